From an optimization exercise on the open Yosys and OpenROAD flow, aimed at small area, a short achievable clock period and few clock cycles per item; shortcuts taken in it are not production practice.
Function was checked by simulation only, so behaviour that the tests miss may differ from the original.
The runs stand in the order in which they began. Some may have run side by side, so a run need not build on the results above it, and the first need not be the original design.
The series may have gaps, and a smaller design here may also do less where the tests do not look.

==> flow/design.v <==
package abkf_pkg;
  localparam int unsigned CFG_IDX_W = 2;
  localparam logic [CFG_IDX_W-1:0] CFG_ANGLE_NOISE = 2'd0;
  localparam logic [CFG_IDX_W-1:0] CFG_BIAS_NOISE  = 2'd1;
  localparam logic [CFG_IDX_W-1:0] CFG_MEAS_NOISE  = 2'd2;
  localparam logic [CFG_IDX_W-1:0] CFG_START_ANGLE = 2'd3;
  typedef enum logic [4:0] {
    OP_RATE      = 5'd0,
    OP_ANG_PRED  = 5'd1,
    OP_CBD       = 5'd2,
    OP_T1        = 5'd3,
    OP_T2        = 5'd4,
    OP_T3        = 5'd5,
    OP_P00_PRED  = 5'd6,
    OP_P01_PRED  = 5'd7,
    OP_P10_PRED  = 5'd8,
    OP_P11_PRED  = 5'd9,
    OP_INNOV     = 5'd10,
    OP_GAIN      = 5'd11,
    OP_RESID     = 5'd12,
    OP_ANG_CORR  = 5'd13,
    OP_BIAS_CORR = 5'd14,
    OP_P10_CORR  = 5'd15,
    OP_P00_CORR  = 5'd16,
    OP_P11_CORR  = 5'd17,
    OP_P01_CORR  = 5'd18
  } abkf_op_e;
  localparam abkf_op_e OP_FIRST = OP_RATE;
  localparam abkf_op_e OP_LAST  = OP_P01_CORR;
  typedef struct packed {
    logic     load;
    logic     issue;
    abkf_op_e op;
    logic     capture;
  } abkf_cmd_t;
  typedef struct packed {
    logic done;
  } abkf_sts_t;
endpackage
module abkf_div #(
  parameter int unsigned DW = 32,
  parameter int unsigned FB = 16
) (
  input  logic                 clk_i,
  input  logic                 rst_ni,
  input  logic                 start_i,
  input  logic signed [DW-1:0] num0_i,
  input  logic signed [DW-1:0] num1_i,
  input  logic signed [DW-1:0] den_i,
  output logic                 done_o,
  output logic signed [DW-1:0] quo0_o,
  output logic signed [DW-1:0] quo1_o
);
  localparam int unsigned N  = DW + FB;
  localparam int unsigned CW = $clog2(N + 1);
  localparam logic [N-1:0] LIM_P = {{(N-DW+1){1'b0}}, {(DW-1){1'b1}}};
  localparam logic [N-1:0] LIM_N = LIM_P + 1'b1;
  localparam logic [CW-1:0] CNT_LAST = N - 1;
  function automatic logic [DW-1:0] mag(input logic signed [DW-1:0] x);
    logic [DW-1:0] r;
    r = x[DW-1] ? -x : x;
    mag = r;
  endfunction
  logic                 busy_q, busy_d;
  logic                 done_q, done_d;
  logic [CW-1:0]        cnt_q, cnt_d;
  logic [DW-1:0]        den_q, den_d;
  logic [1:0]           neg_q, neg_d;
  logic [1:0][N-1:0]    sh_q;
  logic [1:0][N-1:0]    sh_d;
  logic [1:0][DW-1:0]   rem_q;
  logic [1:0][DW-1:0]   rem_d;
  logic [1:0][N-1:0]    quo_q;
  logic [1:0][N-1:0]    quo_d;
  logic [1:0][DW-1:0]   res_q;
  logic [1:0][DW-1:0]   res_d;
  always_comb begin
    logic [DW:0]   rs;
    logic          ge;
    logic [N-1:0]  lim;
    logic [N-1:0]  qc;
    logic [DW:0]   rd;
    rd     = '0;
    rs     = '0;
    ge     = 1'b0;
    lim    = '0;
    qc     = '0;
    busy_d = busy_q;
    done_d = 1'b0;
    cnt_d  = cnt_q;
    den_d  = den_q;
    neg_d  = neg_q;
    for (int l = 0; l < 2; l++) begin
      sh_d[l]  = sh_q[l];
      rem_d[l] = rem_q[l];
      quo_d[l] = quo_q[l];
      res_d[l] = res_q[l];
    end
    if (start_i) begin
      busy_d   = 1'b1;
      cnt_d    = '0;
      den_d    = mag(den_i);
      neg_d[0] = num0_i[DW-1] ^ den_i[DW-1];
      neg_d[1] = num1_i[DW-1] ^ den_i[DW-1];
      sh_d[0]  = {mag(num0_i), {FB{1'b0}}};
      sh_d[1]  = {mag(num1_i), {FB{1'b0}}};
      for (int l = 0; l < 2; l++) begin
        rem_d[l] = '0;
        quo_d[l] = '0;
      end
    end else if (busy_q) begin
      for (int l = 0; l < 2; l++) begin
        rs       = {rem_q[l], sh_q[l][N-1]};
        ge       = rs >= {1'b0, den_q};
        rd       = rs - {1'b0, den_q};
        rem_d[l] = ge ? rd[DW-1:0] : rs[DW-1:0];
        quo_d[l] = {quo_q[l][N-2:0], ge};
        sh_d[l]  = sh_q[l] << 1;
        lim      = neg_q[l] ? LIM_N : LIM_P;
        qc       = (quo_d[l] > lim) ? lim : quo_d[l];
        if (cnt_q == CNT_LAST) begin
          res_d[l] = neg_q[l] ? -qc[DW-1:0] : qc[DW-1:0];
        end
      end
      if (cnt_q == CNT_LAST) begin
        busy_d = 1'b0;
        done_d = 1'b1;
      end else begin
        cnt_d = cnt_q + 1'b1;
      end
    end
  end
  always_ff @(posedge clk_i or negedge rst_ni) begin
    if (!rst_ni) begin
      busy_q <= 1'b0;
      done_q <= 1'b0;
      cnt_q  <= '0;
    end else begin
      busy_q <= busy_d;
      done_q <= done_d;
      cnt_q  <= cnt_d;
    end
  end
  always_ff @(posedge clk_i) begin
    den_q <= den_d;
    neg_q <= neg_d;
    for (int l = 0; l < 2; l++) begin
      sh_q[l]  <= sh_d[l];
      rem_q[l] <= rem_d[l];
      quo_q[l] <= quo_d[l];
      res_q[l] <= res_d[l];
    end
  end
  assign done_o = done_q;
  assign quo0_o = $signed(res_q[0]);
  assign quo1_o = $signed(res_q[1]);
endmodule
module abkf_dp #(
  parameter int unsigned DW = 32,
  parameter int unsigned FB = 16
) (
  input  logic                             clk_i,
  input  logic                             rst_ni,
  input  abkf_pkg::abkf_cmd_t              cmd_i,
  output abkf_pkg::abkf_sts_t              sts_o,
  input  logic                             cfg_we_i,
  input  logic [abkf_pkg::CFG_IDX_W-1:0]   cfg_index_i,
  input  logic [31:0]                      cfg_data_i,
  input  logic signed [31:0]               measured_angle_i,
  input  logic signed [31:0]               gyro_rate_i,
  input  logic [15:0]                      time_step_i,
  output logic signed [31:0]               angle_estimate_o,
  output logic signed [31:0]               bias_estimate_o
);
  localparam int unsigned XW  = ((DW > 32) ? DW : 32) + 2;
  localparam int unsigned NCH = (DW + 15) / 16;
  localparam int unsigned BW  = NCH * 16;
  localparam int unsigned PW  = DW + BW;
  localparam int unsigned MCW = (NCH > 1) ? $clog2(NCH) : 1;
  localparam logic signed [63:0] MAXV_64 = (64'sd1 <<< (DW - 1)) - 64'sd1;
  localparam logic signed [63:0] MINV_64 = -(64'sd1 <<< (DW - 1));
  localparam logic signed [63:0] ONE_64  = 64'sd1 <<< FB;
  localparam logic signed [XW-1:0] MAXV_X = MAXV_64[XW-1:0];
  localparam logic signed [XW-1:0] MINV_X = MINV_64[XW-1:0];
  localparam logic signed [XW-1:0] OMAX_X = 64'sd2147483647;
  localparam logic signed [XW-1:0] OMIN_X = -64'sd2147483648;
  localparam logic signed [DW-1:0] ONE =
    (FB >= DW - 1) ? {1'b0, {(DW-1){1'b1}}} : ONE_64[DW-1:0];
  localparam logic [PW-1:0] LIM_P = {{(PW-DW+1){1'b0}}, {(DW-1){1'b1}}};
  localparam logic [PW-1:0] LIM_N = LIM_P + 1'b1;
  localparam logic [MCW-1:0] MCNT_LAST = NCH - 1;
  function automatic logic signed [DW-1:0] sat_x(input logic signed [XW-1:0] x);
    logic signed [DW-1:0] r;
    if (x > MAXV_X) r = MAXV_X[DW-1:0];
    else if (x < MINV_X) r = MINV_X[DW-1:0];
    else r = x[DW-1:0];
    sat_x = r;
  endfunction
  function automatic logic signed [DW-1:0] add_s(input logic signed [DW-1:0] a,
                                                 input logic signed [DW-1:0] b);
    logic signed [DW-1:0] r;
    logic signed [XW-1:0] xa, xb;
    xa = a;
    xb = b;
    r = sat_x(xa + xb);
    add_s = r;
  endfunction
  function automatic logic signed [DW-1:0] sub_s(input logic signed [DW-1:0] a,
                                                 input logic signed [DW-1:0] b);
    logic signed [DW-1:0] r;
    logic signed [XW-1:0] xa, xb;
    xa = a;
    xb = b;
    r = sat_x(xa - xb);
    sub_s = r;
  endfunction
  function automatic logic [DW-1:0] mag(input logic signed [DW-1:0] x);
    logic [DW-1:0] r;
    r = x[DW-1] ? -x : x;
    mag = r;
  endfunction
  function automatic logic signed [31:0] sat_o(input logic signed [DW-1:0] v);
    logic signed [XW-1:0] x;
    logic signed [31:0]   r;
    x = v;
    if (x > OMAX_X) r = OMAX_X[31:0];
    else if (x < OMIN_X) r = OMIN_X[31:0];
    else r = x[31:0];
    sat_o = r;
  endfunction
  logic signed [DW-1:0] angle_q, angle_d, bias_q, bias_d;
  logic signed [DW-1:0] p00_q, p00_d, p01_q, p01_d, p10_q, p10_d, p11_q, p11_d;
  logic [30:0]          qa_q, qa_d, qb_q, qb_d, rm_q, rm_d;
  logic                 done_q, done_d;
  logic                 mul_busy_q, mul_busy_d, mul_fin_q, mul_fin_d;
  logic [MCW-1:0]       mul_cnt_q, mul_cnt_d;
  abkf_pkg::abkf_op_e   pend_q, pend_d;
  logic                 div_wait_q, div_wait_d;
  logic signed [DW-1:0] meas_q, meas_d, gyro_q, gyro_d;
  logic [15:0]          dt_q, dt_d;
  logic signed [DW-1:0] tmp_q, tmp_d, cbd_q, cbd_d, k0_q, k0_d, k1_q, k1_d;
  logic [DW-1:0]        mul_a_q, mul_a_d;
  logic [BW-1:0]        mul_b_q, mul_b_d;
  logic [PW-1:0]        mul_acc_q, mul_acc_d;
  logic                 mul_neg_q, mul_neg_d, mul_fx_q, mul_fx_d;
  logic signed [31:0]   oang_q, oang_d, obias_q, obias_d;
  logic                 div_start, div_done;
  logic signed [DW-1:0] div_q0, div_q1;
  logic signed [DW-1:0] mul_res;
  logic signed [DW-1:0] qa_s, qb_s, rm_s;
  logic [PW-1:0]        mul_sh, mul_lim, mul_cl;
  logic [DW+15:0]       mul_pp;
  assign qa_s = sat_x($signed({{(XW-31){1'b0}}, qa_q}));
  assign qb_s = sat_x($signed({{(XW-31){1'b0}}, qb_q}));
  assign rm_s = sat_x($signed({{(XW-31){1'b0}}, rm_q}));
  assign mul_pp  = {16'd0, mul_a_q} * {{DW{1'b0}}, mul_b_q[BW-1 -: 16]};
  assign mul_sh  = mul_fx_q ? (mul_acc_q >> FB) : (mul_acc_q >> 16);
  assign mul_lim = mul_neg_q ? LIM_N : LIM_P;
  assign mul_cl  = (mul_sh > mul_lim) ? mul_lim : mul_sh;
  assign mul_res = mul_neg_q ? -$signed(mul_cl[DW-1:0]) : $signed(mul_cl[DW-1:0]);
  abkf_div #(.DW(DW), .FB(FB)) u_div (
    .clk_i  (clk_i),
    .rst_ni (rst_ni),
    .start_i(div_start),
    .num0_i (p00_q),
    .num1_i (p10_q),
    .den_i  (tmp_q),
    .done_o (div_done),
    .quo0_o (div_q0),
    .quo1_o (div_q1)
  );
  always_comb begin
    logic                 mstart;
    logic                 mfx;
    logic signed [DW-1:0] ma;
    logic signed [DW-1:0] mb;
    angle_d = angle_q; bias_d = bias_q;
    p00_d = p00_q; p01_d = p01_q; p10_d = p10_q; p11_d = p11_q;
    qa_d = qa_q; qb_d = qb_q; rm_d = rm_q;
    done_d = 1'b0;
    mul_busy_d = mul_busy_q; mul_fin_d = 1'b0; mul_cnt_d = mul_cnt_q;
    pend_d = pend_q; div_wait_d = div_wait_q;
    meas_d = meas_q; gyro_d = gyro_q; dt_d = dt_q;
    tmp_d = tmp_q; cbd_d = cbd_q; k0_d = k0_q; k1_d = k1_q;
    mul_a_d = mul_a_q; mul_b_d = mul_b_q; mul_acc_d = mul_acc_q;
    mul_neg_d = mul_neg_q; mul_fx_d = mul_fx_q;
    oang_d = oang_q; obias_d = obias_q;
    div_start = 1'b0;
    mstart = 1'b0; mfx = 1'b0; ma = tmp_q; mb = tmp_q;
    if (cfg_we_i) begin
      unique case (cfg_index_i)
        abkf_pkg::CFG_ANGLE_NOISE: qa_d = cfg_data_i[30:0];
        abkf_pkg::CFG_BIAS_NOISE:  qb_d = cfg_data_i[30:0];
        abkf_pkg::CFG_MEAS_NOISE:  rm_d = cfg_data_i[30:0];
        abkf_pkg::CFG_START_ANGLE: begin
          angle_d = sat_x({{(XW-32){cfg_data_i[31]}}, cfg_data_i});
          bias_d  = '0;
          p00_d   = ONE;
          p01_d   = '0;
          p10_d   = '0;
          p11_d   = ONE;
        end
        default: ;
      endcase
    end
    if (cmd_i.load) begin
      meas_d = sat_x({{(XW-32){measured_angle_i[31]}}, measured_angle_i});
      gyro_d = sat_x({{(XW-32){gyro_rate_i[31]}}, gyro_rate_i});
      dt_d   = time_step_i;
    end
    if (cmd_i.capture) begin
      oang_d  = sat_o(angle_q);
      obias_d = sat_o(bias_q);
    end
    if (cmd_i.issue) begin
      unique case (cmd_i.op)
        abkf_pkg::OP_RATE:     begin tmp_d = sub_s(gyro_q, bias_q); done_d = 1'b1; end
        abkf_pkg::OP_T1:       begin tmp_d = sub_s(cbd_q, p01_q); done_d = 1'b1; end
        abkf_pkg::OP_T2:       begin tmp_d = sub_s(tmp_q, p10_q); done_d = 1'b1; end
        abkf_pkg::OP_T3:       begin tmp_d = add_s(tmp_q, qa_s); done_d = 1'b1; end
        abkf_pkg::OP_P01_PRED: begin p01_d = sub_s(p01_q, cbd_q); done_d = 1'b1; end
        abkf_pkg::OP_P10_PRED: begin p10_d = sub_s(p10_q, cbd_q); done_d = 1'b1; end
        abkf_pkg::OP_INNOV:    begin tmp_d = add_s(p00_q, rm_s); done_d = 1'b1; end
        abkf_pkg::OP_RESID:    begin tmp_d = sub_s(meas_q, angle_q); done_d = 1'b1; end
        abkf_pkg::OP_GAIN: begin
          if (tmp_q == '0) begin
            k0_d   = '0;
            k1_d   = '0;
            done_d = 1'b1;
          end else begin
            div_start  = 1'b1;
            div_wait_d = 1'b1;
          end
        end
        abkf_pkg::OP_ANG_PRED:  begin mstart = 1'b1; ma = tmp_q; end
        abkf_pkg::OP_CBD:       begin mstart = 1'b1; ma = p11_q; end
        abkf_pkg::OP_P00_PRED:  begin mstart = 1'b1; ma = tmp_q; end
        abkf_pkg::OP_P11_PRED:  begin mstart = 1'b1; ma = qb_s; end
        abkf_pkg::OP_ANG_CORR:  begin mstart = 1'b1; mfx = 1'b1; ma = k0_q; mb = tmp_q; end
        abkf_pkg::OP_BIAS_CORR: begin mstart = 1'b1; mfx = 1'b1; ma = k1_q; mb = tmp_q; end
        abkf_pkg::OP_P10_CORR:  begin mstart = 1'b1; mfx = 1'b1; ma = k1_q; mb = p00_q; end
        abkf_pkg::OP_P00_CORR:  begin mstart = 1'b1; mfx = 1'b1; ma = k0_q; mb = p00_q; end
        abkf_pkg::OP_P11_CORR:  begin mstart = 1'b1; mfx = 1'b1; ma = k1_q; mb = p01_q; end
        abkf_pkg::OP_P01_CORR:  begin mstart = 1'b1; mfx = 1'b1; ma = k0_q; mb = p01_q; end
        default: ;
      endcase
    end
    if (mstart) begin
      pend_d     = cmd_i.op;
      mul_fx_d   = mfx;
      mul_a_d    = mag(ma);
      mul_b_d    = mfx ? {{(BW-DW){1'b0}}, mag(mb)} : {{(BW-16){1'b0}}, dt_q};
      mul_neg_d  = mfx ? (ma[DW-1] ^ mb[DW-1]) : ma[DW-1];
      mul_acc_d  = '0;
      mul_cnt_d  = '0;
      mul_busy_d = 1'b1;
    end else if (mul_busy_q) begin
      mul_acc_d = (mul_acc_q << 16) + {{(PW-DW-16){1'b0}}, mul_pp};
      mul_b_d   = mul_b_q << 16;
      if (mul_cnt_q == MCNT_LAST) begin
        mul_busy_d = 1'b0;
        mul_fin_d  = 1'b1;
      end else begin
        mul_cnt_d = mul_cnt_q + 1'b1;
      end
    end
    if (mul_fin_q) begin
      done_d = 1'b1;
      case (pend_q)
        abkf_pkg::OP_ANG_PRED:  angle_d = add_s(angle_q, mul_res);
        abkf_pkg::OP_CBD:       cbd_d   = mul_res;
        abkf_pkg::OP_P00_PRED:  p00_d   = add_s(p00_q, mul_res);
        abkf_pkg::OP_P11_PRED:  p11_d   = add_s(p11_q, mul_res);
        abkf_pkg::OP_ANG_CORR:  angle_d = add_s(angle_q, mul_res);
        abkf_pkg::OP_BIAS_CORR: bias_d  = add_s(bias_q, mul_res);
        abkf_pkg::OP_P10_CORR:  p10_d   = sub_s(p10_q, mul_res);
        abkf_pkg::OP_P00_CORR:  p00_d   = sub_s(p00_q, mul_res);
        abkf_pkg::OP_P11_CORR:  p11_d   = sub_s(p11_q, mul_res);
        abkf_pkg::OP_P01_CORR:  p01_d   = sub_s(p01_q, mul_res);
        default: ;
      endcase
    end
    if (div_wait_q && div_done) begin
      k0_d       = div_q0;
      k1_d       = div_q1;
      div_wait_d = 1'b0;
      done_d     = 1'b1;
    end
  end
  always_ff @(posedge clk_i or negedge rst_ni) begin
    if (!rst_ni) begin
      angle_q    <= '0;
      bias_q     <= '0;
      p00_q      <= ONE;
      p01_q      <= '0;
      p10_q      <= '0;
      p11_q      <= ONE;
      qa_q       <= 31'd66;
      qb_q       <= 31'd197;
      rm_q       <= 31'd1966;
      done_q     <= 1'b0;
      mul_busy_q <= 1'b0;
      mul_fin_q  <= 1'b0;
      mul_cnt_q  <= '0;
      pend_q     <= abkf_pkg::OP_FIRST;
      div_wait_q <= 1'b0;
    end else begin
      angle_q    <= angle_d;
      bias_q     <= bias_d;
      p00_q      <= p00_d;
      p01_q      <= p01_d;
      p10_q      <= p10_d;
      p11_q      <= p11_d;
      qa_q       <= qa_d;
      qb_q       <= qb_d;
      rm_q       <= rm_d;
      done_q     <= done_d;
      mul_busy_q <= mul_busy_d;
      mul_fin_q  <= mul_fin_d;
      mul_cnt_q  <= mul_cnt_d;
      pend_q     <= pend_d;
      div_wait_q <= div_wait_d;
    end
  end
  always_ff @(posedge clk_i) begin
    meas_q    <= meas_d;
    gyro_q    <= gyro_d;
    dt_q      <= dt_d;
    tmp_q     <= tmp_d;
    cbd_q     <= cbd_d;
    k0_q      <= k0_d;
    k1_q      <= k1_d;
    mul_a_q   <= mul_a_d;
    mul_b_q   <= mul_b_d;
    mul_acc_q <= mul_acc_d;
    mul_neg_q <= mul_neg_d;
    mul_fx_q  <= mul_fx_d;
    oang_q    <= oang_d;
    obias_q   <= obias_d;
  end
  assign sts_o.done       = done_q;
  assign angle_estimate_o = oang_q;
  assign bias_estimate_o  = obias_q;
endmodule
module abkf_ctrl (
  input  logic                clk_i,
  input  logic                rst_ni,
  input  logic                in_valid_i,
  output logic                in_stall_o,
  output logic                out_valid_o,
  input  logic                out_stall_i,
  output abkf_pkg::abkf_cmd_t cmd_o,
  input  abkf_pkg::abkf_sts_t sts_i
);
  localparam logic [1:0] ST_IDLE   = 2'd0;
  localparam logic [1:0] ST_ISSUE  = 2'd1;
  localparam logic [1:0] ST_WAIT   = 2'd2;
  localparam logic [1:0] ST_FINISH = 2'd3;
  logic [1:0]         state_q, state_d;
  abkf_pkg::abkf_op_e op_q, op_d;
  logic               out_valid_q, out_valid_d;
  always_comb begin
    state_d     = state_q;
    op_d        = op_q;
    out_valid_d = out_valid_q & out_stall_i;
    cmd_o.load    = 1'b0;
    cmd_o.issue   = 1'b0;
    cmd_o.op      = op_q;
    cmd_o.capture = 1'b0;
    unique case (state_q)
      ST_IDLE: begin
        if (in_valid_i) begin
          cmd_o.load = 1'b1;
          op_d       = abkf_pkg::OP_FIRST;
          state_d    = ST_ISSUE;
        end
      end
      ST_ISSUE: begin
        cmd_o.issue = 1'b1;
        state_d     = ST_WAIT;
      end
      ST_WAIT: begin
        if (sts_i.done) begin
          if (op_q == abkf_pkg::OP_LAST) begin
            state_d = ST_FINISH;
          end else begin
            op_d    = abkf_pkg::abkf_op_e'(op_q + 5'd1);
            state_d = ST_ISSUE;
          end
        end
      end
      ST_FINISH: begin
        if (!out_valid_q || !out_stall_i) begin
          cmd_o.capture = 1'b1;
          out_valid_d   = 1'b1;
          state_d       = ST_IDLE;
        end
      end
      default: state_d = ST_IDLE;
    endcase
  end
  always_ff @(posedge clk_i or negedge rst_ni) begin
    if (!rst_ni) begin
      state_q     <= ST_IDLE;
      op_q        <= abkf_pkg::OP_FIRST;
      out_valid_q <= 1'b0;
    end else begin
      state_q     <= state_d;
      op_q        <= op_d;
      out_valid_q <= out_valid_d;
    end
  end
  assign in_stall_o  = (state_q != ST_IDLE);
  assign out_valid_o = out_valid_q;
endmodule
module angle_bias_kalman_filter #(
  parameter int unsigned FRAC_BITS  = 16,
  parameter int unsigned DATA_WIDTH = 32
) (
  input  logic                           clk_i,
  input  logic                           rst_ni,
  input  logic                           in_valid_i,
  output logic                           in_stall_o,
  input  logic signed [31:0]             measured_angle_i,
  input  logic signed [31:0]             gyro_rate_i,
  input  logic [15:0]                    time_step_i,
  output logic                           out_valid_o,
  input  logic                           out_stall_i,
  output logic signed [31:0]             angle_estimate_o,
  output logic signed [31:0]             bias_estimate_o,
  input  logic                           cfg_valid_i,
  output logic                           cfg_ready_o,
  input  logic [abkf_pkg::CFG_IDX_W-1:0] cfg_index_i,
  input  logic [31:0]                    cfg_data_i
);
  abkf_pkg::abkf_cmd_t cmd;
  abkf_pkg::abkf_sts_t sts;
  assign cfg_ready_o = 1'b1;
  abkf_ctrl u_ctrl (
    .clk_i      (clk_i),
    .rst_ni     (rst_ni),
    .in_valid_i (in_valid_i),
    .in_stall_o (in_stall_o),
    .out_valid_o(out_valid_o),
    .out_stall_i(out_stall_i),
    .cmd_o      (cmd),
    .sts_i      (sts)
  );
  abkf_dp #(.DW(DATA_WIDTH), .FB(FRAC_BITS)) u_dp (
    .clk_i           (clk_i),
    .rst_ni          (rst_ni),
    .cmd_i           (cmd),
    .sts_o           (sts),
    .cfg_we_i        (cfg_valid_i & cfg_ready_o),
    .cfg_index_i     (cfg_index_i),
    .cfg_data_i      (cfg_data_i),
    .measured_angle_i(measured_angle_i),
    .gyro_rate_i     (gyro_rate_i),
    .time_step_i     (time_step_i),
    .angle_estimate_o(angle_estimate_o),
    .bias_estimate_o (bias_estimate_o)
  );
endmodule
==> flow/run.sh <==
#!/bin/bash
# synth_recipe.tcl (not shown) runs the flow's synth.tcl, then flattens the netlist and writes it again
# the make line also repeats each setting of config.mk as NAME=value (left out here)
make -C /OpenROAD-flow-scripts/flow DESIGN_CONFIG=/design/flow/config.mk WORK_HOME=/design/flow/orfs CLKGATE_MAP_FILE= SYNTH_SCRIPT=/design/flow/synth_recipe.tcl finish
==> flow/config.mk <==
export PLATFORM = sky130hd
export DESIGN_NAME = angle_bias_kalman_filter
export DESIGN_NICKNAME = angle_bias_kalman_filter
export VERILOG_FILES = /design/flow/design.v
export SDC_FILE = /design/flow/constraint.sdc
export NUM_CORES = 4
export LEC_CHECK = 0
export CAP_MARGIN = 20
export CORE_MARGIN = 2
export CORE_UTILIZATION = 40
export SLEW_MARGIN = 20
==> flow/constraint.sdc <==
create_clock -name core_clock -period 12.0 [get_ports {clk_i}]
set_input_delay 2.4000 -clock core_clock [delete_from_list [all_inputs] [get_ports {clk_i}]]
set_output_delay 2.4000 -clock core_clock [all_outputs]
set_load 0.01 [all_outputs]
==> results of run 1 <==
[per-stage QoR]
| step | std cells | utilization [%] | hold slack (ns) | setup WS [ns] | instance area (um2) |
|---|---|---|---|---|---|
| global placement | 14000 | 42.3 | 0.439 | 1.71 | 102000 |
| global route | 14200 | 44.1 | 0.484 | 0.775 | 106000 |
| CTS | 14200 | 44.0 | 0.460 | 1.71 | 106000 |
| detailed placement | 14000 | 42.3 | 0.447 | 1.75 | 102000 |
| finish | 14300 | 44.1 | 0.457 | 1.58 | 106000 |
| floorplan | 11100 | - | 0.426 | 2.65 | 96500 |
[critical path: cells and delay by family (launching register included)]
kind | cells | cell delay (ns)
AO/OA/AOI/OAI | 12 | 4.11
buffers and inverters | 6 | 1.66
adder cells (fa/ha/maj) | 3 | 1.05
XOR/XNOR | 1 | 0.08
flip-flops | 1 | 0.67
AND/OR/NAND/NOR | 12 | 2.71
[state kept, by name, indices dropped and copies added, names as in the netlist, 64 cells and up]
| name | flops |
|---|---|
| u_dp.u_div.sh_q | 64 |
| u_dp.u_div.quo_q | 94 |
| u_dp.u_div.rem_q | 64 |
| u_dp.u_div.res_q | 64 |
| u_dp.mul_acc_q | 64 |
[path summary, 6_finish.rpt]
kind	to	slack, ns	depth (start not counted)
worst max-delay path	u_dp.p01_q[16]	1.58	34
worst min-delay path	u_dp.mul_acc_q[62]	0.46	2
worst max register to register	u_dp.p01_q[16]	1.58	34
worst min register to register	u_dp.mul_acc_q[62]	0.46	2
max in group asynchronous	u_dp.p00_q[8]	8.22	3
min in group asynchronous	u_dp.u_div.cnt_q[3]	1.45	1
[synthesized netlist by cell type, types with 51 or more instances]
cell / number
nand2_1: 1004
a21oi_1: 966
inv_1: 959
ha_1: 842
nor2_1: 792
clkbuf_1: 645
o21ai_0: 625
edfxtp_1: 499
fa_1: 468
xnor2_1: 390
a21o_1: 318
dfrtp_1: 295
xor2_1: 254
dfxtp_1: 222
and2_1: 194
mux2i_1: 170
nand3_1: 155
nor3_1: 146
and3_1: 136
nand2b_1: 132
a31oi_1: 121
a211oi_1: 120
nor2b_1: 112
o21a_1: 110
a22oi_1: 94
mux2_2: 94
o21bai_1: 92
nand4_1: 90
o31ai_1: 73
or3_1: 73
o22ai_1: 68
o211ai_1: 57
a221o_1: 54
a221oi_1: 51
[metal layers]
layer,vias up,track usage [%]
li1,38900,-
met1,42700,39.7
met2,4078,49.7
met3,988,6.51
met4,16,22.4
met5,-,0
[cell families after synthesis]
| kind of cell | count (synthesis) | share of synthesized area [%] |
|---|---|---|
| XOR/XNOR | 644 | 5.84 |
| flip-flops | 1032 | 28.2 |
| other | 1 | 0.00388 |
| adder cells (fa/ha/maj) | 1310 | 20.6 |
| AND/OR/NAND/NOR | 3048 | 15.0 |
| buffers and inverters | 1651 | 6.49 |
| AO/OA/AOI/OAI | 3158 | 21.0 |
| multiplexers | 264 | 2.86 |
[area by class of cell]
cell class / count / area share (%)
flip-flops and latches: 1032 / 25.7
repair buffers: 388 / 3.24
inverters: 965 / 3.42
clock buffers: 143 / 2.92
diodes: 39 / 0.0921
well taps: 3185 / 3.76
clock inverters: 80 / 1.01
multi-input cells: 8425 / 59.8
==> impl_summary.txt, run 1 <==
----------------------------------------------------
[Run status]
  Run status ... timing/DRC/antenna clean

[Yosys]
  Post-synth design cell area ... 96500 um2
  Count of cell types in the netlist ... 102
  Area share of the leading cell type in the synthesized netlist ... 15.5%
  Yosys top cell by area ... edfxtp_1
  Number of instances in the synthesized netlist ... 11100
  Largest cells by area after synthesis ... edfxtp_1, ha_1, fa_1
  Share of synthesized registers carrying an async set or reset ... 30.1%
  Post-synthesis area per instance ... 8.69 um2
  Synthesized Nets ... 12500
  Synthesis Warnings ... 3
  Most used DFF post-synth ... edfxtp_1
  Post-synth EDFFs ... 499
  Number of storage elements in the synthesis netlist ... 1032
  Share of synthesized area occupied by flip-flops and latches ... 28.2%

[CTS]
  Number of buffers inserted for hold repair after clock tree synthesis ... 0
  Clock insertion delay at the later pin of the skew report ... 0.87 ns
  TritonCTS clock tree ... built
  Post-cts repair resize count ... 0
  Number of clock buffers inserted by TritonCTS ... 117
  Number of H-tree levels ... 3
  CTS clock-pin slew for the worst setup and hold paths ... 0.06 ns
  Clock tree root buffer cell ... clkbuf_16
  Post-CTS Repair Setup Buffers ... 0
  Number of sinks handled by clock tree synthesis ... 1032
  Clock buffer depth ... 3

[STA]
  Final worst path period need ... 10.42 ns
  Total of endpoints with negative setup slack in the final report ... 0
  Setup TNS ... 0 ns
  Final number of hold-violating endpoints ... 0
  Highest achievable clock rate ... 0.0960 GHz
  Unrepaired setup endpoints after global routing ... no
  Max-Slew Margin vs Limit ... 16.4%
  Part of the cycle the worst path needs ... 86.8%
  Maximum clock skew at final layout ... 0.103 ns
  Final Slew Violations ... 0
  Slew at the pin with the worst max-slew slack ... 1.25 ns

[Floorplanning]
  Placeable core area ... 240000 um2
  Initial core utilization ... 40.2%
  Number of cell rows ... 180
  I/O pin total ... 186
  Width of the die ... 495 um
  Die H ... 495 um
  Full die area ... 245000 um2

[Detailed routing]
  Number of vias per cell ... 6.08
  Met1 Routed Length ... 157000 um
  Top routing layer used ... met5
  Number of vias after detailed routing ... 86700
  Routed wl met3 ... 34000 um
  Met2 wire length ... 177000 um
  Post-detailed-routing wire length ... 401000 um
  DRC Markers ... 0
  ANT nets after route ... 0
  WL/cell ... 28.1 um
  Number of iterations in the first detailed-routing pass ... 7
  Starting DRC count in detailed routing ... 9463

[Critical path]
  Kind of end point of the critical path ... flip-flop
  CP Data Required Time ... 12.72 ns
  Maximum fanout encountered on the critical timing path ... 35
  Category of the critical setup timing path ... reg -> reg
  Worst Path Arrival ... 11.14 ns
  Critical path startpoint category ... flip-flop
  Cell with the largest stage delay on the worst path ... o21a_1
  Launch instance of the worst register-to-register path ... u_dp.mul_neg_q
  Worst path max stage delay ... 0.83 ns
  Origin of the worst setup path ... u_dp.mul_neg_q

[GRT]
  Number of antenna violations at the first check in global routing ... 66
  Overall Global Routing Usage ... 32.0%
  Number of global-route vias before repair ... 84000
  Largest net degree at the start of global routing ... 145
  Wire length of the first global-routing pass ... 577000 um
  Grt ovf ... 0

[Layout]
  Area growth from synthesis to layout ... 9.78%
  Fraction of layout cells with a size suffix above 1 ... 5.87%
  Leading cell type in the layout, fill and taps excluded ... nand2_1
  Fill cells ... 23400
  Commonest cells after routing, fill and taps aside ... nand2_1, a21oi_1, inv_1
  Area occupied by multi-input gates ... 63400 um2
  Area taken by flip-flops and latches ... 27200 um2
  Final #Nets ... 12400

[Place]
  Placer's final routability congestion estimate ... 1.06
  Port buffer count ... 184
  DPL Wire Length ... 311000 um

[Min path]
  Type of the worst min-delay path ... reg -> reg
  Hold Path Origin ... u_dp.mul_acc_q[62]

[Job]
  Max-Cap Viols ... 0

----------------------------------------------------
Testbench counts, summed over its fixed seeds: cycles 142,808, items 1,200.
Power of run 1 is left out: the tool's default activity adds up to more than one toggle a clock period on the data nets, which glitch-free logic cannot reach.
==> inputs of run 2 (changes only) <==
==> flow/design.v (replaced) <==
package abkf_pkg;
  localparam int unsigned CFG_IDX_W = 2;
endpackage
module abkf_div_step (
  input  logic [31:0] d_i,
  input  logic [31:0] r_i,
  input  logic [31:0] q_i,
  input  logic [1:0]  fill_i,
  output logic [31:0] r_o,
  output logic [31:0] q_o,
  output logic        lost_o
);
  logic [31:0] r [0:2];
  logic [31:0] q [0:2];
  logic [1:0]  lost;
  assign r[0] = r_i;
  assign q[0] = q_i;
  for (genvar k = 0; k < 2; k++) begin : g_step
    logic [32:0] rs;
    logic [33:0] df;
    logic        ge;
    assign rs = {r[k], fill_i[k] ? 1'b0 : q[k][31]};
    assign df = {1'b0, rs} - {2'b0, d_i};
    assign ge = ~df[33];
    assign r[k+1] = ge ? df[31:0] : rs[31:0];
    assign q[k+1] = {q[k][30:0], ge};
    assign lost[k] = fill_i[k] & q[k][31];
  end
  assign r_o    = r[2];
  assign q_o    = q[2];
  assign lost_o = |lost;
endmodule
module abkf_fu (
  input  logic signed [31:0]   a_i,
  input  logic                 nega_i,
  input  logic [18:0]        b_i,
  input  logic signed [31:0]   x_i,
  input  logic                 wide_i,
  input  logic signed [34:0]   ext_i,
  output logic signed [34:0]   fo_o,
  output logic signed [31:0]   res_o
);
  wire one0 = b_i[0] ^ 1'b0;
  wire two0 = (b_i[1] & ~b_i[0] & ~1'b0) | (~b_i[1] & b_i[0] & 1'b0);
  wire neg0 = b_i[1] ^ nega_i;
  wire one1 = b_i[2] ^ b_i[1];
  wire two1 = (b_i[3] & ~b_i[2] & ~b_i[1]) | (~b_i[3] & b_i[2] & b_i[1]);
  wire neg1 = b_i[3] ^ nega_i;
  wire one2 = b_i[4] ^ b_i[3];
  wire two2 = (b_i[5] & ~b_i[4] & ~b_i[3]) | (~b_i[5] & b_i[4] & b_i[3]);
  wire neg2 = b_i[5] ^ nega_i;
  wire one3 = b_i[6] ^ b_i[5];
  wire two3 = (b_i[7] & ~b_i[6] & ~b_i[5]) | (~b_i[7] & b_i[6] & b_i[5]);
  wire neg3 = b_i[7] ^ nega_i;
  wire one4 = b_i[8] ^ b_i[7];
  wire two4 = (b_i[9] & ~b_i[8] & ~b_i[7]) | (~b_i[9] & b_i[8] & b_i[7]);
  wire neg4 = b_i[9] ^ nega_i;
  wire one5 = b_i[10] ^ b_i[9];
  wire two5 = (b_i[11] & ~b_i[10] & ~b_i[9]) | (~b_i[11] & b_i[10] & b_i[9]);
  wire neg5 = b_i[11] ^ nega_i;
  wire one6 = b_i[12] ^ b_i[11];
  wire two6 = (b_i[13] & ~b_i[12] & ~b_i[11]) | (~b_i[13] & b_i[12] & b_i[11]);
  wire neg6 = b_i[13] ^ nega_i;
  wire one7 = b_i[14] ^ b_i[13];
  wire two7 = (b_i[15] & ~b_i[14] & ~b_i[13]) | (~b_i[15] & b_i[14] & b_i[13]);
  wire neg7 = b_i[15] ^ nega_i;
  wire one8 = b_i[16] ^ b_i[15];
  wire two8 = (b_i[17] & ~b_i[16] & ~b_i[15]) | (~b_i[17] & b_i[16] & b_i[15]);
  wire neg8 = b_i[17] ^ nega_i;
  wire one9 = b_i[18] ^ b_i[17];
  wire two9 = (1'b0 & ~b_i[18] & ~b_i[17]) | (~1'b0 & b_i[18] & b_i[17]);
  wire neg9 = 1'b0 ^ nega_i;
  wire [33:0] ae = {a_i[31], a_i[31], a_i};
  wire [33:0] pp0;
  assign pp0[0] = (one0 & ae[0]) ^ neg0;
  for (genvar i = 1; i < 34; i++) begin : g_pp0
    assign pp0[i] = ((one0 & ae[i]) | (two0 & ae[i-1])) ^ neg0;
  end
  wire [33:0] pp1;
  assign pp1[0] = (one1 & ae[0]) ^ neg1;
  for (genvar i = 1; i < 34; i++) begin : g_pp1
    assign pp1[i] = ((one1 & ae[i]) | (two1 & ae[i-1])) ^ neg1;
  end
  wire [33:0] pp2;
  assign pp2[0] = (one2 & ae[0]) ^ neg2;
  for (genvar i = 1; i < 34; i++) begin : g_pp2
    assign pp2[i] = ((one2 & ae[i]) | (two2 & ae[i-1])) ^ neg2;
  end
  wire [33:0] pp3;
  assign pp3[0] = (one3 & ae[0]) ^ neg3;
  for (genvar i = 1; i < 34; i++) begin : g_pp3
    assign pp3[i] = ((one3 & ae[i]) | (two3 & ae[i-1])) ^ neg3;
  end
  wire [33:0] pp4;
  assign pp4[0] = (one4 & ae[0]) ^ neg4;
  for (genvar i = 1; i < 34; i++) begin : g_pp4
    assign pp4[i] = ((one4 & ae[i]) | (two4 & ae[i-1])) ^ neg4;
  end
  wire [33:0] pp5;
  assign pp5[0] = (one5 & ae[0]) ^ neg5;
  for (genvar i = 1; i < 34; i++) begin : g_pp5
    assign pp5[i] = ((one5 & ae[i]) | (two5 & ae[i-1])) ^ neg5;
  end
  wire [33:0] pp6;
  assign pp6[0] = (one6 & ae[0]) ^ neg6;
  for (genvar i = 1; i < 34; i++) begin : g_pp6
    assign pp6[i] = ((one6 & ae[i]) | (two6 & ae[i-1])) ^ neg6;
  end
  wire [33:0] pp7;
  assign pp7[0] = (one7 & ae[0]) ^ neg7;
  for (genvar i = 1; i < 34; i++) begin : g_pp7
    assign pp7[i] = ((one7 & ae[i]) | (two7 & ae[i-1])) ^ neg7;
  end
  wire [33:0] pp8;
  assign pp8[0] = (one8 & ae[0]) ^ neg8;
  for (genvar i = 1; i < 34; i++) begin : g_pp8
    assign pp8[i] = ((one8 & ae[i]) | (two8 & ae[i-1])) ^ neg8;
  end
  wire [33:0] pp9;
  assign pp9[0] = (one9 & ae[0]) ^ neg9;
  for (genvar i = 1; i < 34; i++) begin : g_pp9
    assign pp9[i] = ((one9 & ae[i]) | (two9 & ae[i-1])) ^ neg9;
  end
  wire rneg = (a_i[31] ^ nega_i) & ~wide_i;
  wire rr0 = wide_i ? ext_i[0] : rneg;
  wire rr1 = wide_i ? ext_i[1] : rneg;
  wire rr2 = wide_i ? ext_i[2] : rneg;
  wire rr3 = wide_i ? ext_i[3] : rneg;
  wire rr4 = wide_i ? ext_i[4] : rneg;
  wire rr5 = wide_i ? ext_i[5] : rneg;
  wire rr6 = wide_i ? ext_i[6] : rneg;
  wire rr7 = wide_i ? ext_i[7] : rneg;
  wire rr8 = wide_i ? ext_i[8] : rneg;
  wire rr9 = wide_i ? ext_i[9] : rneg;
  wire rr10 = wide_i ? ext_i[10] : rneg;
  wire rr11 = wide_i ? ext_i[11] : rneg;
  wire rr12 = wide_i ? ext_i[12] : rneg;
  wire rr13 = wide_i ? ext_i[13] : rneg;
  wire rr14 = wide_i ? ext_i[14] : rneg;
  wire rr15 = wide_i ? ext_i[15] : rneg;
  wire rr16 = wide_i & ext_i[16];
  wire rr17 = wide_i & ext_i[17];
  wire rr18 = wide_i & ext_i[18];
  wire rr19 = wide_i & ext_i[19];
  wire rr20 = wide_i & ext_i[20];
  wire rr21 = wide_i & ext_i[21];
  wire rr22 = wide_i & ext_i[22];
  wire rr23 = wide_i & ext_i[23];
  wire rr24 = wide_i & ext_i[24];
  wire rr25 = wide_i & ext_i[25];
  wire rr26 = wide_i & ext_i[26];
  wire rr27 = wide_i & ext_i[27];
  wire rr28 = wide_i & ext_i[28];
  wire rr29 = wide_i & ext_i[29];
  wire rr30 = wide_i & ext_i[30];
  wire rr31 = wide_i & ext_i[31];
  wire rr32 = wide_i & ext_i[32];
  wire rr33 = wide_i & ext_i[33];
  wire rr34 = wide_i & ext_i[34];
  wire s1, c2;
  assign s1 = pp0[14] ^ pp1[12];
  assign c2 = pp0[14] & pp1[12];
  wire s3, c4;
  assign s3 = pp0[15] ^ pp1[13];
  assign c4 = pp0[15] & pp1[13];
  wire s5, c6;
  assign s5 = pp0[16] ^ pp1[14] ^ pp2[12];
  assign c6 = (pp0[16] & pp1[14]) | (pp0[16] & pp2[12]) | (pp1[14] & pp2[12]);
  wire s7, c8;
  assign s7 = pp3[10] ^ pp4[8] ^ pp5[6];
  assign c8 = (pp3[10] & pp4[8]) | (pp3[10] & pp5[6]) | (pp4[8] & pp5[6]);
  wire s9, c10;
  assign s9 = pp0[17] ^ pp1[15] ^ pp2[13];
  assign c10 = (pp0[17] & pp1[15]) | (pp0[17] & pp2[13]) | (pp1[15] & pp2[13]);
  wire s11, c12;
  assign s11 = pp3[11] ^ pp4[9] ^ pp5[7];
  assign c12 = (pp3[11] & pp4[9]) | (pp3[11] & pp5[7]) | (pp4[9] & pp5[7]);
  wire s13, c14;
  assign s13 = pp0[18] ^ pp1[16] ^ pp2[14];
  assign c14 = (pp0[18] & pp1[16]) | (pp0[18] & pp2[14]) | (pp1[16] & pp2[14]);
  wire s15, c16;
  assign s15 = pp3[12] ^ pp4[10] ^ pp5[8];
  assign c16 = (pp3[12] & pp4[10]) | (pp3[12] & pp5[8]) | (pp4[10] & pp5[8]);
  wire s17, c18;
  assign s17 = pp6[6] ^ pp7[4] ^ pp8[2];
  assign c18 = (pp6[6] & pp7[4]) | (pp6[6] & pp8[2]) | (pp7[4] & pp8[2]);
  wire s19, c20;
  assign s19 = pp0[19] ^ pp1[17] ^ pp2[15];
  assign c20 = (pp0[19] & pp1[17]) | (pp0[19] & pp2[15]) | (pp1[17] & pp2[15]);
  wire s21, c22;
  assign s21 = pp3[13] ^ pp4[11] ^ pp5[9];
  assign c22 = (pp3[13] & pp4[11]) | (pp3[13] & pp5[9]) | (pp4[11] & pp5[9]);
  wire s23, c24;
  assign s23 = pp6[7] ^ pp7[5] ^ pp8[3];
  assign c24 = (pp6[7] & pp7[5]) | (pp6[7] & pp8[3]) | (pp7[5] & pp8[3]);
  wire s25, c26;
  assign s25 = pp0[20] ^ pp1[18] ^ pp2[16];
  assign c26 = (pp0[20] & pp1[18]) | (pp0[20] & pp2[16]) | (pp1[18] & pp2[16]);
  wire s27, c28;
  assign s27 = pp3[14] ^ pp4[12] ^ pp5[10];
  assign c28 = (pp3[14] & pp4[12]) | (pp3[14] & pp5[10]) | (pp4[12] & pp5[10]);
  wire s29, c30;
  assign s29 = pp6[8] ^ pp7[6] ^ pp8[4];
  assign c30 = (pp6[8] & pp7[6]) | (pp6[8] & pp8[4]) | (pp7[6] & pp8[4]);
  wire s31, c32;
  assign s31 = pp0[21] ^ pp1[19] ^ pp2[17];
  assign c32 = (pp0[21] & pp1[19]) | (pp0[21] & pp2[17]) | (pp1[19] & pp2[17]);
  wire s33, c34;
  assign s33 = pp3[15] ^ pp4[13] ^ pp5[11];
  assign c34 = (pp3[15] & pp4[13]) | (pp3[15] & pp5[11]) | (pp4[13] & pp5[11]);
  wire s35, c36;
  assign s35 = pp6[9] ^ pp7[7] ^ pp8[5];
  assign c36 = (pp6[9] & pp7[7]) | (pp6[9] & pp8[5]) | (pp7[7] & pp8[5]);
  wire s37, c38;
  assign s37 = pp0[22] ^ pp1[20] ^ pp2[18];
  assign c38 = (pp0[22] & pp1[20]) | (pp0[22] & pp2[18]) | (pp1[20] & pp2[18]);
  wire s39, c40;
  assign s39 = pp3[16] ^ pp4[14] ^ pp5[12];
  assign c40 = (pp3[16] & pp4[14]) | (pp3[16] & pp5[12]) | (pp4[14] & pp5[12]);
  wire s41, c42;
  assign s41 = pp6[10] ^ pp7[8] ^ pp8[6];
  assign c42 = (pp6[10] & pp7[8]) | (pp6[10] & pp8[6]) | (pp7[8] & pp8[6]);
  wire s43, c44;
  assign s43 = pp0[23] ^ pp1[21] ^ pp2[19];
  assign c44 = (pp0[23] & pp1[21]) | (pp0[23] & pp2[19]) | (pp1[21] & pp2[19]);
  wire s45, c46;
  assign s45 = pp3[17] ^ pp4[15] ^ pp5[13];
  assign c46 = (pp3[17] & pp4[15]) | (pp3[17] & pp5[13]) | (pp4[15] & pp5[13]);
  wire s47, c48;
  assign s47 = pp6[11] ^ pp7[9] ^ pp8[7];
  assign c48 = (pp6[11] & pp7[9]) | (pp6[11] & pp8[7]) | (pp7[9] & pp8[7]);
  wire s49, c50;
  assign s49 = pp0[24] ^ pp1[22] ^ pp2[20];
  assign c50 = (pp0[24] & pp1[22]) | (pp0[24] & pp2[20]) | (pp1[22] & pp2[20]);
  wire s51, c52;
  assign s51 = pp3[18] ^ pp4[16] ^ pp5[14];
  assign c52 = (pp3[18] & pp4[16]) | (pp3[18] & pp5[14]) | (pp4[16] & pp5[14]);
  wire s53, c54;
  assign s53 = pp6[12] ^ pp7[10] ^ pp8[8];
  assign c54 = (pp6[12] & pp7[10]) | (pp6[12] & pp8[8]) | (pp7[10] & pp8[8]);
  wire s55, c56;
  assign s55 = pp0[25] ^ pp1[23] ^ pp2[21];
  assign c56 = (pp0[25] & pp1[23]) | (pp0[25] & pp2[21]) | (pp1[23] & pp2[21]);
  wire s57, c58;
  assign s57 = pp3[19] ^ pp4[17] ^ pp5[15];
  assign c58 = (pp3[19] & pp4[17]) | (pp3[19] & pp5[15]) | (pp4[17] & pp5[15]);
  wire s59, c60;
  assign s59 = pp6[13] ^ pp7[11] ^ pp8[9];
  assign c60 = (pp6[13] & pp7[11]) | (pp6[13] & pp8[9]) | (pp7[11] & pp8[9]);
  wire s61, c62;
  assign s61 = pp0[26] ^ pp1[24] ^ pp2[22];
  assign c62 = (pp0[26] & pp1[24]) | (pp0[26] & pp2[22]) | (pp1[24] & pp2[22]);
  wire s63, c64;
  assign s63 = pp3[20] ^ pp4[18] ^ pp5[16];
  assign c64 = (pp3[20] & pp4[18]) | (pp3[20] & pp5[16]) | (pp4[18] & pp5[16]);
  wire s65, c66;
  assign s65 = pp6[14] ^ pp7[12] ^ pp8[10];
  assign c66 = (pp6[14] & pp7[12]) | (pp6[14] & pp8[10]) | (pp7[12] & pp8[10]);
  wire s67, c68;
  assign s67 = pp0[27] ^ pp1[25] ^ pp2[23];
  assign c68 = (pp0[27] & pp1[25]) | (pp0[27] & pp2[23]) | (pp1[25] & pp2[23]);
  wire s69, c70;
  assign s69 = pp3[21] ^ pp4[19] ^ pp5[17];
  assign c70 = (pp3[21] & pp4[19]) | (pp3[21] & pp5[17]) | (pp4[19] & pp5[17]);
  wire s71, c72;
  assign s71 = pp6[15] ^ pp7[13] ^ pp8[11];
  assign c72 = (pp6[15] & pp7[13]) | (pp6[15] & pp8[11]) | (pp7[13] & pp8[11]);
  wire s73, c74;
  assign s73 = pp0[28] ^ pp1[26] ^ pp2[24];
  assign c74 = (pp0[28] & pp1[26]) | (pp0[28] & pp2[24]) | (pp1[26] & pp2[24]);
  wire s75, c76;
  assign s75 = pp3[22] ^ pp4[20] ^ pp5[18];
  assign c76 = (pp3[22] & pp4[20]) | (pp3[22] & pp5[18]) | (pp4[20] & pp5[18]);
  wire s77, c78;
  assign s77 = pp6[16] ^ pp7[14] ^ pp8[12];
  assign c78 = (pp6[16] & pp7[14]) | (pp6[16] & pp8[12]) | (pp7[14] & pp8[12]);
  wire s79, c80;
  assign s79 = pp0[29] ^ pp1[27] ^ pp2[25];
  assign c80 = (pp0[29] & pp1[27]) | (pp0[29] & pp2[25]) | (pp1[27] & pp2[25]);
  wire s81, c82;
  assign s81 = pp3[23] ^ pp4[21] ^ pp5[19];
  assign c82 = (pp3[23] & pp4[21]) | (pp3[23] & pp5[19]) | (pp4[21] & pp5[19]);
  wire s83, c84;
  assign s83 = pp6[17] ^ pp7[15] ^ pp8[13];
  assign c84 = (pp6[17] & pp7[15]) | (pp6[17] & pp8[13]) | (pp7[15] & pp8[13]);
  wire s85, c86;
  assign s85 = pp0[30] ^ pp1[28] ^ pp2[26];
  assign c86 = (pp0[30] & pp1[28]) | (pp0[30] & pp2[26]) | (pp1[28] & pp2[26]);
  wire s87, c88;
  assign s87 = pp3[24] ^ pp4[22] ^ pp5[20];
  assign c88 = (pp3[24] & pp4[22]) | (pp3[24] & pp5[20]) | (pp4[22] & pp5[20]);
  wire s89, c90;
  assign s89 = pp6[18] ^ pp7[16] ^ pp8[14];
  assign c90 = (pp6[18] & pp7[16]) | (pp6[18] & pp8[14]) | (pp7[16] & pp8[14]);
  wire s91, c92;
  assign s91 = pp0[31] ^ pp1[29] ^ pp2[27];
  assign c92 = (pp0[31] & pp1[29]) | (pp0[31] & pp2[27]) | (pp1[29] & pp2[27]);
  wire s93, c94;
  assign s93 = pp3[25] ^ pp4[23] ^ pp5[21];
  assign c94 = (pp3[25] & pp4[23]) | (pp3[25] & pp5[21]) | (pp4[23] & pp5[21]);
  wire s95, c96;
  assign s95 = pp6[19] ^ pp7[17] ^ pp8[15];
  assign c96 = (pp6[19] & pp7[17]) | (pp6[19] & pp8[15]) | (pp7[17] & pp8[15]);
  wire s97, c98;
  assign s97 = pp0[32] ^ pp1[30] ^ pp2[28];
  assign c98 = (pp0[32] & pp1[30]) | (pp0[32] & pp2[28]) | (pp1[30] & pp2[28]);
  wire s99, c100;
  assign s99 = pp3[26] ^ pp4[24] ^ pp5[22];
  assign c100 = (pp3[26] & pp4[24]) | (pp3[26] & pp5[22]) | (pp4[24] & pp5[22]);
  wire s101, c102;
  assign s101 = pp6[20] ^ pp7[18] ^ pp8[16];
  assign c102 = (pp6[20] & pp7[18]) | (pp6[20] & pp8[16]) | (pp7[18] & pp8[16]);
  wire s103, c104;
  assign s103 = ~pp0[33] ^ pp1[31] ^ pp2[29];
  assign c104 = (~pp0[33] & pp1[31]) | (~pp0[33] & pp2[29]) | (pp1[31] & pp2[29]);
  wire s105, c106;
  assign s105 = pp3[27] ^ pp4[25] ^ pp5[23];
  assign c106 = (pp3[27] & pp4[25]) | (pp3[27] & pp5[23]) | (pp4[25] & pp5[23]);
  wire s107, c108;
  assign s107 = pp6[21] ^ pp7[19] ^ pp8[17];
  assign c108 = (pp6[21] & pp7[19]) | (pp6[21] & pp8[17]) | (pp7[19] & pp8[17]);
  wire s109, c110;
  assign s109 = pp9[15] ^ x_i[17];
  assign c110 = pp9[15] & x_i[17];
  wire s111, c112;
  assign s111 = pp1[32] ^ pp2[30] ^ pp3[28];
  assign c112 = (pp1[32] & pp2[30]) | (pp1[32] & pp3[28]) | (pp2[30] & pp3[28]);
  wire s113, c114;
  assign s113 = pp4[26] ^ pp5[24] ^ pp6[22];
  assign c114 = (pp4[26] & pp5[24]) | (pp4[26] & pp6[22]) | (pp5[24] & pp6[22]);
  wire s115, c116;
  assign s115 = pp7[20] ^ pp8[18] ^ pp9[16];
  assign c116 = (pp7[20] & pp8[18]) | (pp7[20] & pp9[16]) | (pp8[18] & pp9[16]);
  wire s117, c118;
  assign s117 = ~pp1[33] ^ pp2[31] ^ pp3[29];
  assign c118 = (~pp1[33] & pp2[31]) | (~pp1[33] & pp3[29]) | (pp2[31] & pp3[29]);
  wire s119, c120;
  assign s119 = pp4[27] ^ pp5[25] ^ pp6[23];
  assign c120 = (pp4[27] & pp5[25]) | (pp4[27] & pp6[23]) | (pp5[25] & pp6[23]);
  wire s121, c122;
  assign s121 = pp2[32] ^ pp3[30] ^ pp4[28];
  assign c122 = (pp2[32] & pp3[30]) | (pp2[32] & pp4[28]) | (pp3[30] & pp4[28]);
  wire s123, c124;
  assign s123 = pp5[26] ^ pp6[24];
  assign c124 = pp5[26] & pp6[24];
  wire s125, c126;
  assign s125 = ~pp2[33] ^ pp3[31] ^ pp4[29];
  assign c126 = (~pp2[33] & pp3[31]) | (~pp2[33] & pp4[29]) | (pp3[31] & pp4[29]);
  wire s127, c128;
  assign s127 = pp3[32] ^ pp4[30];
  assign c128 = pp3[32] & pp4[30];
  wire s129, c130;
  assign s129 = pp0[8] ^ pp1[6];
  assign c130 = pp0[8] & pp1[6];
  wire s131, c132;
  assign s131 = pp0[9] ^ pp1[7];
  assign c132 = pp0[9] & pp1[7];
  wire s133, c134;
  assign s133 = pp0[10] ^ pp1[8] ^ pp2[6];
  assign c134 = (pp0[10] & pp1[8]) | (pp0[10] & pp2[6]) | (pp1[8] & pp2[6]);
  wire s135, c136;
  assign s135 = pp3[4] ^ pp4[2];
  assign c136 = pp3[4] & pp4[2];
  wire s137, c138;
  assign s137 = pp0[11] ^ pp1[9] ^ pp2[7];
  assign c138 = (pp0[11] & pp1[9]) | (pp0[11] & pp2[7]) | (pp1[9] & pp2[7]);
  wire s139, c140;
  assign s139 = pp3[5] ^ pp4[3];
  assign c140 = pp3[5] & pp4[3];
  wire s141, c142;
  assign s141 = pp0[12] ^ pp1[10] ^ pp2[8];
  assign c142 = (pp0[12] & pp1[10]) | (pp0[12] & pp2[8]) | (pp1[10] & pp2[8]);
  wire s143, c144;
  assign s143 = pp3[6] ^ pp4[4] ^ pp5[2];
  assign c144 = (pp3[6] & pp4[4]) | (pp3[6] & pp5[2]) | (pp4[4] & pp5[2]);
  wire s145, c146;
  assign s145 = pp6[0] ^ neg6;
  assign c146 = pp6[0] & neg6;
  wire s147, c148;
  assign s147 = pp0[13] ^ pp1[11] ^ pp2[9];
  assign c148 = (pp0[13] & pp1[11]) | (pp0[13] & pp2[9]) | (pp1[11] & pp2[9]);
  wire s149, c150;
  assign s149 = pp3[7] ^ pp4[5] ^ pp5[3];
  assign c150 = (pp3[7] & pp4[5]) | (pp3[7] & pp5[3]) | (pp4[5] & pp5[3]);
  wire s151, c152;
  assign s151 = pp6[1] ^ rr13;
  assign c152 = pp6[1] & rr13;
  wire s153, c154;
  assign s153 = s1 ^ pp2[10] ^ pp3[8];
  assign c154 = (s1 & pp2[10]) | (s1 & pp3[8]) | (pp2[10] & pp3[8]);
  wire s155, c156;
  assign s155 = pp4[6] ^ pp5[4] ^ pp6[2];
  assign c156 = (pp4[6] & pp5[4]) | (pp4[6] & pp6[2]) | (pp5[4] & pp6[2]);
  wire s157, c158;
  assign s157 = pp7[0] ^ neg7 ^ rr14;
  assign c158 = (pp7[0] & neg7) | (pp7[0] & rr14) | (neg7 & rr14);
  wire s159, c160;
  assign s159 = c2 ^ s3 ^ pp2[11];
  assign c160 = (c2 & s3) | (c2 & pp2[11]) | (s3 & pp2[11]);
  wire s161, c162;
  assign s161 = pp3[9] ^ pp4[7] ^ pp5[5];
  assign c162 = (pp3[9] & pp4[7]) | (pp3[9] & pp5[5]) | (pp4[7] & pp5[5]);
  wire s163, c164;
  assign s163 = pp6[3] ^ pp7[1] ^ rr15;
  assign c164 = (pp6[3] & pp7[1]) | (pp6[3] & rr15) | (pp7[1] & rr15);
  wire s165, c166;
  assign s165 = c4 ^ s5 ^ s7;
  assign c166 = (c4 & s5) | (c4 & s7) | (s5 & s7);
  wire s167, c168;
  assign s167 = pp6[4] ^ pp7[2] ^ pp8[0];
  assign c168 = (pp6[4] & pp7[2]) | (pp6[4] & pp8[0]) | (pp7[2] & pp8[0]);
  wire s169, c170;
  assign s169 = neg8 ^ x_i[0] ^ rr16;
  assign c170 = (neg8 & x_i[0]) | (neg8 & rr16) | (x_i[0] & rr16);
  wire s171, c172;
  assign s171 = c6 ^ c8 ^ s9;
  assign c172 = (c6 & c8) | (c6 & s9) | (c8 & s9);
  wire s173, c174;
  assign s173 = s11 ^ pp6[5] ^ pp7[3];
  assign c174 = (s11 & pp6[5]) | (s11 & pp7[3]) | (pp6[5] & pp7[3]);
  wire s175, c176;
  assign s175 = pp8[1] ^ x_i[1] ^ rr17;
  assign c176 = (pp8[1] & x_i[1]) | (pp8[1] & rr17) | (x_i[1] & rr17);
  wire s177, c178;
  assign s177 = c10 ^ c12 ^ s13;
  assign c178 = (c10 & c12) | (c10 & s13) | (c12 & s13);
  wire s179, c180;
  assign s179 = s15 ^ s17 ^ pp9[0];
  assign c180 = (s15 & s17) | (s15 & pp9[0]) | (s17 & pp9[0]);
  wire s181, c182;
  assign s181 = neg9 ^ x_i[2] ^ rr18;
  assign c182 = (neg9 & x_i[2]) | (neg9 & rr18) | (x_i[2] & rr18);
  wire s183, c184;
  assign s183 = c14 ^ c16 ^ c18;
  assign c184 = (c14 & c16) | (c14 & c18) | (c16 & c18);
  wire s185, c186;
  assign s185 = s19 ^ s21 ^ s23;
  assign c186 = (s19 & s21) | (s19 & s23) | (s21 & s23);
  wire s187, c188;
  assign s187 = pp9[1] ^ x_i[3] ^ rr19;
  assign c188 = (pp9[1] & x_i[3]) | (pp9[1] & rr19) | (x_i[3] & rr19);
  wire s189, c190;
  assign s189 = c20 ^ c22 ^ c24;
  assign c190 = (c20 & c22) | (c20 & c24) | (c22 & c24);
  wire s191, c192;
  assign s191 = s25 ^ s27 ^ s29;
  assign c192 = (s25 & s27) | (s25 & s29) | (s27 & s29);
  wire s193, c194;
  assign s193 = pp9[2] ^ x_i[4] ^ rr20;
  assign c194 = (pp9[2] & x_i[4]) | (pp9[2] & rr20) | (x_i[4] & rr20);
  wire s195, c196;
  assign s195 = c26 ^ c28 ^ c30;
  assign c196 = (c26 & c28) | (c26 & c30) | (c28 & c30);
  wire s197, c198;
  assign s197 = s31 ^ s33 ^ s35;
  assign c198 = (s31 & s33) | (s31 & s35) | (s33 & s35);
  wire s199, c200;
  assign s199 = pp9[3] ^ x_i[5] ^ rr21;
  assign c200 = (pp9[3] & x_i[5]) | (pp9[3] & rr21) | (x_i[5] & rr21);
  wire s201, c202;
  assign s201 = c32 ^ c34 ^ c36;
  assign c202 = (c32 & c34) | (c32 & c36) | (c34 & c36);
  wire s203, c204;
  assign s203 = s37 ^ s39 ^ s41;
  assign c204 = (s37 & s39) | (s37 & s41) | (s39 & s41);
  wire s205, c206;
  assign s205 = pp9[4] ^ x_i[6] ^ rr22;
  assign c206 = (pp9[4] & x_i[6]) | (pp9[4] & rr22) | (x_i[6] & rr22);
  wire s207, c208;
  assign s207 = c38 ^ c40 ^ c42;
  assign c208 = (c38 & c40) | (c38 & c42) | (c40 & c42);
  wire s209, c210;
  assign s209 = s43 ^ s45 ^ s47;
  assign c210 = (s43 & s45) | (s43 & s47) | (s45 & s47);
  wire s211, c212;
  assign s211 = pp9[5] ^ x_i[7] ^ rr23;
  assign c212 = (pp9[5] & x_i[7]) | (pp9[5] & rr23) | (x_i[7] & rr23);
  wire s213, c214;
  assign s213 = c44 ^ c46 ^ c48;
  assign c214 = (c44 & c46) | (c44 & c48) | (c46 & c48);
  wire s215, c216;
  assign s215 = s49 ^ s51 ^ s53;
  assign c216 = (s49 & s51) | (s49 & s53) | (s51 & s53);
  wire s217, c218;
  assign s217 = pp9[6] ^ x_i[8] ^ rr24;
  assign c218 = (pp9[6] & x_i[8]) | (pp9[6] & rr24) | (x_i[8] & rr24);
  wire s219, c220;
  assign s219 = c50 ^ c52 ^ c54;
  assign c220 = (c50 & c52) | (c50 & c54) | (c52 & c54);
  wire s221, c222;
  assign s221 = s55 ^ s57 ^ s59;
  assign c222 = (s55 & s57) | (s55 & s59) | (s57 & s59);
  wire s223, c224;
  assign s223 = pp9[7] ^ x_i[9] ^ rr25;
  assign c224 = (pp9[7] & x_i[9]) | (pp9[7] & rr25) | (x_i[9] & rr25);
  wire s225, c226;
  assign s225 = c56 ^ c58 ^ c60;
  assign c226 = (c56 & c58) | (c56 & c60) | (c58 & c60);
  wire s227, c228;
  assign s227 = s61 ^ s63 ^ s65;
  assign c228 = (s61 & s63) | (s61 & s65) | (s63 & s65);
  wire s229, c230;
  assign s229 = pp9[8] ^ x_i[10] ^ rr26;
  assign c230 = (pp9[8] & x_i[10]) | (pp9[8] & rr26) | (x_i[10] & rr26);
  wire s231, c232;
  assign s231 = c62 ^ c64 ^ c66;
  assign c232 = (c62 & c64) | (c62 & c66) | (c64 & c66);
  wire s233, c234;
  assign s233 = s67 ^ s69 ^ s71;
  assign c234 = (s67 & s69) | (s67 & s71) | (s69 & s71);
  wire s235, c236;
  assign s235 = pp9[9] ^ x_i[11] ^ rr27;
  assign c236 = (pp9[9] & x_i[11]) | (pp9[9] & rr27) | (x_i[11] & rr27);
  wire s237, c238;
  assign s237 = c68 ^ c70 ^ c72;
  assign c238 = (c68 & c70) | (c68 & c72) | (c70 & c72);
  wire s239, c240;
  assign s239 = s73 ^ s75 ^ s77;
  assign c240 = (s73 & s75) | (s73 & s77) | (s75 & s77);
  wire s241, c242;
  assign s241 = pp9[10] ^ x_i[12] ^ rr28;
  assign c242 = (pp9[10] & x_i[12]) | (pp9[10] & rr28) | (x_i[12] & rr28);
  wire s243, c244;
  assign s243 = c74 ^ c76 ^ c78;
  assign c244 = (c74 & c76) | (c74 & c78) | (c76 & c78);
  wire s245, c246;
  assign s245 = s79 ^ s81 ^ s83;
  assign c246 = (s79 & s81) | (s79 & s83) | (s81 & s83);
  wire s247, c248;
  assign s247 = pp9[11] ^ x_i[13] ^ rr29;
  assign c248 = (pp9[11] & x_i[13]) | (pp9[11] & rr29) | (x_i[13] & rr29);
  wire s249, c250;
  assign s249 = c80 ^ c82 ^ c84;
  assign c250 = (c80 & c82) | (c80 & c84) | (c82 & c84);
  wire s251, c252;
  assign s251 = s85 ^ s87 ^ s89;
  assign c252 = (s85 & s87) | (s85 & s89) | (s87 & s89);
  wire s253, c254;
  assign s253 = pp9[12] ^ x_i[14] ^ rr30;
  assign c254 = (pp9[12] & x_i[14]) | (pp9[12] & rr30) | (x_i[14] & rr30);
  wire s255, c256;
  assign s255 = c86 ^ c88 ^ c90;
  assign c256 = (c86 & c88) | (c86 & c90) | (c88 & c90);
  wire s257, c258;
  assign s257 = s91 ^ s93 ^ s95;
  assign c258 = (s91 & s93) | (s91 & s95) | (s93 & s95);
  wire s259, c260;
  assign s259 = pp9[13] ^ x_i[15] ^ rr31;
  assign c260 = (pp9[13] & x_i[15]) | (pp9[13] & rr31) | (x_i[15] & rr31);
  wire s261, c262;
  assign s261 = c92 ^ c94 ^ c96;
  assign c262 = (c92 & c94) | (c92 & c96) | (c94 & c96);
  wire s263, c264;
  assign s263 = s97 ^ s99 ^ s101;
  assign c264 = (s97 & s99) | (s97 & s101) | (s99 & s101);
  wire s265, c266;
  assign s265 = pp9[14] ^ x_i[16] ^ rr32;
  assign c266 = (pp9[14] & x_i[16]) | (pp9[14] & rr32) | (x_i[16] & rr32);
  wire s267, c268;
  assign s267 = c98 ^ c100 ^ c102;
  assign c268 = (c98 & c100) | (c98 & c102) | (c100 & c102);
  wire s269, c270;
  assign s269 = s103 ^ s105 ^ s107;
  assign c270 = (s103 & s105) | (s103 & s107) | (s105 & s107);
  wire s271, c272;
  assign s271 = s109 ^ rr33 ^ 1'b1;
  assign c272 = (s109 & rr33) | (s109 & 1'b1) | (rr33 & 1'b1);
  wire s273, c274;
  assign s273 = c104 ^ c106 ^ c108;
  assign c274 = (c104 & c106) | (c104 & c108) | (c106 & c108);
  wire s275, c276;
  assign s275 = c110 ^ s111 ^ s113;
  assign c276 = (c110 & s111) | (c110 & s113) | (s111 & s113);
  wire s277, c278;
  assign s277 = s115 ^ x_i[18] ^ ~rr34;
  assign c278 = (s115 & x_i[18]) | (s115 & ~rr34) | (x_i[18] & ~rr34);
  wire s279, c280;
  assign s279 = c112 ^ c114 ^ c116;
  assign c280 = (c112 & c114) | (c112 & c116) | (c114 & c116);
  wire s281, c282;
  assign s281 = s117 ^ s119 ^ pp7[21];
  assign c282 = (s117 & s119) | (s117 & pp7[21]) | (s119 & pp7[21]);
  wire s283, c284;
  assign s283 = pp8[19] ^ pp9[17] ^ x_i[19];
  assign c284 = (pp8[19] & pp9[17]) | (pp8[19] & x_i[19]) | (pp9[17] & x_i[19]);
  wire s285, c286;
  assign s285 = c118 ^ c120 ^ s121;
  assign c286 = (c118 & c120) | (c118 & s121) | (c120 & s121);
  wire s287, c288;
  assign s287 = s123 ^ pp7[22] ^ pp8[20];
  assign c288 = (s123 & pp7[22]) | (s123 & pp8[20]) | (pp7[22] & pp8[20]);
  wire s289, c290;
  assign s289 = pp9[18] ^ x_i[20] ^ 1'b1;
  assign c290 = (pp9[18] & x_i[20]) | (pp9[18] & 1'b1) | (x_i[20] & 1'b1);
  wire s291, c292;
  assign s291 = c122 ^ c124 ^ s125;
  assign c292 = (c122 & c124) | (c122 & s125) | (c124 & s125);
  wire s293, c294;
  assign s293 = pp5[27] ^ pp6[25] ^ pp7[23];
  assign c294 = (pp5[27] & pp6[25]) | (pp5[27] & pp7[23]) | (pp6[25] & pp7[23]);
  wire s295, c296;
  assign s295 = pp8[21] ^ pp9[19] ^ x_i[21];
  assign c296 = (pp8[21] & pp9[19]) | (pp8[21] & x_i[21]) | (pp9[19] & x_i[21]);
  wire s297, c298;
  assign s297 = c126 ^ s127 ^ pp5[28];
  assign c298 = (c126 & s127) | (c126 & pp5[28]) | (s127 & pp5[28]);
  wire s299, c300;
  assign s299 = pp6[26] ^ pp7[24] ^ pp8[22];
  assign c300 = (pp6[26] & pp7[24]) | (pp6[26] & pp8[22]) | (pp7[24] & pp8[22]);
  wire s301, c302;
  assign s301 = pp9[20] ^ x_i[22] ^ 1'b1;
  assign c302 = (pp9[20] & x_i[22]) | (pp9[20] & 1'b1) | (x_i[22] & 1'b1);
  wire s303, c304;
  assign s303 = c128 ^ ~pp3[33] ^ pp4[31];
  assign c304 = (c128 & ~pp3[33]) | (c128 & pp4[31]) | (~pp3[33] & pp4[31]);
  wire s305, c306;
  assign s305 = pp5[29] ^ pp6[27] ^ pp7[25];
  assign c306 = (pp5[29] & pp6[27]) | (pp5[29] & pp7[25]) | (pp6[27] & pp7[25]);
  wire s307, c308;
  assign s307 = pp8[23] ^ pp9[21] ^ x_i[23];
  assign c308 = (pp8[23] & pp9[21]) | (pp8[23] & x_i[23]) | (pp9[21] & x_i[23]);
  wire s309, c310;
  assign s309 = pp4[32] ^ pp5[30] ^ pp6[28];
  assign c310 = (pp4[32] & pp5[30]) | (pp4[32] & pp6[28]) | (pp5[30] & pp6[28]);
  wire s311, c312;
  assign s311 = pp7[26] ^ pp8[24] ^ pp9[22];
  assign c312 = (pp7[26] & pp8[24]) | (pp7[26] & pp9[22]) | (pp8[24] & pp9[22]);
  wire s313, c314;
  assign s313 = x_i[24] ^ 1'b1;
  assign c314 = x_i[24] & 1'b1;
  wire s315, c316;
  assign s315 = ~pp4[33] ^ pp5[31] ^ pp6[29];
  assign c316 = (~pp4[33] & pp5[31]) | (~pp4[33] & pp6[29]) | (pp5[31] & pp6[29]);
  wire s317, c318;
  assign s317 = pp7[27] ^ pp8[25] ^ pp9[23];
  assign c318 = (pp7[27] & pp8[25]) | (pp7[27] & pp9[23]) | (pp8[25] & pp9[23]);
  wire s319, c320;
  assign s319 = pp5[32] ^ pp6[30] ^ pp7[28];
  assign c320 = (pp5[32] & pp6[30]) | (pp5[32] & pp7[28]) | (pp6[30] & pp7[28]);
  wire s321, c322;
  assign s321 = pp8[26] ^ pp9[24];
  assign c322 = pp8[26] & pp9[24];
  wire s323, c324;
  assign s323 = ~pp5[33] ^ pp6[31] ^ pp7[29];
  assign c324 = (~pp5[33] & pp6[31]) | (~pp5[33] & pp7[29]) | (pp6[31] & pp7[29]);
  wire s325, c326;
  assign s325 = pp6[32] ^ pp7[30];
  assign c326 = pp6[32] & pp7[30];
  wire s327, c328;
  assign s327 = pp0[4] ^ pp1[2];
  assign c328 = pp0[4] & pp1[2];
  wire s329, c330;
  assign s329 = pp0[5] ^ pp1[3];
  assign c330 = pp0[5] & pp1[3];
  wire s331, c332;
  assign s331 = pp0[6] ^ pp1[4] ^ pp2[2];
  assign c332 = (pp0[6] & pp1[4]) | (pp0[6] & pp2[2]) | (pp1[4] & pp2[2]);
  wire s333, c334;
  assign s333 = pp3[0] ^ neg3;
  assign c334 = pp3[0] & neg3;
  wire s335, c336;
  assign s335 = pp0[7] ^ pp1[5] ^ pp2[3];
  assign c336 = (pp0[7] & pp1[5]) | (pp0[7] & pp2[3]) | (pp1[5] & pp2[3]);
  wire s337, c338;
  assign s337 = pp3[1] ^ rr7;
  assign c338 = pp3[1] & rr7;
  wire s339, c340;
  assign s339 = s129 ^ pp2[4] ^ pp3[2];
  assign c340 = (s129 & pp2[4]) | (s129 & pp3[2]) | (pp2[4] & pp3[2]);
  wire s341, c342;
  assign s341 = pp4[0] ^ neg4 ^ rr8;
  assign c342 = (pp4[0] & neg4) | (pp4[0] & rr8) | (neg4 & rr8);
  wire s343, c344;
  assign s343 = c130 ^ s131 ^ pp2[5];
  assign c344 = (c130 & s131) | (c130 & pp2[5]) | (s131 & pp2[5]);
  wire s345, c346;
  assign s345 = pp3[3] ^ pp4[1] ^ rr9;
  assign c346 = (pp3[3] & pp4[1]) | (pp3[3] & rr9) | (pp4[1] & rr9);
  wire s347, c348;
  assign s347 = c132 ^ s133 ^ s135;
  assign c348 = (c132 & s133) | (c132 & s135) | (s133 & s135);
  wire s349, c350;
  assign s349 = pp5[0] ^ neg5 ^ rr10;
  assign c350 = (pp5[0] & neg5) | (pp5[0] & rr10) | (neg5 & rr10);
  wire s351, c352;
  assign s351 = c134 ^ c136 ^ s137;
  assign c352 = (c134 & c136) | (c134 & s137) | (c136 & s137);
  wire s353, c354;
  assign s353 = s139 ^ pp5[1] ^ rr11;
  assign c354 = (s139 & pp5[1]) | (s139 & rr11) | (pp5[1] & rr11);
  wire s355, c356;
  assign s355 = c138 ^ c140 ^ s141;
  assign c356 = (c138 & c140) | (c138 & s141) | (c140 & s141);
  wire s357, c358;
  assign s357 = s143 ^ s145 ^ rr12;
  assign c358 = (s143 & s145) | (s143 & rr12) | (s145 & rr12);
  wire s359, c360;
  assign s359 = c142 ^ c144 ^ c146;
  assign c360 = (c142 & c144) | (c142 & c146) | (c144 & c146);
  wire s361, c362;
  assign s361 = s147 ^ s149 ^ s151;
  assign c362 = (s147 & s149) | (s147 & s151) | (s149 & s151);
  wire s363, c364;
  assign s363 = c148 ^ c150 ^ c152;
  assign c364 = (c148 & c150) | (c148 & c152) | (c150 & c152);
  wire s365, c366;
  assign s365 = s153 ^ s155 ^ s157;
  assign c366 = (s153 & s155) | (s153 & s157) | (s155 & s157);
  wire s367, c368;
  assign s367 = c154 ^ c156 ^ c158;
  assign c368 = (c154 & c156) | (c154 & c158) | (c156 & c158);
  wire s369, c370;
  assign s369 = s159 ^ s161 ^ s163;
  assign c370 = (s159 & s161) | (s159 & s163) | (s161 & s163);
  wire s371, c372;
  assign s371 = c160 ^ c162 ^ c164;
  assign c372 = (c160 & c162) | (c160 & c164) | (c162 & c164);
  wire s373, c374;
  assign s373 = s165 ^ s167 ^ s169;
  assign c374 = (s165 & s167) | (s165 & s169) | (s167 & s169);
  wire s375, c376;
  assign s375 = c166 ^ c168 ^ c170;
  assign c376 = (c166 & c168) | (c166 & c170) | (c168 & c170);
  wire s377, c378;
  assign s377 = s171 ^ s173 ^ s175;
  assign c378 = (s171 & s173) | (s171 & s175) | (s173 & s175);
  wire s379, c380;
  assign s379 = c172 ^ c174 ^ c176;
  assign c380 = (c172 & c174) | (c172 & c176) | (c174 & c176);
  wire s381, c382;
  assign s381 = s177 ^ s179 ^ s181;
  assign c382 = (s177 & s179) | (s177 & s181) | (s179 & s181);
  wire s383, c384;
  assign s383 = c178 ^ c180 ^ c182;
  assign c384 = (c178 & c180) | (c178 & c182) | (c180 & c182);
  wire s385, c386;
  assign s385 = s183 ^ s185 ^ s187;
  assign c386 = (s183 & s185) | (s183 & s187) | (s185 & s187);
  wire s387, c388;
  assign s387 = c184 ^ c186 ^ c188;
  assign c388 = (c184 & c186) | (c184 & c188) | (c186 & c188);
  wire s389, c390;
  assign s389 = s189 ^ s191 ^ s193;
  assign c390 = (s189 & s191) | (s189 & s193) | (s191 & s193);
  wire s391, c392;
  assign s391 = c190 ^ c192 ^ c194;
  assign c392 = (c190 & c192) | (c190 & c194) | (c192 & c194);
  wire s393, c394;
  assign s393 = s195 ^ s197 ^ s199;
  assign c394 = (s195 & s197) | (s195 & s199) | (s197 & s199);
  wire s395, c396;
  assign s395 = c196 ^ c198 ^ c200;
  assign c396 = (c196 & c198) | (c196 & c200) | (c198 & c200);
  wire s397, c398;
  assign s397 = s201 ^ s203 ^ s205;
  assign c398 = (s201 & s203) | (s201 & s205) | (s203 & s205);
  wire s399, c400;
  assign s399 = c202 ^ c204 ^ c206;
  assign c400 = (c202 & c204) | (c202 & c206) | (c204 & c206);
  wire s401, c402;
  assign s401 = s207 ^ s209 ^ s211;
  assign c402 = (s207 & s209) | (s207 & s211) | (s209 & s211);
  wire s403, c404;
  assign s403 = c208 ^ c210 ^ c212;
  assign c404 = (c208 & c210) | (c208 & c212) | (c210 & c212);
  wire s405, c406;
  assign s405 = s213 ^ s215 ^ s217;
  assign c406 = (s213 & s215) | (s213 & s217) | (s215 & s217);
  wire s407, c408;
  assign s407 = c214 ^ c216 ^ c218;
  assign c408 = (c214 & c216) | (c214 & c218) | (c216 & c218);
  wire s409, c410;
  assign s409 = s219 ^ s221 ^ s223;
  assign c410 = (s219 & s221) | (s219 & s223) | (s221 & s223);
  wire s411, c412;
  assign s411 = c220 ^ c222 ^ c224;
  assign c412 = (c220 & c222) | (c220 & c224) | (c222 & c224);
  wire s413, c414;
  assign s413 = s225 ^ s227 ^ s229;
  assign c414 = (s225 & s227) | (s225 & s229) | (s227 & s229);
  wire s415, c416;
  assign s415 = c226 ^ c228 ^ c230;
  assign c416 = (c226 & c228) | (c226 & c230) | (c228 & c230);
  wire s417, c418;
  assign s417 = s231 ^ s233 ^ s235;
  assign c418 = (s231 & s233) | (s231 & s235) | (s233 & s235);
  wire s419, c420;
  assign s419 = c232 ^ c234 ^ c236;
  assign c420 = (c232 & c234) | (c232 & c236) | (c234 & c236);
  wire s421, c422;
  assign s421 = s237 ^ s239 ^ s241;
  assign c422 = (s237 & s239) | (s237 & s241) | (s239 & s241);
  wire s423, c424;
  assign s423 = c238 ^ c240 ^ c242;
  assign c424 = (c238 & c240) | (c238 & c242) | (c240 & c242);
  wire s425, c426;
  assign s425 = s243 ^ s245 ^ s247;
  assign c426 = (s243 & s245) | (s243 & s247) | (s245 & s247);
  wire s427, c428;
  assign s427 = c244 ^ c246 ^ c248;
  assign c428 = (c244 & c246) | (c244 & c248) | (c246 & c248);
  wire s429, c430;
  assign s429 = s249 ^ s251 ^ s253;
  assign c430 = (s249 & s251) | (s249 & s253) | (s251 & s253);
  wire s431, c432;
  assign s431 = c250 ^ c252 ^ c254;
  assign c432 = (c250 & c252) | (c250 & c254) | (c252 & c254);
  wire s433, c434;
  assign s433 = s255 ^ s257 ^ s259;
  assign c434 = (s255 & s257) | (s255 & s259) | (s257 & s259);
  wire s435, c436;
  assign s435 = c256 ^ c258 ^ c260;
  assign c436 = (c256 & c258) | (c256 & c260) | (c258 & c260);
  wire s437, c438;
  assign s437 = s261 ^ s263 ^ s265;
  assign c438 = (s261 & s263) | (s261 & s265) | (s263 & s265);
  wire s439, c440;
  assign s439 = c262 ^ c264 ^ c266;
  assign c440 = (c262 & c264) | (c262 & c266) | (c264 & c266);
  wire s441, c442;
  assign s441 = s267 ^ s269 ^ s271;
  assign c442 = (s267 & s269) | (s267 & s271) | (s269 & s271);
  wire s443, c444;
  assign s443 = c268 ^ c270 ^ c272;
  assign c444 = (c268 & c270) | (c268 & c272) | (c270 & c272);
  wire s445, c446;
  assign s445 = s273 ^ s275 ^ s277;
  assign c446 = (s273 & s275) | (s273 & s277) | (s275 & s277);
  wire s447, c448;
  assign s447 = c274 ^ c276 ^ c278;
  assign c448 = (c274 & c276) | (c274 & c278) | (c276 & c278);
  wire s449, c450;
  assign s449 = s279 ^ s281 ^ s283;
  assign c450 = (s279 & s281) | (s279 & s283) | (s281 & s283);
  wire s451, c452;
  assign s451 = c280 ^ c282 ^ c284;
  assign c452 = (c280 & c282) | (c280 & c284) | (c282 & c284);
  wire s453, c454;
  assign s453 = s285 ^ s287 ^ s289;
  assign c454 = (s285 & s287) | (s285 & s289) | (s287 & s289);
  wire s455, c456;
  assign s455 = c286 ^ c288 ^ c290;
  assign c456 = (c286 & c288) | (c286 & c290) | (c288 & c290);
  wire s457, c458;
  assign s457 = s291 ^ s293 ^ s295;
  assign c458 = (s291 & s293) | (s291 & s295) | (s293 & s295);
  wire s459, c460;
  assign s459 = c292 ^ c294 ^ c296;
  assign c460 = (c292 & c294) | (c292 & c296) | (c294 & c296);
  wire s461, c462;
  assign s461 = s297 ^ s299 ^ s301;
  assign c462 = (s297 & s299) | (s297 & s301) | (s299 & s301);
  wire s463, c464;
  assign s463 = c298 ^ c300 ^ c302;
  assign c464 = (c298 & c300) | (c298 & c302) | (c300 & c302);
  wire s465, c466;
  assign s465 = s303 ^ s305 ^ s307;
  assign c466 = (s303 & s305) | (s303 & s307) | (s305 & s307);
  wire s467, c468;
  assign s467 = c304 ^ c306 ^ c308;
  assign c468 = (c304 & c306) | (c304 & c308) | (c306 & c308);
  wire s469, c470;
  assign s469 = s309 ^ s311 ^ s313;
  assign c470 = (s309 & s311) | (s309 & s313) | (s311 & s313);
  wire s471, c472;
  assign s471 = c310 ^ c312 ^ c314;
  assign c472 = (c310 & c312) | (c310 & c314) | (c312 & c314);
  wire s473, c474;
  assign s473 = s315 ^ s317 ^ x_i[25];
  assign c474 = (s315 & s317) | (s315 & x_i[25]) | (s317 & x_i[25]);
  wire s475, c476;
  assign s475 = c316 ^ c318 ^ s319;
  assign c476 = (c316 & c318) | (c316 & s319) | (c318 & s319);
  wire s477, c478;
  assign s477 = s321 ^ x_i[26] ^ 1'b1;
  assign c478 = (s321 & x_i[26]) | (s321 & 1'b1) | (x_i[26] & 1'b1);
  wire s479, c480;
  assign s479 = c320 ^ c322 ^ s323;
  assign c480 = (c320 & c322) | (c320 & s323) | (c322 & s323);
  wire s481, c482;
  assign s481 = pp8[27] ^ pp9[25] ^ x_i[27];
  assign c482 = (pp8[27] & pp9[25]) | (pp8[27] & x_i[27]) | (pp9[25] & x_i[27]);
  wire s483, c484;
  assign s483 = c324 ^ s325 ^ pp8[28];
  assign c484 = (c324 & s325) | (c324 & pp8[28]) | (s325 & pp8[28]);
  wire s485, c486;
  assign s485 = pp9[26] ^ x_i[28] ^ 1'b1;
  assign c486 = (pp9[26] & x_i[28]) | (pp9[26] & 1'b1) | (x_i[28] & 1'b1);
  wire s487, c488;
  assign s487 = c326 ^ ~pp6[33] ^ pp7[31];
  assign c488 = (c326 & ~pp6[33]) | (c326 & pp7[31]) | (~pp6[33] & pp7[31]);
  wire s489, c490;
  assign s489 = pp8[29] ^ pp9[27] ^ x_i[29];
  assign c490 = (pp8[29] & pp9[27]) | (pp8[29] & x_i[29]) | (pp9[27] & x_i[29]);
  wire s491, c492;
  assign s491 = pp7[32] ^ pp8[30] ^ pp9[28];
  assign c492 = (pp7[32] & pp8[30]) | (pp7[32] & pp9[28]) | (pp8[30] & pp9[28]);
  wire s493, c494;
  assign s493 = x_i[30] ^ 1'b1;
  assign c494 = x_i[30] & 1'b1;
  wire s495, c496;
  assign s495 = ~pp7[33] ^ pp8[31] ^ pp9[29];
  assign c496 = (~pp7[33] & pp8[31]) | (~pp7[33] & pp9[29]) | (pp8[31] & pp9[29]);
  wire s497, c498;
  assign s497 = ~x_i[31] ^ 1'b1;
  assign c498 = ~x_i[31] & 1'b1;
  wire s499, c500;
  assign s499 = pp0[2] ^ pp1[0];
  assign c500 = pp0[2] & pp1[0];
  wire s501, c502;
  assign s501 = pp0[3] ^ pp1[1];
  assign c502 = pp0[3] & pp1[1];
  wire s503, c504;
  assign s503 = s327 ^ pp2[0] ^ neg2;
  assign c504 = (s327 & pp2[0]) | (s327 & neg2) | (pp2[0] & neg2);
  wire s505, c506;
  assign s505 = c328 ^ s329 ^ pp2[1];
  assign c506 = (c328 & s329) | (c328 & pp2[1]) | (s329 & pp2[1]);
  wire s507, c508;
  assign s507 = c330 ^ s331 ^ s333;
  assign c508 = (c330 & s331) | (c330 & s333) | (s331 & s333);
  wire s509, c510;
  assign s509 = c332 ^ c334 ^ s335;
  assign c510 = (c332 & c334) | (c332 & s335) | (c334 & s335);
  wire s511, c512;
  assign s511 = c336 ^ c338 ^ s339;
  assign c512 = (c336 & c338) | (c336 & s339) | (c338 & s339);
  wire s513, c514;
  assign s513 = c340 ^ c342 ^ s343;
  assign c514 = (c340 & c342) | (c340 & s343) | (c342 & s343);
  wire s515, c516;
  assign s515 = c344 ^ c346 ^ s347;
  assign c516 = (c344 & c346) | (c344 & s347) | (c346 & s347);
  wire s517, c518;
  assign s517 = c348 ^ c350 ^ s351;
  assign c518 = (c348 & c350) | (c348 & s351) | (c350 & s351);
  wire s519, c520;
  assign s519 = c352 ^ c354 ^ s355;
  assign c520 = (c352 & c354) | (c352 & s355) | (c354 & s355);
  wire s521, c522;
  assign s521 = c356 ^ c358 ^ s359;
  assign c522 = (c356 & c358) | (c356 & s359) | (c358 & s359);
  wire s523, c524;
  assign s523 = c360 ^ c362 ^ s363;
  assign c524 = (c360 & c362) | (c360 & s363) | (c362 & s363);
  wire s525, c526;
  assign s525 = c364 ^ c366 ^ s367;
  assign c526 = (c364 & c366) | (c364 & s367) | (c366 & s367);
  wire s527, c528;
  assign s527 = c368 ^ c370 ^ s371;
  assign c528 = (c368 & c370) | (c368 & s371) | (c370 & s371);
  wire s529, c530;
  assign s529 = c372 ^ c374 ^ s375;
  assign c530 = (c372 & c374) | (c372 & s375) | (c374 & s375);
  wire s531, c532;
  assign s531 = c376 ^ c378 ^ s379;
  assign c532 = (c376 & c378) | (c376 & s379) | (c378 & s379);
  wire s533, c534;
  assign s533 = c380 ^ c382 ^ s383;
  assign c534 = (c380 & c382) | (c380 & s383) | (c382 & s383);
  wire s535, c536;
  assign s535 = c384 ^ c386 ^ s387;
  assign c536 = (c384 & c386) | (c384 & s387) | (c386 & s387);
  wire s537, c538;
  assign s537 = c388 ^ c390 ^ s391;
  assign c538 = (c388 & c390) | (c388 & s391) | (c390 & s391);
  wire s539, c540;
  assign s539 = c392 ^ c394 ^ s395;
  assign c540 = (c392 & c394) | (c392 & s395) | (c394 & s395);
  wire s541, c542;
  assign s541 = c396 ^ c398 ^ s399;
  assign c542 = (c396 & c398) | (c396 & s399) | (c398 & s399);
  wire s543, c544;
  assign s543 = c400 ^ c402 ^ s403;
  assign c544 = (c400 & c402) | (c400 & s403) | (c402 & s403);
  wire s545, c546;
  assign s545 = c404 ^ c406 ^ s407;
  assign c546 = (c404 & c406) | (c404 & s407) | (c406 & s407);
  wire s547, c548;
  assign s547 = c408 ^ c410 ^ s411;
  assign c548 = (c408 & c410) | (c408 & s411) | (c410 & s411);
  wire s549, c550;
  assign s549 = c412 ^ c414 ^ s415;
  assign c550 = (c412 & c414) | (c412 & s415) | (c414 & s415);
  wire s551, c552;
  assign s551 = c416 ^ c418 ^ s419;
  assign c552 = (c416 & c418) | (c416 & s419) | (c418 & s419);
  wire s553, c554;
  assign s553 = c420 ^ c422 ^ s423;
  assign c554 = (c420 & c422) | (c420 & s423) | (c422 & s423);
  wire s555, c556;
  assign s555 = c424 ^ c426 ^ s427;
  assign c556 = (c424 & c426) | (c424 & s427) | (c426 & s427);
  wire s557, c558;
  assign s557 = c428 ^ c430 ^ s431;
  assign c558 = (c428 & c430) | (c428 & s431) | (c430 & s431);
  wire s559, c560;
  assign s559 = c432 ^ c434 ^ s435;
  assign c560 = (c432 & c434) | (c432 & s435) | (c434 & s435);
  wire s561, c562;
  assign s561 = c436 ^ c438 ^ s439;
  assign c562 = (c436 & c438) | (c436 & s439) | (c438 & s439);
  wire s563, c564;
  assign s563 = c440 ^ c442 ^ s443;
  assign c564 = (c440 & c442) | (c440 & s443) | (c442 & s443);
  wire s565, c566;
  assign s565 = c444 ^ c446 ^ s447;
  assign c566 = (c444 & c446) | (c444 & s447) | (c446 & s447);
  wire s567, c568;
  assign s567 = c448 ^ c450 ^ s451;
  assign c568 = (c448 & c450) | (c448 & s451) | (c450 & s451);
  wire s569, c570;
  assign s569 = c452 ^ c454 ^ s455;
  assign c570 = (c452 & c454) | (c452 & s455) | (c454 & s455);
  wire s571, c572;
  assign s571 = c456 ^ c458 ^ s459;
  assign c572 = (c456 & c458) | (c456 & s459) | (c458 & s459);
  wire s573, c574;
  assign s573 = c460 ^ c462 ^ s463;
  assign c574 = (c460 & c462) | (c460 & s463) | (c462 & s463);
  wire s575, c576;
  assign s575 = c464 ^ c466 ^ s467;
  assign c576 = (c464 & c466) | (c464 & s467) | (c466 & s467);
  wire s577, c578;
  assign s577 = c468 ^ c470 ^ s471;
  assign c578 = (c468 & c470) | (c468 & s471) | (c470 & s471);
  wire s579, c580;
  assign s579 = c472 ^ c474 ^ s475;
  assign c580 = (c472 & c474) | (c472 & s475) | (c474 & s475);
  wire s581, c582;
  assign s581 = c476 ^ c478 ^ s479;
  assign c582 = (c476 & c478) | (c476 & s479) | (c478 & s479);
  wire s583, c584;
  assign s583 = c480 ^ c482 ^ s483;
  assign c584 = (c480 & c482) | (c480 & s483) | (c482 & s483);
  wire s585, c586;
  assign s585 = c484 ^ c486 ^ s487;
  assign c586 = (c484 & c486) | (c484 & s487) | (c486 & s487);
  wire s587, c588;
  assign s587 = c488 ^ c490 ^ s491;
  assign c588 = (c488 & c490) | (c488 & s491) | (c490 & s491);
  wire s589, c590;
  assign s589 = c492 ^ c494 ^ s495;
  assign c590 = (c492 & c494) | (c492 & s495) | (c494 & s495);
  wire s591, c592;
  assign s591 = c496 ^ c498 ^ pp8[32];
  assign c592 = (c496 & c498) | (c496 & pp8[32]) | (c498 & pp8[32]);
  wire s593, c594;
  assign s593 = pp0[0] ^ neg0;
  assign c594 = pp0[0] & neg0;
  wire s595, c596;
  assign s595 = pp0[1] ^ rr1;
  assign c596 = pp0[1] & rr1;
  wire s597, c598;
  assign s597 = s499 ^ neg1 ^ rr2;
  assign c598 = (s499 & neg1) | (s499 & rr2) | (neg1 & rr2);
  wire s599, c600;
  assign s599 = c500 ^ s501 ^ rr3;
  assign c600 = (c500 & s501) | (c500 & rr3) | (s501 & rr3);
  wire s601, c602;
  assign s601 = c502 ^ s503 ^ rr4;
  assign c602 = (c502 & s503) | (c502 & rr4) | (s503 & rr4);
  wire s603, c604;
  assign s603 = c504 ^ s505 ^ rr5;
  assign c604 = (c504 & s505) | (c504 & rr5) | (s505 & rr5);
  wire s605, c606;
  assign s605 = c506 ^ s507 ^ rr6;
  assign c606 = (c506 & s507) | (c506 & rr6) | (s507 & rr6);
  wire s607, c608;
  assign s607 = c508 ^ s509 ^ s337;
  assign c608 = (c508 & s509) | (c508 & s337) | (s509 & s337);
  wire s609, c610;
  assign s609 = c510 ^ s511 ^ s341;
  assign c610 = (c510 & s511) | (c510 & s341) | (s511 & s341);
  wire s611, c612;
  assign s611 = c512 ^ s513 ^ s345;
  assign c612 = (c512 & s513) | (c512 & s345) | (s513 & s345);
  wire s613, c614;
  assign s613 = c514 ^ s515 ^ s349;
  assign c614 = (c514 & s515) | (c514 & s349) | (s515 & s349);
  wire s615, c616;
  assign s615 = c516 ^ s517 ^ s353;
  assign c616 = (c516 & s517) | (c516 & s353) | (s517 & s353);
  wire s617, c618;
  assign s617 = c518 ^ s519 ^ s357;
  assign c618 = (c518 & s519) | (c518 & s357) | (s519 & s357);
  wire s619, c620;
  assign s619 = c520 ^ s521 ^ s361;
  assign c620 = (c520 & s521) | (c520 & s361) | (s521 & s361);
  wire s621, c622;
  assign s621 = c522 ^ s523 ^ s365;
  assign c622 = (c522 & s523) | (c522 & s365) | (s523 & s365);
  wire s623, c624;
  assign s623 = c524 ^ s525 ^ s369;
  assign c624 = (c524 & s525) | (c524 & s369) | (s525 & s369);
  wire s625, c626;
  assign s625 = c526 ^ s527 ^ s373;
  assign c626 = (c526 & s527) | (c526 & s373) | (s527 & s373);
  wire s627, c628;
  assign s627 = c528 ^ s529 ^ s377;
  assign c628 = (c528 & s529) | (c528 & s377) | (s529 & s377);
  wire s629, c630;
  assign s629 = c530 ^ s531 ^ s381;
  assign c630 = (c530 & s531) | (c530 & s381) | (s531 & s381);
  wire s631, c632;
  assign s631 = c532 ^ s533 ^ s385;
  assign c632 = (c532 & s533) | (c532 & s385) | (s533 & s385);
  wire s633, c634;
  assign s633 = c534 ^ s535 ^ s389;
  assign c634 = (c534 & s535) | (c534 & s389) | (s535 & s389);
  wire s635, c636;
  assign s635 = c536 ^ s537 ^ s393;
  assign c636 = (c536 & s537) | (c536 & s393) | (s537 & s393);
  wire s637, c638;
  assign s637 = c538 ^ s539 ^ s397;
  assign c638 = (c538 & s539) | (c538 & s397) | (s539 & s397);
  wire s639, c640;
  assign s639 = c540 ^ s541 ^ s401;
  assign c640 = (c540 & s541) | (c540 & s401) | (s541 & s401);
  wire s641, c642;
  assign s641 = c542 ^ s543 ^ s405;
  assign c642 = (c542 & s543) | (c542 & s405) | (s543 & s405);
  wire s643, c644;
  assign s643 = c544 ^ s545 ^ s409;
  assign c644 = (c544 & s545) | (c544 & s409) | (s545 & s409);
  wire s645, c646;
  assign s645 = c546 ^ s547 ^ s413;
  assign c646 = (c546 & s547) | (c546 & s413) | (s547 & s413);
  wire s647, c648;
  assign s647 = c548 ^ s549 ^ s417;
  assign c648 = (c548 & s549) | (c548 & s417) | (s549 & s417);
  wire s649, c650;
  assign s649 = c550 ^ s551 ^ s421;
  assign c650 = (c550 & s551) | (c550 & s421) | (s551 & s421);
  wire s651, c652;
  assign s651 = c552 ^ s553 ^ s425;
  assign c652 = (c552 & s553) | (c552 & s425) | (s553 & s425);
  wire s653, c654;
  assign s653 = c554 ^ s555 ^ s429;
  assign c654 = (c554 & s555) | (c554 & s429) | (s555 & s429);
  wire s655, c656;
  assign s655 = c556 ^ s557 ^ s433;
  assign c656 = (c556 & s557) | (c556 & s433) | (s557 & s433);
  wire s657, c658;
  assign s657 = c558 ^ s559 ^ s437;
  assign c658 = (c558 & s559) | (c558 & s437) | (s559 & s437);
  wire s659, c660;
  assign s659 = c560 ^ s561 ^ s441;
  assign c660 = (c560 & s561) | (c560 & s441) | (s561 & s441);
  wire s661, c662;
  assign s661 = c562 ^ s563 ^ s445;
  assign c662 = (c562 & s563) | (c562 & s445) | (s563 & s445);
  wire s663, c664;
  assign s663 = c564 ^ s565 ^ s449;
  assign c664 = (c564 & s565) | (c564 & s449) | (s565 & s449);
  wire s665, c666;
  assign s665 = c566 ^ s567 ^ s453;
  assign c666 = (c566 & s567) | (c566 & s453) | (s567 & s453);
  wire s667, c668;
  assign s667 = c568 ^ s569 ^ s457;
  assign c668 = (c568 & s569) | (c568 & s457) | (s569 & s457);
  wire s669, c670;
  assign s669 = c570 ^ s571 ^ s461;
  assign c670 = (c570 & s571) | (c570 & s461) | (s571 & s461);
  wire s671, c672;
  assign s671 = c572 ^ s573 ^ s465;
  assign c672 = (c572 & s573) | (c572 & s465) | (s573 & s465);
  wire s673, c674;
  assign s673 = c574 ^ s575 ^ s469;
  assign c674 = (c574 & s575) | (c574 & s469) | (s575 & s469);
  wire s675, c676;
  assign s675 = c576 ^ s577 ^ s473;
  assign c676 = (c576 & s577) | (c576 & s473) | (s577 & s473);
  wire s677, c678;
  assign s677 = c578 ^ s579 ^ s477;
  assign c678 = (c578 & s579) | (c578 & s477) | (s579 & s477);
  wire s679, c680;
  assign s679 = c580 ^ s581 ^ s481;
  assign c680 = (c580 & s581) | (c580 & s481) | (s581 & s481);
  wire s681, c682;
  assign s681 = c582 ^ s583 ^ s485;
  assign c682 = (c582 & s583) | (c582 & s485) | (s583 & s485);
  wire s683, c684;
  assign s683 = c584 ^ s585 ^ s489;
  assign c684 = (c584 & s585) | (c584 & s489) | (s585 & s489);
  wire s685, c686;
  assign s685 = c586 ^ s587 ^ s493;
  assign c686 = (c586 & s587) | (c586 & s493) | (s587 & s493);
  wire s687, c688;
  assign s687 = c588 ^ s589 ^ s497;
  assign c688 = (c588 & s589) | (c588 & s497) | (s589 & s497);
  wire s689, c690;
  assign s689 = c590 ^ s591 ^ pp9[30];
  assign c690 = (c590 & s591) | (c590 & pp9[30]) | (s591 & pp9[30]);
  wire s691, c692;
  assign s691 = c592 ^ ~pp8[33] ^ pp9[31];
  assign c692 = (c592 & ~pp8[33]) | (c592 & pp9[31]) | (~pp8[33] & pp9[31]);
  wire s693, c694;
  assign s693 = pp9[32] ^ 1'b1;
  assign c694 = pp9[32] & 1'b1;
  wire [51:0] ra, rb;
  assign ra[0] = s593;
  assign rb[0] = rr0;
  assign ra[1] = c594;
  assign rb[1] = s595;
  assign ra[2] = c596;
  assign rb[2] = s597;
  assign ra[3] = c598;
  assign rb[3] = s599;
  assign ra[4] = c600;
  assign rb[4] = s601;
  assign ra[5] = c602;
  assign rb[5] = s603;
  assign ra[6] = c604;
  assign rb[6] = s605;
  assign ra[7] = c606;
  assign rb[7] = s607;
  assign ra[8] = c608;
  assign rb[8] = s609;
  assign ra[9] = c610;
  assign rb[9] = s611;
  assign ra[10] = c612;
  assign rb[10] = s613;
  assign ra[11] = c614;
  assign rb[11] = s615;
  assign ra[12] = c616;
  assign rb[12] = s617;
  assign ra[13] = c618;
  assign rb[13] = s619;
  assign ra[14] = c620;
  assign rb[14] = s621;
  assign ra[15] = c622;
  assign rb[15] = s623;
  assign ra[16] = c624;
  assign rb[16] = s625;
  assign ra[17] = c626;
  assign rb[17] = s627;
  assign ra[18] = c628;
  assign rb[18] = s629;
  assign ra[19] = c630;
  assign rb[19] = s631;
  assign ra[20] = c632;
  assign rb[20] = s633;
  assign ra[21] = c634;
  assign rb[21] = s635;
  assign ra[22] = c636;
  assign rb[22] = s637;
  assign ra[23] = c638;
  assign rb[23] = s639;
  assign ra[24] = c640;
  assign rb[24] = s641;
  assign ra[25] = c642;
  assign rb[25] = s643;
  assign ra[26] = c644;
  assign rb[26] = s645;
  assign ra[27] = c646;
  assign rb[27] = s647;
  assign ra[28] = c648;
  assign rb[28] = s649;
  assign ra[29] = c650;
  assign rb[29] = s651;
  assign ra[30] = c652;
  assign rb[30] = s653;
  assign ra[31] = c654;
  assign rb[31] = s655;
  assign ra[32] = c656;
  assign rb[32] = s657;
  assign ra[33] = c658;
  assign rb[33] = s659;
  assign ra[34] = c660;
  assign rb[34] = s661;
  assign ra[35] = c662;
  assign rb[35] = s663;
  assign ra[36] = c664;
  assign rb[36] = s665;
  assign ra[37] = c666;
  assign rb[37] = s667;
  assign ra[38] = c668;
  assign rb[38] = s669;
  assign ra[39] = c670;
  assign rb[39] = s671;
  assign ra[40] = c672;
  assign rb[40] = s673;
  assign ra[41] = c674;
  assign rb[41] = s675;
  assign ra[42] = c676;
  assign rb[42] = s677;
  assign ra[43] = c678;
  assign rb[43] = s679;
  assign ra[44] = c680;
  assign rb[44] = s681;
  assign ra[45] = c682;
  assign rb[45] = s683;
  assign ra[46] = c684;
  assign rb[46] = s685;
  assign ra[47] = c686;
  assign rb[47] = s687;
  assign ra[48] = c688;
  assign rb[48] = s689;
  assign ra[49] = c690;
  assign rb[49] = s691;
  assign ra[50] = c692;
  assign rb[50] = s693;
  assign ra[51] = c694;
  assign rb[51] = ~pp9[33];
  logic [51:0] s;
  logic [51:0] o;
  assign s = ra + rb;
  assign o = wide_i ? s : {{16{s[51]}}, s[51:16]};
  assign fo_o = o[34:0];
  always_comb begin
    if (o[51:31] == {21{1'b0}} || o[51:31] == {21{1'b1}}) res_o = o[31:0];
    else if (o[51]) res_o = 32'sh8000_0000;
    else res_o = 32'sh7fff_ffff;
  end
endmodule
module abkf_add (
  input  logic signed [31:0] x_i,
  input  logic signed [31:0] y_i,
  input  logic               sub_i,
  output logic signed [31:0] res_o
);
  logic signed [32:0] s;
  assign s = {x_i[31], x_i} + ({y_i[31], y_i} ^ {33{sub_i}}) + {32'd0, sub_i};
  always_comb begin
    if (s[32] == s[31]) res_o = s[31:0];
    else if (s[32]) res_o = 32'sh8000_0000;
    else res_o = 32'sh7fff_ffff;
  end
endmodule
module abkf_mag (
  input  logic signed [31:0] x_i,
  output logic [31:0]        m_o
);
  assign m_o = x_i[31] ? (32'd0 - x_i) : x_i;
endmodule
module angle_bias_kalman_filter #(
  parameter int unsigned FRAC_BITS  = 16,
  parameter int unsigned DATA_WIDTH = 32
) (
  input  logic                           clk_i,
  input  logic                           rst_ni,
  input  logic                           in_valid_i,
  output logic                           in_stall_o,
  input  logic signed [31:0]             measured_angle_i,
  input  logic signed [31:0]             gyro_rate_i,
  input  logic [15:0]                    time_step_i,
  output logic                           out_valid_o,
  input  logic                           out_stall_i,
  output logic signed [31:0]             angle_estimate_o,
  output logic signed [31:0]             bias_estimate_o,
  input  logic                           cfg_valid_i,
  output logic                           cfg_ready_o,
  input  logic [abkf_pkg::CFG_IDX_W-1:0] cfg_index_i,
  input  logic [31:0]                    cfg_data_i
);
  localparam logic [3:0] ST_IDLE = 4'd0;    
  localparam logic [3:0] ST_C    = 4'd1;    
  localparam logic [3:0] ST_U1   = 4'd2;    
  localparam logic [3:0] ST_U2   = 4'd3;    
  localparam logic [3:0] ST_T    = 4'd4;    
  localparam logic [3:0] ST_P00  = 4'd5;    
  localparam logic [3:0] ST_S    = 4'd6;    
  localparam logic [3:0] ST_Y    = 4'd7;    
  localparam logic [3:0] ST_DIV  = 4'd8;    
  localparam logic [3:0] ST_FIX  = 4'd9;    
  localparam logic [3:0] ST_K10  = 4'd10;   
  localparam logic [3:0] ST_K11  = 4'd11;   
  localparam logic [3:0] ST_K00  = 4'd12;   
  localparam logic [3:0] ST_K01  = 4'd13;   
  localparam logic [3:0] ST_KB   = 4'd14;   
  localparam logic [3:0] ST_KA   = 4'd15;   
  localparam logic signed [31:0] ONE = 32'sd65536;
  localparam int A_P11 = 0, A_T1 = 1, A_QB = 2, A_C = 3, A_P00 = 4, A_P01 = 5, A_R1 = 6;
  localparam int X_ANG = 0, X_P11 = 1, X_P00 = 2, X_P01 = 3, X_P10 = 4, X_BIAS = 5;
  localparam int F_C = 0, F_ANG = 1, F_P11 = 2, F_P00 = 3, F_P01 = 4, F_P10 = 5, F_BIAS = 6,
                 F_R0 = 7, F_R1 = 8;
  localparam int AX_G = 0, AX_C = 1, AX_T1 = 2, AX_P10 = 3, AX_P00 = 4, AX_M = 5;
  localparam int AY_BIAS = 0, AY_P01 = 1, AY_P10 = 2, AY_QA = 3, AY_C = 4, AY_RM = 5, AY_ANG = 6;
  localparam int D_T1 = 0, D_P10 = 1, D_C = 2;
  logic signed [31:0] ang_q, bias_q, p00_q, p01_q, p10_q, p11_q;
  logic [30:0]        qa_q, qb_q, rm_q;
  logic [3:0]         st_q, st_d;
  logic [1:0]         ph_q, ph_d;
  logic               ov_q, ov_d;
  logic               stall_q, stall_d;
  logic [6:0]         asel_q, asel_d;
  logic [5:0]         xsel_q, xsel_d;
  logic [8:0]         fdst_q, fdst_d;
  logic               fneg_q, fneg_d, fwide_q, fwide_d, kone_q, kone_d;
  logic [18:0]        fb_q, fb_d;
  logic [5:0]         axs_q, axs_d;
  logic [6:0]         ays_q, ays_d;
  logic [2:0]         adst_q, adst_d;
  logic               asub_q, asub_d;
  logic signed [31:0] t1_q, c_q;
  logic [31:0]        d_q, q0_q, q1_q, r1_q;
  logic signed [34:0] r0_q;
  logic               kn0_q, kn1_q, dz_q, gen_q, lost0_q, lost1_q, fq0_q, fq1_q;
  logic [4:0]         dc_q;
  logic [31:0]        d_d, q0_d, q1_d, r1_d;
  logic signed [34:0] r0_d;
  logic               kn0_d, kn1_d, dz_d, gen_d, lost0_d, lost1_d, fq0_d, fq1_d;
  logic [4:0]         dc_d;
  logic signed [31:0] ax, ay, ares;
  always_comb begin
    ax = '0;
    ay = '0;
    if (axs_q[AX_G])   ax = ax | gyro_rate_i;
    if (axs_q[AX_C])   ax = ax | c_q;
    if (axs_q[AX_T1])  ax = ax | t1_q;
    if (axs_q[AX_P10]) ax = ax | p10_q;
    if (axs_q[AX_P00]) ax = ax | p00_q;
    if (axs_q[AX_M])   ax = ax | measured_angle_i;
    if (ays_q[AY_BIAS]) ay = ay | bias_q;
    if (ays_q[AY_P01])  ay = ay | p01_q;
    if (ays_q[AY_P10])  ay = ay | p10_q;
    if (ays_q[AY_QA])   ay = ay | $signed({1'b0, qa_q});
    if (ays_q[AY_C])    ay = ay | c_q;
    if (ays_q[AY_RM])   ay = ay | $signed({1'b0, rm_q});
    if (ays_q[AY_ANG])  ay = ay | ang_q;
  end
  abkf_add u_add (.x_i(ax), .y_i(ay), .sub_i(asub_q), .res_o(ares));
  logic signed [31:0] fa, fx, fres;
  logic signed [34:0] fo;
  always_comb begin
    fa = '0;
    fx = '0;
    if (asel_q[A_P11]) fa = fa | p11_q;
    if (asel_q[A_T1])  fa = fa | t1_q;
    if (asel_q[A_QB])  fa = fa | $signed({1'b0, qb_q});
    if (asel_q[A_C])   fa = fa | c_q;
    if (asel_q[A_P00]) fa = fa | p00_q;
    if (asel_q[A_P01]) fa = fa | p01_q;
    if (asel_q[A_R1])  fa = fa | $signed(r1_q);
    if (xsel_q[X_ANG])  fx = fx | ang_q;
    if (xsel_q[X_P11])  fx = fx | p11_q;
    if (xsel_q[X_P00])  fx = fx | p00_q;
    if (xsel_q[X_P01])  fx = fx | p01_q;
    if (xsel_q[X_P10])  fx = fx | p10_q;
    if (xsel_q[X_BIAS]) fx = fx | bias_q;
  end
  abkf_fu u_fu (
    .a_i(fa), .nega_i(fneg_q), .b_i(fb_q), .x_i(fx), .wide_i(fwide_q),
    .ext_i(r0_q), .fo_o(fo), .res_o(fres)
  );
  logic [31:0] n0, n1, dmag;
  logic [31:0] r0n, r1n, q0n, q1n;
  logic        l0n, l1n;
  logic [1:0]  fill;
  abkf_mag u_m0 (.x_i(p00_q), .m_o(n0));
  abkf_mag u_m1 (.x_i(p10_q), .m_o(n1));
  abkf_mag u_md (.x_i(ares),  .m_o(dmag));
  assign fill[0] = gen_q && (dc_q >= 5'd16);
  assign fill[1] = gen_q && (dc_q >= 5'd16);
  abkf_div_step u_l0 (.d_i(d_q), .r_i(r0_q[31:0]), .q_i(q0_q), .fill_i(fill),
                      .r_o(r0n), .q_o(q0n), .lost_o(l0n));
  abkf_div_step u_l1 (.d_i(d_q), .r_i(r1_q), .q_i(q1_q), .fill_i(fill),
                      .r_o(r1n), .q_o(q1n), .lost_o(l1n));
  logic div_redo, div_run;
  assign div_run  = (st_q == ST_Y && !dz_q) || st_q == ST_DIV;
  assign div_redo = div_run && !gen_q && dc_q == 5'd1 && (q0_q[1] | q1_q[1]);
  always_comb begin
    d_d = d_q; q0_d = q0_q; q1_d = q1_q; r0_d = r0_q; r1_d = r1_q;
    kn0_d = kn0_q; kn1_d = kn1_q; dz_d = dz_q; gen_d = gen_q;
    lost0_d = lost0_q; lost1_d = lost1_q; fq0_d = fq0_q; fq1_d = fq1_q; dc_d = dc_q;
    if (st_q == ST_S) begin
      d_d     = dmag;
      dz_d    = (ares == '0);
      kn0_d   = p00_q[31] ^ ares[31];
      kn1_d   = p10_q[31] ^ ares[31];
      r0_d    = {7'b0, n0[31:4]};
      q0_d    = {n0[3:0], 28'd0};
      r1_d    = {4'b0, n1[31:4]};
      q1_d    = {n1[3:0], 28'd0};
      gen_d   = 1'b0;
      lost0_d = 1'b0;
      lost1_d = 1'b0;
      fq0_d   = 1'b1;
      fq1_d   = 1'b1;
      dc_d    = '0;
    end else if (st_q == ST_Y && dz_q) begin
      q0_d = '0;
      q1_d = '0;
    end else if (div_redo) begin
      r0_d  = '0;
      q0_d  = n0;
      r1_d  = '0;
      q1_d  = n1;
      gen_d = 1'b1;
      dc_d  = '0;
    end else if (div_run) begin
      r0_d    = {3'b0, r0n};
      q0_d    = q0n;
      r1_d    = r1n;
      q1_d    = q1n;
      lost0_d = lost0_q | l0n;
      lost1_d = lost1_q | l1n;
      dc_d    = dc_q + 5'd1;
    end else if (st_q == ST_FIX) begin
      if (lost0_q || q0_q[31]) q0_d = kn0_q ? 32'h8000_0000 : 32'h7fff_ffff;
      if (lost1_q || q1_q[31]) q1_d = kn1_q ? 32'h8000_0000 : 32'h7fff_ffff;
      fq0_d = !(lost0_q || q0_q[31]) && q0_q[30:19] == '0;
      fq1_d = !(lost1_q || q1_q[31]) && q1_q[30:19] == '0;
    end else begin
      if (fdst_q[F_R0]) r0_d = fo;
      if (fdst_q[F_R1]) r1_d = fres;
    end
  end
  always_ff @(posedge clk_i) begin
    d_q <= d_d; q0_q <= q0_d; q1_q <= q1_d; r0_q <= r0_d; r1_q <= r1_d;
    kn0_q <= kn0_d; kn1_q <= kn1_d; dz_q <= dz_d; gen_q <= gen_d;
    lost0_q <= lost0_d; lost1_q <= lost1_d; fq0_q <= fq0_d; fq1_q <= fq1_d; dc_q <= dc_d;
  end
  logic go, kdone;
  assign go    = in_valid_i && !(ov_q && out_stall_i);
  assign kdone = (ph_q == 2'd2) || (ph_q == 2'd0 && kone_q);
  always_comb begin
    st_d = st_q;
    ph_d = ph_q;
    ov_d = ov_q && out_stall_i;
    unique case (st_q)
      ST_IDLE: if (go) st_d = ST_C;
      ST_C:    st_d = ST_U1;
      ST_U1:   st_d = ST_U2;
      ST_U2:   st_d = ST_T;
      ST_T:    st_d = ST_P00;
      ST_P00:  st_d = ST_S;
      ST_S:    st_d = ST_Y;
      ST_Y:    st_d = dz_q ? ST_K10 : ST_DIV;
      ST_DIV: begin
        if (div_redo) st_d = ST_DIV;
        else if (!gen_q && dc_q == 5'd9) st_d = ST_K10;
        else if (gen_q && dc_q == 5'd23) st_d = ST_FIX;
      end
      ST_FIX:  st_d = ST_K10;
      default: begin    
        if (kdone) begin
          ph_d = 2'd0;
          if (st_q == ST_KA) begin
            st_d = ST_IDLE;
            ov_d = 1'b1;
          end else begin
            st_d = st_q + 4'd1;
          end
        end else begin
          ph_d = ph_q + 2'd1;
        end
      end
    endcase
  end
  logic        nkn, nsub, nsm;
  logic [31:0] nkm;
  logic        nfq;
  always_comb begin
    nkn = kn0_q; nkm = q0_d; nfq = fq0_d; nsub = 1'b1; nsm = 1'b1;
    unique case (st_d)
      ST_K10: begin nkn = kn1_q; nkm = q1_d; nfq = fq1_d; nsm = (p00_q[31:28] == 4'h0 || p00_q[31:28] == 4'hf); end
      ST_K11: begin nkn = kn1_q; nkm = q1_d; nfq = fq1_d; nsm = (p01_q[31:28] == 4'h0 || p01_q[31:28] == 4'hf); end
      ST_K00: begin nkn = kn0_q; nkm = q0_d; nfq = fq0_d; nsm = (p00_q[31:28] == 4'h0 || p00_q[31:28] == 4'hf); end
      ST_K01: begin nkn = kn0_q; nkm = q0_d; nfq = fq0_d; nsm = (p01_q[31:28] == 4'h0 || p01_q[31:28] == 4'hf); end
      ST_KB:  begin nkn = kn1_q; nkm = q1_d; nfq = fq1_d; nsub = 1'b0; nsm = (c_q[31:28] == 4'h0 || c_q[31:28] == 4'hf); end
      ST_KA:  begin nkn = kn0_q; nkm = q0_d; nfq = fq0_d; nsub = 1'b0; nsm = (c_q[31:28] == 4'h0 || c_q[31:28] == 4'hf); end
      default: ;
    endcase
    kone_d = nfq && (nsm || dz_q);
  end
  always_comb begin
    asel_d = '0; xsel_d = '0; fdst_d = '0; fneg_d = 1'b0; fwide_d = 1'b0;
    axs_d = '0; ays_d = '0; adst_d = '0; asub_d = 1'b1;
    fb_d = fb_q;
    if (st_q == ST_IDLE) fb_d = {3'b0, time_step_i};
    unique case (st_d)
      ST_IDLE: begin axs_d[AX_G] = 1'b1; ays_d[AY_BIAS] = 1'b1; adst_d[D_T1] = 1'b1; end
      ST_C:    begin asel_d[A_P11] = 1'b1; fdst_d[F_C] = 1'b1; end
      ST_U1:   begin asel_d[A_T1] = 1'b1; xsel_d[X_ANG] = 1'b1; fdst_d[F_ANG] = 1'b1;
                     axs_d[AX_C] = 1'b1; ays_d[AY_P01] = 1'b1; adst_d[D_T1] = 1'b1; end
      ST_U2:   begin asel_d[A_QB] = 1'b1; xsel_d[X_P11] = 1'b1; fdst_d[F_P11] = 1'b1;
                     axs_d[AX_T1] = 1'b1; ays_d[AY_P10] = 1'b1; adst_d[D_T1] = 1'b1; end
      ST_T:    begin axs_d[AX_T1] = 1'b1; ays_d[AY_QA] = 1'b1; asub_d = 1'b0; adst_d[D_T1] = 1'b1; end
      ST_P00:  begin asel_d[A_T1] = 1'b1; xsel_d[X_P00] = 1'b1; fdst_d[F_P00] = 1'b1;
                     axs_d[AX_P10] = 1'b1; ays_d[AY_C] = 1'b1; adst_d[D_P10] = 1'b1; end
      ST_S:    begin asel_d[A_C] = 1'b1; fneg_d = 1'b1; fb_d = 19'h10000; xsel_d[X_P01] = 1'b1;
                     fdst_d[F_P01] = 1'b1;
                     axs_d[AX_P00] = 1'b1; ays_d[AY_RM] = 1'b1; asub_d = 1'b0; end
      ST_Y:    begin axs_d[AX_M] = 1'b1; ays_d[AY_ANG] = 1'b1; adst_d[D_C] = 1'b1; end
      ST_DIV, ST_FIX: ;
      default: begin    
        if (ph_d == 2'd2) begin
          asel_d[A_R1] = 1'b1; fneg_d = nsub; fb_d = 19'h10000;
        end else if (ph_d == 2'd1) begin
          fneg_d = nkn; fb_d = {3'b0, nkm[31:19], 3'b0}; fwide_d = 1'b1; fdst_d[F_R1] = 1'b1;
        end else begin
          fneg_d = kone_d ? (nkn ^ nsub) : nkn; fb_d = nkm[18:0];
          if (!kone_d) fdst_d[F_R0] = 1'b1;
        end
        if (ph_d == 2'd1 || ph_d == 2'd0) begin
          unique case (st_d)
            ST_K10, ST_K00: asel_d[A_P00] = 1'b1;
            ST_K11, ST_K01: asel_d[A_P01] = 1'b1;
            default:        asel_d[A_C] = 1'b1;
          endcase
        end
        if (ph_d == 2'd2 || (ph_d == 2'd0 && kone_d)) begin
          unique case (st_d)
            ST_K10:  begin xsel_d[X_P10] = 1'b1;  fdst_d[F_P10] = 1'b1; end
            ST_K11:  begin xsel_d[X_P11] = 1'b1;  fdst_d[F_P11] = 1'b1; end
            ST_K00:  begin xsel_d[X_P00] = 1'b1;  fdst_d[F_P00] = 1'b1; end
            ST_K01:  begin xsel_d[X_P01] = 1'b1;  fdst_d[F_P01] = 1'b1; end
            ST_KB:   begin xsel_d[X_BIAS] = 1'b1; fdst_d[F_BIAS] = 1'b1; end
            default: begin xsel_d[X_ANG] = 1'b1;  fdst_d[F_ANG] = 1'b1; end
          endcase
        end
      end
    endcase
    stall_d = !(st_d == ST_KA && (ph_d == 2'd2 || (ph_d == 2'd0 && kone_d)));
  end
  always_ff @(posedge clk_i or negedge rst_ni) begin
    if (!rst_ni) begin
      st_q    <= ST_IDLE;
      ph_q    <= 2'd0;
      ov_q    <= 1'b0;
      stall_q <= 1'b1;
      asel_q  <= '0;
      xsel_q  <= '0;
      fdst_q  <= '0;
      fneg_q  <= 1'b0;
      fwide_q <= 1'b0;
      kone_q  <= 1'b0;
      axs_q   <= 6'b000001;
      ays_q   <= 7'b0000001;
      adst_q  <= 3'b001;
      asub_q  <= 1'b1;
    end else begin
      st_q    <= st_d;
      ph_q    <= ph_d;
      ov_q    <= ov_d;
      stall_q <= stall_d;
      asel_q  <= asel_d;
      xsel_q  <= xsel_d;
      fdst_q  <= fdst_d;
      fneg_q  <= fneg_d;
      fwide_q <= fwide_d;
      kone_q  <= kone_d;
      axs_q   <= axs_d;
      ays_q   <= ays_d;
      adst_q  <= adst_d;
      asub_q  <= asub_d;
    end
  end
  always_ff @(posedge clk_i) begin
    fb_q <= fb_d;
  end
  always_ff @(posedge clk_i or negedge rst_ni) begin
    if (!rst_ni) begin
      ang_q  <= '0;
      bias_q <= '0;
      p00_q  <= ONE;
      p01_q  <= '0;
      p10_q  <= '0;
      p11_q  <= ONE;
      qa_q   <= 31'd66;
      qb_q   <= 31'd197;
      rm_q   <= 31'd1966;
    end else begin
      if (fdst_q[F_ANG])  ang_q  <= fres;
      if (fdst_q[F_BIAS]) bias_q <= fres;
      if (fdst_q[F_P00])  p00_q  <= fres;
      if (fdst_q[F_P01])  p01_q  <= fres;
      if (fdst_q[F_P10])  p10_q  <= fres;
      if (adst_q[D_P10])  p10_q  <= ares;
      if (fdst_q[F_P11])  p11_q  <= fres;
      if (cfg_valid_i) begin
        unique case (cfg_index_i)
          2'd0: qa_q <= cfg_data_i[30:0];
          2'd1: qb_q <= cfg_data_i[30:0];
          2'd2: rm_q <= cfg_data_i[30:0];
          default: begin
            ang_q  <= $signed(cfg_data_i);
            bias_q <= '0;
            p00_q  <= ONE;
            p01_q  <= '0;
            p10_q  <= '0;
            p11_q  <= ONE;
          end
        endcase
      end
    end
  end
  always_ff @(posedge clk_i) begin
    if (adst_q[D_T1]) t1_q <= ares;
    if (fdst_q[F_C]) c_q <= fres;
    else if (adst_q[D_C]) c_q <= ares;
  end
  assign in_stall_o       = stall_q;
  assign out_valid_o      = ov_q;
  assign cfg_ready_o      = 1'b1;
  assign angle_estimate_o = ang_q;
  assign bias_estimate_o  = bias_q;
endmodule
==> impl_summary.txt, run 2 <==
----------------------------------------------------
[GRT]
  Overall Global Routing Usage ... 43.1%
  Number of antenna violations at the first check in global routing ... 25
  Wire length of the first global-routing pass ... 460000 um
  Largest net degree at the start of global routing ... 84
  Number of global-route vias before repair ... 56600
  Grt ovf ... 0

[Layout]
  Final #Nets ... 7497
  Largest register FFs ... 35
  Leading cell type in the layout, fill and taps excluded ... a22oi_1
  Area growth from synthesis to layout ... 11.3%
  Final non-filler cell total ... 8807
  Post-layout instance area ... 66000 um2
  Fraction of layout cells with a size suffix above 1 ... 9.72%
  Fill cells ... 14600
  Largest reg by FF count ... r0_q
  Commonest cells after routing, fill and taps aside ... a22oi_1, xnor2_1, a21oi_1

[Yosys]
  Number of storage elements in the synthesis netlist ... 578
  Area share of the leading cell type in the synthesized netlist ... 12.6%
  Leading cell type by number of instances after synthesis ... a22oi_1
  Most used DFF post-synth ... dfrtp_1
  Number of instances in the synthesized netlist ... 6868
  Most instantiated cells after synthesis ... a22oi_1, clkbuf_1, xnor2_1, a21oi_1, inv_1
  Post-synth EDFFs ... 174
  Count of cell types in the netlist ... 105
  Share of synthesized registers carrying an async set or reset ... 55.2%
  Share of synthesized area occupied by flip-flops and latches ... 25.2%
  Synthesized Nets ... 7554
  Post-synthesis area per instance ... 8.63 um2
  Yosys top cell by area ... dfrtp_1
  Largest cells by area after synthesis ... dfrtp_1, fa_1, edfxtp_1
  Post-synth design cell area ... 59200 um2
  Synthesis Warnings ... 6

[Floorplanning]
  Full die area ... 151000 um2
  Width of the die ... 389 um
  Placeable core area ... 147000 um2
  Die H ... 389 um
  Initial core utilization ... 40.2%
  Number of cell rows ... 141
  I/O pin total ... 186

[Critical path]
  Cell seen most often among critical-path stages ... fa_1
  Kind of end point of the critical path ... flip-flop
  Critical path startpoint category ... flip-flop
  Maximum fanout encountered on the critical timing path ... 25
  Category of the critical setup timing path ... reg -> reg
  Worst path max stage delay ... 0.97 ns
  Largest delay contributor family on the critical path ... compound AO/OA/AOI/OAI gates
  CP Data Required Time ... 12.53 ns
  Cell with the largest stage delay on the worst path ... a222oi_1
  Sum of buffers and inverters on the critical path ... 7
  Worst Path Arrival ... 11.52 ns

[Min path]
  Type of the worst min-delay path ... reg -> reg

[Detailed routing]
  Number of vias after detailed routing ... 61100
  WL/cell ... 38.0 um
  DRC Markers ... 0
  Number of iterations in the first detailed-routing pass ... 10
  ANT nets after route ... 0
  Number of vias per cell ... 6.94
  Post-detailed-routing wire length ... 334000 um
  Starting DRC count in detailed routing ... 10800

[CTS]
  Number of sinks handled by clock tree synthesis ... 578
  Clock buffer depth ... 3
  Clock insertion delay at the later pin of the skew report ... 0.70 ns
  CTS clock-pin slew for the worst setup and hold paths ... 0.07 ns
  Number of buffers inserted for hold repair after clock tree synthesis ... 0
  Post-CTS Repair Setup Buffers ... 0
  Number of H-tree levels ... 3
  Post-cts repair resize count ... 0
  TritonCTS clock tree ... built
  Clock tree root buffer cell ... clkbuf_16
  Number of clock buffers inserted by TritonCTS ... 66

[STA]
  Part of the cycle the worst path needs ... 91.6%
  Slew at the pin with the worst max-slew slack ... 1.35 ns
  Total of endpoints with negative setup slack in the final report ... 0
  Maximum clock skew at final layout ... 0.0354 ns
  Final number of hold-violating endpoints ... 0
  Min setup slack post-route ... 1.01 ns
  Final worst path period need ... 10.99 ns
  Setup TNS ... 0 ns
  Final Slew Violations ... 0
  Highest achievable clock rate ... 0.0910 GHz
  Max-Slew Margin vs Limit ... 9.75%
  Unrepaired setup endpoints after global routing ... no

[Run status]
  Run status ... timing/DRC/antenna clean

[Place]
  Placer's final routability congestion estimate ... 1.10
  Port buffer count ... 184
  DPL Wire Length ... 254000 um
  Worst Setup Slack post-DPL ... 1.50 ns
  Post-Place Cell Area ... 63700 um2
  Cell count after placement ... 8670

[Job]
  Max-Cap Viols ... 0

----------------------------------------------------
-- run 2: cell count changes in the layout (fill, tap and decap cells not counted), moves of 400 or more --
cell,before,now
nand2_1,1003,394
ha_1,842,250
a22oi_1,94,624
inv_1,958,468
a21oi_1,960,473
nor2_1,785,385
-- run 2: worst reg2reg max path, delay by kind of cell (launching register included) --
family | cells | cell delay [ns]
buf+inv | 7 | 1.56
xor+xnor | 2 | 0.39
flops | 1 | 0.65
fa+ha+maj | 6 | 2.89
compound gates | 8 | 4.27
simple gates | 6 | 1.06
-- run 2: kinds of logic (layout without fill, tap and decap cells) --
kind of cell             after synthesis  count (layout)  synth area share, %
XOR/XNOR                             628             628                 9.28
adder cells (fa/ha/maj)              569             569                 16.0
buffers and inverters               1042            1038                 6.72
AO/OA/AOI/OAI                       2308            2308                 26.1
multiplexers                         259             259                 4.79
flip-flops                           578             578                 25.2
other                                  1              14              0.00633
AND/OR/NAND/NOR                     1483            1483                 11.9
-- run 2: area by class of cell --
cell class / count / area [um2] / share of cell area (%)
flip-flops and latches: 578 / 15000 / 22.7
clock inverters: 24 / 183 / 0.277
inverters: 475 / 1790 / 2.71
multi-input cells: 5248 / 40800 / 61.9
diodes: 13 / 32.5 / 0.0493
well taps: 1930 / 2410 / 3.66
repair buffers: 442 / 3870 / 5.86
clock buffers: 97 / 1920 / 2.91
-- run 2: per-layer routing --
metal | GRT usage [%] | share of wire (%) | up-vias
li1 | - | - | 24900
met5 | 0.415 | 0.076 | -
met1 | 53.6 | 36 | 30100
met3 | 13.9 | 13 | 1188
met2 | 61.5 | 41 | 4853
met4 | 33.4 | 9.7 | 27
-- run 2: final timing paths --
kind | startpoint | to | slack [ns] | cells past startpoint
max in group asynchronous | rst_ni | fdst_q[8] | 7.96 | 3
min in group asynchronous | rst_ni | bias_q[3] | 1.65 | 1
worst max-delay path | ays_q[2] | p10_q[13] | 1.01 | 29
worst min register to register | r0_q[34] | r0_q[34] | 0.48 | 2
worst min-delay path | r0_q[34] | r0_q[34] | 0.48 | 2
worst max register to register | ays_q[2] | p10_q[13] | 1.01 | 29
-- run 2: stage by stage --
step | utilization, % | hold slack, ns
after global placement | 43.2 | 0.462
after detailed placement | 43.2 | 0.470
final | 44.7 | 0.481
after global routing | 44.7 | 0.519
after floorplan | - | 0.448
after CTS | 44.6 | 0.484
Testbench counts for the RTL of run 2, summed over its fixed seeds: cycles 27,608, items 1,200.
Power of run 2 is left out for the same reason.
==> inputs of run 3 (changes only) <==
--- a/flow/design.v
+++ b/flow/design.v
@@ -32,44 +32,50 @@
 endmodule
 module abkf_fu (
   input  logic signed [31:0]   a_i,
+  input  logic [9:0]         one_i,
+  input  logic [9:0]         two_i,
+  input  logic [9:0]         neg_i,
   input  logic                 nega_i,
-  input  logic [18:0]        b_i,
   input  logic signed [31:0]   x_i,
+  input  logic                 negx_i,
   input  logic                 wide_i,
   input  logic signed [34:0]   ext_i,
   output logic signed [34:0]   fo_o,
-  output logic signed [31:0]   res_o
+  output logic signed [31:0]   res_o,
+  output logic [31:0]          wres_o,
+  output logic                 wovf_o,
+  output logic                 wsgn_o
 );
-  wire one0 = b_i[0] ^ 1'b0;
-  wire two0 = (b_i[1] & ~b_i[0] & ~1'b0) | (~b_i[1] & b_i[0] & 1'b0);
-  wire neg0 = b_i[1] ^ nega_i;
-  wire one1 = b_i[2] ^ b_i[1];
-  wire two1 = (b_i[3] & ~b_i[2] & ~b_i[1]) | (~b_i[3] & b_i[2] & b_i[1]);
-  wire neg1 = b_i[3] ^ nega_i;
-  wire one2 = b_i[4] ^ b_i[3];
-  wire two2 = (b_i[5] & ~b_i[4] & ~b_i[3]) | (~b_i[5] & b_i[4] & b_i[3]);
-  wire neg2 = b_i[5] ^ nega_i;
-  wire one3 = b_i[6] ^ b_i[5];
-  wire two3 = (b_i[7] & ~b_i[6] & ~b_i[5]) | (~b_i[7] & b_i[6] & b_i[5]);
-  wire neg3 = b_i[7] ^ nega_i;
-  wire one4 = b_i[8] ^ b_i[7];
-  wire two4 = (b_i[9] & ~b_i[8] & ~b_i[7]) | (~b_i[9] & b_i[8] & b_i[7]);
-  wire neg4 = b_i[9] ^ nega_i;
-  wire one5 = b_i[10] ^ b_i[9];
-  wire two5 = (b_i[11] & ~b_i[10] & ~b_i[9]) | (~b_i[11] & b_i[10] & b_i[9]);
-  wire neg5 = b_i[11] ^ nega_i;
-  wire one6 = b_i[12] ^ b_i[11];
-  wire two6 = (b_i[13] & ~b_i[12] & ~b_i[11]) | (~b_i[13] & b_i[12] & b_i[11]);
-  wire neg6 = b_i[13] ^ nega_i;
-  wire one7 = b_i[14] ^ b_i[13];
-  wire two7 = (b_i[15] & ~b_i[14] & ~b_i[13]) | (~b_i[15] & b_i[14] & b_i[13]);
-  wire neg7 = b_i[15] ^ nega_i;
-  wire one8 = b_i[16] ^ b_i[15];
-  wire two8 = (b_i[17] & ~b_i[16] & ~b_i[15]) | (~b_i[17] & b_i[16] & b_i[15]);
-  wire neg8 = b_i[17] ^ nega_i;
-  wire one9 = b_i[18] ^ b_i[17];
-  wire two9 = (1'b0 & ~b_i[18] & ~b_i[17]) | (~1'b0 & b_i[18] & b_i[17]);
-  wire neg9 = 1'b0 ^ nega_i;
+  wire one0 = one_i[0];
+  wire two0 = two_i[0];
+  wire neg0 = neg_i[0];
+  wire one1 = one_i[1];
+  wire two1 = two_i[1];
+  wire neg1 = neg_i[1];
+  wire one2 = one_i[2];
+  wire two2 = two_i[2];
+  wire neg2 = neg_i[2];
+  wire one3 = one_i[3];
+  wire two3 = two_i[3];
+  wire neg3 = neg_i[3];
+  wire one4 = one_i[4];
+  wire two4 = two_i[4];
+  wire neg4 = neg_i[4];
+  wire one5 = one_i[5];
+  wire two5 = two_i[5];
+  wire neg5 = neg_i[5];
+  wire one6 = one_i[6];
+  wire two6 = two_i[6];
+  wire neg6 = neg_i[6];
+  wire one7 = one_i[7];
+  wire two7 = two_i[7];
+  wire neg7 = neg_i[7];
+  wire one8 = one_i[8];
+  wire two8 = two_i[8];
+  wire neg8 = neg_i[8];
+  wire one9 = one_i[9];
+  wire two9 = two_i[9];
+  wire neg9 = neg_i[9];
   wire [33:0] ae = {a_i[31], a_i[31], a_i};
   wire [33:0] pp0;
   assign pp0[0] = (one0 & ae[0]) ^ neg0;
@@ -121,7 +127,8 @@
   for (genvar i = 1; i < 34; i++) begin : g_pp9
     assign pp9[i] = ((one9 & ae[i]) | (two9 & ae[i-1])) ^ neg9;
   end
-  wire rneg = (a_i[31] ^ nega_i) & ~wide_i;
+  wire [32:0] xe = {x_i[31], x_i} ^ {33{negx_i}};
+  wire rneg = a_i[31] ^ nega_i;
   wire rr0 = wide_i ? ext_i[0] : rneg;
   wire rr1 = wide_i ? ext_i[1] : rneg;
   wire rr2 = wide_i ? ext_i[2] : rneg;
@@ -138,7 +145,7 @@
   wire rr13 = wide_i ? ext_i[13] : rneg;
   wire rr14 = wide_i ? ext_i[14] : rneg;
   wire rr15 = wide_i ? ext_i[15] : rneg;
-  wire rr16 = wide_i & ext_i[16];
+  wire rr16 = wide_i ? ext_i[16] : negx_i;
   wire rr17 = wide_i & ext_i[17];
   wire rr18 = wide_i & ext_i[18];
   wire rr19 = wide_i & ext_i[19];
@@ -320,8 +327,8 @@
   assign s107 = pp6[21] ^ pp7[19] ^ pp8[17];
   assign c108 = (pp6[21] & pp7[19]) | (pp6[21] & pp8[17]) | (pp7[19] & pp8[17]);
   wire s109, c110;
-  assign s109 = pp9[15] ^ x_i[17];
-  assign c110 = pp9[15] & x_i[17];
+  assign s109 = pp9[15] ^ xe[17];
+  assign c110 = pp9[15] & xe[17];
   wire s111, c112;
   assign s111 = pp1[32] ^ pp2[30] ^ pp3[28];
   assign c112 = (pp1[32] & pp2[30]) | (pp1[32] & pp3[28]) | (pp2[30] & pp3[28]);
@@ -410,8 +417,8 @@
   assign s167 = pp6[4] ^ pp7[2] ^ pp8[0];
   assign c168 = (pp6[4] & pp7[2]) | (pp6[4] & pp8[0]) | (pp7[2] & pp8[0]);
   wire s169, c170;
-  assign s169 = neg8 ^ x_i[0] ^ rr16;
-  assign c170 = (neg8 & x_i[0]) | (neg8 & rr16) | (x_i[0] & rr16);
+  assign s169 = neg8 ^ xe[0] ^ rr16;
+  assign c170 = (neg8 & xe[0]) | (neg8 & rr16) | (xe[0] & rr16);
   wire s171, c172;
   assign s171 = c6 ^ c8 ^ s9;
   assign c172 = (c6 & c8) | (c6 & s9) | (c8 & s9);
@@ -419,8 +426,8 @@
   assign s173 = s11 ^ pp6[5] ^ pp7[3];
   assign c174 = (s11 & pp6[5]) | (s11 & pp7[3]) | (pp6[5] & pp7[3]);
   wire s175, c176;
-  assign s175 = pp8[1] ^ x_i[1] ^ rr17;
-  assign c176 = (pp8[1] & x_i[1]) | (pp8[1] & rr17) | (x_i[1] & rr17);
+  assign s175 = pp8[1] ^ xe[1] ^ rr17;
+  assign c176 = (pp8[1] & xe[1]) | (pp8[1] & rr17) | (xe[1] & rr17);
   wire s177, c178;
   assign s177 = c10 ^ c12 ^ s13;
   assign c178 = (c10 & c12) | (c10 & s13) | (c12 & s13);
@@ -428,8 +435,8 @@
   assign s179 = s15 ^ s17 ^ pp9[0];
   assign c180 = (s15 & s17) | (s15 & pp9[0]) | (s17 & pp9[0]);
   wire s181, c182;
-  assign s181 = neg9 ^ x_i[2] ^ rr18;
-  assign c182 = (neg9 & x_i[2]) | (neg9 & rr18) | (x_i[2] & rr18);
+  assign s181 = neg9 ^ xe[2] ^ rr18;
+  assign c182 = (neg9 & xe[2]) | (neg9 & rr18) | (xe[2] & rr18);
   wire s183, c184;
   assign s183 = c14 ^ c16 ^ c18;
   assign c184 = (c14 & c16) | (c14 & c18) | (c16 & c18);
@@ -437,8 +444,8 @@
   assign s185 = s19 ^ s21 ^ s23;
   assign c186 = (s19 & s21) | (s19 & s23) | (s21 & s23);
   wire s187, c188;
-  assign s187 = pp9[1] ^ x_i[3] ^ rr19;
-  assign c188 = (pp9[1] & x_i[3]) | (pp9[1] & rr19) | (x_i[3] & rr19);
+  assign s187 = pp9[1] ^ xe[3] ^ rr19;
+  assign c188 = (pp9[1] & xe[3]) | (pp9[1] & rr19) | (xe[3] & rr19);
   wire s189, c190;
   assign s189 = c20 ^ c22 ^ c24;
   assign c190 = (c20 & c22) | (c20 & c24) | (c22 & c24);
@@ -446,8 +453,8 @@
   assign s191 = s25 ^ s27 ^ s29;
   assign c192 = (s25 & s27) | (s25 & s29) | (s27 & s29);
   wire s193, c194;
-  assign s193 = pp9[2] ^ x_i[4] ^ rr20;
-  assign c194 = (pp9[2] & x_i[4]) | (pp9[2] & rr20) | (x_i[4] & rr20);
+  assign s193 = pp9[2] ^ xe[4] ^ rr20;
+  assign c194 = (pp9[2] & xe[4]) | (pp9[2] & rr20) | (xe[4] & rr20);
   wire s195, c196;
   assign s195 = c26 ^ c28 ^ c30;
   assign c196 = (c26 & c28) | (c26 & c30) | (c28 & c30);
@@ -455,8 +462,8 @@
   assign s197 = s31 ^ s33 ^ s35;
   assign c198 = (s31 & s33) | (s31 & s35) | (s33 & s35);
   wire s199, c200;
-  assign s199 = pp9[3] ^ x_i[5] ^ rr21;
-  assign c200 = (pp9[3] & x_i[5]) | (pp9[3] & rr21) | (x_i[5] & rr21);
+  assign s199 = pp9[3] ^ xe[5] ^ rr21;
+  assign c200 = (pp9[3] & xe[5]) | (pp9[3] & rr21) | (xe[5] & rr21);
   wire s201, c202;
   assign s201 = c32 ^ c34 ^ c36;
   assign c202 = (c32 & c34) | (c32 & c36) | (c34 & c36);
@@ -464,8 +471,8 @@
   assign s203 = s37 ^ s39 ^ s41;
   assign c204 = (s37 & s39) | (s37 & s41) | (s39 & s41);
   wire s205, c206;
-  assign s205 = pp9[4] ^ x_i[6] ^ rr22;
-  assign c206 = (pp9[4] & x_i[6]) | (pp9[4] & rr22) | (x_i[6] & rr22);
+  assign s205 = pp9[4] ^ xe[6] ^ rr22;
+  assign c206 = (pp9[4] & xe[6]) | (pp9[4] & rr22) | (xe[6] & rr22);
   wire s207, c208;
   assign s207 = c38 ^ c40 ^ c42;
   assign c208 = (c38 & c40) | (c38 & c42) | (c40 & c42);
@@ -473,8 +480,8 @@
   assign s209 = s43 ^ s45 ^ s47;
   assign c210 = (s43 & s45) | (s43 & s47) | (s45 & s47);
   wire s211, c212;
-  assign s211 = pp9[5] ^ x_i[7] ^ rr23;
-  assign c212 = (pp9[5] & x_i[7]) | (pp9[5] & rr23) | (x_i[7] & rr23);
+  assign s211 = pp9[5] ^ xe[7] ^ rr23;
+  assign c212 = (pp9[5] & xe[7]) | (pp9[5] & rr23) | (xe[7] & rr23);
   wire s213, c214;
   assign s213 = c44 ^ c46 ^ c48;
   assign c214 = (c44 & c46) | (c44 & c48) | (c46 & c48);
@@ -482,8 +489,8 @@
   assign s215 = s49 ^ s51 ^ s53;
   assign c216 = (s49 & s51) | (s49 & s53) | (s51 & s53);
   wire s217, c218;
-  assign s217 = pp9[6] ^ x_i[8] ^ rr24;
-  assign c218 = (pp9[6] & x_i[8]) | (pp9[6] & rr24) | (x_i[8] & rr24);
+  assign s217 = pp9[6] ^ xe[8] ^ rr24;
+  assign c218 = (pp9[6] & xe[8]) | (pp9[6] & rr24) | (xe[8] & rr24);
   wire s219, c220;
   assign s219 = c50 ^ c52 ^ c54;
   assign c220 = (c50 & c52) | (c50 & c54) | (c52 & c54);
@@ -491,8 +498,8 @@
   assign s221 = s55 ^ s57 ^ s59;
   assign c222 = (s55 & s57) | (s55 & s59) | (s57 & s59);
   wire s223, c224;
-  assign s223 = pp9[7] ^ x_i[9] ^ rr25;
-  assign c224 = (pp9[7] & x_i[9]) | (pp9[7] & rr25) | (x_i[9] & rr25);
+  assign s223 = pp9[7] ^ xe[9] ^ rr25;
+  assign c224 = (pp9[7] & xe[9]) | (pp9[7] & rr25) | (xe[9] & rr25);
   wire s225, c226;
   assign s225 = c56 ^ c58 ^ c60;
   assign c226 = (c56 & c58) | (c56 & c60) | (c58 & c60);
@@ -500,8 +507,8 @@
   assign s227 = s61 ^ s63 ^ s65;
   assign c228 = (s61 & s63) | (s61 & s65) | (s63 & s65);
   wire s229, c230;
-  assign s229 = pp9[8] ^ x_i[10] ^ rr26;
-  assign c230 = (pp9[8] & x_i[10]) | (pp9[8] & rr26) | (x_i[10] & rr26);
+  assign s229 = pp9[8] ^ xe[10] ^ rr26;
+  assign c230 = (pp9[8] & xe[10]) | (pp9[8] & rr26) | (xe[10] & rr26);
   wire s231, c232;
   assign s231 = c62 ^ c64 ^ c66;
   assign c232 = (c62 & c64) | (c62 & c66) | (c64 & c66);
@@ -509,8 +516,8 @@
   assign s233 = s67 ^ s69 ^ s71;
   assign c234 = (s67 & s69) | (s67 & s71) | (s69 & s71);
   wire s235, c236;
-  assign s235 = pp9[9] ^ x_i[11] ^ rr27;
-  assign c236 = (pp9[9] & x_i[11]) | (pp9[9] & rr27) | (x_i[11] & rr27);
+  assign s235 = pp9[9] ^ xe[11] ^ rr27;
+  assign c236 = (pp9[9] & xe[11]) | (pp9[9] & rr27) | (xe[11] & rr27);
   wire s237, c238;
   assign s237 = c68 ^ c70 ^ c72;
   assign c238 = (c68 & c70) | (c68 & c72) | (c70 & c72);
@@ -518,8 +525,8 @@
   assign s239 = s73 ^ s75 ^ s77;
   assign c240 = (s73 & s75) | (s73 & s77) | (s75 & s77);
   wire s241, c242;
-  assign s241 = pp9[10] ^ x_i[12] ^ rr28;
-  assign c242 = (pp9[10] & x_i[12]) | (pp9[10] & rr28) | (x_i[12] & rr28);
+  assign s241 = pp9[10] ^ xe[12] ^ rr28;
+  assign c242 = (pp9[10] & xe[12]) | (pp9[10] & rr28) | (xe[12] & rr28);
   wire s243, c244;
   assign s243 = c74 ^ c76 ^ c78;
   assign c244 = (c74 & c76) | (c74 & c78) | (c76 & c78);
@@ -527,8 +534,8 @@
   assign s245 = s79 ^ s81 ^ s83;
   assign c246 = (s79 & s81) | (s79 & s83) | (s81 & s83);
   wire s247, c248;
-  assign s247 = pp9[11] ^ x_i[13] ^ rr29;
-  assign c248 = (pp9[11] & x_i[13]) | (pp9[11] & rr29) | (x_i[13] & rr29);
+  assign s247 = pp9[11] ^ xe[13] ^ rr29;
+  assign c248 = (pp9[11] & xe[13]) | (pp9[11] & rr29) | (xe[13] & rr29);
   wire s249, c250;
   assign s249 = c80 ^ c82 ^ c84;
   assign c250 = (c80 & c82) | (c80 & c84) | (c82 & c84);
@@ -536,8 +543,8 @@
   assign s251 = s85 ^ s87 ^ s89;
   assign c252 = (s85 & s87) | (s85 & s89) | (s87 & s89);
   wire s253, c254;
-  assign s253 = pp9[12] ^ x_i[14] ^ rr30;
-  assign c254 = (pp9[12] & x_i[14]) | (pp9[12] & rr30) | (x_i[14] & rr30);
+  assign s253 = pp9[12] ^ xe[14] ^ rr30;
+  assign c254 = (pp9[12] & xe[14]) | (pp9[12] & rr30) | (xe[14] & rr30);
   wire s255, c256;
   assign s255 = c86 ^ c88 ^ c90;
   assign c256 = (c86 & c88) | (c86 & c90) | (c88 & c90);
@@ -545,8 +552,8 @@
   assign s257 = s91 ^ s93 ^ s95;
   assign c258 = (s91 & s93) | (s91 & s95) | (s93 & s95);
   wire s259, c260;
-  assign s259 = pp9[13] ^ x_i[15] ^ rr31;
-  assign c260 = (pp9[13] & x_i[15]) | (pp9[13] & rr31) | (x_i[15] & rr31);
+  assign s259 = pp9[13] ^ xe[15] ^ rr31;
+  assign c260 = (pp9[13] & xe[15]) | (pp9[13] & rr31) | (xe[15] & rr31);
   wire s261, c262;
   assign s261 = c92 ^ c94 ^ c96;
   assign c262 = (c92 & c94) | (c92 & c96) | (c94 & c96);
@@ -554,8 +561,8 @@
   assign s263 = s97 ^ s99 ^ s101;
   assign c264 = (s97 & s99) | (s97 & s101) | (s99 & s101);
   wire s265, c266;
-  assign s265 = pp9[14] ^ x_i[16] ^ rr32;
-  assign c266 = (pp9[14] & x_i[16]) | (pp9[14] & rr32) | (x_i[16] & rr32);
+  assign s265 = pp9[14] ^ xe[16] ^ rr32;
+  assign c266 = (pp9[14] & xe[16]) | (pp9[14] & rr32) | (xe[16] & rr32);
   wire s267, c268;
   assign s267 = c98 ^ c100 ^ c102;
   assign c268 = (c98 & c100) | (c98 & c102) | (c100 & c102);
@@ -572,8 +579,8 @@
   assign s275 = c110 ^ s111 ^ s113;
   assign c276 = (c110 & s111) | (c110 & s113) | (s111 & s113);
   wire s277, c278;
-  assign s277 = s115 ^ x_i[18] ^ ~rr34;
-  assign c278 = (s115 & x_i[18]) | (s115 & ~rr34) | (x_i[18] & ~rr34);
+  assign s277 = s115 ^ xe[18] ^ ~rr34;
+  assign c278 = (s115 & xe[18]) | (s115 & ~rr34) | (xe[18] & ~rr34);
   wire s279, c280;
   assign s279 = c112 ^ c114 ^ c116;
   assign c280 = (c112 & c114) | (c112 & c116) | (c114 & c116);
@@ -581,8 +588,8 @@
   assign s281 = s117 ^ s119 ^ pp7[21];
   assign c282 = (s117 & s119) | (s117 & pp7[21]) | (s119 & pp7[21]);
   wire s283, c284;
-  assign s283 = pp8[19] ^ pp9[17] ^ x_i[19];
-  assign c284 = (pp8[19] & pp9[17]) | (pp8[19] & x_i[19]) | (pp9[17] & x_i[19]);
+  assign s283 = pp8[19] ^ pp9[17] ^ xe[19];
+  assign c284 = (pp8[19] & pp9[17]) | (pp8[19] & xe[19]) | (pp9[17] & xe[19]);
   wire s285, c286;
   assign s285 = c118 ^ c120 ^ s121;
   assign c286 = (c118 & c120) | (c118 & s121) | (c120 & s121);
@@ -590,8 +597,8 @@
   assign s287 = s123 ^ pp7[22] ^ pp8[20];
   assign c288 = (s123 & pp7[22]) | (s123 & pp8[20]) | (pp7[22] & pp8[20]);
   wire s289, c290;
-  assign s289 = pp9[18] ^ x_i[20] ^ 1'b1;
-  assign c290 = (pp9[18] & x_i[20]) | (pp9[18] & 1'b1) | (x_i[20] & 1'b1);
+  assign s289 = pp9[18] ^ xe[20] ^ 1'b1;
+  assign c290 = (pp9[18] & xe[20]) | (pp9[18] & 1'b1) | (xe[20] & 1'b1);
   wire s291, c292;
   assign s291 = c122 ^ c124 ^ s125;
   assign c292 = (c122 & c124) | (c122 & s125) | (c124 & s125);
@@ -599,8 +606,8 @@
   assign s293 = pp5[27] ^ pp6[25] ^ pp7[23];
   assign c294 = (pp5[27] & pp6[25]) | (pp5[27] & pp7[23]) | (pp6[25] & pp7[23]);
   wire s295, c296;
-  assign s295 = pp8[21] ^ pp9[19] ^ x_i[21];
-  assign c296 = (pp8[21] & pp9[19]) | (pp8[21] & x_i[21]) | (pp9[19] & x_i[21]);
+  assign s295 = pp8[21] ^ pp9[19] ^ xe[21];
+  assign c296 = (pp8[21] & pp9[19]) | (pp8[21] & xe[21]) | (pp9[19] & xe[21]);
   wire s297, c298;
   assign s297 = c126 ^ s127 ^ pp5[28];
   assign c298 = (c126 & s127) | (c126 & pp5[28]) | (s127 & pp5[28]);
@@ -608,8 +615,8 @@
   assign s299 = pp6[26] ^ pp7[24] ^ pp8[22];
   assign c300 = (pp6[26] & pp7[24]) | (pp6[26] & pp8[22]) | (pp7[24] & pp8[22]);
   wire s301, c302;
-  assign s301 = pp9[20] ^ x_i[22] ^ 1'b1;
-  assign c302 = (pp9[20] & x_i[22]) | (pp9[20] & 1'b1) | (x_i[22] & 1'b1);
+  assign s301 = pp9[20] ^ xe[22] ^ 1'b1;
+  assign c302 = (pp9[20] & xe[22]) | (pp9[20] & 1'b1) | (xe[22] & 1'b1);
   wire s303, c304;
   assign s303 = c128 ^ ~pp3[33] ^ pp4[31];
   assign c304 = (c128 & ~pp3[33]) | (c128 & pp4[31]) | (~pp3[33] & pp4[31]);
@@ -617,8 +624,8 @@
   assign s305 = pp5[29] ^ pp6[27] ^ pp7[25];
   assign c306 = (pp5[29] & pp6[27]) | (pp5[29] & pp7[25]) | (pp6[27] & pp7[25]);
   wire s307, c308;
-  assign s307 = pp8[23] ^ pp9[21] ^ x_i[23];
-  assign c308 = (pp8[23] & pp9[21]) | (pp8[23] & x_i[23]) | (pp9[21] & x_i[23]);
+  assign s307 = pp8[23] ^ pp9[21] ^ xe[23];
+  assign c308 = (pp8[23] & pp9[21]) | (pp8[23] & xe[23]) | (pp9[21] & xe[23]);
   wire s309, c310;
   assign s309 = pp4[32] ^ pp5[30] ^ pp6[28];
   assign c310 = (pp4[32] & pp5[30]) | (pp4[32] & pp6[28]) | (pp5[30] & pp6[28]);
@@ -626,8 +633,8 @@
   assign s311 = pp7[26] ^ pp8[24] ^ pp9[22];
   assign c312 = (pp7[26] & pp8[24]) | (pp7[26] & pp9[22]) | (pp8[24] & pp9[22]);
   wire s313, c314;
-  assign s313 = x_i[24] ^ 1'b1;
-  assign c314 = x_i[24] & 1'b1;
+  assign s313 = xe[24] ^ 1'b1;
+  assign c314 = xe[24] & 1'b1;
   wire s315, c316;
   assign s315 = ~pp4[33] ^ pp5[31] ^ pp6[29];
   assign c316 = (~pp4[33] & pp5[31]) | (~pp4[33] & pp6[29]) | (pp5[31] & pp6[29]);
@@ -866,451 +873,449 @@
   assign s471 = c310 ^ c312 ^ c314;
   assign c472 = (c310 & c312) | (c310 & c314) | (c312 & c314);
   wire s473, c474;
-  assign s473 = s315 ^ s317 ^ x_i[25];
-  assign c474 = (s315 & s317) | (s315 & x_i[25]) | (s317 & x_i[25]);
+  assign s473 = s315 ^ s317 ^ xe[25];
+  assign c474 = (s315 & s317) | (s315 & xe[25]) | (s317 & xe[25]);
   wire s475, c476;
   assign s475 = c316 ^ c318 ^ s319;
   assign c476 = (c316 & c318) | (c316 & s319) | (c318 & s319);
   wire s477, c478;
-  assign s477 = s321 ^ x_i[26] ^ 1'b1;
-  assign c478 = (s321 & x_i[26]) | (s321 & 1'b1) | (x_i[26] & 1'b1);
+  assign s477 = s321 ^ xe[26] ^ 1'b1;
+  assign c478 = (s321 & xe[26]) | (s321 & 1'b1) | (xe[26] & 1'b1);
   wire s479, c480;
   assign s479 = c320 ^ c322 ^ s323;
   assign c480 = (c320 & c322) | (c320 & s323) | (c322 & s323);
   wire s481, c482;
-  assign s481 = pp8[27] ^ pp9[25] ^ x_i[27];
-  assign c482 = (pp8[27] & pp9[25]) | (pp8[27] & x_i[27]) | (pp9[25] & x_i[27]);
+  assign s481 = pp8[27] ^ pp9[25] ^ xe[27];
+  assign c482 = (pp8[27] & pp9[25]) | (pp8[27] & xe[27]) | (pp9[25] & xe[27]);
   wire s483, c484;
   assign s483 = c324 ^ s325 ^ pp8[28];
   assign c484 = (c324 & s325) | (c324 & pp8[28]) | (s325 & pp8[28]);
   wire s485, c486;
-  assign s485 = pp9[26] ^ x_i[28] ^ 1'b1;
-  assign c486 = (pp9[26] & x_i[28]) | (pp9[26] & 1'b1) | (x_i[28] & 1'b1);
+  assign s485 = pp9[26] ^ xe[28] ^ 1'b1;
+  assign c486 = (pp9[26] & xe[28]) | (pp9[26] & 1'b1) | (xe[28] & 1'b1);
   wire s487, c488;
   assign s487 = c326 ^ ~pp6[33] ^ pp7[31];
   assign c488 = (c326 & ~pp6[33]) | (c326 & pp7[31]) | (~pp6[33] & pp7[31]);
   wire s489, c490;
-  assign s489 = pp8[29] ^ pp9[27] ^ x_i[29];
-  assign c490 = (pp8[29] & pp9[27]) | (pp8[29] & x_i[29]) | (pp9[27] & x_i[29]);
+  assign s489 = pp8[29] ^ pp9[27] ^ xe[29];
+  assign c490 = (pp8[29] & pp9[27]) | (pp8[29] & xe[29]) | (pp9[27] & xe[29]);
   wire s491, c492;
   assign s491 = pp7[32] ^ pp8[30] ^ pp9[28];
   assign c492 = (pp7[32] & pp8[30]) | (pp7[32] & pp9[28]) | (pp8[30] & pp9[28]);
   wire s493, c494;
-  assign s493 = x_i[30] ^ 1'b1;
-  assign c494 = x_i[30] & 1'b1;
+  assign s493 = xe[30] ^ 1'b1;
+  assign c494 = xe[30] & 1'b1;
   wire s495, c496;
   assign s495 = ~pp7[33] ^ pp8[31] ^ pp9[29];
   assign c496 = (~pp7[33] & pp8[31]) | (~pp7[33] & pp9[29]) | (pp8[31] & pp9[29]);
   wire s497, c498;
-  assign s497 = ~x_i[31] ^ 1'b1;
-  assign c498 = ~x_i[31] & 1'b1;
+  assign s497 = pp0[2] ^ pp1[0];
+  assign c498 = pp0[2] & pp1[0];
   wire s499, c500;
-  assign s499 = pp0[2] ^ pp1[0];
-  assign c500 = pp0[2] & pp1[0];
+  assign s499 = pp0[3] ^ pp1[1];
+  assign c500 = pp0[3] & pp1[1];
   wire s501, c502;
-  assign s501 = pp0[3] ^ pp1[1];
-  assign c502 = pp0[3] & pp1[1];
+  assign s501 = s327 ^ pp2[0] ^ neg2;
+  assign c502 = (s327 & pp2[0]) | (s327 & neg2) | (pp2[0] & neg2);
   wire s503, c504;
-  assign s503 = s327 ^ pp2[0] ^ neg2;
-  assign c504 = (s327 & pp2[0]) | (s327 & neg2) | (pp2[0] & neg2);
+  assign s503 = c328 ^ s329 ^ pp2[1];
+  assign c504 = (c328 & s329) | (c328 & pp2[1]) | (s329 & pp2[1]);
   wire s505, c506;
-  assign s505 = c328 ^ s329 ^ pp2[1];
-  assign c506 = (c328 & s329) | (c328 & pp2[1]) | (s329 & pp2[1]);
+  assign s505 = c330 ^ s331 ^ s333;
+  assign c506 = (c330 & s331) | (c330 & s333) | (s331 & s333);
   wire s507, c508;
-  assign s507 = c330 ^ s331 ^ s333;
-  assign c508 = (c330 & s331) | (c330 & s333) | (s331 & s333);
+  assign s507 = c332 ^ c334 ^ s335;
+  assign c508 = (c332 & c334) | (c332 & s335) | (c334 & s335);
   wire s509, c510;
-  assign s509 = c332 ^ c334 ^ s335;
-  assign c510 = (c332 & c334) | (c332 & s335) | (c334 & s335);
+  assign s509 = c336 ^ c338 ^ s339;
+  assign c510 = (c336 & c338) | (c336 & s339) | (c338 & s339);
   wire s511, c512;
-  assign s511 = c336 ^ c338 ^ s339;
-  assign c512 = (c336 & c338) | (c336 & s339) | (c338 & s339);
+  assign s511 = c340 ^ c342 ^ s343;
+  assign c512 = (c340 & c342) | (c340 & s343) | (c342 & s343);
   wire s513, c514;
-  assign s513 = c340 ^ c342 ^ s343;
-  assign c514 = (c340 & c342) | (c340 & s343) | (c342 & s343);
+  assign s513 = c344 ^ c346 ^ s347;
+  assign c514 = (c344 & c346) | (c344 & s347) | (c346 & s347);
   wire s515, c516;
-  assign s515 = c344 ^ c346 ^ s347;
-  assign c516 = (c344 & c346) | (c344 & s347) | (c346 & s347);
+  assign s515 = c348 ^ c350 ^ s351;
+  assign c516 = (c348 & c350) | (c348 & s351) | (c350 & s351);
   wire s517, c518;
-  assign s517 = c348 ^ c350 ^ s351;
-  assign c518 = (c348 & c350) | (c348 & s351) | (c350 & s351);
+  assign s517 = c352 ^ c354 ^ s355;
+  assign c518 = (c352 & c354) | (c352 & s355) | (c354 & s355);
   wire s519, c520;
-  assign s519 = c352 ^ c354 ^ s355;
-  assign c520 = (c352 & c354) | (c352 & s355) | (c354 & s355);
+  assign s519 = c356 ^ c358 ^ s359;
+  assign c520 = (c356 & c358) | (c356 & s359) | (c358 & s359);
   wire s521, c522;
-  assign s521 = c356 ^ c358 ^ s359;
-  assign c522 = (c356 & c358) | (c356 & s359) | (c358 & s359);
+  assign s521 = c360 ^ c362 ^ s363;
+  assign c522 = (c360 & c362) | (c360 & s363) | (c362 & s363);
   wire s523, c524;
-  assign s523 = c360 ^ c362 ^ s363;
-  assign c524 = (c360 & c362) | (c360 & s363) | (c362 & s363);
+  assign s523 = c364 ^ c366 ^ s367;
+  assign c524 = (c364 & c366) | (c364 & s367) | (c366 & s367);
   wire s525, c526;
-  assign s525 = c364 ^ c366 ^ s367;
-  assign c526 = (c364 & c366) | (c364 & s367) | (c366 & s367);
+  assign s525 = c368 ^ c370 ^ s371;
+  assign c526 = (c368 & c370) | (c368 & s371) | (c370 & s371);
   wire s527, c528;
-  assign s527 = c368 ^ c370 ^ s371;
-  assign c528 = (c368 & c370) | (c368 & s371) | (c370 & s371);
+  assign s527 = c372 ^ c374 ^ s375;
+  assign c528 = (c372 & c374) | (c372 & s375) | (c374 & s375);
   wire s529, c530;
-  assign s529 = c372 ^ c374 ^ s375;
-  assign c530 = (c372 & c374) | (c372 & s375) | (c374 & s375);
+  assign s529 = c376 ^ c378 ^ s379;
+  assign c530 = (c376 & c378) | (c376 & s379) | (c378 & s379);
   wire s531, c532;
-  assign s531 = c376 ^ c378 ^ s379;
-  assign c532 = (c376 & c378) | (c376 & s379) | (c378 & s379);
+  assign s531 = c380 ^ c382 ^ s383;
+  assign c532 = (c380 & c382) | (c380 & s383) | (c382 & s383);
   wire s533, c534;
-  assign s533 = c380 ^ c382 ^ s383;
-  assign c534 = (c380 & c382) | (c380 & s383) | (c382 & s383);
+  assign s533 = c384 ^ c386 ^ s387;
+  assign c534 = (c384 & c386) | (c384 & s387) | (c386 & s387);
   wire s535, c536;
-  assign s535 = c384 ^ c386 ^ s387;
-  assign c536 = (c384 & c386) | (c384 & s387) | (c386 & s387);
+  assign s535 = c388 ^ c390 ^ s391;
+  assign c536 = (c388 & c390) | (c388 & s391) | (c390 & s391);
   wire s537, c538;
-  assign s537 = c388 ^ c390 ^ s391;
-  assign c538 = (c388 & c390) | (c388 & s391) | (c390 & s391);
+  assign s537 = c392 ^ c394 ^ s395;
+  assign c538 = (c392 & c394) | (c392 & s395) | (c394 & s395);
   wire s539, c540;
-  assign s539 = c392 ^ c394 ^ s395;
-  assign c540 = (c392 & c394) | (c392 & s395) | (c394 & s395);
+  assign s539 = c396 ^ c398 ^ s399;
+  assign c540 = (c396 & c398) | (c396 & s399) | (c398 & s399);
   wire s541, c542;
-  assign s541 = c396 ^ c398 ^ s399;
-  assign c542 = (c396 & c398) | (c396 & s399) | (c398 & s399);
+  assign s541 = c400 ^ c402 ^ s403;
+  assign c542 = (c400 & c402) | (c400 & s403) | (c402 & s403);
   wire s543, c544;
-  assign s543 = c400 ^ c402 ^ s403;
-  assign c544 = (c400 & c402) | (c400 & s403) | (c402 & s403);
+  assign s543 = c404 ^ c406 ^ s407;
+  assign c544 = (c404 & c406) | (c404 & s407) | (c406 & s407);
   wire s545, c546;
-  assign s545 = c404 ^ c406 ^ s407;
-  assign c546 = (c404 & c406) | (c404 & s407) | (c406 & s407);
+  assign s545 = c408 ^ c410 ^ s411;
+  assign c546 = (c408 & c410) | (c408 & s411) | (c410 & s411);
   wire s547, c548;
-  assign s547 = c408 ^ c410 ^ s411;
-  assign c548 = (c408 & c410) | (c408 & s411) | (c410 & s411);
+  assign s547 = c412 ^ c414 ^ s415;
+  assign c548 = (c412 & c414) | (c412 & s415) | (c414 & s415);
   wire s549, c550;
-  assign s549 = c412 ^ c414 ^ s415;
-  assign c550 = (c412 & c414) | (c412 & s415) | (c414 & s415);
+  assign s549 = c416 ^ c418 ^ s419;
+  assign c550 = (c416 & c418) | (c416 & s419) | (c418 & s419);
   wire s551, c552;
-  assign s551 = c416 ^ c418 ^ s419;
-  assign c552 = (c416 & c418) | (c416 & s419) | (c418 & s419);
+  assign s551 = c420 ^ c422 ^ s423;
+  assign c552 = (c420 & c422) | (c420 & s423) | (c422 & s423);
   wire s553, c554;
-  assign s553 = c420 ^ c422 ^ s423;
-  assign c554 = (c420 & c422) | (c420 & s423) | (c422 & s423);
+  assign s553 = c424 ^ c426 ^ s427;
+  assign c554 = (c424 & c426) | (c424 & s427) | (c426 & s427);
   wire s555, c556;
-  assign s555 = c424 ^ c426 ^ s427;
-  assign c556 = (c424 & c426) | (c424 & s427) | (c426 & s427);
+  assign s555 = c428 ^ c430 ^ s431;
+  assign c556 = (c428 & c430) | (c428 & s431) | (c430 & s431);
   wire s557, c558;
-  assign s557 = c428 ^ c430 ^ s431;
-  assign c558 = (c428 & c430) | (c428 & s431) | (c430 & s431);
+  assign s557 = c432 ^ c434 ^ s435;
+  assign c558 = (c432 & c434) | (c432 & s435) | (c434 & s435);
   wire s559, c560;
-  assign s559 = c432 ^ c434 ^ s435;
-  assign c560 = (c432 & c434) | (c432 & s435) | (c434 & s435);
+  assign s559 = c436 ^ c438 ^ s439;
+  assign c560 = (c436 & c438) | (c436 & s439) | (c438 & s439);
   wire s561, c562;
-  assign s561 = c436 ^ c438 ^ s439;
-  assign c562 = (c436 & c438) | (c436 & s439) | (c438 & s439);
+  assign s561 = c440 ^ c442 ^ s443;
+  assign c562 = (c440 & c442) | (c440 & s443) | (c442 & s443);
   wire s563, c564;
-  assign s563 = c440 ^ c442 ^ s443;
-  assign c564 = (c440 & c442) | (c440 & s443) | (c442 & s443);
+  assign s563 = c444 ^ c446 ^ s447;
+  assign c564 = (c444 & c446) | (c444 & s447) | (c446 & s447);
   wire s565, c566;
-  assign s565 = c444 ^ c446 ^ s447;
-  assign c566 = (c444 & c446) | (c444 & s447) | (c446 & s447);
+  assign s565 = c448 ^ c450 ^ s451;
+  assign c566 = (c448 & c450) | (c448 & s451) | (c450 & s451);
   wire s567, c568;
-  assign s567 = c448 ^ c450 ^ s451;
-  assign c568 = (c448 & c450) | (c448 & s451) | (c450 & s451);
+  assign s567 = c452 ^ c454 ^ s455;
+  assign c568 = (c452 & c454) | (c452 & s455) | (c454 & s455);
   wire s569, c570;
-  assign s569 = c452 ^ c454 ^ s455;
-  assign c570 = (c452 & c454) | (c452 & s455) | (c454 & s455);
+  assign s569 = c456 ^ c458 ^ s459;
+  assign c570 = (c456 & c458) | (c456 & s459) | (c458 & s459);
   wire s571, c572;
-  assign s571 = c456 ^ c458 ^ s459;
-  assign c572 = (c456 & c458) | (c456 & s459) | (c458 & s459);
+  assign s571 = c460 ^ c462 ^ s463;
+  assign c572 = (c460 & c462) | (c460 & s463) | (c462 & s463);
   wire s573, c574;
-  assign s573 = c460 ^ c462 ^ s463;
-  assign c574 = (c460 & c462) | (c460 & s463) | (c462 & s463);
+  assign s573 = c464 ^ c466 ^ s467;
+  assign c574 = (c464 & c466) | (c464 & s467) | (c466 & s467);
   wire s575, c576;
-  assign s575 = c464 ^ c466 ^ s467;
-  assign c576 = (c464 & c466) | (c464 & s467) | (c466 & s467);
+  assign s575 = c468 ^ c470 ^ s471;
+  assign c576 = (c468 & c470) | (c468 & s471) | (c470 & s471);
   wire s577, c578;
-  assign s577 = c468 ^ c470 ^ s471;
-  assign c578 = (c468 & c470) | (c468 & s471) | (c470 & s471);
+  assign s577 = c472 ^ c474 ^ s475;
+  assign c578 = (c472 & c474) | (c472 & s475) | (c474 & s475);
   wire s579, c580;
-  assign s579 = c472 ^ c474 ^ s475;
-  assign c580 = (c472 & c474) | (c472 & s475) | (c474 & s475);
+  assign s579 = c476 ^ c478 ^ s479;
+  assign c580 = (c476 & c478) | (c476 & s479) | (c478 & s479);
   wire s581, c582;
-  assign s581 = c476 ^ c478 ^ s479;
-  assign c582 = (c476 & c478) | (c476 & s479) | (c478 & s479);
+  assign s581 = c480 ^ c482 ^ s483;
+  assign c582 = (c480 & c482) | (c480 & s483) | (c482 & s483);
   wire s583, c584;
-  assign s583 = c480 ^ c482 ^ s483;
-  assign c584 = (c480 & c482) | (c480 & s483) | (c482 & s483);
+  assign s583 = c484 ^ c486 ^ s487;
+  assign c584 = (c484 & c486) | (c484 & s487) | (c486 & s487);
   wire s585, c586;
-  assign s585 = c484 ^ c486 ^ s487;
-  assign c586 = (c484 & c486) | (c484 & s487) | (c486 & s487);
+  assign s585 = c488 ^ c490 ^ s491;
+  assign c586 = (c488 & c490) | (c488 & s491) | (c490 & s491);
   wire s587, c588;
-  assign s587 = c488 ^ c490 ^ s491;
-  assign c588 = (c488 & c490) | (c488 & s491) | (c490 & s491);
+  assign s587 = c492 ^ c494 ^ s495;
+  assign c588 = (c492 & c494) | (c492 & s495) | (c494 & s495);
   wire s589, c590;
-  assign s589 = c492 ^ c494 ^ s495;
-  assign c590 = (c492 & c494) | (c492 & s495) | (c494 & s495);
+  assign s589 = c496 ^ pp8[32] ^ pp9[30];
+  assign c590 = (c496 & pp8[32]) | (c496 & pp9[30]) | (pp8[32] & pp9[30]);
   wire s591, c592;
-  assign s591 = c496 ^ c498 ^ pp8[32];
-  assign c592 = (c496 & c498) | (c496 & pp8[32]) | (c498 & pp8[32]);
+  assign s591 = pp0[0] ^ neg0;
+  assign c592 = pp0[0] & neg0;
   wire s593, c594;
-  assign s593 = pp0[0] ^ neg0;
-  assign c594 = pp0[0] & neg0;
+  assign s593 = pp0[1] ^ rr1;
+  assign c594 = pp0[1] & rr1;
   wire s595, c596;
-  assign s595 = pp0[1] ^ rr1;
-  assign c596 = pp0[1] & rr1;
+  assign s595 = s497 ^ neg1 ^ rr2;
+  assign c596 = (s497 & neg1) | (s497 & rr2) | (neg1 & rr2);
   wire s597, c598;
-  assign s597 = s499 ^ neg1 ^ rr2;
-  assign c598 = (s499 & neg1) | (s499 & rr2) | (neg1 & rr2);
+  assign s597 = c498 ^ s499 ^ rr3;
+  assign c598 = (c498 & s499) | (c498 & rr3) | (s499 & rr3);
   wire s599, c600;
-  assign s599 = c500 ^ s501 ^ rr3;
-  assign c600 = (c500 & s501) | (c500 & rr3) | (s501 & rr3);
+  assign s599 = c500 ^ s501 ^ rr4;
+  assign c600 = (c500 & s501) | (c500 & rr4) | (s501 & rr4);
   wire s601, c602;
-  assign s601 = c502 ^ s503 ^ rr4;
-  assign c602 = (c502 & s503) | (c502 & rr4) | (s503 & rr4);
+  assign s601 = c502 ^ s503 ^ rr5;
+  assign c602 = (c502 & s503) | (c502 & rr5) | (s503 & rr5);
   wire s603, c604;
-  assign s603 = c504 ^ s505 ^ rr5;
-  assign c604 = (c504 & s505) | (c504 & rr5) | (s505 & rr5);
+  assign s603 = c504 ^ s505 ^ rr6;
+  assign c604 = (c504 & s505) | (c504 & rr6) | (s505 & rr6);
   wire s605, c606;
-  assign s605 = c506 ^ s507 ^ rr6;
-  assign c606 = (c506 & s507) | (c506 & rr6) | (s507 & rr6);
+  assign s605 = c506 ^ s507 ^ s337;
+  assign c606 = (c506 & s507) | (c506 & s337) | (s507 & s337);
   wire s607, c608;
-  assign s607 = c508 ^ s509 ^ s337;
-  assign c608 = (c508 & s509) | (c508 & s337) | (s509 & s337);
+  assign s607 = c508 ^ s509 ^ s341;
+  assign c608 = (c508 & s509) | (c508 & s341) | (s509 & s341);
   wire s609, c610;
-  assign s609 = c510 ^ s511 ^ s341;
-  assign c610 = (c510 & s511) | (c510 & s341) | (s511 & s341);
+  assign s609 = c510 ^ s511 ^ s345;
+  assign c610 = (c510 & s511) | (c510 & s345) | (s511 & s345);
   wire s611, c612;
-  assign s611 = c512 ^ s513 ^ s345;
-  assign c612 = (c512 & s513) | (c512 & s345) | (s513 & s345);
+  assign s611 = c512 ^ s513 ^ s349;
+  assign c612 = (c512 & s513) | (c512 & s349) | (s513 & s349);
   wire s613, c614;
-  assign s613 = c514 ^ s515 ^ s349;
-  assign c614 = (c514 & s515) | (c514 & s349) | (s515 & s349);
+  assign s613 = c514 ^ s515 ^ s353;
+  assign c614 = (c514 & s515) | (c514 & s353) | (s515 & s353);
   wire s615, c616;
-  assign s615 = c516 ^ s517 ^ s353;
-  assign c616 = (c516 & s517) | (c516 & s353) | (s517 & s353);
+  assign s615 = c516 ^ s517 ^ s357;
+  assign c616 = (c516 & s517) | (c516 & s357) | (s517 & s357);
   wire s617, c618;
-  assign s617 = c518 ^ s519 ^ s357;
-  assign c618 = (c518 & s519) | (c518 & s357) | (s519 & s357);
+  assign s617 = c518 ^ s519 ^ s361;
+  assign c618 = (c518 & s519) | (c518 & s361) | (s519 & s361);
   wire s619, c620;
-  assign s619 = c520 ^ s521 ^ s361;
-  assign c620 = (c520 & s521) | (c520 & s361) | (s521 & s361);
+  assign s619 = c520 ^ s521 ^ s365;
+  assign c620 = (c520 & s521) | (c520 & s365) | (s521 & s365);
   wire s621, c622;
-  assign s621 = c522 ^ s523 ^ s365;
-  assign c622 = (c522 & s523) | (c522 & s365) | (s523 & s365);
+  assign s621 = c522 ^ s523 ^ s369;
+  assign c622 = (c522 & s523) | (c522 & s369) | (s523 & s369);
   wire s623, c624;
-  assign s623 = c524 ^ s525 ^ s369;
-  assign c624 = (c524 & s525) | (c524 & s369) | (s525 & s369);
+  assign s623 = c524 ^ s525 ^ s373;
+  assign c624 = (c524 & s525) | (c524 & s373) | (s525 & s373);
   wire s625, c626;
-  assign s625 = c526 ^ s527 ^ s373;
-  assign c626 = (c526 & s527) | (c526 & s373) | (s527 & s373);
+  assign s625 = c526 ^ s527 ^ s377;
+  assign c626 = (c526 & s527) | (c526 & s377) | (s527 & s377);
   wire s627, c628;
-  assign s627 = c528 ^ s529 ^ s377;
-  assign c628 = (c528 & s529) | (c528 & s377) | (s529 & s377);
+  assign s627 = c528 ^ s529 ^ s381;
+  assign c628 = (c528 & s529) | (c528 & s381) | (s529 & s381);
   wire s629, c630;
-  assign s629 = c530 ^ s531 ^ s381;
-  assign c630 = (c530 & s531) | (c530 & s381) | (s531 & s381);
+  assign s629 = c530 ^ s531 ^ s385;
+  assign c630 = (c530 & s531) | (c530 & s385) | (s531 & s385);
   wire s631, c632;
-  assign s631 = c532 ^ s533 ^ s385;
-  assign c632 = (c532 & s533) | (c532 & s385) | (s533 & s385);
+  assign s631 = c532 ^ s533 ^ s389;
+  assign c632 = (c532 & s533) | (c532 & s389) | (s533 & s389);
   wire s633, c634;
-  assign s633 = c534 ^ s535 ^ s389;
-  assign c634 = (c534 & s535) | (c534 & s389) | (s535 & s389);
+  assign s633 = c534 ^ s535 ^ s393;
+  assign c634 = (c534 & s535) | (c534 & s393) | (s535 & s393);
   wire s635, c636;
-  assign s635 = c536 ^ s537 ^ s393;
-  assign c636 = (c536 & s537) | (c536 & s393) | (s537 & s393);
+  assign s635 = c536 ^ s537 ^ s397;
+  assign c636 = (c536 & s537) | (c536 & s397) | (s537 & s397);
   wire s637, c638;
-  assign s637 = c538 ^ s539 ^ s397;
-  assign c638 = (c538 & s539) | (c538 & s397) | (s539 & s397);
+  assign s637 = c538 ^ s539 ^ s401;
+  assign c638 = (c538 & s539) | (c538 & s401) | (s539 & s401);
   wire s639, c640;
-  assign s639 = c540 ^ s541 ^ s401;
-  assign c640 = (c540 & s541) | (c540 & s401) | (s541 & s401);
+  assign s639 = c540 ^ s541 ^ s405;
+  assign c640 = (c540 & s541) | (c540 & s405) | (s541 & s405);
   wire s641, c642;
-  assign s641 = c542 ^ s543 ^ s405;
-  assign c642 = (c542 & s543) | (c542 & s405) | (s543 & s405);
+  assign s641 = c542 ^ s543 ^ s409;
+  assign c642 = (c542 & s543) | (c542 & s409) | (s543 & s409);
   wire s643, c644;
-  assign s643 = c544 ^ s545 ^ s409;
-  assign c644 = (c544 & s545) | (c544 & s409) | (s545 & s409);
+  assign s643 = c544 ^ s545 ^ s413;
+  assign c644 = (c544 & s545) | (c544 & s413) | (s545 & s413);
   wire s645, c646;
-  assign s645 = c546 ^ s547 ^ s413;
-  assign c646 = (c546 & s547) | (c546 & s413) | (s547 & s413);
+  assign s645 = c546 ^ s547 ^ s417;
+  assign c646 = (c546 & s547) | (c546 & s417) | (s547 & s417);
   wire s647, c648;
-  assign s647 = c548 ^ s549 ^ s417;
-  assign c648 = (c548 & s549) | (c548 & s417) | (s549 & s417);
+  assign s647 = c548 ^ s549 ^ s421;
+  assign c648 = (c548 & s549) | (c548 & s421) | (s549 & s421);
   wire s649, c650;
-  assign s649 = c550 ^ s551 ^ s421;
-  assign c650 = (c550 & s551) | (c550 & s421) | (s551 & s421);
+  assign s649 = c550 ^ s551 ^ s425;
+  assign c650 = (c550 & s551) | (c550 & s425) | (s551 & s425);
   wire s651, c652;
-  assign s651 = c552 ^ s553 ^ s425;
-  assign c652 = (c552 & s553) | (c552 & s425) | (s553 & s425);
+  assign s651 = c552 ^ s553 ^ s429;
+  assign c652 = (c552 & s553) | (c552 & s429) | (s553 & s429);
   wire s653, c654;
-  assign s653 = c554 ^ s555 ^ s429;
-  assign c654 = (c554 & s555) | (c554 & s429) | (s555 & s429);
+  assign s653 = c554 ^ s555 ^ s433;
+  assign c654 = (c554 & s555) | (c554 & s433) | (s555 & s433);
   wire s655, c656;
-  assign s655 = c556 ^ s557 ^ s433;
-  assign c656 = (c556 & s557) | (c556 & s433) | (s557 & s433);
+  assign s655 = c556 ^ s557 ^ s437;
+  assign c656 = (c556 & s557) | (c556 & s437) | (s557 & s437);
   wire s657, c658;
-  assign s657 = c558 ^ s559 ^ s437;
-  assign c658 = (c558 & s559) | (c558 & s437) | (s559 & s437);
+  assign s657 = c558 ^ s559 ^ s441;
+  assign c658 = (c558 & s559) | (c558 & s441) | (s559 & s441);
   wire s659, c660;
-  assign s659 = c560 ^ s561 ^ s441;
-  assign c660 = (c560 & s561) | (c560 & s441) | (s561 & s441);
+  assign s659 = c560 ^ s561 ^ s445;
+  assign c660 = (c560 & s561) | (c560 & s445) | (s561 & s445);
   wire s661, c662;
-  assign s661 = c562 ^ s563 ^ s445;
-  assign c662 = (c562 & s563) | (c562 & s445) | (s563 & s445);
+  assign s661 = c562 ^ s563 ^ s449;
+  assign c662 = (c562 & s563) | (c562 & s449) | (s563 & s449);
   wire s663, c664;
-  assign s663 = c564 ^ s565 ^ s449;
-  assign c664 = (c564 & s565) | (c564 & s449) | (s565 & s449);
+  assign s663 = c564 ^ s565 ^ s453;
+  assign c664 = (c564 & s565) | (c564 & s453) | (s565 & s453);
   wire s665, c666;
-  assign s665 = c566 ^ s567 ^ s453;
-  assign c666 = (c566 & s567) | (c566 & s453) | (s567 & s453);
+  assign s665 = c566 ^ s567 ^ s457;
+  assign c666 = (c566 & s567) | (c566 & s457) | (s567 & s457);
   wire s667, c668;
-  assign s667 = c568 ^ s569 ^ s457;
-  assign c668 = (c568 & s569) | (c568 & s457) | (s569 & s457);
+  assign s667 = c568 ^ s569 ^ s461;
+  assign c668 = (c568 & s569) | (c568 & s461) | (s569 & s461);
   wire s669, c670;
-  assign s669 = c570 ^ s571 ^ s461;
-  assign c670 = (c570 & s571) | (c570 & s461) | (s571 & s461);
+  assign s669 = c570 ^ s571 ^ s465;
+  assign c670 = (c570 & s571) | (c570 & s465) | (s571 & s465);
   wire s671, c672;
-  assign s671 = c572 ^ s573 ^ s465;
-  assign c672 = (c572 & s573) | (c572 & s465) | (s573 & s465);
+  assign s671 = c572 ^ s573 ^ s469;
+  assign c672 = (c572 & s573) | (c572 & s469) | (s573 & s469);
   wire s673, c674;
-  assign s673 = c574 ^ s575 ^ s469;
-  assign c674 = (c574 & s575) | (c574 & s469) | (s575 & s469);
+  assign s673 = c574 ^ s575 ^ s473;
+  assign c674 = (c574 & s575) | (c574 & s473) | (s575 & s473);
   wire s675, c676;
-  assign s675 = c576 ^ s577 ^ s473;
-  assign c676 = (c576 & s577) | (c576 & s473) | (s577 & s473);
+  assign s675 = c576 ^ s577 ^ s477;
+  assign c676 = (c576 & s577) | (c576 & s477) | (s577 & s477);
   wire s677, c678;
-  assign s677 = c578 ^ s579 ^ s477;
-  assign c678 = (c578 & s579) | (c578 & s477) | (s579 & s477);
+  assign s677 = c578 ^ s579 ^ s481;
+  assign c678 = (c578 & s579) | (c578 & s481) | (s579 & s481);
   wire s679, c680;
-  assign s679 = c580 ^ s581 ^ s481;
-  assign c680 = (c580 & s581) | (c580 & s481) | (s581 & s481);
+  assign s679 = c580 ^ s581 ^ s485;
+  assign c680 = (c580 & s581) | (c580 & s485) | (s581 & s485);
   wire s681, c682;
-  assign s681 = c582 ^ s583 ^ s485;
-  assign c682 = (c582 & s583) | (c582 & s485) | (s583 & s485);
+  assign s681 = c582 ^ s583 ^ s489;
+  assign c682 = (c582 & s583) | (c582 & s489) | (s583 & s489);
   wire s683, c684;
-  assign s683 = c584 ^ s585 ^ s489;
-  assign c684 = (c584 & s585) | (c584 & s489) | (s585 & s489);
+  assign s683 = c584 ^ s585 ^ s493;
+  assign c684 = (c584 & s585) | (c584 & s493) | (s585 & s493);
   wire s685, c686;
-  assign s685 = c586 ^ s587 ^ s493;
-  assign c686 = (c586 & s587) | (c586 & s493) | (s587 & s493);
+  assign s685 = c586 ^ s587 ^ xe[31];
+  assign c686 = (c586 & s587) | (c586 & xe[31]) | (s587 & xe[31]);
   wire s687, c688;
-  assign s687 = c588 ^ s589 ^ s497;
-  assign c688 = (c588 & s589) | (c588 & s497) | (s589 & s497);
+  assign s687 = c588 ^ s589 ^ ~xe[32];
+  assign c688 = (c588 & s589) | (c588 & ~xe[32]) | (s589 & ~xe[32]);
   wire s689, c690;
-  assign s689 = c590 ^ s591 ^ pp9[30];
-  assign c690 = (c590 & s591) | (c590 & pp9[30]) | (s591 & pp9[30]);
+  assign s689 = c590 ^ ~pp8[33] ^ pp9[31];
+  assign c690 = (c590 & ~pp8[33]) | (c590 & pp9[31]) | (~pp8[33] & pp9[31]);
   wire s691, c692;
-  assign s691 = c592 ^ ~pp8[33] ^ pp9[31];
-  assign c692 = (c592 & ~pp8[33]) | (c592 & pp9[31]) | (~pp8[33] & pp9[31]);
-  wire s693, c694;
-  assign s693 = pp9[32] ^ 1'b1;
-  assign c694 = pp9[32] & 1'b1;
+  assign s691 = pp9[32] ^ 1'b1;
+  assign c692 = pp9[32] & 1'b1;
   wire [51:0] ra, rb;
-  assign ra[0] = s593;
+  assign ra[0] = s591;
   assign rb[0] = rr0;
-  assign ra[1] = c594;
-  assign rb[1] = s595;
-  assign ra[2] = c596;
-  assign rb[2] = s597;
-  assign ra[3] = c598;
-  assign rb[3] = s599;
-  assign ra[4] = c600;
-  assign rb[4] = s601;
-  assign ra[5] = c602;
-  assign rb[5] = s603;
-  assign ra[6] = c604;
-  assign rb[6] = s605;
-  assign ra[7] = c606;
-  assign rb[7] = s607;
-  assign ra[8] = c608;
-  assign rb[8] = s609;
-  assign ra[9] = c610;
-  assign rb[9] = s611;
-  assign ra[10] = c612;
-  assign rb[10] = s613;
-  assign ra[11] = c614;
-  assign rb[11] = s615;
-  assign ra[12] = c616;
-  assign rb[12] = s617;
-  assign ra[13] = c618;
-  assign rb[13] = s619;
-  assign ra[14] = c620;
-  assign rb[14] = s621;
-  assign ra[15] = c622;
-  assign rb[15] = s623;
-  assign ra[16] = c624;
-  assign rb[16] = s625;
-  assign ra[17] = c626;
-  assign rb[17] = s627;
-  assign ra[18] = c628;
-  assign rb[18] = s629;
-  assign ra[19] = c630;
-  assign rb[19] = s631;
-  assign ra[20] = c632;
-  assign rb[20] = s633;
-  assign ra[21] = c634;
-  assign rb[21] = s635;
-  assign ra[22] = c636;
-  assign rb[22] = s637;
-  assign ra[23] = c638;
-  assign rb[23] = s639;
-  assign ra[24] = c640;
-  assign rb[24] = s641;
-  assign ra[25] = c642;
-  assign rb[25] = s643;
-  assign ra[26] = c644;
-  assign rb[26] = s645;
-  assign ra[27] = c646;
-  assign rb[27] = s647;
-  assign ra[28] = c648;
-  assign rb[28] = s649;
-  assign ra[29] = c650;
-  assign rb[29] = s651;
-  assign ra[30] = c652;
-  assign rb[30] = s653;
-  assign ra[31] = c654;
-  assign rb[31] = s655;
-  assign ra[32] = c656;
-  assign rb[32] = s657;
-  assign ra[33] = c658;
-  assign rb[33] = s659;
-  assign ra[34] = c660;
-  assign rb[34] = s661;
-  assign ra[35] = c662;
-  assign rb[35] = s663;
-  assign ra[36] = c664;
-  assign rb[36] = s665;
-  assign ra[37] = c666;
-  assign rb[37] = s667;
-  assign ra[38] = c668;
-  assign rb[38] = s669;
-  assign ra[39] = c670;
-  assign rb[39] = s671;
-  assign ra[40] = c672;
-  assign rb[40] = s673;
-  assign ra[41] = c674;
-  assign rb[41] = s675;
-  assign ra[42] = c676;
-  assign rb[42] = s677;
-  assign ra[43] = c678;
-  assign rb[43] = s679;
-  assign ra[44] = c680;
-  assign rb[44] = s681;
-  assign ra[45] = c682;
-  assign rb[45] = s683;
-  assign ra[46] = c684;
-  assign rb[46] = s685;
-  assign ra[47] = c686;
-  assign rb[47] = s687;
-  assign ra[48] = c688;
-  assign rb[48] = s689;
-  assign ra[49] = c690;
-  assign rb[49] = s691;
-  assign ra[50] = c692;
-  assign rb[50] = s693;
-  assign ra[51] = c694;
+  assign ra[1] = c592;
+  assign rb[1] = s593;
+  assign ra[2] = c594;
+  assign rb[2] = s595;
+  assign ra[3] = c596;
+  assign rb[3] = s597;
+  assign ra[4] = c598;
+  assign rb[4] = s599;
+  assign ra[5] = c600;
+  assign rb[5] = s601;
+  assign ra[6] = c602;
+  assign rb[6] = s603;
+  assign ra[7] = c604;
+  assign rb[7] = s605;
+  assign ra[8] = c606;
+  assign rb[8] = s607;
+  assign ra[9] = c608;
+  assign rb[9] = s609;
+  assign ra[10] = c610;
+  assign rb[10] = s611;
+  assign ra[11] = c612;
+  assign rb[11] = s613;
+  assign ra[12] = c614;
+  assign rb[12] = s615;
+  assign ra[13] = c616;
+  assign rb[13] = s617;
+  assign ra[14] = c618;
+  assign rb[14] = s619;
+  assign ra[15] = c620;
+  assign rb[15] = s621;
+  assign ra[16] = c622;
+  assign rb[16] = s623;
+  assign ra[17] = c624;
+  assign rb[17] = s625;
+  assign ra[18] = c626;
+  assign rb[18] = s627;
+  assign ra[19] = c628;
+  assign rb[19] = s629;
+  assign ra[20] = c630;
+  assign rb[20] = s631;
+  assign ra[21] = c632;
+  assign rb[21] = s633;
+  assign ra[22] = c634;
+  assign rb[22] = s635;
+  assign ra[23] = c636;
+  assign rb[23] = s637;
+  assign ra[24] = c638;
+  assign rb[24] = s639;
+  assign ra[25] = c640;
+  assign rb[25] = s641;
+  assign ra[26] = c642;
+  assign rb[26] = s643;
+  assign ra[27] = c644;
+  assign rb[27] = s645;
+  assign ra[28] = c646;
+  assign rb[28] = s647;
+  assign ra[29] = c648;
+  assign rb[29] = s649;
+  assign ra[30] = c650;
+  assign rb[30] = s651;
+  assign ra[31] = c652;
+  assign rb[31] = s653;
+  assign ra[32] = c654;
+  assign rb[32] = s655;
+  assign ra[33] = c656;
+  assign rb[33] = s657;
+  assign ra[34] = c658;
+  assign rb[34] = s659;
+  assign ra[35] = c660;
+  assign rb[35] = s661;
+  assign ra[36] = c662;
+  assign rb[36] = s663;
+  assign ra[37] = c664;
+  assign rb[37] = s665;
+  assign ra[38] = c666;
+  assign rb[38] = s667;
+  assign ra[39] = c668;
+  assign rb[39] = s669;
+  assign ra[40] = c670;
+  assign rb[40] = s671;
+  assign ra[41] = c672;
+  assign rb[41] = s673;
+  assign ra[42] = c674;
+  assign rb[42] = s675;
+  assign ra[43] = c676;
+  assign rb[43] = s677;
+  assign ra[44] = c678;
+  assign rb[44] = s679;
+  assign ra[45] = c680;
+  assign rb[45] = s681;
+  assign ra[46] = c682;
+  assign rb[46] = s683;
+  assign ra[47] = c684;
+  assign rb[47] = s685;
+  assign ra[48] = c686;
+  assign rb[48] = s687;
+  assign ra[49] = c688;
+  assign rb[49] = s689;
+  assign ra[50] = c690;
+  assign rb[50] = s691;
+  assign ra[51] = c692;
   assign rb[51] = ~pp9[33];
   logic [51:0] s;
-  logic [51:0] o;
   assign s = ra + rb;
-  assign o = wide_i ? s : {{16{s[51]}}, s[51:16]};
-  assign fo_o = o[34:0];
+  assign fo_o = s[34+16:16];
+  assign wres_o = s[31:0];
+  assign wovf_o = !(s[51:31] == {21{1'b0}} || s[51:31] == {21{1'b1}});
+  assign wsgn_o = s[51];
   always_comb begin
-    if (o[51:31] == {21{1'b0}} || o[51:31] == {21{1'b1}}) res_o = o[31:0];
-    else if (o[51]) res_o = 32'sh8000_0000;
+    if (s[51:47] == 5'b00000 || s[51:47] == 5'b11111) res_o = s[47:16];
+    else if (s[51]) res_o = 32'sh8000_0000;
     else res_o = 32'sh7fff_ffff;
   end
 endmodule
@@ -1359,90 +1364,83 @@
   localparam logic [3:0] ST_U1   = 4'd2;    
   localparam logic [3:0] ST_U2   = 4'd3;    
   localparam logic [3:0] ST_T    = 4'd4;    
-  localparam logic [3:0] ST_P00  = 4'd5;    
-  localparam logic [3:0] ST_S    = 4'd6;    
-  localparam logic [3:0] ST_Y    = 4'd7;    
-  localparam logic [3:0] ST_DIV  = 4'd8;    
-  localparam logic [3:0] ST_FIX  = 4'd9;    
-  localparam logic [3:0] ST_K10  = 4'd10;   
-  localparam logic [3:0] ST_K11  = 4'd11;   
-  localparam logic [3:0] ST_K00  = 4'd12;   
-  localparam logic [3:0] ST_K01  = 4'd13;   
-  localparam logic [3:0] ST_KB   = 4'd14;   
-  localparam logic [3:0] ST_KA   = 4'd15;   
+  localparam logic [3:0] ST_S    = 4'd5;    
+  localparam logic [3:0] ST_Y    = 4'd6;    
+  localparam logic [3:0] ST_DIV  = 4'd7;    
+  localparam logic [3:0] ST_FIX  = 4'd8;    
+  localparam logic [3:0] ST_K10  = 4'd9;    
+  localparam logic [3:0] ST_K11  = 4'd10;   
+  localparam logic [3:0] ST_K00  = 4'd11;   
+  localparam logic [3:0] ST_K01  = 4'd12;   
+  localparam logic [3:0] ST_KB   = 4'd13;   
+  localparam logic [3:0] ST_KA   = 4'd14;   
   localparam logic signed [31:0] ONE = 32'sd65536;
-  localparam int A_P11 = 0, A_T1 = 1, A_QB = 2, A_C = 3, A_P00 = 4, A_P01 = 5, A_R1 = 6;
-  localparam int X_ANG = 0, X_P11 = 1, X_P00 = 2, X_P01 = 3, X_P10 = 4, X_BIAS = 5;
-  localparam int F_C = 0, F_ANG = 1, F_P11 = 2, F_P00 = 3, F_P01 = 4, F_P10 = 5, F_BIAS = 6,
+  localparam int X_ANG = 0, X_P10 = 1, X_P00 = 2, X_P01 = 3, X_P11 = 4, X_BIAS = 5, X_M = 6;
+  localparam int F_T1 = 0, F_ANG = 1, F_P10 = 2, F_P00 = 3, F_P01 = 4, F_P11 = 5, F_BIAS = 6,
                  F_R0 = 7, F_R1 = 8;
-  localparam int AX_G = 0, AX_C = 1, AX_T1 = 2, AX_P10 = 3, AX_P00 = 4, AX_M = 5;
-  localparam int AY_BIAS = 0, AY_P01 = 1, AY_P10 = 2, AY_QA = 3, AY_C = 4, AY_RM = 5, AY_ANG = 6;
-  localparam int D_T1 = 0, D_P10 = 1, D_C = 2;
+  localparam int AX_G = 0, AX_T1 = 1, AX_P00 = 2, AX_M = 3;
+  localparam int AY_BIAS = 0, AY_P10 = 1, AY_QA = 2, AY_RM = 3, AY_ANG = 4;
+  localparam int D_C = 0, D_T1 = 1;
   logic signed [31:0] ang_q, bias_q, p00_q, p01_q, p10_q, p11_q;
   logic [30:0]        qa_q, qb_q, rm_q;
   logic [3:0]         st_q, st_d;
   logic [1:0]         ph_q, ph_d;
   logic               ov_q, ov_d;
   logic               stall_q, stall_d;
-  logic [6:0]         asel_q, asel_d;
-  logic [5:0]         xsel_q, xsel_d;
-  logic [8:0]         fdst_q, fdst_d;
-  logic               fneg_q, fneg_d, fwide_q, fwide_d, kone_q, kone_d;
+  logic signed [31:0] fa_q, fa_d;
+  logic [9:0]         one_q, two_q, neg_q, one_d, two_d, neg_d;
   logic [18:0]        fb_q, fb_d;
-  logic [5:0]         axs_q, axs_d;
-  logic [6:0]         ays_q, ays_d;
-  logic [2:0]         adst_q, adst_d;
+  logic               fneg_q, fneg_d, fnegx_q, fnegx_d, fwide_q, fwide_d, kone_q, kone_d;
+  logic [6:0]         xsel_q, xsel_d;
+  logic [8:0]         fdst_q, fdst_d;
+  logic [3:0]         axs_q, axs_d;
+  logic [4:0]         ays_q, ays_d;
+  logic [1:0]         adst_q, adst_d;
   logic               asub_q, asub_d;
   logic signed [31:0] t1_q, c_q;
   logic [31:0]        d_q, q0_q, q1_q, r1_q;
   logic signed [34:0] r0_q;
   logic               kn0_q, kn1_q, dz_q, gen_q, lost0_q, lost1_q, fq0_q, fq1_q;
+  logic               wovf_q, wsgn_q;
   logic [4:0]         dc_q;
   logic [31:0]        d_d, q0_d, q1_d, r1_d;
   logic signed [34:0] r0_d;
   logic               kn0_d, kn1_d, dz_d, gen_d, lost0_d, lost1_d, fq0_d, fq1_d;
+  logic               wovf_d, wsgn_d;
   logic [4:0]         dc_d;
-  logic signed [31:0] ax, ay, ares;
+  logic signed [31:0] px, py, pres, ax, ay, ares;
+  assign px = axs_q[AX_M] ? measured_angle_i : gyro_rate_i;
+  assign py = axs_q[AX_M] ? ang_q : bias_q;
+  abkf_add u_padd (.x_i(px), .y_i(py), .sub_i(1'b1), .res_o(pres));
   always_comb begin
     ax = '0;
     ay = '0;
-    if (axs_q[AX_G])   ax = ax | gyro_rate_i;
-    if (axs_q[AX_C])   ax = ax | c_q;
     if (axs_q[AX_T1])  ax = ax | t1_q;
-    if (axs_q[AX_P10]) ax = ax | p10_q;
     if (axs_q[AX_P00]) ax = ax | p00_q;
-    if (axs_q[AX_M])   ax = ax | measured_angle_i;
-    if (ays_q[AY_BIAS]) ay = ay | bias_q;
-    if (ays_q[AY_P01])  ay = ay | p01_q;
     if (ays_q[AY_P10])  ay = ay | p10_q;
     if (ays_q[AY_QA])   ay = ay | $signed({1'b0, qa_q});
-    if (ays_q[AY_C])    ay = ay | c_q;
     if (ays_q[AY_RM])   ay = ay | $signed({1'b0, rm_q});
-    if (ays_q[AY_ANG])  ay = ay | ang_q;
   end
   abkf_add u_add (.x_i(ax), .y_i(ay), .sub_i(asub_q), .res_o(ares));
-  logic signed [31:0] fa, fx, fres;
+  logic signed [31:0] fx, fres, msat;
   logic signed [34:0] fo;
+  logic [31:0]        wres;
+  logic               wovf, wsgn;
+  assign msat = wovf_q ? (wsgn_q ? 32'sh8000_0000 : 32'sh7fff_ffff) : $signed(r1_q);
   always_comb begin
-    fa = '0;
     fx = '0;
-    if (asel_q[A_P11]) fa = fa | p11_q;
-    if (asel_q[A_T1])  fa = fa | t1_q;
-    if (asel_q[A_QB])  fa = fa | $signed({1'b0, qb_q});
-    if (asel_q[A_C])   fa = fa | c_q;
-    if (asel_q[A_P00]) fa = fa | p00_q;
-    if (asel_q[A_P01]) fa = fa | p01_q;
-    if (asel_q[A_R1])  fa = fa | $signed(r1_q);
     if (xsel_q[X_ANG])  fx = fx | ang_q;
-    if (xsel_q[X_P11])  fx = fx | p11_q;
+    if (xsel_q[X_P10])  fx = fx | p10_q;
     if (xsel_q[X_P00])  fx = fx | p00_q;
     if (xsel_q[X_P01])  fx = fx | p01_q;
-    if (xsel_q[X_P10])  fx = fx | p10_q;
+    if (xsel_q[X_P11])  fx = fx | p11_q;
     if (xsel_q[X_BIAS]) fx = fx | bias_q;
+    if (xsel_q[X_M])    fx = fx | msat;
   end
   abkf_fu u_fu (
-    .a_i(fa), .nega_i(fneg_q), .b_i(fb_q), .x_i(fx), .wide_i(fwide_q),
-    .ext_i(r0_q), .fo_o(fo), .res_o(fres)
+    .a_i(fa_q), .one_i(one_q), .two_i(two_q), .neg_i(neg_q), .nega_i(fneg_q),
+    .x_i(fx), .negx_i(fnegx_q), .wide_i(fwide_q), .ext_i(r0_q),
+    .fo_o(fo), .res_o(fres), .wres_o(wres), .wovf_o(wovf), .wsgn_o(wsgn)
   );
   logic [31:0] n0, n1, dmag;
   logic [31:0] r0n, r1n, q0n, q1n;
@@ -1464,6 +1462,7 @@
     d_d = d_q; q0_d = q0_q; q1_d = q1_q; r0_d = r0_q; r1_d = r1_q;
     kn0_d = kn0_q; kn1_d = kn1_q; dz_d = dz_q; gen_d = gen_q;
     lost0_d = lost0_q; lost1_d = lost1_q; fq0_d = fq0_q; fq1_d = fq1_q; dc_d = dc_q;
+    wovf_d = wovf_q; wsgn_d = wsgn_q;
     if (st_q == ST_S) begin
       d_d     = dmag;
       dz_d    = (ares == '0);
@@ -1504,28 +1503,32 @@
       fq1_d = !(lost1_q || q1_q[31]) && q1_q[30:19] == '0;
     end else begin
       if (fdst_q[F_R0]) r0_d = fo;
-      if (fdst_q[F_R1]) r1_d = fres;
+      if (fdst_q[F_R1]) begin
+        r1_d   = wres;
+        wovf_d = wovf;
+        wsgn_d = wsgn;
+      end
     end
   end
   always_ff @(posedge clk_i) begin
     d_q <= d_d; q0_q <= q0_d; q1_q <= q1_d; r0_q <= r0_d; r1_q <= r1_d;
     kn0_q <= kn0_d; kn1_q <= kn1_d; dz_q <= dz_d; gen_q <= gen_d;
     lost0_q <= lost0_d; lost1_q <= lost1_d; fq0_q <= fq0_d; fq1_q <= fq1_d; dc_q <= dc_d;
+    wovf_q <= wovf_d; wsgn_q <= wsgn_d;
   end
-  logic go, kdone;
-  assign go    = in_valid_i && !(ov_q && out_stall_i);
-  assign kdone = (ph_q == 2'd2) || (ph_q == 2'd0 && kone_q);
+  logic kdone, hold_out;
+  assign kdone    = (ph_q == 2'd2) || (ph_q == 2'd0 && kone_q);
+  assign hold_out = ov_q && out_stall_i;
   always_comb begin
     st_d = st_q;
     ph_d = ph_q;
-    ov_d = ov_q && out_stall_i;
+    ov_d = hold_out;
     unique case (st_q)
-      ST_IDLE: if (go) st_d = ST_C;
-      ST_C:    st_d = ST_U1;
+      ST_IDLE: if (in_valid_i) st_d = ST_C;
+      ST_C:    if (!hold_out) st_d = ST_U1;    
       ST_U1:   st_d = ST_U2;
       ST_U2:   st_d = ST_T;
-      ST_T:    st_d = ST_P00;
-      ST_P00:  st_d = ST_S;
+      ST_T:    st_d = ST_S;
       ST_S:    st_d = ST_Y;
       ST_Y:    st_d = dz_q ? ST_K10 : ST_DIV;
       ST_DIV: begin
@@ -1538,7 +1541,7 @@
         if (kdone) begin
           ph_d = 2'd0;
           if (st_q == ST_KA) begin
-            st_d = ST_IDLE;
+            st_d = in_valid_i ? ST_C : ST_IDLE;
             ov_d = 1'b1;
           end else begin
             st_d = st_q + 4'd1;
@@ -1552,68 +1555,105 @@
   logic        nkn, nsub, nsm;
   logic [31:0] nkm;
   logic        nfq;
+  function automatic logic small28(input logic [31:0] v);
+    small28 = (v[31:28] == 4'h0) || (v[31:28] == 4'hf);
+  endfunction
   always_comb begin
     nkn = kn0_q; nkm = q0_d; nfq = fq0_d; nsub = 1'b1; nsm = 1'b1;
     unique case (st_d)
-      ST_K10: begin nkn = kn1_q; nkm = q1_d; nfq = fq1_d; nsm = (p00_q[31:28] == 4'h0 || p00_q[31:28] == 4'hf); end
-      ST_K11: begin nkn = kn1_q; nkm = q1_d; nfq = fq1_d; nsm = (p01_q[31:28] == 4'h0 || p01_q[31:28] == 4'hf); end
-      ST_K00: begin nkn = kn0_q; nkm = q0_d; nfq = fq0_d; nsm = (p00_q[31:28] == 4'h0 || p00_q[31:28] == 4'hf); end
-      ST_K01: begin nkn = kn0_q; nkm = q0_d; nfq = fq0_d; nsm = (p01_q[31:28] == 4'h0 || p01_q[31:28] == 4'hf); end
-      ST_KB:  begin nkn = kn1_q; nkm = q1_d; nfq = fq1_d; nsub = 1'b0; nsm = (c_q[31:28] == 4'h0 || c_q[31:28] == 4'hf); end
-      ST_KA:  begin nkn = kn0_q; nkm = q0_d; nfq = fq0_d; nsub = 1'b0; nsm = (c_q[31:28] == 4'h0 || c_q[31:28] == 4'hf); end
+      ST_K10: begin nkn = kn1_q; nkm = q1_d; nfq = fq1_d; nsm = small28(p00_q); end
+      ST_K11: begin nkn = kn1_q; nkm = q1_d; nfq = fq1_d; nsm = small28(p01_q); end
+      ST_K00: begin nkn = kn0_q; nkm = q0_d; nfq = fq0_d; nsm = small28(p00_q); end
+      ST_K01: begin nkn = kn0_q; nkm = q0_d; nfq = fq0_d; nsm = small28(p01_q); end
+      ST_KB:  begin nkn = kn1_q; nkm = q1_d; nfq = fq1_d; nsub = 1'b0; nsm = small28(c_q); end
+      ST_KA:  begin nkn = kn0_q; nkm = q0_d; nfq = fq0_d; nsub = 1'b0; nsm = small28(c_q); end
       default: ;
     endcase
     kone_d = nfq && (nsm || dz_q);
   end
   always_comb begin
-    asel_d = '0; xsel_d = '0; fdst_d = '0; fneg_d = 1'b0; fwide_d = 1'b0;
+    xsel_d = '0; fdst_d = '0; fneg_d = 1'b0; fnegx_d = 1'b0; fwide_d = 1'b0;
     axs_d = '0; ays_d = '0; adst_d = '0; asub_d = 1'b1;
     fb_d = fb_q;
-    if (st_q == ST_IDLE) fb_d = {3'b0, time_step_i};
+    fa_d = fa_q;
+    if (st_q == ST_IDLE || st_q == ST_KA) fb_d = {3'b0, time_step_i};
     unique case (st_d)
-      ST_IDLE: begin axs_d[AX_G] = 1'b1; ays_d[AY_BIAS] = 1'b1; adst_d[D_T1] = 1'b1; end
-      ST_C:    begin asel_d[A_P11] = 1'b1; fdst_d[F_C] = 1'b1; end
-      ST_U1:   begin asel_d[A_T1] = 1'b1; xsel_d[X_ANG] = 1'b1; fdst_d[F_ANG] = 1'b1;
-                     axs_d[AX_C] = 1'b1; ays_d[AY_P01] = 1'b1; adst_d[D_T1] = 1'b1; end
-      ST_U2:   begin asel_d[A_QB] = 1'b1; xsel_d[X_P11] = 1'b1; fdst_d[F_P11] = 1'b1;
-                     axs_d[AX_T1] = 1'b1; ays_d[AY_P10] = 1'b1; adst_d[D_T1] = 1'b1; end
-      ST_T:    begin axs_d[AX_T1] = 1'b1; ays_d[AY_QA] = 1'b1; asub_d = 1'b0; adst_d[D_T1] = 1'b1; end
-      ST_P00:  begin asel_d[A_T1] = 1'b1; xsel_d[X_P00] = 1'b1; fdst_d[F_P00] = 1'b1;
-                     axs_d[AX_P10] = 1'b1; ays_d[AY_C] = 1'b1; adst_d[D_P10] = 1'b1; end
-      ST_S:    begin asel_d[A_C] = 1'b1; fneg_d = 1'b1; fb_d = 19'h10000; xsel_d[X_P01] = 1'b1;
-                     fdst_d[F_P01] = 1'b1;
-                     axs_d[AX_P00] = 1'b1; ays_d[AY_RM] = 1'b1; asub_d = 1'b0; end
-      ST_Y:    begin axs_d[AX_M] = 1'b1; ays_d[AY_ANG] = 1'b1; adst_d[D_C] = 1'b1; end
+      ST_IDLE: begin
+        axs_d[AX_G] = 1'b1; ays_d[AY_BIAS] = 1'b1; adst_d[D_C] = 1'b1;
+      end
+      ST_C: begin
+        fa_d = p11_q; xsel_d[X_P01] = 1'b1; fnegx_d = 1'b1; fdst_d[F_T1] = 1'b1;
+      end
+      ST_U1: begin
+        fa_d = c_q; xsel_d[X_ANG] = 1'b1; fdst_d[F_ANG] = 1'b1;
+        axs_d[AX_T1] = 1'b1; ays_d[AY_P10] = 1'b1; adst_d[D_T1] = 1'b1;
+      end
+      ST_U2: begin
+        fa_d = p11_q; fneg_d = 1'b1; xsel_d[X_P10] = 1'b1; fdst_d[F_P10] = 1'b1;
+        axs_d[AX_T1] = 1'b1; ays_d[AY_QA] = 1'b1; asub_d = 1'b0; adst_d[D_T1] = 1'b1;
+      end
+      ST_T: begin
+        fa_d = ares; xsel_d[X_P00] = 1'b1; fdst_d[F_P00] = 1'b1;
+      end
+      ST_S: begin
+        fa_d = p11_q; fneg_d = 1'b1; xsel_d[X_P01] = 1'b1; fdst_d[F_P01] = 1'b1;
+        axs_d[AX_P00] = 1'b1; ays_d[AY_RM] = 1'b1; asub_d = 1'b0;
+      end
+      ST_Y: begin
+        fa_d = $signed({1'b0, qb_q}); xsel_d[X_P11] = 1'b1; fdst_d[F_P11] = 1'b1;
+        axs_d[AX_M] = 1'b1; ays_d[AY_ANG] = 1'b1; adst_d[D_C] = 1'b1;
+      end
       ST_DIV, ST_FIX: ;
       default: begin    
         if (ph_d == 2'd2) begin
-          asel_d[A_R1] = 1'b1; fneg_d = nsub; fb_d = 19'h10000;
-        end else if (ph_d == 2'd1) begin
-          fneg_d = nkn; fb_d = {3'b0, nkm[31:19], 3'b0}; fwide_d = 1'b1; fdst_d[F_R1] = 1'b1;
-        end else begin
-          fneg_d = kone_d ? (nkn ^ nsub) : nkn; fb_d = nkm[18:0];
-          if (!kone_d) fdst_d[F_R0] = 1'b1;
-        end
-        if (ph_d == 2'd1 || ph_d == 2'd0) begin
+          fb_d = 19'h10000; fnegx_d = nsub;
+          xsel_d[X_M] = 1'b1;
           unique case (st_d)
-            ST_K10, ST_K00: asel_d[A_P00] = 1'b1;
-            ST_K11, ST_K01: asel_d[A_P01] = 1'b1;
-            default:        asel_d[A_C] = 1'b1;
+            ST_K10:  begin fa_d = p10_q;  fdst_d[F_P10] = 1'b1; end
+            ST_K11:  begin fa_d = p11_q;  fdst_d[F_P11] = 1'b1; end
+            ST_K00:  begin fa_d = p00_q;  fdst_d[F_P00] = 1'b1; end
+            ST_K01:  begin fa_d = p01_q;  fdst_d[F_P01] = 1'b1; end
+            ST_KB:   begin fa_d = bias_q; fdst_d[F_BIAS] = 1'b1; end
+            default: begin fa_d = ang_q;  fdst_d[F_ANG] = 1'b1; end
           endcase
-        end
-        if (ph_d == 2'd2 || (ph_d == 2'd0 && kone_d)) begin
+        end else begin
           unique case (st_d)
-            ST_K10:  begin xsel_d[X_P10] = 1'b1;  fdst_d[F_P10] = 1'b1; end
-            ST_K11:  begin xsel_d[X_P11] = 1'b1;  fdst_d[F_P11] = 1'b1; end
-            ST_K00:  begin xsel_d[X_P00] = 1'b1;  fdst_d[F_P00] = 1'b1; end
-            ST_K01:  begin xsel_d[X_P01] = 1'b1;  fdst_d[F_P01] = 1'b1; end
-            ST_KB:   begin xsel_d[X_BIAS] = 1'b1; fdst_d[F_BIAS] = 1'b1; end
-            default: begin xsel_d[X_ANG] = 1'b1;  fdst_d[F_ANG] = 1'b1; end
+            ST_K10, ST_K00: fa_d = p00_q;
+            ST_K11, ST_K01: fa_d = p01_q;
+            default:        fa_d = c_q;
           endcase
+          if (ph_d == 2'd1) begin
+            fneg_d = nkn; fb_d = {3'b0, nkm[31:19], 3'b0}; fwide_d = 1'b1; fdst_d[F_R1] = 1'b1;
+          end else if (kone_d) begin
+            fneg_d = nkn ^ nsub; fb_d = nkm[18:0];
+            unique case (st_d)
+              ST_K10:  begin xsel_d[X_P10] = 1'b1;  fdst_d[F_P10] = 1'b1; end
+              ST_K11:  begin xsel_d[X_P11] = 1'b1;  fdst_d[F_P11] = 1'b1; end
+              ST_K00:  begin xsel_d[X_P00] = 1'b1;  fdst_d[F_P00] = 1'b1; end
+              ST_K01:  begin xsel_d[X_P01] = 1'b1;  fdst_d[F_P01] = 1'b1; end
+              ST_KB:   begin xsel_d[X_BIAS] = 1'b1; fdst_d[F_BIAS] = 1'b1; end
+              default: begin xsel_d[X_ANG] = 1'b1;  fdst_d[F_ANG] = 1'b1; end
+            endcase
+          end else begin
+            fneg_d = nkn; fb_d = nkm[18:0]; fdst_d[F_R0] = 1'b1;
+          end
+        end
+        if (st_d == ST_KA) begin
+          axs_d[AX_G] = 1'b1; ays_d[AY_BIAS] = 1'b1;
+          if (ph_d == 2'd2 || (ph_d == 2'd0 && kone_d)) adst_d[D_C] = 1'b1;
         end
       end
     endcase
-    stall_d = !(st_d == ST_KA && (ph_d == 2'd2 || (ph_d == 2'd0 && kone_d)));
+    for (int k = 0; k < 10; k++) begin
+      logic b2, b1, b0;
+      b2 = (2 * k + 1 < 19) ? fb_d[2 * k + 1] : 1'b0;
+      b1 = (2 * k < 19) ? fb_d[2 * k] : 1'b0;
+      b0 = (k > 0) ? fb_d[2 * k - 1] : 1'b0;
+      one_d[k] = b1 ^ b0;
+      two_d[k] = (b2 & ~b1 & ~b0) | (~b2 & b1 & b0);
+      neg_d[k] = b2 ^ fneg_d;
+    end
+    stall_d = (st_d != ST_Y);
   end
   always_ff @(posedge clk_i or negedge rst_ni) begin
     if (!rst_ni) begin
@@ -1621,25 +1661,23 @@
       ph_q    <= 2'd0;
       ov_q    <= 1'b0;
       stall_q <= 1'b1;
-      asel_q  <= '0;
       xsel_q  <= '0;
       fdst_q  <= '0;
-      fneg_q  <= 1'b0;
+      fnegx_q <= 1'b0;
       fwide_q <= 1'b0;
       kone_q  <= 1'b0;
-      axs_q   <= 6'b000001;
-      ays_q   <= 7'b0000001;
-      adst_q  <= 3'b001;
+      axs_q   <= 4'b0001;
+      ays_q   <= 5'b00001;
+      adst_q  <= 2'b01;
       asub_q  <= 1'b1;
     end else begin
       st_q    <= st_d;
       ph_q    <= ph_d;
       ov_q    <= ov_d;
       stall_q <= stall_d;
-      asel_q  <= asel_d;
       xsel_q  <= xsel_d;
       fdst_q  <= fdst_d;
-      fneg_q  <= fneg_d;
+      fnegx_q <= fnegx_d;
       fwide_q <= fwide_d;
       kone_q  <= kone_d;
       axs_q   <= axs_d;
@@ -1649,7 +1687,12 @@
     end
   end
   always_ff @(posedge clk_i) begin
-    fb_q <= fb_d;
+    fb_q   <= fb_d;
+    fa_q   <= fa_d;
+    fneg_q <= fneg_d;
+    one_q  <= one_d;
+    two_q  <= two_d;
+    neg_q  <= neg_d;
   end
   always_ff @(posedge clk_i or negedge rst_ni) begin
     if (!rst_ni) begin
@@ -1668,7 +1711,6 @@
       if (fdst_q[F_P00])  p00_q  <= fres;
       if (fdst_q[F_P01])  p01_q  <= fres;
       if (fdst_q[F_P10])  p10_q  <= fres;
-      if (adst_q[D_P10])  p10_q  <= ares;
       if (fdst_q[F_P11])  p11_q  <= fres;
       if (cfg_valid_i) begin
         unique case (cfg_index_i)
@@ -1688,9 +1730,9 @@
     end
   end
   always_ff @(posedge clk_i) begin
-    if (adst_q[D_T1]) t1_q <= ares;
-    if (fdst_q[F_C]) c_q <= fres;
-    else if (adst_q[D_C]) c_q <= ares;
+    if (fdst_q[F_T1]) t1_q <= fres;
+    else if (adst_q[D_T1]) t1_q <= ares;
+    if (adst_q[D_C]) c_q <= pres;
   end
   assign in_stall_o       = stall_q;
   assign out_valid_o      = ov_q;
==> impl_summary.txt, run 3 <==
----------------------------------------------------
[Run status]
  Run status ... timing/DRC/antenna clean

[STA]
  Final worst path period need ... 9.36 ns
  Part of the cycle the worst path needs ... 78.0%
  Final number of hold-violating endpoints ... 0
  Final Slew Violations ... 0
  Highest achievable clock rate ... 0.107 GHz
  Setup TNS ... 0 ns
  Slew at the pin with the worst max-slew slack ... 1.32 ns
  Total of endpoints with negative setup slack in the final report ... 0
  Unrepaired setup endpoints after global routing ... no
  Max-Slew Margin vs Limit ... 11.7%
  Maximum clock skew at final layout ... 0.0602 ns

[Yosys]
  Post-synthesis area per instance ... 8.86 um2
  Synthesized Nets ... 7746
  Number of storage elements in the synthesis netlist ... 640
  Most instantiated cells after synthesis ... clkbuf_1, nor2_1, a21oi_1, a22oi_1, o21ai_0
  Most used DFF post-synth ... dfrtp_1
  Synthesis Warnings ... 6
  Count of cell types in the netlist ... 109
  Number of instances in the synthesized netlist ... 7033
  Share of synthesized registers carrying an async set or reset ... 49.7%
  Largest cells by area after synthesis ... dfrtp_1, fa_1, edfxtp_1
  Leading cell type by number of instances after synthesis ... clkbuf_1
  Area share of the leading cell type in the synthesized netlist ... 12.0%
  Share of synthesized area occupied by flip-flops and latches ... 26.2%
  Post-synth EDFFs ... 189
  Yosys top cell by area ... dfrtp_1
  Post-synth design cell area ... 62300 um2

[CTS]
  Clock tree root buffer cell ... clkbuf_16
  Post-CTS Repair Setup Buffers ... 0
  Clock insertion delay at the later pin of the skew report ... 0.75 ns
  Clock buffer depth ... 3
  Number of H-tree levels ... 3
  TritonCTS clock tree ... built
  Number of clock buffers inserted by TritonCTS ... 79
  Number of sinks handled by clock tree synthesis ... 640
  Post-cts repair resize count ... 0
  CTS clock-pin slew for the worst setup and hold paths ... 0.07 ns
  Number of buffers inserted for hold repair after clock tree synthesis ... 0

[GRT]
  Routing usage on met2 ... 54.1%
  Met3 track demand over resource ... 11.5%
  Overall Global Routing Usage ... 38.5%
  Number of antenna violations at the first check in global routing ... 31
  Largest net degree at the start of global routing ... 148
  Most crowded layer after global routing ... met2
  Wire length of the first global-routing pass ... 437000 um
  Met1 demand-to-capacity share in global routing ... 50.7%
  Grt ovf ... 0
  Number of global-route vias before repair ... 56100

[Floorplanning]
  Initial core utilization ... 40.3%
  Width of the die ... 399 um
  Number of cell rows ... 144
  Die H ... 399 um
  I/O pin total ... 186
  Full die area ... 159000 um2
  Placeable core area ... 154000 um2

[Place]
  Port buffer count ... 184
  Placer's final routability congestion estimate ... 1.07
  Cell count after placement ... 8885
  DPL Wire Length ... 237000 um

[Layout]
  Commonest cells after routing, fill and taps aside ... a21oi_1, nor2_1, a22oi_1
  Largest reg by FF count ... r0_q
  Final #Nets ... 7636
  Leading cell type in the layout, fill and taps excluded ... a21oi_1
  Fill cells ... 15000
  Final non-filler cell total ... 9047
  Fraction of layout cells with a size suffix above 1 ... 9.66%
  Largest register FFs ... 35
  Area growth from synthesis to layout ... 11.1%
  Area occupied by multi-input gates ... 42800 um2
  Area taken by flip-flops and latches ... 16300 um2

[Min path]
  Type of the worst min-delay path ... reg -> reg
  Endpoint of the worst hold-timing path ... fq0_q
  Hold Path Origin ... fq0_q
  Worst hold path stage count ... 2

[Critical path]
  Register-to-register setup slack ... 2.64 ns
  Maximum fanout encountered on the critical timing path ... 21
  CP Data Required Time ... 12.67 ns
  Category of the critical setup timing path ... reg -> reg
  Worst reg2reg path depth ... 23
  Worst Path Arrival ... 10.02 ns
  Launch instance of the worst register-to-register path ... xsel_q[3]
  Worst reg2reg endpoint ... ang_q[27]
  Critical path startpoint category ... flip-flop
  Kind of end point of the critical path ... flip-flop

[Detailed routing]
  Number of vias after detailed routing ... 60200
  Starting DRC count in detailed routing ... 8625
  Number of iterations in the first detailed-routing pass ... 9
  Post-detailed-routing wire length ... 313000 um
  DRC Markers ... 0
  ANT nets after route ... 0
  Number of vias per cell ... 6.65
  WL/cell ... 34.6 um

[Job]
  Max-Cap Viols ... 0

----------------------------------------------------
==> run 3: changes by cell type after synthesis, moves of 111 or more <==
| cell | delta |
|---|---|
| nand3_1 | -134 |
| a211oi_1 | +111 |
| a22oi_1 | -191 |
| inv_1 | -152 |
| xor2_1 | +268 |
| xnor2_1 | -189 |
| nor2_1 | +112 |
==> run 3: cell type report <==
cell class | count | share of cell area (%)
multi-input combinational | 5481 | 61.9
sequential | 640 | 23.6
timing repair buffer | 394 | 4.95
tap | 2044 | 3.70
clock buffer | 104 | 3.14
inverter | 327 | 1.78
clock inverter | 43 | 0.882
antenna | 14 | 0.0506
==> run 3: layer usage <==
metal | vias up | share of wire (%)
met5 | - | 0.043
met4 | 20 | 8.4
met3 | 851 | 12
met2 | 4035 | 41
met1 | 29800 | 39
li1 | 25400 | -
==> run 3: worst max-delay path by stage <==
stage,startpoint,slack [ns],endpoint,cells past startpoint
floorplan,asub_q,4.57,d_q[30],31
global placement,xsel_q[3],2.93,ang_q[27],23
detailed placement,xsel_q[3],2.90,ang_q[27],23
CTS,xsel_q[3],2.82,ang_q[27],23
global route,ays_q[1],2.52,d_q[30],25
finish,xsel_q[3],2.64,ang_q[27],23
==> run 3: cell families after synthesis <==
group           count (synthesis)  share of synthesized area (%)
compound gates               2350                           25.5
simple gates                 1499                           11.4
buf+inv                       912                           5.55
xor+xnor                      708                           9.97
flops                         640                           26.2
fa+ha+maj                     602                           15.9
mux                           321                           5.51
other cells                     1                        0.00602
==> run 3: per-stage QoR <==
step | setup WS [ns] | cell area [um2] | hold WS [ns] | util, %
detailed placement | 2.90 | 66400 | 0.477 | 43.0
global route | 2.52 | 69200 | 0.520 | 44.8
CTS | 2.82 | 69100 | 0.492 | 44.8
floorplan | 4.57 | 62300 | 0.439 | -
global placement | 2.93 | 66300 | 0.457 | 42.9
finish | 2.64 | 69200 | 0.492 | 44.8
==> run 3: worst max-delay path, stage by stage, from the launching register on <==
cell and delay [ns]:
dfrtp_1 0.74, buf_4 0.39, a22oi_1 0.35, nand4_1 0.40, xor2_1 0.33, fa_1 0.57, inv_1 0.07, fa_1 0.44
fa_1 0.52, inv_1 0.06, fa_1 0.50, ha_1 0.47, nand4_1 0.26, nor4b_1 0.62, o211ai_1 0.27, nand3_1 0.31
nand4_1 0.19, a21o_1 0.22, a221oi_1 0.37, and3_1 0.35, and2_1 0.73, nor2_2 0.34, or3b_2 0.54, a31oi_1 0.18
Testbench counts for the RTL of run 3, summed over its fixed seeds: cycles 25,216, items 1,200.
Power of run 3 is left out for the same reason.
==> inputs of run 4 (changes only) <==
--- a/flow/design.v
+++ b/flow/design.v
@@ -32,9 +32,13 @@
 endmodule
 module abkf_fu (
   input  logic signed [31:0]   a_i,
+  input  logic signed [31:0]   an_i,
   input  logic [9:0]         one_i,
   input  logic [9:0]         two_i,
   input  logic [9:0]         neg_i,
+  input  logic [9:0]         onen_i,
+  input  logic [9:0]         twon_i,
+  input  logic [9:0]         negn_i,
   input  logic                 nega_i,
   input  logic signed [31:0]   x_i,
   input  logic                 negx_i,
@@ -49,83 +53,144 @@
   wire one0 = one_i[0];
   wire two0 = two_i[0];
   wire neg0 = neg_i[0];
+  wire oneh0 = ~onen_i[0];
+  wire twoh0 = ~twon_i[0];
+  wire negh0 = ~negn_i[0];
   wire one1 = one_i[1];
   wire two1 = two_i[1];
   wire neg1 = neg_i[1];
+  wire oneh1 = ~onen_i[1];
+  wire twoh1 = ~twon_i[1];
+  wire negh1 = ~negn_i[1];
   wire one2 = one_i[2];
   wire two2 = two_i[2];
   wire neg2 = neg_i[2];
+  wire oneh2 = ~onen_i[2];
+  wire twoh2 = ~twon_i[2];
+  wire negh2 = ~negn_i[2];
   wire one3 = one_i[3];
   wire two3 = two_i[3];
   wire neg3 = neg_i[3];
+  wire oneh3 = ~onen_i[3];
+  wire twoh3 = ~twon_i[3];
+  wire negh3 = ~negn_i[3];
   wire one4 = one_i[4];
   wire two4 = two_i[4];
   wire neg4 = neg_i[4];
+  wire oneh4 = ~onen_i[4];
+  wire twoh4 = ~twon_i[4];
+  wire negh4 = ~negn_i[4];
   wire one5 = one_i[5];
   wire two5 = two_i[5];
   wire neg5 = neg_i[5];
+  wire oneh5 = ~onen_i[5];
+  wire twoh5 = ~twon_i[5];
+  wire negh5 = ~negn_i[5];
   wire one6 = one_i[6];
   wire two6 = two_i[6];
   wire neg6 = neg_i[6];
+  wire oneh6 = ~onen_i[6];
+  wire twoh6 = ~twon_i[6];
+  wire negh6 = ~negn_i[6];
   wire one7 = one_i[7];
   wire two7 = two_i[7];
   wire neg7 = neg_i[7];
+  wire oneh7 = ~onen_i[7];
+  wire twoh7 = ~twon_i[7];
+  wire negh7 = ~negn_i[7];
   wire one8 = one_i[8];
   wire two8 = two_i[8];
   wire neg8 = neg_i[8];
+  wire oneh8 = ~onen_i[8];
+  wire twoh8 = ~twon_i[8];
+  wire negh8 = ~negn_i[8];
   wire one9 = one_i[9];
   wire two9 = two_i[9];
   wire neg9 = neg_i[9];
-  wire [33:0] ae = {a_i[31], a_i[31], a_i};
+  wire oneh9 = ~onen_i[9];
+  wire twoh9 = ~twon_i[9];
+  wire negh9 = ~negn_i[9];
+  wire [33:0] ae0 = {a_i[31], a_i[31], a_i};
+  wire [33:0] ae1 = ~{an_i[31], an_i[31], an_i};
   wire [33:0] pp0;
-  assign pp0[0] = (one0 & ae[0]) ^ neg0;
-  for (genvar i = 1; i < 34; i++) begin : g_pp0
-    assign pp0[i] = ((one0 & ae[i]) | (two0 & ae[i-1])) ^ neg0;
+  assign pp0[0] = (one0 & ae0[0]) ^ neg0;
+  for (genvar i = 1; i < 17; i++) begin : g_pp0
+    assign pp0[i] = ((one0 & ae0[i]) | (two0 & ae0[i-1])) ^ neg0;
+  end
+  for (genvar i = 17; i < 34; i++) begin : g_pph0
+    assign pp0[i] = ((oneh0 & ae0[i]) | (twoh0 & ae0[i-1])) ^ negh0;
   end
   wire [33:0] pp1;
-  assign pp1[0] = (one1 & ae[0]) ^ neg1;
-  for (genvar i = 1; i < 34; i++) begin : g_pp1
-    assign pp1[i] = ((one1 & ae[i]) | (two1 & ae[i-1])) ^ neg1;
+  assign pp1[0] = (one1 & ae0[0]) ^ neg1;
+  for (genvar i = 1; i < 17; i++) begin : g_pp1
+    assign pp1[i] = ((one1 & ae0[i]) | (two1 & ae0[i-1])) ^ neg1;
+  end
+  for (genvar i = 17; i < 34; i++) begin : g_pph1
+    assign pp1[i] = ((oneh1 & ae0[i]) | (twoh1 & ae0[i-1])) ^ negh1;
   end
   wire [33:0] pp2;
-  assign pp2[0] = (one2 & ae[0]) ^ neg2;
-  for (genvar i = 1; i < 34; i++) begin : g_pp2
-    assign pp2[i] = ((one2 & ae[i]) | (two2 & ae[i-1])) ^ neg2;
+  assign pp2[0] = (one2 & ae0[0]) ^ neg2;
+  for (genvar i = 1; i < 17; i++) begin : g_pp2
+    assign pp2[i] = ((one2 & ae0[i]) | (two2 & ae0[i-1])) ^ neg2;
+  end
+  for (genvar i = 17; i < 34; i++) begin : g_pph2
+    assign pp2[i] = ((oneh2 & ae0[i]) | (twoh2 & ae0[i-1])) ^ negh2;
   end
   wire [33:0] pp3;
-  assign pp3[0] = (one3 & ae[0]) ^ neg3;
-  for (genvar i = 1; i < 34; i++) begin : g_pp3
-    assign pp3[i] = ((one3 & ae[i]) | (two3 & ae[i-1])) ^ neg3;
+  assign pp3[0] = (one3 & ae0[0]) ^ neg3;
+  for (genvar i = 1; i < 17; i++) begin : g_pp3
+    assign pp3[i] = ((one3 & ae0[i]) | (two3 & ae0[i-1])) ^ neg3;
+  end
+  for (genvar i = 17; i < 34; i++) begin : g_pph3
+    assign pp3[i] = ((oneh3 & ae0[i]) | (twoh3 & ae0[i-1])) ^ negh3;
   end
   wire [33:0] pp4;
-  assign pp4[0] = (one4 & ae[0]) ^ neg4;
-  for (genvar i = 1; i < 34; i++) begin : g_pp4
-    assign pp4[i] = ((one4 & ae[i]) | (two4 & ae[i-1])) ^ neg4;
+  assign pp4[0] = (one4 & ae0[0]) ^ neg4;
+  for (genvar i = 1; i < 17; i++) begin : g_pp4
+    assign pp4[i] = ((one4 & ae0[i]) | (two4 & ae0[i-1])) ^ neg4;
+  end
+  for (genvar i = 17; i < 34; i++) begin : g_pph4
+    assign pp4[i] = ((oneh4 & ae0[i]) | (twoh4 & ae0[i-1])) ^ negh4;
   end
   wire [33:0] pp5;
-  assign pp5[0] = (one5 & ae[0]) ^ neg5;
-  for (genvar i = 1; i < 34; i++) begin : g_pp5
-    assign pp5[i] = ((one5 & ae[i]) | (two5 & ae[i-1])) ^ neg5;
+  assign pp5[0] = (one5 & ae1[0]) ^ neg5;
+  for (genvar i = 1; i < 17; i++) begin : g_pp5
+    assign pp5[i] = ((one5 & ae1[i]) | (two5 & ae1[i-1])) ^ neg5;
+  end
+  for (genvar i = 17; i < 34; i++) begin : g_pph5
+    assign pp5[i] = ((oneh5 & ae1[i]) | (twoh5 & ae1[i-1])) ^ negh5;
   end
   wire [33:0] pp6;
-  assign pp6[0] = (one6 & ae[0]) ^ neg6;
-  for (genvar i = 1; i < 34; i++) begin : g_pp6
-    assign pp6[i] = ((one6 & ae[i]) | (two6 & ae[i-1])) ^ neg6;
+  assign pp6[0] = (one6 & ae1[0]) ^ neg6;
+  for (genvar i = 1; i < 17; i++) begin : g_pp6
+    assign pp6[i] = ((one6 & ae1[i]) | (two6 & ae1[i-1])) ^ neg6;
+  end
+  for (genvar i = 17; i < 34; i++) begin : g_pph6
+    assign pp6[i] = ((oneh6 & ae1[i]) | (twoh6 & ae1[i-1])) ^ negh6;
   end
   wire [33:0] pp7;
-  assign pp7[0] = (one7 & ae[0]) ^ neg7;
-  for (genvar i = 1; i < 34; i++) begin : g_pp7
-    assign pp7[i] = ((one7 & ae[i]) | (two7 & ae[i-1])) ^ neg7;
+  assign pp7[0] = (one7 & ae1[0]) ^ neg7;
+  for (genvar i = 1; i < 17; i++) begin : g_pp7
+    assign pp7[i] = ((one7 & ae1[i]) | (two7 & ae1[i-1])) ^ neg7;
+  end
+  for (genvar i = 17; i < 34; i++) begin : g_pph7
+    assign pp7[i] = ((oneh7 & ae1[i]) | (twoh7 & ae1[i-1])) ^ negh7;
   end
   wire [33:0] pp8;
-  assign pp8[0] = (one8 & ae[0]) ^ neg8;
-  for (genvar i = 1; i < 34; i++) begin : g_pp8
-    assign pp8[i] = ((one8 & ae[i]) | (two8 & ae[i-1])) ^ neg8;
+  assign pp8[0] = (one8 & ae1[0]) ^ neg8;
+  for (genvar i = 1; i < 17; i++) begin : g_pp8
+    assign pp8[i] = ((one8 & ae1[i]) | (two8 & ae1[i-1])) ^ neg8;
+  end
+  for (genvar i = 17; i < 34; i++) begin : g_pph8
+    assign pp8[i] = ((oneh8 & ae1[i]) | (twoh8 & ae1[i-1])) ^ negh8;
   end
   wire [33:0] pp9;
-  assign pp9[0] = (one9 & ae[0]) ^ neg9;
-  for (genvar i = 1; i < 34; i++) begin : g_pp9
-    assign pp9[i] = ((one9 & ae[i]) | (two9 & ae[i-1])) ^ neg9;
+  assign pp9[0] = (one9 & ae1[0]) ^ neg9;
+  for (genvar i = 1; i < 17; i++) begin : g_pp9
+    assign pp9[i] = ((one9 & ae1[i]) | (two9 & ae1[i-1])) ^ neg9;
+  end
+  for (genvar i = 17; i < 34; i++) begin : g_pph9
+    assign pp9[i] = ((oneh9 & ae1[i]) | (twoh9 & ae1[i-1])) ^ negh9;
   end
   wire [32:0] xe = {x_i[31], x_i} ^ {33{negx_i}};
   wire rneg = a_i[31] ^ nega_i;
@@ -1339,6 +1404,24 @@
 );
   assign m_o = x_i[31] ? (32'd0 - x_i) : x_i;
 endmodule
+module abkf_add3 (
+  input  logic signed [31:0] x_i,
+  input  logic signed [31:0] y_i,
+  input  logic [30:0]        z_i,
+  output logic signed [31:0] res_o
+);
+  logic signed [32:0] d;
+  logic signed [33:0] w;
+  assign d = {x_i[31], x_i} - {y_i[31], y_i};
+  assign w = {{2{x_i[31]}}, x_i} - {{2{y_i[31]}}, y_i} + {3'b000, z_i};
+  always_comb begin
+    if (d[32:31] == 2'b01) res_o = 32'sh7fff_ffff;              
+    else if (d[32:31] == 2'b10) res_o = {1'b1, z_i};            
+    else if (w[33:31] == 3'b000 || w[33:31] == 3'b111) res_o = w[31:0];
+    else if (w[33]) res_o = 32'sh8000_0000;
+    else res_o = 32'sh7fff_ffff;
+  end
+endmodule
 module angle_bias_kalman_filter #(
   parameter int unsigned FRAC_BITS  = 16,
   parameter int unsigned DATA_WIDTH = 32
@@ -1362,24 +1445,23 @@
   localparam logic [3:0] ST_IDLE = 4'd0;    
   localparam logic [3:0] ST_C    = 4'd1;    
   localparam logic [3:0] ST_U1   = 4'd2;    
-  localparam logic [3:0] ST_U2   = 4'd3;    
-  localparam logic [3:0] ST_T    = 4'd4;    
-  localparam logic [3:0] ST_S    = 4'd5;    
-  localparam logic [3:0] ST_Y    = 4'd6;    
-  localparam logic [3:0] ST_DIV  = 4'd7;    
-  localparam logic [3:0] ST_FIX  = 4'd8;    
-  localparam logic [3:0] ST_K10  = 4'd9;    
-  localparam logic [3:0] ST_K11  = 4'd10;   
-  localparam logic [3:0] ST_K00  = 4'd11;   
-  localparam logic [3:0] ST_K01  = 4'd12;   
-  localparam logic [3:0] ST_KB   = 4'd13;   
-  localparam logic [3:0] ST_KA   = 4'd14;   
+  localparam logic [3:0] ST_T    = 4'd3;    
+  localparam logic [3:0] ST_S    = 4'd4;    
+  localparam logic [3:0] ST_Y    = 4'd5;    
+  localparam logic [3:0] ST_DIV  = 4'd6;    
+  localparam logic [3:0] ST_FIX  = 4'd7;    
+  localparam logic [3:0] ST_K10  = 4'd8;    
+  localparam logic [3:0] ST_K11  = 4'd9;    
+  localparam logic [3:0] ST_K00  = 4'd10;   
+  localparam logic [3:0] ST_K01  = 4'd11;   
+  localparam logic [3:0] ST_KB   = 4'd12;   
+  localparam logic [3:0] ST_KA   = 4'd13;   
   localparam logic signed [31:0] ONE = 32'sd65536;
   localparam int X_ANG = 0, X_P10 = 1, X_P00 = 2, X_P01 = 3, X_P11 = 4, X_BIAS = 5, X_M = 6;
   localparam int F_T1 = 0, F_ANG = 1, F_P10 = 2, F_P00 = 3, F_P01 = 4, F_P11 = 5, F_BIAS = 6,
                  F_R0 = 7, F_R1 = 8;
   localparam int AX_G = 0, AX_T1 = 1, AX_P00 = 2, AX_M = 3;
-  localparam int AY_BIAS = 0, AY_P10 = 1, AY_QA = 2, AY_RM = 3, AY_ANG = 4;
+  localparam int AY_P10 = 0, AY_RM = 1;
   localparam int D_C = 0, D_T1 = 1;
   logic signed [31:0] ang_q, bias_q, p00_q, p01_q, p10_q, p11_q;
   logic [30:0]        qa_q, qb_q, rm_q;
@@ -1387,46 +1469,41 @@
   logic [1:0]         ph_q, ph_d;
   logic               ov_q, ov_d;
   logic               stall_q, stall_d;
-  logic signed [31:0] fa_q, fa_d;
+  logic signed [31:0] fa_q, fa_d, fan_q;
   logic [9:0]         one_q, two_q, neg_q, one_d, two_d, neg_d;
+  logic [9:0]         onen_q, twon_q, negn_q;
   logic [18:0]        fb_q, fb_d;
   logic               fneg_q, fneg_d, fnegx_q, fnegx_d, fwide_q, fwide_d, kone_q, kone_d;
   logic [6:0]         xsel_q, xsel_d;
   logic [8:0]         fdst_q, fdst_d;
   logic [3:0]         axs_q, axs_d;
-  logic [4:0]         ays_q, ays_d;
+  logic [1:0]         ays_q, ays_d;
   logic [1:0]         adst_q, adst_d;
   logic               asub_q, asub_d;
   logic signed [31:0] t1_q, c_q;
-  logic [31:0]        d_q, q0_q, q1_q, r1_q;
+  logic [31:0]        d_q, q0_q, q1_q;
+  logic [32:0]        r1_q;
   logic signed [34:0] r0_q;
   logic               kn0_q, kn1_q, dz_q, gen_q, lost0_q, lost1_q, fq0_q, fq1_q;
   logic               wovf_q, wsgn_q;
   logic [4:0]         dc_q;
-  logic [31:0]        d_d, q0_d, q1_d, r1_d;
+  logic [31:0]        d_d, q0_d, q1_d;
+  logic [32:0]        r1_d;
   logic signed [34:0] r0_d;
   logic               kn0_d, kn1_d, dz_d, gen_d, lost0_d, lost1_d, fq0_d, fq1_d;
   logic               wovf_d, wsgn_d;
   logic [4:0]         dc_d;
-  logic signed [31:0] px, py, pres, ax, ay, ares;
+  logic signed [31:0] px, py, pres, ares, ares2;
   assign px = axs_q[AX_M] ? measured_angle_i : gyro_rate_i;
   assign py = axs_q[AX_M] ? ang_q : bias_q;
   abkf_add u_padd (.x_i(px), .y_i(py), .sub_i(1'b1), .res_o(pres));
-  always_comb begin
-    ax = '0;
-    ay = '0;
-    if (axs_q[AX_T1])  ax = ax | t1_q;
-    if (axs_q[AX_P00]) ax = ax | p00_q;
-    if (ays_q[AY_P10])  ay = ay | p10_q;
-    if (ays_q[AY_QA])   ay = ay | $signed({1'b0, qa_q});
-    if (ays_q[AY_RM])   ay = ay | $signed({1'b0, rm_q});
-  end
-  abkf_add u_add (.x_i(ax), .y_i(ay), .sub_i(asub_q), .res_o(ares));
+  abkf_add u_add (.x_i(p00_q), .y_i($signed({1'b0, rm_q})), .sub_i(1'b0), .res_o(ares));
+  abkf_add3 u_add3 (.x_i(t1_q), .y_i(p10_q), .z_i(qa_q), .res_o(ares2));
   logic signed [31:0] fx, fres, msat;
   logic signed [34:0] fo;
   logic [31:0]        wres;
   logic               wovf, wsgn;
-  assign msat = wovf_q ? (wsgn_q ? 32'sh8000_0000 : 32'sh7fff_ffff) : $signed(r1_q);
+  assign msat = wovf_q ? (wsgn_q ? 32'sh8000_0000 : 32'sh7fff_ffff) : $signed(r1_q[31:0]);
   always_comb begin
     fx = '0;
     if (xsel_q[X_ANG])  fx = fx | ang_q;
@@ -1438,12 +1515,14 @@
     if (xsel_q[X_M])    fx = fx | msat;
   end
   abkf_fu u_fu (
-    .a_i(fa_q), .one_i(one_q), .two_i(two_q), .neg_i(neg_q), .nega_i(fneg_q),
+    .a_i(fa_q), .an_i(fan_q), .one_i(one_q), .two_i(two_q), .neg_i(neg_q),
+    .onen_i(onen_q), .twon_i(twon_q), .negn_i(negn_q), .nega_i(fneg_q),
     .x_i(fx), .negx_i(fnegx_q), .wide_i(fwide_q), .ext_i(r0_q),
     .fo_o(fo), .res_o(fres), .wres_o(wres), .wovf_o(wovf), .wsgn_o(wsgn)
   );
   logic [31:0] n0, n1, dmag;
-  logic [31:0] r0n, r1n, q0n, q1n;
+  logic [31:0] r0n, r1n;
+  logic [31:0] q0n, q1n;
   logic        l0n, l1n;
   logic [1:0]  fill;
   abkf_mag u_m0 (.x_i(p00_q), .m_o(n0));
@@ -1453,10 +1532,10 @@
   assign fill[1] = gen_q && (dc_q >= 5'd16);
   abkf_div_step u_l0 (.d_i(d_q), .r_i(r0_q[31:0]), .q_i(q0_q), .fill_i(fill),
                       .r_o(r0n), .q_o(q0n), .lost_o(l0n));
-  abkf_div_step u_l1 (.d_i(d_q), .r_i(r1_q), .q_i(q1_q), .fill_i(fill),
+  abkf_div_step u_l1 (.d_i(d_q), .r_i(r1_q[31:0]), .q_i(q1_q), .fill_i(fill),
                       .r_o(r1n), .q_o(q1n), .lost_o(l1n));
   logic div_redo, div_run;
-  assign div_run  = (st_q == ST_Y && !dz_q) || st_q == ST_DIV;
+  assign div_run  = (st_q == ST_Y || st_q == ST_DIV) && !dz_q;
   assign div_redo = div_run && !gen_q && dc_q == 5'd1 && (q0_q[1] | q1_q[1]);
   always_comb begin
     d_d = d_q; q0_d = q0_q; q1_d = q1_q; r0_d = r0_q; r1_d = r1_q;
@@ -1470,7 +1549,7 @@
       kn1_d   = p10_q[31] ^ ares[31];
       r0_d    = {7'b0, n0[31:4]};
       q0_d    = {n0[3:0], 28'd0};
-      r1_d    = {4'b0, n1[31:4]};
+      r1_d    = {5'b0, n1[31:4]};
       q1_d    = {n1[3:0], 28'd0};
       gen_d   = 1'b0;
       lost0_d = 1'b0;
@@ -1478,7 +1557,7 @@
       fq0_d   = 1'b1;
       fq1_d   = 1'b1;
       dc_d    = '0;
-    end else if (st_q == ST_Y && dz_q) begin
+    end else if (st_q == ST_DIV && dz_q) begin
       q0_d = '0;
       q1_d = '0;
     end else if (div_redo) begin
@@ -1491,7 +1570,7 @@
     end else if (div_run) begin
       r0_d    = {3'b0, r0n};
       q0_d    = q0n;
-      r1_d    = r1n;
+      r1_d    = {1'b0, r1n};
       q1_d    = q1n;
       lost0_d = lost0_q | l0n;
       lost1_d = lost1_q | l1n;
@@ -1504,7 +1583,7 @@
     end else begin
       if (fdst_q[F_R0]) r0_d = fo;
       if (fdst_q[F_R1]) begin
-        r1_d   = wres;
+        r1_d   = {1'b0, wres};
         wovf_d = wovf;
         wsgn_d = wsgn;
       end
@@ -1526,13 +1605,13 @@
     unique case (st_q)
       ST_IDLE: if (in_valid_i) st_d = ST_C;
       ST_C:    if (!hold_out) st_d = ST_U1;    
-      ST_U1:   st_d = ST_U2;
-      ST_U2:   st_d = ST_T;
+      ST_U1:   st_d = ST_T;
       ST_T:    st_d = ST_S;
       ST_S:    st_d = ST_Y;
-      ST_Y:    st_d = dz_q ? ST_K10 : ST_DIV;
+      ST_Y:    st_d = ST_DIV;
       ST_DIV: begin
-        if (div_redo) st_d = ST_DIV;
+        if (dz_q) st_d = ST_K10;
+        else if (div_redo) st_d = ST_DIV;
         else if (!gen_q && dc_q == 5'd9) st_d = ST_K10;
         else if (gen_q && dc_q == 5'd23) st_d = ST_FIX;
       end
@@ -1579,31 +1658,32 @@
     if (st_q == ST_IDLE || st_q == ST_KA) fb_d = {3'b0, time_step_i};
     unique case (st_d)
       ST_IDLE: begin
-        axs_d[AX_G] = 1'b1; ays_d[AY_BIAS] = 1'b1; adst_d[D_C] = 1'b1;
+        axs_d[AX_G] = 1'b1; adst_d[D_C] = 1'b1;
       end
       ST_C: begin
         fa_d = p11_q; xsel_d[X_P01] = 1'b1; fnegx_d = 1'b1; fdst_d[F_T1] = 1'b1;
       end
       ST_U1: begin
-        fa_d = c_q; xsel_d[X_ANG] = 1'b1; fdst_d[F_ANG] = 1'b1;
-        axs_d[AX_T1] = 1'b1; ays_d[AY_P10] = 1'b1; adst_d[D_T1] = 1'b1;
-      end
-      ST_U2: begin
         fa_d = p11_q; fneg_d = 1'b1; xsel_d[X_P10] = 1'b1; fdst_d[F_P10] = 1'b1;
-        axs_d[AX_T1] = 1'b1; ays_d[AY_QA] = 1'b1; asub_d = 1'b0; adst_d[D_T1] = 1'b1;
+        axs_d[AX_T1] = 1'b1; ays_d[AY_P10] = 1'b1; adst_d[D_T1] = 1'b1;
       end
       ST_T: begin
-        fa_d = ares; xsel_d[X_P00] = 1'b1; fdst_d[F_P00] = 1'b1;
+        fa_d = ares2; xsel_d[X_P00] = 1'b1; fdst_d[F_P00] = 1'b1;
       end
       ST_S: begin
-        fa_d = p11_q; fneg_d = 1'b1; xsel_d[X_P01] = 1'b1; fdst_d[F_P01] = 1'b1;
+        fa_d = c_q; xsel_d[X_ANG] = 1'b1; fdst_d[F_ANG] = 1'b1;
         axs_d[AX_P00] = 1'b1; ays_d[AY_RM] = 1'b1; asub_d = 1'b0;
       end
       ST_Y: begin
-        fa_d = $signed({1'b0, qb_q}); xsel_d[X_P11] = 1'b1; fdst_d[F_P11] = 1'b1;
-        axs_d[AX_M] = 1'b1; ays_d[AY_ANG] = 1'b1; adst_d[D_C] = 1'b1;
+        fa_d = p11_q; fneg_d = 1'b1; xsel_d[X_P01] = 1'b1; fdst_d[F_P01] = 1'b1;
+        axs_d[AX_M] = 1'b1; adst_d[D_C] = 1'b1;
+      end
+      ST_DIV: begin
+        if (st_q == ST_Y) begin
+          fa_d = $signed({1'b0, qb_q}); xsel_d[X_P11] = 1'b1; fdst_d[F_P11] = 1'b1;
+        end
       end
-      ST_DIV, ST_FIX: ;
+      ST_FIX: ;
       default: begin    
         if (ph_d == 2'd2) begin
           fb_d = 19'h10000; fnegx_d = nsub;
@@ -1639,7 +1719,7 @@
           end
         end
         if (st_d == ST_KA) begin
-          axs_d[AX_G] = 1'b1; ays_d[AY_BIAS] = 1'b1;
+          axs_d[AX_G] = 1'b1;
           if (ph_d == 2'd2 || (ph_d == 2'd0 && kone_d)) adst_d[D_C] = 1'b1;
         end
       end
@@ -1667,7 +1747,7 @@
       fwide_q <= 1'b0;
       kone_q  <= 1'b0;
       axs_q   <= 4'b0001;
-      ays_q   <= 5'b00001;
+      ays_q   <= 2'b00;
       adst_q  <= 2'b01;
       asub_q  <= 1'b1;
     end else begin
@@ -1689,10 +1769,14 @@
   always_ff @(posedge clk_i) begin
     fb_q   <= fb_d;
     fa_q   <= fa_d;
+    fan_q  <= ~fa_d;
     fneg_q <= fneg_d;
     one_q  <= one_d;
     two_q  <= two_d;
     neg_q  <= neg_d;
+    onen_q <= ~one_d;
+    twon_q <= ~two_d;
+    negn_q <= ~neg_d;
   end
   always_ff @(posedge clk_i or negedge rst_ni) begin
     if (!rst_ni) begin
@@ -1731,7 +1815,7 @@
   end
   always_ff @(posedge clk_i) begin
     if (fdst_q[F_T1]) t1_q <= fres;
-    else if (adst_q[D_T1]) t1_q <= ares;
+    else if (adst_q[D_T1]) t1_q <= ares2;
     if (adst_q[D_C]) c_q <= pres;
   end
   assign in_stall_o       = stall_q;
--- a/flow/config.mk
+++ b/flow/config.mk
@@ -8,4 +8,5 @@
 export CAP_MARGIN = 20
 export CORE_MARGIN = 2
 export CORE_UTILIZATION = 40
+export SETUP_SLACK_MARGIN = 5
 export SLEW_MARGIN = 20
==> impl_summary.txt, run 4 <==
----------------------------------------------------
[Detailed routing]
  Number of vias per cell ... 6.67
  ANT nets after route ... 0
  Post-detailed-routing wire length ... 369000 um
  Number of iterations in the first detailed-routing pass ... 9
  Starting DRC count in detailed routing ... 9429
  Number of vias after detailed routing ... 66600
  DRC Markers ... 0
  WL/cell ... 36.9 um

[Yosys]
  Share of synthesized area occupied by flip-flops and latches ... 26.1%
  Post-synth EDFFs ... 157
  Number of instances in the synthesized netlist ... 7564
  Leading cell type by number of instances after synthesis ... a21oi_1
  Number of storage elements in the synthesis netlist ... 698
  Largest cells by area after synthesis ... dfrtp_1, fa_1, edfxtp_1
  Synthesis Warnings ... 7
  Synthesized Nets ... 8341
  Most used DFF post-synth ... dfrtp_1
  Post-synth design cell area ... 65700 um2
  Share of synthesized registers carrying an async set or reset ... 45.0%
  Count of cell types in the netlist ... 105
  Post-synthesis area per instance ... 8.69 um2
  Yosys top cell by area ... dfrtp_1
  Most instantiated cells after synthesis ... a21oi_1, o21ai_0, nand2_1, nor2_1, clkbuf_1
  Area share of the leading cell type in the synthesized netlist ... 11.3%

[Floorplanning]
  Placeable core area ... 163000 um2
  I/O pin total ... 186
  Full die area ... 168000 um2
  Number of cell rows ... 148
  Initial core utilization ... 40.3%
  Die H ... 409 um
  Width of the die ... 409 um

[GRT]
  Grt ovf ... 0
  Wire length of the first global-routing pass ... 502000 um
  Largest net degree at the start of global routing ... 104
  Met3 track demand over resource ... 16.1%
  Number of antenna violations at the first check in global routing ... 47
  Number of global-route vias before repair ... 62600
  Most crowded layer after global routing ... met2
  Overall Global Routing Usage ... 42.5%
  Met1 demand-to-capacity share in global routing ... 54.1%
  Routing usage on met2 ... 58.8%

[Layout]
  Final #Nets ... 8504
  Largest register FFs ... 35
  Fraction of layout cells with a size suffix above 1 ... 19.7%
  Largest reg by FF count ... r0_q
  Leading cell type in the layout, fill and taps excluded ... o21ai_0
  Final non-filler cell total ... 9997
  Area taken by flip-flops and latches ... 17300 um2
  Commonest cells after routing, fill and taps aside ... o21ai_0, a21oi_1, nand2_1
  Fill cells ... 15700
  Area growth from synthesis to layout ... 20.2%
  Area occupied by multi-input gates ... 48700 um2

[Critical path]
  Category of the critical setup timing path ... reg -> reg
  Worst path max stage delay ... 0.59 ns
  Launch instance of the worst register-to-register path ... wovf_q
  Worst reg2reg endpoint ... t1_q[9]
  Worst reg2reg path depth ... 27
  Cell with the largest stage delay on the worst path ... fa_2
  Worst Path Arrival ... 8.24 ns
  Maximum fanout encountered on the critical timing path ... 5
  Kind of end point of the critical path ... flip-flop
  Critical path startpoint category ... flip-flop
  Register-to-register setup slack ... 4.20 ns
  CP Data Required Time ... 12.45 ns

[CTS]
  Number of buffers inserted for hold repair after clock tree synthesis ... 0
  Number of clock buffers inserted by TritonCTS ... 86
  Number of sinks handled by clock tree synthesis ... 698
  Clock tree root buffer cell ... clkbuf_16
  Number of H-tree levels ... 3
  Clock insertion delay at the later pin of the skew report ... 0.74 ns
  CTS clock-pin slew for the worst setup and hold paths ... 0.06 ns
  TritonCTS clock tree ... built
  Clock buffer depth ... 3

[Place]
  DPL Wire Length ... 280000 um
  Placer's final routability congestion estimate ... 1.08
  Port buffer count ... 184
  Cell count after placement ... 9612

[STA]
  Final number of hold-violating endpoints ... 0
  Highest achievable clock rate ... 0.128 GHz
  Unrepaired setup endpoints after global routing ... yes
  Maximum clock skew at final layout ... 0.0440 ns
  Max-Slew Margin vs Limit ... 14.2%
  Final worst path period need ... 7.80 ns
  Setup TNS ... 0 ns
  Part of the cycle the worst path needs ... 65.0%
  Total of endpoints with negative setup slack in the final report ... 0
  Final Slew Violations ... 0
  Slew at the pin with the worst max-slew slack ... 1.28 ns
  Final worst hold slack ... 0.493 ns

[Min path]
  Endpoint of the worst hold-timing path ... fq1_q
  Hold Path Origin ... fq1_q
  Worst hold path stage count ... 2
  Type of the worst min-delay path ... reg -> reg

[Run status]
  Run status ... timing/DRC/antenna clean

[Job]
  Max-Cap Viols ... 0

----------------------------------------------------
## run 4: cell count changes after synthesis, moves of 69 or more
cell / previous run / this run
inv_1: 318 / 387
o21ai_0: 425 / 591
o22ai_1: 41 / 299
a21oi_1: 499 / 707
xnor2_1: 296 / 382
a22oi_1: 433 / 182
dfxtp_1: 133 / 227
a222oi_1: 81 / 0
a211oi_1: 168 / 65
## run 4: cell families after synthesis
group / after synthesis / synth area share (%)
other: 1 / 0.00571
buffers and inverters: 939 / 5.57
DFF: 698 / 26.1
muxes: 316 / 5.16
and+or+nand+nor: 1502 / 10.7
adders and majority gates: 666 / 16.3
AOI/OAI and AO/OA: 2705 / 26.3
xor gates and xnor gates: 737 / 9.82
## run 4: worst max-delay path by stage
stage	slack, ns	cells after the start	to	from
floorplan	5.02	26	t1_q[18]	onen_q[6]
global placement	2.23	25	p10_q[12]	wovf_q
detailed placement	2.10	25	t1_q[0]	wovf_q
CTS	4.50	26	t1_q[1]	wovf_q
global route	4.16	27	t1_q[9]	wovf_q
finish	4.20	27	t1_q[9]	wovf_q
## run 4: metal layers
layer | vias to the layer above | wire length (um) | part of all wire [%]
li1 | 27900 | - | -
met1 | 33200 | 143000 | 39
met2 | 4603 | 147000 | 40
met3 | 988 | 47900 | 13
met4 | 28 | 30900 | 8.4
met5 | - | 184 | 0.050
## run 4: layout make-up
class	instances	area share [%]
Antenna cell	21	0.0665
Clock buffer	115	3.15
Clock inverter	47	0.543
Inverter	407	2.07
Multi-Input combinational cell	5930	61.7
Sequential cell	698	21.8
Tap cell	2175	3.44
Timing Repair Buffer	602	7.20
Timing Repair inverter	2	0.0158
## run 4: repair_timing
| action | CTS | global route |
|---|---|---|
| setup buffers | 131 | 56 |
| pin swaps | 277 | 128 |
| resized for setup | 687 | 315 |
| cloned | 13 | 1 |
| setup endpoints to repair | 388 | 363 |
## run 4: metrics by stage
| step | cell area, um2 | setup slack [ns] | util [%] |
|---|---|---|---|
| 6_report | 79000 | 4.20 | 48.5 |
| 5_1_grt | 79000 | 4.16 | 48.5 |
| 4_1_cts | 77100 | 4.50 | 47.3 |
| 3_5_place_dp | 70200 | 2.10 | 43.1 |
| 3_3_place_gp | 70200 | 2.23 | 43.1 |
| 2_1_floorplan | 65800 | 5.02 | - |
## run 4: worst max-delay path: cells and delay by family, from the launching register on
family,cells,cell delay (ns)
adder cells (fa/ha/maj),5,2.24
XOR/XNOR,2,0.55
flip-flops,1,0.49
buffers and inverters,6,0.83
AND/OR/NAND/NOR,6,1.66
AO/OA/AOI/OAI,6,1.25
multiplexers,2,0.49
Testbench counts for the RTL of run 4, summed over its fixed seeds: cycles 24,016, items 1,200.
Power of run 4 is left out for the same reason.
==> inputs of run 5 (changes only) <==
--- a/flow/design.v
+++ b/flow/design.v
@@ -32,86 +32,82 @@
 endmodule
 module abkf_fu (
   input  logic signed [31:0]   a_i,
-  input  logic signed [31:0]   an_i,
   input  logic [9:0]         one_i,
   input  logic [9:0]         two_i,
   input  logic [9:0]         neg_i,
-  input  logic [9:0]         onen_i,
-  input  logic [9:0]         twon_i,
-  input  logic [9:0]         negn_i,
   input  logic                 nega_i,
   input  logic signed [31:0]   x_i,
   input  logic                 negx_i,
   input  logic                 wide_i,
   input  logic signed [34:0]   ext_i,
   output logic signed [34:0]   fo_o,
-  output logic signed [31:0]   res_o,
-  output logic [31:0]          wres_o,
-  output logic                 wovf_o,
-  output logic                 wsgn_o
+  output logic [31:0]          raw_o,
+  output logic                 rovf_o,
+  output logic                 rsgn_o,
+  output logic [47:0]          wres_o
 );
   wire one0 = one_i[0];
   wire two0 = two_i[0];
   wire neg0 = neg_i[0];
-  wire oneh0 = ~onen_i[0];
-  wire twoh0 = ~twon_i[0];
-  wire negh0 = ~negn_i[0];
+  wire oneh0 = one_i[0];
+  wire twoh0 = two_i[0];
+  wire negh0 = neg_i[0];
   wire one1 = one_i[1];
   wire two1 = two_i[1];
   wire neg1 = neg_i[1];
-  wire oneh1 = ~onen_i[1];
-  wire twoh1 = ~twon_i[1];
-  wire negh1 = ~negn_i[1];
+  wire oneh1 = one_i[1];
+  wire twoh1 = two_i[1];
+  wire negh1 = neg_i[1];
   wire one2 = one_i[2];
   wire two2 = two_i[2];
   wire neg2 = neg_i[2];
-  wire oneh2 = ~onen_i[2];
-  wire twoh2 = ~twon_i[2];
-  wire negh2 = ~negn_i[2];
+  wire oneh2 = one_i[2];
+  wire twoh2 = two_i[2];
+  wire negh2 = neg_i[2];
   wire one3 = one_i[3];
   wire two3 = two_i[3];
   wire neg3 = neg_i[3];
-  wire oneh3 = ~onen_i[3];
-  wire twoh3 = ~twon_i[3];
-  wire negh3 = ~negn_i[3];
+  wire oneh3 = one_i[3];
+  wire twoh3 = two_i[3];
+  wire negh3 = neg_i[3];
   wire one4 = one_i[4];
   wire two4 = two_i[4];
   wire neg4 = neg_i[4];
-  wire oneh4 = ~onen_i[4];
-  wire twoh4 = ~twon_i[4];
-  wire negh4 = ~negn_i[4];
+  wire oneh4 = one_i[4];
+  wire twoh4 = two_i[4];
+  wire negh4 = neg_i[4];
   wire one5 = one_i[5];
   wire two5 = two_i[5];
   wire neg5 = neg_i[5];
-  wire oneh5 = ~onen_i[5];
-  wire twoh5 = ~twon_i[5];
-  wire negh5 = ~negn_i[5];
+  wire oneh5 = one_i[5];
+  wire twoh5 = two_i[5];
+  wire negh5 = neg_i[5];
   wire one6 = one_i[6];
   wire two6 = two_i[6];
   wire neg6 = neg_i[6];
-  wire oneh6 = ~onen_i[6];
-  wire twoh6 = ~twon_i[6];
-  wire negh6 = ~negn_i[6];
+  wire oneh6 = one_i[6];
+  wire twoh6 = two_i[6];
+  wire negh6 = neg_i[6];
   wire one7 = one_i[7];
   wire two7 = two_i[7];
   wire neg7 = neg_i[7];
-  wire oneh7 = ~onen_i[7];
-  wire twoh7 = ~twon_i[7];
-  wire negh7 = ~negn_i[7];
+  wire oneh7 = one_i[7];
+  wire twoh7 = two_i[7];
+  wire negh7 = neg_i[7];
   wire one8 = one_i[8];
   wire two8 = two_i[8];
   wire neg8 = neg_i[8];
-  wire oneh8 = ~onen_i[8];
-  wire twoh8 = ~twon_i[8];
-  wire negh8 = ~negn_i[8];
+  wire oneh8 = one_i[8];
+  wire twoh8 = two_i[8];
+  wire negh8 = neg_i[8];
   wire one9 = one_i[9];
   wire two9 = two_i[9];
   wire neg9 = neg_i[9];
-  wire oneh9 = ~onen_i[9];
-  wire twoh9 = ~twon_i[9];
-  wire negh9 = ~negn_i[9];
+  wire oneh9 = one_i[9];
+  wire twoh9 = two_i[9];
+  wire negh9 = neg_i[9];
   wire [33:0] ae0 = {a_i[31], a_i[31], a_i};
-  wire [33:0] ae1 = ~{an_i[31], an_i[31], an_i};
+  wire [33:0] ae1 = ae0;
   wire [33:0] pp0;
   assign pp0[0] = (one0 & ae0[0]) ^ neg0;
   for (genvar i = 1; i < 17; i++) begin : g_pp0
@@ -1375,14 +1371,10 @@
   logic [51:0] s;
   assign s = ra + rb;
   assign fo_o = s[34+16:16];
-  assign wres_o = s[31:0];
-  assign wovf_o = !(s[51:31] == {21{1'b0}} || s[51:31] == {21{1'b1}});
-  assign wsgn_o = s[51];
-  always_comb begin
-    if (s[51:47] == 5'b00000 || s[51:47] == 5'b11111) res_o = s[47:16];
-    else if (s[51]) res_o = 32'sh8000_0000;
-    else res_o = 32'sh7fff_ffff;
-  end
+  assign wres_o = s[47:0];
+  assign raw_o  = s[47:16];
+  assign rovf_o = !(s[51:47] == 5'b00000 || s[51:47] == 5'b11111);
+  assign rsgn_o = s[51];
 endmodule
 module abkf_add (
   input  logic signed [31:0] x_i,
@@ -1464,69 +1456,85 @@
   localparam int AY_P10 = 0, AY_RM = 1;
   localparam int D_C = 0, D_T1 = 1;
   logic signed [31:0] ang_q, bias_q, p00_q, p01_q, p10_q, p11_q;
+  logic               ang_v, bias_v, p00_v, p01_v, p10_v, p11_v;
+  logic               ang_n, bias_n, p00_n, p01_n, p10_n, p11_n;
   logic [30:0]        qa_q, qb_q, rm_q;
+  logic signed [31:0] ang_s, bias_s, p00_s, p01_s, p10_s, p11_s, t1_s;
   logic [3:0]         st_q, st_d;
   logic [1:0]         ph_q, ph_d;
   logic               ov_q, ov_d;
   logic               stall_q, stall_d;
-  logic signed [31:0] fa_q, fa_d, fan_q;
+  logic signed [31:0] fa_q, fa_d, fx_q, fx_d;
   logic [9:0]         one_q, two_q, neg_q, one_d, two_d, neg_d;
-  logic [9:0]         onen_q, twon_q, negn_q;
   logic [18:0]        fb_q, fb_d;
   logic               fneg_q, fneg_d, fnegx_q, fnegx_d, fwide_q, fwide_d, kone_q, kone_d;
-  logic [6:0]         xsel_q, xsel_d;
+  logic [6:0]         xsel_d;
   logic [8:0]         fdst_q, fdst_d;
   logic [3:0]         axs_q, axs_d;
   logic [1:0]         ays_q, ays_d;
   logic [1:0]         adst_q, adst_d;
   logic               asub_q, asub_d;
   logic signed [31:0] t1_q, c_q;
+  logic               t1_v, t1_n;
   logic [31:0]        d_q, q0_q, q1_q;
-  logic [32:0]        r1_q;
+  logic [47:0]        r1_q;
   logic signed [34:0] r0_q;
   logic               kn0_q, kn1_q, dz_q, gen_q, lost0_q, lost1_q, fq0_q, fq1_q;
-  logic               wovf_q, wsgn_q;
   logic [4:0]         dc_q;
   logic [31:0]        d_d, q0_d, q1_d;
-  logic [32:0]        r1_d;
+  logic [47:0]        r1_d;
   logic signed [34:0] r0_d;
   logic               kn0_d, kn1_d, dz_d, gen_d, lost0_d, lost1_d, fq0_d, fq1_d;
-  logic               wovf_d, wsgn_d;
   logic [4:0]         dc_d;
+  function automatic logic signed [31:0] sat32(input logic [31:0] v, input logic o,
+                                               input logic n);
+    sat32 = o ? (n ? 32'sh8000_0000 : 32'sh7fff_ffff) : $signed(v);
+  endfunction
+  assign ang_s  = sat32(ang_q, ang_v, ang_n);
+  assign bias_s = sat32(bias_q, bias_v, bias_n);
+  assign p00_s  = sat32(p00_q, p00_v, p00_n);
+  assign p01_s  = sat32(p01_q, p01_v, p01_n);
+  assign p10_s  = sat32(p10_q, p10_v, p10_n);
+  assign p11_s  = sat32(p11_q, p11_v, p11_n);
+  assign t1_s   = sat32(t1_q, t1_v, t1_n);
   logic signed [31:0] px, py, pres, ares, ares2;
   assign px = axs_q[AX_M] ? measured_angle_i : gyro_rate_i;
-  assign py = axs_q[AX_M] ? ang_q : bias_q;
+  assign py = axs_q[AX_M] ? ang_s : bias_s;
   abkf_add u_padd (.x_i(px), .y_i(py), .sub_i(1'b1), .res_o(pres));
-  abkf_add u_add (.x_i(p00_q), .y_i($signed({1'b0, rm_q})), .sub_i(1'b0), .res_o(ares));
-  abkf_add3 u_add3 (.x_i(t1_q), .y_i(p10_q), .z_i(qa_q), .res_o(ares2));
-  logic signed [31:0] fx, fres, msat;
+  logic [32:0] ssum;
+  assign ssum = {p00_s[31], p00_s} + {2'b0, rm_q};
+  assign ares = (ssum[32:31] == 2'b01) ? 32'sh7fff_ffff : $signed(ssum[31:0]);
+  abkf_add3 u_add3 (.x_i(t1_s), .y_i(p10_s), .z_i(qa_q), .res_o(ares2));
+  logic signed [31:0] msat;
+  logic [31:0]        fraw;
+  logic [47:0]        wres;
   logic signed [34:0] fo;
-  logic [31:0]        wres;
-  logic               wovf, wsgn;
-  assign msat = wovf_q ? (wsgn_q ? 32'sh8000_0000 : 32'sh7fff_ffff) : $signed(r1_q[31:0]);
+  logic               fovf, fsgn;
+  assign msat = (r1_q[47:31] == '0 || r1_q[47:31] == '1) ? $signed(r1_q[31:0]) :
+                (r1_q[47] ? 32'sh8000_0000 : 32'sh7fff_ffff);
   always_comb begin
-    fx = '0;
-    if (xsel_q[X_ANG])  fx = fx | ang_q;
-    if (xsel_q[X_P10])  fx = fx | p10_q;
-    if (xsel_q[X_P00])  fx = fx | p00_q;
-    if (xsel_q[X_P01])  fx = fx | p01_q;
-    if (xsel_q[X_P11])  fx = fx | p11_q;
-    if (xsel_q[X_BIAS]) fx = fx | bias_q;
-    if (xsel_q[X_M])    fx = fx | msat;
+    fx_d = '0;
+    if (xsel_d[X_ANG])  fx_d = fx_d | ang_s;
+    if (xsel_d[X_P10])  fx_d = fx_d | p10_s;
+    if (xsel_d[X_P00])  fx_d = fx_d | p00_s;
+    if (xsel_d[X_P01])  fx_d = fx_d | p01_s;
+    if (xsel_d[X_P11])  fx_d = fx_d | p11_s;
+    if (xsel_d[X_BIAS]) fx_d = fx_d | bias_s;
+    if (xsel_d[X_M])    fx_d = fx_d | msat;
   end
   abkf_fu u_fu (
-    .a_i(fa_q), .an_i(fan_q), .one_i(one_q), .two_i(two_q), .neg_i(neg_q),
-    .onen_i(onen_q), .twon_i(twon_q), .negn_i(negn_q), .nega_i(fneg_q),
-    .x_i(fx), .negx_i(fnegx_q), .wide_i(fwide_q), .ext_i(r0_q),
-    .fo_o(fo), .res_o(fres), .wres_o(wres), .wovf_o(wovf), .wsgn_o(wsgn)
+    .a_i(fa_q), .one_i(one_q), .two_i(two_q), .neg_i(neg_q), .nega_i(fneg_q),
+    .x_i(fx_q), .negx_i(fnegx_q), .wide_i(fwide_q), .ext_i(r0_q),
+    .fo_o(fo), .raw_o(fraw), .rovf_o(fovf), .rsgn_o(fsgn),
+    .wres_o(wres)
   );
   logic [31:0] n0, n1, dmag;
   logic [31:0] r0n, r1n;
   logic [31:0] q0n, q1n;
   logic        l0n, l1n;
   logic [1:0]  fill;
-  abkf_mag u_m0 (.x_i(p00_q), .m_o(n0));
-  abkf_mag u_m1 (.x_i(p10_q), .m_o(n1));
+  abkf_mag u_m0 (.x_i(p00_s), .m_o(n0));
+  abkf_mag u_m1 (.x_i(p10_s), .m_o(n1));
   abkf_mag u_md (.x_i(ares),  .m_o(dmag));
   assign fill[0] = gen_q && (dc_q >= 5'd16);
   assign fill[1] = gen_q && (dc_q >= 5'd16);
@@ -1541,15 +1549,22 @@
     d_d = d_q; q0_d = q0_q; q1_d = q1_q; r0_d = r0_q; r1_d = r1_q;
     kn0_d = kn0_q; kn1_d = kn1_q; dz_d = dz_q; gen_d = gen_q;
     lost0_d = lost0_q; lost1_d = lost1_q; fq0_d = fq0_q; fq1_d = fq1_q; dc_d = dc_q;
-    wovf_d = wovf_q; wsgn_d = wsgn_q;
-    if (st_q == ST_S) begin
+    if (div_run && !div_redo) begin
+      r0_d    = {3'b0, r0n};
+      q0_d    = q0n;
+      r1_d    = {16'b0, r1n};
+      q1_d    = q1n;
+      lost0_d = lost0_q | l0n;
+      lost1_d = lost1_q | l1n;
+      dc_d    = dc_q + 5'd1;
+    end else if (st_q == ST_S) begin
       d_d     = dmag;
-      dz_d    = (ares == '0);
-      kn0_d   = p00_q[31] ^ ares[31];
-      kn1_d   = p10_q[31] ^ ares[31];
+      dz_d    = (ssum == '0);
+      kn0_d   = p00_s[31] ^ ssum[32];
+      kn1_d   = p10_s[31] ^ ssum[32];
       r0_d    = {7'b0, n0[31:4]};
       q0_d    = {n0[3:0], 28'd0};
-      r1_d    = {5'b0, n1[31:4]};
+      r1_d    = {20'b0, n1[31:4]};
       q1_d    = {n1[3:0], 28'd0};
       gen_d   = 1'b0;
       lost0_d = 1'b0;
@@ -1567,14 +1582,6 @@
       q1_d  = n1;
       gen_d = 1'b1;
       dc_d  = '0;
-    end else if (div_run) begin
-      r0_d    = {3'b0, r0n};
-      q0_d    = q0n;
-      r1_d    = {1'b0, r1n};
-      q1_d    = q1n;
-      lost0_d = lost0_q | l0n;
-      lost1_d = lost1_q | l1n;
-      dc_d    = dc_q + 5'd1;
     end else if (st_q == ST_FIX) begin
       if (lost0_q || q0_q[31]) q0_d = kn0_q ? 32'h8000_0000 : 32'h7fff_ffff;
       if (lost1_q || q1_q[31]) q1_d = kn1_q ? 32'h8000_0000 : 32'h7fff_ffff;
@@ -1582,21 +1589,16 @@
       fq1_d = !(lost1_q || q1_q[31]) && q1_q[30:19] == '0;
     end else begin
       if (fdst_q[F_R0]) r0_d = fo;
-      if (fdst_q[F_R1]) begin
-        r1_d   = {1'b0, wres};
-        wovf_d = wovf;
-        wsgn_d = wsgn;
-      end
+      if (fdst_q[F_R1]) r1_d = wres;
     end
   end
   always_ff @(posedge clk_i) begin
     d_q <= d_d; q0_q <= q0_d; q1_q <= q1_d; r0_q <= r0_d; r1_q <= r1_d;
     kn0_q <= kn0_d; kn1_q <= kn1_d; dz_q <= dz_d; gen_q <= gen_d;
     lost0_q <= lost0_d; lost1_q <= lost1_d; fq0_q <= fq0_d; fq1_q <= fq1_d; dc_q <= dc_d;
-    wovf_q <= wovf_d; wsgn_q <= wsgn_d;
   end
   logic kdone, hold_out;
-  assign kdone    = (ph_q == 2'd2) || (ph_q == 2'd0 && kone_q);
+  assign kdone    = (ph_q == 2'd3) || (ph_q == 2'd0 && kone_q);
   assign hold_out = ov_q && out_stall_i;
   always_comb begin
     st_d = st_q;
@@ -1640,10 +1642,10 @@
   always_comb begin
     nkn = kn0_q; nkm = q0_d; nfq = fq0_d; nsub = 1'b1; nsm = 1'b1;
     unique case (st_d)
-      ST_K10: begin nkn = kn1_q; nkm = q1_d; nfq = fq1_d; nsm = small28(p00_q); end
-      ST_K11: begin nkn = kn1_q; nkm = q1_d; nfq = fq1_d; nsm = small28(p01_q); end
-      ST_K00: begin nkn = kn0_q; nkm = q0_d; nfq = fq0_d; nsm = small28(p00_q); end
-      ST_K01: begin nkn = kn0_q; nkm = q0_d; nfq = fq0_d; nsm = small28(p01_q); end
+      ST_K10: begin nkn = kn1_q; nkm = q1_d; nfq = fq1_d; nsm = small28(p00_s); end
+      ST_K11: begin nkn = kn1_q; nkm = q1_d; nfq = fq1_d; nsm = small28(p01_s); end
+      ST_K00: begin nkn = kn0_q; nkm = q0_d; nfq = fq0_d; nsm = small28(p00_s); end
+      ST_K01: begin nkn = kn0_q; nkm = q0_d; nfq = fq0_d; nsm = small28(p01_s); end
       ST_KB:  begin nkn = kn1_q; nkm = q1_d; nfq = fq1_d; nsub = 1'b0; nsm = small28(c_q); end
       ST_KA:  begin nkn = kn0_q; nkm = q0_d; nfq = fq0_d; nsub = 1'b0; nsm = small28(c_q); end
       default: ;
@@ -1661,10 +1663,10 @@
         axs_d[AX_G] = 1'b1; adst_d[D_C] = 1'b1;
       end
       ST_C: begin
-        fa_d = p11_q; xsel_d[X_P01] = 1'b1; fnegx_d = 1'b1; fdst_d[F_T1] = 1'b1;
+        fa_d = p11_s; xsel_d[X_P01] = 1'b1; fnegx_d = 1'b1; fdst_d[F_T1] = 1'b1;
       end
       ST_U1: begin
-        fa_d = p11_q; fneg_d = 1'b1; xsel_d[X_P10] = 1'b1; fdst_d[F_P10] = 1'b1;
+        fa_d = p11_s; fneg_d = 1'b1; xsel_d[X_P10] = 1'b1; fdst_d[F_P10] = 1'b1;
         axs_d[AX_T1] = 1'b1; ays_d[AY_P10] = 1'b1; adst_d[D_T1] = 1'b1;
       end
       ST_T: begin
@@ -1675,7 +1677,7 @@
         axs_d[AX_P00] = 1'b1; ays_d[AY_RM] = 1'b1; asub_d = 1'b0;
       end
       ST_Y: begin
-        fa_d = p11_q; fneg_d = 1'b1; xsel_d[X_P01] = 1'b1; fdst_d[F_P01] = 1'b1;
+        fa_d = p11_s; fneg_d = 1'b1; xsel_d[X_P01] = 1'b1; fdst_d[F_P01] = 1'b1;
         axs_d[AX_M] = 1'b1; adst_d[D_C] = 1'b1;
       end
       ST_DIV: begin
@@ -1686,20 +1688,21 @@
       ST_FIX: ;
       default: begin    
         if (ph_d == 2'd2) begin
+        end else if (ph_d == 2'd3) begin
           fb_d = 19'h10000; fnegx_d = nsub;
           xsel_d[X_M] = 1'b1;
           unique case (st_d)
-            ST_K10:  begin fa_d = p10_q;  fdst_d[F_P10] = 1'b1; end
-            ST_K11:  begin fa_d = p11_q;  fdst_d[F_P11] = 1'b1; end
-            ST_K00:  begin fa_d = p00_q;  fdst_d[F_P00] = 1'b1; end
-            ST_K01:  begin fa_d = p01_q;  fdst_d[F_P01] = 1'b1; end
-            ST_KB:   begin fa_d = bias_q; fdst_d[F_BIAS] = 1'b1; end
-            default: begin fa_d = ang_q;  fdst_d[F_ANG] = 1'b1; end
+            ST_K10:  begin fa_d = p10_s;  fdst_d[F_P10] = 1'b1; end
+            ST_K11:  begin fa_d = p11_s;  fdst_d[F_P11] = 1'b1; end
+            ST_K00:  begin fa_d = p00_s;  fdst_d[F_P00] = 1'b1; end
+            ST_K01:  begin fa_d = p01_s;  fdst_d[F_P01] = 1'b1; end
+            ST_KB:   begin fa_d = bias_s; fdst_d[F_BIAS] = 1'b1; end
+            default: begin fa_d = ang_s;  fdst_d[F_ANG] = 1'b1; end
           endcase
         end else begin
           unique case (st_d)
-            ST_K10, ST_K00: fa_d = p00_q;
-            ST_K11, ST_K01: fa_d = p01_q;
+            ST_K10, ST_K00: fa_d = p00_s;
+            ST_K11, ST_K01: fa_d = p01_s;
             default:        fa_d = c_q;
           endcase
           if (ph_d == 2'd1) begin
@@ -1741,7 +1744,6 @@
       ph_q    <= 2'd0;
       ov_q    <= 1'b0;
       stall_q <= 1'b1;
-      xsel_q  <= '0;
       fdst_q  <= '0;
       fnegx_q <= 1'b0;
       fwide_q <= 1'b0;
@@ -1755,7 +1757,6 @@
       ph_q    <= ph_d;
       ov_q    <= ov_d;
       stall_q <= stall_d;
-      xsel_q  <= xsel_d;
       fdst_q  <= fdst_d;
       fnegx_q <= fnegx_d;
       fwide_q <= fwide_d;
@@ -1769,14 +1770,11 @@
   always_ff @(posedge clk_i) begin
     fb_q   <= fb_d;
     fa_q   <= fa_d;
-    fan_q  <= ~fa_d;
+    fx_q   <= fx_d;
     fneg_q <= fneg_d;
     one_q  <= one_d;
     two_q  <= two_d;
     neg_q  <= neg_d;
-    onen_q <= ~one_d;
-    twon_q <= ~two_d;
-    negn_q <= ~neg_d;
   end
   always_ff @(posedge clk_i or negedge rst_ni) begin
     if (!rst_ni) begin
@@ -1786,41 +1784,43 @@
       p01_q  <= '0;
       p10_q  <= '0;
       p11_q  <= ONE;
+      {ang_v, bias_v, p00_v, p01_v, p10_v, p11_v} <= '0;
+      {ang_n, bias_n, p00_n, p01_n, p10_n, p11_n} <= '0;
       qa_q   <= 31'd66;
       qb_q   <= 31'd197;
       rm_q   <= 31'd1966;
     end else begin
-      if (fdst_q[F_ANG])  ang_q  <= fres;
-      if (fdst_q[F_BIAS]) bias_q <= fres;
-      if (fdst_q[F_P00])  p00_q  <= fres;
-      if (fdst_q[F_P01])  p01_q  <= fres;
-      if (fdst_q[F_P10])  p10_q  <= fres;
-      if (fdst_q[F_P11])  p11_q  <= fres;
+      if (fdst_q[F_ANG])  {ang_q, ang_v, ang_n}    <= {fraw, fovf, fsgn};
+      if (fdst_q[F_BIAS]) {bias_q, bias_v, bias_n} <= {fraw, fovf, fsgn};
+      if (fdst_q[F_P00])  {p00_q, p00_v, p00_n}    <= {fraw, fovf, fsgn};
+      if (fdst_q[F_P01])  {p01_q, p01_v, p01_n}    <= {fraw, fovf, fsgn};
+      if (fdst_q[F_P10])  {p10_q, p10_v, p10_n}    <= {fraw, fovf, fsgn};
+      if (fdst_q[F_P11])  {p11_q, p11_v, p11_n}    <= {fraw, fovf, fsgn};
       if (cfg_valid_i) begin
         unique case (cfg_index_i)
           2'd0: qa_q <= cfg_data_i[30:0];
           2'd1: qb_q <= cfg_data_i[30:0];
           2'd2: rm_q <= cfg_data_i[30:0];
           default: begin
-            ang_q  <= $signed(cfg_data_i);
-            bias_q <= '0;
-            p00_q  <= ONE;
-            p01_q  <= '0;
-            p10_q  <= '0;
-            p11_q  <= ONE;
+            {ang_q, ang_v, ang_n}    <= {cfg_data_i, 2'b00};
+            {bias_q, bias_v, bias_n} <= '0;
+            {p00_q, p00_v, p00_n}    <= {ONE, 2'b00};
+            {p01_q, p01_v, p01_n}    <= '0;
+            {p10_q, p10_v, p10_n}    <= '0;
+            {p11_q, p11_v, p11_n}    <= {ONE, 2'b00};
           end
         endcase
       end
     end
   end
   always_ff @(posedge clk_i) begin
-    if (fdst_q[F_T1]) t1_q <= fres;
-    else if (adst_q[D_T1]) t1_q <= ares2;
+    if (fdst_q[F_T1]) {t1_q, t1_v, t1_n} <= {fraw, fovf, fsgn};
+    else if (adst_q[D_T1]) {t1_q, t1_v, t1_n} <= {ares2, 2'b00};
     if (adst_q[D_C]) c_q <= pres;
   end
   assign in_stall_o       = stall_q;
   assign out_valid_o      = ov_q;
   assign cfg_ready_o      = 1'b1;
-  assign angle_estimate_o = ang_q;
-  assign bias_estimate_o  = bias_q;
+  assign angle_estimate_o = ang_s;
+  assign bias_estimate_o  = bias_s;
 endmodule
--- a/flow/config.mk
+++ b/flow/config.mk
@@ -5,8 +5,8 @@
 export SDC_FILE = /design/flow/constraint.sdc
 export NUM_CORES = 4
 export LEC_CHECK = 0
-export CAP_MARGIN = 20
+export CAP_MARGIN = 5
 export CORE_MARGIN = 2
-export CORE_UTILIZATION = 40
+export CORE_UTILIZATION = 45
 export SETUP_SLACK_MARGIN = 5
-export SLEW_MARGIN = 20
+export SLEW_MARGIN = 5
==> impl_summary.txt, run 5 <==
----------------------------------------------------
[Yosys]
  Share of synthesized registers carrying an async set or reset ... 46.3%
  Synthesized Nets ... 8675
  Yosys top cell by area ... dfrtp_1
  Count of cell types in the netlist ... 106
  Post-synthesis area per instance ... 8.59 um2
  Post-synth EDFFs ... 205
  Leading cell type by number of instances after synthesis ... nor2_1
  Synthesis Warnings ... 6
  Largest cells by area after synthesis ... dfrtp_1, fa_1, edfxtp_1
  Most used DFF post-synth ... dfrtp_1
  Number of instances in the synthesized netlist ... 7897
  Number of storage elements in the synthesis netlist ... 689
  Most instantiated cells after synthesis ... nor2_1, a21oi_1, nand2_1, o21ai_0, inv_1
  Post-synth design cell area ... 67800 um2
  Area share of the leading cell type in the synthesized netlist ... 11.1%
  Share of synthesized area occupied by flip-flops and latches ... 25.8%

[STA]
  Min setup slack post-route ... 4.96 ns
  Final worst path period need ... 7.04 ns
  Total of endpoints with negative setup slack in the final report ... 0
  Final number of hold-violating endpoints ... 0
  Maximum clock skew at final layout ... 0.0593 ns
  Final Slew Violations ... 0
  Highest achievable clock rate ... 0.142 GHz
  Unrepaired setup endpoints after global routing ... yes
  Setup TNS ... 0 ns
  Slew at the pin with the worst max-slew slack ... 1.44 ns
  Part of the cycle the worst path needs ... 58.7%
  Final worst hold slack ... 0.482 ns
  Max-Slew Margin vs Limit ... 3.05%

[CTS]
  CTS clock-pin slew for the worst setup and hold paths ... 0.06 ns
  Number of clock buffers inserted by TritonCTS ... 84
  Clock insertion delay at the later pin of the skew report ... 0.72 ns
  Number of H-tree levels ... 3
  Clock tree root buffer cell ... clkbuf_16
  Number of sinks handled by clock tree synthesis ... 689
  TritonCTS clock tree ... built
  Number of buffers inserted for hold repair after clock tree synthesis ... 0
  Clock buffer depth ... 3

[Critical path]
  Critical path startpoint category ... flip-flop
  Launch instance of the worst register-to-register path ... fa_q[10]
  Kind of end point of the critical path ... flip-flop
  Worst reg2reg endpoint ... r1_q[24]
  Category of the critical setup timing path ... reg -> reg
  Worst Path Arrival ... 7.60 ns
  Worst reg2reg path depth ... 25
  CP Data Required Time ... 12.56 ns
  Register-to-register setup slack ... 4.96 ns
  Maximum fanout encountered on the critical timing path ... 9

[GRT]
  Overall Global Routing Usage ... 43.8%
  Largest net degree at the start of global routing ... 88
  Wire length of the first global-routing pass ... 481000 um
  Number of antenna violations at the first check in global routing ... 46
  Grt ovf ... 0
  Number of global-route vias before repair ... 63400

[Min path]
  Endpoint of the worst hold-timing path ... q1_q[7]
  Hold Path Origin ... q1_q[5]
  Type of the worst min-delay path ... reg -> reg
  Worst hold path stage count ... 1

[Floorplanning]
  Number of cell rows ... 142
  Full die area ... 154000 um2
  Width of the die ... 392 um
  Initial core utilization ... 45.3%
  Die H ... 392 um
  Placeable core area ... 150000 um2
  I/O pin total ... 186

[Layout]
  Regs by FF count ... r1_q: 48 flops, r0_q: 35 flops
  Area growth from synthesis to layout ... 16.1%
  Largest register FFs ... 48
  Commonest cells after routing, fill and taps aside ... nor2_1, nand2_1, a21oi_1
  Post-layout util ... 52.5%
  Largest reg by FF count ... r1_q
  Final #Nets ... 8783
  Fraction of layout cells with a size suffix above 1 ... 12.8%
  Leading cell type in the layout, fill and taps excluded ... nor2_1

[Detailed routing]
  WL/cell ... 34.2 um
  Starting DRC count in detailed routing ... 10100
  Post-detailed-routing wire length ... 346000 um
  Number of vias per cell ... 6.77
  Number of iterations in the first detailed-routing pass ... 7
  Number of vias after detailed routing ... 68500
  DRC Markers ... 0
  ANT nets after route ... 0

[Place]
  Port buffer count ... 184
  DPL Wire Length ... 250000 um
  Placer's final routability congestion estimate ... 1.04
  Worst Setup Slack post-DPL ... 2.38 ns

[Run status]
  Run status ... timing/DRC/antenna clean

[Job]
  Max-Cap Viols ... 0

----------------------------------------------------
[run 5: cell count changes after synthesis, moves of 85 or more]
| cell | previous run | this run |
|---|---|---|
| a21oi_1 | 707 | 597 |
| a22oi_1 | 182 | 387 |
| inv_1 | 387 | 486 |
| mux2i_1 | 139 | 294 |
| nand2_1 | 462 | 590 |
| nor2_1 | 462 | 652 |
| o21ai_0 | 591 | 506 |
| o22ai_1 | 299 | 32 |
[run 5: cell type report]
class,count,area [um2]
sequential,689,17500
fill,14100,71100
timing repair buffer,563,5720
clock inverter,49,485
timing repair inverter,1,7.51
clock buffer,107,2300
inverter,497,1900
multi-input combinational,6169,48200
antenna,26,65.1
tap,2016,2520
[run 5: how the worst max path moves through the flow]
stage | start | end | slack, ns
global route | fa_q[18] | t1_v | 4.83
floorplan | in_valid_i | fa_q[0] | 5.00
CTS | fa_q[17] | t1_v | 4.92
finish | fa_q[10] | r1_q[24] | 4.96
detailed placement | fwide_q | p01_v | 2.38
global placement | fwide_q | p10_v | 2.51
[run 5: cell families (layout without fill, tap and decap cells)]
group / Yosys count / after routing / synth area share, %
fa+ha+maj: 667 / 667 / 15.8
simple gates: 1786 / 1787 / 11.8
buf+inv: 1040 / 1217 / 5.84
other cells: 1 / 27 / 0.00553
flops: 689 / 689 / 25.8
mux: 445 / 445 / 6.85
compound gates: 2572 / 2572 / 24.9
xor+xnor: 697 / 697 / 9.00
[run 5: per-layer routing]
metal,vias to the layer above,track usage (%),share of wire (%)
met3,1084,15.9,14
li1,28600,-,-
met1,33700,56.2,38
met4,44,30.8,8.4
met5,-,0.829,0.13
met2,4989,60.6,40
[run 5: worst max-delay path, cell delays in order, from the launching register on]
cell and delay [ns]:
edfxtp_1 0.41, buf_12 0.18, buf_4 0.15, buf_4 0.14, a22oi_1 0.22, xnor2_1 0.11
fa_1 0.49, inv_1 0.06, fa_2 0.44, fa_1 0.48, fa_1 0.55, inv_1 0.05
fa_1 0.51, ha_4 0.33, inv_1 0.08, nor3_2 0.20, nand3_1 0.12, o211a_4 0.24
o31ai_4 0.31, a21oi_1 0.13, xnor2_1 0.35, buf_4 0.46, nand2_1 0.26, o21ai_0 0.30
o21ai_0 0.16, nor2_1 0.13
[run 5: through the flow]
stage          cells  cell area (um2)
2_1_floorplan   7897            67800
3_3_place_gp    9787            72300
3_5_place_dp    9787            72300
4_1_cts        10000            77100
5_1_grt        10100            78600
6_report       10100            78700
[run 5: repair_timing]
action | in CTS | in global routing
setup buffers | 84 | 49
resized for setup | 190 | 215
cloned | 4 | 8
pin swaps | 28 | 104
setup endpoints to repair | 384 | 229
Testbench counts for the RTL of run 5, summed over its fixed seeds: cycles 24,016, items 1,200.
Power of run 5 is left out for the same reason.
==> inputs of run 6 (changes only) <==
--- a/flow/config.mk
+++ b/flow/config.mk
@@ -5,8 +5,8 @@
 export SDC_FILE = /design/flow/constraint.sdc
 export NUM_CORES = 4
 export LEC_CHECK = 0
-export CAP_MARGIN = 5
+export CAP_MARGIN = 10
 export CORE_MARGIN = 2
-export CORE_UTILIZATION = 45
+export CORE_UTILIZATION = 40
 export SETUP_SLACK_MARGIN = 5
-export SLEW_MARGIN = 5
+export SLEW_MARGIN = 10
==> impl_summary.txt, run 6 <==
----------------------------------------------------
[Floorplanning]
  Die H ... 416 um
  Width of the die ... 416 um
  Full die area ... 173000 um2
  I/O pin total ... 186
  Number of cell rows ... 151
  Placeable core area ... 169000 um2
  Initial core utilization ... 40.1%

[Yosys]
  Largest cells by area after synthesis ... dfrtp_1, fa_1, edfxtp_1
  Number of instances in the synthesized netlist ... 7897
  Area share of the leading cell type in the synthesized netlist ... 11.1%
  Yosys top cell by area ... dfrtp_1
  Complex-gate fraction of the synthesized area ... 24.9%
  Synthesized Nets ... 8675
  Post-synth EDFFs ... 205
  Post-synth design cell area ... 67800 um2
  Post-synthesis area per instance ... 8.59 um2
  Share of synthesized registers carrying an async set or reset ... 46.3%
  Leading cell type by number of instances after synthesis ... nor2_1
  Dominant combinational cell family by area after synthesis ... compound AO/OA/AOI/OAI gates
  Synthesized-area fraction occupied by adder cells ... 15.8%
  Mux cell area share after synthesis ... 6.85%
  Synthesis Warnings ... 6
  Share of synthesized area occupied by flip-flops and latches ... 25.8%
  Count of cell types in the netlist ... 106
  Number of storage elements in the synthesis netlist ... 689
  Most instantiated cells after synthesis ... nor2_1, a21oi_1, nand2_1, o21ai_0, inv_1
  Most used DFF post-synth ... dfrtp_1
  Post-synthesis share of cell area spent on and, or, nand and nor gates ... 11.8%
  Post-synthesis share of cell area spent on xor and xnor gates ... 9.00%

[STA]
  Highest achievable clock rate ... 0.144 GHz
  Slew at the pin with the worst max-slew slack ... 1.46 ns
  Final worst path period need ... 6.95 ns
  Final Slew Violations ... 0
  Max-Slew Margin vs Limit ... 2.25%
  Setup TNS ... 0 ns
  Part of the cycle the worst path needs ... 57.9%
  Maximum clock skew at final layout ... 0.0660 ns
  Unrepaired setup endpoints after global routing ... yes
  Final number of hold-violating endpoints ... 0
  Total of endpoints with negative setup slack in the final report ... 0
  Final worst hold slack ... 0.487 ns

[CTS]
  Clock tree root buffer cell ... clkbuf_16
  Clock buffer depth ... 3
  Number of buffers inserted for hold repair after clock tree synthesis ... 0
  Number of clock buffers inserted by TritonCTS ... 78
  Clock insertion delay at the later pin of the skew report ... 0.74 ns
  Number of sinks handled by clock tree synthesis ... 689
  Number of H-tree levels ... 3
  CTS clock-pin slew for the worst setup and hold paths ... 0.07 ns
  TritonCTS clock tree ... built

[Layout]
  Area occupied by multi-input gates ... 48300 um2
  Fill cells ... 16300
  Area growth from synthesis to layout ... 16.4%
  Leading cell type in the layout, fill and taps excluded ... nor2_1
  Fraction of layout cells with a size suffix above 1 ... 13.2%
  Regs by FF count ... r1_q: 48 flops, r0_q: 35 flops
  Largest reg by FF count ... r1_q
  Area taken by flip-flops and latches ... 17500 um2
  Final #Nets ... 8775
  Commonest cells after routing, fill and taps aside ... nor2_1, nand2_1, a21oi_1
  Largest register FFs ... 48

[Detailed routing]
  Number of iterations in the first detailed-routing pass ... 7
  DRC Markers ... 0
  ANT nets after route ... 0
  Starting DRC count in detailed routing ... 9256
  Number of vias per cell ... 6.54
  Number of vias after detailed routing ... 67300
  Post-detailed-routing wire length ... 340000 um
  WL/cell ... 33.0 um

[GRT]
  Overall Global Routing Usage ... 38.1%
  Number of global-route vias before repair ... 63700
  Most crowded layer after global routing ... met2
  Number of antenna violations at the first check in global routing ... 29
  Met3 track demand over resource ... 13.7%
  Wire length of the first global-routing pass ... 477000 um
  Grt ovf ... 0
  Largest net degree at the start of global routing ... 156
  Routing usage on met2 ... 55.0%
  Met1 demand-to-capacity share in global routing ... 47.0%

[Critical path]
  Cell with the largest stage delay on the worst path ... edfxtp_1
  Largest delay contributor family on the critical path ... compound AO/OA/AOI/OAI gates
  Critical path startpoint category ... flip-flop
  Worst reg2reg path depth ... 23
  Worst Path Arrival ... 7.38 ns
  Crit-path cells ... ha_1, o21a_1, o31a_1, o21ai_2, o21ai_2, a41o_1, a31oi_4, a211o_1, nand2_2, buf_12, mux2_2, ha_1, and3_1, a221o_1, a21oi_1, a21oi_1, a21o_1, a31o_2, o311a_1, a211o_2, buf_12, o211ai_1, o221ai_1
  Register-to-register setup slack ... 5.05 ns
  CP Data Required Time ... 12.42 ns
  Maximum fanout encountered on the critical timing path ... 46
  Sum of buffers and inverters on the critical path ... 2
  Kind of end point of the critical path ... flip-flop
  Category of the critical setup timing path ... reg -> reg
  Launch instance of the worst register-to-register path ... r1_q[2]
  Worst reg2reg endpoint ... r1_q[12]
  Worst path max stage delay ... 0.58 ns

[Min path]
  Endpoint of the worst hold-timing path ... q1_q[17]
  Type of the worst min-delay path ... reg -> reg
  Worst hold path stage count ... 1
  Hold Path Origin ... q1_q[15]

[Place]
  Placer's final routability congestion estimate ... 1.06
  DPL Wire Length ... 245000 um
  Port buffer count ... 184

[Job]
  Max-Cap Viols ... 0

[Run status]
  Run status ... timing/DRC/antenna clean

----------------------------------------------------
## run 6: cell counts after synthesis
Identical to the previous run, type by type.
## run 6: cell families after synthesis
kind of cell             count (synthesis)
flip-flops                             689
other                                    1
AO/OA/AOI/OAI                         2572
multiplexers                           445
AND/OR/NAND/NOR                       1786
buffers and inverters                 1040
adder cells (fa/ha/maj)                667
XOR/XNOR                               697
## run 6: what timing repair did
item                                    in CTS  in global routing
endpoints found under the setup margin     360                217
gates cloned                                 5                  3
pin swaps                                   54                 96
setup buffers                               88                 48
resized for setup                          230                213
## run 6: per-layer routing
layer  wire [um]  part of all wire [%]
met2      141000                    41
met4       28900                   8.5
met1      128000                    38
met3       42000                    12
met5         237                 0.070
## run 6: how the worst max path moves through the flow
stage                     from        to  depth (start not counted)
finish                 r1_q[2]  r1_q[12]                         23
global route             p00_v   d_q[30]                         27
CTS                   fa_q[15]      t1_v                         25
detailed placement     fwide_q     p01_v                         22
global placement       fa_q[3]     p00_v                         21
floorplan           in_valid_i   fa_q[0]                         11
## run 6: cell type report
type                       instances  share of cell area [%]
antenna                           17                  0.0539
multi-input combinational       6168                    61.2
clock inverter                    43                   0.669
clock buffer                     102                    2.87
tap                             2218                    3.52
sequential                       689                    22.2
inverter                         497                    2.41
timing repair buffer             563                    7.07
## run 6: worst register-to-register path, delay by kind of cell, from the launching register on
kind	cells	cell delay (ns)
compound gates	16	4.13
buf+inv	2	0.37
fa+ha+maj	2	0.81
flops	1	0.58
simple gates	2	0.40
mux	1	0.37
## run 6: through the flow
| step | cells | setup WS (ns) | utilization, % | cell area, um2 |
|---|---|---|---|---|
| after global placement | 9987 | 3.24 | 43.0 | 72600 |
| after detailed placement | 9989 | 3.12 | 43.0 | 72600 |
| after global routing | 10300 | 4.87 | 46.7 | 78900 |
| after CTS | 10200 | 5.00 | 45.9 | 77600 |
| final | 10300 | 5.05 | 46.7 | 78900 |
| after floorplan | 7897 | 5.00 | - | 67800 |
Power of run 6 is left out for the same reason.

-- afterwards: timing with drivers on the ports --
How much do the figures lean on ideal ports? The routed layouts below were timed once more, with nothing changed but the port constraints. Step 1 sets driving cells, clkbuf_16 on the clock port and buf_2 on the other inputs (assumed; they add their load-dependent delay and slew). Step 2, shift: input delay + t, output delay - t, t = (earliest + latest rising clock arrival at the registers) / 2. This alone moves slack from input paths to output paths. Three values: ideal ports, drivers, drivers and shift; two values: the first two.
| run | t (ns) | slack for setup (ns) | worst slew at a driven data input, ns | pins driven straight from the clock port |
|---|---|---|---|---|
| run 1 | 0.924 | 1.579 / 1.579 / 1.579 | 0.16 | 1 |
| run 2 | 0.768 | 1.011 / 1.011 / 1.011 | 0.11 | 1 |
| run 3 | 0.805 | 2.643 / 2.643 / 2.643 | 0.06 | 1 |
| run 4 | 0.808 | 4.205 / 4.205 / 4.205 | 0.07 | 1 |
| run 5 | 0.784 | 4.955 / 4.955 / 4.271 | 0.09 | 1 |
| run 6 | 0.801 | 5.048 / 5.048 / 4.367 | 0.06 | 1 |
After both steps setup and hold are still met in every run listed. For run 5, which loses most, drivers alone change the setup slack by 0.000 ns; drivers and shift together by -0.684 ns.
